What follows belongs to an exercise in optimizing a design on an open flow for small area, a short achievable clock period and few clock cycles per item; a production flow would make more cautious choices.
At most, simulation tests tie the RTL to the original design; equivalence was not proved.
The runs stand in the order in which they began. Some may have run side by side, so a run need not build on the results above it, and the first need not be the original design.
The series may have gaps, and a smaller design here may also do less where the tests do not look.
No functional check of the RTL was part of runs 2 to 14, 18 to 20, 25, 26, 30 to 33, 38 to 41 and 45.
Power is estimated from default activity; no workload was simulated.

[flow/design.v]
`default_nettype none
package prefix_data_pkg;
	typedef logic signed [8-1:0] lane_t;
	typedef lane_t [8-1:0] block_t;
endpackage
`default_nettype wire
`default_nettype none
package prefix_ctrl_pkg;
	typedef logic [32-1:0] tag_t;
	typedef logic [4-1:0] stage_valid_t;
endpackage
`default_nettype wire
`timescale 1ns/10ps
`default_nettype none
module pipe_control (
	input wire logic clk,
	input wire logic reset,
	input wire logic valid_in,
	input wire logic ready_in,
	input wire prefix_ctrl_pkg::tag_t tag_in,
	output logic enable,
	output logic ready_out,
	output logic busy,
	output logic valid_out,
	output prefix_ctrl_pkg::tag_t tag_out
);
	prefix_ctrl_pkg::stage_valid_t stage_valid;
	prefix_ctrl_pkg::tag_t tag_pipe [0:4-1];
	assign enable = ready_in;
	assign ready_out = ready_in;
	always_ff @(posedge clk or posedge reset) begin
		if (reset) begin
			stage_valid <= '0;
		end else if (enable) begin
			stage_valid <= {stage_valid[4-2:0], valid_in};
		end
	end
	always_ff @(posedge clk or posedge reset) begin
		if (reset) begin
			for (int s = 0; s < 4; s++) begin
				tag_pipe[s] <= '0;
			end
		end else if (enable) begin
			tag_pipe[0] <= tag_in;
			for (int s = 1; s < 4; s++) begin
				tag_pipe[s] <= tag_pipe[s-1];
			end
		end
	end
	assign busy = |stage_valid;
	assign valid_out = stage_valid[4-1];
	assign tag_out = tag_pipe[4-1];
endmodule
`default_nettype wire
`timescale 1ns/10ps
`default_nettype none
module prefix_layer #(
	parameter int SPAN = 1
) (
	input wire logic clk,
	input wire logic reset,
	input wire logic enable,
	input wire prefix_data_pkg::block_t sums_in,
	output prefix_data_pkg::block_t sums_out
);
	localparam int W = 8;
	logic [8*W-1:0] flat_in;
	logic [8*W-1:0] flat_next;
	prefix_data_pkg::block_t next_sums;
	assign flat_in = sums_in;
	for (genvar i = 0; i < 8; i++) begin : g_lane
		if ((i & SPAN) != 0) begin : g_add
			localparam int SRC = (i / (2 * SPAN)) * (2 * SPAN) + SPAN - 1;
			assign flat_next[i*W +: W] = flat_in[i*W +: W] + flat_in[SRC*W +: W];
		end else begin : g_pass
			assign flat_next[i*W +: W] = flat_in[i*W +: W];
		end
	end
	assign next_sums = flat_next;
	always_ff @(posedge clk or posedge reset) begin
		if (reset) begin
			sums_out <= '0;
		end else if (enable) begin
			sums_out <= next_sums;
		end
	end
endmodule
`default_nettype wire
`timescale 1ns/10ps
`default_nettype none
module prefix_network (
	input wire logic clk,
	input wire logic reset,
	input wire logic enable,
	input wire prefix_data_pkg::block_t data_in,
	output prefix_data_pkg::block_t sums
);
	prefix_data_pkg::block_t captured;
	prefix_data_pkg::block_t layer_sums [0:3];
	always_ff @(posedge clk or posedge reset) begin
		if (reset) begin
			captured <= '0;
		end else if (enable) begin
			captured <= data_in;
		end
	end
	assign layer_sums[0] = captured;
	for (genvar l = 0; l < 3; l++) begin : g_layer
		prefix_layer #(
			.SPAN(1 << l)
		) u_layer (
			.clk(clk),
			.reset(reset),
			.enable(enable),
			.sums_in(layer_sums[l]),
			.sums_out(layer_sums[l+1])
		);
	end
	assign sums = layer_sums[3];
endmodule
`default_nettype wire
`timescale 1ns/10ps
`default_nettype none
module prefix_adder_top (
	input wire logic clk,
	input wire logic reset,
	input wire logic valid_in,
	input wire logic ready_in,
	input wire prefix_ctrl_pkg::tag_t tag_in,
	input wire prefix_data_pkg::block_t data_in,
	output logic busy,
	output logic ready_out,
	output logic valid_out,
	output prefix_ctrl_pkg::tag_t tag_out,
	output prefix_data_pkg::block_t data_out
);
	logic enable;
	pipe_control u_control (
		.clk(clk),
		.reset(reset),
		.valid_in(valid_in),
		.ready_in(ready_in),
		.tag_in(tag_in),
		.enable(enable),
		.ready_out(ready_out),
		.busy(busy),
		.valid_out(valid_out),
		.tag_out(tag_out)
	);
	prefix_network u_network (
		.clk(clk),
		.reset(reset),
		.enable(enable),
		.data_in(data_in),
		.sums(data_out)
	);
endmodule
`default_nettype wire
[flow/run.sh]
#!/bin/bash
# synth_recipe.tcl (not shown) runs the flow's synth.tcl, then flattens the netlist and writes it again
# the make line also repeats each setting of config.mk as NAME=value (left out here)
make -C /OpenROAD-flow-scripts/flow DESIGN_CONFIG=/design/flow/config.mk WORK_HOME=/design/flow/orfs CLKGATE_MAP_FILE= SYNTH_SCRIPT=/design/flow/synth_recipe.tcl finish
[flow/config.mk]
export PLATFORM = sky130hd
export DESIGN_NAME = prefix_adder_top
export DESIGN_NICKNAME = prefix_adder_top
export VERILOG_FILES = /design/flow/design.v
export SDC_FILE = /design/flow/constraint.sdc
export NUM_CORES = 4
export LEC_CHECK = 0
export CAP_MARGIN = 20
export CORE_MARGIN = 2
export CORE_UTILIZATION = 40
export SLEW_MARGIN = 20
[flow/constraint.sdc]
create_clock -name core_clock -period 4.0 [get_ports {clk}]
set_input_delay 0.8000 -clock core_clock [delete_from_list [all_inputs] [get_ports {clk}]]
set_output_delay 0.8000 -clock core_clock [all_outputs]
set_load 0.01 [all_outputs]
==> results of run 1 <==
-- cell type report --
| cell class | instances | area (um^2) |
|---|---|---|
| fillers | 4061 | 23000 |
| flip-flops and latches | 388 | 9710 |
| multi-input cells | 939 | 8240 |
| repair buffers | 210 | 2150 |
| clock buffers | 66 | 1310 |
| well taps | 600 | 751 |
| inverters | 58 | 221 |
| clock inverters | 14 | 196 |
| diodes | 4 | 10.0 |
-- per-layer routing --
metal  vias up  global-route usage
li1       5745                   -
met2       256               0.256
met4        14              0.0586
met5         -                   0
met1      5919               0.241
met3        75              0.0549
-- Yosys cell counts, types with 24 or more instances --
cell type,count
a21oi_1,25
buf_2,32
buf_4,25
dfrtp_1,388
ha_1,84
inv_1,57
mux2_1,304
nand2_1,101
nor2b_1,25
o21a_1,24
o21ai_1,25
o21bai_1,24
o2bb2ai_1,24
o31ai_1,26
xnor2_1,24
-- cell usage in the layout, fill, tap and decap left out, types with 14 or more instances in the layout --
cell type and count:
mux2_1 304, o21a_1 24, clkbuf_16 45, nand3_1 14, o2bb2ai_1 24, nor2_1 21, ha_1 84, nand2_1 101
inv_1 56, o21ai_1 25, nor2b_1 25, o21bai_1 24, o311ai_1 20, o31ai_1 26, clkdlybuf4s50_1 197, a21oi_1 25
dfrtp_1 388, a21o_1 22, xnor2_1 24
-- critical path: stages, from the launching register on --
cell	delay [ns]
dfrtp_1	0.38
or4_1	0.52
clkdlybuf4s50_1	0.49
-- power by group --
part | leakage, nW | switching (mW) | internal (mW)
registers | 4.56 | 0.797 | 4.92
clock network | 0.743 | 1.64 | 2.52
logic | 4.19 | 2.46 | 2.54
total | 9.50 | 4.90 | 9.99
-- logic make-up after synthesis --
logic type	synth area share
fa+ha+maj	0.0696
xor+xnor	0.0113
flops	0.524
compound gates	0.113
mux	0.185
simple gates	0.0649
buf+inv	0.0319
-- per-stage QoR --
step	setup WS, ns	instances	hold slack (ns)
detailed placement	1.39	2195	0.471
floorplan	-2.02	1447	0.451
finish	1.23	2279	0.479
CTS	1.18	2275	0.484
global route	1.15	2275	0.494
global placement	1.40	2195	0.463
-- how the worst max path moves through the flow --
stage / start / end / slack [ns] / cells past startpoint
5_1_grt: u_control.stage_valid[1]$_DFFE_PP0P_ / busy / 1.15 / 2
3_5_place_dp: ready_in / ready_out / 1.39 / 2
2_1_floorplan: reset / u_control.stage_valid[0]$_DFFE_PP0P_ / -2.02 / 1
4_1_cts: u_control.stage_valid[1]$_DFFE_PP0P_ / busy / 1.18 / 2
6_report: u_control.stage_valid[1]$_DFFE_PP0P_ / busy / 1.23 / 2
3_3_place_gp: ready_in / ready_out / 1.40 / 2
-- sequential cells by signal, indices dropped and copies added, names as in the netlist --
register and cells:
u_control.stage_valid 4, u_control.tag_pipe 128, u_network.captured 64, u_network.g_layer.u_layer.sums_out 192
==> impl_metrics.json, run 1 <==
{
  "status": "finished clean",
  "required_ns": 3.20,
  "cts_max_path_buffers": 3,
  "via_count": 12000,
  "path_class": "flop to primary output",
  "p_total_mw": 14.9,
  "post_synth.cell_area_avg_um2": 12.8,
  "gr-usage-all-layers": 0.174,
  "grt_pass1_vias": 12300,
  "gp_congestion": 0.816,
  "tns_ns": 0,
  "yosys-top-cells-area": "dfrtp_1 (52%), mux2_1 (18%), ha_1 (5.7%), nand2_1 (2.0%), fa_1 (1.3%)",
  "antenna_found_initial": 10,
  "numCtsBuffers": 45,
  "postLayoutCoreUtil": 0.495,
  "slew_viol_final": 0,
  "clkTransAtPathRegs_ns": 0.05,
  "crit_arrival_ns": 1.97,
  "ant_nets": 0,
  "irDropWorstVdd_uv": 337,
  "ys_types": 46,
  "reg2regPathDepth": 7,
  "gr-total-overflow": 0,
  "wl_met2_um": 17300,
  "drive_gt1_frac": 0.0573,
  "fin_skew_ns": 0.0154,
  "worst_skew_pair.late_latency_ns": 0.58,
  "wire_per_inst_um": 17.7,
  "power.density_nw_per_um2": 659,
  "rr_endpoint": "u_network.g_layer[1].u_layer.sums_out[22]$_DFFE_PP0P_",
  "wirelength_um": 40300,
  "synth-seq-cells": 388,
  "post-cts-setup-buffers": 0,
  "cts_tree": "done",
  "p_leak_nw": 9.50,
  "ios": 199,
  "netlist.top_cell.by_area": "dfrtp_1",
  "grt_pass1_wl_um": 66500,
  "max_freq_ghz": 0.361,
  "finalHoldViolations": 0,
  "maxCapViolations": 0,
  "crit-reg2reg-launch": "u_network.g_layer[0].u_layer.sums_out[8]$_DFFE_PP0P_",
  "hold_class": "flop to flop",
  "grt_start_max_net_pins": 160,
  "setup_violations": 0,
  "cp-end-kind": "primary output",
  "dieHeight_um": 219,
  "ys_seq_area_frac": 0.524,
  "rows": 78,
  "hold_buffers": 0,
  "syn_to_final_growth_pct": 21.8,
  "layout.nets": 1838,
  "whs_endpoint": "u_control.tag_pipe[1][25]$_DFFE_PP0P_",
  "start_kind": "flop",
  "syn_area_um2": 18500,
  "place_area_um2": 21100,
  "portBuffers": 198,
  "ys_warn_count": 8,
  "path_max_fanout": 3,
  "syn_inst": 1447,
  "wl_met3_um": 2880,
  "rrSetupSlack_ns": 1.79,
  "timing.final.crit_share": 0.692,
  "die-area_um2": 48100,
  "slew_headroom": 0.409,
  "postLayoutCellArea_um2": 22600,
  "start_util": 0.407,
  "vias_per_cell": 5.27,
  "h-tree-depth": 2,
  "cts_sinks": 388,
  "cts_root_buf": "clkbuf_16",
  "die_w_um": 219,
  "drt_iter0_markers": 626,
  "route.detailed.drc": 0,
  "whs_path_depth": 1,
  "cts_resized": 0,
  "place_hpwl_um": 27900,
  "min-delay-start": "u_control.tag_pipe[1][25]$_DFFE_PP0P_",
  "wirelength_met1_um": 19100,
  "grt_setup_unrepaired": "no",
  "coreArea_um2": 45600,
  "max_slew.worst_pin.slew_ns": 0.887,
  "async_flop_share": 1.00,
  "drt_first_pass_iters": 5,
  "yosys_most_used_dff": "dfrtp_1",
  "highest_layer": "met5",
  "yosysTopAreaCellShare": 0.524,
  "synth_edf_count": 0,
  "syn_nets": 1643,
  "period_needed_ns": 2.77
}
Testbench counts, summed over its fixed seeds: cycles 2,080, items 2,048.
==> inputs of run 2 (changes only) <==
==> flow/design.v (replaced) <==
`default_nettype none
package prefix_data_pkg;
	typedef logic signed [8-1:0] lane_t;
	typedef lane_t [8-1:0] block_t;
endpackage
`default_nettype wire
`default_nettype none
package prefix_ctrl_pkg;
	typedef logic [32-1:0] tag_t;
endpackage
`default_nettype wire
`timescale 1ns/10ps
`default_nettype none
module pipe_control (
	input wire logic clk,
	input wire logic reset,
	input wire logic valid_in,
	input wire logic ready_in,
	input wire prefix_ctrl_pkg::tag_t tag_in,
	output logic enable,
	output logic ready_out,
	output logic busy,
	output logic valid_out,
	output prefix_ctrl_pkg::tag_t tag_out
);
	logic valid_q;
	prefix_ctrl_pkg::tag_t tag_q;
	assign enable = ready_in;
	assign ready_out = ready_in;
	always_ff @(posedge clk or posedge reset) begin
		if (reset) begin
			valid_q <= 1'b0;
		end else if (enable) begin
			valid_q <= valid_in;
		end
	end
	always_ff @(posedge clk) begin
		if (enable) begin
			tag_q <= tag_in;
		end
	end
	assign busy = valid_q;
	assign valid_out = valid_q;
	assign tag_out = tag_q;
endmodule
`default_nettype wire
`timescale 1ns/10ps
`default_nettype none
module prefix_layer #(
	parameter int SPAN = 1
) (
	input wire prefix_data_pkg::block_t sums_in,
	output prefix_data_pkg::block_t sums_out
);
	localparam int W = 8;
	logic [8*W-1:0] flat_in;
	logic [8*W-1:0] flat_next;
	assign flat_in = sums_in;
	for (genvar i = 0; i < 8; i++) begin : g_lane
		if ((i & SPAN) != 0) begin : g_add
			localparam int SRC = (i / (2 * SPAN)) * (2 * SPAN) + SPAN - 1;
			assign flat_next[i*W +: W] = flat_in[i*W +: W] + flat_in[SRC*W +: W];
		end else begin : g_pass
			assign flat_next[i*W +: W] = flat_in[i*W +: W];
		end
	end
	assign sums_out = flat_next;
endmodule
`default_nettype wire
`timescale 1ns/10ps
`default_nettype none
module prefix_network (
	input wire logic clk,
	input wire logic enable,
	input wire prefix_data_pkg::block_t data_in,
	output prefix_data_pkg::block_t sums
);
	prefix_data_pkg::block_t layer_sums [0:3];
	prefix_data_pkg::block_t layer_in [0:3-1];
	prefix_data_pkg::block_t held;
	assign layer_sums[0] = data_in;
	for (genvar l = 0; l < 3; l++) begin : g_layer
		if (l == 3) begin : g_after_reg
			assign layer_in[l] = held;
		end else begin : g_chain
			assign layer_in[l] = layer_sums[l];
		end
		prefix_layer #(
			.SPAN(1 << l)
		) u_layer (
			.sums_in(layer_in[l]),
			.sums_out(layer_sums[l+1])
		);
	end
	always_ff @(posedge clk) begin
		if (enable) begin
			held <= layer_sums[3];
		end
	end
	if (3 == 3) begin : g_out_reg
		assign sums = held;
	end else begin : g_out_comb
		assign sums = layer_sums[3];
	end
endmodule
`default_nettype wire
`timescale 1ns/10ps
`default_nettype none
module prefix_adder_top (
	input wire logic clk,
	input wire logic reset,
	input wire logic valid_in,
	input wire logic ready_in,
	input wire prefix_ctrl_pkg::tag_t tag_in,
	input wire prefix_data_pkg::block_t data_in,
	output logic busy,
	output logic ready_out,
	output logic valid_out,
	output prefix_ctrl_pkg::tag_t tag_out,
	output prefix_data_pkg::block_t data_out
);
	logic enable;
	pipe_control u_control (
		.clk(clk),
		.reset(reset),
		.valid_in(valid_in),
		.ready_in(ready_in),
		.tag_in(tag_in),
		.enable(enable),
		.ready_out(ready_out),
		.busy(busy),
		.valid_out(valid_out),
		.tag_out(tag_out)
	);
	prefix_network u_network (
		.clk(clk),
		.enable(enable),
		.data_in(data_in),
		.sums(data_out)
	);
endmodule
`default_nettype wire
==> run 2 against run 1 <==
The layout now fails its checks (setup timing). Synthesized cell count decreased by 72%. Area after synthesis decreased by 69%. Via count decreased by 65%. Combinational power increased by 12%. Routed wire length decreased by 64%. Global-route usage increased by 1.9 points. Utilization increased by 20 points. Critical endpoint is now u_network.held[55]$_DFFE_PP_. Largest power group is now combinational cells.
==> impl_metrics.json, run 2 <==
{
  "status": "failed layout checks",
  "so.violations": "setup timing",
  "layout_common_cells": "clkdlybuf4s50_1 (190), edfxtp_1 (96), buf_4 (94)",
  "h-tree-depth": 3,
  "max_slew.worst_pin.slew_ns": 0.668,
  "register_area_um2": 2910,
  "clkTransAtPathRegs_ns": 0.08,
  "maxCapViolations": 0,
  "endpoint": "u_network.held[55]$_DFFE_PP_",
  "p_int_mw": 5.29,
  "syn_to_final_growth_pct": 69.3,
  "p_clk_frac": 0.105,
  "async_flop_share": 0.0103,
  "cts_root_buf": "clkbuf_16",
  "drive_gt1_frac": 0.297,
  "period_needed_ns": 5.02,
  "p_sw_mw": 2.89,
  "synth_edf_count": 96,
  "yosys_most_used_dff": "edfxtp_1",
  "wirelength_um": 14500,
  "setup_ws_ns": -1.02,
  "setup_violations": 24,
  "cp-end-kind": "flop",
  "stdcell_count": 915,
  "cts_tree": "done",
  "crit-reg2reg-launch": "u_control.valid_q$_DFFE_PP0P_",
  "gr-usage-all-layers": 0.192,
  "grt_start_max_net_pins": 54,
  "slew_headroom": 0.554,
  "power.density_nw_per_um2": 848,
  "gr-total-overflow": 0,
  "dp_cells": 871,
  "hold_class": "flop to flop",
  "multi_input_area_um2": 3030,
  "via_count": 4257,
  "final_common_cell": "clkdlybuf4s50_1",
  "vias_per_cell": 4.65,
  "p_comb_frac": 0.686,
  "post_synth.cell_area_avg_um2": 13.9,
  "ys_warn_count": 6,
  "crit_arrival_ns": 5.13,
  "syn_inst": 411,
  "wire_per_inst_um": 15.8,
  "path_max_fanout": 2,
  "ys_seq_area_frac": 0.510,
  "worst_skew_pair.late_latency_ns": 0.35,
  "syn_nets": 598,
  "irDropWorstVdd_uv": 861,
  "grt_pass1_wl_um": 22000,
  "numCtsBuffers": 9,
  "max_freq_ghz": 0.199,
  "portBuffers": 198,
  "path_class": "input port to flop",
  "start_kind": "input port",
  "yosys-top-cells-area": "edfxtp_1 (51%), ha_1 (12%), fa_1 (12%), xnor2_1 (6.3%), inv_1 (4.9%)",
  "drt_iter0_markers": 143,
  "required_ns": 4.11,
  "reg_top3": "u_network.held x64, u_control.tag_q x32, u_control.valid_q x1",
  "largest_register": "u_network.held",
  "p_total_mw": 8.18,
  "cts_sinks": 97,
  "place_hpwl_um": 10900,
  "grt_pass1_vias": 4367,
  "synth_most_common_cell": "edfxtp_1",
  "drt_first_pass_iters": 4,
  "gp_congestion": 0.766,
  "fillers": 1009,
  "largest_reg_flops": 64,
  "layout.nets": 917,
  "die_w_um": 123,
  "antenna_found_initial": 1,
  "finalHoldViolations": 0,
  "hold_buffers": 0,
  "seq_power_share": 0.209,
  "coreArea_um2": 13900,
  "holdWs_ns": 0.542,
  "p_leak_nw": 4.05,
  "rrSetupSlack_ns": 3.24,
  "die-area_um2": 15200,
  "netlist.top_cell.by_area": "edfxtp_1",
  "n_antenna_cell": 0,
  "cp-startpoint": "data_in[0]",
  "fin_skew_ns": 0,
  "ios": 199,
  "timing.final.crit_share": 1.25,
  "synth_common_cells": "edfxtp_1 (96), inv_1 (75), ha_1 (54)",
  "syn_area_um2": 5700,
  "cts_max_path_buffers": 2,
  "slew_viol_final": 0,
  "start_util": 0.410,
  "rr_endpoint": "u_control.valid_q$_DFFE_PP0P_",
  "reg2regPathDepth": 1,
  "ant_nets": 0,
  "rows": 43,
  "pre_cts_ws_ns": -1.91,
  "dieHeight_um": 123,
  "switching_share": 0.353,
  "synth-seq-cells": 97,
  "grt_setup_unrepaired": "yes",
  "yosysTopAreaCellShare": 0.506,
  "ys_types": 34,
  "route.detailed.drc": 0
}
run 2: cells by family after synthesis:
logic type | share of synthesized area
XOR/XNOR | 0.0988
AND/OR/NAND/NOR | 0.00945
adder cells (fa/ha/maj) | 0.238
buffers and inverters | 0.0527
AO/OA/AOI/OAI | 0.0885
multiplexers | 0.00198
flip-flops | 0.510
run 2: worst max-delay path: stages:
cell and delay [ns]:
buf_8 0.08, ha_4 0.13, inv_2 0.03, fa_2 0.54
inv_2 0.05, fa_1 0.50, ha_2 0.21, fa_2 0.48
buf_4 0.16, buf_6 0.10, buf_6 0.10, buf_6 0.11
fa_1 0.56, inv_2 0.05, fa_2 0.41, inv_2 0.07
a21oi_2 0.06, o21bai_2 0.18, a21o_1 0.16, a21oi_2 0.05
xor2_1 0.16, xnor2_1 0.13
run 2: per-stage QoR:
stage / util / instance area, um^2 / TNS (ns)
6_report: 0.695 / 9650 / -13.14
5_1_grt: 0.695 / 9650 / -15.36
4_1_cts: 0.685 / 9510 / -9.08
3_5_place_dp: 0.621 / 8620 / -28.04
3_3_place_gp: 0.621 / 8620 / -26.73
2_1_floorplan: - / 5800 / -7.85
run 2: final cells by class:
cell class	instances	share of cell area
clock inverters	7	0.00726
flip-flops and latches	97	0.301
inverters	75	0.0292
clock buffers	9	0.0233
well taps	180	0.0233
multi-input cells	236	0.314
repair buffers	311	0.301
run 2: repair_timing:
action / CTS / global route
setup endpoints to repair: 24 / 21
gates cloned: 0 / 0
setup buffers: 22 / 12
pin swaps: 68 / 39
resized for setup: 91 / 29
run 2: how the worst min path moves through the flow:
stage                                        from                       endpoint  slack [ns]  cells after the start
floorplan                                   reset  u_control.valid_q$_DFFE_PP0P_        0.53                      1
global placement    u_control.valid_q$_DFFE_PP0P_  u_control.valid_q$_DFFE_PP0P_        0.52                      1
detailed placement  u_control.valid_q$_DFFE_PP0P_  u_control.valid_q$_DFFE_PP0P_        0.54                      1
CTS                 u_control.valid_q$_DFFE_PP0P_  u_control.valid_q$_DFFE_PP0P_        0.55                      1
global route                                reset  u_control.valid_q$_DFFE_PP0P_        0.58                      2
finish              u_control.valid_q$_DFFE_PP0P_  u_control.valid_q$_DFFE_PP0P_        0.54                      1
run 2: power by group through the flow:
| stage | clock (mW) | sequential [mW] | combinational (mW) |
|---|---|---|---|
| 6_report | 0.861 | 1.71 | 5.61 |
| 5_1_grt | 0.922 | 1.74 | 6.11 |
| 4_1_cts | 0.886 | 1.72 | 5.17 |
| 3_5_place_dp | 0 | 1.74 | 4.25 |
| 3_3_place_gp | 0 | 1.73 | 4.16 |
| 2_1_floorplan | 0 | 1.87 | 2.29 |
run 2: routing by layer:
layer / routed length [um] / GRT usage / vias up
li1: - / - / 2052
met1: 5710 / 0.230 / 2063
met2: 7450 / 0.328 / 125
met3: 1050 / 0.0554 / 15
met4: 238 / 0.0717 / 2
met5: 13 / 0 / -
==> inputs of run 3 (changes only) <==
--- a/flow/design.v
+++ b/flow/design.v
@@ -80,7 +80,7 @@
 	prefix_data_pkg::block_t held;
 	assign layer_sums[0] = data_in;
 	for (genvar l = 0; l < 3; l++) begin : g_layer
-		if (l == 3) begin : g_after_reg
+		if (l == 2) begin : g_after_reg
 			assign layer_in[l] = held;
 		end else begin : g_chain
 			assign layer_in[l] = layer_sums[l];
@@ -94,10 +94,10 @@
 	end
 	always_ff @(posedge clk) begin
 		if (enable) begin
-			held <= layer_sums[3];
+			held <= layer_sums[2];
 		end
 	end
-	if (3 == 3) begin : g_out_reg
+	if (2 == 3) begin : g_out_reg
 		assign sums = held;
 	end else begin : g_out_comb
 		assign sums = layer_sums[3];
==> run 3 against run 2 <==
The run now finishes clean. Utilization is 11 points lower. Clock power is 2% lower. Global-route usage is 1.4 points lower. Combinational power is 45% lower. Die area is 7.3% higher. Critical path type unchanged.
==> impl_metrics.json, run 3 <==
{
  "p_total_mw": 5.40,
  "die_w_um": 128,
  "required_ns": 4.10,
  "yosysTopAreaCellShare": 0.471,
  "multi_input_area_um2": 2940,
  "ys_seq_area_frac": 0.475,
  "slew_headroom": 0.549,
  "hold_class": "input port to async pin",
  "final_common_cell": "clkdlybuf4s50_1",
  "largest_reg_flops": 64,
  "ios": 199,
  "maxCapViolations": 0,
  "grt_pass1_wl_um": 22600,
  "syn_inst": 493,
  "rows": 45,
  "layout_common_cells": "clkdlybuf4s50_1 (193), edfxtp_1 (96), ha_1 (64)",
  "pre_cts_ws_ns": -0.536,
  "slew_viol_final": 0,
  "wl_met2_um": 7320,
  "grt_pass1_vias": 4694,
  "irDropWorstVdd_uv": 401,
  "synth_most_common_cell": "edfxtp_1",
  "ant_nets": 0,
  "wirelength_um": 14400,
  "crit_arrival_ns": 3.96,
  "yosys-top-cells-area": "edfxtp_1 (47%), ha_1 (14%), fa_1 (7.8%), xnor2_1 (6.3%), buf_4 (4.2%)",
  "cts_root_buf": "clkbuf_16",
  "cts_tree": "done",
  "route.detailed.drc": 0,
  "setup_violations": 0,
  "start_kind": "input port",
  "worst_skew_pair.late_latency_ns": 0.35,
  "max_slew.worst_pin.slew_ns": 0.676,
  "cp-end-kind": "flop",
  "n_antenna_cell": 0,
  "ys_types": 31,
  "p_leak_nw": 3.66,
  "grt_start_max_net_pins": 53,
  "layout.nets": 906,
  "highest_layer": "met4",
  "h-tree-depth": 3,
  "wire_per_inst_um": 15.9,
  "setup_ws_ns": 0.138,
  "timing.final.crit_share": 0.966,
  "start_util": 0.406,
  "syn_area_um2": 6130,
  "reg_top3": "u_network.held x64, u_control.tag_q x32, u_control.valid_q x1",
  "largest_register": "u_network.held",
  "clkTransAtPathRegs_ns": 0.07,
  "portBuffers": 198,
  "power.density_nw_per_um2": 608,
  "status": "finished clean",
  "grt_setup_unrepaired": "yes",
  "period_needed_ns": 3.86,
  "ys_warn_count": 6,
  "register_area_um2": 2910,
  "synth_common_cells": "edfxtp_1 (96), ha_1 (68), inv_1 (49)",
  "fillers": 1249,
  "finalHoldViolations": 0,
  "die-area_um2": 16300,
  "syn_to_final_growth_pct": 44.9,
  "drt_iter0_markers": 107,
  "via_count": 4372,
  "dp_cells": 889,
  "place_hpwl_um": 11600,
  "postLayoutCoreUtil": 0.588,
  "numCtsBuffers": 9,
  "path_max_fanout": 2,
  "synth-seq-cells": 97,
  "cts_max_path_buffers": 2,
  "syn_nets": 685,
  "gr-usage-all-layers": 0.178,
  "holdWs_ns": 0.573,
  "stdcell_count": 907,
  "gp_congestion": 0.831,
  "vias_per_cell": 4.82,
  "antenna_found_initial": 1,
  "path_class": "input port to flop",
  "yosys_most_used_dff": "edfxtp_1",
  "max_freq_ghz": 0.259,
  "drive_gt1_frac": 0.143,
  "wirelength_met1_um": 5860,
  "fin_skew_ns": 0,
  "hold_buffers": 0,
  "synth_edf_count": 96,
  "gr-total-overflow": 0,
  "dieHeight_um": 128,
  "netlist.top_cell.by_area": "edfxtp_1",
  "wl_met3_um": 1040,
  "cts_sinks": 97,
  "coreArea_um2": 15100,
  "async_flop_share": 0.0103,
  "post_synth.cell_area_avg_um2": 12.4,
  "drt_first_pass_iters": 5
}
[run 3: cells by family (layout without fill, tap and decap cells)]
family | Yosys count | count (layout) | synth area share
xor gates and xnor gates | 63 | 63 | 0.0925
AOI/OAI and AO/OA | 82 | 82 | 0.0858
and+or+nand+nor | 75 | 75 | 0.0562
muxes | 1 | 1 | 0.00184
buffers and inverters | 83 | 309 | 0.0717
DFF | 97 | 97 | 0.475
adders and majority gates | 92 | 92 | 0.217
[run 3: worst paths after layout]
kind | start | endpoint | slack, ns | cells after the start
min in group core_clock | u_control.valid_q$_DFFE_PP0P_ | u_control.valid_q$_DFFE_PP0P_ | 0.58 | 1
worst max register to register | u_control.valid_q$_DFFE_PP0P_ | u_control.valid_q$_DFFE_PP0P_ | 3.21 | 1
worst min-delay path | reset | u_control.valid_q$_DFFE_PP0P_ | 0.57 | 2
worst max-delay path | data_in[0] | u_network.held[31]$_DFFE_PP_ | 0.14 | 15
worst min register to register | u_control.valid_q$_DFFE_PP0P_ | u_control.valid_q$_DFFE_PP0P_ | 0.58 | 1
max in group asynchronous | reset | u_control.valid_q$_DFFE_PP0P_ | 3.34 | 2
[run 3: routing by layer]
metal | vias to the layer above | GRT usage
met5 | - | 0
met4 | 0 | 0.0549
met3 | 15 | 0.0534
met2 | 125 | 0.319
met1 | 2080 | 0.205
li1 | 2152 | -
[run 3: area by class of cell]
type | count | area share
repair buffers | 244 | 0.262
clock inverters | 7 | 0.00691
flip-flops and latches | 97 | 0.328
multi-input cells | 313 | 0.331
well taps | 188 | 0.0265
clock buffers | 9 | 0.0254
inverters | 49 | 0.0207
[run 3: worst max-delay path: stages]
cell and delay [ns]:
clkdlybuf4s50_1 0.43, ha_2 0.21, fa_2 0.36, a21o_1 0.18
a21oi_2 0.14, o21bai_1 0.10, a21oi_2 0.18, xnor2_2 0.15
fa_1 0.49, ha_4 0.24, and2_1 0.13, o21ai_1 0.12
o31ai_1 0.10, a311oi_2 0.23, xnor2_1 0.11
[run 3: metrics by stage]
stage,TNS (ns),cell area [um^2]
2_1_floorplan,0,6130
3_3_place_gp,-1.30,8420
3_5_place_dp,-1.86,8420
4_1_cts,-0.0309,8730
5_1_grt,-0.0173,8880
6_report,0,8880
[run 3: report_power, final]
part           switching (mW)  leakage, nW  internal, mW
logic                    1.36         2.56          1.71
clock network           0.412        0.140         0.434
registers               0.120        0.951          1.36
[run 3: repair_timing]
action | in CTS | in global routing
resized for setup | 13 | 28
cloned | 0 | 0
setup endpoints to repair | 2 | 3
pin swaps | 15 | 17
setup buffers | 2 | 0
==> inputs of run 4 (changes only) <==
--- a/flow/design.v
+++ b/flow/design.v
@@ -80,7 +80,7 @@
 	prefix_data_pkg::block_t held;
 	assign layer_sums[0] = data_in;
 	for (genvar l = 0; l < 3; l++) begin : g_layer
-		if (l == 2) begin : g_after_reg
+		if (l == 3) begin : g_after_reg
 			assign layer_in[l] = held;
 		end else begin : g_chain
 			assign layer_in[l] = layer_sums[l];
@@ -94,10 +94,10 @@
 	end
 	always_ff @(posedge clk) begin
 		if (enable) begin
-			held <= layer_sums[2];
+			held <= layer_sums[3];
 		end
 	end
-	if (2 == 3) begin : g_out_reg
+	if (3 == 3) begin : g_out_reg
 		assign sums = held;
 	end else begin : g_out_comb
 		assign sums = layer_sums[3];
--- a/flow/config.mk
+++ b/flow/config.mk
@@ -5,7 +5,9 @@
 export SDC_FILE = /design/flow/constraint.sdc
 export NUM_CORES = 4
 export LEC_CHECK = 0
+export ABC_CLOCK_PERIOD_IN_PS = 1500
 export CAP_MARGIN = 20
 export CORE_MARGIN = 2
 export CORE_UTILIZATION = 40
+export SETUP_SLACK_MARGIN = 2.0
 export SLEW_MARGIN = 20
==> run 4 against run 3 <==
The layout now fails its checks (setup timing). Setup slack worse by 1.2 ns. Clock skew unchanged. Via count down 0.41%. Maximum frequency down 24%. Non-clock buffer count up 96. Die area down 6.8%. Design area up 15%. Sequential share of layout area down 4.1 points. Critical path type unchanged.
==> impl_metrics.json, run 4 <==
{
  "vias_per_cell": 4.61,
  "post_synth.cell_area_avg_um2": 13.9,
  "start_kind": "input port",
  "syn_nets": 598,
  "synth_most_common_cell": "edfxtp_1",
  "cts_sinks": 97,
  "p_total_mw": 8.72,
  "async_flop_share": 0.0103,
  "grt_pass1_vias": 4544,
  "via_count": 4354,
  "synth-seq-cells": 97,
  "p_int_mw": 5.67,
  "crit-reg2reg-launch": "u_control.valid_q$_DFFE_PP0P_",
  "maxCapViolations": 0,
  "ys_seq_area_frac": 0.510,
  "cts_tree": "done",
  "crit_arrival_ns": 5.15,
  "so.violations": "setup timing",
  "fin_skew_ns": 0,
  "drt_iter0_markers": 221,
  "die-area_um2": 15200,
  "reg_top3": "u_network.held x64, u_control.tag_q x32, u_control.valid_q x1",
  "place_hpwl_um": 10800,
  "setup_ws_ns": -1.05,
  "stdcell_count": 944,
  "period_needed_ns": 5.05,
  "largest_register": "u_network.held",
  "final_common_cell": "dlygate4sd2_1",
  "largest_reg_flops": 64,
  "yosysTopAreaCellShare": 0.506,
  "wirelength_um": 15300,
  "clkTransAtPathRegs_ns": 0.07,
  "path_class": "input port to flop",
  "wire_per_inst_um": 16.2,
  "grt_setup_unrepaired": "yes",
  "slew_headroom": 0.469,
  "layout_common_cells": "dlygate4sd2_1 (100), edfxtp_1 (96), buf_4 (88)",
  "syn_inst": 411,
  "start_util": 0.410,
  "cp-end-kind": "flop",
  "crit_top_cell": "buf_6",
  "seq_power_share": 0.195,
  "finalHoldViolations": 0,
  "synth_edf_count": 96,
  "antenna_found_initial": 0,
  "crit_chain": "buf_6 > ha_4 > inv_2 > fa_2 > inv_2 > fa_1 > ha_4 > fa_2 > fa_1 > fa_1 > inv_2 > fa_2 > nor2b_4 > o21ai_4 > a21boi_2 > buf_4 > buf_6 > buf_6 > buf_6 > a21oi_2",
  "fillers": 974,
  "rr_endpoint": "u_control.valid_q$_DFFE_PP0P_",
  "die_w_um": 123,
  "route.detailed.drc": 0,
  "slew_viol_final": 0,
  "layout.nets": 946,
  "setup_violations": 24,
  "path_max_fanout": 2,
  "portBuffers": 198,
  "yosys-top-cells-area": "edfxtp_1 (51%), ha_1 (12%), fa_1 (12%), xnor2_1 (6.3%), inv_1 (4.9%)",
  "irDropWorstVdd_uv": 752,
  "max_slew.worst_pin.slew_ns": 0.796,
  "cts_max_path_buffers": 2,
  "syn_to_final_growth_pct": 78.4,
  "tns_ns": -13.48,
  "ios": 199,
  "rrSetupSlack_ns": 3.24,
  "cp_num_buf_inv": 8,
  "p_comb_frac": 0.699,
  "p_leak_nw": 4.48,
  "timing.final.crit_share": 1.26,
  "cpPeakStageDelay_ns": 0.58,
  "cp.depth": 20,
  "hold_class": "flop to flop",
  "reg2regPathDepth": 1,
  "n_antenna_cell": 0,
  "gr-total-overflow": 0,
  "h-tree-depth": 3,
  "rows": 43,
  "gp_congestion": 0.790,
  "p_clk_frac": 0.106,
  "max_freq_ghz": 0.198,
  "ys_warn_count": 6,
  "dp_cells": 870,
  "cp_slowest_cell": "fa_2",
  "holdWs_ns": 0.533,
  "switching_share": 0.350,
  "power.density_nw_per_um2": 858,
  "min-delay-start": "u_control.valid_q$_DFFE_PP0P_",
  "synth_common_cells": "edfxtp_1 (96), inv_1 (75), ha_1 (54)",
  "crit_family": "adder cells",
  "required_ns": 4.10,
  "endpoint": "u_network.held[61]$_DFFE_PP_",
  "drt_first_pass_iters": 4,
  "gr-usage-all-layers": 0.199,
  "status": "failed layout checks",
  "coreArea_um2": 13900,
  "netlist.top_cell.by_area": "edfxtp_1",
  "pre_cts_ws_ns": -1.88,
  "drive_gt1_frac": 0.377,
  "ant_nets": 0,
  "cp-startpoint": "data_in[8]",
  "cts_root_buf": "clkbuf_16",
  "syn_area_um2": 5700,
  "yosys_most_used_dff": "edfxtp_1",
  "p_sw_mw": 3.05,
  "dieHeight_um": 123,
  "ys_types": 34,
  "worst_skew_pair.late_latency_ns": 0.35,
  "grt_pass1_wl_um": 22500,
  "numCtsBuffers": 9,
  "grt_start_max_net_pins": 61
}
run 4: changes by cell type after synthesis, moves of 6 or more:
cell	previous run	this run
buf_4	34	2
nor2_1	33	4
inv_1	49	75
o21ai_1	18	0
ha_1	68	54
nand2_1	14	2
o21bai_1	2	14
a21oi_1	21	32
fa_1	24	33
nor2b_1	8	1
nor3_1	8	1
o41ai_1	6	0
run 4: per-stage QoR:
stage | area, um^2 | util
after floorplan | 5830 | -
after global routing | 10200 | 0.732
after CTS | 9790 | 0.705
after detailed placement | 8650 | 0.623
after global placement | 8650 | 0.623
final | 10200 | 0.732
run 4: cell families (layout without fill, tap and decap cells):
family          count (synthesis)  count (layout)  share of synthesized area
mux                             1               1                    0.00198
buf+inv                        78             431                     0.0527
compound gates                 76              76                     0.0885
flops                          97              97                      0.510
fa+ha+maj                      89              89                      0.238
simple gates                   11              11                    0.00945
xor+xnor                       59              59                     0.0988
run 4: metal layers:
| layer | track usage | share of wire |
|---|---|---|
| met5 | 0 | 0 |
| met4 | 0.0788 | 0.020 |
| met3 | 0.0429 | 0.066 |
| met2 | 0.342 | 0.52 |
| met1 | 0.242 | 0.40 |
run 4: worst min-delay path by stage:
stage                                     to  slack (ns)  depth (start not counted)
2_1_floorplan  u_control.valid_q$_DFFE_PP0P_        0.53                          1
3_3_place_gp   u_control.valid_q$_DFFE_PP0P_        0.51                          1
3_5_place_dp   u_control.valid_q$_DFFE_PP0P_        0.53                          1
4_1_cts        u_control.valid_q$_DFFE_PP0P_        0.54                          1
5_1_grt        u_control.valid_q$_DFFE_PP0P_        0.57                          1
6_report       u_control.valid_q$_DFFE_PP0P_        0.53                          1
run 4: layout make-up:
type / instances / area, um^2 / area share
Sequential cell: 97 / 2910 / 0.286
Inverter: 75 / 289 / 0.0284
Tap cell: 180 / 225 / 0.0222
Timing Repair Buffer: 340 / 3150 / 0.310
Clock buffer: 9 / 225 / 0.0222
Clock inverter: 7 / 93.8 / 0.00923
Multi-Input combinational cell: 236 / 3270 / 0.322
run 4: repair_timing:
item / CTS / global route
pin swaps: 82 / 70
setup endpoints to repair: 211 / 50
hold buffers: 0 / 0
setup buffers: 38 / 19
resized for setup: 243 / 62
cloned: 1 / 0
run 4: power by group through the flow:
stage / sequential [mW] / combinational (mW) / clock (mW)
global placement: 1.73 / 4.20 / 0
finish: 1.70 / 6.09 / 0.928
global route: 1.73 / 6.60 / 0.981
CTS: 1.71 / 5.25 / 0.947
floorplan: 1.87 / 2.31 / 0
detailed placement: 1.73 / 4.28 / 0
==> inputs of run 5 (changes only) <==
--- a/flow/design.v
+++ b/flow/design.v
@@ -80,7 +80,7 @@
 	prefix_data_pkg::block_t held;
 	assign layer_sums[0] = data_in;
 	for (genvar l = 0; l < 3; l++) begin : g_layer
-		if (l == 3) begin : g_after_reg
+		if (l == 2) begin : g_after_reg
 			assign layer_in[l] = held;
 		end else begin : g_chain
 			assign layer_in[l] = layer_sums[l];
@@ -94,10 +94,10 @@
 	end
 	always_ff @(posedge clk) begin
 		if (enable) begin
-			held <= layer_sums[3];
+			held <= layer_sums[2];
 		end
 	end
-	if (3 == 3) begin : g_out_reg
+	if (2 == 3) begin : g_out_reg
 		assign sums = held;
 	end else begin : g_out_comb
 		assign sums = layer_sums[3];
==> run 5 against run 4 <==
Now clean on timing, DRC and antenna. Die area grew 7.3%. Flip-flop and latch count is the same. Hold slack gained 0.0062 ns. Clock power shrank 2.2%. Count of clock-buffer cells in the layout grew 1. Sequential share of layout area shrank 1.3 points. Critical endpoint is now u_network.held[63]$_DFFE_PP_.
==> impl_metrics.json, run 5 <==
{
  "status": "finished clean",
  "hold_class": "flop to flop",
  "wire_per_inst_um": 16.9,
  "cp_slowest_cell": "fa_1",
  "gr-total-overflow": 0,
  "multi_input_area_um2": 3910,
  "finalHoldViolations": 0,
  "ant_nets": 0,
  "cts_max_path_buffers": 2,
  "seq_power_share": 0.237,
  "rrSetupSlack_ns": 3.24,
  "die_w_um": 128,
  "yosysTopAreaCellShare": 0.471,
  "hold_buffers": 0,
  "die-area_um2": 16300,
  "vias_per_cell": 4.85,
  "cts_root_buf": "clkbuf_16",
  "gr-usage-all-layers": 0.202,
  "maxCapViolations": 0,
  "stdcell_count": 992,
  "reg_top3": "u_network.held x64, u_control.tag_q x32, u_control.valid_q x1",
  "cts_tree": "done",
  "p_total_mw": 6.21,
  "crit_arrival_ns": 3.72,
  "syn_to_final_growth_pct": 73.6,
  "largest_register": "u_network.held",
  "power.density_nw_per_um2": 584,
  "irDropWorstVdd_uv": 253,
  "slew_headroom": 0.425,
  "syn_inst": 493,
  "p_comb_frac": 0.616,
  "antenna_found_initial": 0,
  "grt_setup_unrepaired": "yes",
  "p_int_mw": 3.92,
  "drt_iter0_markers": 147,
  "fillers": 1084,
  "ys_types": 31,
  "dp_cells": 883,
  "path_max_fanout": 3,
  "slew_viol_final": 0,
  "drt_first_pass_iters": 4,
  "p_clk_frac": 0.146,
  "cp-end-kind": "flop",
  "grt_pass1_wl_um": 25300,
  "rows": 45,
  "route.detailed.drc": 0,
  "worst_skew_pair.late_latency_ns": 0.36,
  "syn_area_um2": 6130,
  "synth_most_common_cell": "edfxtp_1",
  "n_antenna_cell": 0,
  "synth_edf_count": 96,
  "ios": 199,
  "numCtsBuffers": 9,
  "max_slew.worst_pin.slew_ns": 0.863,
  "final_common_cell": "edfxtp_1",
  "via_count": 4807,
  "p_sw_mw": 2.29,
  "gp_congestion": 0.795,
  "cts_sinks": 97,
  "fin_skew_ns": 0,
  "switching_share": 0.369,
  "clkTransAtPathRegs_ns": 0.08,
  "cpPeakStageDelay_ns": 0.48,
  "setup_violations": 0,
  "portBuffers": 198,
  "grt_pass1_vias": 5135,
  "coreArea_um2": 15100,
  "p_leak_nw": 4.64,
  "grt_start_max_net_pins": 63,
  "path_class": "input port to flop",
  "wirelength_um": 16800,
  "largest_reg_flops": 64,
  "yosys-top-cells-area": "edfxtp_1 (47%), ha_1 (14%), fa_1 (7.8%), xnor2_1 (6.3%), buf_4 (4.2%)",
  "required_ns": 4.11,
  "crit_chain": "buf_8 > ha_4 > inv_2 > fa_2 > nor2b_4 > o21ai_2 > a21oi_2 > o21a_1 > nor2_2 > xnor2_2 > fa_1 > ha_4 > buf_4 > buf_4 > o31ai_2 > a311oi_2 > xnor2_1",
  "start_kind": "input port",
  "place_hpwl_um": 11500,
  "max_freq_ghz": 0.277,
  "layout_common_cells": "edfxtp_1 (96), buf_6 (86), clkdlybuf4s50_1 (70)",
  "netlist.top_cell.by_area": "edfxtp_1",
  "h-tree-depth": 3,
  "dieHeight_um": 128,
  "async_flop_share": 0.0103,
  "synth_common_cells": "edfxtp_1 (96), ha_1 (68), inv_1 (49)",
  "layout.nets": 991,
  "syn_nets": 685,
  "ys_seq_area_frac": 0.475,
  "synth-seq-cells": 97,
  "timing.final.crit_share": 0.902,
  "post_synth.cell_area_avg_um2": 12.4,
  "yosys_most_used_dff": "edfxtp_1",
  "ys_warn_count": 6,
  "period_needed_ns": 3.61,
  "drive_gt1_frac": 0.479,
  "register_area_um2": 2910,
  "start_util": 0.406
}
==> run 5: final cells by class <==
class,instances,area share
inverter,49,0.0173
clock inverter,6,0.00682
multi-input combinational,313,0.367
tap,188,0.0221
sequential,97,0.273
timing repair buffer,329,0.291
clock buffer,10,0.0215
==> run 5: path summary, 6_finish.rpt <==
path / from / end / cells past startpoint
hold reg to reg: u_control.valid_q$_DFFE_PP0P_ / u_control.valid_q$_DFFE_PP0P_ / 1
setup reg to reg: u_control.valid_q$_DFFE_PP0P_ / u_control.valid_q$_DFFE_PP0P_ / 1
hold / removal: u_control.valid_q$_DFFE_PP0P_ / u_control.valid_q$_DFFE_PP0P_ / 1
max in group asynchronous: reset / u_control.valid_q$_DFFE_PP0P_ / 2
min in group asynchronous: reset / u_control.valid_q$_DFFE_PP0P_ / 2
setup / recovery: data_in[32] / u_network.held[63]$_DFFE_PP_ / 17
==> run 5: through the flow <==
step	worst slack, ns	hold slack [ns]	util	area [um^2]	TNS (ns)
2_1_floorplan	0.219	0.529	-	6510	0
3_3_place_gp	-0.435	0.519	0.580	8760	-1.02
3_5_place_dp	-0.539	0.537	0.580	8760	-1.34
4_1_cts	0.377	0.550	0.667	10100	0
5_1_grt	0.295	0.570	0.705	10600	0
6_report	0.391	0.539	0.705	10600	0
==> run 5: what timing repair did <==
action / CTS / global route
pin swaps: 112 / 100
setup buffers: 61 / 31
gates resized for setup: 402 / 115
setup endpoints to repair: 203 / 88
cloned: 1 / 0
==> run 5: power groups by stage <==
stage          combinational [mW]  sequential, mW  clock, mW
6_report                     3.83            1.47      0.908
2_1_floorplan                1.96            1.47          0
5_1_grt                      4.13            1.49      0.961
4_1_cts                      3.55            1.47      0.929
3_5_place_dp                 3.33            1.50          0
3_3_place_gp                 3.27            1.50          0
==> run 5: per-layer routing <==
layer,track usage,share of wire
met4,0.0730,0.021
met5,0,0
met2,0.366,0.53
met3,0.0472,0.054
met1,0.233,0.40
==> run 5: cells by family (layout without fill, tap and decap cells) <==
| family | after synthesis | count (layout) | share of synthesized area |
|---|---|---|---|
| AO/OA/AOI/OAI | 82 | 82 | 0.0858 |
| XOR/XNOR | 63 | 63 | 0.0925 |
| adder cells (fa/ha/maj) | 92 | 92 | 0.217 |
| buffers and inverters | 83 | 394 | 0.0717 |
| flip-flops | 97 | 97 | 0.475 |
| multiplexers | 1 | 1 | 0.00184 |
| AND/OR/NAND/NOR | 75 | 75 | 0.0562 |
==> run 5: worst max-delay path: cells and delay by family <==
kind                     cells  cell delay, ns
adder cells (fa/ha/maj)      4            1.25
AO/OA/AOI/OAI                5            0.76
buffers and inverters        4            0.39
XOR/XNOR                     2            0.35
AND/OR/NAND/NOR              2            0.19
==> inputs of run 6 (changes only) <==
--- a/flow/design.v
+++ b/flow/design.v
@@ -2,6 +2,26 @@
 package prefix_data_pkg;
 	typedef logic signed [8-1:0] lane_t;
 	typedef lane_t [8-1:0] block_t;
+	function automatic logic [8-1:0] lane_add(
+		input logic [8-1:0] a,
+		input logic [8-1:0] b
+	);
+		logic [8-1:0] p;
+		logic [8-1:0] gen;
+		logic [8-1:0] prop;
+		p = a ^ b;
+		gen = a & b;
+		prop = p;
+		for (int s = 0; (1 << s) < 8; s++) begin
+			for (int i = 8 - 1; i >= 0; i--) begin
+				if ((i & (1 << s)) != 0) begin
+					gen[i] = gen[i] | (prop[i] & gen[((i >> s) << s) - 1]);
+					prop[i] = prop[i] & prop[((i >> s) << s) - 1];
+				end
+			end
+		end
+		lane_add = p ^ {gen[8-2:0], 1'b0};
+	endfunction
 endpackage
 `default_nettype wire
 `default_nettype none
@@ -59,7 +79,7 @@
 	for (genvar i = 0; i < 8; i++) begin : g_lane
 		if ((i & SPAN) != 0) begin : g_add
 			localparam int SRC = (i / (2 * SPAN)) * (2 * SPAN) + SPAN - 1;
-			assign flat_next[i*W +: W] = flat_in[i*W +: W] + flat_in[SRC*W +: W];
+			assign flat_next[i*W +: W] = prefix_data_pkg::lane_add(flat_in[i*W +: W], flat_in[SRC*W +: W]);
 		end else begin : g_pass
 			assign flat_next[i*W +: W] = flat_in[i*W +: W];
 		end
@@ -80,7 +100,7 @@
 	prefix_data_pkg::block_t held;
 	assign layer_sums[0] = data_in;
 	for (genvar l = 0; l < 3; l++) begin : g_layer
-		if (l == 2) begin : g_after_reg
+		if (l == 3) begin : g_after_reg
 			assign layer_in[l] = held;
 		end else begin : g_chain
 			assign layer_in[l] = layer_sums[l];
@@ -94,10 +114,10 @@
 	end
 	always_ff @(posedge clk) begin
 		if (enable) begin
-			held <= layer_sums[2];
+			held <= layer_sums[3];
 		end
 	end
-	if (2 == 3) begin : g_out_reg
+	if (3 == 3) begin : g_out_reg
 		assign sums = held;
 	end else begin : g_out_comb
 		assign sums = layer_sums[3];
==> run 6 against run 5 <==
Now fails the layout checks on setup timing. Via count down 5.4%. Hold slack got worse by 0.013 ns. Area after synthesis shrank 2.8%. Flip-flop and latch count is the same. Count of clock-buffer cells in the layout stayed put. Routed wire length is 2.9% lower. Largest power group unchanged. Utilization up 0.97 points. Largest cell class unchanged. Clock skew unchanged. Critical endpoint unchanged. Register-to-register slack hardly changed.
==> impl_metrics.json, run 6 <==
{
  "wire_per_inst_um": 16.8,
  "timing.final.crit_share": 1.09,
  "crit-reg2reg-launch": "u_control.valid_q$_DFFE_PP0P_",
  "fin_skew_ns": 0,
  "largest_reg_flops": 64,
  "max_slew.worst_pin.slew_ns": 0.918,
  "syn_inst": 421,
  "n_antenna_cell": 0,
  "clkTransAtPathRegs_ns": 0.07,
  "ys_types": 43,
  "slew_headroom": 0.388,
  "async_flop_share": 0.0103,
  "numCtsBuffers": 9,
  "grt_pass1_vias": 4743,
  "synth_most_common_cell": "edfxtp_1",
  "reg2regPathDepth": 1,
  "min-delay-start": "u_control.valid_q$_DFFE_PP0P_",
  "place_hpwl_um": 12100,
  "reg_top3": "u_network.held x64, u_control.tag_q x32, u_control.valid_q x1",
  "gp_congestion": 0.791,
  "p_sw_mw": 2.47,
  "setup_violations": 16,
  "syn_area_um2": 5960,
  "gr-usage-all-layers": 0.207,
  "max_freq_ghz": 0.230,
  "period_needed_ns": 4.35,
  "seq_power_share": 0.230,
  "h-tree-depth": 3,
  "start_kind": "input port",
  "final_common_cell": "dlygate4sd2_1",
  "ys_seq_area_frac": 0.488,
  "ys_warn_count": 9,
  "worst_skew_pair.late_latency_ns": 0.35,
  "ios": 199,
  "crit_arrival_ns": 4.45,
  "cts_max_path_buffers": 2,
  "cts_root_buf": "clkbuf_16",
  "whs_endpoint": "u_control.valid_q$_DFFE_PP0P_",
  "cts_tree": "done",
  "so.violations": "setup timing",
  "postLayoutCoreUtil": 0.715,
  "vias_per_cell": 4.68,
  "drive_gt1_frac": 0.391,
  "rrSetupSlack_ns": 3.25,
  "grt_start_max_net_pins": 71,
  "via_count": 4548,
  "status": "failed layout checks",
  "setup_ws_ns": -0.349,
  "die_w_um": 126,
  "portBuffers": 198,
  "p_comb_frac": 0.645,
  "start_util": 0.410,
  "syn_nets": 626,
  "whs_path_depth": 1,
  "fillers": 1076,
  "p_leak_nw": 4.57,
  "die-area_um2": 15900,
  "drt_iter0_markers": 172,
  "grt_setup_unrepaired": "yes",
  "power.density_nw_per_um2": 695,
  "path_class": "input port to flop",
  "post_synth.cell_area_avg_um2": 14.1,
  "path_max_fanout": 2,
  "antenna_found_initial": 0,
  "synth_common_cells": "edfxtp_1 (96), ha_1 (69), inv_1 (58)",
  "layout_common_cells": "dlygate4sd2_1 (110), buf_4 (98), edfxtp_1 (96)",
  "cts_sinks": 97,
  "crit_top_cell": "ha_4",
  "synth_edf_count": 96,
  "rr_endpoint": "u_control.valid_q$_DFFE_PP0P_",
  "maxCapViolations": 0,
  "hold_class": "flop to flop",
  "layout.nets": 987,
  "yosys-top-cells-area": "edfxtp_1 (48%), ha_1 (14%), fa_1 (12%), xnor2_1 (5.6%), inv_1 (3.7%)",
  "drt_first_pass_iters": 4,
  "synth-seq-cells": 97,
  "hold_buffers": 0,
  "grt_pass1_wl_um": 25200,
  "cp_slowest_cell": "fa_2",
  "cpPeakStageDelay_ns": 0.47,
  "dieHeight_um": 126,
  "coreArea_um2": 14500,
  "irDropWorstVdd_uv": 612,
  "p_int_mw": 4.74,
  "cp-end-kind": "flop",
  "crit_chain": "buf_6 > ha_4 > fa_2 > inv_2 > fa_1 > inv_2 > ha_4 > nor2b_4 > o21a_1 > nor2_2 > fa_2 > inv_4 > ha_4 > a221oi_4 > a21oi_2 > a21oi_2 > xnor2_2 > xnor3_1 > xor2_1",
  "required_ns": 4.10,
  "route.detailed.drc": 0,
  "wirelength_um": 16300,
  "syn_to_final_growth_pct": 74.4,
  "finalHoldViolations": 0,
  "slew_viol_final": 0,
  "switching_share": 0.342,
  "netlist.top_cell.by_area": "edfxtp_1",
  "yosys_most_used_dff": "edfxtp_1",
  "rows": 44,
  "largest_register": "u_network.held",
  "holdWs_ns": 0.526,
  "p_clk_frac": 0.125,
  "yosysTopAreaCellShare": 0.484,
  "gr-total-overflow": 0,
  "ant_nets": 0
}
-- run 6: cell types whose count changed after synthesis, moves of 9 or more --
| cell | previous run | this run |
|---|---|---|
| buf_4 | 34 | 2 |
| nor2_1 | 33 | 12 |
| o21ai_1 | 18 | 0 |
| fa_1 | 24 | 36 |
| nand2_1 | 14 | 2 |
| inv_1 | 49 | 58 |
-- run 6: logic make-up (layout without fill, tap and decap cells) --
group                    count (synthesis)  in the layout  share of synthesized area
AO/OA/AOI/OAI                           60             60                     0.0739
multiplexers                             1              1                    0.00189
buffers and inverters                   61            427                     0.0397
adder cells (fa/ha/maj)                105            105                      0.266
flip-flops                              97             97                      0.488
XOR/XNOR                                58             58                     0.0956
AND/OR/NAND/NOR                         39             39                     0.0347
-- run 6: layout make-up --
cell class | instances | area (um^2) | area share
inverter | 59 | 229 | 0.0220
sequential | 97 | 2910 | 0.280
clock buffer | 10 | 229 | 0.0220
multi-input combinational | 263 | 3460 | 0.333
timing repair buffer | 352 | 3250 | 0.313
clock inverter | 6 | 71.3 | 0.00687
tap | 184 | 230 | 0.0222
-- run 6: power groups by stage --
stage	registers [mW]	logic, mW	clock network, mW
floorplan	1.83	1.85	0
global route	1.69	5.04	0.965
CTS	1.66	4.27	0.924
global placement	1.69	3.59	0
finish	1.66	4.66	0.902
detailed placement	1.69	3.68	0
-- run 6: stage by stage --
stage | worst slack (ns) | cells | setup TNS (ns) | power [mW] | instance area, um^2
6_report | -0.349 | 971 | -2.63 | 7.22 | 10400
3_3_place_gp | -1.14 | 902 | -14.18 | 5.28 | 9110
4_1_cts | -0.357 | 955 | -1.69 | 6.86 | 10000
3_5_place_dp | -1.23 | 902 | -15.03 | 5.37 | 9110
5_1_grt | -0.473 | 971 | -4.01 | 7.69 | 10400
2_1_floorplan | -0.589 | 421 | -1.65 | 3.68 | 6160
-- run 6: worst max-delay path: cells and delay by family --
kind	cells	cell delay, ns
AO/OA/AOI/OAI	4	0.72
adder cells (fa/ha/maj)	6	1.85
buffers and inverters	4	0.35
XOR/XNOR	3	0.53
AND/OR/NAND/NOR	2	0.21
-- run 6: routing by layer --
layer,routed length (um),vias up,global-route usage
met4,331,0,0.0795
li1,-,2196,-
met1,7190,2180,0.265
met5,0,-,0
met3,816,22,0.0404
met2,7990,150,0.349
-- run 6: how the worst max path moves through the flow --
stage / cells past startpoint / end / slack [ns] / start
after floorplan: 18 / u_network.held[63]$_DFFE_PP_ / -0.59 / data_in[0]
after global placement: 18 / u_network.held[63]$_DFFE_PP_ / -1.14 / data_in[32]
after detailed placement: 18 / u_network.held[63]$_DFFE_PP_ / -1.23 / data_in[32]
after CTS: 18 / u_network.held[63]$_DFFE_PP_ / -0.36 / data_in[40]
after global routing: 19 / u_network.held[63]$_DFFE_PP_ / -0.47 / data_in[16]
final: 19 / u_network.held[63]$_DFFE_PP_ / -0.35 / data_in[16]
-- run 6: timing repair --
item,4_1_cts,5_1_grt
gates resized for setup,270,48
setup buffers,36,16
cloned,1,0
pin swaps,76,51
endpoints found under the setup margin,221,47
==> inputs of run 7 (changes only) <==
--- a/flow/design.v
+++ b/flow/design.v
@@ -100,7 +100,7 @@
 	prefix_data_pkg::block_t held;
 	assign layer_sums[0] = data_in;
 	for (genvar l = 0; l < 3; l++) begin : g_layer
-		if (l == 3) begin : g_after_reg
+		if (l == 2) begin : g_after_reg
 			assign layer_in[l] = held;
 		end else begin : g_chain
 			assign layer_in[l] = layer_sums[l];
@@ -114,10 +114,10 @@
 	end
 	always_ff @(posedge clk) begin
 		if (enable) begin
-			held <= layer_sums[3];
+			held <= layer_sums[2];
 		end
 	end
-	if (3 == 3) begin : g_out_reg
+	if (2 == 3) begin : g_out_reg
 		assign sums = held;
 	end else begin : g_out_comb
 		assign sums = layer_sums[3];
==> run 7 against run 6 <==
Critical endpoint is now data_out[47]. Setup slack improved by 1.1 ns. The run now finishes clean. Critical path depth down 8. Critical path type is now flop to primary output. Non-clock buffer count shrank 87. Design area fell by 5.0%. Cell count shrank 4.2%. Hold slack better by 0.015 ns. Area after synthesis increased by 5.0%. Register-to-register slack is essentially flat. First-iteration DRC count shrank 44%.
==> impl_metrics.json, run 7 <==
{
  "ys_seq_area_frac": 0.465,
  "crit_arrival_ns": 2.49,
  "portBuffers": 198,
  "slew_viol_final": 0,
  "postLayoutCoreUtil": 0.647,
  "wire_per_inst_um": 16.1,
  "rows": 45,
  "layout.nets": 920,
  "place_area_um2": 8900,
  "max_slew.worst_pin.slew_ns": 0.720,
  "gp_congestion": 0.818,
  "drt_iter0_markers": 97,
  "grt_pass1_wl_um": 23500,
  "coreArea_um2": 15300,
  "period_needed_ns": 3.29,
  "syn_inst": 473,
  "layout_common_cells": "edfxtp_1 (96), dlygate4sd2_1 (75), clkdlybuf4s50_1 (65)",
  "yosys-top-cells-area": "edfxtp_1 (46%), ha_1 (14%), fa_1 (12%), xnor2_1 (5.3%), buf_4 (4.1%)",
  "drt_first_pass_iters": 6,
  "met2_usage": 0.346,
  "largest_register": "u_network.held",
  "grt_pass1_vias": 4771,
  "max_freq_ghz": 0.304,
  "cts_max_path_buffers": 2,
  "route.detailed.drc": 0,
  "yosys_most_used_dff": "edfxtp_1",
  "cts_sinks": 97,
  "h-tree-depth": 3,
  "grt_setup_unrepaired": "yes",
  "ios": 199,
  "fin_skew_ns": 0,
  "wirelength_um": 15000,
  "syn_to_final_growth_pct": 57.9,
  "synth_most_common_cell": "edfxtp_1",
  "n_antenna_cell": 0,
  "met3_usage": 0.0504,
  "reg_top3": "u_network.held x64, u_control.tag_q x32, u_control.valid_q x1",
  "place_hpwl_um": 11400,
  "hold_class": "flop to flop",
  "grt_start_max_net_pins": 56,
  "post_synth.cell_area_avg_um2": 13.2,
  "ant_nets": 0,
  "tns_ns": 0,
  "dieHeight_um": 129,
  "start_kind": "flop",
  "die_w_um": 129,
  "start_util": 0.410,
  "slew_headroom": 0.520,
  "status": "finished clean",
  "gr-total-overflow": 0,
  "final_common_cell": "edfxtp_1",
  "cts_root_buf": "clkbuf_16",
  "yosysTopAreaCellShare": 0.461,
  "postLayoutCellArea_um2": 9870,
  "power.density_nw_per_um2": 551,
  "via_count": 4353,
  "irDropWorstVdd_uv": 361,
  "ys_warn_count": 9,
  "timing.final.crit_share": 0.822,
  "setup_violations": 0,
  "clkTransAtPathRegs_ns": 0.07,
  "maxCapViolations": 0,
  "finalHoldViolations": 0,
  "syn_nets": 679,
  "synth_common_cells": "edfxtp_1 (96), ha_1 (70), inv_1 (66)",
  "antenna_found_initial": 1,
  "vias_per_cell": 4.68,
  "drive_gt1_frac": 0.414,
  "ys_types": 31,
  "die-area_um2": 16600,
  "required_ns": 3.20,
  "cts_tree": "done",
  "numCtsBuffers": 9,
  "async_flop_share": 0.0103,
  "path_max_fanout": 3,
  "largest_reg_flops": 64,
  "worst_skew_pair.late_latency_ns": 0.35,
  "p_leak_nw": 4.20,
  "cp-end-kind": "primary output",
  "syn_area_um2": 6250,
  "synth-seq-cells": 97,
  "gr-usage-all-layers": 0.187,
  "path_class": "flop to primary output",
  "globalRouteMet1Util": 0.202,
  "netlist.top_cell.by_area": "edfxtp_1",
  "top_usage_layer": "met2",
  "synth_edf_count": 96
}
-- run 7: changes by cell type after synthesis, moves of 5 or more --
cell      before  now
buf_4          2   34
o21ai_0        3    8
a31oi_1        0    5
nand2b_1       2   15
inv_1         58   66
nor2b_1        8    3
a21o_1        16   21
a31o_2         0    5
-- run 7: cells by family (layout without fill, tap and decap cells) --
group           count (synthesis)  after routing  synth area share
compound gates                 73             73            0.0783
mux                             5              5           0.00861
xor+xnor                       58             58            0.0835
flops                          97             97             0.465
simple gates                   33             33            0.0280
fa+ha+maj                     106            106             0.255
buf+inv                       101            347            0.0811
-- run 7: final cells by class --
cell class,count,area [um^2]
clock buffer,9,225
tap,211,264
sequential,97,2910
inverter,66,253
timing repair buffer,265,2390
multi-input combinational,275,3770
fill,1194,5390
clock inverter,7,58.8
-- run 7: per-stage QoR --
step	hold WS [ns]	worst slack [ns]	total power, mW	std cells
final	0.541	0.711	5.44	930
after global routing	0.570	0.601	5.82	930
after CTS	0.545	0.656	5.40	920
after detailed placement	0.534	-0.279	4.52	877
after global placement	0.525	-0.171	4.46	877
after floorplan	0.529	0.524	3.30	473
-- run 7: worst paths after layout --
path	startpoint	end	slack [ns]	depth (start not counted)
setup reg to reg	u_control.valid_q$_DFFE_PP0P_	u_control.valid_q$_DFFE_PP0P_	3.24	1
setup / recovery	u_network.held[24]$_DFFE_PP_	data_out[47]	0.71	11
hold reg to reg	u_control.valid_q$_DFFE_PP0P_	u_control.valid_q$_DFFE_PP0P_	0.54	1
max in group asynchronous	reset	u_control.valid_q$_DFFE_PP0P_	3.33	2
min in group asynchronous	reset	u_control.valid_q$_DFFE_PP0P_	0.58	2
hold / removal	u_control.valid_q$_DFFE_PP0P_	u_control.valid_q$_DFFE_PP0P_	0.54	1
-- run 7: power breakdown --
| part | internal [mW] | switching, mW |
|---|---|---|
| clock network | 0.436 | 0.431 |
| logic | 1.70 | 1.40 |
| registers | 1.36 | 0.116 |
| total | 3.49 | 1.95 |
-- run 7: critical path, cell delays in order, from the launching register on --
cell and delay, ns:
edfxtp_1 0.51, buf_6 0.18, ha_4 0.15, inv_2 0.05
fa_2 0.18, inv_2 0.04, a21o_1 0.14, a21o_1 0.19
a21o_1 0.20, a31o_4 0.23, xnor2_2 0.12, buf_2 0.14
-- run 7: timing repair --
action                                  CTS  global route
endpoints found under the setup margin  140            71
hold buffers                              0             0
setup buffers                            27            10
pin swaps                                89            57
gates resized for setup                 383            43
-- run 7: per-layer routing --
metal / share of wire / wire [um]
met5: 0.00073 / 11
met3: 0.066 / 983
met2: 0.52 / 7850
met4: 0.028 / 424
met1: 0.38 / 5720
==> inputs of run 8 (changes only) <==
--- a/flow/design.v
+++ b/flow/design.v
@@ -100,7 +100,7 @@
 	prefix_data_pkg::block_t held;
 	assign layer_sums[0] = data_in;
 	for (genvar l = 0; l < 3; l++) begin : g_layer
-		if (l == 2) begin : g_after_reg
+		if (l == 3) begin : g_after_reg
 			assign layer_in[l] = held;
 		end else begin : g_chain
 			assign layer_in[l] = layer_sums[l];
@@ -114,10 +114,10 @@
 	end
 	always_ff @(posedge clk) begin
 		if (enable) begin
-			held <= layer_sums[2];
+			held <= layer_sums[3];
 		end
 	end
-	if (2 == 3) begin : g_out_reg
+	if (3 == 3) begin : g_out_reg
 		assign sums = held;
 	end else begin : g_out_comb
 		assign sums = layer_sums[3];
==> flow/flow/run.sh (new file) <==
#!/bin/bash
# standard layout, synthesised without mapping adders onto the library's full/half adder cells
set -euo pipefail
bash standard.sh ADDER_MAP_FILE= finish > make_finish.log 2>&1
==> flow/standard.sh (new file) <==
#!/bin/bash
# synth_recipe.tcl (not shown) runs the flow's synth.tcl, then flattens the netlist and writes it again
# the make line also repeats each setting of config.mk as NAME=value (left out here)
make -C /OpenROAD-flow-scripts/flow DESIGN_CONFIG=/design/flow/config.mk WORK_HOME=/design/flow/orfs CLKGATE_MAP_FILE= SYNTH_SCRIPT=/design/flow/synth_recipe.tcl "${@:-finish}"
removed: flow/run.sh
==> run 8 against run 7 <==
The layout now fails its checks (setup timing). Hold slack lost 0.0028 ns. Maximum frequency shrank 23%. Synthesized cell count shrank 3.6%. Sequential power grew 9%. Die area shrank 6.5%. Critical endpoint is now u_network.held[63]$_DFFE_PP_.
==> impl_metrics.json, run 8 <==
{
  "status": "failed layout checks",
  "so.violations": "setup timing",
  "cp_num_buf_inv": 4,
  "setup_violations": 4,
  "grt_pass1_wl_um": 25700,
  "period_needed_ns": 4.26,
  "die_w_um": 125,
  "async_flop_share": 0.0103,
  "cts_sinks": 97,
  "netlist.top_cell.by_area": "edfxtp_1",
  "hold_buffers": 0,
  "drt_iter0_markers": 268,
  "largest_reg_flops": 64,
  "yosysTopAreaCellShare": 0.494,
  "cp-end-kind": "flop",
  "syn_inst": 456,
  "required_ns": 4.10,
  "irDropWorstVdd_uv": 296,
  "via_count": 5108,
  "synth_most_common_cell": "xnor2_1",
  "rows": 44,
  "synth_common_cells": "xnor2_1 (129), edfxtp_1 (96), maj3_1 (37)",
  "start_util": 0.406,
  "cts_root_buf": "clkbuf_16",
  "ant_nets": 0,
  "postLayoutCoreUtil": 0.792,
  "ys_types": 55,
  "setup_ws_ns": -0.259,
  "layout.nets": 955,
  "drive_gt1_frac": 0.506,
  "worst_skew_pair.late_latency_ns": 0.36,
  "grt_start_max_net_pins": 52,
  "grt_pass1_vias": 5044,
  "yosys-top-cells-area": "edfxtp_1 (49%), xnor2_1 (19%), maj3_1 (6.4%), xor2_1 (3.6%), maj3_2 (2.7%)",
  "crit_arrival_ns": 4.36,
  "crit_chain": "buf_6 > buf_6 > and4_1 > a211oi_2 > xor2_2 > inv_2 > a31oi_4 > o32ai_4 > maj3_2 > maj3_2 > maj3_2 > maj3_2 > buf_4 > a2111oi_4 > nor4_2 > o21a_1 > xnor3_1",
  "slew_headroom": 0.563,
  "wirelength_um": 17200,
  "reg2regPathDepth": 1,
  "crit_family": "adder cells",
  "cts_max_path_buffers": 2,
  "maxCapViolations": 0,
  "pre_cts_ws_ns": -0.966,
  "h-tree-depth": 3,
  "max_freq_ghz": 0.235,
  "max_slew.worst_pin.slew_ns": 0.655,
  "synth-seq-cells": 97,
  "cp.depth": 17,
  "synth_edf_count": 96,
  "clkTransAtPathRegs_ns": 0.07,
  "vias_per_cell": 4.89,
  "antenna_found_initial": 0,
  "gp_congestion": 0.852,
  "dieHeight_um": 125,
  "syn_nets": 556,
  "fillers": 887,
  "cpPeakStageDelay_ns": 0.36,
  "cp_slowest_cell": "a2111oi_4",
  "p_total_mw": 7.19,
  "die-area_um2": 15600,
  "layout_common_cells": "buf_4 (124), dlygate4sd2_1 (103), edfxtp_1 (96)",
  "whs_path_depth": 1,
  "ys_warn_count": 9,
  "syn_area_um2": 5830,
  "start_kind": "input port",
  "path_class": "input port to flop",
  "grt_setup_unrepaired": "yes",
  "syn_to_final_growth_pct": 95.3,
  "portBuffers": 198,
  "n_antenna_cell": 0,
  "yosys_most_used_dff": "edfxtp_1",
  "power.density_nw_per_um2": 632,
  "final_common_cell": "buf_4",
  "fin_skew_ns": 0,
  "timing.final.crit_share": 1.06,
  "ys_seq_area_frac": 0.499,
  "largest_register": "u_network.held",
  "crit_top_cell": "maj3_2",
  "ios": 199,
  "p_leak_nw": 4.61,
  "reg_top3": "u_network.held x64, u_control.tag_q x32, u_control.valid_q x1",
  "place_hpwl_um": 11500,
  "hold_class": "flop to flop",
  "gr-usage-all-layers": 0.208,
  "cts_tree": "done",
  "gr-total-overflow": 0,
  "drt_first_pass_iters": 4,
  "wire_per_inst_um": 16.5,
  "slew_viol_final": 0,
  "numCtsBuffers": 9,
  "coreArea_um2": 14400,
  "route.detailed.drc": 0,
  "post_synth.cell_area_avg_um2": 12.8,
  "finalHoldViolations": 0,
  "path_max_fanout": 6
}
run 8: logic make-up (layout without fill, tap and decap cells):
family | count (synthesis) | after routing | synth area share
AO/OA/AOI/OAI | 54 | 54 | 0.0708
adder cells (fa/ha/maj) | 51 | 51 | 0.0906
AND/OR/NAND/NOR | 58 | 58 | 0.0479
XOR/XNOR | 165 | 165 | 0.267
buffers and inverters | 29 | 433 | 0.0210
flip-flops | 97 | 97 | 0.499
multiplexers | 2 | 2 | 0.00365
run 8: where the power goes:
part           internal [mW]  total (mW)  switching [mW]
registers               1.55        1.62          0.0630
logic                   2.68        4.66            1.99
clock network          0.496       0.910           0.414
total                   4.73        7.19            2.47
run 8: per-layer routing:
layer | up-vias | global-route usage | part of all wire
li1 | 2440 | - | -
met3 | 18 | 0.0412 | 0.059
met5 | - | 0 | 0
met4 | 0 | 0.0601 | 0.014
met2 | 179 | 0.357 | 0.51
met1 | 2471 | 0.267 | 0.41
run 8: cell type report:
type	count	area, um^2	area share
multi-input combinational	330	4170	0.366
timing repair buffer	401	3710	0.325
sequential	97	2910	0.255
tap	184	230	0.0202
clock buffer	10	229	0.0201
clock inverter	6	76.3	0.00670
inverter	16	65.1	0.00571
run 8: through the flow:
| step | hold slack (ns) | cells | instance area [um^2] | TNS, ns |
|---|---|---|---|---|
| finish | 0.538 | 1044 | 11400 | -0.518 |
| global route | 0.580 | 1044 | 11400 | -0.952 |
| CTS | 0.548 | 1012 | 10700 | -0.343 |
| detailed placement | 0.541 | 956 | 9200 | -9.19 |
| global placement | 0.512 | 956 | 9200 | -8.26 |
| floorplan | 0.529 | 456 | 6110 | -0.874 |
run 8: repair_timing:
item                       in CTS  in global routing
setup buffers                  39                 32
gates cloned                    1                  0
setup endpoints to repair     151                 49
pin swaps                     112                 78
resized for setup             372                 89
run 8: path summary, 6_finish.rpt:
kind,startpoint,to,slack [ns]
max in group asynchronous,reset,u_control.valid_q$_DFFE_PP0P_,3.33
worst min-delay path,u_control.valid_q$_DFFE_PP0P_,u_control.valid_q$_DFFE_PP0P_,0.54
worst max register to register,u_control.valid_q$_DFFE_PP0P_,u_control.valid_q$_DFFE_PP0P_,3.24
worst min register to register,u_control.valid_q$_DFFE_PP0P_,u_control.valid_q$_DFFE_PP0P_,0.54
worst max-delay path,data_in[16],u_network.held[63]$_DFFE_PP_,-0.26
min in group asynchronous,reset,u_control.valid_q$_DFFE_PP0P_,0.57
==> inputs of run 9 (changes only) <==
==> flow/flow/run.sh (replaced) <==
#!/bin/bash
# standard layout, synthesised without mapping adders onto the library's full/half adder cells,
# and with the smallest buffer on each port (repair still resizes it where timing needs)
set -euo pipefail
bash standard.sh ADDER_MAP_FILE= "BUFFER_PORTS_ARGS=-buffer_cell sky130_fd_sc_hd__buf_1" finish > make_finish.log 2>&1
==> run 9 against run 8 <==
Still fails the layout checks on setup timing. Clock power down 0.5%. Synthesized cell count unchanged. Count of clock-buffer cells in the layout down 1. Sequential share of layout area up 5.5 points. Critical path depth down 1. Setup slack better by 0.071 ns. First-iteration DRC count down 25%. Maximum frequency up 1.7%. Largest cell class unchanged.
==> impl_metrics.json, run 9 <==
{
  "p_leak_nw": 3.50,
  "maxCapViolations": 0,
  "hold_buffers": 0,
  "largest_reg_flops": 64,
  "setup_ws_ns": -0.188,
  "final_common_cell": "buf_1",
  "post_synth.cell_area_avg_um2": 12.8,
  "cpPeakStageDelay_ns": 0.45,
  "gr-usage-all-layers": 0.186,
  "layout.nets": 911,
  "synth_common_cells": "xnor2_1 (129), edfxtp_1 (96), maj3_1 (37)",
  "async_flop_share": 0.0103,
  "die_w_um": 125,
  "slew_viol_final": 0,
  "h-tree-depth": 3,
  "ys_types": 55,
  "clkTransAtPathRegs_ns": 0.07,
  "status": "failed layout checks",
  "antenna_found_initial": 2,
  "grt_start_max_net_pins": 33,
  "yosys-top-cells-area": "edfxtp_1 (49%), xnor2_1 (19%), maj3_1 (6.4%), xor2_1 (3.6%), maj3_2 (2.7%)",
  "power.density_nw_per_um2": 684,
  "drt_iter0_markers": 200,
  "path_class": "input port to flop",
  "finalHoldViolations": 0,
  "fin_skew_ns": 0,
  "crit_top_cell": "maj3_2",
  "max_freq_ghz": 0.239,
  "grt_pass1_wl_um": 23000,
  "drive_gt1_frac": 0.415,
  "coreArea_um2": 14400,
  "wire_per_inst_um": 14.6,
  "synth-seq-cells": 97,
  "layout_common_cells": "buf_1 (187), buf_4 (116), edfxtp_1 (96)",
  "grt_setup_unrepaired": "yes",
  "die-area_um2": 15600,
  "reg_top3": "u_network.held x64, u_control.tag_q x32, u_control.valid_q x1",
  "syn_area_um2": 5830,
  "gr-total-overflow": 0,
  "cts_max_path_buffers": 2,
  "hold_class": "input port to async pin",
  "period_needed_ns": 4.19,
  "ys_warn_count": 9,
  "holdWs_ns": 0.240,
  "syn_inst": 456,
  "grt_pass1_vias": 4662,
  "max_slew.worst_pin.slew_ns": 0.510,
  "start_util": 0.406,
  "largest_register": "u_network.held",
  "crit_family": "adder cells",
  "so.violations": "setup timing",
  "wirelength_um": 14600,
  "crit_arrival_ns": 4.30,
  "drt_first_pass_iters": 4,
  "via_count": 4766,
  "required_ns": 4.11,
  "slew_headroom": 0.660,
  "setup_violations": 4,
  "postLayoutCoreUtil": 0.651,
  "crit_chain": "buf_6 > xnor3_2 > xor2_4 > buf_6 > buf_6 > buf_6 > inv_4 > and2_4 > maj3_2 > maj3_2 > maj3_2 > maj3_2 > maj3_2 > maj3_2 > xnor2_2 > xnor2_1",
  "numCtsBuffers": 9,
  "cts_sinks": 97,
  "cp_num_buf_inv": 5,
  "vias_per_cell": 4.76,
  "portBuffers": 198,
  "ant_nets": 0,
  "ys_seq_area_frac": 0.499,
  "route.detailed.drc": 0,
  "synth_most_common_cell": "xnor2_1",
  "yosysTopAreaCellShare": 0.494,
  "p_total_mw": 6.40,
  "worst_skew_pair.late_latency_ns": 0.35,
  "yosys_most_used_dff": "edfxtp_1",
  "cts_root_buf": "clkbuf_16",
  "cts_tree": "done",
  "synth_edf_count": 96,
  "rows": 44,
  "cp-end-kind": "flop",
  "cp_slowest_cell": "xnor3_2",
  "dieHeight_um": 125,
  "timing.final.crit_share": 1.05,
  "gp_congestion": 0.828,
  "path_max_fanout": 6,
  "syn_to_final_growth_pct": 60.5,
  "start_kind": "input port",
  "netlist.top_cell.by_area": "edfxtp_1",
  "place_hpwl_um": 11100,
  "irDropWorstVdd_uv": 327,
  "ios": 199,
  "syn_nets": 556
}
==> run 9: cell counts after synthesis <==
No cell type changed its count.
==> run 9: layout make-up <==
class                      instances  area, um^2
timing repair buffer             357        2160
tap                              184         230
multi-input combinational        330        3680
clock buffer                       9         225
clock inverter                     7        91.3
inverter                          16        67.6
fill                            1119        5010
antenna                            1        2.50
sequential                        97        2910
==> run 9: cells by family after synthesis <==
group                    Yosys count  synth area share
adder cells (fa/ha/maj)           51            0.0906
XOR/XNOR                         165             0.267
buffers and inverters             29            0.0210
AND/OR/NAND/NOR                   58            0.0479
multiplexers                       2           0.00365
flip-flops                        97             0.499
AO/OA/AOI/OAI                     54            0.0708
==> run 9: path summary, 6_finish.rpt <==
kind	start	end	slack (ns)	depth (start not counted)
worst min-delay path	reset	u_control.valid_q$_DFFE_PP0P_	0.24	2
worst max-delay path	data_in[16]	u_network.held[39]$_DFFE_PP_	-0.19	16
worst max register to register	u_control.valid_q$_DFFE_PP0P_	u_control.valid_q$_DFFE_PP0P_	3.24	1
worst min register to register	u_control.valid_q$_DFFE_PP0P_	u_control.valid_q$_DFFE_PP0P_	0.54	1
min in group core_clock	u_control.valid_q$_DFFE_PP0P_	u_control.valid_q$_DFFE_PP0P_	0.54	1
max in group asynchronous	reset	u_control.valid_q$_DFFE_PP0P_	3.67	2
==> run 9: timing repair <==
action	4_1_cts	5_1_grt
pin swaps	47	22
endpoints found under the setup margin	49	49
cloned	2	0
resized for setup	93	72
setup buffers	15	16
==> run 9: per-stage QoR <==
stage / area (um^2) / worst slack [ns] / cells / setup TNS [ns]
5_1_grt: 9360 / -0.351 / 1000 / -1.47
6_report: 9360 / -0.188 / 1001 / -0.509
3_3_place_gp: 7930 / -0.514 / 951 / -2.84
2_1_floorplan: 6110 / -0.397 / 456 / -0.874
4_1_cts: 8850 / -0.157 / 984 / -0.293
3_5_place_dp: 7930 / -0.669 / 951 / -3.91
==> run 9: power by group <==
part / total, mW / internal, mW / switching (mW)
combinational: 3.87 / 2.12 / 1.74
clock: 0.905 / 0.498 / 0.407
sequential: 1.62 / 1.56 / 0.0698
==> run 9: per-layer routing <==
metal | vias up | global-route usage | share of wire
li1 | 2350 | - | -
met3 | 22 | 0.0567 | 0.071
met2 | 164 | 0.320 | 0.49
met4 | 2 | 0.0615 | 0.017
met1 | 2228 | 0.223 | 0.42
met5 | - | 0 | 0.00089
==> inputs of run 10 (changes only) <==
--- a/flow/config.mk
+++ b/flow/config.mk
@@ -5,7 +5,7 @@
 export SDC_FILE = /design/flow/constraint.sdc
 export NUM_CORES = 4
 export LEC_CHECK = 0
-export ABC_CLOCK_PERIOD_IN_PS = 1500
+export ABC_CLOCK_PERIOD_IN_PS = 300
 export CAP_MARGIN = 20
 export CORE_MARGIN = 2
 export CORE_UTILIZATION = 40
==> run 10 against run 9 <==
The layout still fails its checks (setup timing). Critical endpoint unchanged. Cell count unchanged. Utilization unchanged. Area after synthesis did not move. Setup slack unchanged. Count of clock-buffer cells in the layout unchanged.
==> impl_metrics.json, run 10 <==
{
  "grt_start_max_net_pins": 33,
  "drt_first_pass_iters": 4,
  "power.density_nw_per_um2": 684,
  "place_area_um2": 7930,
  "layout.nets": 911,
  "synth_most_common_cell": "xnor2_1",
  "die_w_um": 125,
  "met2_usage": 0.320,
  "cts_max_path_buffers": 2,
  "synth-simple-area-share": 0.0479,
  "cts_root_buf": "clkbuf_16",
  "ys_seq_area_frac": 0.499,
  "clkTransAtPathRegs_ns": 0.07,
  "vias_per_cell": 4.76,
  "grt_pass1_wl_um": 23000,
  "start_util": 0.406,
  "layout_common_cells": "buf_1 (187), buf_4 (116), edfxtp_1 (96)",
  "synth-compound-area-share": 0.0708,
  "grt_pass1_vias": 4662,
  "netlist.top_cell.by_area": "edfxtp_1",
  "numCtsBuffers": 9,
  "synth_fa_ha_area_frac": 0.0906,
  "drt_iter0_markers": 200,
  "drive_gt1_frac": 0.415,
  "start_kind": "input port",
  "rows": 44,
  "ios": 199,
  "via_count": 4766,
  "place_hpwl_um": 11100,
  "crit_arrival_ns": 4.30,
  "worst_skew_pair.late_latency_ns": 0.35,
  "timing.final.crit_share": 1.05,
  "gp_congestion": 0.828,
  "maxCapViolations": 0,
  "largest_register": "u_network.held",
  "synth_edf_count": 96,
  "met3_usage": 0.0567,
  "path_max_fanout": 6,
  "period_needed_ns": 4.19,
  "max_slew.worst_pin.slew_ns": 0.510,
  "syn_to_final_growth_pct": 60.5,
  "cts_sinks": 97,
  "setup_ws_ns": -0.188,
  "globalRouteMet1Util": 0.223,
  "synthMuxAreaShare": 0.00365,
  "crit-reg2reg-launch": "u_control.valid_q$_DFFE_PP0P_",
  "synth_common_cells": "xnor2_1 (129), edfxtp_1 (96), maj3_1 (37)",
  "max_freq_ghz": 0.239,
  "async_flop_share": 0.0103,
  "fin_skew_ns": 0,
  "slew_headroom": 0.660,
  "wirelength_um": 14600,
  "coreArea_um2": 14400,
  "ys_warn_count": 9,
  "required_ns": 4.11,
  "status": "failed layout checks",
  "dieHeight_um": 125,
  "final_common_cell": "buf_1",
  "reg_top3": "u_network.held x64, u_control.tag_q x32, u_control.valid_q x1",
  "ant_nets": 0,
  "portBuffers": 198,
  "route.detailed.drc": 0,
  "gr-total-overflow": 0,
  "ys_types": 55,
  "syn_inst": 456,
  "h-tree-depth": 3,
  "grt_setup_unrepaired": "yes",
  "path_class": "input port to flop",
  "rrSetupSlack_ns": 3.24,
  "yosysTopAreaCellShare": 0.494,
  "die-area_um2": 15600,
  "largest_reg_flops": 64,
  "top_usage_layer": "met2",
  "irDropWorstVdd_uv": 327,
  "post_synth.cell_area_avg_um2": 12.8,
  "synth_comb_area_leader": "XOR/XNOR gates",
  "antenna_found_initial": 2,
  "synthXorXnorAreaFrac": 0.267,
  "gr-usage-all-layers": 0.186,
  "cts_tree": "done",
  "rr_endpoint": "u_control.valid_q$_DFFE_PP0P_",
  "cp-end-kind": "flop",
  "syn_nets": 556,
  "yosys-top-cells-area": "edfxtp_1 (49%), xnor2_1 (19%), maj3_1 (6.4%), xor2_1 (3.6%), maj3_2 (2.7%)",
  "setup_violations": 4,
  "yosys_most_used_dff": "edfxtp_1",
  "p_total_mw": 6.40,
  "slew_viol_final": 0,
  "hold_class": "input port to async pin",
  "p_leak_nw": 3.50,
  "so.violations": "setup timing",
  "postLayoutCellArea_um2": 9360,
  "finalHoldViolations": 0,
  "syn_area_um2": 5830,
  "synth-seq-cells": 97,
  "reg2regPathDepth": 1,
  "wire_per_inst_um": 14.6
}
-- run 10: what timing repair did --
action | in CTS | in global routing
pin swaps | 47 | 22
gates cloned | 2 | 0
resized for setup | 93 | 72
setup buffers | 15 | 16
hold buffers | 0 | 0
endpoints found under the setup margin | 49 | 49
-- run 10: worst max-delay path by stage --
stage                      startpoint                           end
after floorplan            data_in[8]  u_network.held[63]$_DFFE_PP_
after global placement    data_in[16]  u_network.held[63]$_DFFE_PP_
after detailed placement  data_in[16]  u_network.held[63]$_DFFE_PP_
after CTS                  data_in[8]  u_network.held[63]$_DFFE_PP_
after global routing      data_in[16]  u_network.held[63]$_DFFE_PP_
final                     data_in[16]  u_network.held[39]$_DFFE_PP_
-- run 10: logic make-up (layout without fill, tap and decap cells) --
| kind of cell | Yosys count | in the layout |
|---|---|---|
| buf+inv | 29 | 389 |
| flops | 97 | 97 |
| simple gates | 58 | 58 |
| mux | 2 | 2 |
| compound gates | 54 | 54 |
| xor+xnor | 165 | 165 |
| other cells | 0 | 1 |
| fa+ha+maj | 51 | 51 |
-- run 10: through the flow --
| stage | util | std cells | TNS [ns] | setup slack, ns | hold WS (ns) |
|---|---|---|---|---|---|
| 2_1_floorplan | - | 456 | -0.874 | -0.397 | 0.529 |
| 3_3_place_gp | 0.552 | 951 | -2.84 | -0.514 | 0.509 |
| 3_5_place_dp | 0.552 | 951 | -3.91 | -0.669 | 0.535 |
| 4_1_cts | 0.616 | 984 | -0.293 | -0.157 | 0.226 |
| 5_1_grt | 0.651 | 1000 | -1.47 | -0.351 | 0.243 |
| 6_report | 0.651 | 1001 | -0.509 | -0.188 | 0.240 |
-- run 10: worst max-delay path, stage by stage --
cell and delay (ns):
buf_6 0.09, xnor3_2 0.45, xor2_4 0.26, buf_6 0.13
buf_6 0.08, buf_6 0.08, inv_4 0.03, and2_4 0.13
maj3_2 0.32, maj3_2 0.34, maj3_2 0.33, maj3_2 0.33
maj3_2 0.31, maj3_2 0.34, xnor2_2 0.16, xnor2_1 0.12
-- run 10: power breakdown --
group          internal, mW  switching, mW
Clock                 0.498          0.407
Combinational          2.12           1.74
Sequential             1.56         0.0698
Total                  4.18           2.22
-- run 10: metal layers --
layer / vias up / routed length [um]
li1: 2350 / -
met1: 2228 / 6120
met2: 164 / 7220
met3: 22 / 1030
met4: 2 / 256
met5: - / 13
-- run 10: area by class of cell --
| type | count | area, um^2 |
|---|---|---|
| diodes | 1 | 2.50 |
| clock buffers | 9 | 225 |
| clock inverters | 7 | 91.3 |
| fillers | 1119 | 5010 |
| inverters | 16 | 67.6 |
| multi-input cells | 330 | 3680 |
| flip-flops and latches | 97 | 2910 |
| well taps | 184 | 230 |
| repair buffers | 357 | 2160 |
==> inputs of run 11 (changes only) <==
--- a/flow/config.mk
+++ b/flow/config.mk
@@ -5,7 +5,7 @@
 export SDC_FILE = /design/flow/constraint.sdc
 export NUM_CORES = 4
 export LEC_CHECK = 0
-export ABC_CLOCK_PERIOD_IN_PS = 300
+export ABC_CLOCK_PERIOD_IN_PS = 800
 export CAP_MARGIN = 20
 export CORE_MARGIN = 2
 export CORE_UTILIZATION = 40
==> run 11 against run 10 <==
Still fails the layout checks on setup timing. Register-to-register slack hardly changed. Area after synthesis stayed put. Utilization stayed put. Cell count stayed put. Combinational power hardly changed. Maximum frequency stayed put. First-iteration DRC count stayed put. Sequential power hardly changed. Global-route usage stayed put. Highest routed layer unchanged.
==> impl_metrics.json, run 11 <==
{
  "p_comb_frac": 0.605,
  "status": "failed layout checks",
  "p_int_mw": 4.18,
  "max_freq_ghz": 0.239,
  "yosys_most_used_dff": "edfxtp_1",
  "coreArea_um2": 14400,
  "power.density_nw_per_um2": 684,
  "numCtsBuffers": 9,
  "worst_skew_pair.late_latency_ns": 0.35,
  "finalHoldViolations": 0,
  "cts_root_buf": "clkbuf_16",
  "hold_class": "input port to async pin",
  "yosysTopAreaCellShare": 0.494,
  "met2_usage": 0.320,
  "rr_endpoint": "u_control.valid_q$_DFFE_PP0P_",
  "irDropWorstVdd_uv": 327,
  "cts_tree": "done",
  "antenna_found_initial": 2,
  "ys_warn_count": 9,
  "globalRouteMet1Util": 0.223,
  "cts_max_path_buffers": 2,
  "reg2regPathDepth": 1,
  "crit_arrival_ns": 4.30,
  "vias_per_cell": 4.76,
  "so.violations": "setup timing",
  "top_usage_layer": "met2",
  "synth-seq-cells": 97,
  "place_hpwl_um": 11100,
  "rows": 44,
  "die-area_um2": 15600,
  "path_class": "input port to flop",
  "path_max_fanout": 6,
  "hold_buffers": 0,
  "wirelength_um": 14600,
  "p_sw_mw": 2.22,
  "cts_sinks": 97,
  "grt_pass1_vias": 4662,
  "crit-reg2reg-launch": "u_control.valid_q$_DFFE_PP0P_",
  "drt_iter0_markers": 200,
  "yosys-top-cells-area": "edfxtp_1 (49%), xnor2_1 (19%), maj3_1 (6.4%), xor2_1 (3.6%), maj3_2 (2.7%)",
  "ant_nets": 0,
  "h-tree-depth": 3,
  "fin_skew_ns": 0,
  "start_util": 0.406,
  "cp-end-kind": "flop",
  "slew_headroom": 0.660,
  "netlist.top_cell.by_area": "edfxtp_1",
  "async_flop_share": 0.0103,
  "setup_violations": 4,
  "stdcell_count": 1001,
  "gr-usage-all-layers": 0.186,
  "start_kind": "input port",
  "p_clk_frac": 0.141,
  "synth_most_common_cell": "xnor2_1",
  "ys_seq_area_frac": 0.499,
  "die_w_um": 125,
  "grt_start_max_net_pins": 33,
  "required_ns": 4.11,
  "layout_common_cells": "buf_1 (187), buf_4 (116), edfxtp_1 (96)",
  "timing.final.crit_share": 1.05,
  "gp_congestion": 0.828,
  "drt_first_pass_iters": 4,
  "via_count": 4766,
  "reg_top3": "u_network.held x64, u_control.tag_q x32, u_control.valid_q x1",
  "portBuffers": 198,
  "drive_gt1_frac": 0.415,
  "post_synth.cell_area_avg_um2": 12.8,
  "period_needed_ns": 4.19,
  "syn_area_um2": 5830,
  "dp_cells": 951,
  "synth_edf_count": 96,
  "clkTransAtPathRegs_ns": 0.07,
  "syn_inst": 456,
  "route.detailed.drc": 0,
  "syn_nets": 556,
  "grt_pass1_wl_um": 23000,
  "grt_setup_unrepaired": "yes",
  "met3_usage": 0.0567,
  "p_leak_nw": 3.50,
  "slew_viol_final": 0,
  "max_slew.worst_pin.slew_ns": 0.510,
  "gr-total-overflow": 0,
  "rrSetupSlack_ns": 3.24,
  "setup_ws_ns": -0.188,
  "cp-startpoint": "data_in[16]",
  "syn_to_final_growth_pct": 60.5,
  "seq_power_share": 0.254,
  "p_total_mw": 6.40,
  "dieHeight_um": 125,
  "largest_reg_flops": 64,
  "switching_share": 0.347,
  "final_common_cell": "buf_1",
  "synth_common_cells": "xnor2_1 (129), edfxtp_1 (96), maj3_1 (37)",
  "maxCapViolations": 0,
  "layout.nets": 911,
  "wire_per_inst_um": 14.6,
  "ys_types": 55,
  "largest_register": "u_network.held",
  "ios": 199
}
run 11: through the flow:
step                setup slack (ns)  cell area [um^2]  utilization  hold WS (ns)  setup TNS (ns)
global placement              -0.514              7930        0.552         0.509           -2.84
global route                  -0.351              9360        0.651         0.243           -1.47
detailed placement            -0.669              7930        0.552         0.535           -3.91
CTS                           -0.157              8850        0.616         0.226          -0.293
floorplan                     -0.397              6110            -         0.529          -0.874
finish                        -0.188              9360        0.651         0.240          -0.509
run 11: what timing repair did:
item                       4_1_cts  5_1_grt
setup endpoints to repair       49       49
setup buffers                   15       16
pin swaps                       47       22
resized for setup               93       72
cloned                           2        0
run 11: final cells by class:
type / count / area (um^2)
Antenna cell: 1 / 2.50
Clock buffer: 9 / 225
Clock inverter: 7 / 91.3
Fill cell: 1119 / 5010
Inverter: 16 / 67.6
Multi-Input combinational cell: 330 / 3680
Sequential cell: 97 / 2910
Tap cell: 184 / 230
Timing Repair Buffer: 357 / 2160
run 11: kinds of logic (layout without fill, tap and decap cells):
logic type      after synthesis  after routing  share of synthesized area
xor+xnor                    165            165                      0.267
fa+ha+maj                    51             51                     0.0906
flops                        97             97                      0.499
compound gates               54             54                     0.0708
buf+inv                      29            389                     0.0210
simple gates                 58             58                     0.0479
other cells                   0              1                          0
mux                           2              2                    0.00365
run 11: power by group through the flow:
stage                     Clock, mW  Sequential, mW  Combinational, mW
after floorplan                   0            1.78               1.77
after global placement            0            1.64               2.96
after detailed placement          0            1.65               3.03
after CTS                     0.933            1.63               3.50
after global routing          0.972            1.66               4.16
final                         0.905            1.62               3.87
run 11: metal layers:
| layer | wire length (um) | vias up | share of wire |
|---|---|---|---|
| met4 | 256 | 2 | 0.017 |
| met1 | 6120 | 2228 | 0.42 |
| met5 | 13 | - | 0.00089 |
| li1 | - | 2350 | - |
| met2 | 7220 | 164 | 0.49 |
| met3 | 1030 | 22 | 0.071 |
run 11: worst max-delay path: stages:
cell,delay [ns]
buf_6,0.09
xnor3_2,0.45
xor2_4,0.26
buf_6,0.13
buf_6,0.08
buf_6,0.08
inv_4,0.03
and2_4,0.13
maj3_2,0.32
maj3_2,0.34
maj3_2,0.33
maj3_2,0.33
maj3_2,0.31
maj3_2,0.34
xnor2_2,0.16
xnor2_1,0.12
run 11: worst max path at each step:
| stage | endpoint | slack, ns | cells after the start |
|---|---|---|---|
| finish | u_network.held[39]$_DFFE_PP_ | -0.19 | 16 |
| global route | u_network.held[63]$_DFFE_PP_ | -0.35 | 16 |
| CTS | u_network.held[63]$_DFFE_PP_ | -0.16 | 16 |
| detailed placement | u_network.held[63]$_DFFE_PP_ | -0.67 | 14 |
| global placement | u_network.held[63]$_DFFE_PP_ | -0.51 | 14 |
| floorplan | u_network.held[63]$_DFFE_PP_ | -0.40 | 14 |
==> inputs of run 12 (changes only) <==
--- a/flow/design.v
+++ b/flow/design.v
@@ -95,33 +95,64 @@
 	input wire prefix_data_pkg::block_t data_in,
 	output prefix_data_pkg::block_t sums
 );
-	prefix_data_pkg::block_t layer_sums [0:3];
-	prefix_data_pkg::block_t layer_in [0:3-1];
-	prefix_data_pkg::block_t held;
-	assign layer_sums[0] = data_in;
-	for (genvar l = 0; l < 3; l++) begin : g_layer
-		if (l == 3) begin : g_after_reg
-			assign layer_in[l] = held;
-		end else begin : g_chain
-			assign layer_in[l] = layer_sums[l];
+	localparam int W = 8;
+	localparam int N = 8;
+	localparam int H = N / 2;
+	localparam int J = 4;
+	prefix_data_pkg::block_t layer1;
+	prefix_data_pkg::block_t layer2;
+	prefix_layer #(.SPAN(1)) u_layer1 (.sums_in(data_in), .sums_out(layer1));
+	prefix_layer #(.SPAN(2)) u_layer2 (.sums_in(layer1), .sums_out(layer2));
+	logic [N*W-1:0] flat2;
+	assign flat2 = layer2;
+	logic [N*W-1:0] next_sums;
+	logic [H-1:0] next_carry;
+	logic [N*W-1:0] held_sums;
+	logic [H-1:0] held_carry;
+	assign next_sums[H*W-1:0] = flat2[H*W-1:0];
+	for (genvar i = H; i < N; i++) begin : g_upper
+		if (J == 0) begin : g_none
+			assign next_sums[i*W +: W] = flat2[i*W +: W];
+			assign next_carry[i-H] = 1'b0;
+		end else if (J >= W) begin : g_all
+			assign next_sums[i*W +: W] = flat2[i*W +: W] + flat2[(H-1)*W +: W];
+			assign next_carry[i-H] = 1'b0;
+		end else begin : g_part
+			logic [J:0] low;
+			assign low = {1'b0, flat2[i*W +: J]} + {1'b0, flat2[(H-1)*W +: J]};
+			assign next_sums[i*W +: W] = {flat2[i*W+J +: W-J], low[J-1:0]};
+			assign next_carry[i-H] = low[J];
 		end
-		prefix_layer #(
-			.SPAN(1 << l)
-		) u_layer (
-			.sums_in(layer_in[l]),
-			.sums_out(layer_sums[l+1])
-		);
 	end
 	always_ff @(posedge clk) begin
 		if (enable) begin
-			held <= layer_sums[3];
+			held_sums <= next_sums;
 		end
 	end
-	if (3 == 3) begin : g_out_reg
-		assign sums = held;
-	end else begin : g_out_comb
-		assign sums = layer_sums[3];
+	if (J > 0 && J < W) begin : g_carry_reg
+		always_ff @(posedge clk) begin
+			if (enable) begin
+				held_carry <= next_carry;
+			end
+		end
+	end else begin : g_no_carry
+		assign held_carry = '0;
 	end
+	logic [N*W-1:0] flat_out;
+	assign flat_out[H*W-1:0] = held_sums[H*W-1:0];
+	for (genvar i = H; i < N; i++) begin : g_finish
+		if (J == 0) begin : g_none
+			assign flat_out[i*W +: W] = held_sums[i*W +: W] + held_sums[(H-1)*W +: W];
+		end else if (J >= W) begin : g_all
+			assign flat_out[i*W +: W] = held_sums[i*W +: W];
+		end else begin : g_part
+			assign flat_out[i*W +: W] = {
+				held_sums[i*W+J +: W-J] + held_sums[(H-1)*W+J +: W-J] + (W-J)'(held_carry[i-H]),
+				held_sums[i*W +: J]
+			};
+		end
+	end
+	assign sums = flat_out;
 endmodule
 `default_nettype wire
 `timescale 1ns/10ps
==> flow/flow/run.sh (replaced) <==
#!/bin/bash
# Layout flow: the standard layout (standard.sh) with three changes, all in synthesis
# mapping or port buffering; registers, floorplan, power grid, CTS and routing are standard.
#  - synthesis runs synth_recipe.tcl unchanged, through flow/synth_wrap.tcl, which only swaps
#    the ABC script that maps the combinational logic for flow/abc_fast.script
#  - ADDER_MAP_FILE is empty, so adders are not frozen into full/half adder cells before ABC
#  - port buffers start as buf_1; repair resizes them where timing needs it
# Each make run's full output goes to a log file in the work folder.
set -euo pipefail
WORK=$(pwd)
bash standard.sh \
	SYNTH_SCRIPT="$WORK/flow/synth_wrap.tcl" \
	ADDER_MAP_FILE= \
	"BUFFER_PORTS_ARGS=-buffer_cell sky130_fd_sc_hd__buf_1" \
	finish > "$WORK/make_finish.log" 2>&1
==> flow/flow/abc_fast.script (new file) <==
strash
dch
map -D 500
topo
upsize
dnsize
==> flow/flow/synth_wrap.tcl (new file) <==
# The standard flow's synthesis script, with the ABC script for combinational mapping swapped
set flow_dir [file dirname [file normalize [info script]]]
set fast_abc_script [file join $flow_dir abc_fast.script]
proc abc {args} {
	set i [lsearch -exact $args -script]
	if { $i >= 0 } {
		lset args [expr {$i + 1}] $::fast_abc_script
	}
	puts "synth_wrap: abc {*}$args"
	yosys abc {*}$args
}
source [file join [file dirname $flow_dir] synth_recipe.tcl]
--- a/flow/config.mk
+++ b/flow/config.mk
@@ -5,7 +5,6 @@
 export SDC_FILE = /design/flow/constraint.sdc
 export NUM_CORES = 4
 export LEC_CHECK = 0
-export ABC_CLOCK_PERIOD_IN_PS = 800
 export CAP_MARGIN = 20
 export CORE_MARGIN = 2
 export CORE_UTILIZATION = 40
==> run 12 against run 11 <==
Now clean on timing, DRC and antenna. Non-clock buffer count shrank 62. Die area increased by 23%. Via count increased by 42%. Global-route usage up 1.7 points. Routed wire length increased by 40%. Area after synthesis is 24% higher. Critical path depth down 11. Utilization shrank 3.7 points. Critical endpoint is now data_out[63]. Largest cell class unchanged.
==> impl_metrics.json, run 12 <==
{
  "cp-startpoint": "u_network.held_sums[28]$_DFFE_PP_",
  "netlist.top_cell.by_area": "edfxtp_1",
  "drt_iter0_markers": 272,
  "ant_nets": 0,
  "crit_arrival_ns": 1.86,
  "cp-end-kind": "primary output",
  "start_kind": "flop",
  "via_count": 6780,
  "yosys_most_used_dff": "edfxtp_1",
  "rr_endpoint": "u_control.valid_q$_DFFE_PP0P_",
  "largest_register": "u_network.held_sums",
  "synth_fa_ha_area_frac": 0.00554,
  "pre_cts_ws_ns": 1.06,
  "grt_start_max_net_pins": 57,
  "start_util": 0.405,
  "path_class": "flop to primary output",
  "status": "finished clean",
  "power.density_nw_per_um2": 424,
  "syn_area_um2": 7220,
  "max_freq_ghz": 0.377,
  "synth_most_common_cell": "nand2_1",
  "rrSetupSlack_ns": 3.21,
  "largest_reg_flops": 64,
  "syn_nets": 954,
  "endpoint": "data_out[63]",
  "hold_class": "input port to async pin",
  "slew_headroom": 0.651,
  "yosysTopAreaCellShare": 0.416,
  "path_max_fanout": 8,
  "synth-simple-area-share": 0.280,
  "cts_root_buf": "clkbuf_16",
  "post_synth.cell_area_avg_um2": 8.46,
  "layout_common_cells": "buf_1 (147), nand2_1 (131), edfxtp_1 (100)",
  "final_common_cell": "buf_1",
  "worst_skew_pair.late_latency_ns": 0.35,
  "route.detailed.drc": 0,
  "cts_max_path_buffers": 2,
  "n_antenna_cell": 0,
  "setup_violations": 0,
  "clkTransAtPathRegs_ns": 0.07,
  "wire_per_inst_um": 15.2,
  "synth_edf_count": 100,
  "numCtsBuffers": 9,
  "reg_top3": "u_network.held_sums x64, u_control.tag_q x32, u_network.held_carry x4",
  "synth_common_cells": "nand2_1 (211), edfxtp_1 (100), clkinv_1 (78)",
  "place_area_um2": 8570,
  "crit-reg2reg-launch": "u_control.valid_q$_DFFE_PP0P_",
  "slew_viol_final": 0,
  "timing.final.crit_share": 0.664,
  "fin_skew_ns": 0,
  "grt_setup_unrepaired": "yes",
  "p_total_mw": 4.65,
  "grt_pass1_wl_um": 31500,
  "period_needed_ns": 2.66,
  "antenna_found_initial": 1,
  "maxCapViolations": 0,
  "yosys-top-cells-area": "edfxtp_1 (42%), nand2_1 (11%), buf_4 (5.2%), nand3_1 (4.6%), xor2_1 (4.5%)",
  "ys_seq_area_frac": 0.419,
  "gr-total-overflow": 0,
  "coreArea_um2": 17800,
  "ios": 199,
  "ys_warn_count": 4,
  "tns_ns": 0,
  "layout.nets": 1210,
  "vias_per_cell": 5.05,
  "p_leak_nw": 4.48,
  "die_w_um": 138,
  "die-area_um2": 19100,
  "gp_congestion": 0.843,
  "dieHeight_um": 138,
  "finalHoldViolations": 0,
  "wirelength_um": 20500,
  "place_hpwl_um": 13800,
  "syn_inst": 854,
  "synthMuxAreaShare": 0.00156,
  "max_slew.worst_pin.slew_ns": 0.519,
  "setup_ws_ns": 1.34,
  "postLayoutCoreUtil": 0.615,
  "drt_first_pass_iters": 4,
  "synth_comb_area_leader": "simple AND/OR/NAND/NOR gates",
  "ys_types": 54,
  "async_flop_share": 0.00990,
  "drive_gt1_frac": 0.415,
  "portBuffers": 198,
  "cts_sinks": 101,
  "postLayoutCellArea_um2": 11000,
  "synth-compound-area-share": 0.108,
  "grt_pass1_vias": 6465,
  "cts_tree": "done",
  "required_ns": 3.20,
  "syn_to_final_growth_pct": 51.8,
  "h-tree-depth": 3,
  "irDropWorstVdd_uv": 228,
  "synthXorXnorAreaFrac": 0.0896,
  "rows": 49,
  "gr-usage-all-layers": 0.203,
  "synth-seq-cells": 101,
  "reg2regPathDepth": 1
}
[run 12: cell types whose count changed after synthesis, sizes merged, moves of 47 or more]
cell / change
nand3: +68
nand2: +202
maj3: -47
xnor2: -118
clkinv: +78
nor2: +54
[run 12: through the flow]
step,instances,hold slack [ns]
final,1343,0.241
after global routing,1343,0.236
after CTS,1308,0.231
after detailed placement,1232,0.584
after global placement,1232,0.578
after floorplan,854,0.523
[run 12: power by group]
group          internal (mW)  switching [mW]
sequential              1.39          0.0858
combinational           1.03            1.29
clock                  0.433           0.433
[run 12: critical path: stages, from the launching register on]
cell,delay [ns]
edfxtp_1,0.53
maj3_2,0.40
a21oi_4,0.18
a21oi_2,0.08
xor2_1,0.16
buf_2,0.15
[run 12: what timing repair did]
item / in CTS / in global routing
hold buffers: 0 / 0
gates resized for setup: 238 / 129
setup endpoints to repair: 59 / 55
gates cloned: 1 / 0
pin swaps: 117 / 112
setup buffers: 60 / 35
[run 12: routing by layer]
| metal | vias up | wire length, um | global-route usage |
|---|---|---|---|
| met3 | 40 | 960 | 0.0322 |
| li1 | 3411 | - | - |
| met2 | 202 | 10200 | 0.358 |
| met5 | - | 0 | 0 |
| met1 | 3127 | 8770 | 0.258 |
| met4 | 0 | 496 | 0.0596 |
[run 12: cell type report]
class	count	area (um^2)
Sequential cell	101	3030
Multi-Input combinational cell	617	5040
Clock buffer	9	225
Clock inverter	6	57.6
Fill cell	1523	6880
Timing Repair Buffer	295	1940
Tap cell	229	287
Inverter	86	389
[run 12: kinds of logic (layout without fill, tap and decap cells)]
| family | count (synthesis) | after routing |
|---|---|---|
| AOI/OAI and AO/OA | 113 | 113 |
| DFF | 101 | 101 |
| muxes | 1 | 1 |
| xor gates and xnor gates | 62 | 62 |
| buffers and inverters | 136 | 396 |
| adders and majority gates | 4 | 4 |
| and+or+nand+nor | 437 | 437 |
[run 12: worst min-delay path by stage]
| stage | startpoint | endpoint | slack, ns | cells after the start |
|---|---|---|---|---|
| after detailed placement | u_control.valid_q$_DFFE_PP0P_ | u_control.valid_q$_DFFE_PP0P_ | 0.58 | 1 |
| after global routing | reset | u_control.valid_q$_DFFE_PP0P_ | 0.24 | 2 |
| final | reset | u_control.valid_q$_DFFE_PP0P_ | 0.24 | 2 |
| after CTS | reset | u_control.valid_q$_DFFE_PP0P_ | 0.23 | 2 |
| after floorplan | reset | u_control.valid_q$_DFFE_PP0P_ | 0.52 | 1 |
| after global placement | u_control.valid_q$_DFFE_PP0P_ | u_control.valid_q$_DFFE_PP0P_ | 0.58 | 1 |
==> inputs of run 13 (changes only) <==
--- a/flow/design.v
+++ b/flow/design.v
@@ -98,7 +98,7 @@
 	localparam int W = 8;
 	localparam int N = 8;
 	localparam int H = N / 2;
-	localparam int J = 4;
+	localparam int J = 0;
 	prefix_data_pkg::block_t layer1;
 	prefix_data_pkg::block_t layer2;
 	prefix_layer #(.SPAN(1)) u_layer1 (.sums_in(data_in), .sums_out(layer1));
==> run 13 against run 12 <==
Via count decreased by 9.3%. Global-route usage decreased by 0.61 points. Design area decreased by 9.0%. Critical endpoint is now data_out[53]. Largest power group unchanged. Highest routed layer is now met5.
==> impl_metrics.json, run 13 <==
{
  "status": "finished clean",
  "fin_skew_ns": 0,
  "route.detailed.drc": 0,
  "tns_ns": 0,
  "drive_gt1_frac": 0.376,
  "cts_sinks": 97,
  "layout.nets": 1151,
  "crit_top_cell": "buf_6",
  "netlist.top_cell.by_area": "edfxtp_1",
  "syn_nets": 893,
  "yosys_most_used_dff": "edfxtp_1",
  "dieHeight_um": 134,
  "post_synth.cell_area_avg_um2": 8.46,
  "path_class": "flop to primary output",
  "power.density_nw_per_um2": 443,
  "max_freq_ghz": 0.328,
  "grt_setup_unrepaired": "yes",
  "hold_class": "input port to async pin",
  "portBuffers": 198,
  "maxCapViolations": 0,
  "cpPeakStageDelay_ns": 0.41,
  "slew_viol_final": 0,
  "p_leak_nw": 4.02,
  "place_hpwl_um": 12600,
  "finalHoldViolations": 0,
  "drt_iter0_markers": 256,
  "start_util": 0.407,
  "drt_first_pass_iters": 4,
  "wire_per_inst_um": 14.1,
  "path_max_fanout": 5,
  "start_kind": "flop",
  "postLayoutCellArea_um2": 9980,
  "wirelength_um": 18000,
  "synth-seq-cells": 97,
  "cts_tree": "done",
  "place_area_um2": 8010,
  "die-area_um2": 17800,
  "yosys-top-cells-area": "edfxtp_1 (43%), nand2_1 (10%), xor2_1 (6.5%), nor2_1 (5.7%), clkinv_1 (4.9%)",
  "cts_max_path_buffers": 2,
  "cp-end-kind": "primary output",
  "syn_inst": 793,
  "antenna_found_initial": 1,
  "irDropWorstVdd_uv": 315,
  "ys_warn_count": 4,
  "largest_register": "u_network.held_sums",
  "ys_types": 49,
  "numCtsBuffers": 9,
  "setup_violations": 0,
  "grt_pass1_vias": 5774,
  "worst_skew_pair.late_latency_ns": 0.36,
  "grt_start_max_net_pins": 36,
  "vias_per_cell": 4.82,
  "max_slew.worst_pin.slew_ns": 0.449,
  "synth_edf_count": 96,
  "cts_root_buf": "clkbuf_16",
  "ios": 199,
  "h-tree-depth": 3,
  "required_ns": 3.20,
  "die_w_um": 134,
  "synth_most_common_cell": "nand2_1",
  "period_needed_ns": 3.05,
  "ant_nets": 0,
  "gr-usage-all-layers": 0.197,
  "final_common_cell": "buf_1",
  "coreArea_um2": 16500,
  "crit_chain": "buf_6 > nor2_4 > o21ai_4 > maj3_2 > a21oi_4 > o21ai_2 > buf_4 > buf_6 > xor2_1 > buf_2",
  "async_flop_share": 0.0103,
  "ys_seq_area_frac": 0.433,
  "rows": 47,
  "clkTransAtPathRegs_ns": 0.08,
  "n_antenna_cell": 0,
  "synth_common_cells": "nand2_1 (182), nor2_1 (102), edfxtp_1 (96)",
  "timing.final.crit_share": 0.762,
  "layout_common_cells": "buf_1 (131), nand2_1 (129), edfxtp_1 (96)",
  "rrSetupSlack_ns": 3.23,
  "slew_headroom": 0.701,
  "gp_congestion": 0.812,
  "gr-total-overflow": 0,
  "largest_reg_flops": 64,
  "via_count": 6151,
  "cp_slowest_cell": "edfxtp_1",
  "reg_top3": "u_network.held_sums x64, u_control.tag_q x32, u_control.valid_q x1",
  "crit_arrival_ns": 2.25,
  "grt_pass1_wl_um": 27700,
  "syn_area_um2": 6710,
  "yosysTopAreaCellShare": 0.430,
  "syn_to_final_growth_pct": 48.7
}
==> run 13: cell count changes after synthesis, moves of 7 or more <==
cell / change
clkinv_1: +10
nand4_1: -16
nor2_1: +34
nand2_2: -8
nand3_1: -13
xnor2_1: +7
xor2_1: +13
nand2_1: -29
buf_4: -16
a21oi_1: -7
==> run 13: timing repair <==
item,CTS,global route
setup buffers,48,32
setup endpoints to repair,52,54
pin swaps,94,82
cloned,1,0
resized for setup,186,121
hold buffers,0,0
==> run 13: path summary, 6_finish.rpt <==
check,cells past startpoint,start,to
max,10,u_network.held_sums[25]$_DFFE_PP_,data_out[53]
max in group asynchronous,2,reset,u_control.valid_q$_DFFE_PP0P_
min reg2reg,1,u_control.valid_q$_DFFE_PP0P_,u_control.valid_q$_DFFE_PP0P_
min,2,reset,u_control.valid_q$_DFFE_PP0P_
max reg2reg,1,u_control.valid_q$_DFFE_PP0P_,u_control.valid_q$_DFFE_PP0P_
min in group core_clock,1,u_control.valid_q$_DFFE_PP0P_,u_control.valid_q$_DFFE_PP0P_
==> run 13: cells by family after synthesis <==
family	count (synthesis)	share of synthesized area
AND/OR/NAND/NOR	397	0.261
buffers and inverters	124	0.0884
multiplexers	1	0.00168
flip-flops	97	0.433
AO/OA/AOI/OAI	91	0.0921
adder cells (fa/ha/maj)	2	0.00298
XOR/XNOR	81	0.120
==> run 13: area by class of cell <==
type / instances / area (um^2)
inverter: 90 / 357
multi-input combinational: 572 / 4380
fill: 1428 / 6490
tap: 220 / 275
clock buffer: 9 / 225
sequential: 97 / 2910
clock inverter: 7 / 82.6
timing repair buffer: 281 / 1750
==> run 13: stage by stage <==
stage,hold slack (ns),power [mW],setup slack [ns],utilization,std cells
after floorplan,0.523,2.56,1.48,-,793
after global placement,0.530,2.94,1.19,0.486,1179
after detailed placement,0.537,2.96,1.13,0.486,1179
after CTS,0.225,4.18,0.990,0.561,1244
after global routing,0.229,4.69,0.870,0.606,1276
final,0.231,4.42,0.952,0.606,1276
==> run 13: worst max-delay path, delay by kind of cell, from the launching register on <==
kind                     cells  cell delay (ns)
XOR/XNOR                     1             0.12
AO/OA/AOI/OAI                3             0.37
AND/OR/NAND/NOR              1             0.11
flip-flops                   1             0.41
adder cells (fa/ha/maj)      1             0.34
buffers and inverters        4             0.54
==> run 13: routing by layer <==
| metal | vias to the layer above | global-route usage | wire, um |
|---|---|---|---|
| met5 | - | 0 | 13 |
| met4 | 2 | 0.0650 | 333 |
| met3 | 25 | 0.0316 | 709 |
| met2 | 120 | 0.356 | 9540 |
| met1 | 2843 | 0.240 | 7430 |
| li1 | 3161 | - | - |
==> run 13: where the power goes <==
group | internal (mW) | switching [mW] | total, mW
Combinational | 0.979 | 1.15 | 2.13
Clock | 0.449 | 0.450 | 0.898
Sequential | 1.30 | 0.0975 | 1.39
Total | 2.72 | 1.70 | 4.42
==> inputs of run 14 (changes only) <==
--- a/flow/design.v
+++ b/flow/design.v
@@ -98,7 +98,7 @@
 	localparam int W = 8;
 	localparam int N = 8;
 	localparam int H = N / 2;
-	localparam int J = 0;
+	localparam int J = 7;
 	prefix_data_pkg::block_t layer1;
 	prefix_data_pkg::block_t layer2;
 	prefix_layer #(.SPAN(1)) u_layer1 (.sums_in(data_in), .sums_out(layer1));
==> run 14 against run 13 <==
Setup slack improved by 0.075 ns. Hold slack improved by 0.0021 ns. Critical endpoint is now u_network.held_sums[46]$_DFFE_PP_. Area after synthesis rose by 12%.
==> impl_metrics.json, run 14 <==
{
  "status": "finished clean",
  "stdcell_count": 1342,
  "largest_reg_flops": 64,
  "rrSetupSlack_ns": 3.25,
  "route.detailed.drc": 0,
  "fin_skew_ns": 0,
  "place_area_um2": 8480,
  "numCtsBuffers": 9,
  "period_needed_ns": 2.97,
  "final_common_cell": "buf_1",
  "crit-reg2reg-launch": "u_control.valid_q$_DFFE_PP0P_",
  "hold_class": "input port to async pin",
  "post_synth.cell_area_avg_um2": 8.88,
  "gp_congestion": 0.869,
  "cpPeakStageDelay_ns": 0.33,
  "path_max_fanout": 5,
  "antenna_found_initial": 0,
  "synth-seq-cells": 101,
  "grt_pass1_vias": 6392,
  "worst_skew_pair.late_latency_ns": 0.35,
  "cp-end-kind": "flop",
  "timing.final.crit_share": 0.743,
  "postLayoutCellArea_um2": 11400,
  "tns_ns": 0,
  "max_slew.worst_pin.slew_ns": 0.641,
  "syn_area_um2": 7510,
  "n_antenna_cell": 0,
  "h-tree-depth": 3,
  "async_flop_share": 0.00990,
  "wire_per_inst_um": 15.8,
  "setup_violations": 0,
  "grt_pass1_wl_um": 30700,
  "cts_sinks": 101,
  "fillers": 1495,
  "portBuffers": 198,
  "synth_edf_count": 100,
  "grt_start_max_net_pins": 46,
  "reg_top3": "u_network.held_sums x64, u_control.tag_q x32, u_network.held_carry x4",
  "drive_gt1_frac": 0.446,
  "yosys_most_used_dff": "edfxtp_1",
  "reg2regPathDepth": 1,
  "ios": 199,
  "maxCapViolations": 0,
  "drt_iter0_markers": 266,
  "path_class": "input port to flop",
  "cts_tree": "done",
  "drt_first_pass_iters": 5,
  "largest_register": "u_network.held_sums",
  "dp_cells": 1218,
  "cts_max_path_buffers": 2,
  "irDropWorstVdd_uv": 263,
  "cts_root_buf": "clkbuf_16",
  "slew_viol_final": 0,
  "wirelength_um": 21100,
  "syn_to_final_growth_pct": 51.3,
  "coreArea_um2": 18600,
  "max_freq_ghz": 0.336,
  "ys_types": 61,
  "syn_inst": 846,
  "ant_nets": 0,
  "die-area_um2": 19900,
  "netlist.top_cell.by_area": "edfxtp_1",
  "p_leak_nw": 4.40,
  "p_total_mw": 5.18,
  "cp_slowest_cell": "a211oi_4",
  "rr_endpoint": "u_control.valid_q$_DFFE_PP0P_",
  "vias_per_cell": 5.18,
  "slew_headroom": 0.573,
  "via_count": 6948,
  "yosys-top-cells-area": "edfxtp_1 (40%), nand2_1 (8.1%), buf_4 (6.2%), xor2_1 (5.4%), nor2_1 (3.6%)",
  "crit_arrival_ns": 3.08,
  "die_w_um": 141,
  "required_ns": 4.11,
  "grt_setup_unrepaired": "yes",
  "clkTransAtPathRegs_ns": 0.07,
  "gr-total-overflow": 0,
  "gr-usage-all-layers": 0.193,
  "start_kind": "input port",
  "start_util": 0.404,
  "rows": 50,
  "synth_most_common_cell": "nand2_1",
  "layout_common_cells": "buf_1 (160), nand2_1 (109), edfxtp_1 (100)",
  "crit_chain": "buf_2 > nor2_4 > o21ai_4 > buf_6 > buf_6 > a211oi_4 > o21ai_4 > buf_12 > nand4_4 > nand2_4 > nand3_4 > nand4_1 > nand2_2 > a21oi_4 > o22ai_1 > nand2_1",
  "ys_warn_count": 4,
  "dieHeight_um": 141,
  "place_hpwl_um": 14400,
  "yosysTopAreaCellShare": 0.400,
  "layout.nets": 1203,
  "finalHoldViolations": 0,
  "holdWs_ns": 0.233,
  "syn_nets": 946,
  "power.density_nw_per_um2": 456,
  "synth_common_cells": "nand2_1 (163), edfxtp_1 (100), nor2_1 (73)",
  "ys_seq_area_frac": 0.403
}
[run 14: cell types whose count changed after synthesis, moves of 6 or more]
| cell | previous run | this run |
|---|---|---|
| nand2_2 | 4 | 23 |
| a22oi_1 | 3 | 13 |
| nand4_2 | 1 | 10 |
| and2_1 | 5 | 17 |
| o21ai_1 | 10 | 18 |
| buf_4 | 34 | 62 |
| nand3_2 | 3 | 12 |
| nor2_1 | 102 | 73 |
| clkinv_1 | 88 | 55 |
| inv_2 | 2 | 12 |
| nand2_1 | 182 | 163 |
| xnor3_1 | 7 | 1 |
[run 14: kinds of logic (layout without fill, tap and decap cells)]
family                 count (synthesis)  count (layout)  synth area share
AO/OA/AOI/OAI                        147             147             0.145
multiplexers                           1               1           0.00150
buffers and inverters                129             390            0.0955
flip-flops                           101             101             0.403
XOR/XNOR                              68              68            0.0831
AND/OR/NAND/NOR                      400             401             0.272
[run 14: worst max path at each step]
stage | startpoint | end | slack (ns) | depth (start not counted)
after floorplan | data_in[33] | u_network.held_carry[3]$_DFFE_PP_ | 1.27 | 11
after global routing | data_in[1] | u_network.held_sums[62]$_DFFE_PP_ | 0.93 | 17
after global placement | data_in[0] | u_network.held_carry[3]$_DFFE_PP_ | 0.62 | 12
after detailed placement | data_in[16] | u_network.held_carry[3]$_DFFE_PP_ | 0.60 | 12
final | data_in[25] | u_network.held_sums[46]$_DFFE_PP_ | 1.03 | 16
after CTS | data_in[48] | u_network.held_carry[3]$_DFFE_PP_ | 1.23 | 14
[run 14: report_power, final]
| group | switching (mW) | total [mW] | internal [mW] |
|---|---|---|---|
| Clock | 0.427 | 0.862 | 0.435 |
| Combinational | 1.59 | 2.76 | 1.18 |
| Sequential | 0.0863 | 1.56 | 1.47 |
[run 14: through the flow]
stage / worst slack, ns / utilization
4_1_cts: 1.23 / 0.557
3_5_place_dp: 0.601 / 0.456
6_report: 1.03 / 0.612
3_3_place_gp: 0.624 / 0.456
5_1_grt: 0.931 / 0.612
2_1_floorplan: 1.27 / -
[run 14: layout make-up]
cell class	count	area, um^2	area share
well taps	234	293	0.0258
multi-input cells	617	5550	0.488
inverters	67	260	0.0229
clock buffers	10	229	0.0201
clock inverters	6	55.1	0.00484
repair buffers	307	1950	0.172
flip-flops and latches	101	3030	0.266
[run 14: worst max-delay path: cells and delay by family]
kind                   cells  cell delay, ns
and+or+nand+nor            7            1.03
AOI/OAI and AO/OA          5            0.73
buffers and inverters      4            0.51
[run 14: metal layers]
layer	up-vias	part of all wire	global-route usage	routed length, um
met3	34	0.050	0.0340	1060
met2	209	0.50	0.331	10600
met5	-	0	0	0
met1	3262	0.42	0.244	8980
met4	0	0.024	0.0695	514
li1	3443	-	-	-
[run 14: repair_timing]
action                     CTS  global route
gates cloned                 1             1
setup endpoints to repair   48            50
resized for setup          249           153
hold buffers                 0             0
pin swaps                   99           102
setup buffers               64            42
==> inputs of run 15 (changes only) <==
--- a/flow/design.v
+++ b/flow/design.v
@@ -98,7 +98,7 @@
 	localparam int W = 8;
 	localparam int N = 8;
 	localparam int H = N / 2;
-	localparam int J = 7;
+	localparam int J = 6;
 	prefix_data_pkg::block_t layer1;
 	prefix_data_pkg::block_t layer2;
 	prefix_layer #(.SPAN(1)) u_layer1 (.sums_in(data_in), .sums_out(layer1));
==> run 15 against run 14 <==
Still clean. Clock skew is the same. Power shrank 8.8%. First-iteration DRC count grew 18%. Maximum frequency grew 11%. Setup slack gained 0.31 ns. Via count shrank 3.1%. Critical path depth shrank 4. Critical path type unchanged.
==> impl_metrics.json, run 15 <==
{
  "async_flop_share": 0.00990,
  "worst_skew_pair.late_latency_ns": 0.35,
  "gr-total-overflow": 0,
  "status": "finished clean",
  "rows": 49,
  "drt_first_pass_iters": 5,
  "path_class": "input port to flop",
  "cts_root_buf": "clkbuf_16",
  "max_freq_ghz": 0.375,
  "ys_types": 53,
  "timing.final.crit_share": 0.667,
  "numCtsBuffers": 9,
  "cts_sinks": 101,
  "setup_violations": 0,
  "portBuffers": 198,
  "yosys-top-cells-area": "edfxtp_1 (41%), nand2_1 (9.4%), buf_4 (6.0%), nor2_1 (4.8%), nand3_1 (4.5%)",
  "synthMuxAreaShare": 0.00154,
  "synth_most_common_cell": "nand2_1",
  "p_total_mw": 4.73,
  "ios": 199,
  "max_slew.worst_pin.slew_ns": 0.672,
  "wire_per_inst_um": 14.8,
  "synth_fa_ha_area_frac": 0.00137,
  "ys_seq_area_frac": 0.415,
  "gp_congestion": 0.866,
  "cts_max_path_buffers": 2,
  "maxCapViolations": 0,
  "yosys_most_used_dff": "edfxtp_1",
  "fillers": 1577,
  "coreArea_um2": 18000,
  "vias_per_cell": 5.09,
  "power.density_nw_per_um2": 451,
  "layout.nets": 1190,
  "reg_top3": "u_network.held_sums x64, u_control.tag_q x32, u_network.held_carry x4",
  "largest_reg_flops": 64,
  "drive_gt1_frac": 0.378,
  "syn_to_final_growth_pct": 43.7,
  "h-tree-depth": 3,
  "ant_nets": 0,
  "cp-end-kind": "flop",
  "start_util": 0.406,
  "crit_arrival_ns": 2.77,
  "p_leak_nw": 4.12,
  "drt_iter0_markers": 315,
  "dieHeight_um": 139,
  "grt_pass1_vias": 6396,
  "fin_skew_ns": 0,
  "post_synth.cell_area_avg_um2": 8.48,
  "syn_inst": 861,
  "cp_slowest_cell": "or2_2",
  "required_ns": 4.10,
  "die_w_um": 139,
  "path_max_fanout": 8,
  "synth_common_cells": "nand2_1 (182), edfxtp_1 (100), nor2_1 (94)",
  "synth_edf_count": 100,
  "irDropWorstVdd_uv": 289,
  "netlist.top_cell.by_area": "edfxtp_1",
  "antenna_found_initial": 0,
  "syn_nets": 961,
  "final_common_cell": "buf_1",
  "finalHoldViolations": 0,
  "gr-usage-all-layers": 0.196,
  "hold_buffers": 0,
  "place_hpwl_um": 14200,
  "clkTransAtPathRegs_ns": 0.07,
  "synth_comb_area_leader": "simple AND/OR/NAND/NOR gates",
  "route.detailed.drc": 0,
  "crit_chain": "buf_4 > or2_2 > nand4_1 > nand4_1 > nand3_2 > nand4_1 > nand2_1 > nand2_4 > a21boi_4 > o21ai_2 > a21oi_1 > o21ai_1",
  "syn_area_um2": 7300,
  "synthXorXnorAreaFrac": 0.0852,
  "tns_ns": 0,
  "cts_tree": "done",
  "layout_common_cells": "buf_1 (159), nand2_1 (114), edfxtp_1 (100)",
  "synth-simple-area-share": 0.271,
  "slew_viol_final": 0,
  "period_needed_ns": 2.67,
  "wirelength_um": 19600,
  "grt_start_max_net_pins": 55,
  "synth-compound-area-share": 0.123,
  "grt_setup_unrepaired": "yes",
  "start_kind": "input port",
  "yosysTopAreaCellShare": 0.411,
  "slew_headroom": 0.552,
  "postLayoutCoreUtil": 0.584,
  "synth-seq-cells": 101,
  "via_count": 6734,
  "crit_top_cell": "nand4_1",
  "ys_warn_count": 4,
  "grt_pass1_wl_um": 30900,
  "hold_class": "input port to async pin",
  "n_antenna_cell": 0,
  "cpPeakStageDelay_ns": 0.30,
  "die-area_um2": 19400,
  "largest_register": "u_network.held_sums"
}
-- run 15: cell types whose count changed after synthesis, moves of 13 or more --
cell and delta:
nand2_2 -13, nand2_1 +19, clkinv_1 +26, xor2_1 -14, nand3_1 +14, nor2_1 +21
-- run 15: cells by family (layout without fill, tap and decap cells) --
logic type	Yosys count	count (layout)
AO/OA/AOI/OAI	128	128
XOR/XNOR	60	60
adder cells (fa/ha/maj)	1	1
buffers and inverters	144	375
flip-flops	101	101
multiplexers	1	1
AND/OR/NAND/NOR	426	429
-- run 15: path summary, 6_finish.rpt --
path                                               startpoint                                end  slack [ns]  cells past startpoint
worst max-delay path                              data_in[49]  u_network.held_carry[3]$_DFFE_PP_        1.33                     12
worst min-delay path                                    reset      u_control.valid_q$_DFFE_PP0P_        0.24                      2
worst max register to register  u_control.valid_q$_DFFE_PP0P_      u_control.valid_q$_DFFE_PP0P_        3.24                      1
worst min register to register  u_control.valid_q$_DFFE_PP0P_      u_control.valid_q$_DFFE_PP0P_        0.54                      1
max in group asynchronous                               reset      u_control.valid_q$_DFFE_PP0P_        3.68                      2
min in group core_clock         u_control.valid_q$_DFFE_PP0P_      u_control.valid_q$_DFFE_PP0P_        0.54                      1
-- run 15: layout make-up --
type,instances,area [um^2],share of cell area
Multi-Input combinational cell,619,4980,0.475
Sequential cell,101,3030,0.288
Timing Repair Buffer,273,1560,0.148
Inverter,86,350,0.0334
Tap cell,229,287,0.0273
Clock buffer,10,239,0.0228
Clock inverter,6,53.8,0.00513
-- run 15: critical path: cells and delay by family --
kind / cells / cell delay (ns)
buf+inv: 1 / 0.15
simple gates: 7 / 1.28
compound gates: 4 / 0.53
-- run 15: metal layers --
metal	up-vias	global-route usage	routed length, um
met1	3153	0.250	8370
li1	3392	-	-
met3	17	0.0352	924
met2	172	0.347	10100
met4	0	0.0468	224
met5	-	0	0
-- run 15: repair_timing --
action / in CTS / in global routing
cloned: 1 / 2
gates resized for setup: 270 / 109
pin swaps: 94 / 66
setup endpoints to repair: 53 / 52
setup buffers: 52 / 21
-- run 15: metrics by stage --
step / area (um^2) / std cells / setup WS (ns) / hold slack (ns)
6_report: 10500 / 1324 / 1.33 / 0.236
5_1_grt: 10500 / 1324 / 1.20 / 0.239
4_1_cts: 9870 / 1301 / 1.40 / 0.228
3_5_place_dp: 8200 / 1232 / 0.720 / 0.532
3_3_place_gp: 8200 / 1232 / 0.753 / 0.512
2_1_floorplan: 7580 / 861 / 1.35 / 0.523
-- run 15: where the power goes --
group,total (mW),internal [mW],switching [mW]
combinational,2.33,0.961,1.37
sequential,1.54,1.44,0.0954
clock,0.862,0.450,0.412
total,4.73,2.85,1.88
Testbench counts for the RTL of run 15, summed over its fixed seeds: cycles 2,056, items 2,048.
==> inputs of run 16 (changes only) <==
--- a/flow/config.mk
+++ b/flow/config.mk
@@ -7,6 +7,6 @@
 export LEC_CHECK = 0
 export CAP_MARGIN = 20
 export CORE_MARGIN = 2
-export CORE_UTILIZATION = 40
-export SETUP_SLACK_MARGIN = 2.0
+export CORE_UTILIZATION = 60
+export SETUP_SLACK_MARGIN = 1.4
 export SLEW_MARGIN = 20
==> run 16 against run 15 <==
Maximum frequency is 5.0% lower. Clock power is 0.9% lower. Global-route usage rose by 6.1 points. Flip-flop and latch count did not move. Sequential power hardly changed. Hold slack got worse by 0.0087 ns. Clock skew is the same. Still clean on timing, DRC and antenna. Synthesized cell count did not move. Critical path type unchanged.
==> impl_metrics.json, run 16 <==
{
  "status": "finished clean",
  "antenna_found_initial": 0,
  "worst_skew_pair.late_latency_ns": 0.36,
  "cts_tree": "done",
  "synth_edf_count": 100,
  "reg_top3": "u_network.held_sums x64, u_control.tag_q x32, u_network.held_carry x4",
  "grt_pass1_wl_um": 26800,
  "p_leak_nw": 3.93,
  "slew_viol_final": 0,
  "fillers": 712,
  "yosys_most_used_dff": "edfxtp_1",
  "yosys-top-cells-area": "edfxtp_1 (41%), nand2_1 (9.4%), buf_4 (6.0%), nor2_1 (4.8%), nand3_1 (4.5%)",
  "timing.final.crit_share": 0.702,
  "via_count": 7002,
  "gr-total-overflow": 0,
  "largest_reg_flops": 64,
  "rows": 40,
  "irDropWorstVdd_uv": 251,
  "numCtsBuffers": 9,
  "maxCapViolations": 0,
  "vias_per_cell": 5.66,
  "wl_met2_um": 9860,
  "wl_met3_um": 1200,
  "synth-seq-cells": 101,
  "post_synth.cell_area_avg_um2": 8.48,
  "largest_register": "u_network.held_sums",
  "hold_class": "input port to async pin",
  "gr-usage-all-layers": 0.258,
  "die-area_um2": 13100,
  "yosysTopAreaCellShare": 0.411,
  "finalHoldViolations": 0,
  "fin_skew_ns": 0,
  "ys_seq_area_frac": 0.415,
  "place_area_um2": 7970,
  "setup_violations": 0,
  "highest_layer": "met4",
  "drt_iter0_markers": 537,
  "slew_headroom": 0.572,
  "n_antenna_cell": 0,
  "route.detailed.drc": 0,
  "wirelength_um": 19600,
  "coreArea_um2": 12000,
  "h-tree-depth": 3,
  "dieHeight_um": 114,
  "cts_max_path_buffers": 2,
  "final_common_cell": "buf_1",
  "die_w_um": 114,
  "synth_most_common_cell": "nand2_1",
  "wirelength_met1_um": 8080,
  "path_class": "input port to flop",
  "start_kind": "input port",
  "postLayoutCellArea_um2": 9870,
  "cts_sinks": 101,
  "cts_root_buf": "clkbuf_16",
  "drt_first_pass_iters": 5,
  "max_slew.worst_pin.slew_ns": 0.642,
  "crit_arrival_ns": 2.93,
  "syn_nets": 961,
  "start_util": 0.610,
  "tns_ns": 0,
  "clkTransAtPathRegs_ns": 0.07,
  "syn_area_um2": 7300,
  "layout_common_cells": "buf_1 (170), nand2_1 (126), edfxtp_1 (100)",
  "portBuffers": 198,
  "place_hpwl_um": 12200,
  "syn_to_final_growth_pct": 35.2,
  "synth_common_cells": "nand2_1 (182), edfxtp_1 (100), nor2_1 (94)",
  "wire_per_inst_um": 15.8,
  "syn_inst": 861,
  "path_max_fanout": 7,
  "ys_types": 53,
  "grt_pass1_vias": 5780,
  "async_flop_share": 0.00990,
  "power.density_nw_per_um2": 463,
  "netlist.top_cell.by_area": "edfxtp_1",
  "grt_setup_unrepaired": "yes",
  "ys_warn_count": 4,
  "grt_start_max_net_pins": 57,
  "max_freq_ghz": 0.356,
  "cp-end-kind": "flop",
  "period_needed_ns": 2.81,
  "gp_congestion": 0.884,
  "required_ns": 4.12,
  "layout.nets": 1186,
  "ant_nets": 0,
  "drive_gt1_frac": 0.307,
  "ios": 199
}
## run 16: report_power, final
group | leakage (nW) | switching [mW] | internal [mW]
clock | 0.136 | 0.413 | 0.441
sequential | 0.991 | 0.0882 | 1.44
combinational | 2.80 | 1.32 | 0.874
## run 16: area by class of cell
cell class                      count  area [um^2]  share of cell area
Tap cell                          147          184              0.0186
Clock inverter                      5         35.0             0.00355
Sequential cell                   101         3030               0.307
Multi-Input combinational cell    619         4580               0.464
Clock buffer                       11          243              0.0246
Inverter                           86          328              0.0332
Timing Repair Buffer              269         1480               0.150
## run 16: kinds of logic after synthesis
logic type | after synthesis | share of synthesized area
simple gates | 426 | 0.271
buf+inv | 144 | 0.104
compound gates | 128 | 0.123
flops | 101 | 0.415
xor+xnor | 60 | 0.0852
mux | 1 | 0.00154
fa+ha+maj | 1 | 0.00137
## run 16: repair_timing
item	4_1_cts	5_1_grt
endpoints found under the setup margin	25	25
pin swaps	24	111
resized for setup	68	228
endpoints found under the hold margin	0	0
setup buffers	15	55
cloned	2	1
hold buffers	0	0
## run 16: worst paths after layout
check,start,end,slack (ns),depth (start not counted)
setup / recovery,data_in[17],u_network.held_carry[2]$_DFFE_PP_,1.19,14
hold / removal,reset,u_control.valid_q$_DFFE_PP0P_,0.23,2
setup reg to reg,u_control.valid_q$_DFFE_PP0P_,u_control.valid_q$_DFFE_PP0P_,3.24,1
hold reg to reg,u_control.valid_q$_DFFE_PP0P_,u_control.valid_q$_DFFE_PP0P_,0.54,1
max in group asynchronous,reset,u_control.valid_q$_DFFE_PP0P_,3.69,2
min in group core_clock,u_control.valid_q$_DFFE_PP0P_,u_control.valid_q$_DFFE_PP0P_,0.54,1
## run 16: worst max-delay path, stage by stage
cell	delay, ns
buf_6	0.10
nor2_4	0.04
buf_4	0.13
o21ai_4	0.19
nand2_4	0.11
nand2_1	0.11
nand2_2	0.10
nand4_4	0.17
nand4_1	0.20
nand3_4	0.20
nand4_1	0.26
nand2_2	0.22
o21ai_2	0.09
a21o_1	0.19
## run 16: routing by layer
metal	track usage	vias up
met5	0	-
met4	0.0894	0
met3	0.0413	36
met2	0.420	291
met1	0.352	3288
li1	-	3387
## run 16: per-stage QoR
step | std cells | utilization | setup WS (ns) | power (mW) | hold WS [ns]
2_1_floorplan | 861 | - | 1.35 | 2.85 | 0.523
3_3_place_gp | 1149 | 0.667 | 0.768 | 3.13 | 0.512
3_5_place_dp | 1149 | 0.667 | 0.771 | 3.15 | 0.527
4_1_cts | 1182 | 0.722 | 1.37 | 4.12 | 0.227
5_1_grt | 1238 | 0.825 | 1.07 | 4.80 | 0.236
6_report | 1238 | 0.825 | 1.19 | 4.58 | 0.227
==> inputs of run 17 (changes only) <==
==> flow/flow/run.sh (replaced) <==
#!/bin/bash
# Layout flow: the standard layout (standard.sh), with port buffers starting as buf_1
# (repair resizes them where timing needs it). Synthesis is the standard one.
# Each make run's full output goes to a log file in the work folder.
set -euo pipefail
WORK=$(pwd)
bash standard.sh \
	"BUFFER_PORTS_ARGS=-buffer_cell sky130_fd_sc_hd__buf_1" \
	finish > "$WORK/make_finish.log" 2>&1
--- a/flow/config.mk
+++ b/flow/config.mk
@@ -8,5 +8,4 @@
 export CAP_MARGIN = 20
 export CORE_MARGIN = 2
 export CORE_UTILIZATION = 60
-export SETUP_SLACK_MARGIN = 1.4
 export SLEW_MARGIN = 20
removed: flow/flow/abc_fast.script
removed: flow/flow/synth_wrap.tcl
==> run 17 against run 16 <==
Still clean. Clock power is 9.1% lower. Non-clock buffer count down 13. First-iteration DRC count decreased by 55%. Largest cell class is now flip-flops and latches.
==> impl_metrics.json, run 17 <==
{
  "fin_skew_ns": 0,
  "hold_class": "input port to async pin",
  "largest_reg_flops": 64,
  "path_max_fanout": 5,
  "cp_slowest_cell": "fa_2",
  "setup_ws_ns": 0.182,
  "ys_warn_count": 4,
  "rows": 38,
  "max_slew.worst_pin.slew_ns": 0.604,
  "n_antenna_cell": 0,
  "grt_pass1_vias": 4340,
  "slew_viol_final": 0,
  "p_total_mw": 5.35,
  "wire_per_inst_um": 16.4,
  "period_needed_ns": 3.82,
  "syn_to_final_growth_pct": 18.1,
  "crit_chain": "buf_1 > ha_1 > fa_2 > inv_1 > fa_1 > inv_1 > ha_1 > nor2b_1 > o21a_1 > nor2_2 > fa_2 > inv_4 > ha_4 > nor2b_1 > o21ai_1 > nand2b_1",
  "gp_congestion": 0.797,
  "crit-reg2reg-launch": "u_control.valid_q$_DFFE_PP0P_",
  "cts_tree": "done",
  "ys_types": 39,
  "cp_num_buf_inv": 4,
  "coreArea_um2": 10800,
  "syn_inst": 520,
  "crit_arrival_ns": 3.97,
  "grt_pass1_wl_um": 21900,
  "yosysTopAreaCellShare": 0.450,
  "worst_skew_pair.late_latency_ns": 0.38,
  "post_synth.cell_area_avg_um2": 12.8,
  "rr_endpoint": "u_control.valid_q$_DFFE_PP0P_",
  "vias_per_cell": 5.02,
  "rrSetupSlack_ns": 3.21,
  "cts_sinks": 101,
  "final_common_cell": "buf_1",
  "route.detailed.drc": 0,
  "setup_violations": 0,
  "grt_setup_unrepaired": "no",
  "max_freq_ghz": 0.262,
  "start_kind": "input port",
  "antenna_found_initial": 0,
  "synth-seq-cells": 101,
  "path_class": "input port to flop",
  "reg_top3": "u_network.held_sums x64, u_control.tag_q x32, u_network.held_carry x4",
  "clkTransAtPathRegs_ns": 0.11,
  "irDropWorstVdd_uv": 500,
  "h-tree-depth": 3,
  "synth_common_cells": "edfxtp_1 (100), inv_1 (69), ha_1 (68)",
  "synth_most_common_cell": "edfxtp_1",
  "status": "finished clean",
  "timing.final.crit_share": 0.954,
  "layout_common_cells": "buf_1 (197), edfxtp_1 (100), inv_1 (66)",
  "grt_start_max_net_pins": 45,
  "cp-end-kind": "flop",
  "finalHoldViolations": 0,
  "p_leak_nw": 3.31,
  "postLayoutCellArea_um2": 7880,
  "slew_headroom": 0.597,
  "die_w_um": 109,
  "netlist.top_cell.by_area": "edfxtp_1",
  "cts_root_buf": "clkbuf_8",
  "layout.nets": 928,
  "gr-total-overflow": 0,
  "cpPeakStageDelay_ns": 0.50,
  "drt_first_pass_iters": 4,
  "ant_nets": 0,
  "ys_seq_area_frac": 0.454,
  "pre_cts_ws_ns": -0.240,
  "portBuffers": 198,
  "die-area_um2": 12000,
  "place_hpwl_um": 11600,
  "cts_max_path_buffers": 2,
  "numCtsBuffers": 9,
  "drt_iter0_markers": 243,
  "yosys-top-cells-area": "edfxtp_1 (45%), ha_1 (13%), fa_1 (9.6%), buf_4 (6.5%), xnor2_1 (6.2%)",
  "via_count": 4382,
  "synth_edf_count": 100,
  "dieHeight_um": 109,
  "crit_family": "adder cells",
  "fillers": 779,
  "largest_register": "u_network.held_sums",
  "place_area_um2": 7640,
  "drive_gt1_frac": 0.141,
  "syn_nets": 720,
  "wirelength_um": 14300,
  "async_flop_share": 0.00990,
  "postLayoutCoreUtil": 0.727,
  "ios": 199,
  "syn_area_um2": 6670,
  "reg2regPathDepth": 1,
  "cp.depth": 16,
  "power.density_nw_per_um2": 679,
  "gr-usage-all-layers": 0.245,
  "yosys_most_used_dff": "edfxtp_1",
  "maxCapViolations": 0,
  "start_util": 0.616,
  "required_ns": 4.15
}
==> run 17: metrics by stage <==
stage	std cells	hold slack, ns	setup TNS, ns
2_1_floorplan	520	0.529	-0.00577
3_3_place_gp	857	0.513	-1.01
3_5_place_dp	857	0.549	-2.07
4_1_cts	873	0.191	0
5_1_grt	873	0.209	0
6_report	873	0.216	0
==> run 17: kinds of logic (layout without fill, tap and decap cells) <==
family	count (synthesis)	in the layout	synth area share
DFF	101	101	0.454
adders and majority gates	102	102	0.227
xor gates and xnor gates	65	65	0.0887
and+or+nand+nor	36	36	0.0300
buffers and inverters	128	341	0.105
AOI/OAI and AO/OA	85	85	0.0917
muxes	3	3	0.00469
==> run 17: metal layers <==
| layer | GRT usage | routed length, um | up-vias |
|---|---|---|---|
| met4 | 0.0542 | 150 | 0 |
| met3 | 0.0539 | 1040 | 11 |
| li1 | - | - | 2164 |
| met1 | 0.328 | 6150 | 2041 |
| met2 | 0.410 | 6980 | 166 |
| met5 | 0 | 0 | - |
==> run 17: layout make-up <==
| type | count | area, um^2 | area share |
|---|---|---|---|
| Sequential cell | 101 | 3030 | 0.384 |
| Multi-Input combinational cell | 291 | 3000 | 0.380 |
| Timing Repair Buffer | 256 | 1180 | 0.150 |
| Inverter | 69 | 262 | 0.0332 |
| Tap cell | 140 | 175 | 0.0222 |
| Clock buffer | 9 | 124 | 0.0157 |
| Clock inverter | 7 | 111 | 0.0141 |
==> run 17: power breakdown <==
part           internal [mW]  leakage [nW]  switching, mW
registers               1.60         0.990          0.104
logic                   1.40          2.20           1.47
clock network          0.369         0.120          0.407
==> run 17: worst max-delay path by stage <==
stage	start	endpoint	slack [ns]
floorplan	data_in[0]	u_network.held_carry[0]$_DFFE_PP_	-0.006
global placement	data_in[0]	u_network.held_carry[0]$_DFFE_PP_	-0.13
detailed placement	data_in[16]	u_network.held_carry[0]$_DFFE_PP_	-0.24
CTS	data_in[16]	u_network.held_carry[0]$_DFFE_PP_	0.15
global route	data_in[16]	u_network.held_sums[53]$_DFFE_PP_	0.02
finish	data_in[16]	u_network.held_carry[0]$_DFFE_PP_	0.18
==> run 17: repair_timing <==
action                                  in CTS  in global routing
hold buffers                                 0                  0
gates resized for setup                      0                  1
setup buffers                                0                  0
hold endpoints to repair                     0                  0
endpoints found under the setup margin       0                  7
==> inputs of run 18 (changes only) <==
--- a/flow/design.v
+++ b/flow/design.v
@@ -98,7 +98,7 @@
 	localparam int W = 8;
 	localparam int N = 8;
 	localparam int H = N / 2;
-	localparam int J = 6;
+	localparam int J = 4;
 	prefix_data_pkg::block_t layer1;
 	prefix_data_pkg::block_t layer2;
 	prefix_layer #(.SPAN(1)) u_layer1 (.sums_in(data_in), .sums_out(layer1));
==> flow/flow/run.sh (replaced) <==
#!/bin/bash
# Layout flow: the standard layout (standard.sh), with ADDER_MAP_FILE empty so adders are
# left to ABC, and port buffers starting as buf_1 (repair resizes them where timing needs it).
# Each make run's full output goes to a log file in the work folder.
set -euo pipefail
WORK=$(pwd)
bash standard.sh \
	ADDER_MAP_FILE= \
	"BUFFER_PORTS_ARGS=-buffer_cell sky130_fd_sc_hd__buf_1" \
	finish > "$WORK/make_finish.log" 2>&1
--- a/flow/config.mk
+++ b/flow/config.mk
@@ -5,6 +5,7 @@
 export SDC_FILE = /design/flow/constraint.sdc
 export NUM_CORES = 4
 export LEC_CHECK = 0
+export ABC_AREA = 1
 export CAP_MARGIN = 20
 export CORE_MARGIN = 2
 export CORE_UTILIZATION = 60
==> run 18 against run 17 <==
Cell count increased by 32%. Sequential share of layout area increased by 2.1 points. Maximum frequency grew 25%. Flip-flop and latch count did not move. Still clean. Design area fell by 5.1%. Clock power shrank 11%. Count of clock-buffer cells in the layout rose by 1.
==> impl_metrics.json, run 18 <==
{
  "status": "finished clean",
  "synth_common_cells": "nand2_1 (292), inv_1 (113), edfxtp_1 (100)",
  "post_synth.cell_area_avg_um2": 7.88,
  "coreArea_um2": 10900,
  "slew_headroom": 0.602,
  "h-tree-depth": 3,
  "p_leak_nw": 3.64,
  "via_count": 5616,
  "drt_first_pass_iters": 4,
  "syn_inst": 852,
  "syn_nets": 952,
  "die_w_um": 110,
  "maxCapViolations": 0,
  "syn_area_um2": 6710,
  "clkTransAtPathRegs_ns": 0.10,
  "wirelength_um": 14200,
  "p_int_mw": 2.22,
  "dieHeight_um": 110,
  "cpPeakStageDelay_ns": 0.58,
  "register_area_um2": 3030,
  "period_needed_ns": 3.05,
  "drive_gt1_frac": 0.0581,
  "start_kind": "flop",
  "path_class": "flop to primary output",
  "max_slew.worst_pin.slew_ns": 0.597,
  "start_util": 0.617,
  "ant_nets": 0,
  "path_max_fanout": 9,
  "largest_reg_flops": 64,
  "power.density_nw_per_um2": 488,
  "drt_iter0_markers": 228,
  "max_freq_ghz": 0.328,
  "fillers": 955,
  "cts_sinks": 101,
  "place_hpwl_um": 11400,
  "route.detailed.drc": 0,
  "grt_setup_unrepaired": "no",
  "grt_pass1_wl_um": 22200,
  "cts_max_path_buffers": 2,
  "multi_input_area_um2": 2840,
  "die-area_um2": 12000,
  "p_sw_mw": 1.42,
  "crit_arrival_ns": 2.25,
  "wire_per_inst_um": 12.3,
  "antenna_found_initial": 0,
  "gr-total-overflow": 0,
  "crit_family": "flip-flops",
  "cp_num_buf_inv": 1,
  "numCtsBuffers": 9,
  "cp_slowest_cell": "edfxtp_1",
  "post-cts-setup-buffers": 0,
  "timing.final.crit_share": 0.762,
  "switching_share": 0.390,
  "yosys-top-cells-area": "edfxtp_1 (45%), nand2_1 (16%), xor2_1 (7.0%), inv_1 (6.3%), buf_4 (5.6%)",
  "vias_per_cell": 4.86,
  "ys_types": 38,
  "cts_root_buf": "clkbuf_8",
  "async_flop_share": 0.00990,
  "final_common_cell": "nand2_1",
  "syn_to_final_growth_pct": 11.4,
  "synth_most_common_cell": "nand2_1",
  "p_comb_frac": 0.400,
  "seq_power_share": 0.410,
  "rows": 38,
  "slew_viol_final": 0,
  "hold_class": "input port to async pin",
  "reg_top3": "u_network.held_sums x64, u_control.tag_q x32, u_network.held_carry x4",
  "required_ns": 3.20,
  "layout_common_cells": "nand2_1 (292), buf_1 (197), inv_1 (113)",
  "cts_resized": 0,
  "p_clk_frac": 0.190,
  "gr-usage-all-layers": 0.237,
  "netlist.top_cell.by_area": "edfxtp_1",
  "cts_tree": "done",
  "yosysTopAreaCellShare": 0.447,
  "grt_pass1_vias": 5170,
  "layout.nets": 1110,
  "largest_register": "u_network.held_sums",
  "hold_buffers": 0,
  "n_antenna_cell": 0,
  "finalHoldViolations": 0,
  "ys_seq_area_frac": 0.451,
  "grt_start_max_net_pins": 47,
  "tns_ns": 0,
  "setup_violations": 0,
  "portBuffers": 198,
  "synth-seq-cells": 101,
  "worst_skew_pair.late_latency_ns": 0.37,
  "irDropWorstVdd_uv": 302,
  "yosys_most_used_dff": "edfxtp_1",
  "gp_congestion": 0.910,
  "crit_top_cell": "nor2_1",
  "crit_chain": "xnor2_1 > o21ai_0 > maj3_1 > nor2_1 > nor2_1 > xor2_1 > buf_1",
  "cp-end-kind": "primary output",
  "ys_warn_count": 4,
  "ios": 199,
  "postLayoutCoreUtil": 0.687,
  "synth_edf_count": 100,
  "fin_skew_ns": 0
}
run 18: changes by cell type after synthesis, sizes merged, moves of 7 or more:
cell / previous run / this run
ha: 68 / 0
buf: 58 / 51
o21ai: 6 / 16
nand3: 0 / 47
inv: 69 / 123
fa: 32 / 0
a21oi: 22 / 11
nor2: 9 / 85
nand2: 6 / 307
xnor2: 50 / 22
a21o: 22 / 1
o21bai: 8 / 1
xor2: 15 / 55
run 18: per-stage QoR:
stage | instances | setup WS (ns) | power [mW] | instance area [um^2] | hold slack, ns
finish | 1155 | 0.951 | 3.65 | 7470 | 0.223
global route | 1155 | 0.729 | 3.93 | 7470 | 0.196
CTS | 1155 | 0.902 | 3.67 | 7470 | 0.206
detailed placement | 1139 | 1.24 | 2.98 | 7260 | 0.557
global placement | 1139 | 1.30 | 2.94 | 7260 | 0.509
floorplan | 852 | 1.59 | 2.63 | 6710 | 0.529
run 18: power groups by stage:
stage               Clock (mW)  Sequential, mW  Combinational (mW)
finish                   0.692            1.49                1.46
global route             0.754            1.51                1.66
CTS                      0.710            1.50                1.47
detailed placement           0            1.52                1.46
global placement             0            1.51                1.42
floorplan                    0            1.48                1.15
run 18: final timing paths:
| kind | start | endpoint | slack, ns | cells after the start |
|---|---|---|---|---|
| min in group core_clock | u_control.valid_q$_DFFE_PP0P_ | u_control.valid_q$_DFFE_PP0P_ | 0.58 | 1 |
| max in group asynchronous | reset | u_control.valid_q$_DFFE_PP0P_ | 3.69 | 2 |
| max reg2reg | u_control.valid_q$_DFFE_PP0P_ | u_control.valid_q$_DFFE_PP0P_ | 3.21 | 1 |
| max | u_network.held_sums[28]$_DFFE_PP_ | data_out[55] | 0.95 | 7 |
| min reg2reg | u_control.valid_q$_DFFE_PP0P_ | u_control.valid_q$_DFFE_PP0P_ | 0.58 | 1 |
| min | reset | u_control.valid_q$_DFFE_PP0P_ | 0.22 | 2 |
run 18: layout make-up:
class / instances / area share
Multi-Input combinational cell: 575 / 0.379
Timing Repair Buffer: 200 / 0.102
Clock buffer: 10 / 0.0184
Sequential cell: 101 / 0.405
Tap cell: 140 / 0.0234
Clock inverter: 6 / 0.0100
Inverter: 123 / 0.0618
run 18: kinds of logic after synthesis:
family                   count (synthesis)  synth area share
adder cells (fa/ha/maj)                  2           0.00317
AND/OR/NAND/NOR                        453             0.276
AO/OA/AOI/OAI                           42            0.0391
flip-flops                             101             0.451
buffers and inverters                  176             0.127
XOR/XNOR                                77             0.103
multiplexers                             1           0.00168
run 18: per-layer routing:
metal  global-route usage  up-vias  share of wire
met3               0.0439       22          0.061
met1                0.283     2482           0.43
li1                     -     2943              -
met5                    0        -              0
met4               0.0913        0          0.019
met2                0.422      169           0.49
==> inputs of run 19 (changes only) <==
--- a/flow/design.v
+++ b/flow/design.v
@@ -98,7 +98,7 @@
 	localparam int W = 8;
 	localparam int N = 8;
 	localparam int H = N / 2;
-	localparam int J = 4;
+	localparam int J = 8;
 	prefix_data_pkg::block_t layer1;
 	prefix_data_pkg::block_t layer2;
 	prefix_layer #(.SPAN(1)) u_layer1 (.sums_in(data_in), .sums_out(layer1));
==> run 19 against run 18 <==
Setup slack gained 0.23 ns. Count of clock-buffer cells in the layout is the same. Register-to-register slack is essentially flat. Global-route usage grew 0.75 points. Critical path type is now input port to flop.
==> impl_metrics.json, run 19 <==
{
  "yosysTopAreaCellShare": 0.429,
  "period_needed_ns": 2.82,
  "yosys_most_used_dff": "edfxtp_1",
  "grt_pass1_wl_um": 23000,
  "place_area_um2": 7640,
  "required_ns": 4.14,
  "hold_class": "input port to async pin",
  "grt_setup_unrepaired": "no",
  "synth_edf_count": 96,
  "n_antenna_cell": 0,
  "crit-reg2reg-launch": "u_control.valid_q$_DFFE_PP0P_",
  "irDropWorstVdd_uv": 372,
  "final_common_cell": "nand2_1",
  "met2_usage": 0.430,
  "worst_skew_pair.late_latency_ns": 0.37,
  "cp-end-kind": "flop",
  "cts_resized": 0,
  "drt_iter0_markers": 300,
  "status": "finished clean",
  "largest_reg_flops": 64,
  "gr-total-overflow": 0,
  "postLayoutCellArea_um2": 7850,
  "syn_nets": 985,
  "wire_per_inst_um": 11.9,
  "largest_register": "u_network.held_sums",
  "start_kind": "input port",
  "ys_seq_area_frac": 0.433,
  "synth-seq-cells": 97,
  "drive_gt1_frac": 0.116,
  "timing.final.crit_share": 0.705,
  "switching_share": 0.399,
  "hold_buffers": 0,
  "slew_headroom": 0.660,
  "drt_first_pass_iters": 5,
  "top_usage_layer": "met2",
  "setup_violations": 0,
  "layout_common_cells": "nand2_1 (307), buf_1 (197), inv_1 (122)",
  "start_util": 0.617,
  "portBuffers": 198,
  "vias_per_cell": 4.84,
  "synth_most_common_cell": "nand2_1",
  "met3_usage": 0.0533,
  "crit_arrival_ns": 2.96,
  "cts_root_buf": "clkbuf_8",
  "die-area_um2": 12100,
  "ys_warn_count": 4,
  "reg_top3": "u_network.held_sums x64, u_control.tag_q x32, u_control.valid_q x1",
  "h-tree-depth": 3,
  "antenna_found_initial": 0,
  "netlist.top_cell.by_area": "edfxtp_1",
  "p_int_mw": 2.29,
  "syn_inst": 885,
  "route.detailed.drc": 0,
  "gr-usage-all-layers": 0.245,
  "post_synth.cell_area_avg_um2": 7.60,
  "slew_viol_final": 0,
  "yosys-top-cells-area": "edfxtp_1 (43%), nand2_1 (17%), inv_1 (6.8%), nand2_2 (5.2%), nand3_1 (5.1%)",
  "clkTransAtPathRegs_ns": 0.10,
  "maxCapViolations": 0,
  "async_flop_share": 0.0103,
  "syn_area_um2": 6720,
  "max_slew.worst_pin.slew_ns": 0.510,
  "ant_nets": 0,
  "syn_to_final_growth_pct": 16.7,
  "die_w_um": 110,
  "power.density_nw_per_um2": 484,
  "reg2regPathDepth": 1,
  "p_total_mw": 3.80,
  "wirelength_um": 14700,
  "layout.nets": 1194,
  "numCtsBuffers": 9,
  "dieHeight_um": 110,
  "p_clk_frac": 0.177,
  "ys_types": 33,
  "finalHoldViolations": 0,
  "max_freq_ghz": 0.355,
  "gp_congestion": 0.845,
  "synth_common_cells": "nand2_1 (307), inv_1 (122), edfxtp_1 (96)",
  "rows": 38,
  "cts_sinks": 97,
  "p_leak_nw": 3.85,
  "fin_skew_ns": 0,
  "place_hpwl_um": 11700,
  "p_comb_frac": 0.436,
  "coreArea_um2": 10900,
  "seq_power_share": 0.387,
  "cts_tree": "done",
  "path_class": "input port to flop",
  "post-cts-setup-buffers": 0,
  "ios": 199,
  "p_sw_mw": 1.52,
  "tns_ns": 0,
  "grt_start_max_net_pins": 38,
  "cp-startpoint": "data_in[48]",
  "cts_max_path_buffers": 2,
  "globalRouteMet1Util": 0.302,
  "path_max_fanout": 6,
  "via_count": 5995,
  "grt_pass1_vias": 5288
}
run 19: changes by cell type after synthesis, moves of 7 or more:
cell | previous run | this run
nor2_2 | 2 | 10
nand2_1 | 292 | 307
inv_1 | 113 | 122
o21ai_0 | 10 | 3
nand3_1 | 46 | 68
xor2_1 | 54 | 30
buf_4 | 50 | 2
nand2_2 | 14 | 56
run 19: final cells by class:
class	instances	area, um^2
clock buffers	10	128
clock inverters	6	75.1
fillers	906	3040
inverters	132	495
multi-input cells	654	3300
flip-flops and latches	97	2910
well taps	140	175
repair buffers	200	762
run 19: cell families (layout without fill, tap and decap cells):
group           count (synthesis)  in the layout  share of synthesized area
buf+inv                       134            348                     0.0759
mux                             1              1                    0.00167
flops                          97             97                      0.433
simple gates                  562            562                      0.380
compound gates                 34             34                     0.0329
xor+xnor                       57             57                     0.0765
run 19: worst paths after layout:
| check | endpoint | slack [ns] |
|---|---|---|
| max | u_network.held_sums[63]$_DFFE_PP_ | 1.18 |
| min | u_control.valid_q$_DFFE_PP0P_ | 0.21 |
| max reg2reg | u_control.valid_q$_DFFE_PP0P_ | 3.22 |
| min reg2reg | u_control.valid_q$_DFFE_PP0P_ | 0.56 |
| max in group asynchronous | u_control.valid_q$_DFFE_PP0P_ | 3.70 |
| min in group core_clock | u_control.valid_q$_DFFE_PP0P_ | 0.56 |
run 19: power groups by stage:
stage               Sequential (mW)  Clock [mW]  Combinational [mW]
floorplan                      1.61           0                1.11
global placement               1.49           0                1.63
detailed placement             1.50           0                1.65
CTS                            1.48       0.678                1.67
global route                   1.49       0.722                1.88
finish                         1.47       0.671                1.66
run 19: metrics by stage:
stage / util / setup WS, ns / cells / hold WS (ns)
final: 0.721 / 1.18 / 1239 / 0.212
after global routing: 0.721 / 0.829 / 1239 / 0.200
after CTS: 0.721 / 1.18 / 1239 / 0.210
after detailed placement: 0.702 / 0.792 / 1223 / 0.545
after global placement: 0.702 / 0.857 / 1223 / 0.515
after floorplan: - / 1.24 / 885 / 0.529
run 19: metal layers:
layer	share of wire	wire length, um
met1	0.43	6310
met2	0.48	7130
met3	0.074	1090
met4	0.014	199
met5	0	0
run 19: worst max-delay path, cell delays in order:
cell     delay, ns
buf_1         0.17
nand2_1       0.13
o21ai_0       0.28
nand2_1       0.17
nand2_1       0.14
inv_1         0.05
nand2_1       0.07
nand2_1       0.08
nand2_2       0.11
nand2_1       0.08
nand2_1       0.06
nand2_1       0.07
nand2_1       0.08
nand2_2       0.06
nand2_1       0.07
nand2_2       0.07
nand2_2       0.06
nand2_2       0.05
nand2_1       0.06
nand2_2       0.06
nand2_1       0.08
nand2_1       0.05
nand2_1       0.05
nand2_1       0.04
==> inputs of run 20 (changes only) <==
--- a/flow/design.v
+++ b/flow/design.v
@@ -98,7 +98,7 @@
 	localparam int W = 8;
 	localparam int N = 8;
 	localparam int H = N / 2;
-	localparam int J = 8;
+	localparam int J = 5;
 	prefix_data_pkg::block_t layer1;
 	prefix_data_pkg::block_t layer2;
 	prefix_layer #(.SPAN(1)) u_layer1 (.sums_in(data_in), .sums_out(layer1));
==> run 20 against run 19 <==
Area after synthesis is 4.8% higher. Setup slack worse by 0.18 ns. Maximum frequency is 6.0% lower. Routed wire length is 0.22% higher. Utilization is 2.9 points lower. Die area is 4.6% higher. Combinational power is 9% lower. Count of clock-buffer cells in the layout is 1 lower. Power is 3.7% higher. Register-to-register slack hardly changed. Synthesized cell count is 2.8% lower. Critical path type is now flop to primary output. Non-clock buffer count is 1 lower. Critical endpoint is now data_out[63].
==> impl_metrics.json, run 20 <==
{
  "fin_skew_ns": 0,
  "hold_class": "input port to async pin",
  "syn_to_final_growth_pct": 12.0,
  "p_clk_frac": 0.234,
  "gp_congestion": 0.861,
  "p_comb_frac": 0.384,
  "power.density_nw_per_um2": 500,
  "drt_first_pass_iters": 5,
  "irDropWorstVdd_uv": 401,
  "max_slew.worst_pin.slew_ns": 0.525,
  "die-area_um2": 12600,
  "clkTransAtPathRegs_ns": 0.07,
  "max_freq_ghz": 0.333,
  "p_sw_mw": 1.48,
  "period_needed_ns": 3.00,
  "n_antenna_cell": 0,
  "post_synth.cell_area_avg_um2": 8.19,
  "cts_max_path_buffers": 2,
  "setup_violations": 0,
  "gr-total-overflow": 0,
  "cts_sinks": 101,
  "reg_top3": "u_network.held_sums x64, u_control.tag_q x32, u_network.held_carry x4",
  "drive_gt1_frac": 0.110,
  "seq_power_share": 0.382,
  "final_common_cell": "nand2_1",
  "slew_headroom": 0.650,
  "yosys-top-cells-area": "edfxtp_1 (43%), nand2_1 (14%), xor2_1 (6.1%), buf_4 (5.8%), inv_1 (5.3%)",
  "ys_types": 41,
  "syn_nets": 960,
  "yosys_most_used_dff": "edfxtp_1",
  "grt_pass1_vias": 5438,
  "layout.nets": 1114,
  "largest_register": "u_network.held_sums",
  "rows": 39,
  "antenna_found_initial": 0,
  "wirelength_um": 14800,
  "maxCapViolations": 0,
  "route.detailed.drc": 0,
  "layout_common_cells": "nand2_1 (259), buf_1 (197), edfxtp_1 (100)",
  "ys_seq_area_frac": 0.430,
  "finalHoldViolations": 0,
  "cts_root_buf": "clkbuf_16",
  "path_class": "flop to primary output",
  "cts_tree": "done",
  "post-cts-setup-buffers": 0,
  "required_ns": 3.20,
  "p_int_mw": 2.46,
  "coreArea_um2": 11400,
  "grt_setup_unrepaired": "no",
  "synth-seq-cells": 101,
  "register_area_um2": 3030,
  "grt_start_max_net_pins": 69,
  "largest_reg_flops": 64,
  "pre_cts_ws_ns": 1.10,
  "start_util": 0.617,
  "portBuffers": 198,
  "ant_nets": 0,
  "wire_per_inst_um": 12.7,
  "tns_ns": 0,
  "p_leak_nw": 3.74,
  "status": "finished clean",
  "synth_common_cells": "nand2_1 (259), edfxtp_1 (100), inv_1 (99)",
  "async_flop_share": 0.00990,
  "crit_arrival_ns": 2.20,
  "postLayoutCellArea_um2": 7890,
  "worst_skew_pair.late_latency_ns": 0.35,
  "ys_warn_count": 4,
  "synth_edf_count": 100,
  "switching_share": 0.377,
  "timing.final.crit_share": 0.750,
  "netlist.top_cell.by_area": "edfxtp_1",
  "dieHeight_um": 112,
  "numCtsBuffers": 9,
  "cp-end-kind": "primary output",
  "grt_pass1_wl_um": 24300,
  "fillers": 997,
  "cts_resized": 0,
  "slew_viol_final": 0,
  "vias_per_cell": 4.86,
  "multi_input_area_um2": 3170,
  "synth_most_common_cell": "nand2_1",
  "syn_inst": 860,
  "place_hpwl_um": 12000,
  "via_count": 5647,
  "gr-usage-all-layers": 0.240,
  "hold_buffers": 0,
  "start_kind": "flop",
  "syn_area_um2": 7050,
  "setup_ws_ns": 0.999,
  "h-tree-depth": 3,
  "drt_iter0_markers": 303,
  "place_area_um2": 7580,
  "die_w_um": 112,
  "postLayoutCoreUtil": 0.691,
  "path_max_fanout": 9,
  "yosysTopAreaCellShare": 0.426,
  "ios": 199,
  "holdWs_ns": 0.242
}
## run 20: cell types whose count changed after synthesis, moves of 14 or more
| cell | delta |
|---|---|
| buf_4 | +52 |
| inv_1 | -23 |
| nand2_1 | -48 |
| nand2_2 | -24 |
| nand3_1 | -14 |
| nor2_1 | -14 |
| xor2_1 | +19 |
## run 20: power by group through the flow
stage          logic, mW  clock network, mW  registers, mW
3_3_place_gp        1.48                  0           1.53
2_1_floorplan       1.24                  0           1.50
6_report            1.51              0.922           1.51
3_5_place_dp        1.52                  0           1.53
5_1_grt             1.71              0.970           1.53
4_1_cts             1.53              0.939           1.51
## run 20: kinds of logic after synthesis
family | synth area share
AOI/OAI and AO/OA | 0.0391
xor gates and xnor gates | 0.0906
adders and majority gates | 0.00568
buffers and inverters | 0.121
DFF | 0.430
muxes | 0.00160
and+or+nand+nor | 0.313
## run 20: worst paths after layout
kind / endpoint / cells past startpoint / slack, ns / startpoint
setup / recovery: data_out[63] / 5 / 1.0 / u_network.held_sums[29]$_DFFE_PP_
hold / removal: u_control.valid_q$_DFFE_PP0P_ / 2 / 0.24 / reset
setup reg to reg: u_control.valid_q$_DFFE_PP0P_ / 1 / 3.23 / u_control.valid_q$_DFFE_PP0P_
hold reg to reg: u_control.valid_q$_DFFE_PP0P_ / 1 / 0.55 / u_control.valid_q$_DFFE_PP0P_
max in group asynchronous: u_control.valid_q$_DFFE_PP0P_ / 2 / 3.66 / reset
min in group core_clock: u_control.valid_q$_DFFE_PP0P_ / 1 / 0.55 / u_control.valid_q$_DFFE_PP0P_
## run 20: final cells by class
cell class                      instances  share of cell area
Multi-Input combinational cell        587               0.401
Sequential cell                       101               0.384
Timing Repair Buffer                  199              0.0972
Inverter                              116              0.0555
Clock buffer                            9              0.0285
Tap cell                              143              0.0227
Clock inverter                          7              0.0114
## run 20: through the flow
stage               power, mW  instances
floorplan                2.74        860
global placement         3.00       1146
detailed placement       3.05       1146
CTS                      3.98       1162
global route             4.20       1162
finish                   3.94       1162
## run 20: critical path, cell delays in order, from the launching register on
cell and delay (ns):
edfxtp_1 0.59, xnor2_1 0.31, o21ai_0 0.18, maj3_1 0.39, xor2_1 0.19, buf_1 0.18
## run 20: routing by layer
| layer | vias up | track usage | share of wire |
|---|---|---|---|
| li1 | 2970 | - | - |
| met1 | 2521 | 0.280 | 0.41 |
| met2 | 138 | 0.443 | 0.52 |
| met3 | 18 | 0.0443 | 0.055 |
| met4 | 0 | 0.0837 | 0.019 |
| met5 | - | 0 | 0 |
==> inputs of run 21 (changes only) <==
--- a/flow/design.v
+++ b/flow/design.v
@@ -98,7 +98,7 @@
 	localparam int W = 8;
 	localparam int N = 8;
 	localparam int H = N / 2;
-	localparam int J = 5;
+	localparam int J = 6;
 	prefix_data_pkg::block_t layer1;
 	prefix_data_pkg::block_t layer2;
 	prefix_layer #(.SPAN(1)) u_layer1 (.sums_in(data_in), .sums_out(layer1));
--- a/flow/config.mk
+++ b/flow/config.mk
@@ -9,4 +9,5 @@
 export CAP_MARGIN = 20
 export CORE_MARGIN = 2
 export CORE_UTILIZATION = 60
+export SETUP_SLACK_MARGIN = 1.5
 export SLEW_MARGIN = 20
==> run 21 against run 20 <==
Still clean. Clock skew stayed put. Setup slack better by 0.37 ns. Utilization is 15 points higher. Maximum frequency is 14% higher. Non-clock buffer count is 44 higher. Routed wire length is 27% higher. Die area is 3.0% lower. Power is 15% higher. Via count is 9.6% higher. Synthesized cell count is 2.3% lower. Sequential power hardly changed. First-iteration DRC count is 38% higher. Critical endpoint is now u_network.held_sums[61]$_DFFE_PP_.
==> impl_metrics.json, run 21 <==
{
  "cp_slowest_cell": "a21oi_4",
  "postLayoutCoreUtil": 0.840,
  "p_leak_nw": 4.23,
  "yosys_most_used_dff": "edfxtp_1",
  "post_synth.cell_area_avg_um2": 8.12,
  "drive_gt1_frac": 0.352,
  "cts_max_path_buffers": 2,
  "synthMuxAreaShare": 0.00165,
  "clkTransAtPathRegs_ns": 0.07,
  "rr_endpoint": "u_control.valid_q$_DFFE_PP0P_",
  "die_w_um": 111,
  "tns_ns": 0,
  "synth_most_common_cell": "nand2_1",
  "fillers": 644,
  "synth-compound-area-share": 0.0288,
  "grt_pass1_vias": 5389,
  "drt_first_pass_iters": 5,
  "slew_viol_final": 0,
  "h-tree-depth": 3,
  "grt_start_max_net_pins": 65,
  "start_util": 0.621,
  "ios": 199,
  "syn_to_final_growth_pct": 35.2,
  "ys_warn_count": 4,
  "final_common_cell": "nand2_1",
  "portBuffers": 198,
  "max_slew.worst_pin.slew_ns": 0.622,
  "synthXorXnorAreaFrac": 0.102,
  "slew_headroom": 0.585,
  "crit_arrival_ns": 2.75,
  "path_max_fanout": 5,
  "grt_pass1_wl_um": 24000,
  "timing.final.crit_share": 0.659,
  "cp-end-kind": "flop",
  "cts_root_buf": "clkbuf_16",
  "netlist.top_cell.by_area": "edfxtp_1",
  "coreArea_um2": 11000,
  "maxCapViolations": 0,
  "layout.nets": 1135,
  "path_class": "input port to flop",
  "gr-usage-all-layers": 0.241,
  "status": "finished clean",
  "crit-reg2reg-launch": "u_control.valid_q$_DFFE_PP0P_",
  "place_area_um2": 7330,
  "syn_inst": 840,
  "synth-seq-cells": 101,
  "hold_class": "input port to async pin",
  "crit_top_cell": "nand2_4",
  "rows": 38,
  "dp_cells": 1120,
  "hold_buffers": 0,
  "wire_per_inst_um": 15.8,
  "stdcell_count": 1180,
  "fin_skew_ns": 0,
  "rrSetupSlack_ns": 3.24,
  "cts_tree": "done",
  "period_needed_ns": 2.64,
  "synth_edf_count": 100,
  "gr-total-overflow": 0,
  "cp_num_buf_inv": 5,
  "cts_sinks": 101,
  "irDropWorstVdd_uv": 360,
  "syn_area_um2": 6820,
  "crit_family": "simple AND/OR/NAND/NOR gates",
  "numCtsBuffers": 9,
  "largest_register": "u_network.held_sums",
  "dieHeight_um": 111,
  "postLayoutCellArea_um2": 9220,
  "power.density_nw_per_um2": 492,
  "ys_types": 33,
  "synth_fa_ha_area_frac": 0,
  "grt_setup_unrepaired": "yes",
  "n_antenna_cell": 0,
  "reg2regPathDepth": 1,
  "setup_violations": 0,
  "required_ns": 4.12,
  "syn_nets": 940,
  "yosys-top-cells-area": "edfxtp_1 (44%), nand2_1 (16%), buf_4 (6.4%), xor2_1 (5.9%), inv_1 (4.3%)",
  "cpPeakStageDelay_ns": 0.20,
  "route.detailed.drc": 0,
  "drt_iter0_markers": 418,
  "crit_chain": "buf_12 > inv_4 > nand2_4 > nand2_2 > nand2_4 > nand2_8 > nand2_4 > a21oi_4 > inv_2 > nand2_4 > nand3_4 > nand3_4 > buf_6 > nand3_4 > nand2_4 > nand2_1 > nand2_2 > inv_1 > nand2_1 > nand2_1",
  "antenna_found_initial": 0,
  "ys_seq_area_frac": 0.444,
  "place_hpwl_um": 11200,
  "finalHoldViolations": 0,
  "vias_per_cell": 5.25,
  "largest_reg_flops": 64,
  "synth_comb_area_leader": "simple AND/OR/NAND/NOR gates",
  "reg_top3": "u_network.held_sums x64, u_control.tag_q x32, u_network.held_carry x4",
  "wirelength_um": 18700,
  "via_count": 6190,
  "async_flop_share": 0.00990,
  "worst_skew_pair.late_latency_ns": 0.35,
  "synth-simple-area-share": 0.300,
  "yosysTopAreaCellShare": 0.440,
  "synth_common_cells": "nand2_1 (287), edfxtp_1 (100), inv_1 (79)",
  "die-area_um2": 12200,
  "max_freq_ghz": 0.379,
  "start_kind": "input port",
  "ant_nets": 0,
  "layout_common_cells": "nand2_1 (194), buf_1 (165), edfxtp_1 (100)",
  "gp_congestion": 0.806
}
[run 21: changes by cell type after synthesis, moves of 5 or more]
cell and change:
o21ai_1 +8, nor2_4 -5, nand2_4 -7, xnor2_1 +6, a21oi_1 -5, nor2_2 -6
inv_1 -20, nand2_1 +28, nand3_2 +5, nor2_1 -6, nand3_1 -15, inv_2 +9
[run 21: kinds of logic (layout without fill, tap and decap cells)]
| kind of cell | after synthesis | after routing |
|---|---|---|
| and+or+nand+nor | 463 | 463 |
| buffers and inverters | 166 | 366 |
| muxes | 1 | 1 |
| DFF | 101 | 101 |
| xor gates and xnor gates | 77 | 77 |
| AOI/OAI and AO/OA | 32 | 32 |
[run 21: how the worst max path moves through the flow]
stage | from | to | depth (start not counted)
finish | data_in[9] | u_network.held_sums[61]$_DFFE_PP_ | 20
global route | data_in[42] | u_network.held_sums[61]$_DFFE_PP_ | 22
CTS | data_in[9] | u_network.held_sums[37]$_DFFE_PP_ | 19
detailed placement | data_in[32] | u_network.held_sums[53]$_DFFE_PP_ | 18
global placement | data_in[16] | u_network.held_carry[0]$_DFFE_PP_ | 17
floorplan | data_in[8] | u_network.held_carry[0]$_DFFE_PP_ | 16
[run 21: what timing repair did]
action | in CTS | in global routing
setup buffers | 3 | 41
endpoints found under the setup margin | 11 | 26
gates cloned | 0 | 0
gates resized for setup | 39 | 351
pin swaps | 6 | 111
[run 21: where the power goes]
part           switching, mW  total [mW]  internal [mW]
Combinational           1.30        2.08          0.778
Sequential            0.0834        1.53           1.45
Clock                  0.427       0.923          0.496
[run 21: layout make-up]
class	instances	area, um^2	share of cell area
clock inverters	7	82.6	0.00895
inverters	107	434	0.0471
multi-input cells	573	3990	0.432
well taps	140	175	0.0190
clock buffers	9	225	0.0244
repair buffers	243	1290	0.140
flip-flops and latches	101	3030	0.328
[run 21: through the flow]
stage,worst slack (ns),hold slack [ns],power [mW]
2_1_floorplan,1.50,0.529,2.80
3_3_place_gp,1.09,0.509,3.05
3_5_place_dp,1.03,0.523,3.09
4_1_cts,1.49,0.234,4.06
5_1_grt,1.26,0.240,4.78
6_report,1.36,0.240,4.54
[run 21: per-layer routing]
layer  GRT usage  part of all wire  vias to the layer above
li1            -                 -                     2977
met1       0.295              0.38                     2894
met2       0.430              0.52                      262
met3      0.0368             0.055                       57
met4      0.0875             0.042                        0
met5           0                 0                        -
Testbench counts for the RTL of run 21, summed over its fixed seeds: cycles 2,056, items 2,048.
==> inputs of run 22 (changes only) <==
--- a/flow/config.mk
+++ b/flow/config.mk
@@ -9,5 +9,4 @@
 export CAP_MARGIN = 20
 export CORE_MARGIN = 2
 export CORE_UTILIZATION = 60
-export SETUP_SLACK_MARGIN = 1.5
 export SLEW_MARGIN = 20
==> run 22 against run 21 <==
Still clean on timing, DRC and antenna. Die area stayed put. Sequential share of layout area is 6.9 points higher. Combinational power is 26% lower. Routed wire length is 24% lower. Synthesized cell count stayed put. Critical path type unchanged. Critical endpoint is now u_network.held_carry[3]$_DFFE_PP_. Largest power group is now sequential cells. Highest routed layer unchanged.
==> impl_metrics.json, run 22 <==
{
  "status": "finished clean",
  "ys_warn_count": 4,
  "cts_sinks": 101,
  "p_int_mw": 2.47,
  "drt_first_pass_iters": 5,
  "synth_edf_count": 100,
  "hold_class": "input port to async pin",
  "post-cts-setup-buffers": 0,
  "irDropWorstVdd_uv": 332,
  "crit-reg2reg-launch": "u_control.valid_q$_DFFE_PP0P_",
  "p_leak_nw": 3.59,
  "gp_congestion": 0.842,
  "slew_headroom": 0.546,
  "ys_seq_area_frac": 0.444,
  "vias_per_cell": 4.85,
  "layout.nets": 1092,
  "gr-total-overflow": 0,
  "required_ns": 4.10,
  "cts_tree": "done",
  "ys_types": 33,
  "largest_reg_flops": 64,
  "switching_share": 0.375,
  "yosys-top-cells-area": "edfxtp_1 (44%), nand2_1 (16%), buf_4 (6.4%), xor2_1 (5.9%), inv_1 (4.3%)",
  "rrSetupSlack_ns": 3.23,
  "via_count": 5509,
  "synth_most_common_cell": "nand2_1",
  "yosysTopAreaCellShare": 0.440,
  "ios": 199,
  "p_comb_frac": 0.386,
  "wire_per_inst_um": 12.4,
  "start_kind": "input port",
  "grt_pass1_wl_um": 23400,
  "cp_slowest_cell": "o21ai_2",
  "route.detailed.drc": 0,
  "maxCapViolations": 0,
  "gr-usage-all-layers": 0.234,
  "syn_to_final_growth_pct": 11.7,
  "slew_viol_final": 0,
  "p_sw_mw": 1.49,
  "finalHoldViolations": 0,
  "hold_buffers": 0,
  "power.density_nw_per_um2": 520,
  "largest_register": "u_network.held_sums",
  "post_synth.cell_area_avg_um2": 8.12,
  "yosys_most_used_dff": "edfxtp_1",
  "coreArea_um2": 11000,
  "die_w_um": 111,
  "highest_layer": "met4",
  "cts_root_buf": "clkbuf_16",
  "netlist.top_cell.by_area": "edfxtp_1",
  "postLayoutCellArea_um2": 7620,
  "timing.final.crit_share": 0.654,
  "numCtsBuffers": 9,
  "cpPeakStageDelay_ns": 0.21,
  "path_max_fanout": 4,
  "dp_cells": 1121,
  "syn_area_um2": 6820,
  "rr_endpoint": "u_control.valid_q$_DFFE_PP0P_",
  "drive_gt1_frac": 0.109,
  "setup_ws_ns": 1.38,
  "p_total_mw": 3.96,
  "syn_inst": 840,
  "start_util": 0.621,
  "cts_max_path_buffers": 2,
  "setup_violations": 0,
  "final_common_cell": "nand2_1",
  "worst_skew_pair.late_latency_ns": 0.35,
  "fin_skew_ns": 0,
  "ant_nets": 0,
  "postLayoutCoreUtil": 0.694,
  "period_needed_ns": 2.62,
  "path_class": "input port to flop",
  "grt_start_max_net_pins": 48,
  "crit_chain": "buf_1 > nand2_1 > o21ai_2 > nand2_2 > nand2_1 > nand2_1 > nand2_2 > nand2_2 > nand2_2 > nand3_1 > nand2_1 > nand2_1 > nand2_1 > inv_2 > nand2_1 > nand2_1 > nand2_1 > nand2_1 > nand2_1 > nand2_1",
  "wl_met3_um": 817,
  "wl_met2_um": 7010,
  "syn_nets": 940,
  "antenna_found_initial": 0,
  "reg_top3": "u_network.held_sums x64, u_control.tag_q x32, u_network.held_carry x4",
  "synth_common_cells": "nand2_1 (287), edfxtp_1 (100), inv_1 (79)",
  "die-area_um2": 12200,
  "wirelength_um": 14100,
  "place_hpwl_um": 11300,
  "layout_common_cells": "nand2_1 (287), buf_1 (197), edfxtp_1 (100)",
  "portBuffers": 198,
  "max_freq_ghz": 0.382,
  "grt_pass1_vias": 5160,
  "async_flop_share": 0.00990,
  "stdcell_count": 1137,
  "dieHeight_um": 111,
  "holdWs_ns": 0.260,
  "synth-seq-cells": 101,
  "cts_resized": 0,
  "n_antenna_cell": 0,
  "crit_top_cell": "nand2_1",
  "clkTransAtPathRegs_ns": 0.07,
  "grt_setup_unrepaired": "no",
  "crit_arrival_ns": 2.71,
  "drt_iter0_markers": 336,
  "reg2regPathDepth": 1,
  "max_slew.worst_pin.slew_ns": 0.681,
  "rows": 38,
  "h-tree-depth": 3,
  "cp-end-kind": "flop",
  "wirelength_met1_um": 6090,
  "fillers": 935,
  "tns_ns": 0,
  "place_area_um2": 7320,
  "p_clk_frac": 0.226,
  "pre_cts_ws_ns": 0.975,
  "seq_power_share": 0.388
}
run 22: changes by cell type in the layout (fill, tap and decap cells not counted), sizes merged:
cell	delta
buf	-35
clkinv	+1
clkbuf	-7
inv	-2
run 22: how the worst max path moves through the flow:
stage                      startpoint                                 to  slack [ns]  cells after the start
after floorplan           data_in[12]  u_network.held_carry[0]$_DFFE_PP_        1.47                     16
after global placement     data_in[0]  u_network.held_carry[1]$_DFFE_PP_        1.08                     17
after detailed placement   data_in[0]  u_network.held_carry[0]$_DFFE_PP_        0.97                     17
after CTS                  data_in[0]  u_network.held_carry[0]$_DFFE_PP_        1.34                     17
after global routing      data_in[32]  u_network.held_carry[3]$_DFFE_PP_        1.03                     21
final                     data_in[16]  u_network.held_carry[3]$_DFFE_PP_        1.38                     20
run 22: logic make-up after synthesis:
kind of cell,share of synthesized area
buf+inv,0.124
xor+xnor,0.102
mux,0.00165
flops,0.444
compound gates,0.0288
simple gates,0.300
run 22: power by group through the flow:
stage / sequential, mW / combinational [mW] / clock, mW
floorplan: 1.54 / 1.26 / 0
global placement: 1.55 / 1.50 / 0
detailed placement: 1.56 / 1.53 / 0
CTS: 1.54 / 1.54 / 0.914
global route: 1.56 / 1.74 / 0.954
finish: 1.54 / 1.53 / 0.896
run 22: critical path: cells and delay by family:
family	cells	cell delay [ns]
AOI/OAI and AO/OA	1	0.21
and+or+nand+nor	17	1.51
buffers and inverters	2	0.21
run 22: metal layers:
layer	up-vias	track usage
met2	172	0.417
met4	0	0.0742
li1	2881	-
met3	16	0.0417
met5	-	0
met1	2440	0.287
run 22: area by class of cell:
class,count,area (um^2),area share
timing repair buffer,200,762,0.100
inverter,107,404,0.0530
tap,140,175,0.0230
sequential,101,3030,0.397
multi-input combinational,573,2950,0.387
clock inverter,6,70.1,0.00920
clock buffer,10,229,0.0300
==> inputs of run 23 (changes only) <==
--- a/flow/config.mk
+++ b/flow/config.mk
@@ -8,5 +8,5 @@
 export ABC_AREA = 1
 export CAP_MARGIN = 20
 export CORE_MARGIN = 2
-export CORE_UTILIZATION = 60
+export CORE_UTILIZATION = 75
 export SLEW_MARGIN = 20
==> run 23 against run 22 <==
Die area down 19%. First-iteration DRC count unchanged. Clock skew unchanged. Synthesized cell count unchanged. Critical path type unchanged. Critical endpoint unchanged. Largest power group is now combinational cells.
==> impl_metrics.json, run 23 <==
{
  "synth_most_common_cell": "nand2_1",
  "async_flop_share": 0.00990,
  "drt_first_pass_iters": 5,
  "setup_violations": 0,
  "via_count": 5765,
  "p_leak_nw": 3.53,
  "cts_sinks": 101,
  "worst_skew_pair.late_latency_ns": 0.37,
  "clkTransAtPathRegs_ns": 0.11,
  "gr-total-overflow": 0,
  "antenna_found_initial": 0,
  "max_freq_ghz": 0.363,
  "max_slew.worst_pin.slew_ns": 0.709,
  "start_kind": "input port",
  "post-cts-setup-buffers": 0,
  "n_antenna_cell": 0,
  "vias_per_cell": 5.22,
  "post_synth.cell_area_avg_um2": 8.12,
  "reg_top3": "u_network.held_sums x64, u_control.tag_q x32, u_network.held_carry x4",
  "ant_nets": 0,
  "portBuffers": 198,
  "grt_start_max_net_pins": 59,
  "cts_tree": "done",
  "largest_reg_flops": 64,
  "cpPeakStageDelay_ns": 0.25,
  "layout.nets": 1092,
  "crit_chain": "buf_1 > nand2_1 > o21ai_1 > nand2_1 > nand3b_1 > nand2_2 > inv_2 > nand2_1 > nand2_1 > nand2_1 > nand2_1 > nand2_1 > nand2_1 > inv_2 > nand2_1 > nand2_1 > nand2_1 > nand2_1 > nand2_1 > nand2_1",
  "cp-end-kind": "flop",
  "coreArea_um2": 8760,
  "crit_arrival_ns": 2.88,
  "ys_warn_count": 4,
  "cts_root_buf": "clkbuf_8",
  "route.detailed.drc": 0,
  "rows": 34,
  "fin_skew_ns": 0,
  "numCtsBuffers": 9,
  "die-area_um2": 9880,
  "hold_class": "input port to async pin",
  "netlist.top_cell.by_area": "edfxtp_1",
  "timing.final.crit_share": 0.689,
  "wirelength_um": 15200,
  "gp_congestion": 0.871,
  "finalHoldViolations": 0,
  "die_w_um": 99.4,
  "syn_to_final_growth_pct": 9.39,
  "crit_top_cell": "nand2_1",
  "synth-seq-cells": 101,
  "tns_ns": 0,
  "gr-usage-all-layers": 0.312,
  "layout_common_cells": "nand2_1 (287), buf_1 (197), edfxtp_1 (100)",
  "wire_per_inst_um": 13.8,
  "postLayoutCoreUtil": 0.852,
  "dieHeight_um": 99.4,
  "path_class": "input port to flop",
  "maxCapViolations": 0,
  "dp_cells": 1089,
  "path_max_fanout": 5,
  "drive_gt1_frac": 0.110,
  "cp_slowest_cell": "o21ai_1",
  "stdcell_count": 1105,
  "syn_area_um2": 6820,
  "cts_max_path_buffers": 2,
  "required_ns": 4.12,
  "cts_resized": 0,
  "start_util": 0.779,
  "period_needed_ns": 2.76,
  "syn_nets": 940,
  "grt_pass1_wl_um": 24400,
  "place_hpwl_um": 12100,
  "yosys-top-cells-area": "edfxtp_1 (44%), nand2_1 (16%), buf_4 (6.4%), xor2_1 (5.9%), inv_1 (4.3%)",
  "grt_pass1_vias": 5493,
  "p_total_mw": 3.71,
  "irDropWorstVdd_uv": 316,
  "grt_setup_unrepaired": "no",
  "ys_seq_area_frac": 0.444,
  "synth_edf_count": 100,
  "ys_types": 33,
  "ios": 199,
  "power.density_nw_per_um2": 497,
  "largest_register": "u_network.held_sums",
  "slew_headroom": 0.527,
  "syn_inst": 840,
  "synth_common_cells": "nand2_1 (287), edfxtp_1 (100), inv_1 (79)",
  "yosysTopAreaCellShare": 0.440,
  "h-tree-depth": 3,
  "yosys_most_used_dff": "edfxtp_1",
  "final_common_cell": "nand2_1",
  "holdWs_ns": 0.219,
  "drt_iter0_markers": 336,
  "hold_buffers": 0,
  "slew_viol_final": 0,
  "status": "finished clean"
}
run 23: changes by cell type in the layout (fill, tap and decap cells not counted):
cell	delta
bufinv_16	-1
clkbuf_16	-9
clkbuf_8	+9
clkinv_1	-1
clkinv_4	+1
clkinvlp_4	+1
inv_6	-1
inv_8	+1
run 23: final timing paths:
kind                                               start                                end  slack (ns)  depth (start not counted)
setup / recovery                              data_in[0]  u_network.held_carry[3]$_DFFE_PP_        1.24                         20
hold / removal                                     reset      u_control.valid_q$_DFFE_PP0P_        0.22                          2
setup reg to reg           u_control.valid_q$_DFFE_PP0P_      u_control.valid_q$_DFFE_PP0P_        3.20                          1
hold reg to reg            u_control.valid_q$_DFFE_PP0P_      u_control.valid_q$_DFFE_PP0P_        0.59                          1
max in group asynchronous                          reset      u_control.valid_q$_DFFE_PP0P_        3.69                          2
min in group core_clock                        tag_in[9]       u_control.tag_q[9]$_DFFE_PP_        0.58                          1
run 23: critical path, delay by kind of cell:
| kind | cells | cell delay (ns) |
|---|---|---|
| AOI/OAI and AO/OA | 1 | 0.25 |
| buffers and inverters | 3 | 0.26 |
| and+or+nand+nor | 16 | 1.56 |
run 23: stage by stage:
step / cell area [um^2] / worst slack [ns]
floorplan: 6820 / 1.47
global placement: 7280 / 1.10
detailed placement: 7280 / 0.967
CTS: 7460 / 1.27
global route: 7460 / 1.03
finish: 7460 / 1.24
run 23: cell type report:
class | count | area [um^2]
well taps | 108 | 135
multi-input cells | 573 | 2950
inverters | 107 | 404
repair buffers | 200 | 762
clock buffers | 10 | 128
clock inverters | 6 | 55.1
flip-flops and latches | 101 | 3030
fillers | 544 | 1300
run 23: cell families (layout without fill, tap and decap cells):
group	Yosys count	count (layout)	synth area share
compound gates	32	32	0.0288
xor+xnor	77	77	0.102
buf+inv	166	323	0.124
flops	101	101	0.444
mux	1	1	0.00165
simple gates	463	463	0.300
run 23: metal layers:
metal | GRT usage | vias to the layer above | wire [um]
li1 | - | 2883 | -
met1 | 0.356 | 2578 | 5560
met2 | 0.574 | 259 | 7950
met3 | 0.0576 | 45 | 1250
met4 | 0.128 | 0 | 476
met5 | 0 | - | 0
run 23: where the power goes:
part,switching (mW),internal (mW),leakage (nW)
registers,0.0829,1.45,0.990
clock network,0.377,0.238,0.0865
logic,1.03,0.532,2.45
total,1.49,2.22,3.53
==> inputs of run 24 (changes only) <==
--- a/flow/config.mk
+++ b/flow/config.mk
@@ -8,5 +8,5 @@
 export ABC_AREA = 1
 export CAP_MARGIN = 20
 export CORE_MARGIN = 2
-export CORE_UTILIZATION = 75
+export CORE_UTILIZATION = 85
 export SLEW_MARGIN = 20
==> run 24 against run 23 <==
The flow now stops in global routing. Area after synthesis did not move. Synthesized cell count did not move.
==> impl_metrics.json, run 24 <==
{
  "synth_most_common_cell": "nand2_1",
  "numCtsBuffers": 9,
  "status": "did not finish",
  "async_flop_share": 0.00990,
  "dieHeight_um": 93.6,
  "ys_seq_area_frac": 0.444,
  "syn_area_um2": 6820,
  "ios": 199,
  "cts_max_path_buffers": 2,
  "h-tree-depth": 3,
  "netlist.top_cell.by_area": "edfxtp_1",
  "gr-usage-all-layers": 0.691,
  "ys_types": 33,
  "synth_edf_count": 100,
  "grt_start_max_net_pins": 66,
  "grt_pass1_vias": 8192,
  "yosys-top-cells-area": "edfxtp_1 (44%), nand2_1 (16%), buf_4 (6.4%), xor2_1 (5.9%), inv_1 (4.3%)",
  "place_hpwl_um": 15300,
  "post_synth.cell_area_avg_um2": 8.12,
  "syn_nets": 940,
  "cts_sinks": 101,
  "synth_common_cells": "nand2_1 (287), edfxtp_1 (100), inv_1 (79)",
  "ys_warn_count": 4,
  "synth-seq-cells": 101,
  "yosysTopAreaCellShare": 0.440,
  "start_util": 0.878,
  "syn_inst": 840,
  "rows": 32,
  "stop_error": "[ERROR GRT-0116] Global routing finished with congestion. Check the congestion regions in the DRC Viewer.",
  "post-cts-setup-buffers": 0,
  "cts_resized": 0,
  "die_w_um": 93.6,
  "gr-total-overflow": 2,
  "cts_root_buf": "clkbuf_8",
  "gp_congestion": 0.917,
  "grt_pass1_wl_um": 44700,
  "stop_stage": "global routing",
  "pre_cts_ws_ns": 0.752,
  "hold_buffers": 0,
  "portBuffers": 198,
  "yosys_most_used_dff": "edfxtp_1"
}
==> run 24: cell counts after synthesis <==
No cell type changed its count.
==> run 24: metrics by stage <==
stage | cells | instance area (um^2) | util | hold WS [ns] | power [mW]
after floorplan | 840 | 6820 | - | 0.529 | 2.80
after global placement | 1083 | 7270 | 0.936 | 0.513 | 3.02
after detailed placement | 1083 | 7270 | 0.936 | 0.537 | 3.17
after CTS | 1099 | 7460 | 0.960 | 0.248 | 3.95
==> run 24: power by group through the flow <==
stage | clock network (mW) | logic, mW | registers, mW
CTS | 0.635 | 1.75 | 1.56
floorplan | 0 | 1.26 | 1.54
detailed placement | 0 | 1.61 | 1.57
global placement | 0 | 1.46 | 1.55
==> run 24: kinds of logic after synthesis <==
logic type,Yosys count,share of synthesized area
multiplexers,1,0.00165
AND/OR/NAND/NOR,463,0.300
flip-flops,101,0.444
buffers and inverters,166,0.124
AO/OA/AOI/OAI,32,0.0288
XOR/XNOR,77,0.102
==> run 24: metal layers <==
layer | global-route usage | overflow
met1 | 0.669 | 0
met2 | 0.915 | 1
met4 | 0.707 | 1
met5 | 0.0385 | 0
met3 | 0.495 | 0
==> run 24: worst max-delay path by stage <==
| stage | start | slack [ns] | end | cells past startpoint |
|---|---|---|---|---|
| floorplan | data_in[12] | 1.47 | u_network.held_carry[0]$_DFFE_PP_ | 16 |
| global placement | data_in[0] | 1.13 | u_network.held_carry[0]$_DFFE_PP_ | 17 |
| detailed placement | data_in[3] | 0.75 | u_network.held_carry[0]$_DFFE_PP_ | 20 |
| CTS | data_in[3] | 0.70 | u_network.held_sums[61]$_DFFE_PP_ | 19 |
==> inputs of run 25 (changes only) <==
--- a/flow/design.v
+++ b/flow/design.v
@@ -98,7 +98,7 @@
 	localparam int W = 8;
 	localparam int N = 8;
 	localparam int H = N / 2;
-	localparam int J = 6;
+	localparam int J = 4;
 	prefix_data_pkg::block_t layer1;
 	prefix_data_pkg::block_t layer2;
 	prefix_layer #(.SPAN(1)) u_layer1 (.sums_in(data_in), .sums_out(layer1));
@@ -119,8 +119,10 @@
 			assign next_carry[i-H] = 1'b0;
 		end else begin : g_part
 			logic [J:0] low;
+			logic [W-J-1:0] high;
 			assign low = {1'b0, flat2[i*W +: J]} + {1'b0, flat2[(H-1)*W +: J]};
-			assign next_sums[i*W +: W] = {flat2[i*W+J +: W-J], low[J-1:0]};
+			assign high = flat2[i*W+J +: W-J] + flat2[(H-1)*W+J +: W-J];
+			assign next_sums[i*W +: W] = {high, low[J-1:0]};
 			assign next_carry[i-H] = low[J];
 		end
 	end
@@ -147,7 +149,7 @@
 			assign flat_out[i*W +: W] = held_sums[i*W +: W];
 		end else begin : g_part
 			assign flat_out[i*W +: W] = {
-				held_sums[i*W+J +: W-J] + held_sums[(H-1)*W+J +: W-J] + (W-J)'(held_carry[i-H]),
+				held_sums[i*W+J +: W-J] + (W-J)'(held_carry[i-H]),
 				held_sums[i*W +: J]
 			};
 		end
--- a/flow/config.mk
+++ b/flow/config.mk
@@ -8,5 +8,5 @@
 export ABC_AREA = 1
 export CAP_MARGIN = 20
 export CORE_MARGIN = 2
-export CORE_UTILIZATION = 85
+export CORE_UTILIZATION = 60
 export SLEW_MARGIN = 20
==> run 25 against run 24 <==
The run now finishes clean. Synthesized cell count rose by 8.7%. Area after synthesis rose by 6.0%.
==> impl_metrics.json, run 25 <==
{
  "status": "finished clean",
  "place_hpwl_um": 11300,
  "gp_congestion": 0.850,
  "ant_nets": 0,
  "synth_most_common_cell": "nand2_1",
  "ys_seq_area_frac": 0.419,
  "syn_nets": 1013,
  "stdcell_count": 1226,
  "synth_common_cells": "nand2_1 (278), inv_1 (118), edfxtp_1 (100)",
  "dp_cells": 1210,
  "crit_family": "simple AND/OR/NAND/NOR gates",
  "maxCapViolations": 0,
  "irDropWorstVdd_uv": 253,
  "power.density_nw_per_um2": 518,
  "timing.final.crit_share": 0.693,
  "fin_skew_ns": 0,
  "drt_first_pass_iters": 5,
  "netlist.top_cell.by_area": "edfxtp_1",
  "multi_input_area_um2": 3330,
  "coreArea_um2": 11900,
  "cp_slowest_cell": "nand4_1",
  "syn_inst": 913,
  "required_ns": 4.11,
  "tns_ns": 0,
  "layout.nets": 1174,
  "clkTransAtPathRegs_ns": 0.07,
  "crit_chain": "buf_1 > nor2_1 > inv_1 > nand2_1 > nor2_1 > nand2_1 > nand2_2 > nand2_1 > nand2_1 > nand2_1 > nand2_2 > nand2_1 > inv_1 > nor2_2 > nand4_1 > nand2_1 > nand2_1 > nand2_1 > nand2_1 > nand2_1 > clkinv_1 > nand2_1 > nand2_1",
  "period_needed_ns": 2.77,
  "yosys_most_used_dff": "edfxtp_1",
  "max_slew.worst_pin.slew_ns": 0.825,
  "setup_ws_ns": 1.23,
  "wirelength_um": 13900,
  "vias_per_cell": 4.73,
  "postLayoutCoreUtil": 0.679,
  "yosysTopAreaCellShare": 0.415,
  "reg_top3": "u_network.held_sums x64, u_control.tag_q x32, u_network.held_carry x4",
  "post-cts-setup-buffers": 0,
  "cts_root_buf": "clkbuf_16",
  "ios": 199,
  "setup_violations": 0,
  "crit-reg2reg-launch": "u_control.valid_q$_DFFE_PP0P_",
  "cts_tree": "done",
  "grt_pass1_vias": 5025,
  "drt_iter0_markers": 262,
  "pre_cts_ws_ns": 0.849,
  "portBuffers": 198,
  "crit_arrival_ns": 2.88,
  "via_count": 5803,
  "slew_viol_final": 0,
  "drive_gt1_frac": 0.110,
  "start_kind": "input port",
  "p_leak_nw": 3.83,
  "path_max_fanout": 5,
  "start_util": 0.607,
  "final_common_cell": "nand2_1",
  "hold_buffers": 0,
  "wire_per_inst_um": 11.3,
  "die-area_um2": 12900,
  "grt_start_max_net_pins": 65,
  "post_synth.cell_area_avg_um2": 7.92,
  "syn_to_final_growth_pct": 11.8,
  "largest_register": "u_network.held_sums",
  "cp-startpoint": "data_in[3]",
  "crit_top_cell": "nand2_1",
  "route.detailed.drc": 0,
  "n_antenna_cell": 0,
  "layout_common_cells": "nand2_1 (278), buf_1 (197), inv_1 (118)",
  "finalHoldViolations": 0,
  "async_flop_share": 0.00990,
  "dieHeight_um": 114,
  "ys_types": 39,
  "cts_resized": 0,
  "cts_max_path_buffers": 2,
  "antenna_found_initial": 1,
  "yosys-top-cells-area": "edfxtp_1 (42%), nand2_1 (14%), inv_1 (6.1%), buf_4 (5.2%), nand3_1 (5.0%)",
  "cts_sinks": 101,
  "gr-total-overflow": 0,
  "max_freq_ghz": 0.361,
  "grt_setup_unrepaired": "no",
  "synth_edf_count": 100,
  "slew_headroom": 0.450,
  "largest_reg_flops": 64,
  "path_class": "input port to flop",
  "cpPeakStageDelay_ns": 0.16,
  "h-tree-depth": 3,
  "rows": 40,
  "fillers": 1030,
  "cp_num_buf_inv": 4,
  "syn_area_um2": 7230,
  "cp-end-kind": "flop",
  "die_w_um": 114,
  "register_area_um2": 3030,
  "gr-usage-all-layers": 0.214,
  "worst_skew_pair.late_latency_ns": 0.34,
  "grt_pass1_wl_um": 22200,
  "synth-seq-cells": 101,
  "hold_class": "input port to async pin",
  "ys_warn_count": 4,
  "numCtsBuffers": 9,
  "holdWs_ns": 0.245
}
run 25: cell count changes after synthesis, moves of 7 or more:
| cell | previous run | this run |
|---|---|---|
| nor2_1 | 63 | 82 |
| buf_4 | 58 | 50 |
| inv_2 | 25 | 12 |
| nor2_2 | 4 | 13 |
| nand2_1 | 287 | 278 |
| inv_1 | 79 | 118 |
| nand3_1 | 39 | 72 |
| xor2_1 | 46 | 39 |
run 25: final cells by class:
cell class | count | area share
Inverter | 132 | 0.0613
Clock buffer | 9 | 0.0278
Multi-Input combinational cell | 630 | 0.412
Tap cell | 147 | 0.0227
Timing Repair Buffer | 200 | 0.0942
Clock inverter | 7 | 0.00727
Sequential cell | 101 | 0.374
run 25: worst paths after layout:
check	slack, ns	endpoint	depth (start not counted)
setup / recovery	1.23	u_network.held_sums[63]$_DFFE_PP_	23
hold / removal	0.24	u_control.valid_q$_DFFE_PP0P_	2
setup reg to reg	3.24	u_control.valid_q$_DFFE_PP0P_	1
hold reg to reg	0.53	u_control.valid_q$_DFFE_PP0P_	1
max in group asynchronous	3.67	u_control.valid_q$_DFFE_PP0P_	2
min in group core_clock	0.53	u_control.valid_q$_DFFE_PP0P_	1
run 25: through the flow:
stage	instance area [um^2]	total power, mW
floorplan	7230	3.03
global placement	7800	3.36
detailed placement	7800	3.39
CTS	8090	4.22
global route	8090	4.49
finish	8090	4.19
run 25: where the power goes:
group          switching, mW  total, mW  leakage, nW  internal, mW
clock                  0.406      0.836        0.131         0.431
sequential            0.0850       1.57        0.991          1.48
combinational           1.14       1.79         2.71         0.648
total                   1.63       4.19         3.83          2.56
run 25: layer usage:
metal | global-route usage | vias up | share of wire
li1 | - | 3148 | -
met5 | 0 | - | 0
met2 | 0.380 | 148 | 0.48
met4 | 0.0756 | 0 | 0.020
met3 | 0.0367 | 22 | 0.060
met1 | 0.266 | 2485 | 0.44
run 25: cell families after synthesis:
logic type                 count (synthesis)  synth area share
and+or+nand+nor                          512             0.319
buffers and inverters                    182             0.120
DFF                                      101             0.419
xor gates and xnor gates                  77             0.101
AOI/OAI and AO/OA                         39            0.0381
muxes                                      1           0.00156
adders and majority gates                  1           0.00156
==> inputs of run 26 (changes only) <==
--- a/flow/design.v
+++ b/flow/design.v
@@ -98,7 +98,7 @@
 	localparam int W = 8;
 	localparam int N = 8;
 	localparam int H = N / 2;
-	localparam int J = 4;
+	localparam int J = 5;
 	prefix_data_pkg::block_t layer1;
 	prefix_data_pkg::block_t layer2;
 	prefix_layer #(.SPAN(1)) u_layer1 (.sums_in(data_in), .sums_out(layer1));
==> run 26 against run 25 <==
Register-to-register slack hardly changed. Routed wire length hardly changed. Cell count is 0.16% lower. Global-route usage is 0.079 points higher. Critical path type unchanged. Critical path depth is 6 lower. Design area is 0.54% higher. Critical endpoint is now u_network.held_sums[46]$_DFFE_PP_. Largest cell class unchanged. Clock skew stayed put. Area after synthesis is 0.42% higher. Sequential power hardly changed. First-iteration DRC count is 9.9% lower. Die area is 0.40% higher. Synthesized cell count is 0.33% higher.
==> impl_metrics.json, run 26 <==
{
  "coreArea_um2": 11900,
  "drt_iter0_markers": 236,
  "grt_pass1_vias": 5222,
  "timing.final.crit_share": 0.684,
  "p_total_mw": 4.28,
  "via_count": 5828,
  "cp_slowest_cell": "o21ai_1",
  "n_antenna_cell": 0,
  "cp-end-kind": "flop",
  "worst_skew_pair.late_latency_ns": 0.34,
  "cpPeakStageDelay_ns": 0.19,
  "slew_headroom": 0.527,
  "drive_gt1_frac": 0.0956,
  "setup_ws_ns": 1.26,
  "wire_per_inst_um": 11.3,
  "ys_warn_count": 4,
  "irDropWorstVdd_uv": 322,
  "clkTransAtPathRegs_ns": 0.07,
  "h-tree-depth": 3,
  "period_needed_ns": 2.74,
  "cts_tree": "done",
  "gr-usage-all-layers": 0.215,
  "grt_setup_unrepaired": "no",
  "status": "finished clean",
  "crit_chain": "buf_1 > nand2_1 > o21ai_1 > nand2_1 > nand2_1 > nand3_1 > nand2_1 > nand2_1 > nand2_1 > nand2_1 > nand2_1 > inv_1 > nand3_1 > nand2_2 > nand2_1 > nand2_1 > xnor2_1",
  "gp_congestion": 0.861,
  "post-cts-setup-buffers": 0,
  "reg_top3": "u_network.held_sums x64, u_control.tag_q x32, u_network.held_carry x4",
  "cts_resized": 0,
  "largest_register": "u_network.held_sums",
  "largest_reg_flops": 64,
  "gr-total-overflow": 0,
  "ios": 199,
  "syn_inst": 916,
  "cp_num_buf_inv": 2,
  "fillers": 1058,
  "cts_sinks": 101,
  "power.density_nw_per_um2": 526,
  "netlist.top_cell.by_area": "edfxtp_1",
  "synth_edf_count": 100,
  "antenna_found_initial": 0,
  "grt_start_max_net_pins": 58,
  "place_hpwl_um": 11100,
  "start_util": 0.610,
  "hold_buffers": 0,
  "wirelength_um": 13900,
  "synth_most_common_cell": "nand2_1",
  "maxCapViolations": 0,
  "max_slew.worst_pin.slew_ns": 0.709,
  "p_leak_nw": 3.86,
  "start_kind": "input port",
  "yosys_most_used_dff": "edfxtp_1",
  "grt_pass1_wl_um": 22600,
  "async_flop_share": 0.00990,
  "dieHeight_um": 114,
  "crit_top_cell": "nand2_1",
  "path_class": "input port to flop",
  "die_w_um": 114,
  "numCtsBuffers": 9,
  "ys_types": 43,
  "tns_ns": 0,
  "ys_seq_area_frac": 0.417,
  "ant_nets": 0,
  "register_area_um2": 3030,
  "portBuffers": 198,
  "rows": 40,
  "syn_area_um2": 7260,
  "vias_per_cell": 4.76,
  "required_ns": 4.09,
  "post_synth.cell_area_avg_um2": 7.93,
  "setup_violations": 0,
  "slew_viol_final": 0,
  "crit_arrival_ns": 2.83,
  "hold_class": "input port to async pin",
  "crit_family": "simple AND/OR/NAND/NOR gates",
  "drt_first_pass_iters": 5,
  "yosys-top-cells-area": "edfxtp_1 (41%), nand2_1 (15%), buf_4 (5.6%), inv_1 (5.6%), xor2_1 (5.2%)",
  "route.detailed.drc": 0,
  "die-area_um2": 13000,
  "max_freq_ghz": 0.365,
  "multi_input_area_um2": 3360,
  "yosysTopAreaCellShare": 0.413,
  "finalHoldViolations": 0,
  "synth-seq-cells": 101,
  "syn_to_final_growth_pct": 12.0,
  "cts_max_path_buffers": 2,
  "layout_common_cells": "nand2_1 (288), buf_1 (197), inv_1 (108)",
  "fin_skew_ns": 0,
  "path_max_fanout": 8,
  "synth_common_cells": "nand2_1 (288), inv_1 (108), edfxtp_1 (100)",
  "layout.nets": 1172,
  "syn_nets": 1016,
  "final_common_cell": "nand2_1",
  "pre_cts_ws_ns": 0.905,
  "cts_root_buf": "clkbuf_16"
}
## run 26: cell types whose count changed in the layout (fill, tap and decap cells not counted), moves of 3 or more
| cell | change |
|---|---|
| a21oi_1 | +5 |
| and3_1 | +4 |
| inv_1 | -10 |
| nand2_1 | +10 |
| nand2_2 | -3 |
| nand3_1 | -11 |
| nand3_2 | +5 |
| nor2_1 | +6 |
| nor2_2 | -8 |
| or2_2 | -3 |
| xnor2_1 | -3 |
| xor2_1 | +4 |
## run 26: kinds of logic (layout without fill, tap and decap cells)
kind of cell,count (synthesis),after routing,share of synthesized area
compound gates,45,45,0.0415
xor+xnor,79,79,0.106
fa+ha+maj,1,1,0.00155
buf+inv,178,339,0.120
flops,101,101,0.417
mux,1,1,0.00155
simple gates,511,511,0.313
## run 26: final timing paths
| path | start | end | slack, ns | depth (start not counted) |
|---|---|---|---|---|
| max | data_in[0] | u_network.held_sums[46]$_DFFE_PP_ | 1.26 | 17 |
| min | reset | u_control.valid_q$_DFFE_PP0P_ | 0.25 | 2 |
| max reg2reg | u_control.valid_q$_DFFE_PP0P_ | u_control.valid_q$_DFFE_PP0P_ | 3.24 | 1 |
| min reg2reg | u_control.valid_q$_DFFE_PP0P_ | u_control.valid_q$_DFFE_PP0P_ | 0.54 | 1 |
| max in group asynchronous | reset | u_control.valid_q$_DFFE_PP0P_ | 3.66 | 2 |
| min in group core_clock | u_control.valid_q$_DFFE_PP0P_ | u_control.valid_q$_DFFE_PP0P_ | 0.54 | 1 |
## run 26: stage by stage
stage | instances | cell area [um^2] | util | hold WS [ns]
after floorplan | 916 | 7260 | - | 0.529
after global placement | 1208 | 7810 | 0.656 | 0.524
after detailed placement | 1208 | 7810 | 0.656 | 0.533
after CTS | 1224 | 8130 | 0.683 | 0.244
after global routing | 1224 | 8130 | 0.683 | 0.256
final | 1224 | 8130 | 0.683 | 0.253
## run 26: layout make-up
cell class,instances,area share
well taps,147,0.0226
clock buffers,10,0.0282
clock inverters,6,0.0115
inverters,124,0.0572
flip-flops and latches,101,0.372
repair buffers,199,0.0943
multi-input cells,637,0.414
## run 26: routing by layer
layer | share of wire | GRT usage
met5 | 0 | 0
met2 | 0.48 | 0.380
met1 | 0.46 | 0.270
met3 | 0.048 | 0.0335
met4 | 0.019 | 0.0732
## run 26: report_power, final
part	leakage, nW	switching (mW)	internal [mW]
Combinational	2.72	1.13	0.633
Sequential	0.991	0.0840	1.48
Clock	0.154	0.389	0.554
==> inputs of run 27 (changes only) <==
--- a/flow/design.v
+++ b/flow/design.v
@@ -98,7 +98,7 @@
 	localparam int W = 8;
 	localparam int N = 8;
 	localparam int H = N / 2;
-	localparam int J = 5;
+	localparam int J = 6;
 	prefix_data_pkg::block_t layer1;
 	prefix_data_pkg::block_t layer2;
 	prefix_layer #(.SPAN(1)) u_layer1 (.sums_in(data_in), .sums_out(layer1));
@@ -119,10 +119,8 @@
 			assign next_carry[i-H] = 1'b0;
 		end else begin : g_part
 			logic [J:0] low;
-			logic [W-J-1:0] high;
 			assign low = {1'b0, flat2[i*W +: J]} + {1'b0, flat2[(H-1)*W +: J]};
-			assign high = flat2[i*W+J +: W-J] + flat2[(H-1)*W+J +: W-J];
-			assign next_sums[i*W +: W] = {high, low[J-1:0]};
+			assign next_sums[i*W +: W] = {flat2[i*W+J +: W-J], low[J-1:0]};
 			assign next_carry[i-H] = low[J];
 		end
 	end
@@ -149,7 +147,7 @@
 			assign flat_out[i*W +: W] = held_sums[i*W +: W];
 		end else begin : g_part
 			assign flat_out[i*W +: W] = {
-				held_sums[i*W+J +: W-J] + (W-J)'(held_carry[i-H]),
+				held_sums[i*W+J +: W-J] + held_sums[(H-1)*W+J +: W-J] + (W-J)'(held_carry[i-H]),
 				held_sums[i*W +: J]
 			};
 		end
--- a/flow/config.mk
+++ b/flow/config.mk
@@ -8,5 +8,5 @@
 export ABC_AREA = 1
 export CAP_MARGIN = 20
 export CORE_MARGIN = 2
-export CORE_UTILIZATION = 60
+export CORE_UTILIZATION = 50
 export SLEW_MARGIN = 20
==> run 27 against run 26 <==
Die area up 12%. Setup slack better by 0.094 ns. Power shrank 4.7%. Maximum frequency up 3.5%. Sequential power is essentially flat. Highest routed layer unchanged. Non-clock buffer count stayed put.
==> impl_metrics.json, run 27 <==
{
  "status": "finished clean",
  "wl_met2_um": 6430,
  "place_hpwl_um": 11000,
  "crit_top_cell": "nand2_1",
  "gr-usage-all-layers": 0.192,
  "fin_skew_ns": 0,
  "cts_tree": "done",
  "cts_max_path_buffers": 2,
  "antenna_found_initial": 0,
  "gp_congestion": 0.795,
  "final_common_cell": "nand2_1",
  "wire_per_inst_um": 11.9,
  "cp_num_buf_inv": 3,
  "syn_inst": 840,
  "worst_skew_pair.late_latency_ns": 0.35,
  "wirelength_met1_um": 6430,
  "grt_setup_unrepaired": "no",
  "netlist.top_cell.by_area": "edfxtp_1",
  "numCtsBuffers": 9,
  "period_needed_ns": 2.64,
  "slew_headroom": 0.582,
  "cts_root_buf": "clkbuf_16",
  "drt_iter0_markers": 290,
  "crit_chain": "buf_1 > nand2_2 > inv_2 > nor2_1 > nand2_1 > nand2_2 > nor2_1 > nor2_4 > nand2_4 > nand2_2 > nand2_1 > inv_2 > o21ai_1 > nand2_1 > nand2_2 > nand2_1 > nand3_1 > nand2_1",
  "cpPeakStageDelay_ns": 0.28,
  "crit_arrival_ns": 2.75,
  "largest_register": "u_network.held_sums",
  "drt_first_pass_iters": 5,
  "crit_family": "simple AND/OR/NAND/NOR gates",
  "cp-end-kind": "flop",
  "stdcell_count": 1172,
  "h-tree-depth": 3,
  "synth-seq-cells": 101,
  "highest_layer": "met4",
  "required_ns": 4.11,
  "yosys_most_used_dff": "edfxtp_1",
  "dp_cells": 1156,
  "ys_types": 33,
  "portBuffers": 198,
  "wl_met3_um": 814,
  "cts_resized": 0,
  "route.detailed.drc": 0,
  "max_slew.worst_pin.slew_ns": 0.627,
  "grt_pass1_wl_um": 21900,
  "path_max_fanout": 5,
  "async_flop_share": 0.00990,
  "synth_edf_count": 100,
  "synth_common_cells": "nand2_1 (287), edfxtp_1 (100), inv_1 (79)",
  "gr-total-overflow": 0,
  "coreArea_um2": 13300,
  "via_count": 5327,
  "layout_common_cells": "nand2_1 (287), buf_1 (197), edfxtp_1 (100)",
  "p_leak_nw": 3.61,
  "path_class": "input port to flop",
  "cts_sinks": 101,
  "maxCapViolations": 0,
  "cp_slowest_cell": "o21ai_1",
  "start_kind": "input port",
  "reg_top3": "u_network.held_sums x64, u_control.tag_q x32, u_network.held_carry x4",
  "hold_class": "input port to async pin",
  "fillers": 1275,
  "ios": 199,
  "power.density_nw_per_um2": 528,
  "wirelength_um": 13900,
  "rrSetupSlack_ns": 3.20,
  "grt_start_max_net_pins": 102,
  "post-cts-setup-buffers": 0,
  "finalHoldViolations": 0,
  "reg2regPathDepth": 1,
  "layout.nets": 1091,
  "cp.depth": 18,
  "yosysTopAreaCellShare": 0.440,
  "grt_pass1_vias": 4739,
  "setup_violations": 0,
  "irDropWorstVdd_uv": 234,
  "slew_viol_final": 0,
  "ys_seq_area_frac": 0.444,
  "postLayoutCoreUtil": 0.580,
  "ys_warn_count": 4,
  "clkTransAtPathRegs_ns": 0.07,
  "synth_most_common_cell": "nand2_1",
  "drive_gt1_frac": 0.109,
  "ant_nets": 0,
  "die_w_um": 121,
  "n_antenna_cell": 0,
  "vias_per_cell": 4.55,
  "dieHeight_um": 121,
  "rows": 42,
  "die-area_um2": 14600,
  "post_synth.cell_area_avg_um2": 8.12,
  "timing.final.crit_share": 0.661,
  "syn_area_um2": 6820,
  "syn_to_final_growth_pct": 13.1,
  "syn_nets": 940,
  "max_freq_ghz": 0.378,
  "yosys-top-cells-area": "edfxtp_1 (44%), nand2_1 (16%), buf_4 (6.4%), xor2_1 (5.9%), inv_1 (4.3%)",
  "hold_buffers": 0,
  "largest_reg_flops": 64,
  "tns_ns": 0,
  "start_util": 0.513
}
## run 27: final cells by class
cell class	count	area [um^2]	share of cell area
Tap cell	176	220	0.0285
Multi-Input combinational cell	573	2950	0.382
Inverter	107	404	0.0524
Sequential cell	101	3030	0.392
Clock buffer	10	229	0.0297
Timing Repair Buffer	199	767	0.0994
Clock inverter	6	118	0.0152
## run 27: layer usage
| metal | vias to the layer above | GRT usage |
|---|---|---|
| li1 | 2873 | - |
| met5 | - | 0 |
| met3 | 14 | 0.0316 |
| met4 | 0 | 0.0683 |
| met2 | 142 | 0.322 |
| met1 | 2298 | 0.250 |
## run 27: cell families (layout without fill, tap and decap cells)
logic type / count (synthesis) / in the layout / synth area share
and+or+nand+nor: 463 / 463 / 0.300
buffers and inverters: 166 / 322 / 0.124
DFF: 101 / 101 / 0.444
muxes: 1 / 1 / 0.00165
xor gates and xnor gates: 77 / 77 / 0.102
AOI/OAI and AO/OA: 32 / 32 / 0.0288
## run 27: path summary, 6_finish.rpt
kind                                                from                                end
setup reg to reg           u_control.valid_q$_DFFE_PP0P_      u_control.valid_q$_DFFE_PP0P_
max in group asynchronous                          reset      u_control.valid_q$_DFFE_PP0P_
min in group core_clock    u_control.valid_q$_DFFE_PP0P_      u_control.valid_q$_DFFE_PP0P_
hold reg to reg            u_control.valid_q$_DFFE_PP0P_      u_control.valid_q$_DFFE_PP0P_
hold / removal                                     reset      u_control.valid_q$_DFFE_PP0P_
setup / recovery                              data_in[2]  u_network.held_sums[53]$_DFFE_PP_
## run 27: where the power goes
group | total [mW] | internal, mW | leakage (nW) | switching (mW)
combinational | 1.52 | 0.533 | 2.45 | 0.985
clock | 1.02 | 0.619 | 0.165 | 0.404
sequential | 1.54 | 1.45 | 0.990 | 0.0853
## run 27: stage by stage
step / hold slack [ns] / power, mW / instance area (um^2) / setup slack [ns]
floorplan: 0.529 / 2.80 / 6820 / 1.47
global placement: 0.529 / 3.08 / 7370 / 0.980
detailed placement: 0.586 / 3.09 / 7370 / 0.961
CTS: 0.241 / 4.12 / 7720 / 1.33
global route: 0.240 / 4.37 / 7720 / 1.04
finish: 0.247 / 4.08 / 7720 / 1.36
Testbench counts for the RTL of run 27, summed over its fixed seeds: cycles 2,056, items 2,048.
==> inputs of run 28 (changes only) <==
--- a/flow/config.mk
+++ b/flow/config.mk
@@ -8,5 +8,5 @@
 export ABC_AREA = 1
 export CAP_MARGIN = 20
 export CORE_MARGIN = 2
-export CORE_UTILIZATION = 50
+export CORE_UTILIZATION = 65
 export SLEW_MARGIN = 20
==> run 28 against run 27 <==
Still clean on timing, DRC and antenna. Register-to-register slack better by 0.02 ns. Sequential power hardly changed. Combinational power about the same. Via count increased by 4.6%.
==> impl_metrics.json, run 28 <==
{
  "status": "finished clean",
  "postLayoutCellArea_um2": 7530,
  "drive_gt1_frac": 0.109,
  "crit_arrival_ns": 2.76,
  "hold_class": "input port to async pin",
  "n_antenna_cell": 0,
  "path_max_fanout": 7,
  "grt_pass1_wl_um": 23100,
  "cp_num_buf_inv": 4,
  "pre_cts_ws_ns": 0.994,
  "cts_tree": "done",
  "p_comb_frac": 0.407,
  "reg2regPathDepth": 1,
  "grt_pass1_vias": 5257,
  "coreArea_um2": 10300,
  "top_usage_layer": "met2",
  "numCtsBuffers": 9,
  "period_needed_ns": 2.64,
  "portBuffers": 198,
  "place_hpwl_um": 11600,
  "p_clk_frac": 0.187,
  "route.detailed.drc": 0,
  "slew_viol_final": 0,
  "cts_resized": 0,
  "cts_root_buf": "clkbuf_8",
  "max_slew.worst_pin.slew_ns": 0.688,
  "crit-reg2reg-launch": "u_control.valid_q$_DFFE_PP0P_",
  "timing.final.crit_share": 0.660,
  "gr-total-overflow": 0,
  "post-cts-setup-buffers": 0,
  "finalHoldViolations": 0,
  "final_common_cell": "nand2_1",
  "dp_cells": 1117,
  "globalRouteMet1Util": 0.320,
  "postLayoutCoreUtil": 0.733,
  "cp.depth": 17,
  "die-area_um2": 11300,
  "met2_usage": 0.472,
  "cp_slowest_cell": "a21oi_1",
  "wirelength_um": 14400,
  "p_sw_mw": 1.45,
  "irDropWorstVdd_uv": 261,
  "syn_inst": 840,
  "yosys-top-cells-area": "edfxtp_1 (44%), nand2_1 (16%), buf_4 (6.4%), xor2_1 (5.9%), inv_1 (4.3%)",
  "tns_ns": 0,
  "largest_register": "u_network.held_sums",
  "met3_usage": 0.0362,
  "wire_per_inst_um": 12.7,
  "synth_edf_count": 100,
  "cts_sinks": 101,
  "endpoint": "u_network.held_sums[53]$_DFFE_PP_",
  "antenna_found_initial": 0,
  "post_synth.cell_area_avg_um2": 8.12,
  "syn_area_um2": 6820,
  "rrSetupSlack_ns": 3.22,
  "crit_chain": "buf_1 > nand2_1 > inv_2 > nor2_2 > inv_2 > nor2_2 > inv_1 > nand2_1 > nor2_1 > a21oi_1 > o21ai_1 > nand2_1 > nand2_2 > nand2_1 > nand2_1 > nand2_1 > nand2_1",
  "synth-seq-cells": 101,
  "required_ns": 4.13,
  "syn_to_final_growth_pct": 10.4,
  "drt_first_pass_iters": 5,
  "ys_types": 33,
  "hold_buffers": 0,
  "ios": 199,
  "synth_common_cells": "nand2_1 (287), edfxtp_1 (100), inv_1 (79)",
  "fin_skew_ns": 0,
  "rows": 37,
  "max_freq_ghz": 0.379,
  "p_leak_nw": 3.55,
  "grt_setup_unrepaired": "no",
  "yosysTopAreaCellShare": 0.440,
  "async_flop_share": 0.00990,
  "rr_endpoint": "u_control.valid_q$_DFFE_PP0P_",
  "layout.nets": 1092,
  "seq_power_share": 0.406,
  "ant_nets": 0,
  "cpPeakStageDelay_ns": 0.31,
  "path_class": "input port to flop",
  "h-tree-depth": 3,
  "cp-end-kind": "flop",
  "yosys_most_used_dff": "edfxtp_1",
  "gr-usage-all-layers": 0.257,
  "syn_nets": 940,
  "gp_congestion": 0.877,
  "clkTransAtPathRegs_ns": 0.10,
  "drt_iter0_markers": 258,
  "place_area_um2": 7320,
  "ys_warn_count": 4,
  "reg_top3": "u_network.held_sums x64, u_control.tag_q x32, u_network.held_carry x4",
  "cts_max_path_buffers": 2,
  "cp-startpoint": "data_in[0]",
  "dieHeight_um": 106,
  "ys_seq_area_frac": 0.444,
  "layout_common_cells": "nand2_1 (287), buf_1 (197), edfxtp_1 (100)",
  "p_int_mw": 2.34,
  "largest_reg_flops": 64,
  "synth_most_common_cell": "nand2_1",
  "setup_violations": 0,
  "stdcell_count": 1133,
  "slew_headroom": 0.541,
  "maxCapViolations": 0,
  "crit_top_cell": "nand2_1",
  "die_w_um": 106,
  "start_util": 0.664,
  "start_kind": "input port",
  "crit_family": "simple AND/OR/NAND/NOR gates",
  "worst_skew_pair.late_latency_ns": 0.35,
  "vias_per_cell": 4.92,
  "switching_share": 0.383,
  "grt_start_max_net_pins": 53,
  "setup_ws_ns": 1.36,
  "power.density_nw_per_um2": 504,
  "via_count": 5574,
  "netlist.top_cell.by_area": "edfxtp_1"
}
run 28: kinds of logic (layout without fill, tap and decap cells):
family / Yosys count / count (layout) / synth area share
compound gates: 32 / 32 / 0.0288
xor+xnor: 77 / 77 / 0.102
buf+inv: 166 / 323 / 0.124
flops: 101 / 101 / 0.444
mux: 1 / 1 / 0.00165
simple gates: 463 / 463 / 0.300
run 28: layer usage:
layer  up-vias  wire (um)
li1       2881          -
met2       173       7290
met4         0        193
met1      2502       6090
met5         -          0
met3        18        849
run 28: through the flow:
step                hold slack (ns)  total power [mW]
global placement              0.511              3.05
global route                  0.222              4.05
CTS                           0.220              3.80
floorplan                     0.529              2.80
finish                        0.237              3.79
detailed placement            0.549              3.10
run 28: power by group through the flow:
stage               clock network (mW)  logic, mW  registers [mW]
detailed placement                   0       1.54            1.56
floorplan                            0       1.26            1.54
global route                     0.760       1.74            1.55
global placement                     0       1.50            1.55
finish                           0.711       1.54            1.54
CTS                              0.718       1.55            1.54
run 28: area by class of cell:
cell class	count	area (um^2)
Timing Repair Buffer	200	762
Fill cell	826	2750
Clock buffer	11	131
Tap cell	136	170
Multi-Input combinational cell	573	2950
Sequential cell	101	3030
Inverter	107	404
Clock inverter	5	82.6
run 28: worst min-delay path by stage:
| stage | from | end | slack [ns] | cells past startpoint |
|---|---|---|---|---|
| floorplan | reset | u_control.valid_q$_DFFE_PP0P_ | 0.53 | 1 |
| global placement | u_control.valid_q$_DFFE_PP0P_ | u_control.valid_q$_DFFE_PP0P_ | 0.51 | 1 |
| detailed placement | u_control.valid_q$_DFFE_PP0P_ | u_control.valid_q$_DFFE_PP0P_ | 0.55 | 1 |
| CTS | reset | u_control.valid_q$_DFFE_PP0P_ | 0.22 | 2 |
| global route | reset | u_control.valid_q$_DFFE_PP0P_ | 0.22 | 2 |
| finish | reset | u_control.valid_q$_DFFE_PP0P_ | 0.24 | 2 |
==> inputs of run 29 (changes only) <==
--- a/flow/config.mk
+++ b/flow/config.mk
@@ -8,5 +8,6 @@
 export ABC_AREA = 1
 export CAP_MARGIN = 20
 export CORE_MARGIN = 2
-export CORE_UTILIZATION = 65
+export CORE_UTILIZATION = 60
+export GPL_TIMING_DRIVEN = 0
 export SLEW_MARGIN = 20
==> run 29 against run 28 <==
Combinational power is 12% higher. Clock skew stayed put. Power is 8.2% higher. Design area is 7.6% higher. Die area is 8.0% higher. Register-to-register slack better by 0.02 ns. Critical path type unchanged. Largest power group is now combinational cells.
==> impl_metrics.json, run 29 <==
{
  "status": "finished clean",
  "register_area_um2": 3030,
  "gr-usage-all-layers": 0.229,
  "gr-total-overflow": 0,
  "tns_ns": 0,
  "timing.final.crit_share": 0.678,
  "layout_common_cells": "nand2_1 (287), buf_1 (197), edfxtp_1 (100)",
  "syn_inst": 840,
  "seq_power_share": 0.369,
  "synth_comb_area_leader": "simple AND/OR/NAND/NOR gates",
  "path_max_fanout": 7,
  "final_common_cell": "nand2_1",
  "cp_num_buf_inv": 4,
  "wire_per_inst_um": 11.6,
  "drt_first_pass_iters": 5,
  "die_w_um": 111,
  "multi_input_area_um2": 2950,
  "async_flop_share": 0.00990,
  "p_comb_frac": 0.421,
  "grt_setup_unrepaired": "no",
  "ant_nets": 0,
  "cts_tree": "done",
  "switching_share": 0.371,
  "drive_gt1_frac": 0.161,
  "yosys_most_used_dff": "edfxtp_1",
  "crit_family": "simple AND/OR/NAND/NOR gates",
  "fin_skew_ns": 0,
  "post-cts-setup-buffers": 0,
  "synthXorXnorAreaFrac": 0.102,
  "cts_sinks": 101,
  "reg_top3": "u_network.held_sums x64, u_control.tag_q x32, u_network.held_carry x4",
  "setup_violations": 0,
  "antenna_found_initial": 0,
  "place_hpwl_um": 11200,
  "netlist.top_cell.by_area": "edfxtp_1",
  "holdWs_ns": 0.238,
  "gp_congestion": 0.807,
  "synth_edf_count": 100,
  "ys_warn_count": 4,
  "start_util": 0.621,
  "slew_viol_final": 0,
  "crit_top_cell": "nand2_1",
  "coreArea_um2": 11000,
  "via_count": 5632,
  "cpPeakStageDelay_ns": 0.35,
  "syn_to_final_growth_pct": 18.7,
  "synth_common_cells": "nand2_1 (287), edfxtp_1 (100), inv_1 (79)",
  "period_needed_ns": 2.71,
  "cts_max_path_buffers": 2,
  "power.density_nw_per_um2": 507,
  "max_freq_ghz": 0.369,
  "clkTransAtPathRegs_ns": 0.07,
  "largest_reg_flops": 64,
  "synth-seq-cells": 101,
  "route.detailed.drc": 0,
  "required_ns": 4.11,
  "p_int_mw": 2.58,
  "portBuffers": 198,
  "synth-simple-area-share": 0.300,
  "syn_area_um2": 6820,
  "ys_types": 33,
  "synthMuxAreaShare": 0.00165,
  "p_sw_mw": 1.52,
  "dieHeight_um": 111,
  "vias_per_cell": 4.71,
  "cp-end-kind": "flop",
  "setup_ws_ns": 1.29,
  "p_clk_frac": 0.210,
  "start_kind": "input port",
  "grt_pass1_vias": 5067,
  "post_synth.cell_area_avg_um2": 8.12,
  "grt_start_max_net_pins": 35,
  "grt_pass1_wl_um": 22900,
  "layout.nets": 1152,
  "rows": 38,
  "cts_resized": 0,
  "maxCapViolations": 0,
  "yosys-top-cells-area": "edfxtp_1 (44%), nand2_1 (16%), buf_4 (6.4%), xor2_1 (5.9%), inv_1 (4.3%)",
  "hold_class": "input port to async pin",
  "synth_most_common_cell": "nand2_1",
  "synth_fa_ha_area_frac": 0,
  "n_antenna_cell": 0,
  "largest_register": "u_network.held_sums",
  "hold_buffers": 0,
  "ys_seq_area_frac": 0.444,
  "irDropWorstVdd_uv": 334,
  "ios": 199,
  "drt_iter0_markers": 317,
  "p_total_mw": 4.10,
  "p_leak_nw": 3.88,
  "pre_cts_ws_ns": 0.888,
  "path_class": "input port to flop",
  "numCtsBuffers": 9,
  "syn_nets": 940,
  "worst_skew_pair.late_latency_ns": 0.35,
  "max_slew.worst_pin.slew_ns": 0.657,
  "synth-compound-area-share": 0.0288,
  "slew_headroom": 0.562,
  "wirelength_um": 13900,
  "cts_root_buf": "clkbuf_16",
  "yosysTopAreaCellShare": 0.440,
  "finalHoldViolations": 0,
  "die-area_um2": 12200,
  "cp_slowest_cell": "a21oi_1",
  "crit_chain": "buf_1 > nand2_1 > inv_2 > nor2_2 > inv_2 > nor2_2 > inv_1 > nand2_1 > nor2_1 > a21oi_1 > o21ai_2 > nand2_1 > nand2_1 > nand2_1 > nand2_1 > nand2_1 > nand2_1",
  "crit_arrival_ns": 2.82,
  "fillers": 870,
  "h-tree-depth": 3
}
-- run 29: cell counts after synthesis --
Identical to the previous run, type by type.
-- run 29: final timing paths --
check	cells past startpoint	start	slack, ns	to
min	2	reset	0.24	u_control.valid_q$_DFFE_PP0P_
min in group core_clock	1	u_control.valid_q$_DFFE_PP0P_	0.54	u_control.valid_q$_DFFE_PP0P_
max in group asynchronous	2	reset	3.67	u_control.valid_q$_DFFE_PP0P_
max	17	data_in[0]	1.29	u_network.held_carry[1]$_DFFE_PP_
min reg2reg	1	u_control.valid_q$_DFFE_PP0P_	0.54	u_control.valid_q$_DFFE_PP0P_
max reg2reg	1	u_control.valid_q$_DFFE_PP0P_	3.24	u_control.valid_q$_DFFE_PP0P_
-- run 29: layout make-up --
class	count	share of cell area
sequential	101	0.374
multi-input combinational	573	0.364
timing repair buffer	201	0.100
buffer	59	0.0542
inverter	107	0.0499
clock buffer	9	0.0278
tap	140	0.0216
clock inverter	7	0.00819
-- run 29: per-layer routing --
metal / vias up / GRT usage / share of wire
met1: 2458 / 0.292 / 0.45
met5: - / 0 / 0
li1: 3004 / - / -
met2: 153 / 0.397 / 0.49
met4: 0 / 0.0733 / 0.018
met3: 17 / 0.0401 / 0.051
-- run 29: power by group through the flow --
stage	clock network [mW]	registers, mW	logic, mW
after floorplan	0	1.54	1.26
after global placement	0	1.54	1.69
after detailed placement	0	1.54	1.73
after CTS	0.875	1.52	1.74
after global routing	0.918	1.53	1.95
final	0.863	1.52	1.73
-- run 29: through the flow --
| stage | utilization | cell area [um^2] | cells |
|---|---|---|---|
| floorplan | - | 6820 | 840 |
| global placement | 0.705 | 7740 | 1178 |
| finish | 0.738 | 8100 | 1197 |
| detailed placement | 0.711 | 7810 | 1181 |
| CTS | 0.738 | 8100 | 1197 |
| global route | 0.738 | 8100 | 1197 |
-- run 29: cell families (layout without fill, tap and decap cells) --
kind of cell,count (synthesis),after routing
and+or+nand+nor,463,463
buffers and inverters,166,383
DFF,101,101
xor gates and xnor gates,77,77
AOI/OAI and AO/OA,32,32
muxes,1,1
==> inputs of run 30 (changes only) <==
--- a/flow/design.v
+++ b/flow/design.v
@@ -98,7 +98,7 @@
 	localparam int W = 8;
 	localparam int N = 8;
 	localparam int H = N / 2;
-	localparam int J = 6;
+	localparam int J = 4;
 	prefix_data_pkg::block_t layer1;
 	prefix_data_pkg::block_t layer2;
 	prefix_layer #(.SPAN(1)) u_layer1 (.sums_in(data_in), .sums_out(layer1));
@@ -138,6 +138,24 @@
 	end else begin : g_no_carry
 		assign held_carry = '0;
 	end
+	prefix_finish u_finish (
+		.held_sums(held_sums),
+		.held_carry(held_carry),
+		.sums(sums)
+	);
+endmodule
+`default_nettype wire
+`timescale 1ns/10ps
+`default_nettype none
+module prefix_finish (
+	input wire logic [8*8-1:0] held_sums,
+	input wire logic [8/2-1:0] held_carry,
+	output prefix_data_pkg::block_t sums
+);
+	localparam int W = 8;
+	localparam int N = 8;
+	localparam int H = N / 2;
+	localparam int J = 4;
 	logic [N*W-1:0] flat_out;
 	assign flat_out[H*W-1:0] = held_sums[H*W-1:0];
 	for (genvar i = H; i < N; i++) begin : g_finish
==> flow/flow/run.sh (replaced) <==
#!/bin/bash
# Layout flow: the standard layout (standard.sh) with these changes, all in synthesis
# mapping or port buffering; registers, floorplan, power grid, CTS and routing are standard.
#  - ADDER_MAP_FILE is empty, so adders are left to ABC instead of full/half adder cells
#  - prefix_finish (the logic between the block register and the outputs) is kept as its own
#    module through synthesis (SYNTH_KEEP_MODULES), and flow/synth_wrap.tcl maps it with
#    flow/abc_fast.script while the rest keeps the flow's ABC script; synth_recipe.tcl then
#    flattens the design as usual
#  - port buffers start as buf_1; repair resizes them where timing needs it
# Each make run's full output goes to a log file in the work folder.
set -euo pipefail
WORK=$(pwd)
bash standard.sh \
	SYNTH_SCRIPT="$WORK/flow/synth_wrap.tcl" \
	ADDER_MAP_FILE= \
	SYNTH_KEEP_MODULES=prefix_finish \
	"BUFFER_PORTS_ARGS=-buffer_cell sky130_fd_sc_hd__buf_1" \
	finish > "$WORK/make_finish.log" 2>&1
==> flow/flow/abc_fast.script (new file) <==
strash
dch
map -D 500
topo
upsize
dnsize
==> flow/flow/synth_wrap.tcl (new file) <==
# The standard flow's synthesis script; its one ABC call is split in two: the kept module prefix_finish
# is mapped with flow/abc_fast.script, the rest of the design with the flow's own script
set flow_dir [file dirname [file normalize [info script]]]
set fast_abc_script [file join $flow_dir abc_fast.script]
proc abc {args} {
	set fast_args $args
	set i [lsearch -exact $fast_args -script]
	if { $i >= 0 } {
		lset fast_args [expr {$i + 1}] $::fast_abc_script
	}
	puts "synth_wrap: abc {*}$fast_args prefix_finish"
	yosys abc {*}$fast_args prefix_finish
	puts "synth_wrap: abc {*}$args prefix_adder_top"
	yosys abc {*}$args prefix_adder_top
}
source [file join [file dirname $flow_dir] synth_recipe.tcl]
--- a/flow/config.mk
+++ b/flow/config.mk
@@ -9,5 +9,5 @@
 export CAP_MARGIN = 20
 export CORE_MARGIN = 2
 export CORE_UTILIZATION = 60
-export GPL_TIMING_DRIVEN = 0
+export CTS_BUF_LIST = sky130_fd_sc_hd__clkbuf_8
 export SLEW_MARGIN = 20
==> run 30 against run 29 <==
Utilization fell by 6.3 points. First-iteration DRC count decreased by 23%. Power decreased by 14%. Sequential power hardly changed. Design area down 5.8%. Register-to-register slack hardly changed. Clock skew unchanged. Die area is 0.94% higher. Routed wire length fell by 6.1%. Critical path depth down 11. Critical endpoint is now data_out[46].
==> impl_metrics.json, run 30 <==
{
  "post-cts-setup-buffers": 0,
  "ant_nets": 0,
  "cts_resized": 0,
  "seq_power_share": 0.423,
  "synthMuxAreaShare": 0.00163,
  "syn_nets": 994,
  "clkTransAtPathRegs_ns": 0.10,
  "drt_iter0_markers": 245,
  "ys_seq_area_frac": 0.440,
  "syn_inst": 894,
  "place_hpwl_um": 10500,
  "via_count": 5660,
  "cts_sinks": 101,
  "numCtsBuffers": 9,
  "reg_top3": "u_network.held_sums x64, u_control.tag_q x32, u_network.held_carry x4",
  "max_freq_ghz": 0.375,
  "crit_arrival_ns": 1.86,
  "crit_family": "simple AND/OR/NAND/NOR gates",
  "yosys_most_used_dff": "edfxtp_1",
  "p_comb_frac": 0.411,
  "coreArea_um2": 11300,
  "slew_viol_final": 0,
  "synth_comb_area_leader": "simple AND/OR/NAND/NOR gates",
  "cp_num_buf_inv": 1,
  "yosysTopAreaCellShare": 0.436,
  "layout_common_cells": "nand2_1 (298), buf_1 (197), inv_1 (108)",
  "p_clk_frac": 0.166,
  "netlist.top_cell.by_area": "edfxtp_1",
  "holdWs_ns": 0.209,
  "grt_pass1_wl_um": 22300,
  "cpPeakStageDelay_ns": 0.56,
  "syn_area_um2": 6890,
  "stdcell_count": 1202,
  "fillers": 1036,
  "start_util": 0.609,
  "synth_edf_count": 100,
  "slew_headroom": 0.625,
  "crit_chain": "and2_1 > nor2_1 > nand2_1 > a21o_2 > nand2_1 > buf_1",
  "path_max_fanout": 9,
  "switching_share": 0.390,
  "wire_per_inst_um": 10.9,
  "crit_top_cell": "nand2_1",
  "dp_cells": 1186,
  "post_synth.cell_area_avg_um2": 7.71,
  "synthXorXnorAreaFrac": 0.0894,
  "async_flop_share": 0.00990,
  "die_w_um": 111,
  "max_slew.worst_pin.slew_ns": 0.562,
  "dieHeight_um": 111,
  "register_area_um2": 3030,
  "gr-usage-all-layers": 0.223,
  "worst_skew_pair.late_latency_ns": 0.37,
  "tns_ns": 0,
  "syn_to_final_growth_pct": 10.8,
  "synth_common_cells": "nand2_1 (298), inv_1 (107), edfxtp_1 (100)",
  "cts_root_buf": "clkbuf_8",
  "multi_input_area_um2": 2990,
  "cp-end-kind": "primary output",
  "place_area_um2": 7460,
  "period_needed_ns": 2.66,
  "wirelength_um": 13100,
  "irDropWorstVdd_uv": 328,
  "cp_slowest_cell": "edfxtp_1",
  "path_class": "flop to primary output",
  "n_antenna_cell": 0,
  "layout.nets": 1154,
  "postLayoutCellArea_um2": 7630,
  "synth_most_common_cell": "nand2_1",
  "gr-total-overflow": 0,
  "antenna_found_initial": 0,
  "drt_first_pass_iters": 4,
  "final_common_cell": "nand2_1",
  "required_ns": 3.20,
  "ys_warn_count": 4,
  "ys_types": 34,
  "synth_fa_ha_area_frac": 0,
  "p_leak_nw": 3.65,
  "hold_class": "input port to async pin",
  "finalHoldViolations": 0,
  "p_sw_mw": 1.38,
  "start_kind": "flop",
  "vias_per_cell": 4.71,
  "setup_violations": 0,
  "power.density_nw_per_um2": 463,
  "met2_usage": 0.398,
  "synth-seq-cells": 101,
  "die-area_um2": 12400,
  "status": "finished clean",
  "cts_tree": "done",
  "p_int_mw": 2.15,
  "synth-compound-area-share": 0.0427,
  "largest_register": "u_network.held_sums",
  "top_usage_layer": "met2",
  "grt_setup_unrepaired": "no",
  "globalRouteMet1Util": 0.267,
  "ios": 199,
  "synth-simple-area-share": 0.300,
  "grt_pass1_vias": 5186,
  "timing.final.crit_share": 0.666,
  "h-tree-depth": 3,
  "cts_max_path_buffers": 2,
  "fin_skew_ns": 0,
  "drive_gt1_frac": 0.0576,
  "rows": 39,
  "yosys-top-cells-area": "edfxtp_1 (44%), nand2_1 (16%), inv_1 (5.8%), buf_4 (5.4%), nor2_1 (5.4%)",
  "met3_usage": 0.0448,
  "hold_buffers": 0,
  "gp_congestion": 0.878,
  "grt_start_max_net_pins": 64,
  "largest_reg_flops": 64,
  "maxCapViolations": 0,
  "portBuffers": 198,
  "route.detailed.drc": 0
}
[run 30: worst paths after layout]
path                                                   start                             to  slack [ns]  cells past startpoint
max                        u_network.held_sums[29]$_DFFE_PP_                   data_out[46]        1.34                      6
min                                                    reset  u_control.valid_q$_DFFE_PP0P_        0.21                      2
max reg2reg                    u_control.valid_q$_DFFE_PP0P_  u_control.valid_q$_DFFE_PP0P_        3.24                      1
min reg2reg                    u_control.valid_q$_DFFE_PP0P_  u_control.valid_q$_DFFE_PP0P_        0.55                      1
max in group asynchronous                              reset  u_control.valid_q$_DFFE_PP0P_        3.70                      2
min in group core_clock        u_control.valid_q$_DFFE_PP0P_  u_control.valid_q$_DFFE_PP0P_        0.55                      1
[run 30: kinds of logic after synthesis]
group,after synthesis
AOI/OAI and AO/OA,45
DFF,101
buffers and inverters,183
xor gates and xnor gates,66
muxes,1
and+or+nand+nor,498
[run 30: Yosys stat by module (local to each module, per instance)]
module / area (um^2) / flip-flops and latches / cells inside / times used
prefix_adder_top: 5920 / 101 / 725 / 1
prefix_finish: 968 / 0 / 169 / 1
[run 30: metrics by stage]
stage | setup WS [ns] | total power, mW | util
6_report | 1.34 | 3.53 | 0.674
5_1_grt | 1.14 | 3.83 | 0.674
4_1_cts | 1.30 | 3.57 | 0.674
3_5_place_dp | 1.24 | 2.98 | 0.659
3_3_place_gp | 1.31 | 2.95 | 0.659
2_1_floorplan | 1.66 | 2.68 | -
[run 30: power by group through the flow]
stage / Clock, mW / Combinational [mW] / Sequential (mW)
floorplan: 0 / 1.18 / 1.50
global placement: 0 / 1.44 / 1.51
detailed placement: 0 / 1.46 / 1.52
CTS: 0.611 / 1.46 / 1.50
global route: 0.645 / 1.66 / 1.52
finish: 0.587 / 1.45 / 1.49
[run 30: area by class of cell]
cell class	count	share of cell area
Clock buffer	9	0.0162
Tap cell	143	0.0234
Clock inverter	7	0.00672
Sequential cell	101	0.397
Inverter	133	0.0654
Timing Repair Buffer	199	0.100
Multi-Input combinational cell	610	0.391
[run 30: metal layers]
layer,up-vias,share of wire
met4,0,0.018
li1,3064,-
met2,155,0.48
met1,2423,0.44
met3,18,0.061
met5,-,0
==> inputs of run 31 (changes only) <==
--- a/flow/design.v
+++ b/flow/design.v
@@ -98,7 +98,7 @@
 	localparam int W = 8;
 	localparam int N = 8;
 	localparam int H = N / 2;
-	localparam int J = 4;
+	localparam int J = 5;
 	prefix_data_pkg::block_t layer1;
 	prefix_data_pkg::block_t layer2;
 	prefix_layer #(.SPAN(1)) u_layer1 (.sums_in(data_in), .sums_out(layer1));
@@ -155,7 +155,7 @@
 	localparam int W = 8;
 	localparam int N = 8;
 	localparam int H = N / 2;
-	localparam int J = 4;
+	localparam int J = 5;
 	logic [N*W-1:0] flat_out;
 	assign flat_out[H*W-1:0] = held_sums[H*W-1:0];
 	for (genvar i = H; i < N; i++) begin : g_finish
==> run 31 against run 30 <==
Still clean. Synthesized cell count is 0.67% higher. Area after synthesis rose by 0.94%. Hold slack gained 0.0058 ns. Count of clock-buffer cells in the layout up 1. Critical path depth unchanged. Clock skew unchanged. Cell count grew 0.25%. Critical path type unchanged.
==> impl_metrics.json, run 31 <==
{
  "ys_warn_count": 4,
  "max_freq_ghz": 0.385,
  "place_hpwl_um": 11000,
  "syn_area_um2": 6950,
  "period_needed_ns": 2.60,
  "start_kind": "flop",
  "rr_endpoint": "u_control.valid_q$_DFFE_PP0P_",
  "largest_register": "u_network.held_sums",
  "die_w_um": 112,
  "wl_met3_um": 640,
  "synth_edf_count": 100,
  "netlist.top_cell.by_area": "edfxtp_1",
  "syn_inst": 900,
  "antenna_found_initial": 0,
  "yosys_most_used_dff": "edfxtp_1",
  "gr-usage-all-layers": 0.225,
  "crit_family": "flip-flops",
  "power.density_nw_per_um2": 474,
  "syn_nets": 1000,
  "wire_per_inst_um": 11.2,
  "synth_most_common_cell": "nand2_1",
  "synth-seq-cells": 101,
  "reg_top3": "u_network.held_sums x64, u_control.tag_q x32, u_network.held_carry x4",
  "post-cts-setup-buffers": 0,
  "post_synth.cell_area_avg_um2": 7.73,
  "portBuffers": 198,
  "p_leak_nw": 3.75,
  "numCtsBuffers": 9,
  "wirelength_um": 13500,
  "postLayoutCoreUtil": 0.678,
  "final_common_cell": "nand2_1",
  "ios": 199,
  "ys_types": 35,
  "drt_iter0_markers": 286,
  "synthMuxAreaShare": 0.00162,
  "worst_skew_pair.late_latency_ns": 0.37,
  "die-area_um2": 12500,
  "pre_cts_ws_ns": 1.13,
  "cp-end-kind": "primary output",
  "synth-compound-area-share": 0.0434,
  "crit_chain": "nor2_1 > o21ai_2 > nand2_1 > o2bb2ai_1 > nand2_1 > buf_1",
  "async_flop_share": 0.00990,
  "fillers": 996,
  "ant_nets": 0,
  "layout_common_cells": "nand2_1 (283), buf_1 (197), inv_1 (118)",
  "synthXorXnorAreaFrac": 0.0783,
  "cp_slowest_cell": "edfxtp_1",
  "tns_ns": 0,
  "n_antenna_cell": 0,
  "finalHoldViolations": 0,
  "layout.nets": 1157,
  "start_util": 0.612,
  "largest_reg_flops": 64,
  "crit-reg2reg-launch": "u_control.valid_q$_DFFE_PP0P_",
  "setup_violations": 0,
  "wirelength_met1_um": 6280,
  "setup_ws_ns": 1.40,
  "multi_input_area_um2": 3020,
  "fin_skew_ns": 0,
  "clkTransAtPathRegs_ns": 0.10,
  "status": "finished clean",
  "path_max_fanout": 13,
  "via_count": 5651,
  "route.detailed.drc": 0,
  "hold_class": "input port to async pin",
  "cts_tree": "done",
  "yosys-top-cells-area": "edfxtp_1 (43%), nand2_1 (15%), inv_1 (6.3%), nor2_1 (5.9%), buf_4 (5.8%)",
  "yosysTopAreaCellShare": 0.432,
  "cp_num_buf_inv": 1,
  "cts_resized": 0,
  "timing.final.crit_share": 0.650,
  "grt_start_max_net_pins": 61,
  "grt_pass1_vias": 5109,
  "cts_max_path_buffers": 2,
  "postLayoutCellArea_um2": 7710,
  "crit_arrival_ns": 1.80,
  "crit_top_cell": "nand2_1",
  "syn_to_final_growth_pct": 10.9,
  "drt_first_pass_iters": 5,
  "wl_met2_um": 6380,
  "grt_pass1_wl_um": 22800,
  "cts_root_buf": "clkbuf_8",
  "coreArea_um2": 11400,
  "maxCapViolations": 0,
  "rows": 39,
  "synth_fa_ha_area_frac": 0.00144,
  "slew_headroom": 0.676,
  "grt_setup_unrepaired": "no",
  "irDropWorstVdd_uv": 284,
  "dieHeight_um": 112,
  "highest_layer": "met4",
  "rrSetupSlack_ns": 3.21,
  "cts_sinks": 101,
  "gp_congestion": 0.837,
  "path_class": "flop to primary output",
  "synth-simple-area-share": 0.309,
  "p_total_mw": 3.65,
  "cp-startpoint": "u_network.held_sums[29]$_DFFE_PP_",
  "reg2regPathDepth": 1,
  "slew_viol_final": 0,
  "drive_gt1_frac": 0.0687,
  "gr-total-overflow": 0,
  "h-tree-depth": 3,
  "register_area_um2": 3030,
  "synth_common_cells": "nand2_1 (283), inv_1 (117), nor2_1 (110)",
  "place_area_um2": 7500,
  "max_slew.worst_pin.slew_ns": 0.480,
  "required_ns": 3.20,
  "hold_buffers": 0,
  "ys_seq_area_frac": 0.435,
  "cpPeakStageDelay_ns": 0.66,
  "vias_per_cell": 4.69,
  "synth_comb_area_leader": "simple AND/OR/NAND/NOR gates"
}
[run 31: cell families after synthesis]
family          after synthesis
compound gates               44
xor+xnor                     60
fa+ha+maj                     1
buf+inv                     188
flops                       101
mux                           1
simple gates                505
[run 31: final cells by class]
type | instances | share of cell area
Inverter | 134 | 0.0652
Multi-Input combinational cell | 611 | 0.391
Tap cell | 143 | 0.0232
Clock inverter | 6 | 0.00909
Timing Repair Buffer | 200 | 0.100
Clock buffer | 10 | 0.0179
Sequential cell | 101 | 0.393
[run 31: how the worst max path moves through the flow]
stage,to,slack (ns),cells past startpoint
3_3_place_gp,u_network.held_sums[44]$_DFFE_PP_,1.15,16
4_1_cts,data_out[39],1.35,6
3_5_place_dp,u_network.held_sums[44]$_DFFE_PP_,1.13,16
6_report,data_out[47],1.40,6
5_1_grt,data_out[47],1.19,6
2_1_floorplan,u_network.held_sums[44]$_DFFE_PP_,1.57,16
[run 31: per-layer routing]
metal	global-route usage	vias to the layer above
met5	0	-
met4	0.0765	0
met3	0.0419	13
met2	0.384	131
met1	0.291	2437
li1	-	3070
[run 31: power breakdown]
group,switching [mW],internal [mW],total (mW),leakage [nW]
Sequential,0.0871,1.42,1.51,0.990
Combinational,0.938,0.529,1.47,2.65
Clock,0.367,0.312,0.679,0.106
[run 31: metrics by stage]
stage               hold WS (ns)  instances
global route               0.204       1205
global placement           0.511       1189
finish                     0.215       1205
floorplan                  0.529        900
CTS                        0.200       1205
detailed placement         0.551       1189
[run 31: Yosys stat by module, one instance, submodules excluded]
module            cells  flops+latches
prefix_adder_top    771            101
prefix_finish       129              0
==> inputs of run 32 (changes only) <==
--- a/flow/design.v
+++ b/flow/design.v
@@ -98,7 +98,7 @@
 	localparam int W = 8;
 	localparam int N = 8;
 	localparam int H = N / 2;
-	localparam int J = 5;
+	localparam int J = 4;
 	prefix_data_pkg::block_t layer1;
 	prefix_data_pkg::block_t layer2;
 	prefix_layer #(.SPAN(1)) u_layer1 (.sums_in(data_in), .sums_out(layer1));
@@ -138,9 +138,22 @@
 	end else begin : g_no_carry
 		assign held_carry = '0;
 	end
+	localparam int C = 2;
+	localparam int HB = ((4 > 0 && 4 < 8) ? 8 - 4 : 1);
+	logic [C*HB-1:0] held_top_n;
+	if (J > 0 && J < W) begin : g_top_reg
+		always_ff @(posedge clk) begin
+			if (enable) begin
+				held_top_n <= ~{C{next_sums[(H-1)*W+J +: HB]}};
+			end
+		end
+	end else begin : g_no_top
+		assign held_top_n = '1;
+	end
 	prefix_finish u_finish (
 		.held_sums(held_sums),
 		.held_carry(held_carry),
+		.held_top_n(held_top_n),
 		.sums(sums)
 	);
 endmodule
@@ -150,12 +163,15 @@
 module prefix_finish (
 	input wire logic [8*8-1:0] held_sums,
 	input wire logic [8/2-1:0] held_carry,
+	input wire logic [2*((4 > 0 && 4 < 8) ? 8 - 4 : 1)-1:0] held_top_n,
 	output prefix_data_pkg::block_t sums
 );
 	localparam int W = 8;
 	localparam int N = 8;
 	localparam int H = N / 2;
-	localparam int J = 5;
+	localparam int J = 4;
+	localparam int C = 2;
+	localparam int HB = ((4 > 0 && 4 < 8) ? 8 - 4 : 1);
 	logic [N*W-1:0] flat_out;
 	assign flat_out[H*W-1:0] = held_sums[H*W-1:0];
 	for (genvar i = H; i < N; i++) begin : g_finish
@@ -165,7 +181,7 @@
 			assign flat_out[i*W +: W] = held_sums[i*W +: W];
 		end else begin : g_part
 			assign flat_out[i*W +: W] = {
-				held_sums[i*W+J +: W-J] + held_sums[(H-1)*W+J +: W-J] + (W-J)'(held_carry[i-H]),
+				held_sums[i*W+J +: W-J] + ~held_top_n[((i-H)*C/H)*HB +: W-J] + (W-J)'(held_carry[i-H]),
 				held_sums[i*W +: J]
 			};
 		end
==> run 32 against run 31 <==
Still clean on timing, DRC and antenna. Cell count fell by 0.33%. Design area up 3.3%. Via count rose by 1.9%. Sequential power is 3% higher. Clock skew did not move. Power increased by 4.0%. Hold slack worse by 0.012 ns. Critical path type unchanged.
==> impl_metrics.json, run 32 <==
{
  "start_kind": "flop",
  "gp_congestion": 0.874,
  "max_freq_ghz": 0.395,
  "postLayoutCellArea_um2": 7960,
  "rows": 39,
  "start_util": 0.621,
  "rr_endpoint": "u_control.valid_q$_DFFE_PP0P_",
  "syn_nets": 992,
  "grt_setup_unrepaired": "no",
  "setup_ws_ns": 1.47,
  "netlist.top_cell.by_area": "edfxtp_1",
  "pre_cts_ws_ns": 1.27,
  "grt_start_max_net_pins": 56,
  "timing.final.crit_share": 0.634,
  "antenna_found_initial": 0,
  "yosys-top-cells-area": "edfxtp_1 (44%), nand2_1 (15%), inv_1 (5.5%), buf_4 (5.2%), nor2_1 (4.0%)",
  "vias_per_cell": 4.80,
  "endpoint": "data_out[38]",
  "reg2regPathDepth": 1,
  "yosys_most_used_dff": "edfxtp_1",
  "drt_iter0_markers": 299,
  "ant_nets": 0,
  "post_synth.cell_area_avg_um2": 8.02,
  "syn_area_um2": 7150,
  "largest_reg_flops": 64,
  "cts_tree": "done",
  "die-area_um2": 12800,
  "worst_skew_pair.late_latency_ns": 0.38,
  "grt_pass1_wl_um": 23100,
  "switching_share": 0.376,
  "seq_power_share": 0.411,
  "p_clk_frac": 0.200,
  "cts_root_buf": "clkbuf_8",
  "ys_seq_area_frac": 0.440,
  "largest_register": "u_network.held_sums",
  "cts_sinks": 105,
  "syn_to_final_growth_pct": 11.3,
  "crit_arrival_ns": 1.73,
  "register_area_um2": 3150,
  "finalHoldViolations": 0,
  "maxCapViolations": 0,
  "gr-total-overflow": 0,
  "ios": 199,
  "p_int_mw": 2.37,
  "post-cts-setup-buffers": 0,
  "slew_viol_final": 0,
  "async_flop_share": 0.00952,
  "h-tree-depth": 3,
  "clkTransAtPathRegs_ns": 0.11,
  "crit-reg2reg-launch": "u_control.valid_q$_DFFE_PP0P_",
  "gr-usage-all-layers": 0.224,
  "path_max_fanout": 10,
  "slew_headroom": 0.555,
  "p_sw_mw": 1.43,
  "required_ns": 3.20,
  "grt_pass1_vias": 5354,
  "syn_inst": 892,
  "setup_violations": 0,
  "layout.nets": 1153,
  "max_slew.worst_pin.slew_ns": 0.668,
  "status": "finished clean",
  "dieHeight_um": 113,
  "n_antenna_cell": 0,
  "drive_gt1_frac": 0.0841,
  "cp-startpoint": "u_network.held_top_n[4]$_DFFE_PP_",
  "drt_first_pass_iters": 19,
  "synth_common_cells": "nand2_1 (291), edfxtp_1 (104), inv_1 (104)",
  "fin_skew_ns": 0,
  "multi_input_area_um2": 3150,
  "p_comb_frac": 0.389,
  "via_count": 5761,
  "die_w_um": 113,
  "place_area_um2": 7720,
  "wire_per_inst_um": 11.3,
  "period_needed_ns": 2.53,
  "power.density_nw_per_um2": 477,
  "place_hpwl_um": 11000,
  "cts_max_path_buffers": 2,
  "yosysTopAreaCellShare": 0.437,
  "ys_types": 46,
  "synth_edf_count": 104,
  "cts_resized": 0,
  "irDropWorstVdd_uv": 392,
  "layout_common_cells": "nand2_1 (291), buf_1 (197), inv_1 (104), edfxtp_1 (104), nor2_1 (77)",
  "tns_ns": 0,
  "ys_warn_count": 4,
  "coreArea_um2": 11500,
  "final_common_cell": "nand2_1",
  "path_class": "flop to primary output",
  "portBuffers": 198,
  "route.detailed.drc": 0,
  "hold_class": "input port to async pin",
  "synth_most_common_cell": "nand2_1",
  "cp-end-kind": "primary output",
  "synth-seq-cells": 105,
  "hold_buffers": 0,
  "fillers": 994,
  "reg_top3": "u_network.held_sums x64, u_control.tag_q x32",
  "wirelength_um": 13500,
  "p_leak_nw": 3.74,
  "numCtsBuffers": 9,
  "rrSetupSlack_ns": 3.24
}
[run 32: changes by cell type after synthesis, sizes merged, moves of 5 or more]
cell,change
xnor2,+9
nand2,+8
o21ai,+5
inv,-7
nor2,-33
nand4,+9
nand3b,-5
xor2,-7
nand2b,+10
[run 32: worst min path at each step]
stage	from	to	slack [ns]	cells after the start
2_1_floorplan	reset	u_control.valid_q$_DFFE_PP0P_	0.53	1
4_1_cts	reset	u_control.valid_q$_DFFE_PP0P_	0.18	2
3_5_place_dp	u_control.valid_q$_DFFE_PP0P_	u_control.valid_q$_DFFE_PP0P_	0.52	1
5_1_grt	reset	u_control.valid_q$_DFFE_PP0P_	0.19	2
3_3_place_gp	u_control.valid_q$_DFFE_PP0P_	u_control.valid_q$_DFFE_PP0P_	0.51	1
6_report	reset	u_control.valid_q$_DFFE_PP0P_	0.20	2
[run 32: per-module statistics from Yosys, one instance, submodules excluded]
module            flops+latches  times used  cell area, um^2
prefix_adder_top            105           1             6110
prefix_finish                 0           1             1040
[run 32: through the flow]
stage	hold WS, ns	utilization	power, mW	instances
2_1_floorplan	0.529	-	2.78	892
3_3_place_gp	0.511	0.670	3.05	1185
3_5_place_dp	0.523	0.670	3.07	1185
4_1_cts	0.181	0.691	3.83	1201
5_1_grt	0.187	0.691	4.10	1201
6_report	0.203	0.691	3.80	1201
[run 32: per-layer routing]
layer,up-vias,share of wire,global-route usage
met1,2484,0.43,0.284
met4,0,0.017,0.0821
met3,15,0.074,0.0536
met2,157,0.48,0.377
met5,-,0,0
li1,3105,-,-
[run 32: final cells by class]
type	instances	share of cell area
clock inverter	7	0.0149
timing repair buffer	200	0.0957
clock buffer	9	0.0156
multi-input combinational	611	0.396
tap	143	0.0225
inverter	126	0.0600
sequential	105	0.395
[run 32: power by group through the flow]
stage / sequential [mW] / clock (mW) / combinational, mW
2_1_floorplan: 1.57 / 0 / 1.20
3_3_place_gp: 1.59 / 0 / 1.46
3_5_place_dp: 1.59 / 0 / 1.48
4_1_cts: 1.56 / 0.782 / 1.49
5_1_grt: 1.58 / 0.818 / 1.69
6_report: 1.56 / 0.762 / 1.48
[run 32: cells by family after synthesis]
family,share of synthesized area
XOR/XNOR,0.0780
flip-flops,0.440
AND/OR/NAND/NOR,0.303
buffers and inverters,0.119
adder cells (fa/ha/maj),0.00157
AO/OA/AOI/OAI,0.0570
multiplexers,0.00157
[run 32: worst max-delay path, stage by stage (launching register included)]
cell       delay [ns]
edfxtp_1         0.58
nand2_1          0.17
a21oi_4          0.22
o2111ai_1        0.14
nand2_1          0.09
buf_1            0.15
==> inputs of run 33 (changes only) <==
--- a/flow/design.v
+++ b/flow/design.v
@@ -98,7 +98,7 @@
 	localparam int W = 8;
 	localparam int N = 8;
 	localparam int H = N / 2;
-	localparam int J = 4;
+	localparam int J = 5;
 	prefix_data_pkg::block_t layer1;
 	prefix_data_pkg::block_t layer2;
 	prefix_layer #(.SPAN(1)) u_layer1 (.sums_in(data_in), .sums_out(layer1));
@@ -138,8 +138,8 @@
 	end else begin : g_no_carry
 		assign held_carry = '0;
 	end
-	localparam int C = 2;
-	localparam int HB = ((4 > 0 && 4 < 8) ? 8 - 4 : 1);
+	localparam int C = 1;
+	localparam int HB = ((5 > 0 && 5 < 8) ? 8 - 5 : 1);
 	logic [C*HB-1:0] held_top_n;
 	if (J > 0 && J < W) begin : g_top_reg
 		always_ff @(posedge clk) begin
@@ -163,15 +163,15 @@
 module prefix_finish (
 	input wire logic [8*8-1:0] held_sums,
 	input wire logic [8/2-1:0] held_carry,
-	input wire logic [2*((4 > 0 && 4 < 8) ? 8 - 4 : 1)-1:0] held_top_n,
+	input wire logic [1*((5 > 0 && 5 < 8) ? 8 - 5 : 1)-1:0] held_top_n,
 	output prefix_data_pkg::block_t sums
 );
 	localparam int W = 8;
 	localparam int N = 8;
 	localparam int H = N / 2;
-	localparam int J = 4;
-	localparam int C = 2;
-	localparam int HB = ((4 > 0 && 4 < 8) ? 8 - 4 : 1);
+	localparam int J = 5;
+	localparam int C = 1;
+	localparam int HB = ((5 > 0 && 5 < 8) ? 8 - 5 : 1);
 	logic [N*W-1:0] flat_out;
 	assign flat_out[H*W-1:0] = held_sums[H*W-1:0];
 	for (genvar i = H; i < N; i++) begin : g_finish
==> run 33 against run 32 <==
Critical path depth shrank 1. Synthesized cell count unchanged. Via count fell by 1.5%. Sequential power is essentially flat. Power down 0.44%. Critical path type unchanged. Largest power group unchanged.
==> impl_metrics.json, run 33 <==
{
  "drive_gt1_frac": 0.0807,
  "path_max_fanout": 9,
  "post_synth.cell_area_avg_um2": 7.95,
  "largest_register": "u_network.held_sums",
  "yosys_most_used_dff": "edfxtp_1",
  "start_util": 0.619,
  "drt_iter0_markers": 301,
  "grt_setup_unrepaired": "no",
  "syn_inst": 892,
  "dieHeight_um": 113,
  "hold_buffers": 0,
  "register_area_um2": 3120,
  "netlist.top_cell.by_area": "edfxtp_1",
  "ys_types": 38,
  "ys_warn_count": 4,
  "cp-end-kind": "primary output",
  "cts_sinks": 104,
  "grt_pass1_wl_um": 22200,
  "p_total_mw": 3.78,
  "gr-usage-all-layers": 0.217,
  "holdWs_ns": 0.206,
  "tns_ns": 0,
  "route.detailed.drc": 0,
  "portBuffers": 198,
  "cp-startpoint": "u_network.held_top_n[0]$_DFFE_PP_",
  "yosys-top-cells-area": "edfxtp_1 (44%), nand2_1 (15%), inv_1 (6.0%), buf_4 (5.7%), xor2_1 (5.4%)",
  "synth_common_cells": "nand2_1 (276), inv_1 (114), edfxtp_1 (103)",
  "h-tree-depth": 3,
  "p_leak_nw": 3.79,
  "place_hpwl_um": 10700,
  "vias_per_cell": 4.75,
  "crit_arrival_ns": 1.76,
  "max_freq_ghz": 0.390,
  "maxCapViolations": 0,
  "crit-reg2reg-launch": "u_control.valid_q$_DFFE_PP0P_",
  "synth-seq-cells": 104,
  "reg_top3": "u_network.held_sums x64, u_control.tag_q x32, u_network.held_carry x4",
  "irDropWorstVdd_uv": 299,
  "setup_violations": 0,
  "reg2regPathDepth": 1,
  "largest_reg_flops": 64,
  "power.density_nw_per_um2": 481,
  "gr-total-overflow": 0,
  "max_slew.worst_pin.slew_ns": 0.488,
  "status": "finished clean",
  "die-area_um2": 12700,
  "ant_nets": 0,
  "syn_area_um2": 7090,
  "fin_skew_ns": 0,
  "cts_root_buf": "clkbuf_8",
  "layout_common_cells": "nand2_1 (276), buf_1 (197), inv_1 (114)",
  "syn_to_final_growth_pct": 10.8,
  "final_common_cell": "nand2_1",
  "timing.final.crit_share": 0.641,
  "finalHoldViolations": 0,
  "wirelength_um": 13300,
  "synth_most_common_cell": "nand2_1",
  "period_needed_ns": 2.56,
  "start_kind": "flop",
  "fillers": 987,
  "gp_congestion": 0.865,
  "post-cts-setup-buffers": 0,
  "slew_viol_final": 0,
  "rr_endpoint": "u_control.valid_q$_DFFE_PP0P_",
  "required_ns": 3.20,
  "die_w_um": 113,
  "grt_start_max_net_pins": 73,
  "slew_headroom": 0.674,
  "syn_nets": 992,
  "via_count": 5677,
  "drt_first_pass_iters": 4,
  "grt_pass1_vias": 5099,
  "ys_seq_area_frac": 0.440,
  "hold_class": "input port to async pin",
  "rrSetupSlack_ns": 3.23,
  "multi_input_area_um2": 3080,
  "numCtsBuffers": 9,
  "wire_per_inst_um": 11.2,
  "async_flop_share": 0.00962,
  "antenna_found_initial": 0,
  "clkTransAtPathRegs_ns": 0.11,
  "layout.nets": 1148,
  "postLayoutCoreUtil": 0.685,
  "worst_skew_pair.late_latency_ns": 0.38,
  "coreArea_um2": 11500,
  "ios": 199,
  "path_class": "flop to primary output",
  "cts_tree": "done",
  "yosysTopAreaCellShare": 0.436,
  "cts_resized": 0,
  "synth_edf_count": 103,
  "n_antenna_cell": 0,
  "cts_max_path_buffers": 2,
  "rows": 39
}
-- run 33: changes by cell type after synthesis, moves of 5 or more --
cell	delta
or2_2	+5
nand2_1	-15
o21ai_1	-8
xnor2_1	-10
xor2_1	+14
nand4_1	-9
nor2_1	+17
nand2_2	+7
inv_1	+10
-- run 33: worst max-delay path by stage --
stage | end | cells past startpoint
floorplan | u_network.held_sums[36]$_DFFE_PP_ | 16
global placement | u_network.held_carry[2]$_DFFE_PP_ | 16
detailed placement | u_network.held_sums[44]$_DFFE_PP_ | 16
CTS | data_out[62] | 4
global route | u_network.held_sums[60]$_DFFE_PP_ | 19
finish | data_out[62] | 4
-- run 33: through the flow --
stage	setup slack (ns)	instance area [um^2]	instances
finish	1.44	7860	1196
global route	1.28	7860	1196
CTS	1.43	7860	1196
detailed placement	1.13	7630	1180
global placement	1.20	7630	1180
floorplan	1.60	7090	892
-- run 33: layer usage --
layer | wire, um | share of wire | GRT usage
met4 | 251 | 0.019 | 0.0805
met2 | 6290 | 0.47 | 0.369
met5 | 0 | 0 | 0
met3 | 800 | 0.060 | 0.0471
met1 | 6010 | 0.45 | 0.274
-- run 33: where the power goes --
group	total, mW	leakage [nW]	internal, mW	switching (mW)
Sequential	1.56	1.02	1.47	0.0896
Combinational	1.52	2.66	0.546	0.971
Clock	0.708	0.111	0.308	0.400
-- run 33: cell type report --
class,instances,area share
flip-flops and latches,104,0.397
clock inverters,7,0.0127
clock buffers,9,0.0158
repair buffers,199,0.0976
well taps,143,0.0228
multi-input cells,604,0.392
inverters,130,0.0621
-- run 33: kinds of logic after synthesis --
family | Yosys count | share of synthesized area
DFF | 104 | 0.440
buffers and inverters | 184 | 0.126
AOI/OAI and AO/OA | 46 | 0.0492
adders and majority gates | 1 | 0.00141
muxes | 1 | 0.00159
and+or+nand+nor | 490 | 0.299
xor gates and xnor gates | 66 | 0.0836
-- run 33: critical path, stage by stage, from the launching register on --
cell and delay (ns):
edfxtp_1 0.53, and2b_2 0.29, a21oi_4 0.14, xor2_1 0.22, buf_1 0.18
-- run 33: per-module statistics from Yosys (local to each module, per instance) --
module            cell area (um^2)  copies in the design  cells inside  flip-flops and latches
prefix_finish                  828                     1           118                       0
prefix_adder_top              6260                     1           774                     104
==> inputs of run 34 (changes only) <==
--- a/flow/design.v
+++ b/flow/design.v
@@ -98,7 +98,7 @@
 	localparam int W = 8;
 	localparam int N = 8;
 	localparam int H = N / 2;
-	localparam int J = 5;
+	localparam int J = 6;
 	prefix_data_pkg::block_t layer1;
 	prefix_data_pkg::block_t layer2;
 	prefix_layer #(.SPAN(1)) u_layer1 (.sums_in(data_in), .sums_out(layer1));
@@ -138,40 +138,6 @@
 	end else begin : g_no_carry
 		assign held_carry = '0;
 	end
-	localparam int C = 1;
-	localparam int HB = ((5 > 0 && 5 < 8) ? 8 - 5 : 1);
-	logic [C*HB-1:0] held_top_n;
-	if (J > 0 && J < W) begin : g_top_reg
-		always_ff @(posedge clk) begin
-			if (enable) begin
-				held_top_n <= ~{C{next_sums[(H-1)*W+J +: HB]}};
-			end
-		end
-	end else begin : g_no_top
-		assign held_top_n = '1;
-	end
-	prefix_finish u_finish (
-		.held_sums(held_sums),
-		.held_carry(held_carry),
-		.held_top_n(held_top_n),
-		.sums(sums)
-	);
-endmodule
-`default_nettype wire
-`timescale 1ns/10ps
-`default_nettype none
-module prefix_finish (
-	input wire logic [8*8-1:0] held_sums,
-	input wire logic [8/2-1:0] held_carry,
-	input wire logic [1*((5 > 0 && 5 < 8) ? 8 - 5 : 1)-1:0] held_top_n,
-	output prefix_data_pkg::block_t sums
-);
-	localparam int W = 8;
-	localparam int N = 8;
-	localparam int H = N / 2;
-	localparam int J = 5;
-	localparam int C = 1;
-	localparam int HB = ((5 > 0 && 5 < 8) ? 8 - 5 : 1);
 	logic [N*W-1:0] flat_out;
 	assign flat_out[H*W-1:0] = held_sums[H*W-1:0];
 	for (genvar i = H; i < N; i++) begin : g_finish
@@ -181,7 +147,7 @@
 			assign flat_out[i*W +: W] = held_sums[i*W +: W];
 		end else begin : g_part
 			assign flat_out[i*W +: W] = {
-				held_sums[i*W+J +: W-J] + ~held_top_n[((i-H)*C/H)*HB +: W-J] + (W-J)'(held_carry[i-H]),
+				held_sums[i*W+J +: W-J] + held_sums[(H-1)*W+J +: W-J] + (W-J)'(held_carry[i-H]),
 				held_sums[i*W +: J]
 			};
 		end
==> flow/flow/run.sh (replaced) <==
#!/bin/bash
# Layout flow: the standard layout (standard.sh), with ADDER_MAP_FILE empty so adders are
# left to ABC, and port buffers starting as buf_1 (repair resizes them where timing needs it).
# Each make run's full output goes to a log file in the work folder.
set -euo pipefail
WORK=$(pwd)
bash standard.sh \
	ADDER_MAP_FILE= \
	"BUFFER_PORTS_ARGS=-buffer_cell sky130_fd_sc_hd__buf_1" \
	finish > "$WORK/make_finish.log" 2>&1
removed: flow/flow/abc_fast.script
removed: flow/flow/synth_wrap.tcl
==> run 34 against run 33 <==
Clock power decreased by 4.7%. First-iteration DRC count increased by 3.0%. Flip-flop and latch count fell by 3. Clock skew is the same. Register-to-register slack about the same. Hold slack better by 0.028 ns. Power fell by 1.1%. Die area fell by 3.7%. Utilization is 0.066 points lower. Largest power group unchanged. Sequential power hardly changed. Largest cell class unchanged. Still clean on timing, DRC and antenna.
==> impl_metrics.json, run 34 <==
{
  "via_count": 5493,
  "grt_pass1_vias": 5161,
  "grt_start_max_net_pins": 48,
  "ys_warn_count": 4,
  "status": "finished clean",
  "dp_cells": 1121,
  "synth_common_cells": "nand2_1 (287), edfxtp_1 (100), inv_1 (79)",
  "cts_sinks": 101,
  "fin_skew_ns": 0,
  "layout_common_cells": "nand2_1 (287), buf_1 (197), edfxtp_1 (100)",
  "stdcell_count": 1137,
  "syn_nets": 940,
  "worst_skew_pair.late_latency_ns": 0.37,
  "die-area_um2": 12200,
  "syn_area_um2": 6820,
  "portBuffers": 198,
  "clkTransAtPathRegs_ns": 0.10,
  "power.density_nw_per_um2": 498,
  "switching_share": 0.392,
  "multi_input_area_um2": 2950,
  "start_util": 0.621,
  "netlist.top_cell.by_area": "edfxtp_1",
  "register_area_um2": 3030,
  "antenna_found_initial": 0,
  "wirelength_um": 14200,
  "reg_top3": "u_network.held_sums x64, u_control.tag_q x32, u_network.held_carry x4",
  "max_slew.worst_pin.slew_ns": 0.677,
  "yosysTopAreaCellShare": 0.440,
  "cts_root_buf": "clkbuf_8",
  "ys_types": 33,
  "syn_to_final_growth_pct": 10.2,
  "dieHeight_um": 111,
  "hold_class": "input port to async pin",
  "timing.final.crit_share": 0.655,
  "setup_ws_ns": 1.38,
  "h-tree-depth": 3,
  "die_w_um": 111,
  "place_hpwl_um": 11300,
  "start_kind": "flop",
  "post_synth.cell_area_avg_um2": 8.12,
  "layout.nets": 1092,
  "p_sw_mw": 1.47,
  "path_max_fanout": 9,
  "route.detailed.drc": 0,
  "p_clk_frac": 0.180,
  "grt_setup_unrepaired": "no",
  "gr-total-overflow": 0,
  "setup_violations": 0,
  "drt_iter0_markers": 310,
  "synth_edf_count": 100,
  "cts_resized": 0,
  "hold_buffers": 0,
  "p_leak_nw": 3.54,
  "largest_reg_flops": 64,
  "path_class": "flop to primary output",
  "ant_nets": 0,
  "gr-usage-all-layers": 0.233,
  "maxCapViolations": 0,
  "n_antenna_cell": 0,
  "yosys-top-cells-area": "edfxtp_1 (44%), nand2_1 (16%), buf_4 (6.4%), xor2_1 (5.9%), inv_1 (4.3%)",
  "tns_ns": 0,
  "rows": 38,
  "slew_viol_final": 0,
  "cp-end-kind": "primary output",
  "irDropWorstVdd_uv": 265,
  "required_ns": 3.20,
  "final_common_cell": "nand2_1",
  "pre_cts_ws_ns": 0.975,
  "period_needed_ns": 2.62,
  "synth_most_common_cell": "nand2_1",
  "p_comb_frac": 0.410,
  "coreArea_um2": 11000,
  "yosys_most_used_dff": "edfxtp_1",
  "cts_tree": "done",
  "vias_per_cell": 4.83,
  "synth-seq-cells": 101,
  "post-cts-setup-buffers": 0,
  "holdWs_ns": 0.234,
  "p_int_mw": 2.27,
  "numCtsBuffers": 9,
  "async_flop_share": 0.00990,
  "largest_register": "u_network.held_sums",
  "ios": 199,
  "drive_gt1_frac": 0.109,
  "fillers": 953,
  "finalHoldViolations": 0,
  "syn_inst": 840,
  "drt_first_pass_iters": 5,
  "rrSetupSlack_ns": 3.23,
  "seq_power_share": 0.410,
  "wire_per_inst_um": 12.5,
  "grt_pass1_wl_um": 23300,
  "ys_seq_area_frac": 0.444,
  "crit_arrival_ns": 1.82,
  "cts_max_path_buffers": 2,
  "gp_congestion": 0.842,
  "slew_headroom": 0.548,
  "max_freq_ghz": 0.382
}
[run 34: worst max-delay path, stage by stage, from the launching register on]
cell and delay [ns]:
edfxtp_1 0.56, xnor2_1 0.22, o21ai_0 0.26, xor2_1 0.23
buf_1 0.18
[run 34: power groups by stage]
stage / Clock [mW] / Combinational, mW / Sequential, mW
4_1_cts: 0.685 / 1.54 / 1.54
5_1_grt: 0.727 / 1.74 / 1.55
6_report: 0.675 / 1.53 / 1.53
3_3_place_gp: 0 / 1.50 / 1.55
2_1_floorplan: 0 / 1.26 / 1.54
3_5_place_dp: 0 / 1.53 / 1.56
[run 34: layout make-up]
type | count | share of cell area
clock buffers | 9 | 0.0165
clock inverters | 7 | 0.00982
inverters | 107 | 0.0538
multi-input cells | 573 | 0.393
flip-flops and latches | 101 | 0.403
well taps | 140 | 0.0233
repair buffers | 200 | 0.101
[run 34: routing by layer]
metal / vias to the layer above / wire length, um / GRT usage
li1: 2884 / - / -
met1: 2409 / 6100 / 0.285
met2: 185 / 7060 / 0.415
met3: 15 / 816 / 0.0401
met4: 0 / 199 / 0.0783
met5: - / 0 / 0
[run 34: cells by family after synthesis]
| kind of cell | share of synthesized area |
|---|---|
| AND/OR/NAND/NOR | 0.300 |
| buffers and inverters | 0.124 |
| flip-flops | 0.444 |
| XOR/XNOR | 0.102 |
| AO/OA/AOI/OAI | 0.0288 |
| multiplexers | 0.00165 |
[run 34: worst paths after layout]
kind | from | end | cells past startpoint
worst min-delay path | reset | u_control.valid_q$_DFFE_PP0P_ | 2
min in group core_clock | u_control.valid_q$_DFFE_PP0P_ | u_control.valid_q$_DFFE_PP0P_ | 1
max in group asynchronous | reset | u_control.valid_q$_DFFE_PP0P_ | 2
worst max register to register | u_control.valid_q$_DFFE_PP0P_ | u_control.valid_q$_DFFE_PP0P_ | 1
worst max-delay path | u_network.held_sums[30]$_DFFE_PP_ | data_out[55] | 4
worst min register to register | u_control.valid_q$_DFFE_PP0P_ | u_control.valid_q$_DFFE_PP0P_ | 1
[run 34: stage by stage]
stage,cell area [um^2],total power [mW],util
6_report,7520,3.74,0.685
5_1_grt,7520,4.02,0.685
4_1_cts,7520,3.77,0.685
3_5_place_dp,7320,3.09,0.667
3_3_place_gp,7320,3.05,0.667
2_1_floorplan,6820,2.80,-
Testbench counts for the RTL of run 34, summed over its fixed seeds: cycles 2,056, items 2,048.
==> inputs of run 35 (changes only) <==
--- a/flow/config.mk
+++ b/flow/config.mk
@@ -10,4 +10,5 @@
 export CORE_MARGIN = 2
 export CORE_UTILIZATION = 60
 export CTS_BUF_LIST = sky130_fd_sc_hd__clkbuf_8
+export SETUP_SLACK_MARGIN = 1.45
 export SLEW_MARGIN = 20
==> run 35 against run 34 <==
Cell count up 1.5%. Setup slack gained 0.13 ns. Flip-flop and latch count unchanged. Via count is 5.2% higher. Combinational power up 21%. Synthesized cell count unchanged. Largest power group is now combinational cells. Clock skew unchanged. Area after synthesis unchanged. Design area increased by 11%. Non-clock buffer count grew 17. Clock power is essentially flat. Count of clock-buffer cells in the layout is the same. Critical endpoint unchanged.
==> impl_metrics.json, run 35 <==
{
  "status": "finished clean",
  "async_flop_share": 0.00990,
  "crit_arrival_ns": 1.70,
  "clkTransAtPathRegs_ns": 0.10,
  "cts_tree": "done",
  "antenna_found_initial": 0,
  "max_slew.worst_pin.slew_ns": 0.672,
  "coreArea_um2": 11000,
  "n_antenna_cell": 0,
  "p_int_mw": 2.42,
  "seq_power_share": 0.378,
  "power.density_nw_per_um2": 487,
  "start_kind": "flop",
  "die_w_um": 111,
  "netlist.top_cell.by_area": "edfxtp_1",
  "syn_area_um2": 6820,
  "drive_gt1_frac": 0.277,
  "p_sw_mw": 1.63,
  "ys_seq_area_frac": 0.444,
  "synth-seq-cells": 101,
  "postLayoutCellArea_um2": 8320,
  "cp-startpoint": "u_network.held_sums[30]$_DFFE_PP_",
  "timing.final.crit_share": 0.624,
  "grt_pass1_vias": 5213,
  "ys_types": 33,
  "path_class": "flop to primary output",
  "slew_headroom": 0.552,
  "cp.depth": 4,
  "syn_to_final_growth_pct": 22.0,
  "yosys-top-cells-area": "edfxtp_1 (44%), nand2_1 (16%), buf_4 (6.4%), xor2_1 (5.9%), inv_1 (4.3%)",
  "p_leak_nw": 3.86,
  "portBuffers": 198,
  "synth_edf_count": 100,
  "crit_chain": "xnor2_1 > o21ai_1 > xor2_1 > buf_1",
  "max_freq_ghz": 0.401,
  "cts_sinks": 101,
  "grt_setup_unrepaired": "yes",
  "wirelength_um": 15400,
  "post_synth.cell_area_avg_um2": 8.12,
  "final_common_cell": "nand2_1",
  "die-area_um2": 12200,
  "wire_per_inst_um": 13.3,
  "start_util": 0.621,
  "p_clk_frac": 0.166,
  "cpPeakStageDelay_ns": 0.49,
  "yosysTopAreaCellShare": 0.440,
  "holdWs_ns": 0.238,
  "ant_nets": 0,
  "synth_most_common_cell": "nand2_1",
  "tns_ns": 0,
  "gp_congestion": 0.842,
  "via_count": 5777,
  "syn_inst": 840,
  "place_hpwl_um": 11300,
  "cp_num_buf_inv": 1,
  "numCtsBuffers": 9,
  "largest_reg_flops": 64,
  "vias_per_cell": 5.01,
  "maxCapViolations": 0,
  "layout.nets": 1109,
  "finalHoldViolations": 0,
  "largest_register": "u_network.held_sums",
  "cp_slowest_cell": "edfxtp_1",
  "hold_buffers": 0,
  "period_needed_ns": 2.50,
  "worst_skew_pair.late_latency_ns": 0.37,
  "drt_first_pass_iters": 7,
  "reg_top3": "u_network.held_sums x64, u_control.tag_q x32, u_network.held_carry x4",
  "rrSetupSlack_ns": 3.21,
  "slew_viol_final": 0,
  "cts_root_buf": "clkbuf_8",
  "crit-reg2reg-launch": "u_control.valid_q$_DFFE_PP0P_",
  "h-tree-depth": 3,
  "crit_family": "XOR/XNOR gates",
  "required_ns": 3.20,
  "hold_class": "input port to async pin",
  "ys_warn_count": 4,
  "setup_violations": 0,
  "yosys_most_used_dff": "edfxtp_1",
  "cp-end-kind": "primary output",
  "place_area_um2": 7320,
  "switching_share": 0.402,
  "drt_iter0_markers": 283,
  "synth_common_cells": "nand2_1 (287), edfxtp_1 (100), inv_1 (79)",
  "fin_skew_ns": 0,
  "syn_nets": 940,
  "rr_endpoint": "u_control.valid_q$_DFFE_PP0P_",
  "route.detailed.drc": 0,
  "p_comb_frac": 0.456,
  "irDropWorstVdd_uv": 367,
  "rows": 38,
  "grt_pass1_wl_um": 23600,
  "reg2regPathDepth": 1,
  "dieHeight_um": 111,
  "ios": 199,
  "path_max_fanout": 5,
  "cts_max_path_buffers": 2,
  "layout_common_cells": "nand2_1 (219), buf_1 (169), edfxtp_1 (100)",
  "grt_start_max_net_pins": 48,
  "gr-usage-all-layers": 0.234,
  "gr-total-overflow": 0
}
run 35: cell counts after synthesis:
No cell type changed its count.
run 35: repair_timing:
item,in CTS,in global routing
endpoints found under the setup margin,10,25
pin swaps,0,54
gates resized for setup,5,206
setup buffers,2,15
run 35: cell families after synthesis:
family	after synthesis	share of synthesized area
and+or+nand+nor	463	0.300
buffers and inverters	166	0.124
DFF	101	0.444
xor gates and xnor gates	77	0.102
AOI/OAI and AO/OA	32	0.0288
muxes	1	0.00165
run 35: layer usage:
layer,track usage,share of wire
met3,0.0417,0.057
met4,0.0758,0.021
met1,0.289,0.41
met2,0.418,0.52
met5,0,0
run 35: power by group through the flow:
stage                     registers, mW  logic, mW  clock network, mW
after floorplan                    1.54       1.26                  0
after global placement             1.55       1.50                  0
after detailed placement           1.56       1.53                  0
after CTS                          1.53       1.57              0.685
after global routing               1.55       2.05              0.725
final                              1.53       1.85              0.673
run 35: cell type report:
class,instances,area [um^2]
clock buffers,9,124
clock inverters,7,73.8
fillers,840,2660
inverters,107,414
multi-input cells,573,3580
flip-flops and latches,101,3030
well taps,140,175
repair buffers,217,932
run 35: stage by stage:
step / util / instances / total power, mW / setup slack (ns)
final: 0.758 / 1154 / 4.05 / 1.50
after global routing: 0.758 / 1154 / 4.33 / 1.36
after CTS: 0.687 / 1139 / 3.78 / 1.44
after detailed placement: 0.667 / 1121 / 3.09 / 0.975
after global placement: 0.667 / 1121 / 3.05 / 1.08
after floorplan: - / 840 / 2.80 / 1.47
run 35: worst max path at each step:
stage                                              endpoint  slack (ns)
after detailed placement  u_network.held_carry[0]$_DFFE_PP_        0.97
after floorplan           u_network.held_carry[0]$_DFFE_PP_        1.47
after CTS                                      data_out[55]        1.44
final                                          data_out[55]        1.50
after global placement    u_network.held_carry[1]$_DFFE_PP_        1.08
after global routing      u_network.held_carry[3]$_DFFE_PP_        1.36
==> inputs of run 36 (changes only) <==
==> flow/flow/run.sh (replaced) <==
#!/bin/bash
# Layout flow: the standard layout (standard.sh), with ADDER_MAP_FILE empty so adders are
# left to ABC, and port buffers starting as buf_2 (repair resizes them where timing needs it).
# Each make run's full output goes to a log file in the work folder.
set -euo pipefail
WORK=$(pwd)
bash standard.sh \
	ADDER_MAP_FILE= \
	"BUFFER_PORTS_ARGS=-buffer_cell sky130_fd_sc_hd__buf_2" \
	finish > "$WORK/make_finish.log" 2>&1
--- a/flow/config.mk
+++ b/flow/config.mk
@@ -10,5 +10,4 @@
 export CORE_MARGIN = 2
 export CORE_UTILIZATION = 60
 export CTS_BUF_LIST = sky130_fd_sc_hd__clkbuf_8
-export SETUP_SLACK_MARGIN = 1.45
 export SLEW_MARGIN = 20
==> run 36 against run 35 <==
Still clean on timing, DRC and antenna. Clock skew is the same. Non-clock buffer count fell by 17. Flip-flop and latch count unchanged. Design area shrank 6.9%. Combinational power decreased by 12%. Hold slack better by 0.0098 ns. Area after synthesis unchanged. Register-to-register slack better by 0.03 ns. Cell count fell by 1.5%. Critical endpoint is now u_network.held_carry[1]$_DFFE_PP_.
==> impl_metrics.json, run 36 <==
{
  "status": "finished clean",
  "cp_slowest_cell": "a21oi_1",
  "postLayoutCoreUtil": 0.706,
  "portBuffers": 198,
  "synth-simple-area-share": 0.300,
  "synthMuxAreaShare": 0.00165,
  "crit_chain": "buf_2 > nand2_1 > inv_2 > nor2_2 > inv_2 > nor2_2 > inv_1 > nand2_1 > nor2_1 > a21oi_1 > o21ai_2 > nand2_1 > nand2_1 > nand2_1 > nand2_1 > nand2_1 > nand2_1",
  "drt_iter0_markers": 277,
  "path_class": "input port to flop",
  "drive_gt1_frac": 0.308,
  "h-tree-depth": 3,
  "coreArea_um2": 11000,
  "start_kind": "input port",
  "p_leak_nw": 4.07,
  "ios": 199,
  "reg_top3": "u_network.held_sums x64, u_control.tag_q x32, u_network.held_carry x4",
  "final_common_cell": "nand2_1",
  "finalHoldViolations": 0,
  "ys_types": 33,
  "slew_viol_final": 0,
  "largest_reg_flops": 64,
  "slew_headroom": 0.584,
  "dieHeight_um": 111,
  "cts_tree": "done",
  "post-cts-setup-buffers": 0,
  "syn_to_final_growth_pct": 13.6,
  "synth_most_common_cell": "nand2_1",
  "layout_common_cells": "nand2_1 (287), buf_2 (197), edfxtp_1 (100)",
  "rows": 38,
  "pre_cts_ws_ns": 0.997,
  "crit_arrival_ns": 2.74,
  "cts_max_path_buffers": 2,
  "cp_num_buf_inv": 4,
  "antenna_found_initial": 0,
  "hold_buffers": 0,
  "yosysTopAreaCellShare": 0.440,
  "start_util": 0.621,
  "irDropWorstVdd_uv": 304,
  "place_area_um2": 7570,
  "cts_sinks": 101,
  "postLayoutCellArea_um2": 7750,
  "route.detailed.drc": 0,
  "grt_pass1_vias": 5349,
  "fin_skew_ns": 0,
  "syn_inst": 840,
  "tns_ns": 0,
  "yosys_most_used_dff": "edfxtp_1",
  "maxCapViolations": 0,
  "ys_seq_area_frac": 0.444,
  "period_needed_ns": 2.61,
  "grt_start_max_net_pins": 49,
  "cts_root_buf": "clkbuf_8",
  "vias_per_cell": 4.89,
  "wire_per_inst_um": 12.9,
  "worst_skew_pair.late_latency_ns": 0.36,
  "timing.final.crit_share": 0.653,
  "gp_congestion": 0.831,
  "synthXorXnorAreaFrac": 0.102,
  "gr-total-overflow": 0,
  "setup_violations": 0,
  "synth-compound-area-share": 0.0288,
  "synth_edf_count": 100,
  "drt_first_pass_iters": 5,
  "setup_ws_ns": 1.39,
  "grt_pass1_wl_um": 24000,
  "crit_family": "simple AND/OR/NAND/NOR gates",
  "via_count": 5559,
  "ant_nets": 0,
  "power.density_nw_per_um2": 486,
  "wirelength_um": 14700,
  "grt_setup_unrepaired": "no",
  "synth_comb_area_leader": "simple AND/OR/NAND/NOR gates",
  "max_slew.worst_pin.slew_ns": 0.624,
  "fillers": 922,
  "hold_class": "input port to async pin",
  "yosys-top-cells-area": "edfxtp_1 (44%), nand2_1 (16%), buf_4 (6.4%), xor2_1 (5.9%), inv_1 (4.3%)",
  "max_freq_ghz": 0.383,
  "ys_warn_count": 4,
  "post_synth.cell_area_avg_um2": 8.12,
  "required_ns": 4.13,
  "synth_common_cells": "nand2_1 (287), edfxtp_1 (100), inv_1 (79)",
  "cts_resized": 0,
  "cp-end-kind": "flop",
  "largest_register": "u_network.held_sums",
  "synth_fa_ha_area_frac": 0,
  "cpPeakStageDelay_ns": 0.37,
  "die_w_um": 111,
  "place_hpwl_um": 11800,
  "clkTransAtPathRegs_ns": 0.10,
  "gr-usage-all-layers": 0.241,
  "crit_top_cell": "nand2_1",
  "syn_area_um2": 6820,
  "path_max_fanout": 7,
  "synth-seq-cells": 101,
  "syn_nets": 940,
  "layout.nets": 1092,
  "die-area_um2": 12200,
  "async_flop_share": 0.00990,
  "netlist.top_cell.by_area": "edfxtp_1",
  "n_antenna_cell": 0,
  "holdWs_ns": 0.247,
  "numCtsBuffers": 9
}
## run 36: cell count changes in the layout (fill, tap and decap cells not counted), moves of 15 or more
| cell | previous run | this run |
|---|---|---|
| buf_1 | 169 | 0 |
| buf_2 | 2 | 197 |
| buf_4 | 21 | 3 |
| clkbuf_2 | 23 | 0 |
| nand2_1 | 219 | 287 |
| nand2_2 | 83 | 33 |
| nand2_4 | 21 | 3 |
| nand3_1 | 24 | 39 |
| nor2_1 | 43 | 63 |
## run 36: cells by family (layout without fill, tap and decap cells)
logic type | Yosys count | in the layout
compound gates | 32 | 32
mux | 1 | 1
buf+inv | 166 | 323
flops | 101 | 101
simple gates | 463 | 463
xor+xnor | 77 | 77
## run 36: power by group
group / switching (mW) / internal, mW
registers: 0.0740 / 1.45
clock network: 0.384 / 0.235
logic: 1.01 / 0.612
## run 36: through the flow
step	instances	power, mW
after detailed placement	1121	3.17
after floorplan	840	2.80
after global placement	1121	3.12
after global routing	1137	4.03
after CTS	1137	3.79
final	1137	3.77
## run 36: final timing paths
check	cells past startpoint	slack (ns)	end	start
worst max-delay path	17	1.39	u_network.held_carry[1]$_DFFE_PP_	data_in[0]
worst min-delay path	2	0.25	u_control.valid_q$_DFFE_PP0P_	reset
worst max register to register	1	3.24	u_control.valid_q$_DFFE_PP0P_	u_control.valid_q$_DFFE_PP0P_
worst min register to register	1	0.54	u_control.valid_q$_DFFE_PP0P_	u_control.valid_q$_DFFE_PP0P_
max in group asynchronous	2	3.67	u_control.valid_q$_DFFE_PP0P_	reset
min in group core_clock	1	0.54	u_control.valid_q$_DFFE_PP0P_	u_control.valid_q$_DFFE_PP0P_
## run 36: final cells by class
type	count	area, um^2	share of cell area
well taps	140	175	0.0226
clock inverters	7	58.8	0.00759
clock buffers	9	124	0.0160
repair buffers	200	1010	0.130
multi-input cells	573	2950	0.381
inverters	107	404	0.0521
flip-flops and latches	101	3030	0.391
## run 36: per-layer routing
layer,vias to the layer above,global-route usage,wire (um)
met5,-,0,0
met4,0,0.0875,244
met3,20,0.0351,646
met2,165,0.433,7380
met1,2493,0.295,6410
li1,2881,-,-
==> inputs of run 37 (changes only) <==
==> flow/flow/run.sh (replaced) <==
#!/bin/bash
# Layout flow: the standard layout (standard.sh), with ADDER_MAP_FILE empty so adders are
# left to ABC, and port buffers starting as buf_1 (repair resizes them where timing needs it).
# Each make run's full output goes to a log file in the work folder.
set -euo pipefail
WORK=$(pwd)
bash standard.sh \
	ADDER_MAP_FILE= \
	"BUFFER_PORTS_ARGS=-buffer_cell sky130_fd_sc_hd__buf_1" \
	finish > "$WORK/make_finish.log" 2>&1
--- a/flow/config.mk
+++ b/flow/config.mk
@@ -10,4 +10,5 @@
 export CORE_MARGIN = 2
 export CORE_UTILIZATION = 60
 export CTS_BUF_LIST = sky130_fd_sc_hd__clkbuf_8
+export CTS_CLUSTER_SIZE = 40
 export SLEW_MARGIN = 20
==> run 37 against run 36 <==
Cell count is the same. Non-clock buffer count is the same. Routed wire length down 3.4%. Highest routed layer unchanged. Hold slack lost 0.014 ns. Critical endpoint is now data_out[55]. Design area decreased by 3.0%. Power decreased by 0.65%.
==> impl_metrics.json, run 37 <==
{
  "clkTransAtPathRegs_ns": 0.10,
  "final_common_cell": "nand2_1",
  "via_count": 5493,
  "timing.final.crit_share": 0.655,
  "ys_seq_area_frac": 0.444,
  "dp_cells": 1121,
  "setup_violations": 0,
  "gr-usage-all-layers": 0.233,
  "setup_ws_ns": 1.38,
  "vias_per_cell": 4.83,
  "start_util": 0.621,
  "gp_congestion": 0.842,
  "p_leak_nw": 3.54,
  "p_comb_frac": 0.410,
  "post-cts-setup-buffers": 0,
  "cts_max_path_buffers": 2,
  "finalHoldViolations": 0,
  "status": "finished clean",
  "h-tree-depth": 3,
  "syn_area_um2": 6820,
  "p_clk_frac": 0.180,
  "cp-end-kind": "primary output",
  "layout.nets": 1092,
  "postLayoutCoreUtil": 0.685,
  "path_max_fanout": 9,
  "syn_to_final_growth_pct": 10.2,
  "required_ns": 3.20,
  "reg_top3": "u_network.held_sums x64, u_control.tag_q x32, u_network.held_carry x4",
  "p_total_mw": 3.74,
  "syn_nets": 940,
  "p_int_mw": 2.27,
  "syn_inst": 840,
  "postLayoutCellArea_um2": 7520,
  "worst_skew_pair.late_latency_ns": 0.37,
  "path_class": "flop to primary output",
  "switching_share": 0.392,
  "synth_most_common_cell": "nand2_1",
  "yosys-top-cells-area": "edfxtp_1 (44%), nand2_1 (16%), buf_4 (6.4%), xor2_1 (5.9%), inv_1 (4.3%)",
  "die_w_um": 111,
  "period_needed_ns": 2.62,
  "holdWs_ns": 0.234,
  "route.detailed.drc": 0,
  "wire_per_inst_um": 12.5,
  "tns_ns": 0,
  "slew_viol_final": 0,
  "place_area_um2": 7320,
  "grt_start_max_net_pins": 48,
  "pre_cts_ws_ns": 0.975,
  "rows": 38,
  "largest_register": "u_network.held_sums",
  "grt_setup_unrepaired": "no",
  "async_flop_share": 0.00990,
  "dieHeight_um": 111,
  "hold_class": "input port to async pin",
  "hold_buffers": 0,
  "maxCapViolations": 0,
  "drt_iter0_markers": 310,
  "netlist.top_cell.by_area": "edfxtp_1",
  "coreArea_um2": 11000,
  "grt_pass1_wl_um": 23300,
  "seq_power_share": 0.410,
  "cts_sinks": 101,
  "ys_types": 33,
  "cts_resized": 0,
  "n_antenna_cell": 0,
  "ant_nets": 0,
  "numCtsBuffers": 9,
  "start_kind": "flop",
  "slew_headroom": 0.548,
  "post_synth.cell_area_avg_um2": 8.12,
  "ys_warn_count": 4,
  "fin_skew_ns": 0,
  "die-area_um2": 12200,
  "p_sw_mw": 1.47,
  "drive_gt1_frac": 0.109,
  "cts_root_buf": "clkbuf_8",
  "max_freq_ghz": 0.382,
  "wirelength_um": 14200,
  "antenna_found_initial": 0,
  "drt_first_pass_iters": 5,
  "max_slew.worst_pin.slew_ns": 0.677,
  "layout_common_cells": "nand2_1 (287), buf_1 (197), edfxtp_1 (100)",
  "place_hpwl_um": 11300,
  "irDropWorstVdd_uv": 265,
  "synth_edf_count": 100,
  "yosys_most_used_dff": "edfxtp_1",
  "power.density_nw_per_um2": 498,
  "grt_pass1_vias": 5161,
  "cts_tree": "done",
  "synth_common_cells": "nand2_1 (287), edfxtp_1 (100), inv_1 (79)",
  "largest_reg_flops": 64,
  "gr-total-overflow": 0,
  "stdcell_count": 1137,
  "portBuffers": 198,
  "synth-seq-cells": 101,
  "ios": 199,
  "yosysTopAreaCellShare": 0.440,
  "crit_arrival_ns": 1.82
}
## run 37: cell families (layout without fill, tap and decap cells)
logic type	count (synthesis)	after routing	synth area share
DFF	101	101	0.444
muxes	1	1	0.00165
AOI/OAI and AO/OA	32	32	0.0288
buffers and inverters	166	323	0.124
and+or+nand+nor	463	463	0.300
xor gates and xnor gates	77	77	0.102
## run 37: final cells by class
type,instances,area (um^2)
flip-flops and latches,101,3030
clock inverters,7,73.8
clock buffers,9,124
inverters,107,404
fillers,953,3460
repair buffers,200,762
multi-input cells,573,2950
well taps,140,175
## run 37: worst paths after layout
path,slack (ns),end,depth (start not counted),start
max,1.38,data_out[55],4,u_network.held_sums[30]$_DFFE_PP_
min,0.23,u_control.valid_q$_DFFE_PP0P_,2,reset
max reg2reg,3.23,u_control.valid_q$_DFFE_PP0P_,1,u_control.valid_q$_DFFE_PP0P_
min reg2reg,0.55,u_control.valid_q$_DFFE_PP0P_,1,u_control.valid_q$_DFFE_PP0P_
max in group asynchronous,3.67,u_control.valid_q$_DFFE_PP0P_,2,reset
min in group core_clock,0.55,u_control.valid_q$_DFFE_PP0P_,1,u_control.valid_q$_DFFE_PP0P_
## run 37: worst max-delay path, stage by stage, from the launching register on
cell and delay (ns):
edfxtp_1 0.56, xnor2_1 0.22, o21ai_0 0.26, xor2_1 0.23, buf_1 0.18
## run 37: layer usage
layer | vias up | wire length [um] | track usage
li1 | 2884 | - | -
met1 | 2409 | 6100 | 0.285
met2 | 185 | 7060 | 0.415
met3 | 15 | 816 | 0.0401
met4 | 0 | 199 | 0.0783
met5 | - | 0 | 0
## run 37: power by group through the flow
| stage | sequential, mW | clock (mW) | combinational, mW |
|---|---|---|---|
| floorplan | 1.54 | 0 | 1.26 |
| global placement | 1.55 | 0 | 1.50 |
| detailed placement | 1.56 | 0 | 1.53 |
| CTS | 1.54 | 0.685 | 1.54 |
| global route | 1.55 | 0.727 | 1.74 |
| finish | 1.53 | 0.675 | 1.53 |
==> inputs of run 38 (changes only) <==
--- a/flow/design.v
+++ b/flow/design.v
@@ -98,7 +98,7 @@
 	localparam int W = 8;
 	localparam int N = 8;
 	localparam int H = N / 2;
-	localparam int J = 6;
+	localparam int J = 5;
 	prefix_data_pkg::block_t layer1;
 	prefix_data_pkg::block_t layer2;
 	prefix_layer #(.SPAN(1)) u_layer1 (.sums_in(data_in), .sums_out(layer1));
@@ -138,6 +138,40 @@
 	end else begin : g_no_carry
 		assign held_carry = '0;
 	end
+	localparam int C = 2;
+	localparam int HB = ((5 > 0 && 5 < 8) ? 8 - 5 : 1);
+	logic [C*HB-1:0] held_top_n;
+	if (J > 0 && J < W) begin : g_top_reg
+		always_ff @(posedge clk) begin
+			if (enable) begin
+				held_top_n <= ~{C{next_sums[(H-1)*W+J +: HB]}};
+			end
+		end
+	end else begin : g_no_top
+		assign held_top_n = '1;
+	end
+	prefix_finish u_finish (
+		.held_sums(held_sums),
+		.held_carry(held_carry),
+		.held_top_n(held_top_n),
+		.sums(sums)
+	);
+endmodule
+`default_nettype wire
+`timescale 1ns/10ps
+`default_nettype none
+module prefix_finish (
+	input wire logic [8*8-1:0] held_sums,
+	input wire logic [8/2-1:0] held_carry,
+	input wire logic [2*((5 > 0 && 5 < 8) ? 8 - 5 : 1)-1:0] held_top_n,
+	output prefix_data_pkg::block_t sums
+);
+	localparam int W = 8;
+	localparam int N = 8;
+	localparam int H = N / 2;
+	localparam int J = 5;
+	localparam int C = 2;
+	localparam int HB = ((5 > 0 && 5 < 8) ? 8 - 5 : 1);
 	logic [N*W-1:0] flat_out;
 	assign flat_out[H*W-1:0] = held_sums[H*W-1:0];
 	for (genvar i = H; i < N; i++) begin : g_finish
@@ -147,7 +181,7 @@
 			assign flat_out[i*W +: W] = held_sums[i*W +: W];
 		end else begin : g_part
 			assign flat_out[i*W +: W] = {
-				held_sums[i*W+J +: W-J] + held_sums[(H-1)*W+J +: W-J] + (W-J)'(held_carry[i-H]),
+				held_sums[i*W+J +: W-J] + ~held_top_n[((i-H)*C/H)*HB +: W-J] + (W-J)'(held_carry[i-H]),
 				held_sums[i*W +: J]
 			};
 		end
--- a/flow/config.mk
+++ b/flow/config.mk
@@ -8,7 +8,6 @@
 export ABC_AREA = 1
 export CAP_MARGIN = 20
 export CORE_MARGIN = 2
-export CORE_UTILIZATION = 60
+export CORE_UTILIZATION = 55
 export CTS_BUF_LIST = sky130_fd_sc_hd__clkbuf_8
-export CTS_CLUSTER_SIZE = 40
 export SLEW_MARGIN = 20
==> run 38 against run 37 <==
Sequential power hardly changed. Clock skew stayed put. Count of clock-buffer cells in the layout stayed put. Highest routed layer unchanged. Largest power group unchanged. Setup slack worse by 0.11 ns. Critical endpoint is now data_out[63]. Routed wire length is 4.5% lower. Power is 4.3% lower. Non-clock buffer count is 1 lower. Register-to-register slack hardly changed. Global-route usage is 3.3 points lower. Utilization is 6.3 points lower.
==> impl_metrics.json, run 38 <==
{
  "status": "finished clean",
  "ys_seq_area_frac": 0.437,
  "wirelength_um": 13500,
  "met2_usage": 0.330,
  "ys_warn_count": 4,
  "clkTransAtPathRegs_ns": 0.10,
  "start_kind": "flop",
  "slew_headroom": 0.707,
  "endpoint": "data_out[63]",
  "yosys-top-cells-area": "edfxtp_1 (43%), nand2_1 (14%), inv_1 (6.3%), buf_4 (5.7%), xor2_1 (5.0%)",
  "coreArea_um2": 12700,
  "yosysTopAreaCellShare": 0.433,
  "dp_cells": 1216,
  "grt_setup_unrepaired": "no",
  "crit_top_cell": "xor2_1",
  "rr_endpoint": "u_control.valid_q$_DFFE_PP0P_",
  "reg2regPathDepth": 1,
  "hold_buffers": 0,
  "largest_reg_flops": 64,
  "cts_root_buf": "clkbuf_8",
  "numCtsBuffers": 9,
  "final_common_cell": "nand2_1",
  "post_synth.cell_area_avg_um2": 7.91,
  "synth_edf_count": 103,
  "max_slew.worst_pin.slew_ns": 0.435,
  "cp-startpoint": "u_network.held_top_n[3]$_DFFE_PP_",
  "ios": 199,
  "start_util": 0.563,
  "path_class": "flop to primary output",
  "gr-total-overflow": 0,
  "layout_common_cells": "nand2_1 (268), buf_1 (197), inv_1 (119)",
  "syn_area_um2": 7140,
  "drive_gt1_frac": 0.100,
  "cp.depth": 6,
  "setup_violations": 0,
  "crit_family": "flip-flops",
  "path_max_fanout": 5,
  "crit_arrival_ns": 1.93,
  "ant_nets": 0,
  "globalRouteMet1Util": 0.268,
  "h-tree-depth": 3,
  "wire_per_inst_um": 11.0,
  "die_w_um": 118,
  "syn_inst": 902,
  "timing.final.crit_share": 0.682,
  "via_count": 5572,
  "largest_register": "u_network.held_sums",
  "met3_usage": 0.0329,
  "yosys_most_used_dff": "edfxtp_1",
  "n_antenna_cell": 0,
  "max_freq_ghz": 0.367,
  "slew_viol_final": 0,
  "fin_skew_ns": 0,
  "gp_congestion": 0.830,
  "p_leak_nw": 3.79,
  "syn_nets": 1002,
  "cp_num_buf_inv": 1,
  "period_needed_ns": 2.73,
  "hold_class": "input port to async pin",
  "tns_ns": 0,
  "crit-reg2reg-launch": "u_control.valid_q$_DFFE_PP0P_",
  "reg_top3": "u_network.held_sums x64, u_control.tag_q x32, u_network.held_carry x4",
  "cts_sinks": 104,
  "worst_skew_pair.late_latency_ns": 0.37,
  "synth_common_cells": "nand2_1 (268), inv_1 (119), edfxtp_1 (103)",
  "rrSetupSlack_ns": 3.24,
  "power.density_nw_per_um2": 455,
  "route.detailed.drc": 0,
  "vias_per_cell": 4.52,
  "dieHeight_um": 118,
  "portBuffers": 198,
  "async_flop_share": 0.00962,
  "cts_max_path_buffers": 2,
  "cp_slowest_cell": "edfxtp_1",
  "cp-end-kind": "primary output",
  "place_hpwl_um": 11000,
  "irDropWorstVdd_uv": 251,
  "top_usage_layer": "met2",
  "syn_to_final_growth_pct": 10.3,
  "fillers": 1206,
  "antenna_found_initial": 0,
  "post-cts-setup-buffers": 0,
  "die-area_um2": 13900,
  "synth-seq-cells": 104,
  "layout.nets": 1155,
  "grt_start_max_net_pins": 81,
  "finalHoldViolations": 0,
  "cpPeakStageDelay_ns": 0.53,
  "crit_chain": "xor2_1 > nor2_1 > a21oi_1 > o21ai_0 > xor2_1 > buf_1",
  "maxCapViolations": 0,
  "cts_resized": 0,
  "drt_first_pass_iters": 4,
  "rows": 41,
  "required_ns": 3.20,
  "ys_types": 38,
  "grt_pass1_wl_um": 22300,
  "netlist.top_cell.by_area": "edfxtp_1",
  "gr-usage-all-layers": 0.200,
  "stdcell_count": 1232,
  "synth_most_common_cell": "nand2_1",
  "grt_pass1_vias": 4896,
  "cts_tree": "done",
  "drt_iter0_markers": 259
}
## run 38: worst min-delay path by stage
stage                                  start                            end  depth (start not counted)
3_3_place_gp   u_control.valid_q$_DFFE_PP0P_  u_control.valid_q$_DFFE_PP0P_                          1
3_5_place_dp   u_control.valid_q$_DFFE_PP0P_  u_control.valid_q$_DFFE_PP0P_                          1
6_report                               reset  u_control.valid_q$_DFFE_PP0P_                          2
4_1_cts                                reset  u_control.valid_q$_DFFE_PP0P_                          2
5_1_grt                                reset  u_control.valid_q$_DFFE_PP0P_                          2
2_1_floorplan                          reset  u_control.valid_q$_DFFE_PP0P_                          1
## run 38: cells by family after synthesis
family,after synthesis,synth area share
flip-flops,104,0.437
buffers and inverters,194,0.130
AO/OA/AOI/OAI,47,0.0401
XOR/XNOR,65,0.0819
multiplexers,1,0.00158
AND/OR/NAND/NOR,491,0.309
## run 38: per-stage QoR
stage,total power [mW],hold slack [ns],instance area (um^2),setup slack [ns],util
4_1_cts,3.62,0.196,7870,1.23,0.621
3_5_place_dp,3.03,0.526,7700,1.20,0.608
6_report,3.58,0.218,7870,1.27,0.621
5_1_grt,3.86,0.207,7870,1.10,0.621
2_1_floorplan,2.75,0.529,7140,1.61,-
3_3_place_gp,3.02,0.519,7700,1.21,0.608
## run 38: metal layers
layer | vias up | routed length, um
li1 | 3093 | -
met1 | 2326 | 6540
met2 | 142 | 6130
met3 | 11 | 667
met4 | 0 | 198
met5 | - | 0
## run 38: power by group
| part | internal [mW] | total, mW | switching (mW) |
|---|---|---|---|
| sequential | 1.46 | 1.53 | 0.0745 |
| clock | 0.226 | 0.591 | 0.365 |
| combinational | 0.520 | 1.46 | 0.939 |
## run 38: area by class of cell
cell class                 instances  area [um^2]  area share
sequential                       104         3120       0.396
multi-input combinational        604         3090       0.392
timing repair buffer             199          767      0.0974
inverter                         137          514      0.0653
tap                              172          215      0.0273
clock buffer                       9          124      0.0157
clock inverter                     7         45.0     0.00572
==> inputs of run 39 (changes only) <==
--- a/flow/design.v
+++ b/flow/design.v
@@ -98,7 +98,7 @@
 	localparam int W = 8;
 	localparam int N = 8;
 	localparam int H = N / 2;
-	localparam int J = 5;
+	localparam int J = 6;
 	prefix_data_pkg::block_t layer1;
 	prefix_data_pkg::block_t layer2;
 	prefix_layer #(.SPAN(1)) u_layer1 (.sums_in(data_in), .sums_out(layer1));
@@ -139,7 +139,7 @@
 		assign held_carry = '0;
 	end
 	localparam int C = 2;
-	localparam int HB = ((5 > 0 && 5 < 8) ? 8 - 5 : 1);
+	localparam int HB = ((6 > 0 && 6 < 8) ? 8 - 6 : 1);
 	logic [C*HB-1:0] held_top_n;
 	if (J > 0 && J < W) begin : g_top_reg
 		always_ff @(posedge clk) begin
@@ -163,15 +163,15 @@
 module prefix_finish (
 	input wire logic [8*8-1:0] held_sums,
 	input wire logic [8/2-1:0] held_carry,
-	input wire logic [2*((5 > 0 && 5 < 8) ? 8 - 5 : 1)-1:0] held_top_n,
+	input wire logic [2*((6 > 0 && 6 < 8) ? 8 - 6 : 1)-1:0] held_top_n,
 	output prefix_data_pkg::block_t sums
 );
 	localparam int W = 8;
 	localparam int N = 8;
 	localparam int H = N / 2;
-	localparam int J = 5;
+	localparam int J = 6;
 	localparam int C = 2;
-	localparam int HB = ((5 > 0 && 5 < 8) ? 8 - 5 : 1);
+	localparam int HB = ((6 > 0 && 6 < 8) ? 8 - 6 : 1);
 	logic [N*W-1:0] flat_out;
 	assign flat_out[H*W-1:0] = held_sums[H*W-1:0];
 	for (genvar i = H; i < N; i++) begin : g_finish
==> run 39 against run 38 <==
Still clean. Sequential share of layout area rose by 0.75 points. Power rose by 6.8%. Cell count decreased by 5.8%. Die area down 3.1%. Design area down 2.8%. Largest cell class unchanged. Highest routed layer unchanged.
==> impl_metrics.json, run 39 <==
{
  "cp-end-kind": "flop",
  "layout_common_cells": "nand2_1 (267), buf_1 (197), edfxtp_1 (102)",
  "h-tree-depth": 3,
  "place_hpwl_um": 11400,
  "synth_edf_count": 102,
  "maxCapViolations": 0,
  "ys_warn_count": 4,
  "synth_most_common_cell": "nand2_1",
  "start_util": 0.570,
  "dp_cells": 1145,
  "cts_sinks": 103,
  "fillers": 1076,
  "largest_register": "u_network.held_sums",
  "tns_ns": 0,
  "numCtsBuffers": 9,
  "path_max_fanout": 7,
  "yosys_most_used_dff": "edfxtp_1",
  "gp_congestion": 0.845,
  "stdcell_count": 1161,
  "post-cts-setup-buffers": 0,
  "postLayoutCellArea_um2": 7650,
  "crit_chain": "buf_1 > nand2_2 > inv_1 > nand3_2 > nand2_2 > nand2_1 > nand2_1 > nand2_1 > nand2_1 > nand2_1 > nand3_1 > nand3_1 > nand2_1 > inv_1 > nand2_1 > nand2_1 > nand2_1 > nand2_1 > nand2_1 > nand2_1",
  "path_class": "input port to flop",
  "timing.final.crit_share": 0.645,
  "crit_top_cell": "nand2_1",
  "clkTransAtPathRegs_ns": 0.11,
  "syn_nets": 937,
  "met3_usage": 0.0397,
  "start_kind": "input port",
  "required_ns": 4.14,
  "setup_violations": 0,
  "syn_to_final_growth_pct": 10.8,
  "wire_per_inst_um": 12.3,
  "cts_max_path_buffers": 2,
  "hold_class": "input port to async pin",
  "cts_tree": "done",
  "p_leak_nw": 3.61,
  "holdWs_ns": 0.206,
  "status": "finished clean",
  "layout.nets": 1088,
  "gr-usage-all-layers": 0.213,
  "rows": 40,
  "drt_first_pass_iters": 4,
  "post_synth.cell_area_avg_um2": 8.25,
  "synth_common_cells": "nand2_1 (267), edfxtp_1 (102), inv_1 (91)",
  "drive_gt1_frac": 0.104,
  "gr-total-overflow": 0,
  "postLayoutCoreUtil": 0.632,
  "syn_area_um2": 6910,
  "max_slew.worst_pin.slew_ns": 0.718,
  "die_w_um": 116,
  "coreArea_um2": 12100,
  "vias_per_cell": 4.75,
  "place_area_um2": 7440,
  "met2_usage": 0.366,
  "antenna_found_initial": 0,
  "netlist.top_cell.by_area": "edfxtp_1",
  "grt_setup_unrepaired": "no",
  "grt_start_max_net_pins": 54,
  "ant_nets": 0,
  "route.detailed.drc": 0,
  "hold_buffers": 0,
  "wirelength_um": 14300,
  "dieHeight_um": 116,
  "die-area_um2": 13500,
  "n_antenna_cell": 0,
  "top_usage_layer": "met2",
  "globalRouteMet1Util": 0.274,
  "power.density_nw_per_um2": 500,
  "crit_arrival_ns": 2.72,
  "yosys-top-cells-area": "edfxtp_1 (44%), nand2_1 (15%), buf_4 (6.3%), xor2_1 (5.8%), inv_1 (4.9%)",
  "cp_slowest_cell": "buf_1",
  "irDropWorstVdd_uv": 288,
  "cts_resized": 0,
  "grt_pass1_wl_um": 22400,
  "async_flop_share": 0.00971,
  "cts_root_buf": "clkbuf_8",
  "worst_skew_pair.late_latency_ns": 0.37,
  "finalHoldViolations": 0,
  "fin_skew_ns": 0,
  "cpPeakStageDelay_ns": 0.17,
  "drt_iter0_markers": 294,
  "slew_viol_final": 0,
  "period_needed_ns": 2.58,
  "ys_seq_area_frac": 0.447,
  "largest_reg_flops": 64,
  "yosysTopAreaCellShare": 0.443,
  "max_freq_ghz": 0.388,
  "slew_headroom": 0.521,
  "grt_pass1_vias": 5043,
  "reg_top3": "u_network.held_sums x64, u_control.tag_q x32, u_network.held_carry x4",
  "via_count": 5513,
  "synth-seq-cells": 103,
  "ys_types": 35,
  "portBuffers": 198,
  "ios": 199,
  "final_common_cell": "nand2_1",
  "syn_inst": 837
}
==> run 39: cell types whose count changed in the layout (fill, tap and decap cells not counted), sizes merged, moves of 2 or more <==
cell,change
nand2,-7
nand4,-2
a21oi,-11
nor2,-18
a21o,+2
xor2,+5
inv,-26
nand3,-11
xnor2,+3
==> run 39: worst paths after layout <==
check / to / slack, ns / start / cells past startpoint
min reg2reg: u_control.valid_q$_DFFE_PP0P_ / 0.56 / u_control.valid_q$_DFFE_PP0P_ / 1
max: u_network.held_carry[2]$_DFFE_PP_ / 1.42 / data_in[32] / 20
min: u_control.valid_q$_DFFE_PP0P_ / 0.21 / reset / 2
max in group asynchronous: u_control.valid_q$_DFFE_PP0P_ / 3.71 / reset / 2
max reg2reg: u_control.valid_q$_DFFE_PP0P_ / 3.23 / u_control.valid_q$_DFFE_PP0P_ / 1
min in group core_clock: u_control.valid_q$_DFFE_PP0P_ / 0.56 / u_control.valid_q$_DFFE_PP0P_ / 1
==> run 39: kinds of logic after synthesis <==
family          count (synthesis)  synth area share
compound gates                 36            0.0350
xor+xnor                       74            0.0980
buf+inv                       170             0.124
flops                         103             0.447
mux                             1           0.00163
simple gates                  453             0.295
==> run 39: cell type report <==
class,instances,area [um^2],share of cell area
Sequential cell,103,3090,0.404
Multi-Input combinational cell,564,2960,0.387
Timing Repair Buffer,200,762,0.0996
Inverter,110,413,0.0540
Tap cell,168,210,0.0275
Clock buffer,9,124,0.0162
Clock inverter,7,90.1,0.0118
==> run 39: routing by layer <==
layer | up-vias | wire, um
li1 | 2882 | -
met1 | 2486 | 6510
met2 | 129 | 6930
met5 | - | 0
met3 | 16 | 657
met4 | 0 | 197
==> run 39: report_power, final <==
part / leakage, nW / internal (mW) / switching [mW]
registers: 1.01 / 1.48 / 0.0834
logic: 2.49 / 0.546 / 1.01
clock network: 0.107 / 0.303 / 0.400
total: 3.61 / 2.33 / 1.49
==> run 39: critical path: cells and delay by family <==
family / cells / cell delay (ns)
AND/OR/NAND/NOR: 17 / 1.57
buffers and inverters: 3 / 0.33
==> run 39: stage by stage <==
step | setup slack (ns) | power [mW]
floorplan | 1.51 | 2.85
global placement | 1.07 | 3.11
detailed placement | 1.03 | 3.14
CTS | 1.44 | 3.85
global route | 1.06 | 4.10
finish | 1.42 | 3.82
==> inputs of run 40 (changes only) <==
--- a/flow/design.v
+++ b/flow/design.v
@@ -98,7 +98,7 @@
 	localparam int W = 8;
 	localparam int N = 8;
 	localparam int H = N / 2;
-	localparam int J = 6;
+	localparam int J = 0;
 	prefix_data_pkg::block_t layer1;
 	prefix_data_pkg::block_t layer2;
 	prefix_layer #(.SPAN(1)) u_layer1 (.sums_in(data_in), .sums_out(layer1));
@@ -138,10 +138,10 @@
 	end else begin : g_no_carry
 		assign held_carry = '0;
 	end
-	localparam int C = 2;
-	localparam int HB = ((6 > 0 && 6 < 8) ? 8 - 6 : 1);
+	localparam int C = 1;
+	localparam int HB = ((0 < 8) ? 8 - 0 : 1);
 	logic [C*HB-1:0] held_top_n;
-	if (J > 0 && J < W) begin : g_top_reg
+	if (J < W) begin : g_top_reg
 		always_ff @(posedge clk) begin
 			if (enable) begin
 				held_top_n <= ~{C{next_sums[(H-1)*W+J +: HB]}};
@@ -163,20 +163,20 @@
 module prefix_finish (
 	input wire logic [8*8-1:0] held_sums,
 	input wire logic [8/2-1:0] held_carry,
-	input wire logic [2*((6 > 0 && 6 < 8) ? 8 - 6 : 1)-1:0] held_top_n,
+	input wire logic [1*((0 < 8) ? 8 - 0 : 1)-1:0] held_top_n,
 	output prefix_data_pkg::block_t sums
 );
 	localparam int W = 8;
 	localparam int N = 8;
 	localparam int H = N / 2;
-	localparam int J = 6;
-	localparam int C = 2;
-	localparam int HB = ((6 > 0 && 6 < 8) ? 8 - 6 : 1);
+	localparam int J = 0;
+	localparam int C = 1;
+	localparam int HB = ((0 < 8) ? 8 - 0 : 1);
 	logic [N*W-1:0] flat_out;
 	assign flat_out[H*W-1:0] = held_sums[H*W-1:0];
 	for (genvar i = H; i < N; i++) begin : g_finish
 		if (J == 0) begin : g_none
-			assign flat_out[i*W +: W] = held_sums[i*W +: W] + held_sums[(H-1)*W +: W];
+			assign flat_out[i*W +: W] = held_sums[i*W +: W] + ~held_top_n[((i-H)*C/H)*HB +: W];
 		end else if (J >= W) begin : g_all
 			assign flat_out[i*W +: W] = held_sums[i*W +: W];
 		end else begin : g_part
==> flow/flow/run.sh (replaced) <==
#!/bin/bash
# Layout flow: the standard layout (standard.sh) with these changes, all in synthesis
# mapping or port buffering; registers, floorplan, power grid, CTS and routing are standard.
#  - ADDER_MAP_FILE is empty, so adders are left to ABC instead of full/half adder cells
#  - prefix_finish (the logic between the block register and the outputs) is kept as its own
#    module through synthesis (SYNTH_KEEP_MODULES), and flow/synth_wrap.tcl maps it with
#    flow/abc_fast.script while the rest keeps the flow's ABC script; synth_recipe.tcl then
#    flattens the design as usual
#  - port buffers start as buf_1; repair resizes them where timing needs it
# Each make run's full output goes to a log file in the work folder.
set -euo pipefail
WORK=$(pwd)
bash standard.sh \
	SYNTH_SCRIPT="$WORK/flow/synth_wrap.tcl" \
	ADDER_MAP_FILE= \
	SYNTH_KEEP_MODULES=prefix_finish \
	"BUFFER_PORTS_ARGS=-buffer_cell sky130_fd_sc_hd__buf_1" \
	finish > "$WORK/make_finish.log" 2>&1
==> flow/flow/abc_fast.script (new file) <==
strash
dch
map -D 500
topo
upsize
dnsize
==> flow/flow/synth_wrap.tcl (new file) <==
# The standard flow's synthesis script; its one ABC call is split in two: the kept module prefix_finish
# is mapped with flow/abc_fast.script, the rest of the design with the flow's own script
set flow_dir [file dirname [file normalize [info script]]]
set fast_abc_script [file join $flow_dir abc_fast.script]
proc abc {args} {
	set fast_args $args
	set i [lsearch -exact $fast_args -script]
	if { $i >= 0 } {
		lset fast_args [expr {$i + 1}] $::fast_abc_script
	}
	puts "synth_wrap: abc {*}$fast_args prefix_finish"
	yosys abc {*}$fast_args prefix_finish
	puts "synth_wrap: abc {*}$args prefix_adder_top"
	yosys abc {*}$args prefix_adder_top
}
source [file join [file dirname $flow_dir] synth_recipe.tcl]
--- a/flow/config.mk
+++ b/flow/config.mk
@@ -8,6 +8,6 @@
 export ABC_AREA = 1
 export CAP_MARGIN = 20
 export CORE_MARGIN = 2
-export CORE_UTILIZATION = 55
+export CORE_UTILIZATION = 60
 export CTS_BUF_LIST = sky130_fd_sc_hd__clkbuf_8
 export SLEW_MARGIN = 20
==> run 40 against run 39 <==
Cell count is 13% higher. First-iteration DRC count is 12% lower. Setup slack worse by 0.38 ns.
==> impl_metrics.json, run 40 <==
{
  "fin_skew_ns": 0,
  "dieHeight_um": 117,
  "post-cts-setup-buffers": 0,
  "rows": 41,
  "setup_violations": 0,
  "register_area_um2": 3150,
  "numCtsBuffers": 9,
  "syn_inst": 960,
  "cts_max_path_buffers": 2,
  "grt_setup_unrepaired": "no",
  "fillers": 1119,
  "ys_warn_count": 4,
  "coreArea_um2": 12500,
  "place_hpwl_um": 13300,
  "gr-total-overflow": 0,
  "grt_pass1_wl_um": 25700,
  "portBuffers": 198,
  "syn_area_um2": 7630,
  "grt_start_max_net_pins": 40,
  "h-tree-depth": 3,
  "ios": 199,
  "wire_per_inst_um": 12.3,
  "multi_input_area_um2": 3710,
  "max_freq_ghz": 0.338,
  "cp-end-kind": "primary output",
  "clkTransAtPathRegs_ns": 0.11,
  "syn_to_final_growth_pct": 12.1,
  "met3_usage": 0.0441,
  "period_needed_ns": 2.96,
  "final_common_cell": "nand2_1",
  "timing.final.crit_share": 0.739,
  "largest_reg_flops": 64,
  "finalHoldViolations": 0,
  "layout_common_cells": "nand2_1 (278), buf_1 (197), edfxtp_1 (104)",
  "p_leak_nw": 3.84,
  "slew_viol_final": 0,
  "irDropWorstVdd_uv": 270,
  "drive_gt1_frac": 0.121,
  "route.detailed.drc": 0,
  "via_count": 6562,
  "globalRouteMet1Util": 0.274,
  "status": "finished clean",
  "wirelength_um": 16200,
  "reg_top3": "u_network.held_sums x64, u_control.tag_q x32, u_network.held_top_n x8",
  "n_antenna_cell": 0,
  "top_usage_layer": "met2",
  "drt_iter0_markers": 260,
  "hold_buffers": 0,
  "vias_per_cell": 4.99,
  "largest_register": "u_network.held_sums",
  "max_slew.worst_pin.slew_ns": 0.564,
  "hold_class": "input port to async pin",
  "power.density_nw_per_um2": 463,
  "slew_headroom": 0.623,
  "pre_cts_ws_ns": 1.37,
  "die-area_um2": 13600,
  "cts_tree": "done",
  "postLayoutCoreUtil": 0.683,
  "die_w_um": 117,
  "grt_pass1_vias": 5793,
  "post_synth.cell_area_avg_um2": 7.95,
  "start_util": 0.609,
  "tns_ns": 0,
  "gr-usage-all-layers": 0.243,
  "required_ns": 3.20,
  "maxCapViolations": 0,
  "drt_first_pass_iters": 5,
  "met2_usage": 0.462,
  "worst_skew_pair.late_latency_ns": 0.39,
  "antenna_found_initial": 0,
  "layout.nets": 1237,
  "cts_root_buf": "clkbuf_8",
  "start_kind": "flop",
  "cts_sinks": 105,
  "path_class": "flop to primary output",
  "syn_nets": 1060,
  "cts_resized": 0,
  "gp_congestion": 0.930,
  "setup_ws_ns": 1.04,
  "crit_arrival_ns": 2.16,
  "ant_nets": 0,
  "path_max_fanout": 6
}
[run 40: per-layer routing]
layer  wire, um  part of all wire
met1       6650              0.41
met2       8480              0.52
met3        821             0.051
met4        247             0.015
met5          0                 0
[run 40: metrics by stage]
step	total power [mW]	instances	area (um^2)	hold slack, ns
after floorplan	2.87	960	7630	0.529
after global routing	4.26	1314	8550	0.175
after global placement	3.28	1298	8350	0.534
after CTS	3.98	1314	8550	0.168
final	3.96	1314	8550	0.187
after detailed placement	3.31	1298	8350	0.539
[run 40: final cells by class]
class,instances,area share
multi-input combinational,684,0.434
inverter,137,0.0601
timing repair buffer,200,0.0891
clock inverter,7,0.00936
sequential,105,0.368
clock buffer,9,0.0145
tap,172,0.0252
[run 40: power by group]
part | leakage (nW) | internal [mW] | total (mW) | switching (mW)
Sequential | 1.03 | 1.42 | 1.54 | 0.118
Combinational | 2.71 | 0.618 | 1.74 | 1.12
Clock | 0.0998 | 0.252 | 0.679 | 0.428
Total | 3.84 | 2.29 | 3.96 | 1.67
[run 40: final timing paths]
check,cells past startpoint,startpoint,endpoint,slack [ns]
setup / recovery,7,u_network.held_top_n[0]$_DFFE_PP_,data_out[63],1.04
hold / removal,2,reset,u_control.valid_q$_DFFE_PP0P_,0.19
setup reg to reg,1,u_control.valid_q$_DFFE_PP0P_,u_control.valid_q$_DFFE_PP0P_,3.23
hold reg to reg,1,u_control.valid_q$_DFFE_PP0P_,u_control.valid_q$_DFFE_PP0P_,0.56
max in group asynchronous,2,reset,u_control.valid_q$_DFFE_PP0P_,3.73
min in group core_clock,1,u_control.valid_q$_DFFE_PP0P_,u_control.valid_q$_DFFE_PP0P_,0.56
[run 40: worst max-delay path: stages (launching register included)]
cell	delay [ns]
edfxtp_1	0.54
inv_2	0.18
nand2_1	0.10
o211ai_1	0.38
nand4_1	0.20
o2bb2ai_1	0.16
nand2_1	0.05
buf_1	0.14
==> inputs of run 41 (changes only) <==
--- a/flow/design.v
+++ b/flow/design.v
@@ -98,7 +98,7 @@
 	localparam int W = 8;
 	localparam int N = 8;
 	localparam int H = N / 2;
-	localparam int J = 0;
+	localparam int J = 2;
 	prefix_data_pkg::block_t layer1;
 	prefix_data_pkg::block_t layer2;
 	prefix_layer #(.SPAN(1)) u_layer1 (.sums_in(data_in), .sums_out(layer1));
@@ -139,7 +139,7 @@
 		assign held_carry = '0;
 	end
 	localparam int C = 1;
-	localparam int HB = ((0 < 8) ? 8 - 0 : 1);
+	localparam int HB = ((2 < 8) ? 8 - 2 : 1);
 	logic [C*HB-1:0] held_top_n;
 	if (J < W) begin : g_top_reg
 		always_ff @(posedge clk) begin
@@ -163,15 +163,15 @@
 module prefix_finish (
 	input wire logic [8*8-1:0] held_sums,
 	input wire logic [8/2-1:0] held_carry,
-	input wire logic [1*((0 < 8) ? 8 - 0 : 1)-1:0] held_top_n,
+	input wire logic [1*((2 < 8) ? 8 - 2 : 1)-1:0] held_top_n,
 	output prefix_data_pkg::block_t sums
 );
 	localparam int W = 8;
 	localparam int N = 8;
 	localparam int H = N / 2;
-	localparam int J = 0;
+	localparam int J = 2;
 	localparam int C = 1;
-	localparam int HB = ((0 < 8) ? 8 - 0 : 1);
+	localparam int HB = ((2 < 8) ? 8 - 2 : 1);
 	logic [N*W-1:0] flat_out;
 	assign flat_out[H*W-1:0] = held_sums[H*W-1:0];
 	for (genvar i = H; i < N; i++) begin : g_finish
==> run 41 against run 40 <==
Area after synthesis shrank 2.1%. Non-clock buffer count shrank 1. Still clean. Combinational power decreased by 4%. Register-to-register slack about the same. Synthesized cell count down 4.5%. Clock power is 2% lower.
==> impl_metrics.json, run 41 <==
{
  "cts_resized": 0,
  "cts_sinks": 107,
  "largest_reg_flops": 64,
  "via_count": 6013,
  "grt_setup_unrepaired": "no",
  "fin_skew_ns": 0,
  "vias_per_cell": 4.78,
  "wirelength_um": 14500,
  "cts_max_path_buffers": 2,
  "seq_power_share": 0.402,
  "post_synth.cell_area_avg_um2": 8.15,
  "stdcell_count": 1257,
  "status": "finished clean",
  "start_kind": "flop",
  "ys_seq_area_frac": 0.429,
  "portBuffers": 198,
  "clkTransAtPathRegs_ns": 0.10,
  "rows": 40,
  "cts_tree": "done",
  "yosys-top-cells-area": "edfxtp_1 (43%), nand2_1 (12%), xor2_1 (5.5%), inv_1 (4.3%), buf_4 (4.2%)",
  "slew_viol_final": 0,
  "max_freq_ghz": 0.331,
  "synth_most_common_cell": "nand2_1",
  "n_antenna_cell": 0,
  "pre_cts_ws_ns": 1.34,
  "die_w_um": 116,
  "setup_ws_ns": 0.977,
  "finalHoldViolations": 0,
  "gp_congestion": 0.931,
  "syn_nets": 1017,
  "yosysTopAreaCellShare": 0.426,
  "drt_first_pass_iters": 4,
  "syn_to_final_growth_pct": 11.5,
  "ys_warn_count": 4,
  "coreArea_um2": 12100,
  "drt_iter0_markers": 282,
  "path_class": "flop to primary output",
  "p_leak_nw": 3.67,
  "syn_inst": 917,
  "timing.final.crit_share": 0.756,
  "required_ns": 3.20,
  "h-tree-depth": 3,
  "maxCapViolations": 0,
  "ios": 199,
  "synth_edf_count": 106,
  "post-cts-setup-buffers": 0,
  "crit_arrival_ns": 2.22,
  "antenna_found_initial": 0,
  "layout_common_cells": "nand2_1 (239), buf_1 (197), edfxtp_1 (106)",
  "cp-end-kind": "primary output",
  "p_int_mw": 2.36,
  "drive_gt1_frac": 0.106,
  "grt_pass1_vias": 5341,
  "yosys_most_used_dff": "edfxtp_1",
  "grt_start_max_net_pins": 108,
  "place_hpwl_um": 11700,
  "async_flop_share": 0.00935,
  "power.density_nw_per_um2": 469,
  "p_sw_mw": 1.55,
  "synth_common_cells": "nand2_1 (239), edfxtp_1 (106), inv_1 (86)",
  "grt_pass1_wl_um": 23300,
  "largest_register": "u_network.held_sums",
  "hold_buffers": 0,
  "fillers": 1056,
  "reg_top3": "u_network.held_sums x64, u_control.tag_q x32, u_network.held_top_n x6",
  "layout.nets": 1185,
  "synth-seq-cells": 107,
  "worst_skew_pair.late_latency_ns": 0.37,
  "hold_class": "input port to async pin",
  "ant_nets": 0,
  "final_common_cell": "nand2_1",
  "period_needed_ns": 3.02,
  "route.detailed.drc": 0,
  "switching_share": 0.396,
  "numCtsBuffers": 9,
  "path_max_fanout": 10,
  "p_comb_frac": 0.428,
  "syn_area_um2": 7470,
  "p_clk_frac": 0.170,
  "start_util": 0.619,
  "irDropWorstVdd_uv": 262,
  "gr-usage-all-layers": 0.222,
  "gr-total-overflow": 0,
  "die-area_um2": 13400,
  "ys_types": 44,
  "slew_headroom": 0.587,
  "setup_violations": 0,
  "tns_ns": 0,
  "wire_per_inst_um": 11.5,
  "dp_cells": 1242,
  "max_slew.worst_pin.slew_ns": 0.620,
  "dieHeight_um": 116,
  "netlist.top_cell.by_area": "edfxtp_1",
  "cts_root_buf": "clkbuf_8"
}
==> run 41: cell families (layout without fill, tap and decap cells) <==
logic type               count (synthesis)  count (layout)  synth area share
buffers and inverters                  184             356             0.114
XOR/XNOR                                77              77            0.0968
AND/OR/NAND/NOR                        458             458             0.280
AO/OA/AOI/OAI                           88              88            0.0760
adder cells (fa/ha/maj)                  2               2           0.00285
multiplexers                             1               1           0.00151
flip-flops                             107             107             0.429
==> run 41: cell type report <==
class,instances,area (um^2),share of cell area
multi-input cells,626,3410,0.410
flip-flops and latches,107,3210,0.385
repair buffers,199,767,0.0921
inverters,142,533,0.0640
well taps,168,210,0.0252
clock buffers,9,124,0.0149
clock inverters,6,71.3,0.00856
==> run 41: critical path, cell delays in order (launching register included) <==
cell and delay, ns:
edfxtp_1 0.62, xnor2_1 0.42, nand3_1 0.21, o311ai_0 0.39, nand2_1 0.08, buf_1 0.14
==> run 41: path summary, 6_finish.rpt <==
| path | to | startpoint | cells past startpoint | slack, ns |
|---|---|---|---|---|
| worst min register to register | u_control.valid_q$_DFFE_PP0P_ | u_control.valid_q$_DFFE_PP0P_ | 1 | 0.55 |
| worst max register to register | u_control.valid_q$_DFFE_PP0P_ | u_control.valid_q$_DFFE_PP0P_ | 1 | 3.23 |
| max in group asynchronous | u_control.valid_q$_DFFE_PP0P_ | reset | 2 | 3.70 |
| min in group core_clock | u_control.valid_q$_DFFE_PP0P_ | u_control.valid_q$_DFFE_PP0P_ | 1 | 0.55 |
| worst min-delay path | u_control.valid_q$_DFFE_PP0P_ | reset | 2 | 0.21 |
| worst max-delay path | data_out[55] | u_network.held_top_n[1]$_DFFE_PP_ | 5 | 0.98 |
==> run 41: per-layer routing <==
metal | vias up | wire [um] | GRT usage
met5 | - | 0 | 0
met4 | 0 | 329 | 0.0779
met3 | 19 | 802 | 0.0502
met2 | 139 | 7190 | 0.393
met1 | 2617 | 6150 | 0.267
li1 | 3238 | - | -
==> run 41: per-module statistics from Yosys, one instance, submodules excluded <==
module | cells inside | cell area (um^2)
prefix_finish | 262 | 1420
prefix_adder_top | 655 | 6050
==> run 41: power groups by stage <==
stage	Sequential, mW	Combinational, mW	Clock (mW)
detailed placement	1.60	1.68	0
global placement	1.59	1.65	0
global route	1.59	1.90	0.718
finish	1.57	1.67	0.664
floorplan	1.58	1.30	0
CTS	1.57	1.68	0.685
==> run 41: stage by stage <==
stage	util	total power [mW]	hold slack [ns]	cell area [um^2]
floorplan	-	2.88	0.529	7470
global placement	0.674	3.24	0.522	8130
detailed placement	0.674	3.27	0.523	8130
CTS	0.690	3.93	0.192	8330
global route	0.690	4.21	0.199	8330
finish	0.690	3.91	0.210	8330
==> inputs of run 42 (changes only) <==
--- a/flow/design.v
+++ b/flow/design.v
@@ -98,7 +98,7 @@
 	localparam int W = 8;
 	localparam int N = 8;
 	localparam int H = N / 2;
-	localparam int J = 2;
+	localparam int J = 6;
 	prefix_data_pkg::block_t layer1;
 	prefix_data_pkg::block_t layer2;
 	prefix_layer #(.SPAN(1)) u_layer1 (.sums_in(data_in), .sums_out(layer1));
@@ -138,50 +138,16 @@
 	end else begin : g_no_carry
 		assign held_carry = '0;
 	end
-	localparam int C = 1;
-	localparam int HB = ((2 < 8) ? 8 - 2 : 1);
-	logic [C*HB-1:0] held_top_n;
-	if (J < W) begin : g_top_reg
-		always_ff @(posedge clk) begin
-			if (enable) begin
-				held_top_n <= ~{C{next_sums[(H-1)*W+J +: HB]}};
-			end
-		end
-	end else begin : g_no_top
-		assign held_top_n = '1;
-	end
-	prefix_finish u_finish (
-		.held_sums(held_sums),
-		.held_carry(held_carry),
-		.held_top_n(held_top_n),
-		.sums(sums)
-	);
-endmodule
-`default_nettype wire
-`timescale 1ns/10ps
-`default_nettype none
-module prefix_finish (
-	input wire logic [8*8-1:0] held_sums,
-	input wire logic [8/2-1:0] held_carry,
-	input wire logic [1*((2 < 8) ? 8 - 2 : 1)-1:0] held_top_n,
-	output prefix_data_pkg::block_t sums
-);
-	localparam int W = 8;
-	localparam int N = 8;
-	localparam int H = N / 2;
-	localparam int J = 2;
-	localparam int C = 1;
-	localparam int HB = ((2 < 8) ? 8 - 2 : 1);
 	logic [N*W-1:0] flat_out;
 	assign flat_out[H*W-1:0] = held_sums[H*W-1:0];
 	for (genvar i = H; i < N; i++) begin : g_finish
 		if (J == 0) begin : g_none
-			assign flat_out[i*W +: W] = held_sums[i*W +: W] + ~held_top_n[((i-H)*C/H)*HB +: W];
+			assign flat_out[i*W +: W] = held_sums[i*W +: W] + held_sums[(H-1)*W +: W];
 		end else if (J >= W) begin : g_all
 			assign flat_out[i*W +: W] = held_sums[i*W +: W];
 		end else begin : g_part
 			assign flat_out[i*W +: W] = {
-				held_sums[i*W+J +: W-J] + ~held_top_n[((i-H)*C/H)*HB +: W-J] + (W-J)'(held_carry[i-H]),
+				held_sums[i*W+J +: W-J] + held_sums[(H-1)*W+J +: W-J] + (W-J)'(held_carry[i-H]),
 				held_sums[i*W +: J]
 			};
 		end
==> flow/flow/run.sh (replaced) <==
#!/bin/bash
# Layout flow: the standard layout (standard.sh), with ADDER_MAP_FILE empty so adders are
# left to ABC, and port buffers starting as buf_1 (repair resizes them where timing needs it).
# Each make run's full output goes to a log file in the work folder.
set -euo pipefail
WORK=$(pwd)
bash standard.sh \
	ADDER_MAP_FILE= \
	"BUFFER_PORTS_ARGS=-buffer_cell sky130_fd_sc_hd__buf_1" \
	finish > "$WORK/make_finish.log" 2>&1
--- a/flow/config.mk
+++ b/flow/config.mk
@@ -10,4 +10,5 @@
 export CORE_MARGIN = 2
 export CORE_UTILIZATION = 60
 export CTS_BUF_LIST = sky130_fd_sc_hd__clkbuf_8
+export PLACE_DENSITY = 0.7
 export SLEW_MARGIN = 20
removed: flow/flow/abc_fast.script
removed: flow/flow/synth_wrap.tcl
==> run 42 against run 41 <==
Sequential power is essentially flat. Clock power up 1%. Power down 4.5%. Combinational power shrank 9%. Global-route usage is 1.5 points higher. Maximum frequency is 15% higher. Via count shrank 8.0%. First-iteration DRC count down 11%. Largest cell class is now flip-flops and latches.
==> impl_metrics.json, run 42 <==
{
  "fin_skew_ns": 0,
  "grt_start_max_net_pins": 40,
  "finalHoldViolations": 0,
  "wire_per_inst_um": 12.6,
  "cp_slowest_cell": "o21ai_1",
  "ant_nets": 0,
  "dieHeight_um": 111,
  "cts_sinks": 101,
  "antenna_found_initial": 0,
  "place_hpwl_um": 11600,
  "synth_most_common_cell": "nand2_1",
  "die-area_um2": 12200,
  "coreArea_um2": 11000,
  "p_total_mw": 3.73,
  "worst_skew_pair.late_latency_ns": 0.37,
  "clkTransAtPathRegs_ns": 0.10,
  "synth_edf_count": 100,
  "n_antenna_cell": 0,
  "start_kind": "input port",
  "post_synth.cell_area_avg_um2": 8.12,
  "grt_pass1_vias": 5349,
  "rows": 38,
  "path_max_fanout": 5,
  "p_leak_nw": 3.55,
  "rr_endpoint": "u_control.valid_q$_DFFE_PP0P_",
  "timing.final.crit_share": 0.656,
  "synth-seq-cells": 101,
  "reg2regPathDepth": 1,
  "power.density_nw_per_um2": 496,
  "syn_to_final_growth_pct": 10.2,
  "yosys-top-cells-area": "edfxtp_1 (44%), nand2_1 (16%), buf_4 (6.4%), xor2_1 (5.9%), inv_1 (4.3%)",
  "slew_headroom": 0.678,
  "gr-total-overflow": 0,
  "cts_root_buf": "clkbuf_8",
  "ys_seq_area_frac": 0.444,
  "async_flop_share": 0.00990,
  "layout.nets": 1092,
  "irDropWorstVdd_uv": 259,
  "yosysTopAreaCellShare": 0.440,
  "h-tree-depth": 3,
  "crit_top_cell": "nand2_1",
  "holdWs_ns": 0.206,
  "layout_common_cells": "nand2_1 (287), buf_1 (197), edfxtp_1 (100)",
  "start_util": 0.621,
  "numCtsBuffers": 9,
  "portBuffers": 198,
  "route.detailed.drc": 0,
  "reg_top3": "u_network.held_sums x64, u_control.tag_q x32, u_network.held_carry x4",
  "syn_inst": 840,
  "syn_nets": 940,
  "hold_class": "input port to async pin",
  "cp-startpoint": "data_in[0]",
  "post-cts-setup-buffers": 0,
  "drive_gt1_frac": 0.110,
  "period_needed_ns": 2.62,
  "syn_area_um2": 6820,
  "netlist.top_cell.by_area": "edfxtp_1",
  "gr-usage-all-layers": 0.238,
  "cts_tree": "done",
  "setup_violations": 0,
  "register_area_um2": 3030,
  "crit_family": "simple AND/OR/NAND/NOR gates",
  "ys_warn_count": 4,
  "die_w_um": 111,
  "crit_chain": "buf_1 > nand2_1 > o21ai_1 > nand2_1 > nand3b_1 > nand2_2 > inv_2 > nand2_2 > nand2_2 > nand3_1 > nand2_1 > nand2_1 > nand2_1 > inv_1 > nand2_1 > nand2_1 > nand2_1 > nand2_1 > nand2_1 > nand2_1",
  "rrSetupSlack_ns": 3.23,
  "tns_ns": 0,
  "final_common_cell": "nand2_1",
  "via_count": 5531,
  "dp_cells": 1121,
  "largest_register": "u_network.held_sums",
  "cts_resized": 0,
  "path_class": "input port to flop",
  "grt_setup_unrepaired": "no",
  "stdcell_count": 1137,
  "postLayoutCoreUtil": 0.685,
  "grt_pass1_wl_um": 23800,
  "synth_common_cells": "nand2_1 (287), edfxtp_1 (100), inv_1 (79)",
  "cp.depth": 20,
  "cp_num_buf_inv": 3,
  "largest_reg_flops": 64,
  "cts_max_path_buffers": 2,
  "max_slew.worst_pin.slew_ns": 0.483,
  "endpoint": "u_network.held_carry[1]$_DFFE_PP_",
  "required_ns": 4.14,
  "yosys_most_used_dff": "edfxtp_1",
  "cpPeakStageDelay_ns": 0.20,
  "vias_per_cell": 4.86,
  "multi_input_area_um2": 2950,
  "cp-end-kind": "flop",
  "maxCapViolations": 0,
  "hold_buffers": 0,
  "ys_types": 33,
  "gp_congestion": 0.807,
  "fillers": 941,
  "max_freq_ghz": 0.381,
  "status": "finished clean",
  "slew_viol_final": 0,
  "crit-reg2reg-launch": "u_control.valid_q$_DFFE_PP0P_",
  "ios": 199,
  "crit_arrival_ns": 2.76,
  "drt_iter0_markers": 252,
  "wirelength_um": 14400,
  "drt_first_pass_iters": 7
}
## run 42: cell types whose count changed after synthesis, moves of 10 or more
cell / previous run / this run
o21ai_0: 19 / 5
inv_2: 11 / 25
nand2_1: 239 / 287
o21a_1: 10 / 0
a21oi_1: 26 / 10
nand2_2: 46 / 33
buf_4: 42 / 58
nor2_1: 82 / 63
clkinv_1: 45 / 2
## run 42: kinds of logic after synthesis
family                    share of synthesized area
muxes                                       0.00165
and+or+nand+nor                               0.300
buffers and inverters                         0.124
xor gates and xnor gates                      0.102
DFF                                           0.444
AOI/OAI and AO/OA                            0.0288
## run 42: how the worst min path moves through the flow
stage | from | end | slack (ns) | cells after the start
2_1_floorplan | reset | u_control.valid_q$_DFFE_PP0P_ | 0.53 | 1
3_3_place_gp | u_control.valid_q$_DFFE_PP0P_ | u_control.valid_q$_DFFE_PP0P_ | 0.51 | 1
3_5_place_dp | u_control.valid_q$_DFFE_PP0P_ | u_control.valid_q$_DFFE_PP0P_ | 0.53 | 1
4_1_cts | reset | u_control.valid_q$_DFFE_PP0P_ | 0.20 | 2
5_1_grt | reset | u_control.valid_q$_DFFE_PP0P_ | 0.21 | 2
6_report | reset | u_control.valid_q$_DFFE_PP0P_ | 0.21 | 2
## run 42: final cells by class
type,count,share of cell area
clock buffers,10,0.0183
clock inverters,6,0.00815
inverters,107,0.0537
multi-input cells,573,0.393
flip-flops and latches,101,0.403
well taps,140,0.0233
repair buffers,200,0.101
## run 42: layer usage
layer | wire length, um | GRT usage | share of wire
met5 | 0 | 0 | 0
met4 | 220 | 0.0783 | 0.015
met3 | 841 | 0.0379 | 0.059
met2 | 7040 | 0.423 | 0.49
met1 | 6250 | 0.295 | 0.44
## run 42: power by group
part           total [mW]  internal, mW  leakage, nW  switching, mW
registers            1.54          1.45        0.990         0.0888
logic                1.52         0.532         2.45          0.988
clock network       0.671         0.307        0.108          0.364
## run 42: through the flow
step                worst slack [ns]  area (um^2)
floorplan                       1.47         6820
global placement                1.06         7320
detailed placement             0.981         7320
CTS                             1.38         7520
global route                    1.04         7520
finish                          1.38         7520
Testbench counts for the RTL of run 42, summed over its fixed seeds: cycles 2,056, items 2,048.
==> inputs of run 43 (changes only) <==
--- a/flow/config.mk
+++ b/flow/config.mk
@@ -10,5 +10,5 @@
 export CORE_MARGIN = 2
 export CORE_UTILIZATION = 60
 export CTS_BUF_LIST = sky130_fd_sc_hd__clkbuf_8
-export PLACE_DENSITY = 0.7
+export PLACE_DENSITY = 0.5
 export SLEW_MARGIN = 20
==> run 43 against run 42 <==
Die area unchanged. Clock power increased by 0.6%. Maximum frequency is essentially flat. Area after synthesis unchanged. Routed wire length decreased by 1.2%. Highest routed layer unchanged. Critical path depth shrank 16. Hold slack better by 0.028 ns.
==> impl_metrics.json, run 43 <==
{
  "register_area_um2": 3030,
  "worst_skew_pair.late_latency_ns": 0.37,
  "gp_congestion": 0.842,
  "fin_skew_ns": 0,
  "die-area_um2": 12200,
  "cp_num_buf_inv": 1,
  "cts_sinks": 101,
  "reg_top3": "u_network.held_sums x64, u_control.tag_q x32, u_network.held_carry x4",
  "drt_iter0_markers": 310,
  "via_count": 5493,
  "path_max_fanout": 9,
  "yosysTopAreaCellShare": 0.440,
  "required_ns": 3.20,
  "final_common_cell": "nand2_1",
  "grt_pass1_wl_um": 23300,
  "place_hpwl_um": 11300,
  "syn_nets": 940,
  "wirelength_um": 14200,
  "clkTransAtPathRegs_ns": 0.10,
  "die_w_um": 111,
  "cts_root_buf": "clkbuf_8",
  "p_leak_nw": 3.54,
  "rrSetupSlack_ns": 3.23,
  "ant_nets": 0,
  "syn_to_final_growth_pct": 10.2,
  "cp_slowest_cell": "edfxtp_1",
  "gr-usage-all-layers": 0.233,
  "netlist.top_cell.by_area": "edfxtp_1",
  "route.detailed.drc": 0,
  "numCtsBuffers": 9,
  "post-cts-setup-buffers": 0,
  "layout_common_cells": "nand2_1 (287), buf_1 (197), edfxtp_1 (100)",
  "period_needed_ns": 2.62,
  "cts_resized": 0,
  "dp_cells": 1121,
  "drt_first_pass_iters": 5,
  "yosys_most_used_dff": "edfxtp_1",
  "portBuffers": 198,
  "async_flop_share": 0.00990,
  "stdcell_count": 1137,
  "h-tree-depth": 3,
  "antenna_found_initial": 0,
  "ys_types": 33,
  "ys_warn_count": 4,
  "postLayoutCoreUtil": 0.685,
  "gr-total-overflow": 0,
  "crit_family": "flip-flops",
  "rows": 38,
  "largest_register": "u_network.held_sums",
  "ys_seq_area_frac": 0.444,
  "start_kind": "flop",
  "grt_pass1_vias": 5161,
  "crit_chain": "xnor2_1 > o21ai_0 > xor2_1 > buf_1",
  "ios": 199,
  "maxCapViolations": 0,
  "grt_start_max_net_pins": 48,
  "synth_common_cells": "nand2_1 (287), edfxtp_1 (100), inv_1 (79)",
  "vias_per_cell": 4.83,
  "irDropWorstVdd_uv": 265,
  "grt_setup_unrepaired": "no",
  "tns_ns": 0,
  "yosys-top-cells-area": "edfxtp_1 (44%), nand2_1 (16%), buf_4 (6.4%), xor2_1 (5.9%), inv_1 (4.3%)",
  "slew_viol_final": 0,
  "syn_area_um2": 6820,
  "dieHeight_um": 111,
  "crit_arrival_ns": 1.82,
  "power.density_nw_per_um2": 498,
  "layout.nets": 1092,
  "cp-end-kind": "primary output",
  "fillers": 953,
  "cts_tree": "done",
  "multi_input_area_um2": 2950,
  "synth_most_common_cell": "nand2_1",
  "max_freq_ghz": 0.382,
  "largest_reg_flops": 64,
  "post_synth.cell_area_avg_um2": 8.12,
  "finalHoldViolations": 0,
  "drive_gt1_frac": 0.109,
  "n_antenna_cell": 0,
  "synth_edf_count": 100,
  "path_class": "flop to primary output",
  "postLayoutCellArea_um2": 7520,
  "cpPeakStageDelay_ns": 0.56,
  "timing.final.crit_share": 0.655,
  "hold_class": "input port to async pin",
  "slew_headroom": 0.548,
  "cts_max_path_buffers": 2,
  "max_slew.worst_pin.slew_ns": 0.677,
  "hold_buffers": 0,
  "wire_per_inst_um": 12.5,
  "place_area_um2": 7320,
  "coreArea_um2": 11000,
  "setup_violations": 0,
  "synth-seq-cells": 101,
  "syn_inst": 840,
  "status": "finished clean",
  "start_util": 0.621
}
[run 43: cell counts after synthesis]
Identical to the previous run, type by type.
[run 43: worst paths after layout]
kind | start | end | cells past startpoint
max in group asynchronous | reset | u_control.valid_q$_DFFE_PP0P_ | 2
max | u_network.held_sums[30]$_DFFE_PP_ | data_out[55] | 4
min | reset | u_control.valid_q$_DFFE_PP0P_ | 2
max reg2reg | u_control.valid_q$_DFFE_PP0P_ | u_control.valid_q$_DFFE_PP0P_ | 1
min reg2reg | u_control.valid_q$_DFFE_PP0P_ | u_control.valid_q$_DFFE_PP0P_ | 1
min in group core_clock | u_control.valid_q$_DFFE_PP0P_ | u_control.valid_q$_DFFE_PP0P_ | 1
[run 43: cell families (layout without fill, tap and decap cells)]
logic type      after synthesis  after routing  share of synthesized area
simple gates                463            463                      0.300
buf+inv                     166            323                      0.124
flops                       101            101                      0.444
xor+xnor                     77             77                      0.102
compound gates               32             32                     0.0288
mux                           1              1                    0.00165
[run 43: power breakdown]
part           total (mW)  leakage [nW]  switching, mW  internal, mW
Clock               0.675         0.101          0.381         0.293
Combinational        1.53          2.45           1.00         0.533
Sequential           1.53         0.990         0.0852          1.45
[run 43: metal layers]
layer	vias up	wire, um	track usage
met4	0	199	0.0783
met3	15	816	0.0401
met2	185	7060	0.415
met1	2409	6100	0.285
met5	-	0	0
li1	2884	-	-
[run 43: layout make-up]
| cell class | count | area share |
|---|---|---|
| Clock buffer | 9 | 0.0165 |
| Clock inverter | 7 | 0.00982 |
| Inverter | 107 | 0.0538 |
| Multi-Input combinational cell | 573 | 0.393 |
| Sequential cell | 101 | 0.403 |
| Tap cell | 140 | 0.0233 |
| Timing Repair Buffer | 200 | 0.101 |
[run 43: stage by stage]
stage / worst slack (ns) / total power [mW] / hold slack [ns]
global route: 1.08 / 4.02 / 0.213
finish: 1.38 / 3.74 / 0.234
floorplan: 1.47 / 2.80 / 0.529
detailed placement: 0.975 / 3.09 / 0.538
global placement: 1.08 / 3.05 / 0.509
CTS: 1.35 / 3.77 / 0.217
==> inputs of run 44 (changes only) <==
--- a/flow/config.mk
+++ b/flow/config.mk
@@ -5,10 +5,8 @@
 export SDC_FILE = /design/flow/constraint.sdc
 export NUM_CORES = 4
 export LEC_CHECK = 0
-export ABC_AREA = 1
 export CAP_MARGIN = 20
 export CORE_MARGIN = 2
 export CORE_UTILIZATION = 60
 export CTS_BUF_LIST = sky130_fd_sc_hd__clkbuf_8
-export PLACE_DENSITY = 0.5
 export SLEW_MARGIN = 20
==> run 44 against run 43 <==
Via count down 20%. Design area down 2.6%. Synthesized cell count decreased by 36%. Non-clock buffer count up 32. Global-route usage decreased by 0.23 points.
==> impl_metrics.json, run 44 <==
{
  "drt_iter0_markers": 162,
  "crit_chain": "buf_1 > xnor2_1 > xnor2_4 > inv_1 > maj3_1 > maj3_2 > maj3_2 > maj3_2 > maj3_2 > maj3_1 > xor2_1",
  "cp_slowest_cell": "maj3_1",
  "post-cts-setup-buffers": 0,
  "ant_nets": 0,
  "crit_arrival_ns": 3.79,
  "portBuffers": 198,
  "gr-usage-all-layers": 0.230,
  "switching_share": 0.354,
  "holdWs_ns": 0.242,
  "syn_to_final_growth_pct": 14.0,
  "grt_start_max_net_pins": 71,
  "seq_power_share": 0.377,
  "cts_root_buf": "clkbuf_8",
  "slew_headroom": 0.556,
  "path_max_fanout": 3,
  "start_kind": "input port",
  "vias_per_cell": 5.11,
  "async_flop_share": 0.00990,
  "p_sw_mw": 1.58,
  "place_hpwl_um": 10200,
  "reg2regPathDepth": 1,
  "cts_tree": "done",
  "syn_area_um2": 6430,
  "final_common_cell": "buf_1",
  "h-tree-depth": 3,
  "grt_setup_unrepaired": "no",
  "synth-seq-cells": 101,
  "timing.final.crit_share": 0.921,
  "cp.depth": 11,
  "cp_num_buf_inv": 2,
  "wirelength_um": 12900,
  "numCtsBuffers": 9,
  "largest_reg_flops": 64,
  "stdcell_count": 855,
  "syn_inst": 541,
  "status": "finished clean",
  "reg_top3": "u_network.held_sums x64, u_control.tag_q x32, u_network.held_carry x4",
  "p_int_mw": 2.89,
  "coreArea_um2": 10400,
  "slew_viol_final": 0,
  "post_synth.cell_area_avg_um2": 11.9,
  "gp_congestion": 0.814,
  "cts_resized": 0,
  "power.density_nw_per_um2": 611,
  "netlist.top_cell.by_area": "edfxtp_1",
  "required_ns": 4.10,
  "syn_nets": 641,
  "worst_skew_pair.late_latency_ns": 0.36,
  "drive_gt1_frac": 0.110,
  "die_w_um": 107,
  "dp_cells": 839,
  "ys_types": 51,
  "cp-end-kind": "flop",
  "drt_first_pass_iters": 4,
  "path_class": "input port to flop",
  "grt_pass1_wl_um": 20700,
  "ios": 199,
  "irDropWorstVdd_uv": 411,
  "via_count": 4373,
  "hold_buffers": 0,
  "p_comb_frac": 0.478,
  "hold_class": "input port to async pin",
  "route.detailed.drc": 0,
  "fin_skew_ns": 0,
  "crit_top_cell": "maj3_2",
  "yosysTopAreaCellShare": 0.467,
  "ys_warn_count": 4,
  "cts_max_path_buffers": 2,
  "max_slew.worst_pin.slew_ns": 0.656,
  "p_clk_frac": 0.145,
  "cpPeakStageDelay_ns": 0.38,
  "clkTransAtPathRegs_ns": 0.09,
  "rows": 37,
  "setup_violations": 0,
  "antenna_found_initial": 0,
  "layout.nets": 814,
  "p_leak_nw": 2.46,
  "finalHoldViolations": 0,
  "period_needed_ns": 3.68,
  "largest_register": "u_network.held_sums",
  "cts_sinks": 101,
  "n_antenna_cell": 0,
  "dieHeight_um": 107,
  "grt_pass1_vias": 4330,
  "synth_common_cells": "xnor2_1 (130), edfxtp_1 (100), buf_4 (58)",
  "crit_family": "adder cells",
  "yosys_most_used_dff": "edfxtp_1",
  "die-area_um2": 11600,
  "synth_edf_count": 100,
  "maxCapViolations": 0,
  "start_util": 0.620,
  "wire_per_inst_um": 15.1,
  "gr-total-overflow": 0,
  "ys_seq_area_frac": 0.471,
  "max_freq_ghz": 0.272,
  "layout_common_cells": "buf_1 (197), xnor2_1 (130), edfxtp_1 (100)",
  "synth_most_common_cell": "xnor2_1",
  "yosys-top-cells-area": "edfxtp_1 (47%), xnor2_1 (18%), buf_4 (6.8%), maj3_1 (4.8%), xor2_1 (3.7%)"
}
[run 44: final cells by class]
cell class / count / area (um^2)
clock buffers: 10 / 138
fillers: 782 / 3040
multi-input cells: 361 / 2880
flip-flops and latches: 101 / 3030
well taps: 136 / 170
clock inverters: 6 / 61.3
repair buffers: 232 / 1010
inverters: 9 / 33.8
[run 44: worst paths after layout]
| check | endpoint | slack (ns) | startpoint |
|---|---|---|---|
| setup / recovery | u_network.held_sums[23]$_DFFE_PP_ | 0.32 | data_in[1] |
| hold / removal | u_control.valid_q$_DFFE_PP0P_ | 0.24 | reset |
| setup reg to reg | u_control.valid_q$_DFFE_PP0P_ | 3.24 | u_control.valid_q$_DFFE_PP0P_ |
| hold reg to reg | u_control.valid_q$_DFFE_PP0P_ | 0.54 | u_control.valid_q$_DFFE_PP0P_ |
| max in group asynchronous | u_control.valid_q$_DFFE_PP0P_ | 3.67 | reset |
| min in group core_clock | u_control.valid_q$_DFFE_PP0P_ | 0.54 | u_control.valid_q$_DFFE_PP0P_ |
[run 44: cell families (layout without fill, tap and decap cells)]
| kind of cell | count (synthesis) | after routing | share of synthesized area |
|---|---|---|---|
| xor gates and xnor gates | 167 | 167 | 0.246 |
| DFF | 101 | 101 | 0.471 |
| muxes | 3 | 3 | 0.00487 |
| buffers and inverters | 79 | 257 | 0.0806 |
| adders and majority gates | 42 | 42 | 0.0676 |
| and+or+nand+nor | 83 | 83 | 0.0584 |
| AOI/OAI and AO/OA | 66 | 66 | 0.0717 |
[run 44: layer usage]
metal  track usage  vias to the layer above  routed length (um)
met5             0                        -                   0
met4        0.0742                        0                 211
met3        0.0496                       16                 898
met2         0.401                      140                6450
met1         0.285                     2029                5380
li1              -                     2188                   -
[run 44: power groups by stage]
stage | Sequential (mW) | Combinational (mW) | Clock, mW
after global routing | 1.72 | 2.36 | 0.705
final | 1.69 | 2.14 | 0.648
after CTS | 1.69 | 2.16 | 0.662
after global placement | 1.71 | 2.10 | 0
after floorplan | 1.67 | 1.78 | 0
after detailed placement | 1.72 | 2.14 | 0
[run 44: metrics by stage]
| stage | power, mW | setup WS, ns | TNS (ns) | utilization | area (um^2) |
|---|---|---|---|---|---|
| after CTS | 4.52 | 0.324 | 0 | 0.706 | 7330 |
| after floorplan | 3.45 | 0.106 | 0 | - | 6430 |
| after global routing | 4.79 | 0.178 | 0 | 0.706 | 7330 |
| after detailed placement | 3.86 | -0.0547 | -0.0579 | 0.687 | 7130 |
| final | 4.47 | 0.317 | 0 | 0.706 | 7330 |
| after global placement | 3.80 | -0.0289 | -0.0289 | 0.687 | 7130 |
==> inputs of run 45 (changes only) <==
--- a/flow/design.v
+++ b/flow/design.v
@@ -98,7 +98,7 @@
 	localparam int W = 8;
 	localparam int N = 8;
 	localparam int H = N / 2;
-	localparam int J = 6;
+	localparam int J = 5;
 	prefix_data_pkg::block_t layer1;
 	prefix_data_pkg::block_t layer2;
 	prefix_layer #(.SPAN(1)) u_layer1 (.sums_in(data_in), .sums_out(layer1));
--- a/flow/config.mk
+++ b/flow/config.mk
@@ -5,6 +5,7 @@
 export SDC_FILE = /design/flow/constraint.sdc
 export NUM_CORES = 4
 export LEC_CHECK = 0
+export ABC_AREA = 1
 export CAP_MARGIN = 20
 export CORE_MARGIN = 2
 export CORE_UTILIZATION = 60
==> run 45 against run 44 <==
Die area up 9.3%. Register-to-register slack about the same. Clock skew unchanged. Highest routed layer unchanged. First-iteration DRC count up 81%. Synthesized cell count up 59%. Setup slack better by 0.66 ns. Global-route usage up 0.67 points. Hold slack worse by 0.025 ns. Design area up 6.4%. Cell count up 36%.
==> impl_metrics.json, run 45 <==
{
  "syn_to_final_growth_pct": 10.6,
  "dieHeight_um": 112,
  "start_kind": "flop",
  "crit_arrival_ns": 2.22,
  "cts_root_buf": "clkbuf_8",
  "place_area_um2": 7580,
  "rows": 39,
  "synth-simple-area-share": 0.313,
  "p_leak_nw": 3.70,
  "cts_sinks": 101,
  "portBuffers": 198,
  "setup_ws_ns": 0.976,
  "yosysTopAreaCellShare": 0.426,
  "final_common_cell": "nand2_1",
  "syn_inst": 860,
  "pre_cts_ws_ns": 1.10,
  "grt_setup_unrepaired": "no",
  "slew_viol_final": 0,
  "yosys_most_used_dff": "edfxtp_1",
  "cts_max_path_buffers": 2,
  "worst_skew_pair.late_latency_ns": 0.37,
  "coreArea_um2": 11400,
  "path_class": "flop to primary output",
  "synth_most_common_cell": "nand2_1",
  "numCtsBuffers": 9,
  "timing.final.crit_share": 0.756,
  "ys_warn_count": 4,
  "route.detailed.drc": 0,
  "synth-compound-area-share": 0.0391,
  "max_freq_ghz": 0.331,
  "max_slew.worst_pin.slew_ns": 0.530,
  "met3_usage": 0.0432,
  "reg_top3": "u_network.held_sums x64, u_control.tag_q x32, u_network.held_carry x4",
  "wire_per_inst_um": 12.6,
  "synth_edf_count": 100,
  "grt_pass1_vias": 5436,
  "gr-total-overflow": 0,
  "cts_resized": 0,
  "maxCapViolations": 0,
  "cts_tree": "done",
  "postLayoutCellArea_um2": 7790,
  "fin_skew_ns": 0,
  "tns_ns": 0,
  "top_usage_layer": "met2",
  "layout_common_cells": "nand2_1 (259), buf_1 (197), edfxtp_1 (100)",
  "gp_congestion": 0.861,
  "largest_register": "u_network.held_sums",
  "yosys-top-cells-area": "edfxtp_1 (43%), nand2_1 (14%), xor2_1 (6.1%), buf_4 (5.8%), inv_1 (5.3%)",
  "layout.nets": 1114,
  "setup_violations": 0,
  "met2_usage": 0.436,
  "gr-usage-all-layers": 0.237,
  "synthXorXnorAreaFrac": 0.0906,
  "synth-seq-cells": 101,
  "post-cts-setup-buffers": 0,
  "hold_class": "input port to async pin",
  "wirelength_um": 14600,
  "grt_start_max_net_pins": 69,
  "vias_per_cell": 4.87,
  "grt_pass1_wl_um": 24100,
  "post_synth.cell_area_avg_um2": 8.19,
  "power.density_nw_per_um2": 476,
  "fillers": 1015,
  "finalHoldViolations": 0,
  "drt_iter0_markers": 294,
  "drive_gt1_frac": 0.110,
  "status": "finished clean",
  "ys_seq_area_frac": 0.430,
  "synthMuxAreaShare": 0.00160,
  "hold_buffers": 0,
  "cp-end-kind": "primary output",
  "syn_area_um2": 7050,
  "largest_reg_flops": 64,
  "p_total_mw": 3.71,
  "ys_types": 41,
  "die-area_um2": 12600,
  "syn_nets": 960,
  "antenna_found_initial": 0,
  "h-tree-depth": 3,
  "start_util": 0.617,
  "async_flop_share": 0.00990,
  "synth_comb_area_leader": "simple AND/OR/NAND/NOR gates",
  "die_w_um": 112,
  "period_needed_ns": 3.02,
  "clkTransAtPathRegs_ns": 0.10,
  "via_count": 5664,
  "synth_fa_ha_area_frac": 0.00568,
  "path_max_fanout": 9,
  "place_hpwl_um": 12000,
  "irDropWorstVdd_uv": 354,
  "netlist.top_cell.by_area": "edfxtp_1",
  "n_antenna_cell": 0,
  "ant_nets": 0,
  "synth_common_cells": "nand2_1 (259), edfxtp_1 (100), inv_1 (99)",
  "globalRouteMet1Util": 0.277,
  "slew_headroom": 0.647,
  "ios": 199,
  "required_ns": 3.20,
  "drt_first_pass_iters": 5
}
[run 45: cell types whose count changed after synthesis, sizes merged, moves of 19 or more]
cell / change
maj3: -38
inv: +107
xnor2: -113
xor2: +19
nand2: +275
nand3: +55
nor2: +59
[run 45: layout make-up]
class	count	area (um^2)	share of cell area
repair buffers	199	767	0.0984
multi-input cells	587	3170	0.406
flip-flops and latches	101	3030	0.389
well taps	143	179	0.0230
clock buffers	9	124	0.0159
inverters	116	438	0.0562
clock inverters	7	90.1	0.0116
[run 45: layer usage]
metal  share of wire  vias to the layer above  wire (um)
li1                -                     2973          -
met5               0                        -          0
met1            0.41                     2508       5990
met2            0.51                      160       7470
met4           0.021                        0        313
met3           0.058                       23        843
[run 45: path summary, 6_finish.rpt]
path                                                   start                       endpoint  slack [ns]  cells after the start
max                        u_network.held_sums[29]$_DFFE_PP_                   data_out[63]        0.98                      5
min                                                    reset  u_control.valid_q$_DFFE_PP0P_        0.22                      2
max reg2reg                    u_control.valid_q$_DFFE_PP0P_  u_control.valid_q$_DFFE_PP0P_        3.23                      1
min reg2reg                    u_control.valid_q$_DFFE_PP0P_  u_control.valid_q$_DFFE_PP0P_        0.56                      1
max in group asynchronous                              reset  u_control.valid_q$_DFFE_PP0P_        3.69                      2
min in group core_clock        u_control.valid_q$_DFFE_PP0P_  u_control.valid_q$_DFFE_PP0P_        0.56                      1
[run 45: cells by family (layout without fill, tap and decap cells)]
| kind of cell | after synthesis | in the layout |
|---|---|---|
| fa+ha+maj | 4 | 4 |
| simple gates | 470 | 470 |
| mux | 1 | 1 |
| compound gates | 40 | 40 |
| flops | 101 | 101 |
| xor+xnor | 72 | 72 |
| buf+inv | 172 | 331 |
[run 45: where the power goes]
group | switching, mW | internal [mW]
Combinational | 0.969 | 0.543
Clock | 0.388 | 0.304
Sequential | 0.0910 | 1.41
Total | 1.45 | 2.26
[run 45: critical path, cell delays in order, from the launching register on]
cell and delay [ns]:
edfxtp_1 0.61, xnor2_1 0.31, o21ai_0 0.17, maj3_1 0.38, xor2_1 0.19, buf_1 0.18
[run 45: per-stage QoR]
step | util | cells | hold WS (ns)
after global routing | 0.682 | 1162 | 0.228
after CTS | 0.682 | 1162 | 0.199
after detailed placement | 0.664 | 1146 | 0.543
after global placement | 0.664 | 1146 | 0.508
final | 0.682 | 1162 | 0.217
after floorplan | - | 860 | 0.529

-- re-timing with driven ports --
No port has a modelled driver above. Below, the same layouts with a new extraction and two added sets of constraints.
Step 1 (the two cells are an assumption about what drives the block):
set clk [get_ports {clk}]
set_driving_cell -lib_cell sky130_fd_sc_hd__clkbuf_16 $clk
set_driving_cell -lib_cell sky130_fd_sc_hd__buf_2 [delete_from_list [all_inputs] $clk]
Step 2 moves the port delays by t, midway between the first and last clock arrival at a register: inputs arrive t later, outputs are due t later. That takes back most of the time a late clock gives input paths.
a / b / c = ideal / step 1 / step 2; a / b = the first two.
run | shift t [ns] | setup WS [ns] | worst slew at a driven data input, ns
run 1 | 0.621 | 1.233 / 1.182 / 1.360 | 0.09
run 2 | 0.392 | -1.016 / -1.037 / -1.429 | 0.08
run 3 | 0.380 | 0.138 / 0.148 / -0.232 | 0.06
run 4 | 0.389 | -1.052 / -1.061 / -1.450 | 0.13
run 5 | 0.395 | 0.391 / 0.380 / -0.015 | 0.11
run 6 | 0.394 | -0.349 / -0.356 / -0.749 | 0.15
run 7 | 0.393 | 0.711 / 0.672 / 0.336 | 0.07
run 8 | 0.395 | -0.259 / -0.248 / -0.643 | 0.08
run 9 | 0.391 | -0.188 / -0.186 / -0.577 | 0.14
run 10 | 0.391 | -0.188 / -0.186 / -0.577 | 0.14
run 11 | 0.391 | -0.188 / -0.186 / -0.577 | 0.14
run 12 | 0.397 | 1.344 / 1.298 / 1.194 | 0.12
run 13 | 0.398 | 0.952 / 0.910 / 1.274 | 0.17
run 14 | 0.399 | 1.027 / 1.028 / 0.629 | 0.17
run 15 | 0.391 | 1.333 / 1.317 / 0.926 | 0.07
run 16 | 0.407 | 1.191 / 1.185 / 0.778 | 0.06
run 17 | 0.408 | 0.182 / 0.180 / -0.228 | 0.05
run 18 | 0.402 | 0.951 / 0.914 / 1.209 | 0.05
run 19 | 0.404 | 1.180 / 1.183 / 0.779 | 0.06
run 20 | 0.396 | 0.999 / 0.960 / 1.064 | 0.06
run 21 | 0.397 | 1.364 / 1.345 / 0.948 | 0.08
run 22 | 0.385 | 1.383 / 1.364 / 1.014 | 0.06
run 23 | 0.397 | 1.243 / 1.250 / 0.853 | 0.05
run 25 | 0.383 | 1.229 / 1.247 / 0.864 | 0.07
run 26 | 0.383 | 1.263 / 1.272 / 0.889 | 0.05
run 27 | 0.388 | 1.357 / 1.376 / 0.988 | 0.06
run 28 | 0.389 | 1.361 / 1.373 / 0.984 | 0.06
run 29 | 0.393 | 1.289 / 1.310 / 0.917 | 0.07
run 30 | 0.403 | 1.336 / 1.301 / 1.283 | 0.06
run 31 | 0.406 | 1.400 / 1.364 / 1.145 | 0.06
run 32 | 0.408 | 1.466 / 1.433 / 1.229 | 0.06
run 33 | 0.412 | 1.436 / 1.402 / 1.115 | 0.05
run 34 | 0.404 | 1.379 / 1.343 / 1.030 | 0.06
run 35 | 0.403 | 1.504 / 1.468 / 1.121 | 0.06
run 36 | 0.404 | 1.389 / 1.398 / 0.994 | 0.06
run 37 | 0.404 | 1.379 / 1.343 / 1.030 | 0.06
run 38 | 0.403 | 1.273 / 1.236 / 1.207 | 0.06
run 39 | 0.407 | 1.420 / 1.429 / 1.022 | 0.05
run 40 | 0.424 | 1.042 / 1.009 / 1.316 | 0.05
run 41 | 0.402 | 0.977 / 0.943 / 1.317 | 0.06
run 42 | 0.408 | 1.377 / 1.386 / 0.978 | 0.07
run 43 | 0.404 | 1.379 / 1.343 / 1.030 | 0.06
run 44 | 0.390 | 0.317 / 0.320 / -0.070 | 0.08
run 45 | 0.411 | 0.976 / 0.940 / 1.056 | 0.06
Met with ideal ports but missed after step 2: setup timing in run 3, run 5, run 17 and run 44. The setup slack of run 21, which loses most, moves by -0.019 ns with the drivers and by -0.416 ns with both steps.
